Context: an optimization exercise on an open-source flow, tuned for small area, a short achievable clock period and few clock cycles per item. The choices shown serve that exercise and are no tape-out recipe. RTL that was checked went through simulation tests only; none was proved equivalent to the original. Order is by start time. A run may have started before the one above it ended, and the first run may already hold edits. Not every run is shown, and edits may drop behaviour that the tests do not exercise. No functional check of the RTL was part of runs 2 to 7, 14, 15 and 35 to 37. Power is estimated from default activity; no workload was simulated.

`constraint.sdc`:
```
create_clock -name core_clock -period 10.0 [get_ports {i_clk}]
set_input_delay 2.0000 -clock core_clock [delete_from_list [all_inputs] [get_ports {i_clk}]]
set_output_delay 2.0000 -clock core_clock [all_outputs]
set_load 0.01 [all_outputs]
```
`run.sh`:
```
#!/bin/bash
# synth_recipe.tcl (not shown) runs the flow's synth.tcl, then flattens the netlist and writes it again
# the make line also repeats each setting of config.mk as NAME=value (left out here)
make -C /OpenROAD-flow-scripts/flow DESIGN_CONFIG=/design/flow/config.mk WORK_HOME=/design/flow/orfs CLKGATE_MAP_FILE= SYNTH_SCRIPT=/design/flow/synth_recipe.tcl finish
```
`design.v`:
```
package odss_pkg;
    localparam int MAX_SIDE = 16;                        
    localparam int SIDE_W   = 5;                         
    localparam int IDX_W    = 4;                         
    localparam int ADDR_W   = 2 * IDX_W;                 
    localparam int DEPTH    = MAX_SIDE * MAX_SIDE;
    localparam int ENTRY_W  = 9;                         
    localparam int COORD_W  = 12;
    localparam int CH_W     = 8;
    localparam int IN_W     = 2 * COORD_W + 3 * CH_W;    
    localparam int OUT_W    = 3 * CH_W;                  
    localparam logic [SIDE_W-1:0] SIDE_RESET = 5'd4;
    localparam logic [CH_W-1:0]   CH_ON      = 8'hFF;
    localparam logic [CH_W-1:0]   CH_OFF     = 8'h00;
    localparam logic MODE_REBUILD = 1'b0;
    localparam logic MODE_PIXEL   = 1'b1;
    typedef struct packed {
        logic               mode;
        logic [COORD_W-1:0] col_x;
        logic [COORD_W-1:0] row_y;
        logic [CH_W-1:0]    red;
        logic [CH_W-1:0]    green;
        logic [CH_W-1:0]    blue;
    } t_cmd;
endpackage
module odss_ram #(
    parameter int WIDTH = 9,
    parameter int DEPTH = 256
) (
    input  logic                     i_clk,
    input  logic                     i_we,
    input  logic [$clog2(DEPTH)-1:0] i_waddr,
    input  logic [WIDTH-1:0]         i_wdata,
    input  logic [$clog2(DEPTH)-1:0] i_raddr,
    output logic [WIDTH-1:0]         o_rdata
);
    logic [WIDTH-1:0] r_mem [DEPTH];
    logic [WIDTH-1:0] r_rdata;
    always_ff @(posedge i_clk) begin
        if (i_we) begin
            r_mem[i_waddr] <= i_wdata;
        end
        r_rdata <= r_mem[i_raddr];
    end
    assign o_rdata = r_rdata;
endmodule
module odss_front (
    input  logic                          i_clk,
    input  logic                          i_rst_n,
    input  logic                          i_s_tvalid,
    output logic                          o_s_tready,
    input  logic [odss_pkg::IN_W-1:0]     i_s_tdata,
    input  logic [0:0]                    i_s_tuser,
    output logic                          o_cmd_valid,
    input  logic                          i_cmd_ready,
    output odss_pkg::t_cmd                o_cmd
);
    localparam int CW = odss_pkg::COORD_W;
    localparam int HW = odss_pkg::CH_W;
    odss_pkg::t_cmd r_q0;
    odss_pkg::t_cmd r_q1;
    odss_pkg::t_cmd w_in;
    logic           r_wp;
    logic           r_rp;
    logic [1:0]     r_cnt;
    logic           w_push;
    logic           w_pop;
    always_comb begin
        w_in.mode  = i_s_tuser[0];
        w_in.col_x = i_s_tdata[CW-1:0];
        w_in.row_y = i_s_tdata[2*CW-1:CW];
        w_in.red   = i_s_tdata[2*CW+HW-1:2*CW];
        w_in.green = i_s_tdata[2*CW+2*HW-1:2*CW+HW];
        w_in.blue  = i_s_tdata[2*CW+3*HW-1:2*CW+2*HW];
    end
    assign o_s_tready  = (r_cnt != 2'd2);
    assign o_cmd_valid = (r_cnt != 2'd0);
    assign o_cmd       = r_rp ? r_q1 : r_q0;
    assign w_push      = i_s_tvalid && o_s_tready;
    assign w_pop       = o_cmd_valid && i_cmd_ready;
    always_ff @(posedge i_clk) begin
        if (!i_rst_n) begin
            r_wp  <= 1'b0;
            r_rp  <= 1'b0;
            r_cnt <= 2'd0;
        end else begin
            if (w_push) begin
                r_wp <= ~r_wp;
            end
            if (w_pop) begin
                r_rp <= ~r_rp;
            end
            case ({w_push, w_pop})
                2'b10:   r_cnt <= r_cnt + 2'd1;
                2'b01:   r_cnt <= r_cnt - 2'd1;
                default: r_cnt <= r_cnt;
            endcase
        end
    end
    always_ff @(posedge i_clk) begin
        if (w_push && !r_wp) begin
            r_q0 <= w_in;
        end
        if (w_push && r_wp) begin
            r_q1 <= w_in;
        end
    end
endmodule
module odss_back (
    input  logic                           i_clk,
    input  logic                           i_rst_n,
    input  logic [odss_pkg::SIDE_W-1:0]    i_matrix_size,
    input  logic                           i_cmd_valid,
    output logic                           o_cmd_ready,
    input  odss_pkg::t_cmd                 i_cmd,
    output logic                           o_m_tvalid,
    input  logic                           i_m_tready,
    output logic [odss_pkg::OUT_W-1:0]     o_m_tdata,
    output logic [0:0]                     o_m_tuser
);
    localparam int SW = odss_pkg::SIDE_W;
    localparam int IW = odss_pkg::IDX_W;
    localparam int AW = odss_pkg::ADDR_W;
    localparam int EW = odss_pkg::ENTRY_W;
    localparam int HW = odss_pkg::CH_W;
    localparam int PW = HW + 2 * SW - 1;    
    localparam int KW = 2 * SW - 1;         
    typedef enum logic [4:0] {
        S_IDLE = 5'b00001,
        S_WALK = 5'b00010,
        S_MOD  = 5'b00100,
        S_READ = 5'b01000,
        S_CALC = 5'b10000
    } t_state;
    function automatic logic [IW-1:0] f_mod_nib(input logic [IW-1:0] rem,
                                                input logic [IW-1:0] nib,
                                                input logic [SW-1:0] side);
        logic [SW-1:0] t;
        t = {1'b0, rem};
        for (int b = IW - 1; b >= 0; b = b - 1) begin
            t = {t[IW-1:0], nib[b]};
            if (t >= side) begin
                t = t - side;
            end
        end
        f_mod_nib = t[IW-1:0];
    endfunction
    t_state          r_state, n_state;
    odss_pkg::t_cmd  r_cmd, n_cmd;
    logic [SW-1:0]   r_side, n_side;
    logic            r_built, n_built;
    logic [IW-1:0]   r_row, n_row;
    logic [IW-1:0]   r_col, n_col;
    logic [AW-1:0]   r_k, n_k;
    logic [EW-1:0]   r_rank, n_rank;
    logic [SW-1:0]   r_leg, n_leg;
    logic [SW-1:0]   r_step, n_step;
    logic            r_col_leg, n_col_leg;
    logic            r_fwd, n_fwd;
    logic [1:0]      r_mcnt, n_mcnt;
    logic [IW-1:0]   r_xm, n_xm;
    logic [IW-1:0]   r_ym, n_ym;
    logic [PW-1:0]   r_prod [3];
    logic            r_out_valid, n_out_valid;
    logic [HW-1:0]   r_out_r, r_out_g, r_out_b;
    logic            r_out_user;
    logic            w_load;
    logic [KW-1:0]   w_size;
    logic [KW-1:0]   w_scale;
    logic [KW-1:0]   w_half;
    logic [AW-1:0]   w_last;
    logic [AW-1:0]   w_half_m1;
    logic [SW-1:0]   w_clamp;
    logic [IW-1:0]   w_xnib, w_ynib;
    logic [PW-1:0]   w_thr;
    logic [EW-1:0]   w_entry;
    logic            w_we;
    assign w_size    = KW'(r_side) * KW'(r_side);
    assign w_scale   = w_size + KW'(1);
    assign w_half    = KW'(({1'b0, w_size} + {{KW{1'b0}}, 1'b1}) >> 1);
    assign w_last    = AW'(w_size - KW'(1));
    assign w_half_m1 = AW'(w_half - KW'(1));
    assign w_thr     = {w_entry, {HW{1'b0}}};
    always_comb begin
        if (i_matrix_size == '0) begin
            w_clamp = SW'(1);
        end else if (i_matrix_size > SW'(odss_pkg::MAX_SIDE)) begin
            w_clamp = SW'(odss_pkg::MAX_SIDE);
        end else begin
            w_clamp = i_matrix_size;
        end
    end
    always_comb begin
        case (r_mcnt)
            2'd0: begin
                w_xnib = r_cmd.col_x[11:8];
                w_ynib = r_cmd.row_y[11:8];
            end
            2'd1: begin
                w_xnib = r_cmd.col_x[7:4];
                w_ynib = r_cmd.row_y[7:4];
            end
            default: begin
                w_xnib = r_cmd.col_x[3:0];
                w_ynib = r_cmd.row_y[3:0];
            end
        endcase
    end
    odss_ram #(
        .WIDTH (EW),
        .DEPTH (odss_pkg::DEPTH)
    ) u_screen (
        .i_clk   (i_clk),
        .i_we    (w_we),
        .i_waddr ({r_col, r_row}),
        .i_wdata (r_rank),
        .i_raddr ({r_xm, r_ym}),
        .o_rdata (w_entry)
    );
    assign w_load = (r_state == S_CALC) && (!r_out_valid || i_m_tready);
    always_comb begin
        n_state     = r_state;
        n_cmd       = r_cmd;
        n_side      = r_side;
        n_built     = r_built;
        n_row       = r_row;
        n_col       = r_col;
        n_k         = r_k;
        n_rank      = r_rank;
        n_leg       = r_leg;
        n_step      = r_step;
        n_col_leg   = r_col_leg;
        n_fwd       = r_fwd;
        n_mcnt      = r_mcnt;
        n_xm        = r_xm;
        n_ym        = r_ym;
        n_out_valid = r_out_valid && !i_m_tready;
        o_cmd_ready = 1'b0;
        w_we        = 1'b0;
        case (r_state)
            S_IDLE: begin
                o_cmd_ready = 1'b1;
                if (i_cmd_valid) begin
                    n_cmd = i_cmd;
                    if (i_cmd.mode == odss_pkg::MODE_REBUILD) begin
                        n_side    = w_clamp;
                        n_col     = IW'(w_clamp >> 1);
                        n_row     = IW'(w_clamp >> 1) - {{(IW-1){1'b0}}, ~w_clamp[0]};
                        n_k       = '0;
                        n_rank    = EW'(1);
                        n_leg     = SW'(1);
                        n_step    = '0;
                        n_col_leg = 1'b0;
                        n_fwd     = 1'b1;
                        n_state   = S_WALK;
                    end else begin
                        n_mcnt  = '0;
                        n_xm    = '0;
                        n_ym    = '0;
                        n_state = S_MOD;
                    end
                end
            end
            S_WALK: begin
                w_we = 1'b1;
                if (r_k == w_last) begin
                    n_built = 1'b1;
                    n_state = S_IDLE;
                end else begin
                    n_k    = r_k + AW'(1);
                    n_rank = (r_k == w_half_m1) ? EW'(2) : r_rank + EW'(2);
                    if (!r_col_leg) begin
                        n_row = r_fwd ? r_row + IW'(1) : r_row - IW'(1);
                    end else begin
                        n_col = r_fwd ? r_col - IW'(1) : r_col + IW'(1);
                    end
                    if (r_step == r_leg - SW'(1)) begin
                        n_step    = '0;
                        n_col_leg = ~r_col_leg;
                        if (r_col_leg) begin
                            n_fwd = ~r_fwd;
                            n_leg = r_leg + SW'(1);
                        end
                    end else begin
                        n_step = r_step + SW'(1);
                    end
                end
            end
            S_MOD: begin
                n_xm = f_mod_nib(r_xm, w_xnib, r_side);
                n_ym = f_mod_nib(r_ym, w_ynib, r_side);
                if (r_mcnt == 2'd2) begin
                    n_state = S_READ;
                end else begin
                    n_mcnt = r_mcnt + 2'd1;
                end
            end
            S_READ: begin
                n_state = S_CALC;
            end
            S_CALC: begin
                if (w_load) begin
                    n_out_valid = 1'b1;
                    n_state     = S_IDLE;
                end
            end
            default: begin
                n_state = S_IDLE;
            end
        endcase
    end
    always_ff @(posedge i_clk) begin
        if (!i_rst_n) begin
            r_state     <= S_IDLE;
            r_side      <= SW'(1);
            r_built     <= 1'b0;
            r_row       <= '0;
            r_col       <= '0;
            r_k         <= '0;
            r_rank      <= '0;
            r_leg       <= SW'(1);
            r_step      <= '0;
            r_col_leg   <= 1'b0;
            r_fwd       <= 1'b1;
            r_mcnt      <= '0;
            r_out_valid <= 1'b0;
        end else begin
            r_state     <= n_state;
            r_side      <= n_side;
            r_built     <= n_built;
            r_row       <= n_row;
            r_col       <= n_col;
            r_k         <= n_k;
            r_rank      <= n_rank;
            r_leg       <= n_leg;
            r_step      <= n_step;
            r_col_leg   <= n_col_leg;
            r_fwd       <= n_fwd;
            r_mcnt      <= n_mcnt;
            r_out_valid <= n_out_valid;
        end
    end
    always_ff @(posedge i_clk) begin
        r_cmd <= n_cmd;
        r_xm  <= n_xm;
        r_ym  <= n_ym;
        if (r_state == S_MOD) begin
            r_prod[0] <= PW'(r_cmd.red)   * PW'(w_scale);
            r_prod[1] <= PW'(r_cmd.green) * PW'(w_scale);
            r_prod[2] <= PW'(r_cmd.blue)  * PW'(w_scale);
        end
        if (w_load) begin
            r_out_user <= r_built;
            r_out_r    <= (r_built && r_prod[0] > w_thr) ? odss_pkg::CH_ON : odss_pkg::CH_OFF;
            r_out_g    <= (r_built && r_prod[1] > w_thr) ? odss_pkg::CH_ON : odss_pkg::CH_OFF;
            r_out_b    <= (r_built && r_prod[2] > w_thr) ? odss_pkg::CH_ON : odss_pkg::CH_OFF;
        end
    end
    assign o_m_tvalid   = r_out_valid;
    assign o_m_tdata    = {r_out_b, r_out_g, r_out_r};
    assign o_m_tuser[0] = r_out_user;
endmodule
module ordered_dither_spiral_screen_unit (
    input  logic                          i_clk,
    input  logic                          i_rst_n,
    input  logic                          i_cfg_valid,
    output logic                          o_cfg_ready,
    input  logic [odss_pkg::SIDE_W-1:0]   i_cfg_data,     
    input  logic                          s_axis_tvalid,
    output logic                          s_axis_tready,
    input  logic [odss_pkg::IN_W-1:0]     s_axis_tdata,
    input  logic [0:0]                    s_axis_tuser,   
    output logic                          m_axis_tvalid,
    input  logic                          m_axis_tready,
    output logic [odss_pkg::OUT_W-1:0]    m_axis_tdata,
    output logic [0:0]                    m_axis_tuser    
);
    logic [odss_pkg::SIDE_W-1:0] r_matrix_size;
    odss_pkg::t_cmd              w_cmd;
    logic                        w_cmd_valid;
    logic                        w_cmd_ready;
    assign o_cfg_ready = 1'b1;
    always_ff @(posedge i_clk) begin
        if (!i_rst_n) begin
            r_matrix_size <= odss_pkg::SIDE_RESET;
        end else if (i_cfg_valid) begin
            r_matrix_size <= i_cfg_data;
        end
    end
    odss_front u_front (
        .i_clk       (i_clk),
        .i_rst_n     (i_rst_n),
        .i_s_tvalid  (s_axis_tvalid),
        .o_s_tready  (s_axis_tready),
        .i_s_tdata   (s_axis_tdata),
        .i_s_tuser   (s_axis_tuser),
        .o_cmd_valid (w_cmd_valid),
        .i_cmd_ready (w_cmd_ready),
        .o_cmd       (w_cmd)
    );
    odss_back u_back (
        .i_clk         (i_clk),
        .i_rst_n       (i_rst_n),
        .i_matrix_size (r_matrix_size),
        .i_cmd_valid   (w_cmd_valid),
        .o_cmd_ready   (w_cmd_ready),
        .i_cmd         (w_cmd),
        .o_m_tvalid    (m_axis_tvalid),
        .i_m_tready    (m_axis_tready),
        .o_m_tdata     (m_axis_tdata),
        .o_m_tuser     (m_axis_tuser)
    );
endmodule
```
`config.mk`:
```
export PLATFORM = sky130hd
export DESIGN_NAME = ordered_dither_spiral_screen_unit
export DESIGN_NICKNAME = ordered_dither_spiral_screen_unit
export VERILOG_FILES = /design/flow/design.v
export SDC_FILE = /design/flow/constraint.sdc
export NUM_CORES = 4
export LEC_CHECK = 0
export CAP_MARGIN = 20
export CORE_MARGIN = 2
export CORE_UTILIZATION = 40
export PLACE_DENSITY = 0.6
export SLEW_MARGIN = 20
```
==> flow_metrics.tcl, run 1 <==
set metrics [dict create \
    cts_sinks 2582 \
    gp_congestion 0.788 \
    maxSlewHeadroom_pct 17.6 \
    start_util_pct 40.1 \
    port_buffers 85 \
    cts_max_path_buffers 4 \
    grt_pass1_vias 53300 \
    antenna_found_initial 5 \
    syn_to_final_growth_pct 12.9 \
    vias 52300 \
    first_iter_violations 5380 \
    fin_ws_ns 1.67 \
    hp-start "u_back.r_mcnt[0]$_SDFFE_PN0P_" \
    period_needed_ns 8.33 \
    hold_violations 0 \
    cp_top_family "adder cells" \
    grt_setup_unrepaired "no" \
    path_clk_slew_ns 0.06 \
    cts.htree.levels 5 \
    synth_area_um2 108000 \
    dpl-instance-area_um2 113000 \
    drv_slew 0 \
    drc_errors 0 \
    coreArea_um2 270000 \
    fin_area_um2 122000 \
    ir_drop_mv 0.455 \
    wire_per_inst_um 27.7 \
    die_w_um 525 \
    ys.flop_type "edfxtp_1" \
    grt_pass1_wl_um 378000 \
    p_total_mw 34.2 \
    cts_tree "built" \
    syn_area_per_cell_um2 20.1 \
    synth_warnings 5 \
    tns_ns 0 \
    slowest_delay_ns 0.55 \
    fin_crit_sh_pct 83.3 \
    hold_class "reg -> reg" \
    drt_pass1_iterations 5 \
    postCtsHoldBufs 0 \
    cts_inserted_buffers 281 \
    drv_cap 0 \
    num_io_pins 87 \
    setup_violations 0 \
    clk_latency_ns 0.84 \
    final_common_cell "edfxtp_1" \
    num_rows 191 \
    drive_above_1_share_pct 23.4 \
    synth_cell_types 78 \
    status "timing/DRC/antenna clean" \
    post-cts-setup-buffers 0 \
    cts-root-buf "clkbuf_16" \
    critPathMaxFanout 24 \
    fillers 22500 \
    dieArea_um2 275000 \
    dp_hpwl_um 154000 \
    arrival_ns 8.91 \
    nets 5971 \
    cp.required_ns 10.58 \
    crit_top_cell "inv_1" \
    dp_slack_ns 1.66 \
    clock_skew_ns 0.0456 \
    synth.ff_latch_count 2582 \
    criticalPathCategory "reg -> reg" \
    async_reset_ff_share_pct 0 \
    cp-start-kind "flip-flop" \
    synth_edf_count 2513 \
    p_leak_nw 38.7 \
    tightest_slew_ns 1.24 \
    grt_max_degree 212 \
    wirelength_um 259000 \
    slowest_stage "fa_1" \
    track_usage_pct 18.6 \
    fmaxAchievable_mhz 120 \
    cts_resized 0 \
    routed_via_density 5.59 \
    syn_inst 5405 \
    powerDensity_nw_per_um2 279 \
    synth.area.top_cells "edfxtp_1 (70%), mux4_2 (16%), fa_1 (2.5%), ha_1 (2.3%), nor2_1 (1.3%)" \
    synth_top_cell_area_share_pct 69.6 \
    overflow 0 \
    critPathLaunch "u_back.r_side[1]$_SDFFE_PN0P_" \
    die_h_um 525 \
    crit_path_end_kind "flip-flop" \
    yosysTopAreaCell "edfxtp_1" \
    yosysSeqAreaShare_pct 70.8 \
    cp.buffers_inverters 7 \
    final_antenna_net_count 0 \
    r2r_start "u_back.r_side[1]$_SDFFE_PN0P_" \
    final_cell_mix "edfxtp_1 (2513), mux4_2 (765), nor2_1 (370)" \
]
-- sequential cells by signal, summed over array words and instances, names as in the netlist, 5 cells and up --
register	count
u_back.u_screen.r_mem	2304
u_back.r_prod	51
u_front.r_q0	49
u_front.r_q1	49
u_back.r_cmd	48
u_back.r_rank	9
u_back.u_screen.r_rdata	9
u_back.r_k	8
r_matrix_size	5
u_back.r_leg	5
u_back.r_side	5
u_back.r_state	5
u_back.r_step	5
-- metrics by stage --
stage	hold slack [ns]	utilization (%)	std cells
after floorplan	0.452	-	5409
after global placement	0.467	42.0	8864
after detailed placement	0.493	42.0	8864
after CTS	0.503	45.3	9357
after global routing	0.534	45.3	9360
final	0.502	45.3	9363
-- worst register-to-register path: cells and delay by family, from the launching register on --
kind                       cells  cell delay (ns)
DFF                            1             0.52
adders and majority gates      8             3.53
and+or+nand+nor                5             1.21
buffers and inverters          7             0.98
AOI/OAI and AO/OA              8             1.64
xor gates and xnor gates       2             0.18
-- synthesized netlist by cell type, drive strengths merged (4+ instances only) --
cell type	number
or4	4
o31ai	9
o21a	16
buf	125
nand3	40
mux2	63
nor3b	6
ha	198
and3	41
nor2	372
xnor3	5
a211o	5
nand4	13
or2	7
a31o	6
inv	217
xor2	44
a211oi	10
nor4	5
edfxtp	2513
a21boi	4
a22o	8
mux2i	24
xnor2	48
dfxtp	69
fa	135
nor3	20
o21ai	45
and2	88
mux4	765
a21oi	58
a31oi	6
or3	9
nor2b	31
nand2b	17
a21o	27
nand2	149
clkbuf	156
-- layer usage --
| layer | share of wire (%) | global-route usage, % | wire length [µm] | vias to the layer above |
|---|---|---|---|---|
| met5 | 0 | 0 | 0 | - |
| met2 | 49 | 30.0 | 126000 | 1778 |
| met1 | 43 | 26.4 | 110000 | 28100 |
| met4 | 2.2 | 4.75 | 5730 | 0 |
| met3 | 6.5 | 3.05 | 16900 | 340 |
| li1 | - | - | - | 22100 |
-- final timing paths --
path | endpoint | slack, ns | depth (start not counted)
max | u_back.r_prod[2][16]$_DFFE_PP_ | 1.67 | 30
min | u_back.r_mcnt[0]$_SDFFE_PN0P_ | 0.50 | 2
max reg2reg | u_back.r_prod[2][16]$_DFFE_PP_ | 1.67 | 30
min reg2reg | u_back.r_mcnt[0]$_SDFFE_PN0P_ | 0.50 | 2
-- power breakdown --
group          switching, mW  leakage [nW]  total (mW)  internal [mW]
Sequential             0.301          22.7        12.6           12.3
Clock                   4.19          4.38        10.2           6.02
Combinational           6.31          11.6        11.4           5.06
Total                   10.8          38.7        34.2           23.4
-- area by class of cell --
cell class,count,area (µm²),share of cell area [%]
inverters,218,818,0.668
flip-flops and latches,2582,76900,62.8
clock inverters,136,1310,1.07
multi-input cells,2328,29700,24.3
repair buffers,168,1610,1.32
diodes,4,10.0,0.00817
well taps,3570,4470,3.65
clock buffers,357,7640,6.24
-- logic make-up after synthesis --
group	share of synthesized area, %
AOI/OAI and AO/OA	1.43
muxes	16.8
and+or+nand+nor	3.43
other	0.00692
buffers and inverters	1.88
xor gates and xnor gates	0.882
adders and majority gates	4.77
DFF	70.8
Testbench counts, summed over its fixed seeds: cycles 98,288, items 12,795.
==> run 2: changes to the inputs <==
==> design.v (replaced) <==
package odss_pkg;
    localparam int SIDE_W = 5;                           
    localparam int IN_W   = 48;                          
    localparam int OUT_W  = 24;                          
    function automatic logic [31:0] f_wts(input logic [3:0] nm1);
        case (nm1)
            4'd0: f_wts = 32'h00000000;
            4'd1: f_wts = 32'h00000000;
            4'd2: f_wts = 32'h21212121;
            4'd3: f_wts = 32'h00000000;
            4'd4: f_wts = 32'h34213421;
            4'd5: f_wts = 32'h24242424;
            4'd6: f_wts = 32'h42142142;
            4'd7: f_wts = 32'h00000000;
            4'd8: f_wts = 32'h57842157;
            4'd9: f_wts = 32'h84268426;
            4'd10: f_wts = 32'h216379a5;
            4'd11: f_wts = 32'h84848484;
            4'd12: f_wts = 32'h7a59bc63;
            4'd13: f_wts = 32'h42842842;
            4'd14: f_wts = 32'h84218421;
            4'd15: f_wts = 32'h00000000;
            default: f_wts = 32'h0;
        endcase
    endfunction
    function automatic logic [7:0] f_ctr(input logic [3:0] nm1);
        case (nm1)
            4'd0: f_ctr = {4'd0, 4'd0};
            4'd1: f_ctr = {4'd1, 4'd0};
            4'd2: f_ctr = {4'd1, 4'd1};
            4'd3: f_ctr = {4'd2, 4'd1};
            4'd4: f_ctr = {4'd2, 4'd2};
            4'd5: f_ctr = {4'd3, 4'd2};
            4'd6: f_ctr = {4'd3, 4'd3};
            4'd7: f_ctr = {4'd4, 4'd3};
            4'd8: f_ctr = {4'd4, 4'd4};
            4'd9: f_ctr = {4'd5, 4'd4};
            4'd10: f_ctr = {4'd5, 4'd5};
            4'd11: f_ctr = {4'd6, 4'd5};
            4'd12: f_ctr = {4'd6, 4'd6};
            4'd13: f_ctr = {4'd7, 4'd6};
            4'd14: f_ctr = {4'd7, 4'd7};
            4'd15: f_ctr = {4'd8, 4'd7};
            default: f_ctr = 8'h0;
        endcase
    endfunction
    function automatic logic [7:0] f_half(input logic [3:0] nm1);
        case (nm1)
            4'd0: f_half = 8'd1;
            4'd1: f_half = 8'd2;
            4'd2: f_half = 8'd5;
            4'd3: f_half = 8'd8;
            4'd4: f_half = 8'd13;
            4'd5: f_half = 8'd18;
            4'd6: f_half = 8'd25;
            4'd7: f_half = 8'd32;
            4'd8: f_half = 8'd41;
            4'd9: f_half = 8'd50;
            4'd10: f_half = 8'd61;
            4'd11: f_half = 8'd72;
            4'd12: f_half = 8'd85;
            4'd13: f_half = 8'd98;
            4'd14: f_half = 8'd113;
            4'd15: f_half = 8'd128;
            default: f_half = 8'd0;
        endcase
    endfunction
    function automatic logic [8:0] f_scale(input logic [3:0] nm1);
        case (nm1)
            4'd0: f_scale = 9'd2;
            4'd1: f_scale = 9'd5;
            4'd2: f_scale = 9'd10;
            4'd3: f_scale = 9'd17;
            4'd4: f_scale = 9'd26;
            4'd5: f_scale = 9'd37;
            4'd6: f_scale = 9'd50;
            4'd7: f_scale = 9'd65;
            4'd8: f_scale = 9'd82;
            4'd9: f_scale = 9'd101;
            4'd10: f_scale = 9'd122;
            4'd11: f_scale = 9'd145;
            4'd12: f_scale = 9'd170;
            4'd13: f_scale = 9'd197;
            4'd14: f_scale = 9'd226;
            4'd15: f_scale = 9'd257;
            default: f_scale = 9'd0;
        endcase
    endfunction
    function automatic logic [7:0] f_kidx(input logic [7:0] ab);
        case (ab)
            8'h00: f_kidx = 8'd255;
            8'h01: f_kidx = 8'd254;
            8'h02: f_kidx = 8'd253;
            8'h03: f_kidx = 8'd252;
            8'h04: f_kidx = 8'd251;
            8'h05: f_kidx = 8'd250;
            8'h06: f_kidx = 8'd249;
            8'h07: f_kidx = 8'd248;
            8'h08: f_kidx = 8'd247;
            8'h09: f_kidx = 8'd246;
            8'h0a: f_kidx = 8'd245;
            8'h0b: f_kidx = 8'd244;
            8'h0c: f_kidx = 8'd243;
            8'h0d: f_kidx = 8'd242;
            8'h0e: f_kidx = 8'd241;
            8'h0f: f_kidx = 8'd240;
            8'h10: f_kidx = 8'd196;
            8'h11: f_kidx = 8'd195;
            8'h12: f_kidx = 8'd194;
            8'h13: f_kidx = 8'd193;
            8'h14: f_kidx = 8'd192;
            8'h15: f_kidx = 8'd191;
            8'h16: f_kidx = 8'd190;
            8'h17: f_kidx = 8'd189;
            8'h18: f_kidx = 8'd188;
            8'h19: f_kidx = 8'd187;
            8'h1a: f_kidx = 8'd186;
            8'h1b: f_kidx = 8'd185;
            8'h1c: f_kidx = 8'd184;
            8'h1d: f_kidx = 8'd183;
            8'h1e: f_kidx = 8'd182;
            8'h1f: f_kidx = 8'd239;
            8'h20: f_kidx = 8'd197;
            8'h21: f_kidx = 8'd144;
            8'h22: f_kidx = 8'd143;
            8'h23: f_kidx = 8'd142;
            8'h24: f_kidx = 8'd141;
            8'h25: f_kidx = 8'd140;
            8'h26: f_kidx = 8'd139;
            8'h27: f_kidx = 8'd138;
            8'h28: f_kidx = 8'd137;
            8'h29: f_kidx = 8'd136;
            8'h2a: f_kidx = 8'd135;
            8'h2b: f_kidx = 8'd134;
            8'h2c: f_kidx = 8'd133;
            8'h2d: f_kidx = 8'd132;
            8'h2e: f_kidx = 8'd181;
            8'h2f: f_kidx = 8'd238;
            8'h30: f_kidx = 8'd198;
            8'h31: f_kidx = 8'd145;
            8'h32: f_kidx = 8'd100;
            8'h33: f_kidx = 8'd99;
            8'h34: f_kidx = 8'd98;
            8'h35: f_kidx = 8'd97;
            8'h36: f_kidx = 8'd96;
            8'h37: f_kidx = 8'd95;
            8'h38: f_kidx = 8'd94;
            8'h39: f_kidx = 8'd93;
            8'h3a: f_kidx = 8'd92;
            8'h3b: f_kidx = 8'd91;
            8'h3c: f_kidx = 8'd90;
            8'h3d: f_kidx = 8'd131;
            8'h3e: f_kidx = 8'd180;
            8'h3f: f_kidx = 8'd237;
            8'h40: f_kidx = 8'd199;
            8'h41: f_kidx = 8'd146;
            8'h42: f_kidx = 8'd101;
            8'h43: f_kidx = 8'd64;
            8'h44: f_kidx = 8'd63;
            8'h45: f_kidx = 8'd62;
            8'h46: f_kidx = 8'd61;
            8'h47: f_kidx = 8'd60;
            8'h48: f_kidx = 8'd59;
            8'h49: f_kidx = 8'd58;
            8'h4a: f_kidx = 8'd57;
            8'h4b: f_kidx = 8'd56;
            8'h4c: f_kidx = 8'd89;
            8'h4d: f_kidx = 8'd130;
            8'h4e: f_kidx = 8'd179;
            8'h4f: f_kidx = 8'd236;
            8'h50: f_kidx = 8'd200;
            8'h51: f_kidx = 8'd147;
            8'h52: f_kidx = 8'd102;
            8'h53: f_kidx = 8'd65;
            8'h54: f_kidx = 8'd36;
            8'h55: f_kidx = 8'd35;
            8'h56: f_kidx = 8'd34;
            8'h57: f_kidx = 8'd33;
            8'h58: f_kidx = 8'd32;
            8'h59: f_kidx = 8'd31;
            8'h5a: f_kidx = 8'd30;
            8'h5b: f_kidx = 8'd55;
            8'h5c: f_kidx = 8'd88;
            8'h5d: f_kidx = 8'd129;
            8'h5e: f_kidx = 8'd178;
            8'h5f: f_kidx = 8'd235;
            8'h60: f_kidx = 8'd201;
            8'h61: f_kidx = 8'd148;
            8'h62: f_kidx = 8'd103;
            8'h63: f_kidx = 8'd66;
            8'h64: f_kidx = 8'd37;
            8'h65: f_kidx = 8'd16;
            8'h66: f_kidx = 8'd15;
            8'h67: f_kidx = 8'd14;
            8'h68: f_kidx = 8'd13;
            8'h69: f_kidx = 8'd12;
            8'h6a: f_kidx = 8'd29;
            8'h6b: f_kidx = 8'd54;
            8'h6c: f_kidx = 8'd87;
            8'h6d: f_kidx = 8'd128;
            8'h6e: f_kidx = 8'd177;
            8'h6f: f_kidx = 8'd234;
            8'h70: f_kidx = 8'd202;
            8'h71: f_kidx = 8'd149;
            8'h72: f_kidx = 8'd104;
            8'h73: f_kidx = 8'd67;
            8'h74: f_kidx = 8'd38;
            8'h75: f_kidx = 8'd17;
            8'h76: f_kidx = 8'd4;
            8'h77: f_kidx = 8'd3;
            8'h78: f_kidx = 8'd2;
            8'h79: f_kidx = 8'd11;
            8'h7a: f_kidx = 8'd28;
            8'h7b: f_kidx = 8'd53;
            8'h7c: f_kidx = 8'd86;
            8'h7d: f_kidx = 8'd127;
            8'h7e: f_kidx = 8'd176;
            8'h7f: f_kidx = 8'd233;
            8'h80: f_kidx = 8'd203;
            8'h81: f_kidx = 8'd150;
            8'h82: f_kidx = 8'd105;
            8'h83: f_kidx = 8'd68;
            8'h84: f_kidx = 8'd39;
            8'h85: f_kidx = 8'd18;
            8'h86: f_kidx = 8'd5;
            8'h87: f_kidx = 8'd0;
            8'h88: f_kidx = 8'd1;
            8'h89: f_kidx = 8'd10;
            8'h8a: f_kidx = 8'd27;
            8'h8b: f_kidx = 8'd52;
            8'h8c: f_kidx = 8'd85;
            8'h8d: f_kidx = 8'd126;
            8'h8e: f_kidx = 8'd175;
            8'h8f: f_kidx = 8'd232;
            8'h90: f_kidx = 8'd204;
            8'h91: f_kidx = 8'd151;
            8'h92: f_kidx = 8'd106;
            8'h93: f_kidx = 8'd69;
            8'h94: f_kidx = 8'd40;
            8'h95: f_kidx = 8'd19;
            8'h96: f_kidx = 8'd6;
            8'h97: f_kidx = 8'd7;
            8'h98: f_kidx = 8'd8;
            8'h99: f_kidx = 8'd9;
            8'h9a: f_kidx = 8'd26;
            8'h9b: f_kidx = 8'd51;
            8'h9c: f_kidx = 8'd84;
            8'h9d: f_kidx = 8'd125;
            8'h9e: f_kidx = 8'd174;
            8'h9f: f_kidx = 8'd231;
            8'ha0: f_kidx = 8'd205;
            8'ha1: f_kidx = 8'd152;
            8'ha2: f_kidx = 8'd107;
            8'ha3: f_kidx = 8'd70;
            8'ha4: f_kidx = 8'd41;
            8'ha5: f_kidx = 8'd20;
            8'ha6: f_kidx = 8'd21;
            8'ha7: f_kidx = 8'd22;
            8'ha8: f_kidx = 8'd23;
            8'ha9: f_kidx = 8'd24;
            8'haa: f_kidx = 8'd25;
            8'hab: f_kidx = 8'd50;
            8'hac: f_kidx = 8'd83;
            8'had: f_kidx = 8'd124;
            8'hae: f_kidx = 8'd173;
            8'haf: f_kidx = 8'd230;
            8'hb0: f_kidx = 8'd206;
            8'hb1: f_kidx = 8'd153;
            8'hb2: f_kidx = 8'd108;
            8'hb3: f_kidx = 8'd71;
            8'hb4: f_kidx = 8'd42;
            8'hb5: f_kidx = 8'd43;
            8'hb6: f_kidx = 8'd44;
            8'hb7: f_kidx = 8'd45;
            8'hb8: f_kidx = 8'd46;
            8'hb9: f_kidx = 8'd47;
            8'hba: f_kidx = 8'd48;
            8'hbb: f_kidx = 8'd49;
            8'hbc: f_kidx = 8'd82;
            8'hbd: f_kidx = 8'd123;
            8'hbe: f_kidx = 8'd172;
            8'hbf: f_kidx = 8'd229;
            8'hc0: f_kidx = 8'd207;
            8'hc1: f_kidx = 8'd154;
            8'hc2: f_kidx = 8'd109;
            8'hc3: f_kidx = 8'd72;
            8'hc4: f_kidx = 8'd73;
            8'hc5: f_kidx = 8'd74;
            8'hc6: f_kidx = 8'd75;
            8'hc7: f_kidx = 8'd76;
            8'hc8: f_kidx = 8'd77;
            8'hc9: f_kidx = 8'd78;
            8'hca: f_kidx = 8'd79;
            8'hcb: f_kidx = 8'd80;
            8'hcc: f_kidx = 8'd81;
            8'hcd: f_kidx = 8'd122;
            8'hce: f_kidx = 8'd171;
            8'hcf: f_kidx = 8'd228;
            8'hd0: f_kidx = 8'd208;
            8'hd1: f_kidx = 8'd155;
            8'hd2: f_kidx = 8'd110;
            8'hd3: f_kidx = 8'd111;
            8'hd4: f_kidx = 8'd112;
            8'hd5: f_kidx = 8'd113;
            8'hd6: f_kidx = 8'd114;
            8'hd7: f_kidx = 8'd115;
            8'hd8: f_kidx = 8'd116;
            8'hd9: f_kidx = 8'd117;
            8'hda: f_kidx = 8'd118;
            8'hdb: f_kidx = 8'd119;
            8'hdc: f_kidx = 8'd120;
            8'hdd: f_kidx = 8'd121;
            8'hde: f_kidx = 8'd170;
            8'hdf: f_kidx = 8'd227;
            8'he0: f_kidx = 8'd209;
            8'he1: f_kidx = 8'd156;
            8'he2: f_kidx = 8'd157;
            8'he3: f_kidx = 8'd158;
            8'he4: f_kidx = 8'd159;
            8'he5: f_kidx = 8'd160;
            8'he6: f_kidx = 8'd161;
            8'he7: f_kidx = 8'd162;
            8'he8: f_kidx = 8'd163;
            8'he9: f_kidx = 8'd164;
            8'hea: f_kidx = 8'd165;
            8'heb: f_kidx = 8'd166;
            8'hec: f_kidx = 8'd167;
            8'hed: f_kidx = 8'd168;
            8'hee: f_kidx = 8'd169;
            8'hef: f_kidx = 8'd226;
            8'hf0: f_kidx = 8'd210;
            8'hf1: f_kidx = 8'd211;
            8'hf2: f_kidx = 8'd212;
            8'hf3: f_kidx = 8'd213;
            8'hf4: f_kidx = 8'd214;
            8'hf5: f_kidx = 8'd215;
            8'hf6: f_kidx = 8'd216;
            8'hf7: f_kidx = 8'd217;
            8'hf8: f_kidx = 8'd218;
            8'hf9: f_kidx = 8'd219;
            8'hfa: f_kidx = 8'd220;
            8'hfb: f_kidx = 8'd221;
            8'hfc: f_kidx = 8'd222;
            8'hfd: f_kidx = 8'd223;
            8'hfe: f_kidx = 8'd224;
            8'hff: f_kidx = 8'd225;
            default: f_kidx = 8'd0;
        endcase
    endfunction
endpackage
module odss_front #(
    parameter int QD = 4
) (
    input  logic        i_clk,
    input  logic        i_rst_n,
    input  logic        i_pix_in,
    output logic        o_s_tready,
    input  logic        i_pv,
    input  logic [3:0]  i_pd,
    output logic        o_m_tvalid,
    input  logic        i_m_tready,
    output logic [23:0] o_m_tdata,
    output logic [0:0]  o_m_tuser
);
    localparam int CW = $clog2(QD + 2);
    logic          r_rdy;
    logic [CW-1:0] r_cred;       
    logic [CW-1:0] w_cred;
    logic          r_ov;
    logic [3:0]    r_od;
    logic [3:0]    r_q [QD];
    logic [CW-1:0] r_qn;
    logic [CW-1:0] w_qn;         
    logic          w_pop;
    logic          w_load;
    assign w_pop  = r_ov && i_m_tready;
    assign w_load = !r_ov || i_m_tready;
    assign w_cred = r_cred + CW'(i_pix_in) - CW'(w_pop);
    assign w_qn   = (w_load && r_qn != '0) ? r_qn - CW'(1) : r_qn;
    always_ff @(posedge i_clk) begin
        if (!i_rst_n) begin
            r_cred <= '0;
            r_rdy  <= 1'b1;
            r_ov   <= 1'b0;
            r_qn   <= '0;
        end else begin
            r_cred <= w_cred;
            r_rdy  <= (w_cred != CW'(QD + 1));
            if (w_load) begin
                r_ov <= (r_qn != '0) || i_pv;
            end
            r_qn <= w_qn + CW'(i_pv && !(w_load && r_qn == '0));
        end
    end
    always_ff @(posedge i_clk) begin
        if (w_load) begin
            r_od <= (r_qn != '0) ? r_q[0] : i_pd;
        end
        for (int i = 0; i < QD; i++) begin
            if (w_load && r_qn != '0) begin
                if (CW'(i) + CW'(1) < r_qn) begin
                    r_q[i] <= (i + 1 < QD) ? r_q[(i + 1) % QD] : i_pd;
                end else if (CW'(i) + CW'(1) == r_qn) begin
                    r_q[i] <= i_pd;
                end
            end else if (!w_load && CW'(i) == r_qn) begin
                r_q[i] <= i_pd;
            end
        end
    end
    assign o_s_tready = r_rdy;
    assign o_m_tvalid = r_ov;
    assign o_m_tdata  = {{8{r_od[2]}}, {8{r_od[1]}}, {8{r_od[0]}}};
    assign o_m_tuser  = r_od[3];
endmodule
module odss_back (
    input  logic        i_clk,
    input  logic        i_rst_n,
    input  logic [3:0]  i_cfg,
    input  logic        i_beat,
    input  logic        i_mode,
    input  logic [47:0] i_data,
    output logic        o_pv,
    output logic [3:0]  o_pd       
);
    function automatic logic [7:0] f_wsum(input logic [11:0] x,
                                          input logic [31:0] wts);
        logic [7:0] s;
        s = {4'd0, x[3:0]};
        for (int i = 4; i < 12; i++) begin
            s = s + (x[i] ? {4'd0, wts[4*(i-4) +: 4]} : 8'd0);
        end
        f_wsum = s;
    endfunction
    function automatic logic [3:0] f_red(input logic [7:0] s,
                                         input logic [4:0] n);
        logic [7:0] sub;
        sub = '0;
        for (int j = 1; j <= 9; j++) begin
            if (s >= 8'(j) * {3'd0, n}) begin
                sub = 8'(j) * {3'd0, n};
            end
        end
        f_red = (n == 5'd1) ? 4'd0 : s[3:0] - sub[3:0];
    endfunction
    logic        r1_v, r1_pix;
    logic [11:0] r1_x, r1_y;
    logic [7:0]  r1_c [3];
    logic [3:0]  r_sn;
    logic        r_sb;
    logic        r2_v, r2_b;
    logic [3:0]  r2_n;
    logic [7:0]  r2_sx, r2_sy;
    logic [16:0] r2_p [3];
    logic        r3_v, r3_b;
    logic [3:0]  r3_n;
    logic [7:0]  r3_ab;
    logic [7:0]  r3_t [3];
    logic        r4_v, r4_b;
    logic [3:0]  r4_n;
    logic [7:0]  r4_k;
    logic [7:0]  r4_t [3];
    logic [31:0] w_wts;
    logic [8:0]  w_scale;
    logic [4:0]  w_n3;
    logic [7:0]  w_ctr3;
    logic [3:0]  w_xm, w_ym;
    logic [7:0]  w_half;
    logic [8:0]  w_rank;
    always_ff @(posedge i_clk) begin
        if (!i_rst_n) begin
            r1_v <= 1'b0;
            r2_v <= 1'b0;
            r3_v <= 1'b0;
            r4_v <= 1'b0;
            r_sb <= 1'b0;
        end else begin
            r1_v <= i_beat;
            r2_v <= r1_v && r1_pix;
            r3_v <= r2_v;
            r4_v <= r3_v;
            if (r1_v && !r1_pix) begin
                r_sb <= 1'b1;
            end
        end
    end
    always_ff @(posedge i_clk) begin
        if (r1_v && !r1_pix) begin
            r_sn <= i_cfg;
        end
    end
    always_ff @(posedge i_clk) begin
        r1_pix  <= i_mode;
        r1_x    <= i_data[11:0];
        r1_y    <= i_data[23:12];
        r1_c[0] <= i_data[31:24];
        r1_c[1] <= i_data[39:32];
        r1_c[2] <= i_data[47:40];
    end
    assign w_wts   = odss_pkg::f_wts(r_sn);
    assign w_scale = odss_pkg::f_scale(r_sn);
    always_ff @(posedge i_clk) begin
        r2_b  <= r_sb;
        r2_n  <= r_sn;
        r2_sx <= f_wsum(r1_x, w_wts);
        r2_sy <= f_wsum(r1_y, w_wts);
        for (int j = 0; j < 3; j++) begin
            r2_p[j] <= 17'(r1_c[j]) * 17'(w_scale);
        end
    end
    assign w_n3   = 5'(r2_n) + 5'd1;
    assign w_ctr3 = odss_pkg::f_ctr(r2_n);
    assign w_xm   = f_red(r2_sx, w_n3);
    assign w_ym   = f_red(r2_sy, w_n3);
    always_ff @(posedge i_clk) begin
        r3_b  <= r2_b;
        r3_n  <= r2_n;
        r3_ab <= {w_xm - w_ctr3[7:4] + 4'd8, w_ym - w_ctr3[3:0] + 4'd7};
        for (int j = 0; j < 3; j++) begin
            r3_t[j] <= r2_p[j][16:8] - 9'(r2_p[j][7:0] == 8'd0 && r2_p[j][16:8] != 9'd0);
        end
    end
    always_ff @(posedge i_clk) begin
        r4_b <= r3_b;
        r4_n <= r3_n;
        r4_k <= odss_pkg::f_kidx(r3_ab);
        for (int j = 0; j < 3; j++) begin
            r4_t[j] <= r3_t[j];
        end
    end
    assign w_half = odss_pkg::f_half(r4_n);
    assign w_rank = (r4_k < w_half) ? {r4_k, 1'b1}
                                    : {r4_k - w_half, 1'b0} + 9'd2;
    assign o_pv = r4_v;
    always_comb begin
        o_pd[3] = r4_b;
        for (int j = 0; j < 3; j++) begin
            o_pd[j] = r4_b && (w_rank <= 9'(r4_t[j]));
        end
    end
endmodule
module ordered_dither_spiral_screen_unit (
    input  logic                          i_clk,
    input  logic                          i_rst_n,
    input  logic                          i_cfg_valid,
    output logic                          o_cfg_ready,
    input  logic [odss_pkg::SIDE_W-1:0]   i_cfg_data,     
    input  logic                          s_axis_tvalid,
    output logic                          s_axis_tready,
    input  logic [odss_pkg::IN_W-1:0]     s_axis_tdata,
    input  logic [0:0]                    s_axis_tuser,   
    output logic                          m_axis_tvalid,
    input  logic                          m_axis_tready,
    output logic [odss_pkg::OUT_W-1:0]    m_axis_tdata,
    output logic [0:0]                    m_axis_tuser    
);
    logic [3:0] r_cfg;           
    logic       w_beat;
    logic       w_pix_in;
    logic       w_pv;
    logic [3:0] w_pd;
    assign o_cfg_ready = 1'b1;
    always_ff @(posedge i_clk) begin
        if (!i_rst_n) begin
            r_cfg <= 4'd3;
        end else if (i_cfg_valid) begin
            if (i_cfg_data == '0) begin
                r_cfg <= 4'd0;
            end else if (i_cfg_data > 5'd16) begin
                r_cfg <= 4'd15;
            end else begin
                r_cfg <= 4'(i_cfg_data - 5'd1);
            end
        end
    end
    assign w_beat   = s_axis_tvalid && s_axis_tready;
    assign w_pix_in = w_beat && s_axis_tuser[0];
    odss_back u_back (
        .i_clk    (i_clk),
        .i_rst_n  (i_rst_n),
        .i_cfg    (r_cfg),
        .i_beat   (w_beat),
        .i_mode   (s_axis_tuser[0]),
        .i_data   (s_axis_tdata),
        .o_pv     (w_pv),
        .o_pd     (w_pd)
    );
    odss_front #(.QD(5)) u_out (
        .i_clk      (i_clk),
        .i_rst_n    (i_rst_n),
        .i_pix_in   (w_pix_in),
        .o_s_tready (s_axis_tready),
        .i_pv       (w_pv),
        .i_pd       (w_pd),
        .o_m_tvalid (m_axis_tvalid),
        .i_m_tready (m_axis_tready),
        .o_m_tdata  (m_axis_tdata),
        .o_m_tuser  (m_axis_tuser)
    );
endmodule
==> run 2 against run 1 <==
Against the previous run:
- sequential power fell by 86%
- fmax grew 3.1%
- sequential cell count is 2300 lower
- non-clock buffer count fell by 63
- critical path type unchanged
- critical endpoint is now u_back.r3_ab[3]$_DFF_P_
==> flow_metrics.tcl, run 2 <==
set metrics [dict create \
    status "timing/DRC/antenna clean" \
    ir_drop_mv 0.147 \
    path_clk_slew_ns 0.06 \
    crit_top_cell "ha_1" \
    syn_area_per_cell_um2 9.03 \
    fin_crit_sh_pct 80.8 \
    post-cts-setup-buffers 0 \
    antennaDiodeCount 0 \
    fillers 5522 \
    syn_inst 2584 \
    crit_path_end_kind "flip-flop" \
    rrSetupSlack_ns 1.92 \
    synth.ff_latch_count 282 \
    powerDensity_nw_per_um2 276 \
    grt_max_degree 59 \
    coreArea_um2 57700 \
    postCtsHoldBufs 0 \
    die_h_um 246 \
    critPathMaxFanout 20 \
    cts_inserted_buffers 36 \
    drt_pass1_iterations 5 \
    whs_ns 0.319 \
    ys.flop_type "dfxtp_1" \
    final_common_cell "inv_1" \
    grt_pass1_vias 18100 \
    arrival_ns 8.48 \
    hold_class "reg -> reg" \
    overflow 0 \
    post-route-util_pct 45.2 \
    nets 3174 \
    final_antenna_net_count 0 \
    criticalPathCategory "reg -> reg" \
    setup_violations 0 \
    yosys-top-cells-count "inv_1 (351), ha_1 (307), nand2_1 (269), dfxtp_1 (254), fa_1 (189)" \
    drv_cap 0 \
    fin_area_um2 26100 \
    syn_to_final_growth_pct 11.7 \
    cp.required_ns 10.40 \
    num_io_pins 87 \
    fin_cells 3411 \
    multi_input_area_um2 15600 \
    p_total_mw 7.18 \
    wire_per_inst_um 16.1 \
    tightest_slew_ns 1.11 \
    fmaxAchievable_mhz 124 \
    regMostFlops "u_back.r2_p" \
    async_reset_ff_share_pct 0 \
    largest_reg_flops 51 \
    track_usage_pct 18.5 \
    synth_edf_count 28 \
    die_w_um 246 \
    yosysMostFrequentCell "inv_1" \
    synth_warnings 8 \
    num_rows 88 \
    antenna_found_initial 0 \
    seqCellArea_um2 5930 \
    final_cell_mix "inv_1 (351), ha_1 (307), nand2_1 (269)" \
    yosysSeqAreaShare_pct 25.4 \
    period_needed_ns 8.08 \
    synth_area_um2 23300 \
    synth_cell_types 81 \
    start_util_pct 40.4 \
    vias 17800 \
    maxSlewHeadroom_pct 26.2 \
    grt_pass1_wl_um 91100 \
    tns_ns 0 \
    dp_hpwl_um 41800 \
    dieArea_um2 60300 \
    port_buffers 85 \
    cts_max_path_buffers 3 \
    hold_violations 0 \
    clock_skew_ns 0.0208 \
    routed_via_density 5.23 \
    dp_slack_ns 1.94 \
    cts.htree.levels 2 \
    drc_errors 0 \
    p_leak_nw 12.4 \
    cts_sinks 282 \
    cts-root-buf "clkbuf_16" \
    grt_setup_unrepaired "no" \
    synth.area.top_cells "dfxtp_1 (22%), ha_1 (16%), fa_1 (16%), inv_1 (5.6%), and2_1 (4.5%)" \
    slowest_delay_ns 0.88 \
    cts_tree "built" \
    first_iter_violations 1077 \
    wirelength_um 55000 \
    slowest_stage "dfxtp_1" \
    cp-start-kind "flip-flop" \
    drv_slew 0 \
    dp.cells 3346 \
    dpl-instance-area_um2 24800 \
    synth_top_cell_area_share_pct 21.8 \
    cts_resized 0 \
    clk_latency_ns 0.54 \
    drive_above_1_share_pct 4.88 \
    yosysTopAreaCell "dfxtp_1" \
    gp_congestion 0.913 \
    fin_ws_ns 1.92 \
]
## run 2: cell types whose count changed after synthesis, sizes merged, moves of 54 or more
cell    delta
nand2    +120
clkbuf    -86
fa        +54
buf       -87
ha       +109
dfxtp    +185
o21ai     +58
inv      +137
mux4     -761
a21oi     +80
and2      +78
nor2     -247
edfxtp  -2485
## run 2: path summary, 6_finish.rpt
kind / start / endpoint / cells past startpoint
max: u_back.r2_n[0]$_DFF_P_ / u_back.r3_ab[3]$_DFF_P_ / 29
min: u_back.r3_t[1][5]$_DFF_P_ / u_back.r4_t[1][5]$_DFF_P_ / 0
max reg2reg: u_back.r2_n[0]$_DFF_P_ / u_back.r3_ab[3]$_DFF_P_ / 29
min reg2reg: u_back.r3_t[1][5]$_DFF_P_ / u_back.r4_t[1][5]$_DFF_P_ / 0
## run 2: cells by family (layout without fill, tap and decap cells)
group | count (synthesis) | in the layout | share of synthesized area, %
other cells | 1 | 1 | 0.0161
buf+inv | 466 | 528 | 7.89
mux | 34 | 34 | 1.77
compound gates | 482 | 482 | 13.3
simple gates | 718 | 718 | 14.9
fa+ha+maj | 506 | 506 | 33.1
flops | 282 | 282 | 25.4
xor+xnor | 95 | 95 | 3.57
## run 2: layout make-up
cell class	count	share of cell area, %
multi-input cells	1836	59.7
flip-flops and latches	282	22.7
inverters	358	5.16
clock buffers	46	3.95
repair buffers	105	3.84
well taps	765	3.67
clock inverters	19	0.903
## run 2: critical path, delay by kind of cell, from the launching register on
kind	cells	cell delay, ns
buf+inv	2	0.49
simple gates	7	1.59
xor+xnor	3	1.07
flops	1	0.88
compound gates	8	1.22
fa+ha+maj	9	2.69
## run 2: layer usage
layer	GRT usage [%]	vias to the layer above	share of wire, %
li1	-	8658	-
met1	24.4	8640	46
met2	31.4	444	47
met3	2.50	81	4.5
met4	5.42	0	2.2
met5	0	-	0
## run 2: where the power goes
part / switching (mW) / internal (mW) / leakage, nW
sequential: 0.271 / 1.48 / 2.39
clock: 0.514 / 0.841 / 0.626
combinational: 2.30 / 1.78 / 9.35
==> run 3: changes to the inputs <==
--- a/config.mk
+++ b/config.mk
@@ -5,8 +5,10 @@
 export SDC_FILE = /design/flow/constraint.sdc
 export NUM_CORES = 4
 export LEC_CHECK = 0
+export ABC_CLOCK_PERIOD_IN_PS = 4000
 export CAP_MARGIN = 20
 export CORE_MARGIN = 2
 export CORE_UTILIZATION = 40
 export PLACE_DENSITY = 0.6
+export SETUP_SLACK_MARGIN = 5
 export SLEW_MARGIN = 20
==> run 3 against run 2 <==
Against the previous run:
- synthesized area unchanged
- highest routed layer is now met5
- critical path depth unchanged
- clock skew decreased by 0.0072 ns
- largest cell class unchanged
- hold slack improved by 0.0034 ns
- count of clock-buffer cells in the layout increased by 2
- synthesized cell count unchanged
==> flow_metrics.tcl, run 3 <==
set metrics [dict create \
    async_reset_ff_share_pct 0 \
    drive_above_1_share_pct 10.0 \
    hold_class "reg -> reg" \
    synth_area_um2 23300 \
    crit_path_end_kind "flip-flop" \
    regMostFlops "u_back.r2_p" \
    final_cell_mix "inv_1 (345), ha_1 (292), nand2_1 (267)" \
    clock_skew_ns 0.0136 \
    syn_area_per_cell_um2 9.03 \
    cts_max_path_buffers 3 \
    ir_drop_mv 0.135 \
    largest_reg_flops 51 \
    criticalPathCategory "reg -> reg" \
    synth_cell_types 81 \
    vias 18200 \
    track_usage_pct 18.9 \
    final_antenna_net_count 0 \
    grt_setup_unrepaired "yes" \
    p_total_mw 7.48 \
    crit_top_cell "ha_4" \
    drt_pass1_iterations 5 \
    dp_slack_ns 2.53 \
    overflow 0 \
    synth_warnings 8 \
    syn_to_final_growth_pct 16.7 \
    die_w_um 246 \
    drc_errors 0 \
    period_needed_ns 6.46 \
    slowest_delay_ns 0.49 \
    cts_tree "built" \
    tns_ns 0 \
    grt_max_degree 59 \
    cts_inserted_buffers 34 \
    synth.area.top_cells "dfxtp_1 (22%), ha_1 (16%), fa_1 (16%), inv_1 (5.6%), and2_1 (4.5%)" \
    nets 3237 \
    yosysMostFrequentCell "inv_1" \
    yosys-top-cells-count "inv_1 (351), ha_1 (307), nand2_1 (269), dfxtp_1 (254), fa_1 (189)" \
    wire_per_inst_um 16.7 \
    cp-start-kind "flip-flop" \
    powerDensity_nw_per_um2 275 \
    grt_pass1_wl_um 93200 \
    fin_ws_ns 3.54 \
    antenna_found_initial 1 \
    wirelength_um 58100 \
    critPathMaxFanout 5 \
    synth_top_cell_area_share_pct 21.8 \
    first_iter_violations 1403 \
    num_rows 88 \
    start_util_pct 40.4 \
    arrival_ns 6.86 \
    synth.ff_latch_count 282 \
    final_common_cell "inv_1" \
    cts_sinks 282 \
    setup_violations 0 \
    cts-root-buf "clkbuf_16" \
    fmaxAchievable_mhz 155 \
    synth_edf_count 28 \
    fin_area_um2 27200 \
    yosysTopAreaCell "dfxtp_1" \
    routed_via_density 5.25 \
    drv_cap 0 \
    yosysSeqAreaShare_pct 25.4 \
    gp_congestion 0.900 \
    hold_violations 0 \
    cts.htree.levels 2 \
    fin_cells 3473 \
    dieArea_um2 60300 \
    clk_latency_ns 0.54 \
    slowest_stage "fa_1" \
    cp.required_ns 10.41 \
    grt_pass1_vias 18500 \
    dp.cells 3340 \
    dp_hpwl_um 42000 \
    path_clk_slew_ns 0.07 \
    tightest_slew_ns 0.874 \
    fin_crit_sh_pct 64.6 \
    whs_ns 0.322 \
    maxSlewHeadroom_pct 41.7 \
    syn_inst 2584 \
    num_io_pins 87 \
    port_buffers 85 \
    die_h_um 246 \
    post-route-util_pct 47.2 \
    p_leak_nw 12.8 \
    coreArea_um2 57700 \
    drv_slew 0 \
    status "timing/DRC/antenna clean" \
    ys.flop_type "dfxtp_1" \
    dpl-instance-area_um2 24900 \
]
run 3: cell counts after synthesis:
No cell type changed its count.
run 3: critical path, delay by kind of cell (launching register included):
family	cells	cell delay [ns]
DFF	1	0.38
xor gates and xnor gates	4	0.65
AOI/OAI and AO/OA	9	1.44
buffers and inverters	3	0.26
and+or+nand+nor	5	1.15
adders and majority gates	8	2.45
run 3: final cells by class:
| type | count | area [µm²] |
|---|---|---|
| fillers | 5442 | 30500 |
| multi-input cells | 1836 | 16100 |
| flip-flops and latches | 282 | 5960 |
| repair buffers | 169 | 1600 |
| inverters | 358 | 1400 |
| clock buffers | 48 | 1070 |
| well taps | 765 | 957 |
| clock inverters | 13 | 154 |
| repair inverters | 1 | 8.76 |
| diodes | 1 | 2.50 |
run 3: worst paths after layout:
check | startpoint | to | slack, ns | cells after the start
worst max-delay path | u_back.r2_n[0]$_DFF_P_ | u_back.r3_ab[3]$_DFF_P_ | 3.54 | 29
worst min-delay path | u_back.r3_t[0][4]$_DFF_P_ | u_back.r4_t[0][4]$_DFF_P_ | 0.32 | 0
worst max register to register | u_back.r2_n[0]$_DFF_P_ | u_back.r3_ab[3]$_DFF_P_ | 3.54 | 29
worst min register to register | u_back.r3_t[0][4]$_DFF_P_ | u_back.r4_t[0][4]$_DFF_P_ | 0.32 | 0
run 3: logic make-up after synthesis:
group / synth area share (%)
and+or+nand+nor: 14.9
adders and majority gates: 33.1
AOI/OAI and AO/OA: 13.3
buffers and inverters: 7.89
DFF: 25.4
xor gates and xnor gates: 3.57
muxes: 1.77
other: 0.0161
run 3: per-layer routing:
layer	GRT usage, %	vias to the layer above	wire [µm]
met5	0	-	13
met4	5.86	2	1460
met3	2.75	98	3220
met2	31.9	493	27400
met1	25.0	8875	25900
li1	-	8767	-
run 3: what timing repair did:
item	in CTS	in global routing
hold buffers	0	0
cloned	1	0
hold endpoints to repair	0	0
setup buffers	35	35
resized for setup	53	65
pin swaps	37	43
endpoints found under the setup margin	19	22
run 3: where the power goes:
part | leakage (nW) | switching, mW | internal [mW]
sequential | 2.40 | 0.285 | 1.48
combinational | 9.80 | 2.41 | 2.00
clock | 0.600 | 0.501 | 0.803
total | 12.8 | 3.20 | 4.28
==> run 4: changes to the inputs <==
==> design.v (replaced) <==
package odss_pkg;
    localparam int SIDE_W = 5;                           
    localparam int IN_W   = 48;                          
    localparam int OUT_W  = 24;                          
    localparam logic [4:0] SIDE_RESET = 5'd4;              
    localparam logic [1023:0] T_WTS = 1024'h84218421428428427a59bc6384848484216379a58426842657842157000000004214214224242424342134210000000021212121000000000000000000000000;
    function automatic logic [31:0] f_wts(input logic [4:0] n);
        f_wts = T_WTS[32*n +: 32];
    endfunction
    localparam logic [191:0] T_VFAC = 192'he31aa4799510309184081000;
    function automatic logic [5:0] f_vfac(input logic [4:0] n);
        f_vfac = T_VFAC[6*n +: 6];
    endfunction
    localparam logic [255:0] T_HALF = 256'h80808080808080808080808080808080716255483d32292019120d0805020101;
    function automatic logic [7:0] f_half(input logic [4:0] n);
        f_half = T_HALF[8*n +: 8];
    endfunction
    localparam logic [2047:0] T_KIDX = 2048'he1e0dfdedddcdbdad9d8d7d6d5d4d3d2e2a9a8a7a6a5a4a3a2a1a09f9e9d9cd1e3aa797877767574737271706f6e9bd0e4ab7a51504f4e4d4c4b4a49486d9acfe5ac7b5231302f2e2d2c2b2a476c99cee6ad7c533219181716151429466b98cde7ae7d54331a090807061328456a97cce8af7e55341b0a0100051227446996cbe9b07f56351c0b0203041126436895caeab18057361d0c0d0e0f1025426794c9ebb28158371e1f2021222324416693c8ecb3825938393a3b3c3d3e3f406592c7edb4835a5b5c5d5e5f606162636491c6eeb58485868788898a8b8c8d8e8f90c5efb6b7b8b9babbbcbdbebfc0c1c2c3c4f0f1f2f3f4f5f6f7f8f9fafbfcfdfeff;
    function automatic logic [7:0] f_kidx(input logic [7:0] ab);
        f_kidx = T_KIDX[8*ab +: 8];
    endfunction
endpackage
module odss_front #(
    parameter int QD = 4
) (
    input  logic        i_clk,
    input  logic        i_rst_n,
    input  logic        i_pix_in,
    output logic        o_s_tready,
    input  logic        i_pv,
    input  logic [3:0]  i_pd,
    output logic        o_m_tvalid,
    input  logic        i_m_tready,
    output logic [23:0] o_m_tdata,
    output logic [0:0]  o_m_tuser
);
    localparam int CW = $clog2(QD + 2);
    logic          r_rdy;
    logic [CW-1:0] r_cred;       
    logic [CW-1:0] w_cred;
    logic          r_ov;
    logic [3:0]    r_od;
    logic [3:0]    r_q [QD];
    logic [CW-1:0] r_qn;
    logic [CW-1:0] w_qn;         
    logic          w_pop;
    logic          w_load;
    assign w_pop  = r_ov && i_m_tready;
    assign w_load = !r_ov || i_m_tready;
    assign w_cred = r_cred + CW'(i_pix_in) - CW'(w_pop);
    assign w_qn   = (w_load && r_qn != '0) ? r_qn - CW'(1) : r_qn;
    always_ff @(posedge i_clk) begin
        if (!i_rst_n) begin
            r_cred <= '0;
            r_rdy  <= 1'b1;
            r_ov   <= 1'b0;
            r_qn   <= '0;
        end else begin
            r_cred <= w_cred;
            r_rdy  <= (w_cred != CW'(QD + 1));
            if (w_load) begin
                r_ov <= (r_qn != '0) || i_pv;
            end
            r_qn <= w_qn + CW'(i_pv && !(w_load && r_qn == '0));
        end
    end
    always_ff @(posedge i_clk) begin
        if (w_load) begin
            r_od <= (r_qn != '0) ? r_q[0] : i_pd;
        end
        for (int i = 0; i < QD; i++) begin
            if (w_load && r_qn != '0) begin
                if (CW'(i) + CW'(1) < r_qn) begin
                    r_q[i] <= (i + 1 < QD) ? r_q[(i + 1) % QD] : i_pd;
                end else if (CW'(i) + CW'(1) == r_qn) begin
                    r_q[i] <= i_pd;
                end
            end else if (!w_load && CW'(i) == r_qn) begin
                r_q[i] <= i_pd;
            end
        end
    end
    assign o_s_tready = r_rdy;
    assign o_m_tvalid = r_ov;
    assign o_m_tdata  = {{8{r_od[2]}}, {8{r_od[1]}}, {8{r_od[0]}}};
    assign o_m_tuser  = r_od[3];
endmodule
module odss_back (
    input  logic        i_clk,
    input  logic        i_rst_n,
    input  logic [4:0]  i_cfg,      
    input  logic        i_beat,
    input  logic        i_mode,
    input  logic [47:0] i_data,
    output logic        o_pv,
    output logic [3:0]  o_pd        
);
    function automatic logic [6:0] f_wsum(input logic [11:0] x,
                                          input logic [31:0] wts);
        logic [6:0] s;
        s = {3'd0, x[3:0]};
        for (int i = 4; i < 12; i++) begin
            s = s + (x[i] ? {3'd0, wts[4*(i-4) +: 4]} : 7'd0);
        end
        f_wsum = s;
    endfunction
    function automatic logic [6:0] f_rsub(input logic [6:0] s,
                                          input logic [4:0] n,
                                          input int         k);
        logic [7:0] d;
        d = {1'b0, s >> k} - {3'b0, n};
        f_rsub = d[7] ? s : 7'((d[6:0] << k) | (s & 7'((1 << k) - 1)));
    endfunction
    function automatic logic f_lt(input logic [6:0] a, input logic [6:0] b);
        logic l;
        l = 1'b0;
        for (int i = 0; i < 7; i++) begin
            l = (~a[i] & b[i]) | ((~a[i] | b[i]) & l);
        end
        f_lt = l;
    endfunction
    function automatic logic f_eq(input logic [6:0] a, input logic [6:0] b);
        f_eq = (a == b);
    endfunction
    logic        r1_v, r1_pix;
    logic [11:0] r1_x, r1_y;
    logic [7:0]  r1_c [3];
    logic [4:0]  r_sn;
    logic        r_sb;
    logic        r2_v, r2_b;
    logic [4:0]  r2_n;
    logic [6:0]  r2_sx, r2_sy;
    logic [7:0]  r2_ph [3];
    logic [2:0]  r2_e;
    logic        r3_v, r3_b;
    logic [4:0]  r3_n;
    logic [5:0]  r3_sx, r3_sy;
    logic [7:0]  r3_t [3];
    logic        r4_v, r4_b;
    logic [4:0]  r4_n;
    logic [7:0]  r4_ab;
    logic [7:0]  r4_t [3];
    logic        r5_v, r5_b;
    logic [4:0]  r5_n;
    logic [7:0]  r5_k;
    logic [7:0]  r5_t [3];
    logic [31:0] w_wts;
    logic [5:0]  w_vfac;
    logic [15:0] w_p [3];
    logic [6:0]  w_sx3, w_sy3, w_sx4, w_sy4;
    logic [7:0]  w_half;
    logic        w_u;
    logic [7:0]  w_kd;
    logic [6:0]  w_kp;
    always_ff @(posedge i_clk) begin
        if (!i_rst_n) begin
            r1_v <= 1'b0;
            r2_v <= 1'b0;
            r3_v <= 1'b0;
            r4_v <= 1'b0;
            r5_v <= 1'b0;
            r_sb <= 1'b0;
        end else begin
            r1_v <= i_beat;
            r2_v <= r1_v && r1_pix;
            r3_v <= r2_v;
            r4_v <= r3_v;
            r5_v <= r4_v;
            if (r1_v && !r1_pix) begin
                r_sb <= 1'b1;
            end
        end
    end
    always_ff @(posedge i_clk) begin
        if (r1_v && !r1_pix) begin
            r_sn <= i_cfg;
        end
    end
    always_ff @(posedge i_clk) begin
        r1_pix  <= i_mode;
        r1_x    <= i_data[11:0];
        r1_y    <= i_data[23:12];
        r1_c[0] <= i_data[31:24];
        r1_c[1] <= i_data[39:32];
        r1_c[2] <= i_data[47:40];
    end
    assign w_wts   = odss_pkg::f_wts(r_sn);
    assign w_vfac  = odss_pkg::f_vfac(r_sn);
    always_comb begin
        for (int j = 0; j < 3; j++) begin
            w_p[j] = 16'(16'(r1_c[j]) * 16'(w_vfac) << 2)
                   + (r_sn[0] ? 16'(r1_c[j]) << 1 : 16'(r1_c[j]));
        end
    end
    always_ff @(posedge i_clk) begin
        r2_b  <= r_sb;
        r2_n  <= r_sn;
        r2_sx <= f_wsum(r1_x, w_wts);
        r2_sy <= f_wsum(r1_y, w_wts);
        for (int j = 0; j < 3; j++) begin
            r2_ph[j] <= r_sn[4] ? r1_c[j] : w_p[j][15:8];
            r2_e[j]  <= (r1_c[j] == 8'd128) && r_sn[0];
        end
    end
    assign w_sx3 = f_rsub(f_rsub(r2_sx, r2_n, 3), r2_n, 2);
    assign w_sy3 = f_rsub(f_rsub(r2_sy, r2_n, 3), r2_n, 2);
    always_ff @(posedge i_clk) begin
        r3_b  <= r2_b;
        r3_n  <= r2_n;
        r3_sx <= w_sx3[5:0];
        r3_sy <= w_sy3[5:0];
        for (int j = 0; j < 3; j++) begin
            r3_t[j] <= r2_ph[j] - 8'(r2_e[j]);
        end
    end
    assign w_sx4 = f_rsub(f_rsub({1'b0, r3_sx}, r3_n, 1), r3_n, 0);
    assign w_sy4 = f_rsub(f_rsub({1'b0, r3_sy}, r3_n, 1), r3_n, 0);
    always_ff @(posedge i_clk) begin
        r4_b  <= r3_b;
        r4_n  <= r3_n;
        r4_ab <= {w_sx4[3:0] - r3_n[4:1] + 4'd8,
                  w_sy4[3:0] - 4'(5'(r3_n - 5'd1) >> 1) + 4'd7};
        for (int j = 0; j < 3; j++) begin
            r4_t[j] <= r3_t[j];
        end
    end
    always_ff @(posedge i_clk) begin
        r5_b <= r4_b;
        r5_n <= r4_n;
        r5_k <= odss_pkg::f_kidx(r4_ab);
        for (int j = 0; j < 3; j++) begin
            r5_t[j] <= r4_t[j];
        end
    end
    assign w_half = odss_pkg::f_half(r5_n);
    assign w_u    = f_lt(r5_k[6:0], w_half[6:0]) && !r5_k[7] || w_half[7] && !r5_k[7];
    assign w_kd   = r5_k - w_half;
    assign w_kp   = w_u ? r5_k[6:0] : w_kd[6:0];
    assign o_pv = r5_v;
    always_comb begin
        o_pd[3] = r5_b;
        for (int j = 0; j < 3; j++) begin
            o_pd[j] = r5_b && (f_lt(w_kp, r5_t[j][7:1])
                               || (w_u && r5_t[j][0] && f_eq(w_kp, r5_t[j][7:1])));
        end
    end
endmodule
module ordered_dither_spiral_screen_unit (
    input  logic                          i_clk,
    input  logic                          i_rst_n,
    input  logic                          i_cfg_valid,
    output logic                          o_cfg_ready,
    input  logic [odss_pkg::SIDE_W-1:0]   i_cfg_data,     
    input  logic                          s_axis_tvalid,
    output logic                          s_axis_tready,
    input  logic [odss_pkg::IN_W-1:0]     s_axis_tdata,
    input  logic [0:0]                    s_axis_tuser,   
    output logic                          m_axis_tvalid,
    input  logic                          m_axis_tready,
    output logic [odss_pkg::OUT_W-1:0]    m_axis_tdata,
    output logic [0:0]                    m_axis_tuser    
);
    logic [4:0] r_cfg;           
    logic       w_beat;
    logic       w_pix_in;
    logic       w_pv;
    logic [3:0] w_pd;
    assign o_cfg_ready = 1'b1;
    always_ff @(posedge i_clk) begin
        if (!i_rst_n) begin
            r_cfg <= odss_pkg::SIDE_RESET;
        end else if (i_cfg_valid) begin
            if (i_cfg_data == '0) begin
                r_cfg <= 5'd1;
            end else if (i_cfg_data > 5'd16) begin
                r_cfg <= 5'd16;
            end else begin
                r_cfg <= i_cfg_data;
            end
        end
    end
    assign w_beat   = s_axis_tvalid && s_axis_tready;
    assign w_pix_in = w_beat && s_axis_tuser[0];
    odss_back u_back (
        .i_clk    (i_clk),
        .i_rst_n  (i_rst_n),
        .i_cfg    (r_cfg),
        .i_beat   (w_beat),
        .i_mode   (s_axis_tuser[0]),
        .i_data   (s_axis_tdata),
        .o_pv     (w_pv),
        .o_pd     (w_pd)
    );
    odss_front #(.QD(6)) u_out (
        .i_clk      (i_clk),
        .i_rst_n    (i_rst_n),
        .i_pix_in   (w_pix_in),
        .o_s_tready (s_axis_tready),
        .i_pv       (w_pv),
        .i_pd       (w_pd),
        .o_m_tvalid (m_axis_tvalid),
        .i_m_tready (m_axis_tready),
        .o_m_tdata  (m_axis_tdata),
        .o_m_tuser  (m_axis_tuser)
    );
endmodule
--- a/config.mk
+++ b/config.mk
@@ -5,7 +5,7 @@
 export SDC_FILE = /design/flow/constraint.sdc
 export NUM_CORES = 4
 export LEC_CHECK = 0
-export ABC_CLOCK_PERIOD_IN_PS = 4000
+export ABC_AREA = 1
 export CAP_MARGIN = 20
 export CORE_MARGIN = 2
 export CORE_UTILIZATION = 40
==> run 4 against run 3 <==
Against the previous run:
- synthesized area down 14%
- combinational power down about 40%
- non-clock buffer count up 1
- sequential cell count down 16
==> flow_metrics.tcl, run 4 <==
set metrics [dict create \
    tns_ns 0 \
    synthXorXnorAreaFrac_pct 3.47 \
    synthMuxAreaShare_pct 0.112 \
    whs_ns 0.320 \
    tightest_slew_ns 0.869 \
    hp-start "u_back.r4_t[2][1]$_DFF_P_" \
    fmaxAchievable_mhz 194 \
    synth_cell_types 64 \
    yosys.area_share.simple_pct 18.9 \
    syn_to_final_growth_pct 19.3 \
    async_reset_ff_share_pct 0 \
    dp_slack_ns 3.44 \
    reg2reg_depth 28 \
    grt_pass1_vias 16400 \
    hold_depth 0 \
    dp_hpwl_um 38500 \
    r2r-end "u_back.r2_ph[2][6]$_DFF_P_" \
    fillers 4745 \
    wirelength_um 51100 \
    synth.area.top_cells "dfxtp_1 (23%), ha_1 (15%), fa_1 (13%), nand2_1 (9.8%), inv_1 (8.3%)" \
    overflow 0 \
    grt_pass1_wl_um 82300 \
    status "timing/DRC/antenna clean" \
    path_clk_slew_ns 0.07 \
    synth_comb_area_leader "adder cells" \
    cts_inserted_buffers 31 \
    yosysTopAreaCell "dfxtp_1" \
    synth_warnings 10 \
    die_w_um 228 \
    first_iter_violations 1244 \
    ys.flop_type "dfxtp_1" \
    multi_input_area_um2 13000 \
    port_buffers 85 \
    syn_area_per_cell_um2 7.96 \
    wire_per_inst_um 15.3 \
    ir_drop_mv 0.139 \
    drive_above_1_share_pct 12.5 \
    cts.htree.levels 1 \
    synth_edf_count 33 \
    setup_violations 0 \
    yosysSeqAreaShare_pct 28.1 \
    final_common_cell "nand2_1" \
    num_rows 82 \
    critPathMaxFanout 6 \
    cts_max_path_buffers 3 \
    slowest_delay_ns 0.59 \
    routed_via_density 4.99 \
    cts-root-buf "clkbuf_16" \
    gp_congestion 0.980 \
    dieArea_um2 52000 \
    synth_compound_area_share_pct 9.74 \
    antennaDiodeCount 0 \
    cts_sinks 266 \
    num_io_pins 87 \
    p_leak_nw 11.6 \
    syn_inst 2526 \
    die_h_um 228 \
    grt_max_degree 47 \
    cts_tree "built" \
    holdPathEnd "u_back.r5_t[2][1]$_DFF_P_" \
    arrival_ns 5.67 \
    start_util_pct 40.3 \
    cp.required_ns 10.51 \
    drv_slew 0 \
    fin_cells 3347 \
    clk_latency_ns 0.59 \
    grt_setup_unrepaired "yes" \
    synth.ff_latch_count 266 \
    drv_cap 0 \
    synthAdderAreaFrac_pct 28.7 \
    vias 16700 \
    synth_area_um2 20100 \
    criticalPathCategory "reg -> reg" \
    nets 3089 \
    p_total_mw 5.25 \
    synth_top_cell_area_share_pct 23.2 \
    yosysMostFrequentCell "nand2_1" \
    fin_ws_ns 4.83 \
    slowest_stage "fa_1" \
    track_usage_pct 19.1 \
    dp.cells 3211 \
    seqCellArea_um2 5660 \
    dpl-instance-area_um2 21400 \
    hold_class "reg -> reg" \
    post-route-util_pct 48.1 \
    cp-start-kind "flip-flop" \
    crit_path_end_kind "flip-flop" \
    final_antenna_net_count 0 \
    fin_area_um2 24000 \
    yosys-top-cells-count "nand2_1 (525), inv_1 (447), ha_1 (245), dfxtp_1 (233), nor2_1 (179)" \
    drt_pass1_iterations 6 \
    antenna_found_initial 0 \
    hold_violations 0 \
    drc_errors 0 \
    coreArea_um2 49900 \
    rrSetupSlack_ns 4.83 \
    fin_crit_sh_pct 51.7 \
    clock_skew_ns 0.0235 \
    powerDensity_nw_per_um2 219 \
    maxSlewHeadroom_pct 41.3 \
    r2r_start "u_back.r_sn[0]$_DFFE_PP_" \
    period_needed_ns 5.17 \
    final_cell_mix "nand2_1 (497), inv_1 (422), dfxtp_1 (233)" \
]
-- run 4: changes by cell type in the layout (fill, tap and decap cells not counted), moves of 28 or more --
cell | previous run | this run
nor2_1 | 121 | 164
ha_1 | 292 | 215
fa_1 | 185 | 130
o21a_1 | 31 | 1
nand2_1 | 267 | 497
inv_1 | 345 | 422
nand3_1 | 17 | 117
a21oi_1 | 131 | 103
and2_1 | 163 | 1
xnor2_1 | 62 | 29
-- run 4: what timing repair did --
item                                    in CTS  in global routing
setup buffers                               58                 17
endpoints found under the setup margin      34                 30
resized for setup                          106                 97
hold buffers                                 0                  0
pin swaps                                   65                 56
cloned                                       3                  0
-- run 4: cell type report --
type,count,area share [%]
timing repair buffer,170,6.72
clock buffer,37,3.63
multi-input combinational,1719,54.4
sequential,266,23.6
clock inverter,21,0.752
inverter,462,7.37
tap,672,3.51
-- run 4: power by group --
group	internal (mW)	total (mW)	switching (mW)
Combinational	1.01	2.64	1.63
Clock	0.640	1.14	0.499
Sequential	1.31	1.47	0.157
-- run 4: cell families after synthesis --
kind of cell / count (synthesis)
AOI/OAI and AO/OA: 348
buffers and inverters: 541
and+or+nand+nor: 910
other: 1
DFF: 266
muxes: 2
adders and majority gates: 380
xor gates and xnor gates: 78
-- run 4: worst max path at each step --
stage	from	to	cells after the start
after CTS	u_back.r_sn[0]$_DFFE_PP_	u_back.r2_ph[0][3]$_DFF_P_	30
final	u_back.r_sn[0]$_DFFE_PP_	u_back.r2_ph[2][6]$_DFF_P_	28
after global placement	u_back.r_sn[0]$_DFFE_PP_	u_back.r2_ph[2][6]$_DFF_P_	27
after detailed placement	u_back.r_sn[0]$_DFFE_PP_	u_back.r2_ph[2][6]$_DFF_P_	27
after global routing	u_back.r_sn[0]$_DFFE_PP_	u_back.r2_ph[0][3]$_DFF_P_	32
after floorplan	u_back.r_sn[0]$_DFFE_PP_	u_back.r2_ph[0][2]$_DFF_P_	27
-- run 4: per-layer routing --
| metal | track usage (%) | vias up | wire [µm] |
|---|---|---|---|
| li1 | - | 8230 | - |
| met1 | 24.7 | 7828 | 22000 |
| met2 | 33.1 | 524 | 24500 |
| met3 | 2.03 | 121 | 2810 |
| met4 | 7.07 | 0 | 1760 |
| met5 | 0 | - | 0 |
-- run 4: critical path, delay by kind of cell (launching register included) --
family	cells	cell delay, ns
DFF	1	0.41
buffers and inverters	7	0.73
and+or+nand+nor	10	1.18
xor gates and xnor gates	1	0.18
AOI/OAI and AO/OA	4	0.44
adders and majority gates	6	2.13
==> run 5: changes to the inputs <==
--- a/config.mk
+++ b/config.mk
@@ -5,7 +5,7 @@
 export SDC_FILE = /design/flow/constraint.sdc
 export NUM_CORES = 4
 export LEC_CHECK = 0
-export ABC_AREA = 1
+export ABC_CLOCK_PERIOD_IN_PS = 4000
 export CAP_MARGIN = 20
 export CORE_MARGIN = 2
 export CORE_UTILIZATION = 40
==> run 5 against run 4 <==
Against the previous run:
- still clean on timing, DRC and antenna
- register-to-register slack got worse by 0.12 ns
- core utilization fell by 0.38 points
- final cell count fell by 12%
- non-clock buffer count rose by 1
==> flow_metrics.tcl, run 5 <==
set metrics [dict create \
    grt_setup_unrepaired "yes" \
    overflow 0 \
    rrSetupSlack_ns 4.71 \
    synth.ff_latch_count 266 \
    grt_pass1_vias 14800 \
    synth_warnings 10 \
    yosysSeqAreaShare_pct 28.6 \
    synth_edf_count 33 \
    first_iter_violations 974 \
    gp_congestion 0.911 \
    routed_via_density 5.05 \
    maxSlewHeadroom_pct 42.8 \
    hold_depth 0 \
    final_cell_mix "nand2_1 (252), inv_1 (250), dfxtp_1 (231)" \
    fin_ws_ns 4.71 \
    syn_to_final_growth_pct 17.7 \
    ir_drop_mv 0.126 \
    final_common_cell "nand2_1" \
    p_leak_nw 10.6 \
    fmaxAchievable_mhz 189 \
    drc_errors 0 \
    cp-start-kind "flip-flop" \
    synth.area.top_cells "dfxtp_1 (24%), ha_1 (15%), fa_1 (14%), inv_1 (5.0%), edfxtp_1 (5.0%)" \
    critPathMaxFanout 6 \
    cts-root-buf "clkbuf_16" \
    switching_power_mw 2.02 \
    yosys-top-cells-count "inv_1 (265), nand2_1 (258), ha_1 (245), dfxtp_1 (233), fa_1 (135)" \
    seqPwrFrac_pct 28.6 \
    grt_pass1_wl_um 74300 \
    syn_area_per_cell_um2 9.16 \
    num_io_pins 87 \
    crit_path_end_kind "flip-flop" \
    hold_class "reg -> reg" \
    internal_power_mw 3.05 \
    ys.flop_type "dfxtp_1" \
    status "timing/DRC/antenna clean" \
    path_cells "buf_6 -> ha_4 -> o21a_1 -> a311oi_4 -> buf_6 -> buf_6 -> buf_6 -> nand2_4 -> fa_1 -> inv_2 -> ha_4 -> inv_2 -> fa_1 -> buf_6 -> fa_2 -> inv_2 -> ha_4 -> o21ai_2 -> o21ai_2 -> nand2_2 -> nor4b_4 -> nand4_1 -> xnor2_1 -> o21ai_1" \
    syn_inst 2161 \
    cts_sinks 266 \
    final_antenna_net_count 0 \
    critPathLaunch "u_back.r_sn[1]$_DFFE_PP_" \
    tightest_slew_ns 0.857 \
    slowest_delay_ns 0.53 \
    dp_hpwl_um 32000 \
    clock_skew_ns 0.0132 \
    cts_inserted_buffers 30 \
    r2r-end "u_back.r2_ph[2][7]$_DFF_P_" \
    criticalPathCategory "reg -> reg" \
    vias 14900 \
    wirelength_um 45800 \
    clock_power_share_pct 21.6 \
    cp.required_ns 10.43 \
    clk_latency_ns 0.56 \
    dp.cells 2816 \
    setup_violations 0 \
    wire_per_inst_um 15.6 \
    port_buffers 85 \
    critPathCapture "u_back.r2_ph[2][7]$_DFF_P_" \
    arrival_ns 5.73 \
    synth_cell_types 72 \
    num_rows 81 \
    drt_pass1_iterations 5 \
    dp_slack_ns 3.96 \
    die_h_um 226 \
    dieArea_um2 51300 \
    async_reset_ff_share_pct 0 \
    switching_share_pct 39.8 \
    drive_above_1_share_pct 12.9 \
    powerDensity_nw_per_um2 218 \
    grt_max_degree 77 \
    drv_slew 0 \
    cts_max_path_buffers 3 \
    period_needed_ns 5.29 \
    hold_violations 0 \
    p_comb_share_pct 49.8 \
    slowest_stage "fa_1" \
    start_util_pct 40.5 \
    crit_top_cell "buf_6" \
    path_clk_slew_ns 0.06 \
    tns_ns 0 \
    fin_cells 2942 \
    r2r_start "u_back.r_sn[1]$_DFFE_PP_" \
    antenna_found_initial 0 \
    cts_tree "built" \
    reg2reg_depth 24 \
    cts.htree.levels 1 \
    die_w_um 226 \
    nets 2694 \
    fin_crit_sh_pct 52.9 \
    coreArea_um2 48800 \
    synth_top_cell_area_share_pct 23.6 \
    synth_area_um2 19800 \
    track_usage_pct 17.8 \
    antennaDiodeCount 0 \
    yosysTopAreaCell "dfxtp_1" \
    drv_cap 0 \
    yosysMostFrequentCell "inv_1" \
]
run 5: changes by cell type in the layout (fill, tap and decap cells not counted), moves of 22 or more:
| cell | before | now |
|---|---|---|
| nand2_2 | 26 | 4 |
| nor2_1 | 164 | 93 |
| and2_1 | 1 | 74 |
| inv_1 | 422 | 250 |
| a21o_1 | 5 | 33 |
| o21ai_0 | 112 | 85 |
| nand3_1 | 117 | 24 |
| mux2_2 | 2 | 39 |
| xnor2_1 | 29 | 69 |
| nand2_1 | 497 | 252 |
| nor2b_1 | 0 | 26 |
run 5: layer usage:
| layer | global-route usage, % | share of wire, % |
|---|---|---|
| met5 | 0 | 0 |
| met4 | 4.94 | 2.1 |
| met3 | 2.02 | 4.7 |
| met2 | 31.0 | 49 |
| met1 | 23.3 | 45 |
run 5: final cells by class:
cell class,instances,area [µm²]
Timing Repair Buffer,171,1650
Tap cell,664,831
Clock buffer,38,862
Fill cell,4551,25600
Multi-Input combinational cell,1517,13100
Inverter,269,1020
Sequential cell,266,5660
Clock inverter,17,138
run 5: logic make-up after synthesis:
logic type | Yosys count | share of synthesized area (%)
buf+inv | 378 | 7.73
compound gates | 371 | 11.7
mux | 57 | 3.52
flops | 266 | 28.6
xor+xnor | 113 | 5.00
simple gates | 595 | 14.3
fa+ha+maj | 380 | 29.1
other cells | 1 | 0.0189
run 5: worst max-delay path: cells and delay by family (launching register included):
family | cells | cell delay, ns
flip-flops | 1 | 0.50
AO/OA/AOI/OAI | 5 | 0.73
XOR/XNOR | 1 | 0.18
AND/OR/NAND/NOR | 4 | 0.66
adder cells (fa/ha/maj) | 6 | 2.23
buffers and inverters | 8 | 0.89
run 5: worst min-delay path by stage:
stage	slack [ns]	endpoint	startpoint
finish	0.32	u_back.r4_b$_DFF_P_	u_back.r3_b$_DFF_P_
global route	0.32	u_back.r5_t[2][2]$_DFF_P_	u_back.r4_t[2][2]$_DFF_P_
CTS	0.32	u_back.r5_n[1]$_DFF_P_	u_back.r4_n[1]$_DFF_P_
detailed placement	0.31	u_back.r4_t[0][2]$_DFF_P_	u_back.r3_t[0][2]$_DFF_P_
global placement	0.31	u_back.r4_t[2][2]$_DFF_P_	u_back.r3_t[2][2]$_DFF_P_
floorplan	0.31	u_back.r3_b$_DFF_P_	u_back.r2_b$_DFF_P_
run 5: repair_timing:
item	CTS	global route
cloned	3	2
setup endpoints to repair	47	38
pin swaps	33	53
setup buffers	35	31
resized for setup	61	69
hold buffers	0	0
run 5: through the flow:
stage               instance area [µm²]  hold slack (ns)  utilization [%]  power, mW
finish                            23300            0.320             47.7       5.07
global route                      23300            0.324             47.7       5.50
CTS                               22700            0.323             46.5       5.06
detailed placement                21200            0.312             43.4       3.88
global placement                  21200            0.310             43.4       3.82
floorplan                         19900            0.310                -       3.31
run 5: power by group through the flow:
stage / logic (mW) / registers [mW] / clock network [mW]
after detailed placement: 2.42 / 1.47 / 0
after global routing: 2.85 / 1.47 / 1.18
after CTS: 2.48 / 1.45 / 1.13
after floorplan: 1.90 / 1.41 / 0
final: 2.53 / 1.45 / 1.09
after global placement: 2.36 / 1.46 / 0
==> run 6: changes to the inputs <==
--- a/design.v
+++ b/design.v
@@ -126,6 +126,8 @@
     logic [11:0] r1_x, r1_y;
     logic [7:0]  r1_c [3];
     logic [4:0]  r_sn;
+    logic [5:0]  r_vf;           
+    logic [31:0] r_wts;          
     logic        r_sb;
     logic        r2_v, r2_b;
     logic [4:0]  r2_n;
@@ -138,7 +140,7 @@
     logic [7:0]  r3_t [3];
     logic        r4_v, r4_b;
     logic [4:0]  r4_n;
-    logic [7:0]  r4_ab;
+    logic [7:0]  r4_m;
     logic [7:0]  r4_t [3];
     logic        r5_v, r5_b;
     logic [4:0]  r5_n;
@@ -174,6 +176,8 @@
     always_ff @(posedge i_clk) begin
         if (r1_v && !r1_pix) begin
             r_sn <= i_cfg;
+            r_vf <= odss_pkg::f_vfac(i_cfg);
+            r_wts <= odss_pkg::f_wts(i_cfg);
         end
     end
     always_ff @(posedge i_clk) begin
@@ -184,8 +188,8 @@
         r1_c[1] <= i_data[39:32];
         r1_c[2] <= i_data[47:40];
     end
-    assign w_wts   = odss_pkg::f_wts(r_sn);
-    assign w_vfac  = odss_pkg::f_vfac(r_sn);
+    assign w_wts   = r_wts;
+    assign w_vfac  = r_vf;
     always_comb begin
         for (int j = 0; j < 3; j++) begin
             w_p[j] = 16'(16'(r1_c[j]) * 16'(w_vfac) << 2)
@@ -218,8 +222,7 @@
     always_ff @(posedge i_clk) begin
         r4_b  <= r3_b;
         r4_n  <= r3_n;
-        r4_ab <= {w_sx4[3:0] - r3_n[4:1] + 4'd8,
-                  w_sy4[3:0] - 4'(5'(r3_n - 5'd1) >> 1) + 4'd7};
+        r4_m  <= {w_sx4[3:0], w_sy4[3:0]};
         for (int j = 0; j < 3; j++) begin
             r4_t[j] <= r3_t[j];
         end
@@ -227,7 +230,8 @@
     always_ff @(posedge i_clk) begin
         r5_b <= r4_b;
         r5_n <= r4_n;
-        r5_k <= odss_pkg::f_kidx(r4_ab);
+        r5_k <= odss_pkg::f_kidx({r4_m[7:4] - r4_n[4:1] + 4'd8,
+                                  r4_m[3:0] - 4'(5'(r4_n - 5'd1) >> 1) + 4'd7});
         for (int j = 0; j < 3; j++) begin
             r5_t[j] <= r4_t[j];
         end
--- a/config.mk
+++ b/config.mk
@@ -5,7 +5,7 @@
 export SDC_FILE = /design/flow/constraint.sdc
 export NUM_CORES = 4
 export LEC_CHECK = 0
-export ABC_CLOCK_PERIOD_IN_PS = 4000
+export ABC_AREA = 1
 export CAP_MARGIN = 20
 export CORE_MARGIN = 2
 export CORE_UTILIZATION = 40
==> run 6 against run 5 <==
Against the previous run:
- still clean on timing, DRC and antenna
- die area grew 7.2%
- total power grew 33%
- fmax grew 12%
- sequential power grew 19%
- core utilization shrank 2.1 points
- routed wire length grew 9.3%
- non-clock buffer count shrank 55
- synthesized area grew 7.3%
==> flow_metrics.tcl, run 6 <==
set metrics [dict create \
    status "timing/DRC/antenna clean" \
    final_common_cell "nand2_1" \
    cts_sinks 298 \
    first_iter_violations 1213 \
    gp_congestion 0.931 \
    grt_pass1_vias 16600 \
    powerDensity_nw_per_um2 282 \
    regMostFlops "u_back.r_wts" \
    fin_area_um2 23900 \
    cts.htree.levels 2 \
    path_clk_slew_ns 0.06 \
    drt_pass1_iterations 5 \
    grt_setup_unrepaired "yes" \
    dieArea_um2 55000 \
    tightest_slew_ns 0.909 \
    path_cells "buf_4 -> nand2_1 -> inv_1 -> fa_1 -> inv_1 -> fa_1 -> fa_1 -> inv_1 -> ha_1 -> a21oi_2 -> o21ai_2 -> xor2_1 -> ha_1 -> nand2_1 -> o21a_1 -> nand2_1 -> nand2_2 -> nor2_4 -> nand3_1 -> nand3_1 -> o21ai_0" \
    cts-root-buf "clkbuf_16" \
    arrival_ns 5.13 \
    nets 3117 \
    vias 16700 \
    largest_reg_flops 27 \
    grt_max_degree 44 \
    drc_errors 0 \
    slowest_delay_ns 0.55 \
    final_antenna_net_count 0 \
    coreArea_um2 52600 \
    fmaxAchievable_mhz 212 \
    dp_hpwl_um 38700 \
    synth.ff_latch_count 298 \
    syn_area_per_cell_um2 8.10 \
    syn_to_final_growth_pct 12.7 \
    routed_via_density 4.91 \
    cts_max_path_buffers 3 \
    yosysMostFrequentCell "nand2_1" \
    cts_inserted_buffers 35 \
    postCtsHoldBufs 0 \
    syn_inst 2621 \
    clock_skew_ns 0.0223 \
    dpl-instance-area_um2 22500 \
    yosysSeqAreaShare_pct 31.2 \
    yosysTopAreaCell "dfxtp_1" \
    synth.area.top_cells "dfxtp_1 (22%), ha_1 (14%), fa_1 (13%), nand2_1 (10%), edfxtp_1 (9.3%)" \
    overflow 0 \
    final_cell_mix "nand2_1 (575), inv_1 (507), ha_1 (243)" \
    drv_cap 0 \
    async_reset_ff_share_pct 0 \
    antennaDiodeCount 0 \
    port_buffers 85 \
    crit_path_end_kind "flip-flop" \
    p_leak_nw 12.2 \
    p_total_mw 6.75 \
    fin_ws_ns 5.28 \
    wire_per_inst_um 14.8 \
    clk_latency_ns 0.55 \
    synth_warnings 10 \
    dp_slack_ns 5.00 \
    ys.flop_type "dfxtp_1" \
    maxSlewHeadroom_pct 39.4 \
    wirelength_um 50100 \
    num_io_pins 87 \
    synth_edf_count 66 \
    hold_class "reg -> reg" \
    drv_slew 0 \
    antenna_found_initial 0 \
    hold_violations 0 \
    synth_cell_types 52 \
    grt_pass1_wl_um 81600 \
    critPathMaxFanout 6 \
    cts_tree "built" \
    cp.required_ns 10.41 \
    track_usage_pct 18.5 \
    yosys-top-cells-count "nand2_1 (576), inv_1 (507), ha_1 (243), dfxtp_1 (232), o21ai_0 (150)" \
    period_needed_ns 4.72 \
    fin_crit_sh_pct 47.2 \
    cp-start-kind "flip-flop" \
    synth_area_um2 21200 \
    criticalPathCategory "reg -> reg" \
    slowest_stage "fa_1" \
    ir_drop_mv 0.154 \
    drive_above_1_share_pct 4.92 \
    fillers 5105 \
    num_rows 84 \
    rrSetupSlack_ns 5.28 \
    die_h_um 234 \
    tns_ns 0 \
    synth_top_cell_area_share_pct 21.9 \
    start_util_pct 40.4 \
    die_w_um 234 \
    setup_violations 0 \
]
## run 6: cell count changes in the layout (fill, tap and decap cells not counted), sizes merged, moves of 33 or more
cell    before  now
and2        77    1
edfxtp      33   66
nand2      258  585
buf         83   30
nor2        99  145
mux2        41    4
inv        272  521
o21ai      111  171
nand3       27  113
## run 6: repair_timing
item,CTS,global route
endpoints found under the setup margin,1,26
pin swaps,0,0
resized for setup,0,4
setup buffers,2,21
## run 6: final timing paths
check                                    start                    endpoint  depth (start not counted)
hold / removal       u_back.r3_t[2][5]$_DFF_P_   u_back.r4_t[2][5]$_DFF_P_                          0
hold reg to reg      u_back.r3_t[2][5]$_DFF_P_   u_back.r4_t[2][5]$_DFF_P_                          0
setup / recovery  u_back.r_vf[2]$_SDFFCE_PP0P_  u_back.r2_ph[0][6]$_DFF_P_                         21
setup reg to reg  u_back.r_vf[2]$_SDFFCE_PP0P_  u_back.r2_ph[0][6]$_DFF_P_                         21
## run 6: stage by stage
step	instances	util, %	hold WS, ns
6_report	3392	45.5	0.324
3_3_place_gp	3308	42.9	0.313
4_1_cts	3371	45.2	0.327
5_1_grt	3392	45.5	0.330
2_1_floorplan	2621	-	0.310
3_5_place_dp	3308	42.9	0.312
## run 6: where the power goes
part | internal, mW | total [mW] | switching [mW]
combinational | 1.32 | 3.68 | 2.36
clock | 0.811 | 1.33 | 0.523
sequential | 1.56 | 1.73 | 0.170
## run 6: per-layer routing
metal,track usage (%),wire [µm],part of all wire (%)
met4,6.39,1210,2.4
met1,23.8,22400,45
met5,0,0,0
met2,31.8,24000,48
met3,2.51,2510,5.0
## run 6: cells by family (layout without fill, tap and decap cells)
group / after synthesis / in the layout / share of synthesized area (%)
and+or+nand+nor: 898 / 898 / 17.5
buffers and inverters: 611 / 694 / 11.5
adders and majority gates: 378 / 378 / 27.0
AOI/OAI and AO/OA: 346 / 346 / 9.04
DFF: 298 / 298 / 31.2
xor gates and xnor gates: 85 / 85 / 3.51
muxes: 4 / 4 / 0.212
other: 1 / 1 / 0.0177
## run 6: area by class of cell
class	instances	area (µm²)	share of cell area (%)
multi-input cells	1712	12200	50.9
flip-flops and latches	298	6630	27.7
inverters	517	1940	8.11
repair buffers	116	1120	4.66
clock buffers	41	940	3.93
well taps	688	861	3.60
clock inverters	20	265	1.11
## run 6: worst max-delay path, delay by kind of cell, from the launching register on
family                   cells  cell delay [ns]
buffers and inverters        4             0.35
XOR/XNOR                     1             0.15
adder cells (fa/ha/maj)      5             2.25
AO/OA/AOI/OAI                4             0.57
AND/OR/NAND/NOR              7             0.70
flip-flops                   1             0.53
==> run 7: changes to the inputs <==
--- a/config.mk
+++ b/config.mk
@@ -5,7 +5,7 @@
 export SDC_FILE = /design/flow/constraint.sdc
 export NUM_CORES = 4
 export LEC_CHECK = 0
-export ABC_AREA = 1
+export ABC_CLOCK_PERIOD_IN_PS = 4000
 export CAP_MARGIN = 20
 export CORE_MARGIN = 2
 export CORE_UTILIZATION = 40
==> run 7 against run 6 <==
Against the previous run:
- sequential power rose by 2%
- via count down 8.0%
- core utilization increased by 0.32 points
- non-clock buffer count is 11 higher
- final area grew 0.70%
- synthesized cell count fell by 15%
- die area about the same
- routed wire length is 5.9% lower
- count of clock-buffer cells in the layout grew 3
- synthesized area hardly changed
- largest cell class unchanged
- largest power group unchanged
- highest routed layer unchanged
==> flow_metrics.tcl, run 7 <==
set metrics [dict create \
    status "timing/DRC/antenna clean" \
    wirelength_um 47100 \
    powerDensity_nw_per_um2 304 \
    die_h_um 234 \
    p_leak_nw 11.0 \
    p_comb_share_pct 56.5 \
    syn_to_final_growth_pct 13.6 \
    synth.ff_latch_count 298 \
    cts-root-buf "clkbuf_16" \
    synth_top_cell_area_share_pct 21.9 \
    fin_ws_ns 5.24 \
    post-route-util_pct 45.9 \
    grt_setup_unrepaired "yes" \
    cp.required_ns 10.42 \
    syn_area_per_cell_um2 9.51 \
    cts_inserted_buffers 37 \
    hold_class "reg -> reg" \
    grt_max_degree 50 \
    postCtsHoldBufs 0 \
    clock_skew_ns 0.0209 \
    tightest_slew_ns 0.959 \
    maxSlewHeadroom_pct 35.9 \
    antenna_found_initial 1 \
    synth_warnings 10 \
    internal_power_mw 4.20 \
    regMostFlops "u_back.r_wts" \
    synth_area_um2 21200 \
    grt_pass1_wl_um 78400 \
    dp_hpwl_um 34900 \
    wire_per_inst_um 15.7 \
    overflow 0 \
    switching_share_pct 42.6 \
    track_usage_pct 17.6 \
    start_util_pct 40.4 \
    fin_crit_sh_pct 47.6 \
    cp-start-kind "flip-flop" \
    yosysTopAreaCell "dfxtp_1" \
    seqPwrFrac_pct 24.1 \
    drv_cap 0 \
    arrival_ns 5.18 \
    ir_drop_mv 0.343 \
    drv_slew 0 \
    fmaxAchievable_mhz 210 \
    tns_ns 0 \
    cts_max_path_buffers 3 \
    drc_errors 0 \
    nets 2721 \
    dieArea_um2 54900 \
    grt_pass1_vias 15400 \
    cts_tree "built" \
    final_antenna_net_count 0 \
    path_clk_slew_ns 0.06 \
    cts_sinks 298 \
    routed_via_density 5.11 \
    setup_violations 0 \
    dp_slack_ns 4.74 \
    coreArea_um2 52600 \
    synth_edf_count 66 \
    drive_above_1_share_pct 9.04 \
    yosys-top-cells-count "inv_1 (271), nand2_1 (262), ha_1 (243), dfxtp_1 (232), fa_1 (135)" \
    final_cell_mix "inv_1 (271), nand2_1 (261), ha_1 (241)" \
    synth.area.top_cells "dfxtp_1 (22%), ha_1 (14%), fa_1 (13%), edfxtp_1 (9.3%), inv_1 (4.8%)" \
    clock_power_share_pct 19.3 \
    vias 15300 \
    criticalPathCategory "reg -> reg" \
    switching_power_mw 3.12 \
    hold_violations 0 \
    gp_congestion 0.912 \
    whs_ns 0.314 \
    ys.flop_type "dfxtp_1" \
    final_common_cell "inv_1" \
    syn_inst 2232 \
    async_reset_ff_share_pct 0 \
    port_buffers 85 \
    drt_pass1_iterations 7 \
    yosysMostFrequentCell "inv_1" \
    first_iter_violations 996 \
    period_needed_ns 4.76 \
    num_rows 84 \
    synth_cell_types 90 \
    largest_reg_flops 27 \
    crit_path_end_kind "flip-flop" \
    yosysSeqAreaShare_pct 31.2 \
    critPathMaxFanout 11 \
    cts.htree.levels 2 \
    clk_latency_ns 0.54 \
    num_io_pins 87 \
    die_w_um 234 \
]
-- run 7: cell count changes after synthesis, sizes merged, moves of 17 or more --
cell    before  now
nor2b        0   19
mux2         4   49
o21ai      171   98
nor2       145   88
nor3        15   32
clkbuf      42   67
nand2b       0   21
a21o         6   42
inv        514  272
and2         1   98
nand2      585  262
nand3      113   25
xnor2       42   59
-- run 7: logic make-up (layout without fill, tap and decap cells) --
kind of cell | Yosys count | after routing | share of synthesized area, %
AO/OA/AOI/OAI | 388 | 388 | 12.2
buffers and inverters | 387 | 466 | 7.54
XOR/XNOR | 100 | 100 | 4.29
flip-flops | 298 | 298 | 31.2
other | 1 | 2 | 0.0177
AND/OR/NAND/NOR | 612 | 612 | 14.0
multiplexers | 68 | 68 | 3.67
adder cells (fa/ha/maj) | 378 | 378 | 27.1
-- run 7: power by group through the flow --
stage,registers [mW],logic (mW),clock network [mW]
floorplan,1.72,3.21,0
global placement,1.79,3.95,0
detailed placement,1.80,4.04,0
CTS,1.77,4.08,1.46
global route,1.80,4.67,1.51
finish,1.77,4.14,1.42
-- run 7: final timing paths --
kind,slack [ns],from,cells after the start,end
min,0.31,u_back.r3_t[2][6]$_DFF_P_,0,u_back.r4_t[2][6]$_DFF_P_
max reg2reg,5.24,u_back.r_vf[2]$_SDFFCE_PP0P_,20,u_back.r2_ph[1][7]$_DFF_P_
min reg2reg,0.31,u_back.r3_t[2][6]$_DFF_P_,0,u_back.r4_t[2][6]$_DFF_P_
max,5.24,u_back.r_vf[2]$_SDFFCE_PP0P_,20,u_back.r2_ph[1][7]$_DFF_P_
-- run 7: repair_timing --
action / in CTS / in global routing
pin swaps: 0 / 12
gates resized for setup: 0 / 19
setup buffers: 9 / 20
endpoints found under the setup margin: 17 / 19
-- run 7: per-stage QoR --
stage | instances | total power [mW] | area (µm²)
3_3_place_gp | 2904 | 5.74 | 22500
4_1_cts | 2979 | 7.31 | 23900
3_5_place_dp | 2904 | 5.84 | 22500
2_1_floorplan | 2232 | 4.93 | 21200
6_report | 3000 | 7.32 | 24100
5_1_grt | 2999 | 7.98 | 24100
-- run 7: final cells by class --
class / instances / area, µm²
Tap cell: 688 / 861
Fill cell: 4983 / 28400
Clock buffer: 44 / 1010
Sequential cell: 298 / 6640
Inverter: 273 / 1020
Timing Repair Buffer: 127 / 1180
Clock inverter: 22 / 297
Multi-Input combinational cell: 1547 / 13100
Antenna cell: 1 / 2.50
-- run 7: layer usage --
layer  up-vias  global-route usage [%]  wire length [µm]
li1       7550                       -                 -
met4         0                    5.35              1320
met5         -                       0                 0
met1      7332                    22.4             20900
met2       363                    30.7             22800
met3        86                    2.85              2160
-- run 7: worst max-delay path, stage by stage, from the launching register on --
cell and delay [ns]:
edfxtp_1 0.39, buf_6 0.17, and2_1 0.16, fa_1 0.53, inv_1 0.05, fa_1 0.48, fa_1 0.55, inv_1 0.04
ha_1 0.33, nor2b_1 0.14, nor2_1 0.13, xnor2_1 0.09, ha_1 0.32, nand2_1 0.07, o21ai_1 0.12, a211oi_1 0.09
nor3_4 0.28, nand4_1 0.23, nor3b_2 0.27, xnor2_1 0.14, o21ai_1 0.07
==> run 8: changes to the inputs <==
--- a/design.v
+++ b/design.v
@@ -150,6 +150,8 @@
     logic [5:0]  w_vfac;
     logic [15:0] w_p [3];
     logic [6:0]  w_sx3, w_sy3, w_sx4, w_sy4;
+    logic [4:0]  w_nm1;
+    logic [7:0]  w_ab;
     logic [7:0]  w_half;
     logic        w_u;
     logic [7:0]  w_kd;
@@ -227,11 +229,12 @@
             r4_t[j] <= r3_t[j];
         end
     end
+    assign w_nm1 = r4_n - 5'd1;
+    assign w_ab  = {r4_m[7:4] - r4_n[4:1] + 4'd8, r4_m[3:0] - w_nm1[4:1] + 4'd7};
     always_ff @(posedge i_clk) begin
         r5_b <= r4_b;
         r5_n <= r4_n;
-        r5_k <= odss_pkg::f_kidx({r4_m[7:4] - r4_n[4:1] + 4'd8,
-                                  r4_m[3:0] - 4'(5'(r4_n - 5'd1) >> 1) + 4'd7});
+        r5_k <= odss_pkg::f_kidx(w_ab);
         for (int j = 0; j < 3; j++) begin
             r5_t[j] <= r4_t[j];
         end
--- a/config.mk
+++ b/config.mk
@@ -5,7 +5,7 @@
 export SDC_FILE = /design/flow/constraint.sdc
 export NUM_CORES = 4
 export LEC_CHECK = 0
-export ABC_CLOCK_PERIOD_IN_PS = 4000
+export ABC_AREA = 1
 export CAP_MARGIN = 20
 export CORE_MARGIN = 2
 export CORE_UTILIZATION = 40
==> run 8 against run 7 <==
Against the previous run:
- still clean
- die area rose by 1.6%
- core utilization shrank 0.51 points
- total power decreased by 5.1%
- synthesized area increased by 1.6%
- routed wire length rose by 7.5%
- synthesized cell count up 22%
- largest cell class unchanged
- final cell count rose by 17%
- via count is 12% higher
- hold slack better by 0.0068 ns
- critical endpoint is now u_back.r2_ph[1][6]$_DFF_P_
- sequential cell count up 1
- register-to-register slack gained 0.08 ns
==> flow_metrics.tcl, run 8 <==
set metrics [dict create \
    dp_slack_ns 4.87 \
    syn_area_per_cell_um2 7.94 \
    cp.required_ns 10.40 \
    p_comb_share_pct 55.4 \
    yosysMostFrequentCell "nand2_1" \
    largest_reg_flops 27 \
    fin_crit_sh_pct 46.8 \
    maxSlewHeadroom_pct 38.5 \
    port_buffers 85 \
    grt_pass1_wl_um 83600 \
    overflow 0 \
    drc_errors 0 \
    cp-start-kind "flip-flop" \
    clock_skew_ns 0.0161 \
    hp-start "u_back.r4_t[0][3]$_DFF_P_" \
    syn_to_final_growth_pct 12.8 \
    grt_setup_unrepaired "yes" \
    gp_congestion 0.912 \
    seqPwrFrac_pct 24.8 \
    criticalPathCategory "reg -> reg" \
    final_antenna_net_count 0 \
    final_common_cell "nand2_1" \
    synth_warnings 10 \
    p_leak_nw 12.6 \
    dpl-instance-area_um2 22800 \
    num_rows 85 \
    wirelength_um 50700 \
    regMostFlops "u_back.r_wts" \
    switching_power_mw 3.16 \
    cts_sinks 299 \
    grt_max_degree 47 \
    critPathLaunch "u_back.r_vf[2]$_SDFFCE_PP0P_" \
    final_cell_mix "nand2_1 (684), inv_1 (531), ha_1 (241)" \
    yosysSeqAreaShare_pct 30.8 \
    tightest_slew_ns 0.920 \
    num_io_pins 87 \
    yosys-top-cells-count "nand2_1 (684), inv_1 (531), ha_1 (243), dfxtp_1 (233), nand3_1 (151)" \
    nets 3215 \
    synth_top_cell_area_share_pct 21.6 \
    ys.flop_type "dfxtp_1" \
    r2r_start "u_back.r_vf[2]$_SDFFCE_PP0P_" \
    crit_path_end_kind "flip-flop" \
    cts_max_path_buffers 3 \
    antennaDiodeCount 0 \
    synth_cell_types 53 \
    hold_violations 0 \
    period_needed_ns 4.68 \
    grt_pass1_vias 17100 \
    start_util_pct 40.2 \
    powerDensity_nw_per_um2 286 \
    drv_cap 0 \
    wire_per_inst_um 14.5 \
    async_reset_ff_share_pct 0 \
    cts_tree "built" \
    first_iter_violations 1079 \
    synth.ff_latch_count 299 \
    cts_inserted_buffers 35 \
    path_clk_slew_ns 0.06 \
    dp_hpwl_um 38900 \
    antenna_found_initial 0 \
    track_usage_pct 18.3 \
    setup_violations 0 \
    internal_power_mw 3.79 \
    whs_ns 0.321 \
    coreArea_um2 53600 \
    synth_edf_count 66 \
    synth_area_um2 21600 \
    arrival_ns 5.08 \
    synth.area.top_cells "dfxtp_1 (22%), ha_1 (14%), fa_1 (13%), nand2_1 (12%), inv_1 (9.2%)" \
    status "timing/DRC/antenna clean" \
    fmaxAchievable_mhz 214 \
    tns_ns 0 \
    clk_latency_ns 0.54 \
    fin_ws_ns 5.32 \
    dieArea_um2 55800 \
    yosysTopAreaCell "dfxtp_1" \
    ir_drop_mv 0.130 \
    routed_via_density 4.90 \
    critPathMaxFanout 5 \
    switching_share_pct 45.5 \
    die_w_um 236 \
    cts.htree.levels 2 \
    vias 17100 \
    cts-root-buf "clkbuf_16" \
    drv_slew 0 \
    fin_area_um2 24300 \
    syn_inst 2717 \
    drive_above_1_share_pct 4.71 \
    drt_pass1_iterations 5 \
    die_h_um 236 \
    clock_power_share_pct 19.8 \
    hold_class "reg -> reg" \
]
==> run 8: cell count changes after synthesis, moves of 31 or more <==
cell      before  now
nand3_1       25  151
mux2_2        48    4
a21o_1        42    6
inv_1        271  531
and2_1        98    0
nand2_1      262  684
nor2_1        86  139
clkbuf_1      66   35
==> run 8: per-stage QoR <==
stage	std cells	power [mW]	utilization (%)
after floorplan	2717	4.58	-
after global placement	3412	5.45	42.5
after detailed placement	3412	5.52	42.5
after CTS	3479	6.94	45.0
after global routing	3499	7.59	45.4
final	3499	6.95	45.4
==> run 8: worst paths after layout <==
kind,to,slack (ns),cells after the start
worst max-delay path,u_back.r2_ph[1][6]$_DFF_P_,5.32,25
worst min-delay path,u_back.r5_t[0][3]$_DFF_P_,0.32,0
worst max register to register,u_back.r2_ph[1][6]$_DFF_P_,5.32,25
worst min register to register,u_back.r5_t[0][3]$_DFF_P_,0.32,0
==> run 8: cell type report <==
type	instances	area, µm²
clock buffers	46	1010
clock inverters	16	248
flip-flops and latches	299	6650
repair buffers	116	1130
well taps	696	871
inverters	540	2030
fillers	5283	29300
multi-input cells	1786	12400
==> run 8: repair_timing <==
action                     4_1_cts  5_1_grt
setup buffers                    5       19
hold buffers                     0        0
setup endpoints to repair       12       33
pin swaps                        0        1
resized for setup                0       11
==> run 8: cell families after synthesis <==
family,share of synthesized area (%)
buf+inv,11.9
mux,0.209
compound gates,7.03
xor+xnor,3.37
simple gates,20.0
flops,30.8
other cells,0.0174
fa+ha+maj,26.6
==> run 8: worst max-delay path: stages, from the launching register on <==
cell,delay (ns)
edfxtp_1,0.42
buf_4,0.19
nand2_1,0.06
inv_1,0.06
fa_1,0.54
inv_1,0.05
fa_1,0.46
fa_1,0.55
inv_1,0.04
ha_2,0.37
nand2_1,0.10
o21ai_2,0.15
xnor2_1,0.13
inv_1,0.06
ha_1,0.33
nand2_1,0.08
a21oi_1,0.14
a211oi_1,0.07
nand2_2,0.10
nand2_4,0.06
nor2_4,0.10
nand2_2,0.09
nor2_2,0.13
nand2_1,0.09
nand3_1,0.09
o21ai_1,0.08
==> run 8: power groups by stage <==
stage / clock, mW / combinational, mW / sequential [mW]
final: 1.37 / 3.85 / 1.72
after global routing: 1.46 / 4.38 / 1.76
after CTS: 1.41 / 3.80 / 1.73
after detailed placement: 0 / 3.77 / 1.75
after global placement: 0 / 3.70 / 1.75
after floorplan: 0 / 2.90 / 1.69
==> run 8: metal layers <==
metal,global-route usage (%),vias to the layer above,part of all wire (%)
li1,-,8541,-
met1,22.6,8038,43
met2,32.9,480,49
met3,2.20,90,4.7
met4,6.39,0,3.0
met5,0,-,0
Testbench counts for the RTL of run 8, summed over its fixed seeds: cycles 13,275, items 12,795.
==> run 9: changes to the inputs <==
--- a/design.v
+++ b/design.v
@@ -111,16 +111,13 @@
         d = {1'b0, s >> k} - {3'b0, n};
         f_rsub = d[7] ? s : 7'((d[6:0] << k) | (s & 7'((1 << k) - 1)));
     endfunction
-    function automatic logic f_lt(input logic [6:0] a, input logic [6:0] b);
+    function automatic logic f_lt8(input logic [7:0] a, input logic [7:0] b);
         logic l;
         l = 1'b0;
-        for (int i = 0; i < 7; i++) begin
+        for (int i = 0; i < 8; i++) begin
             l = (~a[i] & b[i]) | ((~a[i] | b[i]) & l);
         end
-        f_lt = l;
-    endfunction
-    function automatic logic f_eq(input logic [6:0] a, input logic [6:0] b);
-        f_eq = (a == b);
+        f_lt8 = l;
     endfunction
     logic        r1_v, r1_pix;
     logic [11:0] r1_x, r1_y;
@@ -142,34 +139,29 @@
     logic [4:0]  r4_n;
     logic [7:0]  r4_m;
     logic [7:0]  r4_t [3];
-    logic        r5_v, r5_b;
-    logic [4:0]  r5_n;
-    logic [7:0]  r5_k;
-    logic [7:0]  r5_t [3];
     logic [31:0] w_wts;
     logic [5:0]  w_vfac;
     logic [15:0] w_p [3];
     logic [6:0]  w_sx3, w_sy3, w_sx4, w_sy4;
+    logic [4:0]  w_sn_nx;
     logic [4:0]  w_nm1;
     logic [7:0]  w_ab;
+    logic [7:0]  w_k;
     logic [7:0]  w_half;
     logic        w_u;
-    logic [7:0]  w_kd;
-    logic [6:0]  w_kp;
+    logic [7:0]  w_hb [3];
     always_ff @(posedge i_clk) begin
         if (!i_rst_n) begin
             r1_v <= 1'b0;
             r2_v <= 1'b0;
             r3_v <= 1'b0;
             r4_v <= 1'b0;
-            r5_v <= 1'b0;
             r_sb <= 1'b0;
         end else begin
             r1_v <= i_beat;
             r2_v <= r1_v && r1_pix;
             r3_v <= r2_v;
             r4_v <= r3_v;
-            r5_v <= r4_v;
             if (r1_v && !r1_pix) begin
                 r_sb <= 1'b1;
             end
@@ -178,10 +170,13 @@
     always_ff @(posedge i_clk) begin
         if (r1_v && !r1_pix) begin
             r_sn <= i_cfg;
-            r_vf <= odss_pkg::f_vfac(i_cfg);
-            r_wts <= odss_pkg::f_wts(i_cfg);
         end
     end
+    assign w_sn_nx = (r1_v && !r1_pix) ? i_cfg : r_sn;
+    always_ff @(posedge i_clk) begin
+        r_vf  <= odss_pkg::f_vfac(w_sn_nx);
+        r_wts <= odss_pkg::f_wts(w_sn_nx);
+    end
     always_ff @(posedge i_clk) begin
         r1_pix  <= i_mode;
         r1_x    <= i_data[11:0];
@@ -231,24 +226,17 @@
     end
     assign w_nm1 = r4_n - 5'd1;
     assign w_ab  = {r4_m[7:4] - r4_n[4:1] + 4'd8, r4_m[3:0] - w_nm1[4:1] + 4'd7};
-    always_ff @(posedge i_clk) begin
-        r5_b <= r4_b;
-        r5_n <= r4_n;
-        r5_k <= odss_pkg::f_kidx(w_ab);
-        for (int j = 0; j < 3; j++) begin
-            r5_t[j] <= r4_t[j];
-        end
-    end
-    assign w_half = odss_pkg::f_half(r5_n);
-    assign w_u    = f_lt(r5_k[6:0], w_half[6:0]) && !r5_k[7] || w_half[7] && !r5_k[7];
-    assign w_kd   = r5_k - w_half;
-    assign w_kp   = w_u ? r5_k[6:0] : w_kd[6:0];
-    assign o_pv = r5_v;
+    assign w_k   = odss_pkg::f_kidx(w_ab);
+    assign w_half = odss_pkg::f_half(r4_n);
+    assign w_u    = f_lt8(w_k, w_half);
+    assign o_pv = r4_v;
     always_comb begin
-        o_pd[3] = r5_b;
+        o_pd[3] = r4_b;
         for (int j = 0; j < 3; j++) begin
-            o_pd[j] = r5_b && (f_lt(w_kp, r5_t[j][7:1])
-                               || (w_u && r5_t[j][0] && f_eq(w_kp, r5_t[j][7:1])));
+            w_hb[j] = w_half + {1'b0, r4_t[j][7:1]};
+            o_pd[j] = r4_b && (f_lt8(w_k, {1'b0, r4_t[j][7:1]})
+                               || (r4_t[j][0] && w_k == {1'b0, r4_t[j][7:1]})
+                               || (!w_u && f_lt8(w_k, w_hb[j])));
         end
     end
 endmodule
@@ -298,7 +286,7 @@
         .o_pv     (w_pv),
         .o_pd     (w_pd)
     );
-    odss_front #(.QD(6)) u_out (
+    odss_front #(.QD(5)) u_out (
         .i_clk      (i_clk),
         .i_rst_n    (i_rst_n),
         .i_pix_in   (w_pix_in),
==> run 9 against run 8 <==
Against the previous run:
- still clean on timing, DRC and antenna
- hold slack about the same
- register-to-register slack worse by 0.13 ns
- final area down 2.3%
- critical endpoint is now u_out.r_q[1][2]$_DFFE_PP_
- largest cell class unchanged
- highest routed layer unchanged
==> flow_metrics.tcl, run 9 <==
set metrics [dict create \
    status "timing/DRC/antenna clean" \
    postCtsHoldBufs 0 \
    port_buffers 85 \
    antennaDiodeCount 0 \
    cts_max_path_buffers 3 \
    regMostFlops "u_back.r_wts" \
    syn_to_final_growth_pct 16.4 \
    cts-root-buf "clkbuf_16" \
    period_needed_ns 4.81 \
    syn_area_per_cell_um2 7.71 \
    wire_per_inst_um 15.2 \
    gp_congestion 0.933 \
    synth_top_cell_area_share_pct 22.8 \
    cp.required_ns 10.32 \
    grt_pass1_wl_um 83300 \
    tightest_slew_ns 1.09 \
    coreArea_um2 50300 \
    drv_slew 0 \
    synthXorXnorAreaFrac_pct 4.38 \
    routed_via_density 4.94 \
    antenna_found_initial 1 \
    critPathLaunch "u_back.r4_n[1]$_DFF_P_" \
    num_io_pins 87 \
    synth_comb_area_leader "adder cells" \
    cp_top_family "simple AND/OR/NAND/NOR gates" \
    cts.htree.levels 1 \
    cts_tree "built" \
    criticalPathCategory "reg -> reg" \
    synth.ff_latch_count 256 \
    die_h_um 230 \
    path_clk_slew_ns 0.06 \
    synthMuxAreaShare_pct 0.221 \
    fillers 4878 \
    slowest_delay_ns 0.55 \
    dp_hpwl_um 39200 \
    drt_pass1_iterations 5 \
    yosys-top-cells-count "nand2_1 (663), inv_1 (482), ha_1 (253), dfxtp_1 (232), fa_1 (137)" \
    cts_inserted_buffers 27 \
    yosysSeqAreaShare_pct 26.3 \
    yosysTopAreaCell "dfxtp_1" \
    synth_area_um2 20400 \
    first_iter_violations 977 \
    hp-start "u_back.r3_b$_DFF_P_" \
    ys.flop_type "dfxtp_1" \
    tns_ns 0 \
    clk_latency_ns 0.56 \
    nets 3189 \
    maxSlewHeadroom_pct 27.6 \
    wirelength_um 52300 \
    track_usage_pct 19.1 \
    cp-start-kind "flip-flop" \
    dieArea_um2 52800 \
    vias 16900 \
    start_util_pct 40.6 \
    largest_reg_flops 27 \
    final_cell_mix "nand2_1 (640), inv_1 (470), ha_1 (243)" \
    grt_max_degree 35 \
    overflow 0 \
    crit_path_end_kind "flip-flop" \
    cp.buffers_inverters 6 \
    grt_setup_unrepaired "yes" \
    die_w_um 230 \
    drc_errors 0 \
    dp.cells 3326 \
    slowest_stage "fa_2" \
    hold_class "reg -> reg" \
    hold_violations 0 \
    setup_violations 0 \
    final_common_cell "nand2_1" \
    yosysMostFrequentCell "nand2_1" \
    final_antenna_net_count 0 \
    synthAdderAreaFrac_pct 28.9 \
    drv_cap 0 \
    rrSetupSlack_ns 5.19 \
    crit_top_cell "nor2_1" \
    synth_cell_types 55 \
    arrival_ns 5.13 \
    grt_pass1_vias 16800 \
    syn_inst 2648 \
    fmaxAchievable_mhz 208 \
    drive_above_1_share_pct 9.71 \
    synth_compound_area_share_pct 8.03 \
    critPathMaxFanout 7 \
    fin_cells 3433 \
    synth_edf_count 24 \
    fin_ws_ns 5.19 \
    synth.area.top_cells "dfxtp_1 (23%), ha_1 (16%), fa_1 (13%), nand2_1 (12%), inv_1 (8.9%)" \
    dp_slack_ns 3.75 \
    yosys.area_share.simple_pct 20.5 \
    clock_skew_ns 0.0153 \
    synth_warnings 10 \
    async_reset_ff_share_pct 0 \
    r2r_start "u_back.r4_n[1]$_DFF_P_" \
    cts_sinks 256 \
    fin_crit_sh_pct 48.1 \
    num_rows 82 \
]
==> run 9: cell types whose count changed in the layout (fill, tap and decap cells not counted), moves of 15 or more <==
cell and change:
inv_1 -61, buf_4 +22, nand3_2 +22, dfxtp_1 -25, xor2_1 +15, edfxtp_1 -42, nand2_1 -44, dfxtp_2 +15
nand3_1 -42
==> run 9: cells by family after synthesis <==
| group | Yosys count |
|---|---|
| AND/OR/NAND/NOR | 1006 |
| buffers and inverters | 589 |
| adder cells (fa/ha/maj) | 390 |
| AO/OA/AOI/OAI | 300 |
| flip-flops | 256 |
| XOR/XNOR | 102 |
| multiplexers | 4 |
| other | 1 |
==> run 9: worst reg2reg max path, delay by kind of cell (launching register included) <==
kind / cells / cell delay, ns
and+or+nand+nor: 15 / 1.51
adders and majority gates: 6 / 1.48
buffers and inverters: 6 / 0.77
DFF: 1 / 0.36
AOI/OAI and AO/OA: 2 / 0.33
xor gates and xnor gates: 1 / 0.13
==> run 9: path summary, 6_finish.rpt <==
path,to,depth (start not counted)
hold reg to reg,u_back.r4_b$_DFF_P_,0
setup / recovery,u_out.r_q[1][2]$_DFFE_PP_,30
hold / removal,u_back.r4_b$_DFF_P_,0
setup reg to reg,u_out.r_q[1][2]$_DFFE_PP_,30
==> run 9: stage by stage <==
stage | util [%] | hold WS, ns | instance area, µm²
floorplan | - | 0.310 | 20400
global placement | 43.2 | 0.311 | 21700
detailed placement | 43.2 | 0.312 | 21700
CTS | 45.6 | 0.327 | 22900
global route | 47.3 | 0.331 | 23800
finish | 47.3 | 0.321 | 23800
==> run 9: what timing repair did <==
| action | 4_1_cts | 5_1_grt |
|---|---|---|
| gates resized for setup | 44 | 137 |
| setup buffers | 19 | 31 |
| setup endpoints to repair | 28 | 26 |
| pin swaps | 7 | 45 |
| cloned | 3 | 4 |
| hold endpoints to repair | 0 | 0 |
==> run 9: layer usage <==
layer | up-vias | track usage, % | wire [µm]
li1 | 8418 | - | -
met1 | 7966 | 24.4 | 22800
met2 | 447 | 33.1 | 24900
met3 | 116 | 2.13 | 2540
met4 | 0 | 7.48 | 1940
met5 | - | 0 | 0
==> run 9: final cells by class <==
type | instances | area (µm²) | share of cell area (%)
Sequential cell | 256 | 5420 | 22.8
Timing Repair Buffer | 152 | 1560 | 6.54
Multi-Input combinational cell | 1806 | 13200 | 55.4
Clock inverter | 15 | 153 | 0.642
Clock buffer | 35 | 746 | 3.14
Tap cell | 672 | 841 | 3.54
Inverter | 497 | 1890 | 7.97
Testbench counts for the RTL of run 9, summed over its fixed seeds: cycles 13,195, items 12,795.
Power of run 9 is not shown: default switching activity piles up to over one toggle a cycle in this logic, so the estimate is an artifact.
==> run 10: changes to the inputs <==
==> flow/run.sh (new file) <==
#!/bin/bash
set -euo pipefail
bash standard.sh SETUP_SLACK_MARGIN=6 finish > layout.log 2>&1
==> standard.sh (new file) <==
#!/bin/bash
# synth_recipe.tcl (not shown) runs the flow's synth.tcl, then flattens the netlist and writes it again
# the make line also repeats each setting of config.mk as NAME=value (left out here)
make -C /OpenROAD-flow-scripts/flow DESIGN_CONFIG=/design/flow/config.mk WORK_HOME=/design/flow/orfs CLKGATE_MAP_FILE= SYNTH_SCRIPT=/design/flow/synth_recipe.tcl "${@:-finish}"
--- a/config.mk
+++ b/config.mk
@@ -10,5 +10,4 @@
 export CORE_MARGIN = 2
 export CORE_UTILIZATION = 40
 export PLACE_DENSITY = 0.6
-export SETUP_SLACK_MARGIN = 5
 export SLEW_MARGIN = 20
removed: run.sh
==> run 10 against run 9 <==
Against the previous run:
- still clean on timing, DRC and antenna
- synthesized area stayed put
- synthesized cell count stayed put
- hold slack better by 0.0050 ns
- final area increased by 6.3%
==> flow_metrics.tcl, run 10 <==
set metrics [dict create \
    drc_errors 0 \
    drv_cap 0 \
    yosysSeqAreaShare_pct 26.3 \
    period_needed_ns 4.72 \
    start_util_pct 40.6 \
    reg2reg_depth 33 \
    synth_warnings 10 \
    drv_slew 0 \
    yosysTopAreaCell "dfxtp_1" \
    cts_inserted_buffers 27 \
    status "timing/DRC/antenna clean" \
    hold_violations 0 \
    critPathMaxFanout 7 \
    die_w_um 230 \
    cts_max_path_buffers 3 \
    hold_depth 0 \
    synth.area.top_cells "dfxtp_1 (23%), ha_1 (16%), fa_1 (13%), nand2_1 (12%), inv_1 (8.9%)" \
    r2r-end "u_out.r_od[1]$_DFFE_PN_" \
    drive_above_1_share_pct 16.8 \
    wire_per_inst_um 15.6 \
    final_cell_mix "nand2_1 (603), inv_1 (453), ha_1 (228)" \
    routed_via_density 4.95 \
    first_iter_violations 1062 \
    cp.required_ns 10.30 \
    die_h_um 230 \
    crit_top_cell "nor2_1" \
    yosysMostFrequentCell "nand2_1" \
    antennaDiodeCount 0 \
    nets 3257 \
    tightest_slew_ns 1.10 \
    criticalPathCategory "reg -> reg" \
    hold_class "reg -> reg" \
    fin_crit_sh_pct 47.2 \
    dp_hpwl_um 39100 \
    port_buffers 85 \
    ys.flop_type "dfxtp_1" \
    num_rows 82 \
    cts_sinks 256 \
    num_io_pins 87 \
    path_clk_slew_ns 0.06 \
    regMostFlops "u_back.r_wts" \
    async_reset_ff_share_pct 0 \
    yosys-top-cells-count "nand2_1 (663), inv_1 (482), ha_1 (253), dfxtp_1 (232), fa_1 (137)" \
    grt_setup_unrepaired "yes" \
    drt_pass1_iterations 5 \
    syn_inst 2648 \
    slowest_stage "fa_2" \
    synth_area_um2 20400 \
    synth.ff_latch_count 256 \
    vias 17300 \
    arrival_ns 5.03 \
    largest_reg_flops 27 \
    clk_latency_ns 0.56 \
    cp-start-kind "flip-flop" \
    dieArea_um2 52800 \
    synth_top_cell_area_share_pct 22.8 \
    track_usage_pct 20.5 \
    grt_pass1_wl_um 88000 \
    hp-start "u_back.r3_t[0][2]$_DFF_P_" \
    final_common_cell "nand2_1" \
    rrSetupSlack_ns 5.28 \
    clock_skew_ns 0.0175 \
    grt_pass1_vias 17600 \
    gp_congestion 0.931 \
    maxSlewHeadroom_pct 26.3 \
    antenna_found_initial 0 \
    overflow 0 \
    fmaxAchievable_mhz 212 \
    cts-root-buf "clkbuf_16" \
    tns_ns 0 \
    slowest_delay_ns 0.70 \
    grt_max_degree 35 \
    critPathLaunch "u_back.r4_n[0]$_DFF_P_" \
    cts.htree.levels 1 \
    cts_tree "built" \
    postCtsHoldBufs 0 \
    holdPathEnd "u_back.r4_t[0][2]$_DFF_P_" \
    syn_to_final_growth_pct 23.7 \
    synth_edf_count 24 \
    synth_cell_types 55 \
    setup_violations 0 \
    syn_area_per_cell_um2 7.71 \
    final_antenna_net_count 0 \
    crit_path_end_kind "flip-flop" \
    wirelength_um 54700 \
    coreArea_um2 50300 \
    r2r_start "u_back.r4_n[0]$_DFF_P_" \
]
run 10: cell types whose count changed in the layout (fill, tap and decap cells not counted), sizes merged:
cell / before / now
nand2: 678 / 680
bufinv: 2 / 4
clkinvlp: 3 / 4
inv: 494 / 495
clkinv: 13 / 9
nand3: 134 / 135
clkbuf: 38 / 35
buf: 63 / 131
run 10: worst max-delay path by stage:
stage	end	slack [ns]	cells past startpoint
finish	u_out.r_od[1]$_DFFE_PN_	5.28	33
global route	u_out.r_q[0][2]$_DFFE_PP_	4.91	35
CTS	u_out.r_q[3][1]$_DFFE_PP_	5.32	35
detailed placement	u_out.r_q[3][1]$_DFFE_PP_	4.16	35
global placement	u_out.r_od[1]$_DFFE_PN_	4.20	35
floorplan	u_out.r_q[0][1]$_DFFE_PP_	5.68	33
run 10: timing repair:
item	in CTS	in global routing
cloned	8	0
setup buffers	84	35
gates resized for setup	171	167
setup endpoints to repair	39	42
pin swaps	66	62
run 10: critical path, delay by kind of cell (launching register included):
family	cells	cell delay, ns
flip-flops	1	0.36
AND/OR/NAND/NOR	18	1.43
XOR/XNOR	1	0.12
buffers and inverters	6	0.57
adder cells (fa/ha/maj)	5	1.52
AO/OA/AOI/OAI	3	0.44
run 10: final cells by class:
type	instances	area (µm²)
clock inverter	15	204
inverter	497	1890
tap	672	841
clock buffer	35	808
multi-input combinational	1809	13900
sequential	256	5430
fill	4819	25000
timing repair buffer	217	2200
run 10: stage by stage:
step                hold slack [ns]  worst slack [ns]  cells  cell area, µm²  utilization (%)
finish                        0.326              5.28   3501           25300             50.2
global route                  0.329              4.91   3501           25300             50.2
CTS                           0.326              5.32   3466           24300             48.4
detailed placement            0.312              4.16   3324           21900             43.5
global placement              0.310              4.20   3324           21900             43.5
floorplan                     0.310              5.68   2648           20700                -
run 10: logic make-up (layout without fill, tap and decap cells):
kind of cell             count (synthesis)  count (layout)  share of synthesized area [%]
AND/OR/NAND/NOR                       1006            1012                           20.5
buffers and inverters                  589             764                           11.6
adder cells (fa/ha/maj)                390             390                           28.9
AO/OA/AOI/OAI                          300             300                           8.03
flip-flops                             256             256                           26.3
XOR/XNOR                               102             102                           4.38
multiplexers                             4               4                          0.221
other                                    1               1                         0.0184
run 10: layer usage:
metal	vias up	part of all wire [%]	routed length, µm	track usage, %
met2	425	49	26700	36.2
met3	126	4.0	2210	2.06
met1	8194	42	23200	25.2
met4	0	4.7	2590	9.09
li1	8578	-	-	-
met5	-	0	0	0
Power of run 10 is left out for the same reason.
==> run 11: changes to the inputs <==
--- a/design.v
+++ b/design.v
@@ -111,6 +111,14 @@
         d = {1'b0, s >> k} - {3'b0, n};
         f_rsub = d[7] ? s : 7'((d[6:0] << k) | (s & 7'((1 << k) - 1)));
     endfunction
+    function automatic logic f_lt(input logic [6:0] a, input logic [6:0] b);
+        logic l;
+        l = 1'b0;
+        for (int i = 0; i < 7; i++) begin
+            l = (~a[i] & b[i]) | ((~a[i] | b[i]) & l);
+        end
+        f_lt = l;
+    endfunction
     function automatic logic f_lt8(input logic [7:0] a, input logic [7:0] b);
         logic l;
         l = 1'b0;
@@ -137,14 +145,17 @@
     logic [7:0]  r3_t [3];
     logic        r4_v, r4_b;
     logic [4:0]  r4_n;
-    logic [7:0]  r4_m;
+    logic [7:0]  r4_m;           
     logic [7:0]  r4_t [3];
     logic [31:0] w_wts;
     logic [5:0]  w_vfac;
     logic [15:0] w_p [3];
+    logic [15:0] w_pp [3][7];
     logic [6:0]  w_sx3, w_sy3, w_sx4, w_sy4;
     logic [4:0]  w_sn_nx;
     logic [4:0]  w_nm1;
+    logic [3:0]  w_kx0, w_kx1, w_ky0, w_ky1;
+    logic        w_gx, w_gy;
     logic [7:0]  w_ab;
     logic [7:0]  w_k;
     logic [7:0]  w_half;
@@ -189,8 +200,13 @@
     assign w_vfac  = r_vf;
     always_comb begin
         for (int j = 0; j < 3; j++) begin
-            w_p[j] = 16'(16'(r1_c[j]) * 16'(w_vfac) << 2)
-                   + (r_sn[0] ? 16'(r1_c[j]) << 1 : 16'(r1_c[j]));
+            for (int i = 0; i < 6; i++) begin
+                w_pp[j][i] = w_vfac[i] ? 16'(r1_c[j]) << (i + 2) : 16'd0;
+            end
+            w_pp[j][6] = r_sn[4] ? 16'(r1_c[j]) << 8 :
+                         r_sn[0] ? 16'(r1_c[j]) << 1 : 16'(r1_c[j]);
+            w_p[j] = w_pp[j][0] + w_pp[j][1] + w_pp[j][2] + w_pp[j][3]
+                   + w_pp[j][4] + w_pp[j][5] + w_pp[j][6];
         end
     end
     always_ff @(posedge i_clk) begin
@@ -199,7 +215,7 @@
         r2_sx <= f_wsum(r1_x, w_wts);
         r2_sy <= f_wsum(r1_y, w_wts);
         for (int j = 0; j < 3; j++) begin
-            r2_ph[j] <= r_sn[4] ? r1_c[j] : w_p[j][15:8];
+            r2_ph[j] <= w_p[j][15:8];
             r2_e[j]  <= (r1_c[j] == 8'd128) && r_sn[0];
         end
     end
@@ -214,19 +230,26 @@
             r3_t[j] <= r2_ph[j] - 8'(r2_e[j]);
         end
     end
-    assign w_sx4 = f_rsub(f_rsub({1'b0, r3_sx}, r3_n, 1), r3_n, 0);
-    assign w_sy4 = f_rsub(f_rsub({1'b0, r3_sy}, r3_n, 1), r3_n, 0);
+    assign w_sx4 = f_rsub({1'b0, r3_sx}, r3_n, 1);
+    assign w_sy4 = f_rsub({1'b0, r3_sy}, r3_n, 1);
+    assign w_nm1 = r3_n - 5'd1;
+    assign w_kx0 = r3_n[4:1] + 4'd8;                  
+    assign w_kx1 = r3_n[3:0] + r3_n[4:1] + 4'd8;      
+    assign w_ky0 = w_nm1[4:1] + 4'd9;                 
+    assign w_ky1 = r3_n[3:0] + w_nm1[4:1] + 4'd9;     
+    assign w_gx  = !f_lt(w_sx4, {2'b0, r3_n});
+    assign w_gy  = !f_lt(w_sy4, {2'b0, r3_n});
+    assign w_ab  = {w_sx4[3:0] - (w_gx ? w_kx1 : w_kx0),
+                    w_sy4[3:0] - (w_gy ? w_ky1 : w_ky0)};
     always_ff @(posedge i_clk) begin
         r4_b  <= r3_b;
         r4_n  <= r3_n;
-        r4_m  <= {w_sx4[3:0], w_sy4[3:0]};
+        r4_m  <= w_ab;
         for (int j = 0; j < 3; j++) begin
             r4_t[j] <= r3_t[j];
         end
     end
-    assign w_nm1 = r4_n - 5'd1;
-    assign w_ab  = {r4_m[7:4] - r4_n[4:1] + 4'd8, r4_m[3:0] - w_nm1[4:1] + 4'd7};
-    assign w_k   = odss_pkg::f_kidx(w_ab);
+    assign w_k   = odss_pkg::f_kidx(r4_m);
     assign w_half = odss_pkg::f_half(r4_n);
     assign w_u    = f_lt8(w_k, w_half);
     assign o_pv = r4_v;
==> run.sh (new file) <==
#!/bin/bash
# synth_recipe.tcl (not shown) runs the flow's synth.tcl, then flattens the netlist and writes it again
# the make line also repeats each setting of config.mk as NAME=value (left out here)
make -C /OpenROAD-flow-scripts/flow DESIGN_CONFIG=/design/flow/config.mk WORK_HOME=/design/flow/orfs CLKGATE_MAP_FILE= SYNTH_SCRIPT=/design/flow/synth_recipe.tcl finish
--- a/config.mk
+++ b/config.mk
@@ -10,4 +10,5 @@
 export CORE_MARGIN = 2
 export CORE_UTILIZATION = 40
 export PLACE_DENSITY = 0.6
+export SETUP_SLACK_MARGIN = 5
 export SLEW_MARGIN = 20
removed: flow/run.sh
removed: standard.sh
==> run 11 against run 10 <==
Against the previous run:
- register-to-register slack worse by 0.05 ns
- clock skew hardly changed
- die area is 1.3% lower
- critical endpoint is now u_back.r2_ph[2][6]$_DFF_P_
==> flow_metrics.tcl, run 11 <==
set metrics [dict create \
    syn_area_per_cell_um2 8.02 \
    grt_pass1_vias 16200 \
    final_common_cell "nand2_1" \
    cts-root-buf "clkbuf_16" \
    drt_pass1_iterations 5 \
    die_w_um 228 \
    grt_pass1_wl_um 80200 \
    synth_top_cell_area_share_pct 23.1 \
    dieArea_um2 52200 \
    regMostFlops "u_back.r_wts" \
    hold_violations 0 \
    postCtsHoldBufs 0 \
    fin_crit_sh_pct 47.7 \
    cts.htree.levels 1 \
    yosys-top-cells-count "nand2_1 (621), inv_1 (435), dfxtp_1 (232), ha_1 (231), fa_1 (164)" \
    cp.required_ns 10.46 \
    synth_cell_types 53 \
    setup_violations 0 \
    first_iter_violations 957 \
    drc_errors 0 \
    maxSlewHeadroom_pct 37.4 \
    syn_to_final_growth_pct 11.4 \
    drv_cap 0 \
    fillers 5014 \
    drv_slew 0 \
    yosysTopAreaCell "dfxtp_1" \
    num_io_pins 87 \
    antennaDiodeCount 0 \
    num_rows 82 \
    cts_tree "built" \
    coreArea_um2 50000 \
    syn_inst 2510 \
    cts_max_path_buffers 3 \
    fmaxAchievable_mhz 209 \
    critPathMaxFanout 24 \
    cp-start-kind "flip-flop" \
    r2r_start "u_back.r_vf[4]$_SDFF_PP0_" \
    synthMuxAreaShare_pct 0.329 \
    hp-start "u_back.r3_t[1][4]$_DFF_P_" \
    grt_setup_unrepaired "yes" \
    status "timing/DRC/antenna clean" \
    critPathLaunch "u_back.r_vf[4]$_SDFF_PP0_" \
    cts_sinks 256 \
    final_cell_mix "nand2_1 (621), inv_1 (433), ha_1 (231)" \
    die_h_um 228 \
    nets 3001 \
    multi_input_area_um2 12600 \
    synth_compound_area_share_pct 7.38 \
    vias 15800 \
    clk_latency_ns 0.58 \
    final_antenna_net_count 0 \
    yosys.area_share.simple_pct 19.2 \
    crit_path_end_kind "flip-flop" \
    async_reset_ff_share_pct 0 \
    synthAdderAreaFrac_pct 30.7 \
    tightest_slew_ns 0.936 \
    synth.area.top_cells "dfxtp_1 (23%), fa_1 (16%), ha_1 (14%), nand2_1 (12%), inv_1 (8.1%)" \
    yosysSeqAreaShare_pct 26.6 \
    antenna_found_initial 0 \
    synth.ff_latch_count 256 \
    yosysMostFrequentCell "nand2_1" \
    clock_skew_ns 0.0178 \
    path_clk_slew_ns 0.06 \
    period_needed_ns 4.77 \
    tns_ns 0 \
    arrival_ns 5.24 \
    start_util_pct 40.3 \
    largest_reg_flops 27 \
    hold_depth 0 \
    synth_comb_area_leader "adder cells" \
    synth_edf_count 24 \
    reg2reg_depth 16 \
    wire_per_inst_um 14.9 \
    cts_inserted_buffers 29 \
    drive_above_1_share_pct 4.71 \
    ys.flop_type "dfxtp_1" \
    seqCellArea_um2 5380 \
    routed_via_density 4.87 \
    gp_congestion 0.933 \
    criticalPathCategory "reg -> reg" \
    overflow 0 \
    dp_hpwl_um 37700 \
    grt_max_degree 42 \
    synth_warnings 11 \
    synthXorXnorAreaFrac_pct 5.00 \
    synth_area_um2 20100 \
    hold_class "reg -> reg" \
    track_usage_pct 18.7 \
    wirelength_um 48400 \
    port_buffers 85 \
]
==> run 11: cell types whose count changed after synthesis, moves of 10 or more <==
cell | previous run | this run
ha_1 | 253 | 231
inv_1 | 482 | 435
xnor2_1 | 47 | 37
o21ai_0 | 122 | 89
nand3_1 | 125 | 107
xor2_1 | 55 | 78
fa_1 | 137 | 164
nand2_1 | 663 | 621
==> run 11: metal layers <==
metal | vias to the layer above | GRT usage, % | wire length, µm
met5 | - | 0 | 0
met4 | 0 | 6.09 | 1310
met3 | 88 | 2.38 | 2430
met2 | 403 | 33.5 | 23700
met1 | 7461 | 23.1 | 20900
li1 | 7841 | - | -
==> run 11: timing repair <==
action / 4_1_cts / 5_1_grt
setup buffers: 2 / 2
endpoints found under the hold margin: 0 / 0
pin swaps: 0 / 2
resized for setup: 7 / 15
endpoints found under the setup margin: 13 / 26
==> run 11: worst max-delay path, stage by stage (launching register included) <==
cell,delay [ns]
dfxtp_2,0.72
nand2_1,0.14
fa_1,0.52
inv_1,0.06
fa_1,0.50
fa_1,0.52
fa_1,0.49
ha_1,0.29
nand4_1,0.14
o41ai_4,0.34
a21o_1,0.19
a21oi_1,0.10
nor2_1,0.09
nor2_1,0.09
o21ai_1,0.19
a21oi_1,0.11
xnor2_1,0.14
==> run 11: final cells by class <==
class / instances / area share, %
multi-input combinational: 1715 / 56.3
sequential: 256 / 24.0
inverter: 449 / 7.56
timing repair buffer: 96 / 4.19
tap: 672 / 3.75
clock buffer: 40 / 3.69
clock inverter: 12 / 0.524
==> run 11: per-stage QoR <==
stage	util, %	setup WS (ns)	hold slack [ns]	area (µm²)	std cells
3_3_place_gp	42.8	4.71	0.312	21400	3184
4_1_cts	44.8	5.06	0.326	22400	3238
6_report	44.9	5.23	0.325	22400	3240
2_1_floorplan	-	5.27	0.310	20100	2510
3_5_place_dp	42.8	4.56	0.312	21400	3184
5_1_grt	44.9	4.92	0.327	22400	3240
==> run 11: worst paths after layout <==
| check | slack (ns) | to |
|---|---|---|
| worst max-delay path | 5.23 | u_back.r2_ph[2][6]$_DFF_P_ |
| worst min-delay path | 0.32 | u_back.r4_t[1][4]$_DFF_P_ |
| worst max register to register | 5.23 | u_back.r2_ph[2][6]$_DFF_P_ |
| worst min register to register | 0.32 | u_back.r4_t[1][4]$_DFF_P_ |
==> run 11: cell families after synthesis <==
group	Yosys count
buffers and inverters	539
DFF	256
other	1
and+or+nand+nor	932
muxes	6
xor gates and xnor gates	115
AOI/OAI and AO/OA	266
adders and majority gates	395
Testbench counts for the RTL of run 11, summed over its fixed seeds: cycles 13,195, items 12,795.
Power of run 11 is not shown: the default activity estimate is doubtful for this run.
==> run 12: changes to the inputs <==
==> flow/run.sh (new file) <==
#!/bin/bash
set -euo pipefail
bash standard.sh SETUP_SLACK_MARGIN=5.6 finish > layout.log 2>&1
==> standard.sh (new file) <==
#!/bin/bash
# synth_recipe.tcl (not shown) runs the flow's synth.tcl, then flattens the netlist and writes it again
# the make line also repeats each setting of config.mk as NAME=value (left out here)
make -C /OpenROAD-flow-scripts/flow DESIGN_CONFIG=/design/flow/config.mk WORK_HOME=/design/flow/orfs CLKGATE_MAP_FILE= SYNTH_SCRIPT=/design/flow/synth_recipe.tcl "${@:-finish}"
--- a/config.mk
+++ b/config.mk
@@ -10,5 +10,4 @@
 export CORE_MARGIN = 2
 export CORE_UTILIZATION = 40
 export PLACE_DENSITY = 0.6
-export SETUP_SLACK_MARGIN = 5
 export SLEW_MARGIN = 20
removed: run.sh
==> run 12 against run 11 <==
Against the previous run:
- fmax increased by 7.1%
- global-route usage is 0.27 points higher
- sequential cell count did not move
- hold slack improved by 0.00071 ns
- clock skew rose by 0.012 ns
- sequential share of layout area fell by 0.59 points
- routed wire length rose by 3.3%
- non-clock buffer count rose by 45
- critical path type unchanged
==> flow_metrics.tcl, run 12 <==
set metrics [dict create \
    yosysTopAreaCell "dfxtp_1" \
    start_util_pct 40.3 \
    die_h_um 228 \
    num_rows 82 \
    synth.area.top_cells "dfxtp_1 (23%), fa_1 (16%), ha_1 (14%), nand2_1 (12%), inv_1 (8.1%)" \
    regMostFlops "u_back.r_wts" \
    cts-root-buf "clkbuf_16" \
    port_buffers 85 \
    maxSlewHeadroom_pct 38.6 \
    synth_area_um2 20100 \
    drv_cap 0 \
    synth_cell_types 53 \
    hold_violations 0 \
    largest_reg_flops 27 \
    first_iter_violations 996 \
    gp_congestion 0.924 \
    tns_ns 0 \
    r2r-end "u_back.r2_ph[1][7]$_DFF_P_" \
    clock_skew_ns 0.0297 \
    hold_class "reg -> reg" \
    wirelength_um 49900 \
    crit_top_cell "fa_1" \
    drv_slew 0 \
    dieArea_um2 52200 \
    period_needed_ns 4.46 \
    rrSetupSlack_ns 5.54 \
    cp-start-kind "flip-flop" \
    drt_pass1_iterations 5 \
    cts_max_path_buffers 3 \
    cts_sinks 256 \
    path_depth 19 \
    final_antenna_net_count 0 \
    syn_inst 2510 \
    path_clk_slew_ns 0.06 \
    synth_edf_count 24 \
    grt_setup_unrepaired "yes" \
    wire_per_inst_um 15.2 \
    die_w_um 228 \
    drc_errors 0 \
    reg2reg_depth 19 \
    fin_area_um2 23200 \
    slowest_delay_ns 0.54 \
    antennaDiodeCount 0 \
    fin_crit_sh_pct 44.6 \
    fillers 4877 \
    critPathLaunch "u_back.r_vf[1]$_SDFF_PP0_" \
    critPathCapture "u_back.r2_ph[1][7]$_DFF_P_" \
    path_cells "buf_12 -> nand2_1 -> fa_1 -> fa_1 -> inv_1 -> fa_1 -> fa_1 -> ha_1 -> nand4_1 -> o31ai_2 -> nand2_1 -> nand2_2 -> a21o_1 -> nand2_1 -> nand2_2 -> nand2_4 -> buf_4 -> o221ai_4 -> xor2_1" \
    cts_tree "built" \
    setup_violations 0 \
    nets 3046 \
    syn_to_final_growth_pct 15.0 \
    r2r_start "u_back.r_vf[1]$_SDFF_PP0_" \
    async_reset_ff_share_pct 0 \
    final_common_cell "nand2_1" \
    fin_cells 3286 \
    grt_max_degree 42 \
    vias 16000 \
    overflow 0 \
    dp_hpwl_um 37300 \
    drive_above_1_share_pct 8.80 \
    synth_top_cell_area_share_pct 23.1 \
    synth_warnings 11 \
    arrival_ns 4.94 \
    ys.flop_type "dfxtp_1" \
    cp_top_family "adder cells" \
    cp.required_ns 10.48 \
    clk_latency_ns 0.57 \
    criticalPathCategory "reg -> reg" \
    cts_inserted_buffers 29 \
    coreArea_um2 50000 \
    final_cell_mix "nand2_1 (615), inv_1 (430), ha_1 (230)" \
    crit_path_end_kind "flip-flop" \
    track_usage_pct 18.9 \
    num_io_pins 87 \
    yosys-top-cells-count "nand2_1 (621), inv_1 (435), dfxtp_1 (232), ha_1 (231), fa_1 (164)" \
    status "timing/DRC/antenna clean" \
    dpl-instance-area_um2 21400 \
    slowest_stage "fa_1" \
    grt_pass1_wl_um 81200 \
    routed_via_density 4.86 \
    grt_pass1_vias 16200 \
    fmaxAchievable_mhz 224 \
    dp.cells 3186 \
    critPathMaxFanout 12 \
    syn_area_per_cell_um2 8.02 \
    yosysSeqAreaShare_pct 26.6 \
    yosysMostFrequentCell "nand2_1" \
    tightest_slew_ns 0.918 \
    antenna_found_initial 0 \
    synth.ff_latch_count 256 \
    cp.buffers_inverters 3 \
    cts.htree.levels 1 \
]
[run 12: changes by cell type in the layout (fill, tap and decap cells not counted), moves of 6 or more]
| cell | change |
|---|---|
| a21oi_1 | -10 |
| a21oi_2 | +9 |
| buf_4 | +35 |
| dfxtp_1 | -15 |
| dfxtp_2 | +8 |
| dfxtp_4 | +7 |
| fa_1 | -9 |
| fa_2 | +9 |
| nand2_1 | -6 |
| o21ai_0 | -10 |
| o21ai_2 | +6 |
[run 12: stage by stage]
stage | util, % | hold slack [ns] | setup WS [ns]
2_1_floorplan | - | 0.310 | 5.60
3_3_place_gp | 42.9 | 0.310 | 4.80
3_5_place_dp | 42.9 | 0.312 | 4.68
4_1_cts | 45.6 | 0.325 | 5.54
5_1_grt | 46.4 | 0.329 | 5.26
6_report | 46.4 | 0.325 | 5.54
[run 12: worst min path at each step]
stage                     slack [ns]                      start  cells past startpoint                   endpoint
final                           0.33  u_back.r3_t[2][7]$_DFF_P_                      0  u_back.r4_t[2][7]$_DFF_P_
after detailed placement        0.31  u_back.r3_t[2][0]$_DFF_P_                      0  u_back.r4_t[2][0]$_DFF_P_
after global routing            0.33  u_back.r3_t[1][2]$_DFF_P_                      0  u_back.r4_t[1][2]$_DFF_P_
after CTS                       0.33  u_back.r3_t[2][0]$_DFF_P_                      0  u_back.r4_t[2][0]$_DFF_P_
after global placement          0.31  u_back.r3_t[2][7]$_DFF_P_                      0  u_back.r4_t[2][7]$_DFF_P_
after floorplan                 0.31        u_back.r2_b$_DFF_P_                      0        u_back.r3_b$_DFF_P_
[run 12: layer usage]
layer / GRT usage [%] / wire, µm / vias up
met4: 6.56 / 1490 / 0
met1: 24.0 / 21900 / 7504
li1: - / - / 7937
met3: 2.22 / 2320 / 103
met5: 0 / 0 / -
met2: 33.3 / 24200 / 420
[run 12: worst register-to-register path: stages, from the launching register on]
cell      delay, ns
dfxtp_2        0.39
buf_12         0.16
nand2_1        0.09
fa_1           0.52
fa_1           0.54
inv_1          0.05
fa_1           0.50
fa_1           0.42
ha_1           0.28
nand4_1        0.11
o31ai_2        0.30
nand2_1        0.10
nand2_2        0.07
a21o_1         0.14
nand2_1        0.07
nand2_2        0.09
nand2_4        0.06
buf_4          0.14
o221ai_4       0.16
xor2_1         0.18
[run 12: logic make-up after synthesis]
family	synth area share, %
and+or+nand+nor	19.2
buffers and inverters	10.8
adders and majority gates	30.7
AOI/OAI and AO/OA	7.38
DFF	26.6
xor gates and xnor gates	5.00
muxes	0.329
other	0.0186
[run 12: layout make-up]
class	instances	area (µm²)	area share, %
clock buffers	36	815	3.52
clock inverters	17	183	0.789
inverters	449	1700	7.35
multi-input cells	1715	12800	55.3
flip-flops and latches	256	5420	23.4
well taps	672	841	3.63
repair buffers	141	1390	6.00
[run 12: timing repair]
action | CTS | global route
gates resized for setup | 37 | 71
endpoints found under the setup margin | 36 | 40
setup buffers | 24 | 20
pin swaps | 11 | 36
cloned | 2 | 1
hold buffers | 0 | 0
Power of run 12 is not shown: the default activity estimate is doubtful for this run.
==> run 13: changes to the inputs <==
==> flow/run.sh (replaced) <==
#!/bin/bash
set -euo pipefail
bash standard.sh SETUP_SLACK_MARGIN=6.2 finish > layout.log 2>&1
==> run 13 against run 12 <==
Against the previous run:
- still clean
- final area rose by 1.6%
- critical path depth rose by 1
- sequential cell count did not move
- sequential share of layout area fell by 0.23 points
- synthesized area did not move
- fmax rose by 0.60%
- largest cell class unchanged
==> flow_metrics.tcl, run 13 <==
set metrics [dict create \
    cts_inserted_buffers 28 \
    synth_area_um2 20100 \
    fin_crit_sh_pct 44.3 \
    syn_to_final_growth_pct 16.9 \
    synth_top_cell_area_share_pct 23.1 \
    wirelength_um 50800 \
    start_util_pct 40.3 \
    drv_cap 0 \
    coreArea_um2 50000 \
    largest_reg_flops 27 \
    fin_ws_ns 5.57 \
    cp-start-kind "flip-flop" \
    fin_area_um2 23500 \
    period_needed_ns 4.43 \
    async_reset_ff_share_pct 0 \
    holdPathEnd "u_back.r4_t[2][4]$_DFF_P_" \
    grt_pass1_vias 16600 \
    dp_hpwl_um 37700 \
    hp-start "u_back.r3_t[2][4]$_DFF_P_" \
    drc_errors 0 \
    r2r-end "u_back.r2_ph[0][7]$_DFF_P_" \
    antenna_found_initial 0 \
    regMostFlops "u_back.r_wts" \
    whs_ns 0.323 \
    antennaDiodeCount 0 \
    die_w_um 228 \
    cts_max_path_buffers 3 \
    maxSlewHeadroom_pct 39.4 \
    arrival_ns 4.91 \
    critPathMaxFanout 5 \
    synth.area.top_cells "dfxtp_1 (23%), fa_1 (16%), ha_1 (14%), nand2_1 (12%), inv_1 (8.1%)" \
    nets 3068 \
    final_antenna_net_count 0 \
    syn_inst 2510 \
    synth.ff_latch_count 256 \
    port_buffers 85 \
    dpl-instance-area_um2 21500 \
    grt_max_degree 42 \
    tns_ns 0 \
    yosysMostFrequentCell "nand2_1" \
    clock_skew_ns 0.0299 \
    cts_sinks 256 \
    postCtsHoldBufs 0 \
    grt_pass1_wl_um 83600 \
    hold_violations 0 \
    yosysTopAreaCell "dfxtp_1" \
    final_common_cell "nand2_1" \
    final_cell_mix "nand2_1 (610), inv_1 (424), ha_1 (223)" \
    crit_path_end_kind "flip-flop" \
    yosys-top-cells-count "nand2_1 (621), inv_1 (435), dfxtp_1 (232), ha_1 (231), fa_1 (164)" \
    ys.flop_type "dfxtp_1" \
    vias 16100 \
    cts_tree "built" \
    synth_edf_count 24 \
    die_h_um 228 \
    synth_warnings 11 \
    num_io_pins 87 \
    cts.htree.levels 1 \
    drv_slew 0 \
    wire_per_inst_um 15.4 \
    criticalPathCategory "reg -> reg" \
    syn_area_per_cell_um2 8.02 \
    fmaxAchievable_mhz 226 \
    gp_congestion 0.922 \
    num_rows 82 \
    drt_pass1_iterations 5 \
    synth_cell_types 53 \
    status "timing/DRC/antenna clean" \
    hold_depth 0 \
    reg2reg_depth 20 \
    dp_slack_ns 4.97 \
    rrSetupSlack_ns 5.57 \
    dieArea_um2 52200 \
    yosysSeqAreaShare_pct 26.6 \
    r2r_start "u_back.r_sn[0]$_DFF_P_" \
    cts-root-buf "clkbuf_16" \
    grt_setup_unrepaired "yes" \
    cp.required_ns 10.48 \
    drive_above_1_share_pct 11.4 \
    first_iter_violations 912 \
    path_clk_slew_ns 0.07 \
    clk_latency_ns 0.57 \
    setup_violations 0 \
    tightest_slew_ns 0.905 \
    track_usage_pct 19.5 \
    routed_via_density 4.88 \
    overflow 0 \
    hold_class "reg -> reg" \
]
run 13: cell count changes in the layout (fill, tap and decap cells not counted), moves of 7 or more:
cell     before  now
ha_1        230  223
buf_4        45   56
o21ai_1      13   20
o21ai_0      79   71
dfxtp_1     208  193
dfxtp_2      14   23
buf_6         5   18
run 13: worst max-delay path by stage:
| stage | from | cells after the start | slack [ns] | end |
|---|---|---|---|---|
| floorplan | u_back.r_sn[4]$_DFF_P_ | 19 | 5.80 | u_back.r2_ph[2][6]$_DFF_P_ |
| global placement | u_back.r_sn[4]$_DFF_P_ | 16 | 5.04 | u_back.r2_ph[2][6]$_DFF_P_ |
| detailed placement | u_back.r_sn[4]$_DFF_P_ | 16 | 4.97 | u_back.r2_ph[2][6]$_DFF_P_ |
| CTS | u_back.r_sn[0]$_DFF_P_ | 24 | 5.60 | u_back.r2_ph[1][6]$_DFF_P_ |
| global route | u_back.r_sn[0]$_DFF_P_ | 24 | 5.33 | u_back.r2_ph[1][6]$_DFF_P_ |
| finish | u_back.r_sn[0]$_DFF_P_ | 20 | 5.57 | u_back.r2_ph[0][7]$_DFF_P_ |
run 13: final cells by class:
| class | instances | area (µm²) |
|---|---|---|
| tap | 672 | 841 |
| clock buffer | 32 | 746 |
| sequential | 256 | 5450 |
| timing repair buffer | 164 | 1560 |
| inverter | 449 | 1720 |
| multi-input combinational | 1715 | 13000 |
| clock inverter | 20 | 229 |
| fill | 4850 | 26400 |
run 13: routing by layer:
layer  global-route usage, %  routed length [µm]  up-vias
li1                        -                   -     7984
met4                    6.52                1460        0
met1                    24.5               22200     7709
met5                       0                   0        -
met3                    2.21                2210       77
met2                    34.8               24900      377
run 13: critical path: stages (launching register included):
cell      delay (ns)
dfxtp_4         0.39
buf_4           0.16
buf_6           0.12
a21oi_2         0.10
o21ai_1         0.08
fa_1            0.49
inv_1           0.05
fa_1            0.45
fa_1            0.52
fa_1            0.41
ha_1            0.28
nand4_1         0.10
o21bai_2        0.21
a21oi_4         0.09
inv_2           0.07
a21oi_4         0.06
o21bai_1        0.18
nand2_1         0.13
o21ai_2         0.17
a21o_1          0.14
xor2_1          0.14
run 13: through the flow:
stage | util [%] | instances
floorplan | - | 2510
global placement | 43.0 | 3183
detailed placement | 43.0 | 3183
CTS | 46.0 | 3271
global route | 47.1 | 3308
finish | 47.1 | 3308
run 13: cell families (layout without fill, tap and decap cells):
family	Yosys count	after routing	share of synthesized area, %
fa+ha+maj	395	395	30.7
buf+inv	539	665	10.8
xor+xnor	115	115	5.00
compound gates	266	266	7.38
other cells	1	1	0.0186
simple gates	932	932	19.2
mux	6	6	0.329
flops	256	256	26.6
run 13: timing repair:
action,CTS,global route
setup endpoints to repair,50,67
gates resized for setup,84,74
setup buffers,36,37
pin swaps,22,42
Power of run 13 is not shown: the default activity estimate is doubtful for this run.
==> run 14: changes to the inputs <==
--- a/design.v
+++ b/design.v
@@ -132,6 +132,7 @@
     logic [7:0]  r1_c [3];
     logic [4:0]  r_sn;
     logic [5:0]  r_vf;           
+    logic [2:0]  r_rs;           
     logic [31:0] r_wts;          
     logic        r_sb;
     logic        r2_v, r2_b;
@@ -186,6 +187,7 @@
     assign w_sn_nx = (r1_v && !r1_pix) ? i_cfg : r_sn;
     always_ff @(posedge i_clk) begin
         r_vf  <= odss_pkg::f_vfac(w_sn_nx);
+        r_rs  <= {w_sn_nx[4], w_sn_nx[0] && !w_sn_nx[4], !w_sn_nx[0]};
         r_wts <= odss_pkg::f_wts(w_sn_nx);
     end
     always_ff @(posedge i_clk) begin
@@ -203,8 +205,9 @@
             for (int i = 0; i < 6; i++) begin
                 w_pp[j][i] = w_vfac[i] ? 16'(r1_c[j]) << (i + 2) : 16'd0;
             end
-            w_pp[j][6] = r_sn[4] ? 16'(r1_c[j]) << 8 :
-                         r_sn[0] ? 16'(r1_c[j]) << 1 : 16'(r1_c[j]);
+            w_pp[j][6] = (r_rs[2] ? 16'(r1_c[j]) << 8 : 16'd0)
+                       | (r_rs[1] ? 16'(r1_c[j]) << 1 : 16'd0)
+                       | (r_rs[0] ? 16'(r1_c[j]) : 16'd0);
             w_p[j] = w_pp[j][0] + w_pp[j][1] + w_pp[j][2] + w_pp[j][3]
                    + w_pp[j][4] + w_pp[j][5] + w_pp[j][6];
         end
==> flow/run.sh (replaced) <==
#!/bin/bash
set -euo pipefail
bash standard.sh SETUP_SLACK_MARGIN=5.6 \
    "BUFFER_PORTS_ARGS=-buffer_cell sky130_fd_sc_hd__buf_1" \
    "CTS_ARGS=-sink_clustering_enable -repair_clock_nets -dont_use_dummy_load" \
    finish > layout.log 2>&1
==> run 14 against run 13 <==
Against the previous run:
- sequential cell count is 2 higher
- core utilization is 2.7 points lower
- setup slack better by 0.012 ns
- global-route usage is 0.76 points lower
- non-clock buffer count is 38 lower
- sequential share of layout area is 1.4 points higher
- synthesized area is 0.81% higher
- via count is 0.17% lower
- critical path type unchanged
- highest routed layer unchanged
==> flow_metrics.tcl, run 14 <==
set metrics [dict create \
    wirelength_um 49800 \
    synth_edf_count 24 \
    drc_errors 0 \
    criticalPathCategory "reg -> reg" \
    setup_violations 0 \
    multi_input_area_um2 12600 \
    holdPathEnd "u_back.r4_t[2][1]$_DFF_P_" \
    seqCellArea_um2 5470 \
    num_io_pins 87 \
    grt_pass1_wl_um 80700 \
    yosysTopAreaCell "dfxtp_1" \
    start_util_pct 40.5 \
    r2r-end "u_back.r2_ph[2][7]$_DFF_P_" \
    reg2reg_depth 19 \
    crit_path_end_kind "flip-flop" \
    cts.htree.levels 1 \
    status "timing/DRC/antenna clean" \
    cts-root-buf "clkbuf_16" \
    nets 3081 \
    largest_reg_flops 27 \
    r2r_start "u_back.r_rs[1]$_DFF_P_" \
    hold_depth 0 \
    track_usage_pct 18.7 \
    yosysSeqAreaShare_pct 26.6 \
    slowest_delay_ns 0.58 \
    cts_sinks 258 \
    drt_pass1_iterations 5 \
    coreArea_um2 50200 \
    grt_pass1_vias 16000 \
    yosysMostFrequentCell "nand2_1" \
    clk_latency_ns 0.55 \
    hold_violations 0 \
    fin_ws_ns 5.58 \
    syn_to_final_growth_pct 9.62 \
    num_rows 82 \
    cp-start-kind "flip-flop" \
    antennaDiodeCount 0 \
    yosys-top-cells-count "nand2_1 (644), inv_1 (492), dfxtp_1 (234), ha_1 (233), fa_1 (164)" \
    tightest_slew_ns 1.05 \
    path_clk_slew_ns 0.06 \
    dp_slack_ns 5.00 \
    synth_warnings 11 \
    synth_area_um2 20300 \
    vias 16100 \
    synth.area.top_cells "dfxtp_1 (23%), fa_1 (16%), ha_1 (14%), nand2_1 (12%), inv_1 (9.1%)" \
    synth_cell_types 55 \
    overflow 0 \
    regMostFlops "u_back.r_wts" \
    drv_cap 0 \
    slowest_stage "fa_1" \
    dp.cells 3229 \
    fin_crit_sh_pct 44.2 \
    final_cell_mix "nand2_1 (640), inv_1 (482), ha_1 (232)" \
    final_antenna_net_count 0 \
    dieArea_um2 52600 \
    drive_above_1_share_pct 6.48 \
    die_w_um 229 \
    cts_tree "built" \
    clock_skew_ns 0.0155 \
    antenna_found_initial 0 \
    cp.buffers_inverters 5 \
    gp_congestion 0.932 \
    post-route-util_pct 44.4 \
    async_reset_ff_share_pct 0 \
    tns_ns 0 \
    cts_max_path_buffers 3 \
    grt_max_degree 35 \
    hold_class "reg -> reg" \
    port_buffers 85 \
    routed_via_density 4.89 \
    final_common_cell "nand2_1" \
    first_iter_violations 1186 \
    cp_top_family "adder cells" \
    grt_setup_unrepaired "yes" \
    crit_top_cell "fa_1" \
    fmaxAchievable_mhz 226 \
    dp_hpwl_um 38300 \
    cp.required_ns 10.43 \
    fillers 4961 \
    hp-start "u_back.r3_t[2][1]$_DFF_P_" \
    cts_inserted_buffers 28 \
    synth.ff_latch_count 258 \
    ys.flop_type "dfxtp_1" \
    die_h_um 229 \
    wire_per_inst_um 15.1 \
    rrSetupSlack_ns 5.58 \
    synth_top_cell_area_share_pct 23.1 \
    path_cells "clkinvlp_4 -> buf_6 -> o22ai_2 -> inv_2 -> fa_1 -> inv_2 -> fa_1 -> fa_1 -> fa_1 -> ha_1 -> inv_2 -> o21ai_2 -> a21o_1 -> a21oi_2 -> o21bai_1 -> nand2_1 -> o21ai_2 -> a21oi_2 -> xor2_1" \
    critPathMaxFanout 4 \
    syn_inst 2557 \
    period_needed_ns 4.42 \
    maxSlewHeadroom_pct 29.7 \
    arrival_ns 4.85 \
    fin_cells 3295 \
    syn_area_per_cell_um2 7.94 \
    drv_slew 0 \
]
run 14: changes by cell type after synthesis, moves of 4 or more:
| cell | change |
|---|---|
| o21ai_0 | -15 |
| o22ai_1 | +21 |
| inv_1 | +57 |
| buf_1 | -4 |
| nand3b_1 | -4 |
| nor2_1 | -12 |
| o211ai_1 | +6 |
| nand3_2 | -5 |
| xor2_1 | -11 |
| nand2_1 | +23 |
| xnor2_1 | +4 |
| a21oi_1 | -14 |
run 14: cell type report:
class / instances / share of cell area, %
clock buffers: 28 / 3.15
well taps: 672 / 3.78
inverters: 503 / 8.55
repair buffers: 126 / 3.07
multi-input cells: 1706 / 56.8
repair inverters: 2 / 0.0675
flip-flops and latches: 258 / 24.6
run 14: cell families (layout without fill, tap and decap cells):
logic type | after synthesis | after routing | share of synthesized area [%]
buffers and inverters | 593 | 659 | 11.7
DFF | 258 | 258 | 26.6
other | 1 | 1 | 0.0185
muxes | 5 | 5 | 0.271
AOI/OAI and AO/OA | 264 | 264 | 7.51
adders and majority gates | 397 | 397 | 30.5
xor gates and xnor gates | 108 | 108 | 4.66
and+or+nand+nor | 931 | 931 | 18.7
run 14: repair_timing:
| item | in CTS | in global routing |
|---|---|---|
| resized for setup | 31 | 60 |
| pin swaps | 6 | 32 |
| endpoints found under the setup margin | 36 | 34 |
| hold buffers | 0 | 0 |
| cloned | 2 | 1 |
| setup buffers | 6 | 29 |
run 14: worst max path at each step:
stage	startpoint	end	slack (ns)	depth (start not counted)
2_1_floorplan	u_back.r_rs[1]$_DFF_P_	u_back.r2_ph[2][7]$_DFF_P_	5.61	20
3_3_place_gp	u_back.r_vf[2]$_SDFF_PP0_	u_back.r2_ph[2][7]$_DFF_P_	5.15	16
3_5_place_dp	u_back.r_vf[2]$_SDFF_PP0_	u_back.r2_ph[1][7]$_DFF_P_	5.00	18
4_1_cts	u_back.r_vf[0]$_SDFF_PP0_	u_back.r2_ph[1][7]$_DFF_P_	5.58	19
5_1_grt	u_back.r_rs[1]$_DFF_P_	u_back.r2_ph[1][7]$_DFF_P_	5.33	20
6_report	u_back.r_rs[1]$_DFF_P_	u_back.r2_ph[2][7]$_DFF_P_	5.58	19
run 14: through the flow:
stage	cell area, µm²	hold slack, ns
detailed placement	21000	0.312
floorplan	20300	0.310
global placement	21000	0.310
CTS	21800	0.323
global route	22300	0.325
finish	22300	0.322
run 14: layer usage:
metal,GRT usage (%),vias up,part of all wire [%]
li1,-,7979,-
met1,23.8,7587,43
met2,33.2,454,49
met3,2.18,99,5.3
met4,5.95,0,3.1
met5,0,-,0
run 14: worst reg2reg max path, cell delays in order, from the launching register on:
cell	delay, ns
dfxtp_4	0.38
clkinvlp_4	0.13
buf_6	0.15
o22ai_2	0.12
inv_2	0.06
fa_1	0.51
inv_2	0.04
fa_1	0.51
fa_1	0.58
fa_1	0.42
ha_1	0.29
inv_2	0.03
o21ai_2	0.13
a21o_1	0.16
a21oi_2	0.07
o21bai_1	0.17
nand2_1	0.13
o21ai_2	0.20
a21oi_2	0.08
xor2_1	0.14
Power of run 14 is not shown: the default activity estimate is doubtful for this run.
==> run 15: changes to the inputs <==
--- a/config.mk
+++ b/config.mk
@@ -8,6 +8,6 @@
 export ABC_AREA = 1
 export CAP_MARGIN = 20
 export CORE_MARGIN = 2
-export CORE_UTILIZATION = 40
-export PLACE_DENSITY = 0.6
+export CORE_UTILIZATION = 55
+export PLACE_DENSITY = 0.7
 export SLEW_MARGIN = 20
==> run 15 against run 14 <==
Against the previous run:
- still clean
- core utilization increased by 16 points
- sequential cell count unchanged
- hold slack got worse by 0.0052 ns
- final area decreased by 1.7%
- via count increased by 0.16%
- die area decreased by 27%
- fmax increased by 0.57%
- sequential share of layout area increased by 0.36 points
- count of clock-buffer cells in the layout decreased by 1
- largest cell class unchanged
==> flow_metrics.tcl, run 15 <==
set metrics [dict create \
    holdPathEnd "u_back.r4_t[0][4]$_DFF_P_" \
    synth_top_cell_area_share_pct 23.1 \
    cts_inserted_buffers 27 \
    hold_violations 0 \
    cts-root-buf "clkbuf_16" \
    regMostFlops "u_back.r_wts" \
    yosysMostFrequentCell "nand2_1" \
    synth.area.top_cells "dfxtp_1 (23%), fa_1 (16%), ha_1 (14%), nand2_1 (12%), inv_1 (9.1%)" \
    fin_crit_sh_pct 43.9 \
    hold_depth 0 \
    track_usage_pct 24.3 \
    routed_via_density 5.26 \
    slowest_delay_ns 0.53 \
    num_rows 70 \
    wire_per_inst_um 15.0 \
    cts_max_path_buffers 3 \
    yosysSeqAreaShare_pct 26.6 \
    synth_edf_count 24 \
    start_util_pct 55.6 \
    status "timing/DRC/antenna clean" \
    arrival_ns 4.86 \
    criticalPathCategory "reg -> reg" \
    port_buffers 85 \
    critPathMaxFanout 24 \
    cts_sinks 258 \
    drive_above_1_share_pct 5.80 \
    hold_class "reg -> reg" \
    first_iter_violations 961 \
    drv_cap 0 \
    synth_cell_types 55 \
    syn_area_per_cell_um2 7.94 \
    clk_latency_ns 0.55 \
    overflow 0 \
    tightest_slew_ns 0.877 \
    synth_area_um2 20300 \
    coreArea_um2 36500 \
    syn_inst 2557 \
    syn_to_final_growth_pct 7.75 \
    period_needed_ns 4.39 \
    grt_pass1_vias 16200 \
    cp.buffers_inverters 6 \
    drv_slew 0 \
    yosys-top-cells-count "nand2_1 (644), inv_1 (492), dfxtp_1 (234), ha_1 (233), fa_1 (164)" \
    cts_tree "built" \
    yosysTopAreaCell "dfxtp_1" \
    cp-start-kind "flip-flop" \
    nets 3062 \
    clock_skew_ns 0.0255 \
    tns_ns 0 \
    synth_warnings 11 \
    crit_path_end_kind "flip-flop" \
    fmaxAchievable_mhz 228 \
    antennaDiodeCount 0 \
    maxSlewHeadroom_pct 41.2 \
    drt_pass1_iterations 6 \
    cp_top_family "adder cells" \
    hp-start "u_back.r3_t[0][4]$_DFF_P_" \
    r2r_start "u_back.r_vf[1]$_SDFF_PP0_" \
    antenna_found_initial 0 \
    reg2reg_depth 22 \
    num_io_pins 87 \
    synth.ff_latch_count 258 \
    r2r-end "u_back.r2_ph[1][6]$_DFF_P_" \
    final_cell_mix "nand2_1 (639), inv_1 (486), ha_1 (228)" \
    final_antenna_net_count 0 \
    dieArea_um2 38500 \
    grt_setup_unrepaired "yes" \
    vias 16100 \
    wirelength_um 46100 \
    ys.flop_type "dfxtp_1" \
    cts.htree.levels 1 \
    grt_max_degree 35 \
    async_reset_ff_share_pct 0 \
    final_common_cell "nand2_1" \
    slowest_stage "fa_1" \
    path_cells "buf_8 -> nand2_1 -> inv_1 -> fa_1 -> inv_1 -> fa_1 -> inv_1 -> fa_1 -> fa_1 -> ha_1 -> nand4_1 -> o21bai_2 -> a21oi_2 -> inv_1 -> a21oi_2 -> o21bai_1 -> nand2_1 -> inv_2 -> nand2_2 -> nand3_2 -> a21oi_2 -> xnor2_1" \
    setup_violations 0 \
    grt_pass1_wl_um 76900 \
    largest_reg_flops 27 \
    cp.required_ns 10.46 \
    rrSetupSlack_ns 5.61 \
    die_w_um 196 \
    die_h_um 196 \
    drc_errors 0 \
    path_clk_slew_ns 0.06 \
    dp_hpwl_um 35700 \
    gp_congestion 0.994 \
]
## run 15: layer usage
metal | share of wire, % | GRT usage, % | wire length (µm)
met1 | 43 | 31.0 | 19600
met2 | 49 | 42.7 | 22400
met3 | 5.6 | 2.85 | 2600
met4 | 3.1 | 8.64 | 1430
met5 | 0 | 0 | 0
## run 15: through the flow
| step | util (%) | hold WS (ns) | worst slack (ns) | instances | area (µm²) |
|---|---|---|---|---|---|
| 3_3_place_gp | 56.8 | 0.310 | 5.19 | 3024 | 20800 |
| 3_5_place_dp | 56.8 | 0.312 | 5.05 | 3024 | 20800 |
| 2_1_floorplan | - | 0.310 | 5.61 | 2557 | 20300 |
| 6_report | 59.9 | 0.317 | 5.61 | 3072 | 21900 |
| 4_1_cts | 59.1 | 0.320 | 5.59 | 3060 | 21600 |
| 5_1_grt | 59.9 | 0.328 | 5.38 | 3072 | 21900 |
## run 15: cell type report
class                   instances  area, µm²
clock buffers                  27        676
fillers                      3287      14600
inverters                     503       1900
multi-input cells            1706      12700
flip-flops and latches        258       5450
well taps                     468        586
repair buffers                108        523
repair inverters                2       12.5
## run 15: how the worst max path moves through the flow
stage                                         start                    endpoint  depth (start not counted)
after floorplan              u_back.r_rs[1]$_DFF_P_  u_back.r2_ph[2][7]$_DFF_P_                         20
after global placement       u_back.r_rs[2]$_DFF_P_  u_back.r2_ph[2][7]$_DFF_P_                         16
after detailed placement     u_back.r_rs[2]$_DFF_P_  u_back.r2_ph[2][5]$_DFF_P_                         16
after CTS                    u_back.r_rs[1]$_DFF_P_  u_back.r2_ph[2][5]$_DFF_P_                         16
after global routing         u_back.r_rs[1]$_DFF_P_  u_back.r2_ph[1][6]$_DFF_P_                         21
final                     u_back.r_vf[1]$_SDFF_PP0_  u_back.r2_ph[1][6]$_DFF_P_                         22
## run 15: cell families (layout without fill, tap and decap cells)
| logic type | after synthesis | count (layout) | synth area share [%] |
|---|---|---|---|
| other cells | 1 | 1 | 0.0185 |
| fa+ha+maj | 397 | 397 | 30.5 |
| buf+inv | 593 | 640 | 11.7 |
| xor+xnor | 108 | 108 | 4.66 |
| mux | 5 | 5 | 0.271 |
| flops | 258 | 258 | 26.6 |
| compound gates | 264 | 264 | 7.51 |
| simple gates | 931 | 931 | 18.7 |
## run 15: what timing repair did
| item | in CTS | in global routing |
|---|---|---|
| cloned | 1 | 1 |
| endpoints found under the hold margin | 0 | 0 |
| endpoints found under the setup margin | 31 | 33 |
| gates resized for setup | 35 | 51 |
| pin swaps | 11 | 48 |
| setup buffers | 8 | 11 |
| hold buffers | 0 | 0 |
Power of run 15 is not shown: the default activity estimate is doubtful for this run.
==> run 16: changes to the inputs <==
--- a/design.v
+++ b/design.v
@@ -7,9 +7,13 @@
     function automatic logic [31:0] f_wts(input logic [4:0] n);
         f_wts = T_WTS[32*n +: 32];
     endfunction
-    localparam logic [191:0] T_VFAC = 192'he31aa4799510309184081000;
-    function automatic logic [5:0] f_vfac(input logic [4:0] n);
-        f_vfac = T_VFAC[6*n +: 6];
+    localparam logic [287:0] T_SCALE = 288'h80c06030180c06030180c06030180c0603017131554913d194a441190943411050140402;
+    function automatic logic [8:0] f_scale(input logic [4:0] n);
+        f_scale = T_SCALE[9*n +: 9];
+    endfunction
+    localparam logic [319:0] T_SCALE3 = 320'hc0f03c0f03c0f03c0f03c0f03c0f03c0f03c0f03a9a4f7f9b35b92f3d8c32586f138330780f01806;
+    function automatic logic [9:0] f_scale3(input logic [4:0] n);
+        f_scale3 = T_SCALE3[10*n +: 10];
     endfunction
     localparam logic [255:0] T_HALF = 256'h80808080808080808080808080808080716255483d32292019120d0805020101;
     function automatic logic [7:0] f_half(input logic [4:0] n);
@@ -131,8 +135,8 @@
     logic [11:0] r1_x, r1_y;
     logic [7:0]  r1_c [3];
     logic [4:0]  r_sn;
-    logic [5:0]  r_vf;           
-    logic [2:0]  r_rs;           
+    logic [8:0]  r_s1;           
+    logic [9:0]  r_s3;           
     logic [31:0] r_wts;          
     logic        r_sb;
     logic        r2_v, r2_b;
@@ -149,9 +153,9 @@
     logic [7:0]  r4_m;           
     logic [7:0]  r4_t [3];
     logic [31:0] w_wts;
-    logic [5:0]  w_vfac;
+    logic [9:0]  w_m [4];
     logic [15:0] w_p [3];
-    logic [15:0] w_pp [3][7];
+    logic [15:0] w_pp [3][4];
     logic [6:0]  w_sx3, w_sy3, w_sx4, w_sy4;
     logic [4:0]  w_sn_nx;
     logic [4:0]  w_nm1;
@@ -186,8 +190,8 @@
     end
     assign w_sn_nx = (r1_v && !r1_pix) ? i_cfg : r_sn;
     always_ff @(posedge i_clk) begin
-        r_vf  <= odss_pkg::f_vfac(w_sn_nx);
-        r_rs  <= {w_sn_nx[4], w_sn_nx[0] && !w_sn_nx[4], !w_sn_nx[0]};
+        r_s1  <= odss_pkg::f_scale(w_sn_nx);
+        r_s3  <= odss_pkg::f_scale3(w_sn_nx);
         r_wts <= odss_pkg::f_wts(w_sn_nx);
     end
     always_ff @(posedge i_clk) begin
@@ -199,17 +203,16 @@
         r1_c[2] <= i_data[47:40];
     end
     assign w_wts   = r_wts;
-    assign w_vfac  = r_vf;
+    assign w_m[0]  = '0;
+    assign w_m[1]  = {1'b0, r_s1};
+    assign w_m[2]  = {r_s1, 1'b0};
+    assign w_m[3]  = r_s3;
     always_comb begin
         for (int j = 0; j < 3; j++) begin
-            for (int i = 0; i < 6; i++) begin
-                w_pp[j][i] = w_vfac[i] ? 16'(r1_c[j]) << (i + 2) : 16'd0;
+            for (int i = 0; i < 4; i++) begin
+                w_pp[j][i] = 16'(w_m[r1_c[j][2*i +: 2]]) << (2 * i);
             end
-            w_pp[j][6] = (r_rs[2] ? 16'(r1_c[j]) << 8 : 16'd0)
-                       | (r_rs[1] ? 16'(r1_c[j]) << 1 : 16'd0)
-                       | (r_rs[0] ? 16'(r1_c[j]) : 16'd0);
-            w_p[j] = w_pp[j][0] + w_pp[j][1] + w_pp[j][2] + w_pp[j][3]
-                   + w_pp[j][4] + w_pp[j][5] + w_pp[j][6];
+            w_p[j] = w_pp[j][0] + w_pp[j][1] + w_pp[j][2] + w_pp[j][3];
         end
     end
     always_ff @(posedge i_clk) begin
==> run 16 against run 15 <==
Against the previous run:
- still clean
- fmax up 4.7%
- critical path depth down 3
- clock skew down 0.0028 ns
- first-iteration DRC count up 50%
- final cell count up 0.62%
- sequential share of layout area up 1.3 points
- sequential cell count up 8
- die area down 3.5%
- largest cell class unchanged
- highest routed layer unchanged
==> flow_metrics.tcl, run 16 <==
set metrics [dict create \
    yosys-top-cells-count "nand2_1 (558), inv_1 (423), dfxtp_1 (242), ha_1 (223), nor2_1 (147)" \
    yosysMostFrequentCell "nand2_1" \
    drive_above_1_share_pct 8.14 \
    whs_ns 0.324 \
    cts_sinks 266 \
    cp-start-kind "flip-flop" \
    overflow 0 \
    r2r-end "u_back.r2_ph[0][7]$_DFF_P_" \
    hold_violations 0 \
    cp.required_ns 10.43 \
    crit_path_end_kind "flip-flop" \
    reg2reg_depth 19 \
    maxSlewHeadroom_pct 40.3 \
    drc_errors 0 \
    grt_max_degree 39 \
    largest_reg_flops 27 \
    dp_slack_ns 5.33 \
    wirelength_um 49700 \
    antennaDiodeCount 0 \
    r2r_start "u_back.r_s1[7]$_SDFF_PP0_" \
    grt_pass1_wl_um 79300 \
    hold_depth 0 \
    syn_to_final_growth_pct 9.12 \
    cts.htree.levels 1 \
    drt_pass1_iterations 5 \
    cts-root-buf "clkbuf_16" \
    fin_area_um2 21400 \
    tightest_slew_ns 0.886 \
    grt_setup_unrepaired "yes" \
    synth.area.top_cells "dfxtp_1 (25%), ha_1 (14%), nand2_1 (11%), fa_1 (8.2%), inv_1 (8.1%)" \
    rrSetupSlack_ns 5.80 \
    final_cell_mix "nand2_1 (551), inv_1 (407), dfxtp_1 (224)" \
    synth_area_um2 19600 \
    setup_violations 0 \
    period_needed_ns 4.20 \
    fmaxAchievable_mhz 238 \
    synth_top_cell_area_share_pct 24.7 \
    holdPathEnd "u_back.r4_t[2][2]$_DFF_P_" \
    drv_slew 0 \
    port_buffers 85 \
    drv_cap 0 \
    clk_latency_ns 0.55 \
    dieArea_um2 37100 \
    synth_edf_count 24 \
    ys.flop_type "dfxtp_1" \
    track_usage_pct 26.6 \
    synth_cell_types 66 \
    antenna_found_initial 0 \
    num_rows 69 \
    final_antenna_net_count 0 \
    syn_inst 2539 \
    synth_warnings 12 \
    start_util_pct 55.5 \
    postCtsHoldBufs 0 \
    yosysTopAreaCell "dfxtp_1" \
    yosysSeqAreaShare_pct 28.4 \
    gp_congestion 0.956 \
    coreArea_um2 35300 \
    nets 2994 \
    synth.ff_latch_count 266 \
    grt_pass1_vias 15800 \
    criticalPathCategory "reg -> reg" \
    cts_tree "built" \
    final_common_cell "nand2_1" \
    num_io_pins 87 \
    routed_via_density 5.44 \
    critPathMaxFanout 11 \
    wire_per_inst_um 16.1 \
    cts_inserted_buffers 29 \
    hold_class "reg -> reg" \
    status "timing/DRC/antenna clean" \
    regMostFlops "u_back.r_wts" \
    clock_skew_ns 0.0227 \
    dpl-instance-area_um2 20100 \
    fin_crit_sh_pct 42.0 \
    syn_area_per_cell_um2 7.71 \
    fin_ws_ns 5.80 \
    first_iter_violations 1438 \
    cts_max_path_buffers 3 \
    hp-start "u_back.r3_t[2][2]$_DFF_P_" \
    die_h_um 193 \
    tns_ns 0 \
    async_reset_ff_share_pct 0 \
    arrival_ns 4.63 \
    dp_hpwl_um 37600 \
    die_w_um 193 \
    vias 16800 \
    path_clk_slew_ns 0.06 \
]
run 16: per-layer routing:
layer / GRT usage (%) / vias up / part of all wire, %
li1: - / 8373 / -
met1: 34.7 / 7623 / 43
met2: 45.0 / 662 / 47
met3: 2.93 / 148 / 6.6
met4: 10.7 / 0 / 3.9
met5: 0 / - / 0
run 16: critical path: stages, from the launching register on:
cell and delay [ns]:
dfxtp_1 0.79, clkinvlp_4 0.20, buf_4 0.21, o211ai_1 0.28
ha_1 0.32, a21oi_1 0.15, nand2_1 0.12, nand2_1 0.09
nand2_1 0.08, nand2_1 0.11, xor2_1 0.10, fa_1 0.55
inv_1 0.04, ha_1 0.34, nand2_1 0.08, nor3_2 0.14
nand4_1 0.13, nand2_1 0.15, a21oi_1 0.08, xnor2_1 0.12
run 16: area by class of cell:
| class | count | area [µm²] |
|---|---|---|
| clock buffer | 29 | 726 |
| tap | 461 | 577 |
| inverter | 446 | 1720 |
| sequential | 266 | 5600 |
| timing repair buffer | 134 | 687 |
| fill | 3157 | 13900 |
| multi-input combinational | 1755 | 12100 |
run 16: kinds of logic (layout without fill, tap and decap cells):
group,Yosys count,after routing,synth area share [%]
compound gates,430,430,13.4
xor+xnor,119,119,5.36
fa+ha+maj,303,303,22.4
buf+inv,518,609,10.9
flops,266,266,28.4
mux,4,4,0.224
other cells,1,1,0.0191
simple gates,898,898,19.3
run 16: worst max-delay path by stage:
| stage | from | cells after the start | slack, ns | end |
|---|---|---|---|---|
| global route | u_back.r1_c[1][0]$_DFF_P_ | 26 | 5.55 | u_back.r2_ph[1][6]$_DFF_P_ |
| CTS | u_back.r_s3[3]$_SDFF_PP0_ | 24 | 5.60 | u_back.r2_ph[1][6]$_DFF_P_ |
| finish | u_back.r_s1[7]$_SDFF_PP0_ | 19 | 5.80 | u_back.r2_ph[0][7]$_DFF_P_ |
| floorplan | u_back.r_s1[1]$_SDFF_PP0_ | 26 | 5.84 | u_back.r2_ph[1][6]$_DFF_P_ |
| global placement | u_back.r_s1[3]$_SDFF_PP0_ | 24 | 5.49 | u_back.r2_ph[1][6]$_DFF_P_ |
| detailed placement | u_back.r_s1[3]$_SDFF_PP0_ | 24 | 5.33 | u_back.r2_ph[1][6]$_DFF_P_ |
run 16: stage by stage:
stage | utilization [%] | instances
2_1_floorplan | - | 2539
3_3_place_gp | 56.9 | 3020
3_5_place_dp | 56.9 | 3020
4_1_cts | 59.2 | 3059
5_1_grt | 60.5 | 3091
6_report | 60.5 | 3091
run 16: timing repair:
action | 4_1_cts | 5_1_grt
cloned | 0 | 0
resized for setup | 12 | 70
endpoints found under the setup margin | 14 | 34
pin swaps | 0 | 8
setup buffers | 10 | 32
endpoints found under the hold margin | 0 | 0
Testbench counts for the RTL of run 16, summed over its fixed seeds: cycles 13,195, items 12,795.
Power of run 16 is not shown: the default activity estimate is doubtful for this run.
==> run 17: changes to the inputs <==
==> run.sh (new file) <==
#!/bin/bash
# synth_recipe.tcl (not shown) runs the flow's synth.tcl, then flattens the netlist and writes it again
# the make line also repeats each setting of config.mk as NAME=value (left out here)
make -C /OpenROAD-flow-scripts/flow DESIGN_CONFIG=/design/flow/config.mk WORK_HOME=/design/flow/orfs CLKGATE_MAP_FILE= SYNTH_SCRIPT=/design/flow/synth_recipe.tcl finish
--- a/config.mk
+++ b/config.mk
@@ -10,4 +10,5 @@
 export CORE_MARGIN = 2
 export CORE_UTILIZATION = 55
 export PLACE_DENSITY = 0.7
+export SETUP_SLACK_MARGIN = 5
 export SLEW_MARGIN = 20
removed: flow/run.sh
removed: standard.sh
==> run 17 against run 16 <==
Against the previous run:
- register-to-register slack got worse by 0.52 ns
- global-route usage up 0.14 points
- final area increased by 1.4%
- core utilization increased by 0.88 points
- die area unchanged
- count of clock-buffer cells in the layout increased by 5
- fmax down 11%
- critical path depth increased by 6
- synthesized cell count unchanged
- critical endpoint is now u_back.r2_ph[2][6]$_DFF_P_
==> flow_metrics.tcl, run 17 <==
set metrics [dict create \
    status "timing/DRC/antenna clean" \
    yosys-top-cells-count "nand2_1 (558), inv_1 (423), dfxtp_1 (242), ha_1 (223), nor2_1 (147)" \
    cts_sinks 266 \
    synth_warnings 12 \
    cts_inserted_buffers 29 \
    maxSlewHeadroom_pct 30.1 \
    dr_wl_met3_um 3140 \
    critPathLaunch "u_back.r1_c[2][2]$_DFF_P_" \
    routed_via_density 5.46 \
    slowest_delay_ns 0.54 \
    wl_met2_um 23000 \
    critPathMaxFanout 7 \
    track_usage_pct 26.7 \
    drive_above_1_share_pct 5.24 \
    tightest_slew_ns 1.04 \
    dp_hpwl_um 38300 \
    wirelength_um 49600 \
    r2r_start "u_back.r1_c[2][2]$_DFF_P_" \
    hold_depth 0 \
    hold_violations 0 \
    syn_area_per_cell_um2 7.71 \
    crit_top_cell "nand2_1" \
    drv_cap 0 \
    drt_pass1_iterations 6 \
    async_reset_ff_share_pct 0 \
    coreArea_um2 35300 \
    first_iter_violations 1320 \
    syn_inst 2539 \
    fmaxAchievable_mhz 212 \
    fillers 3126 \
    cp.buffers_inverters 3 \
    vias 16800 \
    hp-start "u_back.r3_t[1][2]$_DFF_P_" \
    wire_per_inst_um 16.1 \
    clock_skew_ns 0.0194 \
    slowest_stage "fa_1" \
    syn_to_final_growth_pct 10.7 \
    gp_congestion 0.975 \
    regMostFlops "u_back.r_wts" \
    yosysMostFrequentCell "nand2_1" \
    grt_pass1_wl_um 79600 \
    synth_edf_count 24 \
    hold_class "reg -> reg" \
    crit_path_end_kind "flip-flop" \
    clk_latency_ns 0.56 \
    tns_ns 0 \
    postCtsHoldBufs 0 \
    synth_area_um2 19600 \
    yosysSeqAreaShare_pct 28.4 \
    setup_violations 0 \
    antenna_found_initial 0 \
    reg2reg_depth 25 \
    grt_pass1_vias 16000 \
    synth.area.top_cells "dfxtp_1 (25%), ha_1 (14%), nand2_1 (11%), fa_1 (8.2%), inv_1 (8.1%)" \
    cp.required_ns 10.44 \
    drc_errors 0 \
    grt_setup_unrepaired "no" \
    holdPathEnd "u_back.r4_t[1][2]$_DFF_P_" \
    yosysTopAreaCell "dfxtp_1" \
    overflow 0 \
    cp-start-kind "flip-flop" \
    criticalPathCategory "reg -> reg" \
    cts.htree.levels 1 \
    num_io_pins 87 \
    die_w_um 193 \
    synth.ff_latch_count 266 \
    dieArea_um2 37100 \
    path_clk_slew_ns 0.07 \
    cts_tree "built" \
    final_cell_mix "nand2_1 (558), inv_1 (421), dfxtp_1 (238)" \
    drv_slew 0 \
    rrSetupSlack_ns 5.29 \
    arrival_ns 5.16 \
    cts_max_path_buffers 3 \
    cp_top_family "compound AO/OA/AOI/OAI gates" \
    synth_top_cell_area_share_pct 24.7 \
    fin_crit_sh_pct 47.1 \
    largest_reg_flops 27 \
    num_rows 69 \
    start_util_pct 55.5 \
    period_needed_ns 4.71 \
    final_common_cell "nand2_1" \
    ys.flop_type "dfxtp_1" \
    antennaDiodeCount 0 \
    port_buffers 85 \
    die_h_um 193 \
    grt_max_degree 39 \
    cts-root-buf "clkbuf_16" \
    top_layer_used "met4" \
    final_antenna_net_count 0 \
    synth_cell_types 66 \
    met1Wirelength_um 21700 \
    r2r-end "u_back.r2_ph[2][6]$_DFF_P_" \
    nets 2956 \
]
[run 17: cell counts after synthesis]
No cell type changed its count.
[run 17: cell type report]
cell class	count	area [µm²]	share of cell area, %
Sequential cell	266	5570	25.7
Inverter	446	1690	7.78
Clock buffer	34	786	3.62
Multi-Input combinational cell	1755	11900	54.9
Timing Repair Buffer	96	933	4.31
Clock inverter	19	233	1.07
Tap cell	461	577	2.66
[run 17: metal layers]
metal	track usage, %	up-vias
met2	45.4	603
met4	10.0	0
met5	0	-
li1	-	8344
met3	3.51	112
met1	34.6	7732
[run 17: worst max-delay path by stage]
stage | endpoint | slack (ns) | cells after the start
floorplan | u_back.r2_ph[1][6]$_DFF_P_ | 5.84 | 26
global placement | u_back.r2_ph[1][6]$_DFF_P_ | 5.46 | 24
detailed placement | u_back.r2_ph[1][6]$_DFF_P_ | 5.36 | 24
CTS | u_back.r2_ph[1][6]$_DFF_P_ | 5.35 | 24
global route | u_back.r2_ph[2][6]$_DFF_P_ | 4.99 | 25
finish | u_back.r2_ph[2][6]$_DFF_P_ | 5.29 | 25
[run 17: kinds of logic (layout without fill, tap and decap cells)]
group,after synthesis,count (layout),synth area share [%]
compound gates,430,430,13.4
xor+xnor,119,119,5.36
mux,4,4,0.224
flops,266,266,28.4
buf+inv,518,595,10.9
simple gates,898,898,19.3
fa+ha+maj,303,303,22.4
other cells,1,1,0.0191
[run 17: metrics by stage]
stage / hold slack, ns / instance area (µm²) / util [%] / setup WS [ns] / cells
after floorplan: 0.310 / 19600 / - / 5.84 / 2539
after global placement: 0.311 / 20600 / 58.3 / 5.46 / 3018
after detailed placement: 0.312 / 20600 / 58.3 / 5.36 / 3018
after CTS: 0.317 / 21600 / 61.2 / 5.35 / 3071
after global routing: 0.328 / 21700 / 61.4 / 4.99 / 3077
final: 0.316 / 21700 / 61.4 / 5.29 / 3077
[run 17: what timing repair did]
item | 4_1_cts | 5_1_grt
hold endpoints to repair | 0 | 0
setup buffers | 0 | 6
endpoints found under the setup margin | 0 | 9
gates resized for setup | 0 | 7
Power of run 17 is not shown: the default activity estimate is doubtful for this run.
==> run 18: changes to the inputs <==
--- a/design.v
+++ b/design.v
@@ -15,6 +15,14 @@
     function automatic logic [9:0] f_scale3(input logic [4:0] n);
         f_scale3 = T_SCALE3[10*n +: 10];
     endfunction
+    localparam logic [351:0] T_SCALE5 = 352'ha0b41682d05a0b41682d05a0b41682d05a0b41682d058d4f65a92d54c47e4cd1451f42e4410550640640500a;
+    function automatic logic [10:0] f_scale5(input logic [4:0] n);
+        f_scale5 = T_SCALE5[11*n +: 11];
+    endfunction
+    localparam logic [351:0] T_SCALE7 = 352'he0fc1f83f07e0fc1f83f07e0fc1f83f07e0fc1f83f07c5d58e533f76acb0d1f1c72bc40c5b07708c08c0700e;
+    function automatic logic [10:0] f_scale7(input logic [4:0] n);
+        f_scale7 = T_SCALE7[11*n +: 11];
+    endfunction
     localparam logic [255:0] T_HALF = 256'h80808080808080808080808080808080716255483d32292019120d0805020101;
     function automatic logic [7:0] f_half(input logic [4:0] n);
         f_half = T_HALF[8*n +: 8];
@@ -137,6 +145,8 @@
     logic [4:0]  r_sn;
     logic [8:0]  r_s1;           
     logic [9:0]  r_s3;           
+    logic [10:0] r_s5;           
+    logic [10:0] r_s7;           
     logic [31:0] r_wts;          
     logic        r_sb;
     logic        r2_v, r2_b;
@@ -153,9 +163,9 @@
     logic [7:0]  r4_m;           
     logic [7:0]  r4_t [3];
     logic [31:0] w_wts;
-    logic [9:0]  w_m [4];
+    logic [10:0] w_m [8];
     logic [15:0] w_p [3];
-    logic [15:0] w_pp [3][4];
+    logic [15:0] w_pp [3][3];
     logic [6:0]  w_sx3, w_sy3, w_sx4, w_sy4;
     logic [4:0]  w_sn_nx;
     logic [4:0]  w_nm1;
@@ -192,6 +202,8 @@
     always_ff @(posedge i_clk) begin
         r_s1  <= odss_pkg::f_scale(w_sn_nx);
         r_s3  <= odss_pkg::f_scale3(w_sn_nx);
+        r_s5  <= odss_pkg::f_scale5(w_sn_nx);
+        r_s7  <= odss_pkg::f_scale7(w_sn_nx);
         r_wts <= odss_pkg::f_wts(w_sn_nx);
     end
     always_ff @(posedge i_clk) begin
@@ -204,15 +216,19 @@
     end
     assign w_wts   = r_wts;
     assign w_m[0]  = '0;
-    assign w_m[1]  = {1'b0, r_s1};
-    assign w_m[2]  = {r_s1, 1'b0};
-    assign w_m[3]  = r_s3;
+    assign w_m[1]  = {2'b0, r_s1};
+    assign w_m[2]  = {1'b0, r_s1, 1'b0};
+    assign w_m[3]  = {1'b0, r_s3};
+    assign w_m[4]  = {r_s1, 2'b0};
+    assign w_m[5]  = r_s5;
+    assign w_m[6]  = {r_s3, 1'b0};
+    assign w_m[7]  = r_s7;
     always_comb begin
         for (int j = 0; j < 3; j++) begin
-            for (int i = 0; i < 4; i++) begin
-                w_pp[j][i] = 16'(w_m[r1_c[j][2*i +: 2]]) << (2 * i);
-            end
-            w_p[j] = w_pp[j][0] + w_pp[j][1] + w_pp[j][2] + w_pp[j][3];
+            w_pp[j][0] = 16'(w_m[r1_c[j][2:0]]);
+            w_pp[j][1] = 16'(w_m[r1_c[j][5:3]]) << 3;
+            w_pp[j][2] = 16'(w_m[{1'b0, r1_c[j][7:6]}]) << 6;
+            w_p[j] = w_pp[j][0] + w_pp[j][1] + w_pp[j][2];
         end
     end
     always_ff @(posedge i_clk) begin
==> flow/run.sh (new file) <==
#!/bin/bash
set -euo pipefail
bash standard.sh SETUP_SLACK_MARGIN=6.2 \
    "BUFFER_PORTS_ARGS=-buffer_cell sky130_fd_sc_hd__buf_1" \
    "CTS_ARGS=-sink_clustering_enable -repair_clock_nets -dont_use_dummy_load" \
    finish > layout.log 2>&1
==> standard.sh (new file) <==
#!/bin/bash
# synth_recipe.tcl (not shown) runs the flow's synth.tcl, then flattens the netlist and writes it again
# the make line also repeats each setting of config.mk as NAME=value (left out here)
make -C /OpenROAD-flow-scripts/flow DESIGN_CONFIG=/design/flow/config.mk WORK_HOME=/design/flow/orfs CLKGATE_MAP_FILE= SYNTH_SCRIPT=/design/flow/synth_recipe.tcl "${@:-finish}"
--- a/config.mk
+++ b/config.mk
@@ -10,5 +10,4 @@
 export CORE_MARGIN = 2
 export CORE_UTILIZATION = 55
 export PLACE_DENSITY = 0.7
-export SETUP_SLACK_MARGIN = 5
 export SLEW_MARGIN = 20
removed: run.sh
==> run 18 against run 17 <==
Against the previous run:
- die area rose by 5.2%
- sequential share of layout area fell by 0.19 points
- count of clock-buffer cells in the layout fell by 4
- synthesized cell count rose by 9.5%
- final cell count rose by 9.9%
- critical path type unchanged
- sequential cell count rose by 17
- hold slack improved by 0.0028 ns
==> flow_metrics.tcl, run 18 <==
set metrics [dict create \
    drc_errors 0 \
    wire_per_inst_um 18.4 \
    ys.flop_type "dfxtp_1" \
    hold_violations 0 \
    synth_warnings 12 \
    grt_max_degree 44 \
    regMostFlops "u_back.r_wts" \
    grt_setup_unrepaired "yes" \
    syn_area_per_cell_um2 7.42 \
    crit_path_end_kind "flip-flop" \
    antennaDiodeCount 0 \
    cts_sinks 283 \
    slowest_stage "dfxtp_2" \
    async_reset_ff_share_pct 0 \
    fin_crit_sh_pct 37.7 \
    cts-root-buf "clkbuf_16" \
    cp.required_ns 10.47 \
    port_buffers 85 \
    synth_edf_count 24 \
    cp_top_family "compound AO/OA/AOI/OAI gates" \
    num_rows 70 \
    syn_to_final_growth_pct 14.2 \
    drv_cap 0 \
    synth_cell_types 65 \
    synth_top_cell_area_share_pct 25.1 \
    die_h_um 198 \
    dieArea_um2 39100 \
    critPathMaxFanout 13 \
    postCtsHoldBufs 0 \
    period_needed_ns 3.77 \
    fmaxAchievable_mhz 265 \
    drive_above_1_share_pct 12.9 \
    cp-start-kind "flip-flop" \
    grt_pass1_wl_um 97100 \
    drt_pass1_iterations 6 \
    path_cells "clkinvlp_4 -> buf_4 -> o22ai_1 -> a221oi_1 -> o211ai_1 -> ha_1 -> a21oi_1 -> o21ai_0 -> a21oi_1 -> nand3_1 -> nand2_1 -> inv_1 -> ha_4 -> nand2_1 -> or3_1 -> o21ai_1 -> xor2_1" \
    cp.buffers_inverters 3 \
    clock_skew_ns 0.0296 \
    first_iter_violations 1516 \
    yosys-top-cells-count "nand2_1 (619), inv_1 (433), dfxtp_1 (259), ha_1 (214), nor2_1 (180)" \
    track_usage_pct 31.2 \
    cts_max_path_buffers 3 \
    yosysMostFrequentCell "nand2_1" \
    antenna_found_initial 0 \
    drv_slew 0 \
    routed_via_density 5.78 \
    setup_violations 0 \
    cts.htree.levels 1 \
    wirelength_um 62300 \
    status "timing/DRC/antenna clean" \
    final_antenna_net_count 0 \
    final_cell_mix "nand2_1 (607), inv_1 (393), dfxtp_1 (215)" \
    largest_reg_flops 27 \
    synth.ff_latch_count 283 \
    hold_class "reg -> reg" \
    criticalPathCategory "reg -> reg" \
    gp_congestion 1.04 \
    dp_hpwl_um 46200 \
    arrival_ns 4.24 \
    overflow 0 \
    start_util_pct 56.1 \
    grt_pass1_vias 18900 \
    synth_area_um2 20600 \
    vias 19500 \
    final_common_cell "nand2_1" \
    maxSlewHeadroom_pct 30.0 \
    tns_ns 0 \
    num_io_pins 87 \
    slowest_delay_ns 0.59 \
    coreArea_um2 36800 \
    path_clk_slew_ns 0.06 \
    yosysTopAreaCell "dfxtp_1" \
    cts_inserted_buffers 30 \
    cts_tree "built" \
    die_w_um 198 \
    syn_inst 2781 \
    tightest_slew_ns 1.05 \
    synth.area.top_cells "dfxtp_1 (25%), ha_1 (13%), nand2_1 (11%), inv_1 (7.9%), fa_1 (5.7%)" \
    nets 3247 \
    yosysSeqAreaShare_pct 28.6 \
    clk_latency_ns 0.56 \
]
-- run 18: cell types whose count changed after synthesis, sizes merged, moves of 19 or more --
cell	delta
nand2	+53
o22ai	+33
nor2	+31
nand3	+26
fa	-21
a211oi	+19
-- run 18: cells by family (layout without fill, tap and decap cells) --
group	count (synthesis)	in the layout	synth area share, %
AND/OR/NAND/NOR	1028	1028	20.7
AO/OA/AOI/OAI	546	546	16.5
buffers and inverters	533	665	10.4
flip-flops	283	283	28.6
adder cells (fa/ha/maj)	273	273	18.7
XOR/XNOR	113	113	4.80
multiplexers	4	4	0.212
other	1	1	0.0182
-- run 18: through the flow --
step                      cell area, µm²  hold WS, ns  cells  setup slack, ns  util, %
after global routing               23600        0.322   3381             6.05     64.1
final                              23600        0.318   3381             6.23     64.1
after floorplan                    20600        0.310   2781             6.44        -
after detailed placement           21100        0.312   3257             5.67     57.4
after global placement             21100        0.311   3257             5.72     57.4
after CTS                          22400        0.322   3316             6.19     60.8
-- run 18: path summary, 6_finish.rpt --
| path | startpoint | end | slack [ns] | cells after the start |
|---|---|---|---|---|
| setup / recovery | u_back.r_s1[7]$_SDFF_PP0_ | u_back.r2_ph[1][7]$_DFF_P_ | 6.23 | 17 |
| hold / removal | u_back.r3_t[1][1]$_DFF_P_ | u_back.r4_t[1][1]$_DFF_P_ | 0.32 | 0 |
| setup reg to reg | u_back.r_s1[7]$_SDFF_PP0_ | u_back.r2_ph[1][7]$_DFF_P_ | 6.23 | 17 |
| hold reg to reg | u_back.r3_t[1][1]$_DFF_P_ | u_back.r4_t[1][1]$_DFF_P_ | 0.32 | 0 |
-- run 18: what timing repair did --
item	4_1_cts	5_1_grt
setup buffers	29	64
setup endpoints to repair	58	68
pin swaps	5	42
resized for setup	93	191
gates cloned	0	1
-- run 18: per-layer routing --
layer  vias to the layer above  wire length [µm]  track usage (%)  share of wire, %
li1                       9442                 -                -                 -
met1                      8993             25500             40.3                41
met2                       886             28700             51.8                46
met3                       216              4910             3.96               7.9
met4                         0              3240             14.5               5.2
met5                         -                 0                0                 0
-- run 18: cell type report --
| cell class | instances | area, µm² |
|---|---|---|
| multi-input combinational | 1965 | 13300 |
| fill | 3286 | 13200 |
| sequential | 283 | 6010 |
| inverter | 453 | 1820 |
| timing repair buffer | 181 | 1070 |
| clock buffer | 30 | 751 |
| tap | 468 | 586 |
| timing repair inverter | 1 | 5.00 |
Testbench counts for the RTL of run 18, summed over its fixed seeds: cycles 13,195, items 12,795.
Power of run 18 is not shown: the default activity estimate is doubtful for this run.
==> run 19: changes to the inputs <==
==> flow/run.sh (replaced) <==
#!/bin/bash
set -euo pipefail
bash standard.sh SETUP_SLACK_MARGIN=5.8 \
    "BUFFER_PORTS_ARGS=-buffer_cell sky130_fd_sc_hd__buf_1" \
    "CTS_ARGS=-sink_clustering_enable -repair_clock_nets -dont_use_dummy_load" \
    finish > layout.log 2>&1
==> run 19 against run 18 <==
Against the previous run:
- still clean on timing, DRC and antenna
- setup slack lost 0.18 ns
- core utilization shrank 3.3 points
- final area shrank 5.1%
- die area is the same
- routed wire length shrank 3.0%
- synthesized area is the same
- first-iteration DRC count grew 9.1%
- final cell count shrank 1.9%
- global-route usage shrank 0.23 points
- fmax shrank 4.6%
- sequential cell count is the same
==> flow_metrics.tcl, run 19 <==
set metrics [dict create \
    status "timing/DRC/antenna clean" \
    hold_depth 0 \
    synth_area_um2 20600 \
    coreArea_um2 36800 \
    cts-root-buf "clkbuf_16" \
    first_iter_violations 1654 \
    synth_top_cell_area_share_pct 25.1 \
    drive_above_1_share_pct 6.43 \
    setup_violations 0 \
    cts_tree "built" \
    antennaDiodeCount 0 \
    drv_cap 0 \
    critPathLaunch "u_back.r1_y[5]$_DFF_P_" \
    routed_via_density 5.78 \
    fin_area_um2 22400 \
    cp-start-kind "flip-flop" \
    criticalPathCategory "reg -> reg" \
    clk_latency_ns 0.56 \
    nets 3182 \
    path_clk_slew_ns 0.06 \
    drt_pass1_iterations 6 \
    tns_ns 0 \
    cts_sinks 283 \
    reg2reg_depth 13 \
    syn_area_per_cell_um2 7.42 \
    tightest_slew_ns 1.03 \
    slowest_stage "fa_1" \
    yosysMostFrequentCell "nand2_1" \
    period_needed_ns 3.95 \
    crit_top_cell "fa_1" \
    slowest_delay_ns 0.55 \
    async_reset_ff_share_pct 0 \
    drv_slew 0 \
    synth_edf_count 24 \
    final_common_cell "nand2_1" \
    rrSetupSlack_ns 6.05 \
    synth_cell_types 65 \
    wirelength_um 60400 \
    hp-start "u_back.r3_t[1][1]$_DFF_P_" \
    num_io_pins 87 \
    synth_warnings 12 \
    regMostFlops "u_back.r_wts" \
    dieArea_um2 39100 \
    num_rows 70 \
    r2r_start "u_back.r1_y[5]$_DFF_P_" \
    hold_class "reg -> reg" \
    hold_violations 0 \
    start_util_pct 56.1 \
    r2r-end "u_back.r2_sy[6]$_DFF_P_" \
    holdPathEnd "u_back.r4_t[1][1]$_DFF_P_" \
    dp_slack_ns 5.67 \
    synth.ff_latch_count 283 \
    wire_per_inst_um 18.2 \
    dp_hpwl_um 46200 \
    yosys-top-cells-count "nand2_1 (619), inv_1 (433), dfxtp_1 (259), ha_1 (214), nor2_1 (180)" \
    track_usage_pct 30.9 \
    grt_pass1_wl_um 96400 \
    final_cell_mix "nand2_1 (617), inv_1 (414), dfxtp_1 (241)" \
    crit_path_end_kind "flip-flop" \
    fin_ws_ns 6.05 \
    cp.required_ns 10.45 \
    fillers 3404 \
    maxSlewHeadroom_pct 31.2 \
    clock_skew_ns 0.0300 \
    synth.area.top_cells "dfxtp_1 (25%), ha_1 (13%), nand2_1 (11%), inv_1 (7.9%), fa_1 (5.7%)" \
    yosysSeqAreaShare_pct 28.6 \
    fmaxAchievable_mhz 253 \
    dpl-instance-area_um2 21100 \
    port_buffers 85 \
    overflow 0 \
    syn_to_final_growth_pct 8.34 \
    ys.flop_type "dfxtp_1" \
    path_cells "nand2_1 -> inv_1 -> fa_1 -> fa_1 -> inv_1 -> fa_1 -> fa_1 -> inv_1 -> ha_1 -> inv_1 -> fa_1 -> o21ai_0 -> xor2_1" \
    cts_inserted_buffers 30 \
    die_w_um 198 \
    arrival_ns 4.40 \
    grt_setup_unrepaired "yes" \
    cts.htree.levels 1 \
    die_h_um 198 \
    antenna_found_initial 0 \
    grt_max_degree 44 \
    gp_congestion 1.04 \
    syn_inst 2781 \
    grt_pass1_vias 18700 \
    critPathMaxFanout 4 \
    largest_reg_flops 27 \
    vias 19200 \
    drc_errors 0 \
    whs_ns 0.318 \
    final_antenna_net_count 0 \
    fin_crit_sh_pct 39.5 \
    cts_max_path_buffers 3 \
    yosysTopAreaCell "dfxtp_1" \
]
## run 19: cell types whose count changed in the layout (fill, tap and decap cells not counted), sizes merged
| cell | previous run | this run |
|---|---|---|
| buf | 181 | 117 |
| inv | 426 | 431 |
| clkinvlp | 20 | 16 |
| clkinv | 7 | 6 |
| bufinv | 1 | 0 |
## run 19: layout make-up
type	count	area [µm²]	area share (%)
Clock buffer	30	751	3.36
Inverter	453	1760	7.88
Tap cell	468	586	2.62
Multi-Input combinational cell	1965	12800	57.1
Timing Repair Buffer	117	559	2.50
Sequential cell	283	5930	26.5
## run 19: kinds of logic (layout without fill, tap and decap cells)
| group | after synthesis | in the layout | share of synthesized area [%] |
|---|---|---|---|
| simple gates | 1028 | 1028 | 20.7 |
| compound gates | 546 | 546 | 16.5 |
| fa+ha+maj | 273 | 273 | 18.7 |
| xor+xnor | 113 | 113 | 4.80 |
| mux | 4 | 4 | 0.212 |
| other cells | 1 | 1 | 0.0182 |
| flops | 283 | 283 | 28.6 |
| buf+inv | 533 | 600 | 10.4 |
## run 19: per-layer routing
layer  vias to the layer above  track usage, %  share of wire [%]
met5                         -               0                  0
met4                         0            13.7                4.9
met3                       214            4.37                7.3
met2                       837            51.6                 46
met1                      8800            39.9                 42
li1                       9309               -                  -
## run 19: stage by stage
step	util (%)	cells
after floorplan	-	2781
after global placement	57.4	3257
after detailed placement	57.4	3257
after CTS	59.5	3290
after global routing	60.8	3316
final	60.8	3316
## run 19: critical path: cells and delay by family, from the launching register on
| kind | cells | cell delay (ns) |
|---|---|---|
| AO/OA/AOI/OAI | 1 | 0.22 |
| flip-flops | 1 | 0.40 |
| adder cells (fa/ha/maj) | 6 | 2.61 |
| buffers and inverters | 4 | 0.26 |
| AND/OR/NAND/NOR | 1 | 0.08 |
| XOR/XNOR | 1 | 0.27 |
## run 19: how the worst max path moves through the flow
stage / endpoint / slack [ns] / depth (start not counted)
final: u_back.r2_sy[6]$_DFF_P_ / 6.05 / 13
after global routing: u_back.r2_ph[2][7]$_DFF_P_ / 5.75 / 21
after CTS: u_back.r2_ph[0][6]$_DFF_P_ / 5.81 / 18
after detailed placement: u_out.r_q[3][1]$_DFFE_PP_ / 5.67 / 25
after global placement: u_out.r_od[1]$_DFFE_PN_ / 5.72 / 25
after floorplan: u_back.r2_sx[6]$_DFF_P_ / 6.44 / 11
## run 19: repair_timing
action,in CTS,in global routing
hold buffers,0,0
setup buffers,3,26
endpoints found under the setup margin,13,54
pin swaps,0,0
cloned,0,0
gates resized for setup,6,77
Power of run 19 is not shown: the default activity estimate is doubtful for this run.
==> run 20: changes to the inputs <==
==> flow/run.sh (replaced) <==
#!/bin/bash
set -euo pipefail
bash standard.sh SETUP_SLACK_MARGIN=6.6 \
    "BUFFER_PORTS_ARGS=-buffer_cell sky130_fd_sc_hd__buf_1" \
    "CTS_ARGS=-sink_clustering_enable -repair_clock_nets -dont_use_dummy_load" \
    finish > layout.log 2>&1
==> run 20 against run 19 <==
Against the previous run:
- still clean
- global-route usage grew 1.5 points
- non-clock buffer count increased by 185
- via count up 8.0%
- final area rose by 16%
- setup slack better by 0.30 ns
- die area is the same
- fmax grew 8.3%
- critical path type unchanged
==> flow_metrics.tcl, run 20 <==
set metrics [dict create \
    synth_edf_count 24 \
    maxSlewHeadroom_pct 35.2 \
    cts_tree "built" \
    drt_pass1_iterations 6 \
    drive_above_1_share_pct 24.7 \
    final_cell_mix "nand2_1 (561), inv_1 (343), dfxtp_1 (194)" \
    criticalPathCategory "reg -> reg" \
    met1Wirelength_um 26300 \
    final_common_cell "nand2_1" \
    grt_max_degree 44 \
    num_io_pins 87 \
    cp.buffers_inverters 4 \
    cp-start-kind "flip-flop" \
    synth_top_cell_area_share_pct 25.1 \
    die_w_um 198 \
    postCtsHoldBufs 0 \
    cts_sinks 283 \
    slowest_delay_ns 0.41 \
    vias 20700 \
    critPathLaunch "u_back.r1_c[1][0]$_DFF_P_" \
    fin_crit_sh_pct 36.5 \
    rrSetupSlack_ns 6.35 \
    hold_depth 0 \
    ys.flop_type "dfxtp_1" \
    hold_violations 0 \
    cts_inserted_buffers 30 \
    critPathMaxFanout 6 \
    hp-start "u_back.r3_t[1][2]$_DFF_P_" \
    setup_violations 0 \
    port_buffers 85 \
    async_reset_ff_share_pct 0 \
    whs_ns 0.315 \
    yosysSeqAreaShare_pct 28.6 \
    r2r-end "u_back.r2_ph[1][7]$_DFF_P_" \
    synth_cell_types 65 \
    r2r_start "u_back.r1_c[1][0]$_DFF_P_" \
    hold_class "reg -> reg" \
    synth_warnings 12 \
    final_antenna_net_count 0 \
    syn_area_per_cell_um2 7.42 \
    drv_slew 0 \
    coreArea_um2 36800 \
    wire_per_inst_um 19.2 \
    period_needed_ns 3.65 \
    path_cells "buf_6 -> nand3_4 -> buf_12 -> o22ai_4 -> a221oi_4 -> o2111ai_2 -> ha_1 -> nand2_1 -> a21oi_2 -> nor2_4 -> o21ai_4 -> buf_6 -> nand2_4 -> nand2_2 -> inv_2 -> ha_4 -> nand2_2 -> or3_4 -> o21ai_2 -> xor2_1" \
    antenna_found_initial 0 \
    antennaDiodeCount 0 \
    yosys-top-cells-count "nand2_1 (619), inv_1 (433), dfxtp_1 (259), ha_1 (214), nor2_1 (180)" \
    first_iter_violations 1880 \
    arrival_ns 4.14 \
    path_depth 20 \
    clk_latency_ns 0.57 \
    slowest_stage "ha_1" \
    grt_setup_unrepaired "yes" \
    synth_area_um2 20600 \
    grt_pass1_vias 19500 \
    clock_skew_ns 0.0304 \
    grt_pass1_wl_um 101000 \
    tightest_slew_ns 0.972 \
    wirelength_um 67400 \
    seqCellArea_um2 6090 \
    dr_wl_met3_um 5900 \
    cp.required_ns 10.49 \
    die_h_um 198 \
    track_usage_pct 32.4 \
    syn_inst 2781 \
    cp_top_family "compound AO/OA/AOI/OAI gates" \
    nets 3368 \
    status "timing/DRC/antenna clean" \
    regMostFlops "u_back.r_wts" \
    dp_hpwl_um 45900 \
    tns_ns 0 \
    synth.ff_latch_count 283 \
    fmaxAchievable_mhz 274 \
    syn_to_final_growth_pct 26.0 \
    cts_max_path_buffers 3 \
    dieArea_um2 39100 \
    routed_via_density 5.91 \
    yosysMostFrequentCell "nand2_1" \
    synth.area.top_cells "dfxtp_1 (25%), ha_1 (13%), nand2_1 (11%), inv_1 (7.9%), fa_1 (5.7%)" \
    drv_cap 0 \
    top_layer_used "met4" \
    gp_congestion 0.994 \
    fillers 2891 \
    overflow 0 \
    num_rows 70 \
    holdPathEnd "u_back.r4_t[1][2]$_DFF_P_" \
    reg2reg_depth 20 \
    cts-root-buf "clkbuf_16" \
    cts.htree.levels 1 \
    wl_met2_um 31400 \
    drc_errors 0 \
    yosysTopAreaCell "dfxtp_1" \
    multi_input_area_um2 14500 \
    start_util_pct 56.1 \
    crit_path_end_kind "flip-flop" \
    largest_reg_flops 27 \
    path_clk_slew_ns 0.06 \
]
[run 20: changes by cell type in the layout (fill, tap and decap cells not counted), moves of 23 or more]
| cell | before | now |
|---|---|---|
| inv_1 | 414 | 343 |
| buf_6 | 0 | 23 |
| dfxtp_1 | 241 | 194 |
| dfxtp_4 | 2 | 42 |
| nand2_1 | 617 | 561 |
| inv_2 | 17 | 59 |
| ha_4 | 0 | 31 |
| nand3_1 | 125 | 86 |
| nand2_2 | 9 | 50 |
| buf_4 | 32 | 183 |
| a21oi_2 | 3 | 27 |
| a21oi_1 | 149 | 120 |
| ha_1 | 212 | 177 |
[run 20: cell families after synthesis]
| logic type | count (synthesis) | share of synthesized area [%] |
|---|---|---|
| simple gates | 1028 | 20.7 |
| compound gates | 546 | 16.5 |
| fa+ha+maj | 273 | 18.7 |
| xor+xnor | 113 | 4.80 |
| mux | 4 | 0.212 |
| buf+inv | 533 | 10.4 |
| other cells | 1 | 0.0182 |
| flops | 283 | 28.6 |
[run 20: worst max-delay path by stage]
| stage | endpoint | slack, ns |
|---|---|---|
| 5_1_grt | u_back.r2_ph[1][7]$_DFF_P_ | 6.25 |
| 3_3_place_gp | u_out.r_q[2][2]$_DFFE_PP_ | 5.58 |
| 3_5_place_dp | u_out.r_od[2]$_DFFE_PN_ | 5.52 |
| 4_1_cts | u_back.r2_sy[6]$_DFF_P_ | 6.40 |
| 6_report | u_back.r2_ph[1][7]$_DFF_P_ | 6.35 |
| 2_1_floorplan | u_back.r2_sx[6]$_DFF_P_ | 6.58 |
[run 20: per-layer routing]
layer / track usage (%) / up-vias
li1: - / 9701
met1: 40.3 / 9598
met2: 54.4 / 1071
met3: 5.29 / 314
met4: 16.1 / 0
met5: 0 / -
[run 20: metrics by stage]
step	util [%]	instance area (µm²)	cells	worst slack, ns
final	70.7	26000	3502	6.35
after global routing	70.7	26000	3502	6.25
after CTS	65.1	23900	3404	6.40
after detailed placement	57.6	21200	3261	5.52
after global placement	57.5	21200	3260	5.58
after floorplan	-	20700	2781	6.58
[run 20: layout make-up]
class	instances	area share [%]
tap	468	2.25
inverter	453	7.22
timing repair buffer	302	8.33
clock buffer	30	2.89
multi-input combinational	1966	55.9
sequential	283	23.4
[run 20: repair_timing]
item,4_1_cts,5_1_grt
setup buffers,112,96
pin swaps,85,192
setup endpoints to repair,64,71
gates resized for setup,321,337
cloned,1,2
[run 20: worst reg2reg max path, delay by kind of cell (launching register included)]
family	cells	cell delay (ns)
AOI/OAI and AO/OA	6	1.02
xor gates and xnor gates	1	0.15
and+or+nand+nor	7	0.86
buffers and inverters	4	0.44
DFF	1	0.38
adders and majority gates	2	0.74
Power of run 20 is not shown: the default activity estimate is doubtful for this run.
==> run 21: changes to the inputs <==
==> flow/run.sh (replaced) <==
#!/bin/bash
set -euo pipefail
bash standard.sh SETUP_SLACK_MARGIN=6.0 \
    "BUFFER_PORTS_ARGS=-buffer_cell sky130_fd_sc_hd__buf_1" \
    "CTS_ARGS=-sink_clustering_enable -repair_clock_nets -dont_use_dummy_load -buf_list {sky130_fd_sc_hd__clkbuf_4 sky130_fd_sc_hd__clkbuf_8}" \
    finish > layout.log 2>&1
==> run 21 against run 20 <==
Against the previous run:
- synthesized area did not move
- hold slack got worse by 0.024 ns
- core utilization fell by 9.1 points
- final cell count fell by 4.2%
- largest cell class unchanged
==> flow_metrics.tcl, run 21 <==
set metrics [dict create \
    hold_violations 0 \
    drc_errors 0 \
    port_buffers 85 \
    tns_ns 0 \
    postCtsHoldBufs 0 \
    crit_path_end_kind "flip-flop" \
    status "timing/DRC/antenna clean" \
    yosysMostFrequentCell "nand2_1" \
    period_needed_ns 3.90 \
    wire_per_inst_um 18.3 \
    dp_hpwl_um 46200 \
    arrival_ns 4.45 \
    clock_skew_ns 0.123 \
    overflow 0 \
    grt_setup_unrepaired "yes" \
    first_iter_violations 1719 \
    cts_tree "built" \
    setup_violations 0 \
    tightest_slew_ns 1.05 \
    cts_max_path_buffers 3 \
    regMostFlops "u_back.r_wts" \
    routed_via_density 5.80 \
    cts_inserted_buffers 46 \
    fin_crit_sh_pct 39.0 \
    syn_to_final_growth_pct 9.82 \
    yosysTopAreaCell "dfxtp_1" \
    antenna_found_initial 0 \
    drt_pass1_iterations 6 \
    final_common_cell "nand2_1" \
    cts.htree.levels 2 \
    drv_slew 0 \
    grt_max_degree 44 \
    track_usage_pct 31.3 \
    hold_class "reg -> reg" \
    final_cell_mix "nand2_1 (612), inv_1 (407), dfxtp_1 (229)" \
    syn_area_per_cell_um2 7.42 \
    synth_top_cell_area_share_pct 25.1 \
    cp.required_ns 10.55 \
    synth_area_um2 20600 \
    die_h_um 198 \
    async_reset_ff_share_pct 0 \
    coreArea_um2 36800 \
    start_util_pct 56.1 \
    cp-start-kind "flip-flop" \
    maxSlewHeadroom_pct 30.1 \
    synth_cell_types 65 \
    critPathMaxFanout 6 \
    cts_sinks 283 \
    yosysSeqAreaShare_pct 28.6 \
    fillers 3421 \
    grt_pass1_wl_um 97000 \
    clk_latency_ns 0.63 \
    fmaxAchievable_mhz 257 \
    synth_warnings 12 \
    vias 19400 \
    antennaDiodeCount 0 \
    path_clk_slew_ns 0.06 \
    synth.ff_latch_count 283 \
    cts-root-buf "clkbuf_8" \
    num_io_pins 87 \
    ys.flop_type "dfxtp_1" \
    yosys-top-cells-count "nand2_1 (619), inv_1 (433), dfxtp_1 (259), ha_1 (214), nor2_1 (180)" \
    grt_pass1_vias 19000 \
    drive_above_1_share_pct 9.56 \
    final_antenna_net_count 0 \
    synth.area.top_cells "dfxtp_1 (25%), ha_1 (13%), nand2_1 (11%), inv_1 (7.9%), fa_1 (5.7%)" \
    criticalPathCategory "reg -> reg" \
    largest_reg_flops 27 \
    nets 3221 \
    synth_edf_count 24 \
    dieArea_um2 39100 \
    wirelength_um 61300 \
    gp_congestion 1.04 \
    die_w_um 198 \
    drv_cap 0 \
    num_rows 70 \
    syn_inst 2781 \
]
==> run 21: cell counts after synthesis <==
No cell type changed its count.
==> run 21: path summary, 6_finish.rpt <==
check	startpoint	to	slack [ns]	cells past startpoint
max	u_back.r_wts[30]$_SDFF_PP0_	u_back.r2_sy[6]$_DFF_P_	6.10	13
min	u_back.r3_t[0][4]$_DFF_P_	u_back.r4_t[0][4]$_DFF_P_	0.29	0
max reg2reg	u_back.r_wts[30]$_SDFF_PP0_	u_back.r2_sy[6]$_DFF_P_	6.10	13
min reg2reg	u_back.r3_t[0][4]$_DFF_P_	u_back.r4_t[0][4]$_DFF_P_	0.29	0
==> run 21: cell families after synthesis <==
group / synth area share [%]
compound gates: 16.5
xor+xnor: 4.80
fa+ha+maj: 18.7
buf+inv: 10.4
flops: 28.6
mux: 0.212
other cells: 0.0182
simple gates: 20.7
==> run 21: area by class of cell <==
class | count | area [µm²] | share of cell area [%]
multi-input combinational | 1965 | 13000 | 57.3
sequential | 283 | 5960 | 26.3
inverter | 453 | 1770 | 7.81
timing repair buffer | 140 | 736 | 3.25
clock buffer | 46 | 633 | 2.79
tap | 468 | 586 | 2.58
==> run 21: routing by layer <==
layer / share of wire (%) / routed length (µm) / track usage, %
met5: 0 / 0 / 0
met4: 5.3 / 3220 / 15.6
met3: 7.8 / 4810 / 4.56
met2: 46 / 28000 / 51.8
met1: 41 / 25300 / 39.9
==> run 21: timing repair <==
action,4_1_cts,5_1_grt
resized for setup,28,137
pin swaps,0,10
setup buffers,12,40
endpoints found under the setup margin,32,43
gates cloned,0,0
==> run 21: metrics by stage <==
step | area [µm²] | setup slack, ns | cells | util (%) | hold WS (ns)
finish | 22700 | 6.10 | 3355 | 61.6 | 0.291
detailed placement | 21100 | 5.67 | 3257 | 57.4 | 0.312
global route | 22700 | 5.94 | 3355 | 61.6 | 0.292
CTS | 21900 | 6.00 | 3315 | 59.6 | 0.296
global placement | 21100 | 5.72 | 3257 | 57.4 | 0.311
floorplan | 20600 | 6.44 | 2781 | - | 0.310
==> run 21: worst max-delay path: stages (launching register included) <==
cell	delay, ns
dfxtp_2	0.40
nand2_1	0.08
inv_1	0.07
fa_1	0.47
fa_1	0.55
inv_1	0.05
fa_1	0.51
fa_1	0.49
inv_1	0.07
ha_1	0.19
inv_1	0.06
fa_1	0.44
o21ai_2	0.23
xor2_2	0.19
Power of run 21 is not shown: the default activity estimate is doubtful for this run.
==> run 22: changes to the inputs <==
==> flow/run.sh (replaced) <==
#!/bin/bash
set -euo pipefail
bash standard.sh SETUP_SLACK_MARGIN=6.0 \
    "BUFFER_PORTS_ARGS=-buffer_cell sky130_fd_sc_hd__buf_1" \
    "CTS_ARGS=-sink_clustering_enable -repair_clock_nets -dont_use_dummy_load -buf_list sky130_fd_sc_hd__clkbuf_8 -sink_clustering_size 25 -sink_clustering_max_diameter 50" \
    finish > layout.log 2>&1
==> run 22 against run 21 <==
Against the previous run:
- die area unchanged
- global-route usage decreased by 0.51 points
- non-clock buffer count unchanged
- critical path depth unchanged
- sequential cell count unchanged
- sequential share of layout area increased by 0.34 points
- fmax increased by 0.25%
- critical path type unchanged
- largest cell class unchanged
==> flow_metrics.tcl, run 22 <==
set metrics [dict create \
    synth_area_um2 20600 \
    die_w_um 198 \
    grt_max_degree 44 \
    ys.flop_type "dfxtp_1" \
    whs_ns 0.307 \
    die_h_um 198 \
    hold_violations 0 \
    dp_hpwl_um 46200 \
    grt_pass1_wl_um 96000 \
    vias 19300 \
    dieArea_um2 39100 \
    setup_violations 0 \
    grt_setup_unrepaired "yes" \
    syn_inst 2781 \
    cp.required_ns 10.52 \
    port_buffers 85 \
    yosysSeqAreaShare_pct 28.6 \
    path_clk_slew_ns 0.11 \
    drv_slew 0 \
    slowest_stage "fa_1" \
    tns_ns 0 \
    critPathMaxFanout 6 \
    synth.ff_latch_count 283 \
    dp_slack_ns 5.67 \
    coreArea_um2 36800 \
    hold_class "reg -> reg" \
    synth_warnings 12 \
    path_cells "nand2_1 -> inv_1 -> fa_1 -> fa_1 -> inv_1 -> fa_1 -> fa_1 -> inv_1 -> ha_1 -> inv_1 -> fa_1 -> o21ai_2 -> xor2_2" \
    met1Wirelength_um 25400 \
    cts_sinks 283 \
    synth_edf_count 24 \
    cp-start-kind "flip-flop" \
    maxSlewHeadroom_pct 33.8 \
    cts.htree.levels 1 \
    final_common_cell "nand2_1" \
    dpl-instance-area_um2 21100 \
    antennaDiodeCount 0 \
    cts-root-buf "clkbuf_8" \
    postCtsHoldBufs 0 \
    track_usage_pct 30.8 \
    cp_top_family "adder cells" \
    grt_pass1_vias 18800 \
    overflow 0 \
    arrival_ns 4.41 \
    status "timing/DRC/antenna clean" \
    cts_inserted_buffers 28 \
    yosys-top-cells-count "nand2_1 (619), inv_1 (433), dfxtp_1 (259), ha_1 (214), nor2_1 (180)" \
    regMostFlops "u_back.r_wts" \
    num_rows 70 \
    fin_crit_sh_pct 38.9 \
    wirelength_um 60700 \
    antenna_found_initial 0 \
    gp_congestion 1.04 \
    wire_per_inst_um 18.2 \
    drt_pass1_iterations 8 \
    nets 3203 \
    slowest_delay_ns 0.55 \
    drive_above_1_share_pct 8.75 \
    synth_top_cell_area_share_pct 25.1 \
    dr_wl_met3_um 4710 \
    fmaxAchievable_mhz 257 \
    async_reset_ff_share_pct 0 \
    yosysTopAreaCell "dfxtp_1" \
    period_needed_ns 3.89 \
    cp.buffers_inverters 4 \
    syn_to_final_growth_pct 8.36 \
    tightest_slew_ns 0.990 \
    fin_ws_ns 6.11 \
    num_io_pins 87 \
    start_util_pct 56.1 \
    top_layer_used "met4" \
    wl_met2_um 27500 \
    syn_area_per_cell_um2 7.42 \
    synth_cell_types 65 \
    routed_via_density 5.79 \
    cts_tree "built" \
    clock_skew_ns 0.0725 \
    final_antenna_net_count 0 \
    final_cell_mix "nand2_1 (612), inv_1 (409), dfxtp_1 (230)" \
    first_iter_violations 1761 \
    yosysMostFrequentCell "nand2_1" \
    cts_max_path_buffers 3 \
    criticalPathCategory "reg -> reg" \
    fin_area_um2 22400 \
    largest_reg_flops 27 \
    crit_top_cell "fa_1" \
    clk_latency_ns 0.63 \
    synth.area.top_cells "dfxtp_1 (25%), ha_1 (13%), nand2_1 (11%), inv_1 (7.9%), fa_1 (5.7%)" \
    drc_errors 0 \
    crit_path_end_kind "flip-flop" \
    drv_cap 0 \
]
-- run 22: cells by family (layout without fill, tap and decap cells) --
| group | Yosys count | count (layout) | synth area share [%] |
|---|---|---|---|
| multiplexers | 4 | 4 | 0.212 |
| AO/OA/AOI/OAI | 546 | 546 | 16.5 |
| AND/OR/NAND/NOR | 1028 | 1028 | 20.7 |
| buffers and inverters | 533 | 621 | 10.4 |
| adder cells (fa/ha/maj) | 273 | 273 | 18.7 |
| flip-flops | 283 | 283 | 28.6 |
| other | 1 | 1 | 0.0182 |
| XOR/XNOR | 113 | 113 | 4.80 |
-- run 22: path summary, 6_finish.rpt --
path	start	to	slack, ns	cells past startpoint
setup / recovery	u_back.r_wts[30]$_SDFF_PP0_	u_back.r2_sy[6]$_DFF_P_	6.11	13
hold / removal	u_back.r_sb$_SDFFE_PN0P_	u_back.r2_b$_DFF_P_	0.31	0
setup reg to reg	u_back.r_wts[30]$_SDFF_PP0_	u_back.r2_sy[6]$_DFF_P_	6.11	13
hold reg to reg	u_back.r_sb$_SDFFE_PN0P_	u_back.r2_b$_DFF_P_	0.31	0
-- run 22: layer usage --
metal  up-vias  global-route usage [%]
li1       9362                       -
met3       219                    4.35
met4         0                    14.2
met2       886                    51.2
met1      8857                    39.6
met5         -                       0
-- run 22: per-stage QoR --
step                      instances  util (%)
final                          3337      60.8
after global routing           3337      60.8
after CTS                      3298      58.9
after detailed placement       3257      57.4
after global placement         3257      57.4
after floorplan                2781         -
-- run 22: cell type report --
| class | count | area (µm²) |
|---|---|---|
| timing repair buffer | 140 | 736 |
| fill | 3437 | 14400 |
| clock buffer | 28 | 385 |
| tap | 468 | 586 |
| inverter | 453 | 1760 |
| multi-input combinational | 1965 | 12900 |
| sequential | 283 | 5960 |
-- run 22: timing repair --
| action | 4_1_cts | 5_1_grt |
|---|---|---|
| pin swaps | 1 | 7 |
| setup buffers | 13 | 39 |
| endpoints found under the hold margin | 0 | 0 |
| setup endpoints to repair | 40 | 48 |
| resized for setup | 27 | 120 |
Power of run 22 is not shown: the default activity estimate is doubtful for this run.
==> run 23: changes to the inputs <==
==> flow/run.sh (replaced) <==
#!/bin/bash
set -euo pipefail
bash standard.sh SETUP_SLACK_MARGIN=6.0 \
    "BUFFER_PORTS_ARGS=-buffer_cell sky130_fd_sc_hd__buf_1" \
    "CTS_ARGS=-sink_clustering_enable -repair_clock_nets -dont_use_dummy_load -buf_list sky130_fd_sc_hd__clkbuf_8 -sink_clustering_size 20 -sink_clustering_max_diameter 40" \
    finish > layout.log 2>&1
==> run 23 against run 22 <==
Against the previous run:
- final cell count rose by 0.69%
- setup slack got worse by 0.0011 ns
- final area rose by 1.2%
- register-to-register slack barely moved
- global-route usage rose by 0.46 points
- first-iteration DRC count fell by 5.7%
- hold slack improved by 0.0050 ns
- synthesized area did not move
- count of clock-buffer cells in the layout rose by 11
- fmax barely moved
==> flow_metrics.tcl, run 23 <==
set metrics [dict create \
    cp-start-kind "flip-flop" \
    async_reset_ff_share_pct 0 \
    drv_cap 0 \
    grt_max_degree 44 \
    routed_via_density 5.79 \
    gp_congestion 1.04 \
    drv_slew 0 \
    cts_max_path_buffers 3 \
    tns_ns 0 \
    crit_path_end_kind "flip-flop" \
    postCtsHoldBufs 0 \
    yosysSeqAreaShare_pct 28.6 \
    hp-start "u_back.r2_n[2]$_DFF_P_" \
    grt_setup_unrepaired "yes" \
    wire_per_inst_um 18.3 \
    die_w_um 198 \
    synth_area_um2 20600 \
    rrSetupSlack_ns 6.11 \
    status "timing/DRC/antenna clean" \
    ys.flop_type "dfxtp_1" \
    setup_violations 0 \
    r2r-end "u_back.r2_sy[6]$_DFF_P_" \
    nets 3226 \
    grt_pass1_wl_um 96700 \
    coreArea_um2 36800 \
    dp.cells 3257 \
    dieArea_um2 39100 \
    drt_pass1_iterations 6 \
    fin_cells 3360 \
    synth_warnings 12 \
    r2r_start "u_back.r_wts[30]$_SDFF_PP0_" \
    synth_cell_types 65 \
    final_common_cell "nand2_1" \
    num_rows 70 \
    cts.htree.levels 2 \
    period_needed_ns 3.89 \
    path_clk_slew_ns 0.10 \
    syn_area_per_cell_um2 7.42 \
    track_usage_pct 31.2 \
    syn_inst 2781 \
    cts-root-buf "clkbuf_8" \
    cts_sinks 283 \
    dp_hpwl_um 46200 \
    largest_reg_flops 27 \
    hold_class "reg -> reg" \
    antenna_found_initial 0 \
    yosysMostFrequentCell "nand2_1" \
    fmaxAchievable_mhz 257 \
    syn_to_final_growth_pct 9.62 \
    wirelength_um 61400 \
    fillers 3410 \
    grt_pass1_vias 18800 \
    clk_latency_ns 0.62 \
    criticalPathCategory "reg -> reg" \
    synth.ff_latch_count 283 \
    vias 19500 \
    drive_above_1_share_pct 9.47 \
    synth_edf_count 24 \
    antennaDiodeCount 0 \
    num_io_pins 87 \
    synth.area.top_cells "dfxtp_1 (25%), ha_1 (13%), nand2_1 (11%), inv_1 (7.9%), fa_1 (5.7%)" \
    critPathMaxFanout 6 \
    hold_depth 0 \
    critPathLaunch "u_back.r_wts[30]$_SDFF_PP0_" \
    overflow 0 \
    final_antenna_net_count 0 \
    yosysTopAreaCell "dfxtp_1" \
    maxSlewHeadroom_pct 35.1 \
    synth_top_cell_area_share_pct 25.1 \
    tightest_slew_ns 0.971 \
    cts_inserted_buffers 39 \
    clock_skew_ns 0.0769 \
    drc_errors 0 \
    cts_tree "built" \
    hold_violations 0 \
    holdPathEnd "u_back.r3_n[2]$_DFF_P_" \
    cp.required_ns 10.49 \
    start_util_pct 56.1 \
    final_cell_mix "nand2_1 (615), inv_1 (408), dfxtp_1 (228)" \
    yosys-top-cells-count "nand2_1 (619), inv_1 (433), dfxtp_1 (259), ha_1 (214), nor2_1 (180)" \
    arrival_ns 4.38 \
    port_buffers 85 \
    first_iter_violations 1661 \
    reg2reg_depth 13 \
    die_h_um 198 \
    fin_crit_sh_pct 38.9 \
    regMostFlops "u_back.r_wts" \
]
[run 23: cell count changes in the layout (fill, tap and decap cells not counted), moves of 2 or more]
cell / previous run / this run
o21ai_1: 21 / 24
o21ai_0: 112 / 109
dfxtp_4: 6 / 8
dfxtp_1: 230 / 228
buf_4: 54 / 65
clkbuf_8: 28 / 39
inv_2: 22 / 18
nand2_1: 612 / 615
nand2_2: 13 / 10
inv_4: 0 / 2
clkinvlp_4: 14 / 19
[run 23: layer usage]
metal	track usage, %	vias to the layer above	routed length [µm]
met5	0	-	0
met4	15.0	0	3220
met3	5.22	256	4790
met2	51.6	886	28000
met1	39.8	8931	25400
li1	-	9385	-
[run 23: repair_timing]
action / CTS / global route
gates resized for setup: 26 / 129
cloned: 0 / 1
pin swaps: 1 / 10
setup buffers: 12 / 51
setup endpoints to repair: 37 / 46
[run 23: cell type report]
cell class,instances,area (µm²),share of cell area [%]
flip-flops and latches,283,5960,26.4
inverters,453,1780,7.87
clock buffers,39,537,2.37
well taps,468,586,2.59
multi-input cells,1965,12900,57.1
repair buffers,151,818,3.62
repair inverters,1,7.51,0.0332
[run 23: cells by family (layout without fill, tap and decap cells)]
group                    count (synthesis)  count (layout)  synth area share, %
AND/OR/NAND/NOR                       1028            1028                 20.7
AO/OA/AOI/OAI                          546             546                 16.5
buffers and inverters                  533             644                 10.4
flip-flops                             283             283                 28.6
adder cells (fa/ha/maj)                273             273                 18.7
XOR/XNOR                               113             113                 4.80
multiplexers                             4               4                0.212
other                                    1               1               0.0182
[run 23: metrics by stage]
step | utilization, % | setup slack [ns] | cell area (µm²) | hold WS (ns)
6_report | 61.5 | 6.11 | 22600 | 0.312
5_1_grt | 61.5 | 5.88 | 22600 | 0.318
4_1_cts | 59.3 | 6.00 | 21800 | 0.316
3_5_place_dp | 57.4 | 5.67 | 21100 | 0.312
3_3_place_gp | 57.4 | 5.72 | 21100 | 0.311
2_1_floorplan | - | 6.44 | 20600 | 0.310
[run 23: how the worst max path moves through the flow]
stage | endpoint | slack (ns) | cells after the start
after CTS | u_back.r2_ph[2][7]$_DFF_P_ | 6.00 | 19
after floorplan | u_back.r2_sx[6]$_DFF_P_ | 6.44 | 11
after global placement | u_out.r_od[1]$_DFFE_PN_ | 5.72 | 25
after detailed placement | u_out.r_q[3][1]$_DFFE_PP_ | 5.67 | 25
final | u_back.r2_sy[6]$_DFF_P_ | 6.11 | 13
after global routing | u_back.r2_ph[2][7]$_DFF_P_ | 5.88 | 21
[run 23: critical path: stages (launching register included)]
cell and delay [ns]:
dfxtp_2 0.41, nand2_1 0.08, inv_1 0.07, fa_1 0.46
fa_1 0.55, inv_1 0.05, fa_1 0.50, fa_1 0.49
inv_1 0.07, ha_1 0.18, inv_1 0.06, fa_1 0.43
o21ai_2 0.20, xor2_2 0.19
Power of run 23 is not shown: the default activity estimate is doubtful for this run.
==> run 24: changes to the inputs <==
==> design.v: back to that of run 16 <==
==> flow/run.sh (replaced) <==
#!/bin/bash
set -euo pipefail
bash standard.sh SETUP_SLACK_MARGIN=6.0 \
    "BUFFER_PORTS_ARGS=-buffer_cell sky130_fd_sc_hd__buf_1" \
    "CTS_ARGS=-sink_clustering_enable -repair_clock_nets -dont_use_dummy_load -buf_list sky130_fd_sc_hd__clkbuf_8 -sink_clustering_size 25 -sink_clustering_max_diameter 50" \
    finish > layout.log 2>&1
==> run 24 against run 23 <==
Against the previous run:
- hold slack worse by 0.0075 ns
- global-route usage is 4.4 points lower
- fmax is 0.33% lower
- via count is 11% lower
- final cell count is 7.1% lower
- non-clock buffer count is 15 higher
- clock skew is 0.013 ns lower
- sequential cell count is 17 lower
- sequential share of layout area is 0.43 points lower
- routed wire length is 17% lower
- die area is 5.0% lower
- highest routed layer unchanged
==> flow_metrics.tcl, run 24 <==
set metrics [dict create \
    synth_top_cell_area_share_pct 24.7 \
    setup_violations 0 \
    cp.required_ns 10.48 \
    fmaxAchievable_mhz 256 \
    yosys.area_share.simple_pct 19.3 \
    critPathLaunch "u_back.r1_c[2][2]$_DFF_P_" \
    synth_area_um2 19600 \
    vias 17300 \
    status "timing/DRC/antenna clean" \
    cts_sinks 266 \
    grt_pass1_wl_um 79900 \
    synthXorXnorAreaFrac_pct 5.36 \
    drt_pass1_iterations 6 \
    start_util_pct 55.5 \
    synth.ff_latch_count 266 \
    grt_pass1_vias 15900 \
    first_iter_violations 1198 \
    period_needed_ns 3.90 \
    syn_to_final_growth_pct 10.9 \
    synth_edf_count 24 \
    cts.htree.levels 1 \
    whs_ns 0.305 \
    wire_per_inst_um 16.3 \
    async_reset_ff_share_pct 0 \
    dp_hpwl_um 37800 \
    slowest_delay_ns 0.48 \
    hold_class "reg -> reg" \
    postCtsHoldBufs 0 \
    yosys-top-cells-count "nand2_1 (558), inv_1 (423), dfxtp_1 (242), ha_1 (223), nor2_1 (147)" \
    clock_skew_ns 0.0641 \
    largest_reg_flops 27 \
    syn_area_per_cell_um2 7.71 \
    grt_setup_unrepaired "yes" \
    synth.area.top_cells "dfxtp_1 (25%), ha_1 (14%), nand2_1 (11%), fa_1 (8.2%), inv_1 (8.1%)" \
    num_io_pins 87 \
    synth_comb_area_leader "adder cells" \
    final_common_cell "nand2_1" \
    cts-root-buf "clkbuf_8" \
    synth_compound_area_share_pct 13.4 \
    path_cells "inv_6 -> nor2_4 -> inv_1 -> o221ai_1 -> ha_1 -> nand4_1 -> nand2_1 -> nand2_2 -> nand2_2 -> a21oi_4 -> o21bai_2 -> buf_4 -> buf_4 -> xor2_1 -> fa_1 -> ha_1 -> a21oi_2 -> o21bai_4 -> a21oi_2 -> or2_1 -> nand2_1 -> xor2_1" \
    num_rows 69 \
    drv_cap 0 \
    track_usage_pct 26.8 \
    cp_top_family "adder cells" \
    fin_crit_sh_pct 39.0 \
    final_antenna_net_count 0 \
    rrSetupSlack_ns 6.10 \
    regMostFlops "u_back.r_wts" \
    die_w_um 193 \
    grt_max_degree 39 \
    drc_errors 0 \
    syn_inst 2539 \
    crit_path_end_kind "flip-flop" \
    cp-start-kind "flip-flop" \
    nets 3026 \
    reg2reg_depth 22 \
    slowest_stage "fa_1" \
    synthMuxAreaShare_pct 0.224 \
    yosysTopAreaCell "dfxtp_1" \
    antenna_found_initial 0 \
    cts_tree "built" \
    yosysMostFrequentCell "nand2_1" \
    synth_cell_types 66 \
    synthAdderAreaFrac_pct 22.4 \
    critPathMaxFanout 4 \
    path_clk_slew_ns 0.09 \
    criticalPathCategory "reg -> reg" \
    yosysSeqAreaShare_pct 28.4 \
    tightest_slew_ns 0.876 \
    final_cell_mix "nand2_1 (529), inv_1 (393), dfxtp_1 (212)" \
    r2r_start "u_back.r1_c[2][2]$_DFF_P_" \
    cts_max_path_buffers 3 \
    critPathCapture "u_back.r2_ph[2][6]$_DFF_P_" \
    routed_via_density 5.54 \
    clk_latency_ns 0.63 \
    dpl-instance-area_um2 20100 \
    cp.buffers_inverters 4 \
    maxSlewHeadroom_pct 41.1 \
    synth_warnings 12 \
    fin_area_um2 21700 \
    dieArea_um2 37100 \
    wirelength_um 50900 \
    die_h_um 193 \
    tns_ns 0 \
    coreArea_um2 35300 \
    r2r-end "u_back.r2_ph[2][6]$_DFF_P_" \
    port_buffers 85 \
    cts_inserted_buffers 29 \
    drv_slew 0 \
    overflow 0 \
    arrival_ns 4.38 \
    path_depth 22 \
    antennaDiodeCount 0 \
    gp_congestion 0.970 \
    ys.flop_type "dfxtp_1" \
    hold_violations 0 \
    drive_above_1_share_pct 12.4 \
]
[run 24: changes by cell type after synthesis, sizes merged, moves of 19 or more]
cell | previous run | this run
a211oi | 22 | 3
o22ai | 78 | 45
nand3 | 135 | 109
nor2 | 185 | 154
nand2 | 629 | 576
fa | 59 | 80
[run 24: cells by family (layout without fill, tap and decap cells)]
kind of cell	count (synthesis)	after routing
buffers and inverters	518	641
other	1	1
multiplexers	4	4
flip-flops	266	266
AND/OR/NAND/NOR	898	898
AO/OA/AOI/OAI	430	430
XOR/XNOR	119	119
adder cells (fa/ha/maj)	303	303
[run 24: through the flow]
stage	cells	util, %	worst slack (ns)
global placement	3021	56.9	5.51
global route	3123	61.5	5.89
CTS	3073	59.1	5.93
floorplan	2539	-	6.01
detailed placement	3021	56.9	5.35
finish	3123	61.5	6.10
[run 24: cell type report]
type,instances,area [µm²]
clock buffer,29,399
fill,3147,13600
inverter,446,1750
multi-input combinational,1755,12400
sequential,266,5630
tap,461,577
timing repair buffer,166,943
[run 24: timing repair]
action | CTS | global route
gates resized for setup | 67 | 129
setup buffers | 23 | 50
pin swaps | 7 | 56
endpoints found under the setup margin | 38 | 43
endpoints found under the hold margin | 0 | 0
[run 24: worst min path at each step]
stage	startpoint	endpoint	cells past startpoint
floorplan	u_back.r2_b$_DFF_P_	u_back.r3_b$_DFF_P_	0
global placement	u_back.r3_t[1][2]$_DFF_P_	u_back.r4_t[1][2]$_DFF_P_	0
detailed placement	u_back.r2_b$_DFF_P_	u_back.r3_b$_DFF_P_	0
CTS	u_back.r2_sx[1]$_DFF_P_	u_back.r3_sx[1]$_DFF_P_	0
global route	u_back.r2_sx[1]$_DFF_P_	u_back.r3_sx[1]$_DFF_P_	0
finish	u_back.r2_sx[1]$_DFF_P_	u_back.r3_sx[1]$_DFF_P_	0
[run 24: routing by layer]
layer  share of wire (%)  GRT usage [%]
met1                  43           35.1
met2                  47           44.6
met3                 6.5           3.46
met4                 4.3           11.5
met5                   0              0
Testbench counts for the RTL of run 24, summed over its fixed seeds: cycles 13,195, items 12,795.
Power of run 24 is not shown: the default activity estimate is doubtful for this run.
==> run 25: changes to the inputs <==
==> design.v: back to that of run 18 <==
--- a/config.mk
+++ b/config.mk
@@ -8,6 +8,6 @@
 export ABC_AREA = 1
 export CAP_MARGIN = 20
 export CORE_MARGIN = 2
-export CORE_UTILIZATION = 55
-export PLACE_DENSITY = 0.7
+export CORE_UTILIZATION = 70
+export PLACE_DENSITY = 0.8
 export SLEW_MARGIN = 20
==> run 25 against run 24 <==
Against the previous run:
- routed wire length up 25%
- clock skew grew 0.014 ns
- hold slack better by 0.010 ns
- non-clock buffer count is 26 lower
- core utilization grew 15 points
- fmax down 0.48%
- synthesized area increased by 5.3%
- critical path depth down 3
- sequential cell count rose by 17
- count of clock-buffer cells in the layout decreased by 4
- sequential share of layout area rose by 0.95 points
- synthesized cell count grew 9.5%
==> flow_metrics.tcl, run 25 <==
set metrics [dict create \
    status "timing/DRC/antenna clean" \
    hp-start "u_back.r2_sx[1]$_DFF_P_" \
    maxSlewHeadroom_pct 40.8 \
    critPathMaxFanout 11 \
    hold_depth 0 \
    grt_max_degree 44 \
    die_h_um 176 \
    routed_via_density 6.32 \
    crit_path_end_kind "flip-flop" \
    yosysTopAreaCell "dfxtp_1" \
    holdPathEnd "u_back.r3_sx[1]$_DFF_P_" \
    antennaDiodeCount 0 \
    yosysSeqAreaShare_pct 28.6 \
    drive_above_1_share_pct 8.34 \
    cts.htree.levels 1 \
    final_cell_mix "nand2_1 (618), inv_1 (407), dfxtp_1 (229)" \
    syn_inst 2781 \
    nets 3201 \
    grt_pass1_vias 19800 \
    die_w_um 176 \
    vias 20500 \
    cts_sinks 283 \
    rrSetupSlack_ns 6.08 \
    synth_warnings 12 \
    cts-root-buf "clkbuf_8" \
    criticalPathCategory "reg -> reg" \
    gp_congestion 1.00 \
    dieArea_um2 30900 \
    drt_pass1_iterations 7 \
    synth_area_um2 20600 \
    final_common_cell "nand2_1" \
    regMostFlops "u_back.r_wts" \
    syn_area_per_cell_um2 7.42 \
    period_needed_ns 3.92 \
    hold_class "reg -> reg" \
    fin_crit_sh_pct 39.2 \
    yosysMostFrequentCell "nand2_1" \
    synth.ff_latch_count 283 \
    setup_violations 0 \
    synth_top_cell_area_share_pct 25.1 \
    cts_max_path_buffers 3 \
    path_clk_slew_ns 0.12 \
    ys.flop_type "dfxtp_1" \
    cp-start-kind "flip-flop" \
    antenna_found_initial 0 \
    port_buffers 85 \
    critPathLaunch "u_back.r_s3[6]$_SDFF_PP0_" \
    synth.area.top_cells "dfxtp_1 (25%), ha_1 (13%), nand2_1 (11%), inv_1 (7.9%), fa_1 (5.7%)" \
    track_usage_pct 39.6 \
    yosys-top-cells-count "nand2_1 (619), inv_1 (433), dfxtp_1 (259), ha_1 (214), nor2_1 (180)" \
    clock_skew_ns 0.0786 \
    drv_cap 0 \
    overflow 0 \
    drc_errors 0 \
    synth_cell_types 65 \
    grt_pass1_wl_um 98200 \
    r2r_start "u_back.r_s3[6]$_SDFF_PP0_" \
    tns_ns 0 \
    fmaxAchievable_mhz 255 \
    drv_slew 0 \
    cp.required_ns 10.51 \
    wire_per_inst_um 19.6 \
    first_iter_violations 2826 \
    reg2reg_depth 19 \
    syn_to_final_growth_pct 7.36 \
    num_rows 62 \
    cts_inserted_buffers 25 \
    async_reset_ff_share_pct 0 \
    arrival_ns 4.43 \
    tightest_slew_ns 0.887 \
    largest_reg_flops 27 \
    clk_latency_ns 0.61 \
    fin_area_um2 22200 \
    coreArea_um2 28900 \
    dpl-instance-area_um2 21000 \
    dp_hpwl_um 47100 \
    synth_edf_count 24 \
    final_antenna_net_count 0 \
    cts_tree "built" \
    start_util_pct 71.5 \
    grt_setup_unrepaired "yes" \
    wirelength_um 63700 \
    r2r-end "u_back.r2_ph[2][7]$_DFF_P_" \
    num_io_pins 87 \
    fillers 2042 \
    hold_violations 0 \
]
-- run 25: logic make-up after synthesis --
kind of cell / after synthesis / synth area share [%]
adders and majority gates: 273 / 18.7
DFF: 283 / 28.6
and+or+nand+nor: 1028 / 20.7
other: 1 / 0.0182
AOI/OAI and AO/OA: 546 / 16.5
buffers and inverters: 533 / 10.4
xor gates and xnor gates: 113 / 4.80
muxes: 4 / 0.212
-- run 25: worst max-delay path, stage by stage, from the launching register on --
cell and delay, ns:
dfxtp_1 0.57, clkinvlp_4 0.42, o22ai_1 0.24, a211oi_1 0.08
o221ai_1 0.16, ha_2 0.38, a21oi_2 0.18, nor2_1 0.07
a211oi_2 0.24, a21oi_2 0.12, o21ai_0 0.21, nand2_1 0.08
nand2_1 0.06, inv_1 0.04, ha_1 0.36, a21oi_1 0.20
nor3_1 0.07, nor2_1 0.10, nand3_1 0.11, xor2_1 0.15
-- run 25: how the worst max path moves through the flow --
stage,slack (ns),depth (start not counted),to
6_report,6.08,19,u_back.r2_ph[2][7]$_DFF_P_
5_1_grt,5.86,21,u_back.r2_ph[1][7]$_DFF_P_
4_1_cts,6.01,27,u_out.r_q[1][1]$_DFFE_PP_
3_5_place_dp,5.76,27,u_out.r_q[1][1]$_DFFE_PP_
3_3_place_gp,5.92,18,u_back.r2_ph[1][7]$_DFF_P_
2_1_floorplan,6.44,11,u_back.r2_sx[6]$_DFF_P_
-- run 25: routing by layer --
layer  track usage (%)  wire length [µm]  vias up
li1                  -                 -     9337
met1              47.1             23200     9311
met2              67.5             29500     1455
met3              6.93              6470      431
met4              22.9              4560        0
met5                 0                 0        -
-- run 25: repair_timing --
action / CTS / global route
hold buffers: 0 / 0
setup buffers: 11 / 40
cloned: 0 / 1
pin swaps: 0 / 11
gates resized for setup: 24 / 112
endpoints found under the setup margin: 32 / 42
hold endpoints to repair: 0 / 0
-- run 25: final cells by class --
cell class	instances	area (µm²)	area share, %
multi-input cells	1965	12800	58.0
repair buffers	140	739	3.34
clock buffers	25	344	1.55
well taps	384	480	2.17
repair inverters	1	5.00	0.0226
inverters	453	1780	8.04
flip-flops and latches	283	5960	26.9
-- run 25: per-stage QoR --
step / worst slack [ns] / hold slack (ns) / util, % / cells
2_1_floorplan: 6.44 / 0.310 / - / 2781
3_3_place_gp: 5.92 / 0.311 / 72.8 / 3174
3_5_place_dp: 5.76 / 0.312 / 72.8 / 3174
4_1_cts: 6.01 / 0.313 / 74.5 / 3210
5_1_grt: 5.86 / 0.317 / 76.8 / 3251
6_report: 6.08 / 0.315 / 76.8 / 3251
Testbench counts for the RTL of run 25, summed over its fixed seeds: cycles 13,195, items 12,795.
Power of run 25 is not shown: the default activity estimate is doubtful for this run.
==> run 26: changes to the inputs <==
==> design.v: back to that of run 16 <==
--- a/config.mk
+++ b/config.mk
@@ -8,6 +8,7 @@
 export ABC_AREA = 1
 export CAP_MARGIN = 20
 export CORE_MARGIN = 2
-export CORE_UTILIZATION = 70
-export PLACE_DENSITY = 0.8
+export CORE_UTILIZATION = 55
+export PLACE_DENSITY = 0.7
 export SLEW_MARGIN = 20
+export TNS_END_PERCENT = 10
==> run 26 against run 25 <==
Against the previous run:
- fmax down 0.11%
- hold slack worse by 0.010 ns
- clock skew decreased by 0.014 ns
- synthesized area decreased by 5.1%
- die area rose by 20%
- routed wire length is 20% lower
- sequential cell count decreased by 17
==> flow_metrics.tcl, run 26 <==
set metrics [dict create \
    status "timing/DRC/antenna clean" \
    fillers 3136 \
    criticalPathCategory "reg -> reg" \
    drv_slew 0 \
    setup_violations 0 \
    multi_input_area_um2 12400 \
    slowest_stage "dfxtp_2" \
    tns_ns 0 \
    vias 17300 \
    yosysMostFrequentCell "nand2_1" \
    fmaxAchievable_mhz 255 \
    synth_cell_types 66 \
    path_clk_slew_ns 0.09 \
    cp.buffers_inverters 4 \
    die_h_um 193 \
    synth_top_cell_area_share_pct 24.7 \
    tightest_slew_ns 0.894 \
    yosys-top-cells-count "nand2_1 (558), inv_1 (423), dfxtp_1 (242), ha_1 (223), nor2_1 (147)" \
    num_io_pins 87 \
    synth_area_um2 19600 \
    ys.flop_type "dfxtp_1" \
    clk_latency_ns 0.63 \
    critPathMaxFanout 11 \
    dp_hpwl_um 37800 \
    fin_crit_sh_pct 39.2 \
    coreArea_um2 35300 \
    hp-start "u_back.r2_sx[1]$_DFF_P_" \
    first_iter_violations 1248 \
    synth_edf_count 24 \
    start_util_pct 55.5 \
    drt_pass1_iterations 7 \
    rrSetupSlack_ns 6.08 \
    port_buffers 85 \
    overflow 0 \
    hold_depth 0 \
    cts.htree.levels 1 \
    synth.area.top_cells "dfxtp_1 (25%), ha_1 (14%), nand2_1 (11%), fa_1 (8.2%), inv_1 (8.1%)" \
    r2r-end "u_back.r2_ph[0][5]$_DFF_P_" \
    synth_warnings 12 \
    grt_setup_unrepaired "yes" \
    wirelength_um 51000 \
    grt_max_degree 39 \
    arrival_ns 4.44 \
    cts_inserted_buffers 29 \
    slowest_delay_ns 0.57 \
    antenna_found_initial 0 \
    hold_violations 0 \
    syn_to_final_growth_pct 10.8 \
    final_antenna_net_count 0 \
    antennaDiodeCount 0 \
    wire_per_inst_um 16.3 \
    track_usage_pct 26.8 \
    cp_top_family "adder cells" \
    maxSlewHeadroom_pct 39.9 \
    dieArea_um2 37100 \
    grt_pass1_wl_um 79800 \
    nets 3031 \
    cp.required_ns 10.51 \
    reg2reg_depth 19 \
    gp_congestion 0.970 \
    cts_sinks 266 \
    async_reset_ff_share_pct 0 \
    clock_skew_ns 0.0642 \
    cts_max_path_buffers 3 \
    r2r_start "u_back.r_s1[7]$_SDFF_PP0_" \
    cts-root-buf "clkbuf_8" \
    yosysSeqAreaShare_pct 28.4 \
    holdPathEnd "u_back.r3_sx[1]$_DFF_P_" \
    die_w_um 193 \
    regMostFlops "u_back.r_wts" \
    seqCellArea_um2 5630 \
    syn_area_per_cell_um2 7.71 \
    drv_cap 0 \
    routed_via_density 5.53 \
    drive_above_1_share_pct 12.2 \
    synth.ff_latch_count 266 \
    cts_tree "built" \
    drc_errors 0 \
    largest_reg_flops 27 \
    num_rows 69 \
    cp-start-kind "flip-flop" \
    period_needed_ns 3.92 \
    path_cells "clkinvlp_4 -> buf_4 -> o211ai_1 -> ha_1 -> a21oi_1 -> nand2_2 -> buf_4 -> xnor2_2 -> fa_1 -> inv_1 -> ha_4 -> nand2_1 -> nor2_1 -> a211oi_2 -> o21ai_1 -> nand2_1 -> nand2_1 -> a21oi_2 -> xor2_1" \
    crit_path_end_kind "flip-flop" \
    crit_top_cell "nand2_1" \
    yosysTopAreaCell "dfxtp_1" \
    postCtsHoldBufs 0 \
    syn_inst 2539 \
    final_cell_mix "nand2_1 (532), inv_1 (395), dfxtp_1 (215)" \
    grt_pass1_vias 15900 \
    final_common_cell "nand2_1" \
    hold_class "reg -> reg" \
]
run 26: logic make-up (layout without fill, tap and decap cells):
kind of cell	after synthesis	count (layout)	synth area share (%)
xor+xnor	119	119	5.36
simple gates	898	898	19.3
compound gates	430	430	13.4
mux	4	4	0.224
buf+inv	518	646	10.9
fa+ha+maj	303	303	22.4
flops	266	266	28.4
other cells	1	1	0.0191
run 26: per-stage QoR:
stage / instance area [µm²] / hold WS [ns] / utilization (%) / instances / setup slack (ns)
3_3_place_gp: 20100 / 0.311 / 56.9 / 3021 / 5.51
6_report: 21700 / 0.305 / 61.5 / 3128 / 6.08
4_1_cts: 20900 / 0.304 / 59.1 / 3072 / 5.93
2_1_floorplan: 19600 / 0.310 / - / 2539 / 6.01
5_1_grt: 21700 / 0.313 / 61.5 / 3128 / 5.86
3_5_place_dp: 20100 / 0.312 / 56.9 / 3021 / 5.35
run 26: metal layers:
layer  track usage, %  share of wire [%]
met4             11.5                4.4
met2             44.6                 47
met5                0                  0
met3             3.46                6.4
met1             35.0                 43
run 26: repair_timing:
item / 4_1_cts / 5_1_grt
setup endpoints to repair: 38 / 43
setup buffers: 22 / 56
resized for setup: 65 / 117
endpoints found under the hold margin: 0 / 0
pin swaps: 6 / 57
run 26: area by class of cell:
type / count / area share, %
Clock buffer: 29 / 1.84
Inverter: 446 / 8.03
Multi-Input combinational cell: 1755 / 57.1
Sequential cell: 266 / 25.9
Tap cell: 461 / 2.66
Timing Repair Buffer: 171 / 4.46
run 26: worst max-delay path by stage:
stage,start,end,slack (ns),depth (start not counted)
3_5_place_dp,u_back.r_s1[2]$_SDFF_PP0_,u_back.r2_ph[2][6]$_DFF_P_,5.35,23
4_1_cts,u_back.r1_c[2][1]$_DFF_P_,u_back.r2_ph[2][6]$_DFF_P_,5.93,25
5_1_grt,u_back.r1_c[2][1]$_DFF_P_,u_back.r2_ph[2][4]$_DFF_P_,5.86,23
6_report,u_back.r_s1[7]$_SDFF_PP0_,u_back.r2_ph[0][5]$_DFF_P_,6.08,19
3_3_place_gp,u_back.r_s1[3]$_SDFF_PP0_,u_back.r2_ph[1][6]$_DFF_P_,5.51,24
2_1_floorplan,u_back.r_s1[1]$_SDFF_PP0_,u_back.r2_ph[1][6]$_DFF_P_,6.01,26
Testbench counts for the RTL of run 26, summed over its fixed seeds: cycles 13,195, items 12,795.
Power of run 26 is not shown: the default activity estimate is doubtful for this run.
==> run 27: changes to the inputs <==
--- a/config.mk
+++ b/config.mk
@@ -11,4 +11,3 @@
 export CORE_UTILIZATION = 55
 export PLACE_DENSITY = 0.7
 export SLEW_MARGIN = 20
-export TNS_END_PERCENT = 10
==> run 27 against run 26 <==
Against the previous run:
- hold slack is essentially flat
- critical path depth grew 3
- setup slack gained 0.023 ns
- final cell count shrank 0.16%
- register-to-register slack gained 0.02 ns
- critical endpoint is now u_back.r2_ph[2][6]$_DFF_P_
- highest routed layer unchanged
==> flow_metrics.tcl, run 27 <==
set metrics [dict create \
    status "timing/DRC/antenna clean" \
    syn_area_per_cell_um2 7.71 \
    cts_max_path_buffers 3 \
    arrival_ns 4.38 \
    hold_depth 0 \
    cp.required_ns 10.48 \
    tightest_slew_ns 0.876 \
    clock_skew_ns 0.0641 \
    gp_congestion 0.970 \
    dpl-instance-area_um2 20100 \
    start_util_pct 55.5 \
    criticalPathCategory "reg -> reg" \
    post-route-util_pct 61.5 \
    ys.flop_type "dfxtp_1" \
    dieArea_um2 37100 \
    grt_setup_unrepaired "yes" \
    drv_slew 0 \
    first_iter_violations 1198 \
    r2r_start "u_back.r1_c[2][2]$_DFF_P_" \
    routed_via_density 5.54 \
    maxSlewHeadroom_pct 41.1 \
    dp_hpwl_um 37800 \
    path_depth 22 \
    r2r-end "u_back.r2_ph[2][6]$_DFF_P_" \
    port_buffers 85 \
    slowest_stage "fa_1" \
    drt_pass1_iterations 6 \
    coreArea_um2 35300 \
    synth_edf_count 24 \
    final_antenna_net_count 0 \
    cts_inserted_buffers 29 \
    crit_path_end_kind "flip-flop" \
    antenna_found_initial 0 \
    cts.htree.levels 1 \
    final_common_cell "nand2_1" \
    wirelength_um 50900 \
    synth_area_um2 19600 \
    vias 17300 \
    tns_ns 0 \
    cts_sinks 266 \
    reg2reg_depth 22 \
    async_reset_ff_share_pct 0 \
    grt_pass1_wl_um 79900 \
    grt_pass1_vias 15900 \
    yosysSeqAreaShare_pct 28.4 \
    hp-start "u_back.r2_sx[1]$_DFF_P_" \
    synth_cell_types 66 \
    num_io_pins 87 \
    clk_latency_ns 0.63 \
    cts_tree "built" \
    wire_per_inst_um 16.3 \
    fin_crit_sh_pct 39.0 \
    synth.ff_latch_count 266 \
    syn_to_final_growth_pct 10.9 \
    hold_class "reg -> reg" \
    track_usage_pct 26.8 \
    die_w_um 193 \
    synth_warnings 12 \
    yosysTopAreaCell "dfxtp_1" \
    antennaDiodeCount 0 \
    largest_reg_flops 27 \
    grt_max_degree 39 \
    drv_cap 0 \
    critPathMaxFanout 4 \
    fin_area_um2 21700 \
    rrSetupSlack_ns 6.10 \
    path_cells "inv_6 -> nor2_4 -> inv_1 -> o221ai_1 -> ha_1 -> nand4_1 -> nand2_1 -> nand2_2 -> nand2_2 -> a21oi_4 -> o21bai_2 -> buf_4 -> buf_4 -> xor2_1 -> fa_1 -> ha_1 -> a21oi_2 -> o21bai_4 -> a21oi_2 -> or2_1 -> nand2_1 -> xor2_1" \
    slowest_delay_ns 0.48 \
    hold_violations 0 \
    synth_top_cell_area_share_pct 24.7 \
    num_rows 69 \
    overflow 0 \
    cp-start-kind "flip-flop" \
    syn_inst 2539 \
    yosys-top-cells-count "nand2_1 (558), inv_1 (423), dfxtp_1 (242), ha_1 (223), nor2_1 (147)" \
    die_h_um 193 \
    postCtsHoldBufs 0 \
    cp.buffers_inverters 4 \
    cts-root-buf "clkbuf_8" \
    period_needed_ns 3.90 \
    path_clk_slew_ns 0.09 \
    nets 3026 \
    synth.area.top_cells "dfxtp_1 (25%), ha_1 (14%), nand2_1 (11%), fa_1 (8.2%), inv_1 (8.1%)" \
    regMostFlops "u_back.r_wts" \
    yosysMostFrequentCell "nand2_1" \
    final_cell_mix "nand2_1 (529), inv_1 (393), dfxtp_1 (212)" \
    cp_top_family "adder cells" \
    fmaxAchievable_mhz 256 \
    drive_above_1_share_pct 12.4 \
    drc_errors 0 \
    holdPathEnd "u_back.r3_sx[1]$_DFF_P_" \
    setup_violations 0 \
]
## run 27: worst register-to-register path: cells and delay by family (launching register included)
kind	cells	cell delay, ns
adders and majority gates	3	1.06
AOI/OAI and AO/OA	6	0.95
DFF	1	0.40
xor gates and xnor gates	2	0.30
and+or+nand+nor	7	0.69
buffers and inverters	4	0.38
## run 27: logic make-up after synthesis
family / Yosys count / synth area share [%]
xor gates and xnor gates: 119 / 5.36
adders and majority gates: 303 / 22.4
muxes: 4 / 0.224
DFF: 266 / 28.4
and+or+nand+nor: 898 / 19.3
AOI/OAI and AO/OA: 430 / 13.4
other: 1 / 0.0191
buffers and inverters: 518 / 10.9
## run 27: cell type report
class                   count  area (µm²)
fillers                  3147       13600
multi-input cells        1755       12400
flip-flops and latches    266        5630
inverters                 446        1750
repair buffers            166         943
well taps                 461         577
clock buffers              29         399
## run 27: worst max path at each step
stage	startpoint	to
after floorplan	u_back.r_s1[1]$_SDFF_PP0_	u_back.r2_ph[1][6]$_DFF_P_
after global placement	u_back.r_s1[3]$_SDFF_PP0_	u_back.r2_ph[1][6]$_DFF_P_
after detailed placement	u_back.r_s1[2]$_SDFF_PP0_	u_back.r2_ph[2][6]$_DFF_P_
after CTS	u_back.r1_c[2][1]$_DFF_P_	u_back.r2_ph[2][6]$_DFF_P_
after global routing	u_back.r1_c[0][0]$_DFF_P_	u_back.r2_ph[0][5]$_DFF_P_
final	u_back.r1_c[2][2]$_DFF_P_	u_back.r2_ph[2][6]$_DFF_P_
## run 27: layer usage
| metal | wire length [µm] | track usage, % |
|---|---|---|
| met1 | 21700 | 35.1 |
| met5 | 0 | 0 |
| met4 | 2190 | 11.5 |
| met2 | 23800 | 44.6 |
| met3 | 3290 | 3.46 |
## run 27: metrics by stage
stage | setup WS [ns] | cells | hold WS [ns]
floorplan | 6.01 | 2539 | 0.310
global placement | 5.51 | 3021 | 0.311
detailed placement | 5.35 | 3021 | 0.312
CTS | 5.93 | 3073 | 0.304
global route | 5.89 | 3123 | 0.313
finish | 6.10 | 3123 | 0.305
## run 27: timing repair
action | 4_1_cts | 5_1_grt
pin swaps | 7 | 56
endpoints found under the setup margin | 38 | 43
endpoints found under the hold margin | 0 | 0
setup buffers | 23 | 50
resized for setup | 67 | 129
Power of run 27 is not shown: the default activity estimate is doubtful for this run.
==> run 28: changes to the inputs <==
==> flow/run.sh (replaced) <==
#!/bin/bash
set -euo pipefail
bash standard.sh SETUP_SLACK_MARGIN=5.8 \
    "BUFFER_PORTS_ARGS=-buffer_cell sky130_fd_sc_hd__buf_1" \
    "CTS_ARGS=-sink_clustering_enable -repair_clock_nets -dont_use_dummy_load -buf_list sky130_fd_sc_hd__clkbuf_8 -sink_clustering_size 25 -sink_clustering_max_diameter 50" \
    finish > layout.log 2>&1
==> run 28 against run 27 <==
Against the previous run:
- critical path depth unchanged
- core utilization down 1.2 points
- die area stayed put
- critical endpoint unchanged
- global-route usage fell by 0.37 points
- still clean on timing, DRC and antenna
- first-iteration DRC count grew 12%
- synthesized area stayed put
- via count decreased by 2.3%
- highest routed layer unchanged
==> flow_metrics.tcl, run 28 <==
set metrics [dict create \
    met1Wirelength_um 21500 \
    largest_reg_flops 27 \
    cp.required_ns 10.41 \
    top_layer_used "met4" \
    cts_tree "built" \
    path_cells "clkinvlp_4 -> buf_4 -> o221ai_2 -> ha_1 -> nand4_1 -> nand2_1 -> nand2_2 -> nand2_4 -> a21oi_4 -> o21bai_4 -> a21oi_2 -> o21bai_1 -> buf_4 -> buf_4 -> xnor2_1 -> fa_1 -> inv_1 -> ha_1 -> a21oi_1 -> or2_1 -> nand2_1 -> xor2_1" \
    wire_per_inst_um 16.1 \
    num_rows 69 \
    drv_slew 0 \
    async_reset_ff_share_pct 0 \
    criticalPathCategory "reg -> reg" \
    dr_wl_met3_um 3170 \
    dp_hpwl_um 37600 \
    postCtsHoldBufs 0 \
    synth_top_cell_area_share_pct 24.7 \
    synth_edf_count 24 \
    synth.area.top_cells "dfxtp_1 (25%), ha_1 (14%), nand2_1 (11%), fa_1 (8.2%), inv_1 (8.1%)" \
    yosys-top-cells-count "nand2_1 (558), inv_1 (423), dfxtp_1 (242), ha_1 (223), nor2_1 (147)" \
    ys.flop_type "dfxtp_1" \
    setup_violations 0 \
    syn_area_per_cell_um2 7.71 \
    synth_warnings 12 \
    coreArea_um2 35300 \
    crit_path_end_kind "flip-flop" \
    yosysTopAreaCell "dfxtp_1" \
    fillers 3171 \
    routed_via_density 5.46 \
    antenna_found_initial 0 \
    critPathMaxFanout 5 \
    tightest_slew_ns 0.903 \
    synth_cell_types 66 \
    gp_congestion 0.956 \
    num_io_pins 87 \
    final_common_cell "nand2_1" \
    arrival_ns 4.47 \
    slowest_delay_ns 0.53 \
    cts_inserted_buffers 29 \
    status "timing/DRC/antenna clean" \
    hp-start "u_back.r2_sx[1]$_DFF_P_" \
    cts_sinks 266 \
    drv_cap 0 \
    crit_top_cell "buf_4" \
    path_clk_slew_ns 0.07 \
    grt_pass1_wl_um 79000 \
    grt_max_degree 39 \
    drt_pass1_iterations 6 \
    maxSlewHeadroom_pct 39.2 \
    start_util_pct 55.5 \
    r2r_start "u_back.r_s1[1]$_SDFF_PP0_" \
    yosysSeqAreaShare_pct 28.4 \
    cts-root-buf "clkbuf_8" \
    cts_max_path_buffers 3 \
    cts.htree.levels 1 \
    drc_errors 0 \
    cp-start-kind "flip-flop" \
    die_h_um 193 \
    syn_inst 2539 \
    hold_violations 0 \
    vias 16900 \
    synth.ff_latch_count 266 \
    wirelength_um 49900 \
    dieArea_um2 37100 \
    clock_skew_ns 0.0934 \
    syn_to_final_growth_pct 8.77 \
    synth_area_um2 19600 \
    overflow 0 \
    grt_pass1_vias 15800 \
    nets 3000 \
    critPathLaunch "u_back.r_s1[1]$_SDFF_PP0_" \
    antennaDiodeCount 0 \
    tns_ns 0 \
    first_iter_violations 1341 \
    slowest_stage "fa_1" \
    final_cell_mix "nand2_1 (537), inv_1 (406), dfxtp_1 (221)" \
    hold_class "reg -> reg" \
    grt_setup_unrepaired "yes" \
    final_antenna_net_count 0 \
    period_needed_ns 4.05 \
    clk_latency_ns 0.62 \
    drive_above_1_share_pct 9.67 \
    track_usage_pct 26.5 \
    wl_met2_um 23400 \
    regMostFlops "u_back.r_wts" \
    fmaxAchievable_mhz 247 \
    port_buffers 85 \
    yosysMostFrequentCell "nand2_1" \
    die_w_um 193 \
    fin_crit_sh_pct 40.5 \
]
[run 28: critical path: cells and delay by family (launching register included)]
family | cells | cell delay (ns)
AOI/OAI and AO/OA | 6 | 0.94
xor gates and xnor gates | 2 | 0.27
adders and majority gates | 3 | 1.12
buffers and inverters | 5 | 0.61
DFF | 1 | 0.37
and+or+nand+nor | 6 | 0.55
[run 28: what timing repair did]
action,CTS,global route
setup buffers,16,32
pin swaps,3,39
resized for setup,44,90
gates cloned,0,0
setup endpoints to repair,32,35
[run 28: cells by family after synthesis]
group                      after synthesis  share of synthesized area [%]
muxes                                    4                          0.224
DFF                                    266                           28.4
and+or+nand+nor                        898                           19.3
other                                    1                         0.0191
AOI/OAI and AO/OA                      430                           13.4
buffers and inverters                  518                           10.9
xor gates and xnor gates               119                           5.36
adders and majority gates              303                           22.4
[run 28: worst paths after layout]
kind	endpoint	slack (ns)	cells past startpoint
setup / recovery	u_back.r2_ph[2][6]$_DFF_P_	5.95	22
hold / removal	u_back.r3_sx[1]$_DFF_P_	0.32	0
setup reg to reg	u_back.r2_ph[2][6]$_DFF_P_	5.95	22
hold reg to reg	u_back.r3_sx[1]$_DFF_P_	0.32	0
[run 28: layout make-up]
type	instances	area, µm²	area share [%]
flip-flops and latches	266	5620	26.4
multi-input cells	1755	12200	57.5
repair buffers	140	744	3.49
clock buffers	29	399	1.87
well taps	461	577	2.71
inverters	446	1720	8.07
[run 28: stage by stage]
stage	hold WS, ns	setup WS (ns)	area [µm²]	std cells	utilization [%]
after detailed placement	0.312	5.33	20100	3020	56.9
after global placement	0.311	5.49	20100	3020	56.9
after floorplan	0.310	5.84	19600	2539	-
final	0.316	5.95	21300	3097	60.3
after global routing	0.326	5.69	21300	3097	60.3
after CTS	0.319	5.80	20700	3065	58.7
[run 28: routing by layer]
metal / up-vias / GRT usage [%]
met5: - / 0
met4: 0 / 10.8
met3: 149 / 2.96
met2: 709 / 44.8
met1: 7645 / 34.4
li1: 8398 / -
Power of run 28 is not shown: the default activity estimate is doubtful for this run.
==> run 29: changes to the inputs <==
==> flow/run.sh (replaced) <==
#!/bin/bash
set -euo pipefail
bash standard.sh SETUP_SLACK_MARGIN=6.2 \
    "BUFFER_PORTS_ARGS=-buffer_cell sky130_fd_sc_hd__buf_1" \
    "CTS_ARGS=-sink_clustering_enable -repair_clock_nets -dont_use_dummy_load -buf_list sky130_fd_sc_hd__clkbuf_8 -sink_clustering_size 25 -sink_clustering_max_diameter 50" \
    finish > layout.log 2>&1
==> run 29 against run 28 <==
Against the previous run:
- core utilization up 2.7 points
- fmax up 2.6%
- first-iteration DRC count down 5.0%
- final area up 4.4%
- synthesized cell count unchanged
- setup slack better by 0.10 ns
- count of clock-buffer cells in the layout unchanged
- routed wire length up 2.7%
- synthesized area unchanged
- still clean on timing, DRC and antenna
- sequential share of layout area down 0.92 points
- hold slack better by 0.0030 ns
- critical path depth up 3
==> flow_metrics.tcl, run 29 <==
set metrics [dict create \
    clk_latency_ns 0.64 \
    synth_cell_types 66 \
    cts_max_path_buffers 3 \
    drv_slew 0 \
    gp_congestion 0.987 \
    grt_pass1_vias 16200 \
    fin_area_um2 22200 \
    dp_hpwl_um 37600 \
    synth.area.top_cells "dfxtp_1 (25%), ha_1 (14%), nand2_1 (11%), fa_1 (8.2%), inv_1 (8.1%)" \
    fin_crit_sh_pct 39.5 \
    arrival_ns 4.43 \
    wire_per_inst_um 16.3 \
    die_h_um 193 \
    cp-start-kind "flip-flop" \
    track_usage_pct 27.1 \
    synth_area_um2 19600 \
    crit_path_end_kind "flip-flop" \
    tightest_slew_ns 0.905 \
    cp.required_ns 10.48 \
    antenna_found_initial 1 \
    final_antenna_net_count 0 \
    syn_to_final_growth_pct 13.6 \
    cts.htree.levels 1 \
    synth.ff_latch_count 266 \
    antennaDiodeCount 0 \
    tns_ns 0 \
    cts-root-buf "clkbuf_8" \
    wl_met2_um 23600 \
    async_reset_ff_share_pct 0 \
    drc_errors 0 \
    seqCellArea_um2 5660 \
    dr_wl_met3_um 3570 \
    nets 3055 \
    maxSlewHeadroom_pct 39.0 \
    grt_setup_unrepaired "yes" \
    critPathMaxFanout 6 \
    yosysSeqAreaShare_pct 28.4 \
    cts_sinks 266 \
    first_iter_violations 1274 \
    final_cell_mix "nand2_1 (525), inv_1 (386), ha_1 (208)" \
    die_w_um 193 \
    ys.flop_type "dfxtp_1" \
    overflow 0 \
    multi_input_area_um2 12700 \
    path_clk_slew_ns 0.11 \
    num_rows 69 \
    num_io_pins 87 \
    postCtsHoldBufs 0 \
    criticalPathCategory "reg -> reg" \
    coreArea_um2 35300 \
    clock_skew_ns 0.0610 \
    synth_top_cell_area_share_pct 24.7 \
    synth_warnings 12 \
    routed_via_density 5.49 \
    yosys-top-cells-count "nand2_1 (558), inv_1 (423), dfxtp_1 (242), ha_1 (223), nor2_1 (147)" \
    final_common_cell "nand2_1" \
    syn_area_per_cell_um2 7.71 \
    syn_inst 2539 \
    fillers 3066 \
    period_needed_ns 3.95 \
    start_util_pct 55.5 \
    regMostFlops "u_back.r_wts" \
    drv_cap 0 \
    largest_reg_flops 27 \
    drive_above_1_share_pct 14.9 \
    dieArea_um2 37100 \
    port_buffers 85 \
    fmaxAchievable_mhz 253 \
    dpl-instance-area_um2 20200 \
    top_layer_used "met4" \
    hold_class "reg -> reg" \
    met1Wirelength_um 21600 \
    cts_tree "built" \
    grt_max_degree 39 \
    yosysTopAreaCell "dfxtp_1" \
    hold_violations 0 \
    cts_inserted_buffers 29 \
    vias 17300 \
    status "timing/DRC/antenna clean" \
    drt_pass1_iterations 8 \
    grt_pass1_wl_um 80800 \
    yosysMostFrequentCell "nand2_1" \
    wirelength_um 51300 \
    setup_violations 0 \
    synth_edf_count 24 \
]
[run 29: cell count changes in the layout (fill, tap and decap cells not counted), sizes merged]
cell      before  now
clkinvlp       9   13
buf          140  195
inv          430  423
clkinv         7   10
[run 29: layout make-up]
cell class	count	share of cell area, %
Tap cell	461	2.59
Multi-Input combinational cell	1755	56.9
Timing Repair Buffer	195	5.29
Clock buffer	29	1.79
Inverter	446	7.95
Sequential cell	266	25.5
[run 29: logic make-up after synthesis]
kind of cell | count (synthesis) | synth area share, %
xor gates and xnor gates | 119 | 5.36
other | 1 | 0.0191
and+or+nand+nor | 898 | 19.3
adders and majority gates | 303 | 22.4
muxes | 4 | 0.224
buffers and inverters | 518 | 10.9
AOI/OAI and AO/OA | 430 | 13.4
DFF | 266 | 28.4
[run 29: what timing repair did]
action                     in CTS  in global routing
gates resized for setup       113                143
hold endpoints to repair        0                  0
setup endpoints to repair      45                 53
pin swaps                      32                 73
setup buffers                  49                 55
[run 29: per-layer routing]
metal | global-route usage (%) | vias up
met5 | 0 | -
met4 | 10.8 | 0
met3 | 3.69 | 220
met2 | 45.5 | 742
met1 | 35.2 | 7840
li1 | - | 8503
[run 29: worst max-delay path, stage by stage, from the launching register on]
cell and delay [ns]:
dfxtp_4 0.40, inv_4 0.04, nor2_4 0.14, inv_4 0.06, o221ai_2 0.18, ha_1 0.28
nand4_1 0.11, nand2_1 0.09, nand2_2 0.11, a21oi_4 0.07, nor2_4 0.12, o21bai_4 0.10
a21oi_4 0.21, o21bai_2 0.12, nand2_2 0.11, nand2_4 0.06, nand2_4 0.08, nand2_2 0.06
fa_1 0.52, inv_1 0.06, ha_4 0.24, a21oi_4 0.19, o21ai_2 0.09, nand2_1 0.08
nand4_1 0.14, xor2_1 0.16
[run 29: worst paths after layout]
kind | slack (ns) | endpoint | from | cells after the start
setup reg to reg | 6.05 | u_back.r2_ph[1][7]$_DFF_P_ | u_back.r1_c[1][3]$_DFF_P_ | 25
hold / removal | 0.32 | u_back.r4_t[1][6]$_DFF_P_ | u_back.r3_t[1][6]$_DFF_P_ | 0
setup / recovery | 6.05 | u_back.r2_ph[1][7]$_DFF_P_ | u_back.r1_c[1][3]$_DFF_P_ | 25
hold reg to reg | 0.32 | u_back.r4_t[1][6]$_DFF_P_ | u_back.r3_t[1][6]$_DFF_P_ | 0
[run 29: per-stage QoR]
stage                     std cells  hold WS [ns]  utilization [%]  setup slack (ns)
after floorplan                2539         0.310                -              6.20
final                          3152         0.319             63.0              6.05
after global routing           3152         0.324             63.0              5.84
after global placement         3019         0.310             57.2              5.49
after CTS                      3097         0.317             60.3              6.18
after detailed placement       3019         0.312             57.2              5.42
Power of run 29 is not shown: the default activity estimate is doubtful for this run.
==> run 30: changes to the inputs <==
==> flow/run.sh (replaced) <==
#!/bin/bash
set -euo pipefail
bash standard.sh SETUP_SLACK_MARGIN=6.0 \
    "BUFFER_PORTS_ARGS=-buffer_cell sky130_fd_sc_hd__buf_1" \
    "CTS_ARGS=-sink_clustering_enable -repair_clock_nets -dont_use_dummy_load -buf_list sky130_fd_sc_hd__clkbuf_8 -sink_clustering_size 25 -sink_clustering_max_diameter 50" \
    finish > layout.log 2>&1
--- a/config.mk
+++ b/config.mk
@@ -5,7 +5,7 @@
 export SDC_FILE = /design/flow/constraint.sdc
 export NUM_CORES = 4
 export LEC_CHECK = 0
-export ABC_AREA = 1
+export ABC_CLOCK_PERIOD_IN_PS = 4000
 export CAP_MARGIN = 20
 export CORE_MARGIN = 2
 export CORE_UTILIZATION = 55
==> run 30 against run 29 <==
Against the previous run:
- clock skew decreased by 0.0075 ns
- hold slack improved by 0.0056 ns
- via count decreased by 3.4%
- sequential share of layout area decreased by 1.2 points
- critical path depth decreased by 4
- count of clock-buffer cells in the layout unchanged
- non-clock buffer count increased by 32
==> flow_metrics.tcl, run 30 <==
set metrics [dict create \
    async_reset_ff_share_pct 0 \
    syn_to_final_growth_pct 13.8 \
    cp.required_ns 10.51 \
    fillers 2966 \
    tns_ns 0 \
    cts_sinks 266 \
    clock_skew_ns 0.0536 \
    grt_pass1_wl_um 81000 \
    final_antenna_net_count 0 \
    yosysSeqAreaShare_pct 27.1 \
    track_usage_pct 25.4 \
    first_iter_violations 1177 \
    fin_ws_ns 5.57 \
    gp_congestion 0.945 \
    antennaDiodeCount 0 \
    largest_reg_flops 27 \
    vias 16700 \
    port_buffers 85 \
    dp_hpwl_um 35500 \
    regMostFlops "u_back.r_wts" \
    die_h_um 197 \
    start_util_pct 56.0 \
    cts_max_path_buffers 3 \
    maxSlewHeadroom_pct 29.1 \
    dp_slack_ns 5.17 \
    postCtsHoldBufs 0 \
    syn_inst 2253 \
    ys.flop_type "dfxtp_1" \
    clk_latency_ns 0.59 \
    synth.ff_latch_count 266 \
    dp.cells 2681 \
    cts-root-buf "clkbuf_8" \
    critPathLaunch "u_back.r_s1[2]$_SDFF_PP0_" \
    cts_inserted_buffers 29 \
    synth_edf_count 24 \
    seqCellArea_um2 5660 \
    final_common_cell "dfxtp_1" \
    drv_slew 0 \
    synth_compound_area_share_pct 18.2 \
    num_rows 70 \
    criticalPathCategory "reg -> reg" \
    nets 2734 \
    tightest_slew_ns 1.05 \
    dieArea_um2 38900 \
    hold_class "reg -> reg" \
    grt_setup_unrepaired "yes" \
    drv_cap 0 \
    drc_errors 0 \
    die_w_um 197 \
    coreArea_um2 36700 \
    routed_via_density 5.89 \
    synth_area_um2 20500 \
    wire_per_inst_um 18.1 \
    syn_area_per_cell_um2 9.11 \
    grt_max_degree 68 \
    synthAdderAreaFrac_pct 21.9 \
    drive_above_1_share_pct 21.8 \
    yosysTopAreaCell "dfxtp_1" \
    num_io_pins 87 \
    wirelength_um 51200 \
    final_cell_mix "dfxtp_1 (204), inv_1 (200), ha_1 (200)" \
    yosys-top-cells-count "dfxtp_1 (242), ha_1 (223), inv_1 (218), nand2_1 (143), nor2_1 (126)" \
    hp-start "u_back.r3_t[1][3]$_DFF_P_" \
    synth_warnings 12 \
    synthXorXnorAreaFrac_pct 5.03 \
    arrival_ns 4.94 \
    synth_comb_area_leader "adder cells" \
    cp-start-kind "flip-flop" \
    setup_violations 0 \
    yosys.area_share.simple_pct 13.2 \
    synth.area.top_cells "dfxtp_1 (24%), ha_1 (14%), fa_1 (7.8%), mux2_2 (5.7%), inv_1 (4.0%)" \
    grt_pass1_vias 16300 \
    fin_crit_sh_pct 44.3 \
    synth_cell_types 100 \
    multi_input_area_um2 14400 \
    synth_top_cell_area_share_pct 23.6 \
    powerDensity_nw_per_um2 293 \
    synthMuxAreaShare_pct 6.95 \
    r2r_start "u_back.r_s1[2]$_SDFF_PP0_" \
    path_clk_slew_ns 0.09 \
    fmaxAchievable_mhz 225 \
    hold_violations 0 \
    period_needed_ns 4.43 \
    crit_path_end_kind "flip-flop" \
    fin_cells 2838 \
    ir_drop_mv 0.153 \
    drt_pass1_iterations 6 \
    p_leak_nw 10.3 \
    antenna_found_initial 0 \
    critPathMaxFanout 3 \
    yosysMostFrequentCell "dfxtp_1" \
    status "timing/DRC/antenna clean" \
    overflow 0 \
    cts_tree "built" \
    cts.htree.levels 1 \
]
==> run 30: changes by cell type after synthesis, sizes merged, moves of 52 or more <==
cell    previous run  this run
a22o               0        54
inv              438       222
mux2               3       104
nand2            576       144
nand3            109        20
o221ai            59         7
==> run 30: path summary, 6_finish.rpt <==
| check | to | slack, ns | cells past startpoint |
|---|---|---|---|
| setup reg to reg | u_back.r2_ph[2][5]$_DFF_P_ | 5.57 | 21 |
| hold / removal | u_back.r4_t[1][3]$_DFF_P_ | 0.32 | 0 |
| setup / recovery | u_back.r2_ph[2][5]$_DFF_P_ | 5.57 | 21 |
| hold reg to reg | u_back.r4_t[1][3]$_DFF_P_ | 0.32 | 0 |
==> run 30: routing by layer <==
metal  up-vias  wire length (µm)  GRT usage, %
met1      7977             22200          32.4
met3       141              2570          2.83
met4         0              2000          10.6
met2       542             24500          43.5
li1       8052                 -             -
met5         -                 0             0
==> run 30: area by class of cell <==
type	instances	area share, %
sequential	266	24.2
inverter	223	3.70
clock buffer	29	1.71
multi-input combinational	1625	61.5
timing repair buffer	227	6.32
tap	468	2.51
==> run 30: metrics by stage <==
stage               hold slack, ns  area (µm²)  util, %  power, mW
global route                 0.328       23400     63.7       7.39
CTS                          0.327       22400     61.1       6.29
global placement             0.310       21000     57.3       5.35
finish                       0.324       23400     63.7       6.85
detailed placement           0.312       21000     57.3       5.43
floorplan                    0.310       20800        -       4.63
==> run 30: cell families after synthesis <==
logic type | count (synthesis)
AOI/OAI and AO/OA | 529
DFF | 266
muxes | 127
and+or+nand+nor | 537
other | 1
buffers and inverters | 362
adders and majority gates | 313
xor gates and xnor gates | 118
==> run 30: repair_timing <==
| action | 4_1_cts | 5_1_grt |
|---|---|---|
| pin swaps | 66 | 89 |
| gates resized for setup | 111 | 120 |
| cloned | 0 | 2 |
| setup buffers | 74 | 52 |
| endpoints found under the setup margin | 48 | 50 |
==> run 30: critical path, cell delays in order (launching register included) <==
cell and delay (ns):
dfxtp_4 0.36, buf_6 0.11, mux2_4 0.25, a22o_1 0.18
ha_1 0.29, a41oi_2 0.22, nor2b_1 0.08, o21a_1 0.21
o21a_1 0.21, buf_4 0.14, or2_4 0.24, fa_1 0.56
inv_2 0.05, ha_4 0.25, and3_4 0.19, nand3_4 0.08
o21ai_4 0.20, a21oi_4 0.09, o21ai_2 0.20, a21oi_2 0.10
nand2b_4 0.15, a221oi_2 0.20
==> run 30: report_power, final <==
group | internal, mW | switching [mW]
logic | 2.04 | 2.55
clock network | 0.254 | 0.333
registers | 1.39 | 0.270
==> run 31: changes to the inputs <==
--- a/config.mk
+++ b/config.mk
@@ -5,9 +5,10 @@
 export SDC_FILE = /design/flow/constraint.sdc
 export NUM_CORES = 4
 export LEC_CHECK = 0
-export ABC_CLOCK_PERIOD_IN_PS = 4000
+export ABC_AREA = 1
 export CAP_MARGIN = 20
 export CORE_MARGIN = 2
 export CORE_UTILIZATION = 55
+export GPL_ROUTABILITY_DRIVEN = 0
 export PLACE_DENSITY = 0.7
 export SLEW_MARGIN = 20
==> run 31 against run 30 <==
Against the previous run:
- still clean
- setup slack better by 0.47 ns
- core utilization decreased by 2.4 points
- final area fell by 7.5%
- sequential share of layout area grew 1.9 points
- hold slack worse by 0.020 ns
- final cell count up 9.9%
==> flow_metrics.tcl, run 31 <==
set metrics [dict create \
    cp-start-kind "flip-flop" \
    drt_pass1_iterations 6 \
    yosysTopAreaCell "dfxtp_1" \
    crit_top_cell "nand2_2" \
    maxSlewHeadroom_pct 28.9 \
    synthMuxAreaShare_pct 0.224 \
    postCtsHoldBufs 0 \
    synth_area_um2 19600 \
    slowest_stage "dfxtp_1" \
    num_rows 69 \
    tns_ns 0 \
    yosysMostFrequentCell "nand2_1" \
    dieArea_um2 37100 \
    grt_setup_unrepaired "yes" \
    overflow 0 \
    synth_cell_types 66 \
    drv_cap 0 \
    synth.ff_latch_count 266 \
    final_common_cell "nand2_1" \
    synth_comb_area_leader "adder cells" \
    drv_slew 0 \
    drc_errors 0 \
    period_needed_ns 3.96 \
    tightest_slew_ns 1.06 \
    dr_wl_met3_um 3790 \
    track_usage_pct 25.4 \
    fin_ws_ns 6.04 \
    async_reset_ff_share_pct 0 \
    grt_pass1_vias 16100 \
    synth_top_cell_area_share_pct 24.7 \
    antenna_found_initial 0 \
    fmaxAchievable_mhz 252 \
    yosysSeqAreaShare_pct 28.4 \
    start_util_pct 55.5 \
    wire_per_inst_um 15.3 \
    r2r-end "u_back.r2_ph[1][6]$_DFF_P_" \
    grt_pass1_wl_um 76900 \
    wl_met2_um 22300 \
    synth.area.top_cells "dfxtp_1 (25%), ha_1 (14%), nand2_1 (11%), fa_1 (8.2%), inv_1 (8.1%)" \
    path_cells "clkinvlp_4 -> buf_4 -> buf_4 -> o221ai_1 -> ha_1 -> inv_1 -> o21bai_2 -> nand2_2 -> nand2_2 -> nand2_2 -> nand2_1 -> fa_1 -> inv_1 -> ha_4 -> a21oi_4 -> nor2_1 -> nor2_1 -> nand2_1 -> a21o_1 -> xor2_1" \
    antennaDiodeCount 0 \
    critPathLaunch "u_back.r_s1[8]$_DFF_P_" \
    port_buffers 85 \
    synth_compound_area_share_pct 13.4 \
    ys.flop_type "dfxtp_1" \
    coreArea_um2 35300 \
    dp_hpwl_um 36000 \
    synthXorXnorAreaFrac_pct 5.36 \
    clock_skew_ns 0.0608 \
    yosys.area_share.simple_pct 19.3 \
    crit_path_end_kind "flip-flop" \
    reg2reg_depth 20 \
    syn_to_final_growth_pct 10.4 \
    r2r_start "u_back.r_s1[8]$_DFF_P_" \
    grt_max_degree 39 \
    hold_depth 0 \
    status "timing/DRC/antenna clean" \
    cts_max_path_buffers 3 \
    top_layer_used "met4" \
    first_iter_violations 1619 \
    arrival_ns 4.43 \
    largest_reg_flops 27 \
    rrSetupSlack_ns 6.04 \
    criticalPathCategory "reg -> reg" \
    met1Wirelength_um 19800 \
    slowest_delay_ns 0.63 \
    clk_latency_ns 0.61 \
    critPathMaxFanout 10 \
    holdPathEnd "u_back.r3_sx[0]$_DFF_P_" \
    die_w_um 193 \
    syn_area_per_cell_um2 7.71 \
    cp.required_ns 10.47 \
    die_h_um 193 \
    fillers 3116 \
    cts-root-buf "clkbuf_8" \
    yosys-top-cells-count "nand2_1 (558), inv_1 (423), dfxtp_1 (242), ha_1 (223), nor2_1 (147)" \
    syn_inst 2539 \
    final_antenna_net_count 0 \
    vias 17100 \
    setup_violations 0 \
    cts_sinks 266 \
    regMostFlops "u_back.r_wts" \
    synth_edf_count 24 \
    path_clk_slew_ns 0.12 \
    hold_violations 0 \
    hp-start "u_back.r2_sx[0]$_DFF_P_" \
    synth_warnings 12 \
    cts.htree.levels 1 \
    fin_crit_sh_pct 39.6 \
    cts_inserted_buffers 25 \
    dp_slack_ns 5.44 \
    cts_tree "built" \
    drive_above_1_share_pct 12.0 \
    num_io_pins 87 \
    wirelength_um 47800 \
    hold_class "reg -> reg" \
    nets 3021 \
    synthAdderAreaFrac_pct 22.4 \
    final_cell_mix "nand2_1 (531), inv_1 (394), ha_1 (211), dfxtp_1 (211), nor2_1 (138)" \
    routed_via_density 5.47 \
]
[run 31: cell types whose count changed in the layout (fill, tap and decap cells not counted), moves of 36 or more]
cell,change
a22o_1,-54
o221ai_1,+49
mux2_2,-98
nand2_1,+390
inv_1,+194
nor2b_1,-36
nand3_1,+82
and2_1,-46
buf_4,-42
o22ai_1,+38
[run 31: logic make-up after synthesis]
group | count (synthesis)
AOI/OAI and AO/OA | 430
xor gates and xnor gates | 119
adders and majority gates | 303
buffers and inverters | 518
DFF | 266
muxes | 4
other | 1
and+or+nand+nor | 898
[run 31: metrics by stage]
stage	hold slack, ns	util [%]	instances	area (µm²)
floorplan	0.310	-	2539	19600
CTS	0.301	58.9	3068	20800
global route	0.314	61.2	3118	21600
finish	0.304	61.2	3118	21600
detailed placement	0.312	56.9	3018	20100
global placement	0.310	56.9	3018	20100
[run 31: final cells by class]
| cell class | count | area (µm²) | share of cell area, % |
|---|---|---|---|
| clock buffers | 25 | 344 | 1.59 |
| inverters | 446 | 1750 | 8.10 |
| multi-input cells | 1755 | 12400 | 57.3 |
| flip-flops and latches | 266 | 5640 | 26.1 |
| well taps | 461 | 577 | 2.67 |
| repair buffers | 165 | 921 | 4.26 |
[run 31: worst max path at each step]
stage	end	slack (ns)	cells after the start
after floorplan	u_back.r2_ph[1][6]$_DFF_P_	6.01	26
after CTS	u_back.r2_ph[2][6]$_DFF_P_	6.00	25
after global routing	u_back.r2_ph[0][5]$_DFF_P_	5.84	25
after global placement	u_back.r2_ph[1][6]$_DFF_P_	5.56	24
final	u_back.r2_ph[1][6]$_DFF_P_	6.04	20
after detailed placement	u_back.r2_ph[2][6]$_DFF_P_	5.44	23
[run 31: timing repair]
item / in CTS / in global routing
pin swaps: 6 / 62
setup buffers: 25 / 50
resized for setup: 65 / 132
endpoints found under the setup margin: 37 / 42
[run 31: worst max-delay path, delay by kind of cell (launching register included)]
family          cells  cell delay, ns
fa+ha+maj           3            1.09
buf+inv             5            0.71
compound gates      4            0.71
flops               1            0.63
simple gates        7            0.56
xor+xnor            1            0.13
[run 31: metal layers]
metal	vias to the layer above	track usage, %
met1	7704	32.5
met2	764	42.8
met5	-	0
li1	8427	-
met4	0	10.8
met3	171	3.49
Power of run 31 is not shown: the default activity estimate is doubtful for this run.
==> run 32: changes to the inputs <==
--- a/config.mk
+++ b/config.mk
@@ -8,7 +8,6 @@
 export ABC_AREA = 1
 export CAP_MARGIN = 20
 export CORE_MARGIN = 2
-export CORE_UTILIZATION = 55
-export GPL_ROUTABILITY_DRIVEN = 0
-export PLACE_DENSITY = 0.7
+export CORE_UTILIZATION = 50
+export PLACE_DENSITY = 0.65
 export SLEW_MARGIN = 20
==> run 32 against run 31 <==
Against the previous run:
- still clean
- via count fell by 1.1%
- count of clock-buffer cells in the layout rose by 2
- final area grew 1.1%
- hold slack worse by 0.036 ns
- first-iteration DRC count shrank 36%
- critical path type unchanged
- critical endpoint unchanged
- highest routed layer unchanged
==> flow_metrics.tcl, run 32 <==
set metrics [dict create \
    async_reset_ff_share_pct 0 \
    syn_inst 2539 \
    drt_pass1_iterations 9 \
    tns_ns 0 \
    drv_cap 0 \
    path_clk_slew_ns 0.11 \
    num_io_pins 87 \
    critPathMaxFanout 14 \
    dieArea_um2 40800 \
    grt_setup_unrepaired "yes" \
    grt_pass1_wl_um 81700 \
    synth.area.top_cells "dfxtp_1 (25%), ha_1 (14%), nand2_1 (11%), fa_1 (8.2%), inv_1 (8.1%)" \
    track_usage_pct 24.4 \
    synthAdderAreaFrac_pct 22.4 \
    routed_via_density 5.31 \
    tightest_slew_ns 0.904 \
    fin_area_um2 21900 \
    postCtsHoldBufs 0 \
    drive_above_1_share_pct 12.6 \
    rrSetupSlack_ns 6.06 \
    synth_comb_area_leader "adder cells" \
    port_buffers 85 \
    synth_edf_count 24 \
    cts.htree.levels 1 \
    nets 3025 \
    syn_to_final_growth_pct 11.7 \
    clk_latency_ns 0.62 \
    period_needed_ns 3.94 \
    status "timing/DRC/antenna clean" \
    gp_congestion 0.968 \
    r2r-end "u_back.r2_ph[1][6]$_DFF_P_" \
    yosys-top-cells-count "nand2_1 (558), inv_1 (423), dfxtp_1 (242), ha_1 (223), nor2_1 (147)" \
    syn_area_per_cell_um2 7.71 \
    overflow 0 \
    start_util_pct 50.7 \
    clock_skew_ns 0.0781 \
    synth_warnings 12 \
    synthXorXnorAreaFrac_pct 5.36 \
    synth_area_um2 19600 \
    num_rows 72 \
    yosysSeqAreaShare_pct 28.4 \
    first_iter_violations 1039 \
    reg2reg_depth 20 \
    wirelength_um 50300 \
    cts_inserted_buffers 27 \
    dp.cells 3076 \
    die_h_um 202 \
    cts_tree "built" \
    dpl-instance-area_um2 20200 \
    grt_max_degree 39 \
    cts_sinks 266 \
    synth.ff_latch_count 266 \
    yosysTopAreaCell "dfxtp_1" \
    largest_reg_flops 27 \
    grt_pass1_vias 16200 \
    regMostFlops "u_back.r_wts" \
    criticalPathCategory "reg -> reg" \
    final_cell_mix "nand2_1 (528), inv_1 (393), dfxtp_1 (213)" \
    critPathCapture "u_back.r2_ph[1][6]$_DFF_P_" \
    synth_top_cell_area_share_pct 24.7 \
    synthMuxAreaShare_pct 0.224 \
    die_w_um 202 \
    cts_max_path_buffers 3 \
    yosysMostFrequentCell "nand2_1" \
    antennaDiodeCount 0 \
    drv_slew 0 \
    coreArea_um2 38600 \
    synth_compound_area_share_pct 13.4 \
    ys.flop_type "dfxtp_1" \
    wire_per_inst_um 15.8 \
    fmaxAchievable_mhz 254 \
    final_antenna_net_count 0 \
    antenna_found_initial 0 \
    fin_cells 3179 \
    final_common_cell "nand2_1" \
    cts-root-buf "clkbuf_8" \
    cp.required_ns 10.48 \
    crit_path_end_kind "flip-flop" \
    arrival_ns 4.41 \
    maxSlewHeadroom_pct 39.2 \
    yosys.area_share.simple_pct 19.3 \
    hold_violations 0 \
    dp_hpwl_um 38000 \
    synth_cell_types 66 \
    r2r_start "u_back.r_s1[6]$_SDFF_PP0_" \
    setup_violations 0 \
    hold_class "reg -> reg" \
    critPathLaunch "u_back.r_s1[6]$_SDFF_PP0_" \
    cp-start-kind "flip-flop" \
    vias 16900 \
    drc_errors 0 \
    fin_crit_sh_pct 39.4 \
]
==> run 32: cell counts after synthesis <==
No cell type changed its count.
==> run 32: worst max-delay path: stages (launching register included) <==
cell      delay [ns]
dfxtp_2         0.57
inv_1           0.34
o221ai_1        0.33
ha_1            0.30
inv_1           0.07
o21bai_2        0.08
a21oi_2         0.22
o21bai_2        0.12
nand2_2         0.10
nand2_2         0.08
nand2_4         0.09
nand2_2         0.05
fa_1            0.49
inv_2           0.05
ha_4            0.23
a21oi_4         0.17
nor2_4          0.04
nor2_2          0.09
nand2_1         0.07
a21o_1          0.19
xor2_1          0.13
==> run 32: worst min-delay path by stage <==
stage	slack (ns)	depth (start not counted)	from	to
6_report	0.27	0	u_back.r2_sx[1]$_DFF_P_	u_back.r3_sx[1]$_DFF_P_
3_3_place_gp	0.31	0	u_back.r3_t[0][3]$_DFF_P_	u_back.r4_t[0][3]$_DFF_P_
2_1_floorplan	0.31	0	u_back.r2_b$_DFF_P_	u_back.r3_b$_DFF_P_
3_5_place_dp	0.31	0	u_back.r2_sx[1]$_DFF_P_	u_back.r3_sx[1]$_DFF_P_
5_1_grt	0.28	0	u_back.r2_sx[1]$_DFF_P_	u_back.r3_sx[1]$_DFF_P_
4_1_cts	0.27	0	u_back.r2_sx[1]$_DFF_P_	u_back.r3_sx[1]$_DFF_P_
==> run 32: layer usage <==
layer / share of wire, % / GRT usage, % / vias to the layer above
met5: 0 / 0 / -
met4: 3.6 / 9.40 / 0
met3: 5.9 / 3.18 / 123
met2: 48 / 41.9 / 587
met1: 42 / 31.2 / 7732
li1: - / - / 8444
==> run 32: final cells by class <==
type                            instances  area, µm²
Clock buffer                           27        372
Fill cell                            3604      16800
Inverter                              446       1760
Multi-Input combinational cell       1755      12500
Sequential cell                       266       5640
Tap cell                              518        648
Timing Repair Buffer                  167        942
==> run 32: repair_timing <==
item / 4_1_cts / 5_1_grt
pin swaps: 8 / 68
endpoints found under the hold margin: 0 / 0
resized for setup: 72 / 150
setup buffers: 27 / 49
endpoints found under the setup margin: 38 / 42
==> run 32: logic make-up (layout without fill, tap and decap cells) <==
family / after synthesis / count (layout)
compound gates: 430 / 430
xor+xnor: 119 / 119
fa+ha+maj: 303 / 303
buf+inv: 518 / 640
flops: 266 / 266
mux: 4 / 4
other cells: 1 / 1
simple gates: 898 / 898
==> run 32: stage by stage <==
stage               util [%]  worst slack, ns  hold slack [ns]
finish                  56.6             6.06            0.269
global route            56.6             5.83            0.278
CTS                     54.3             5.96            0.273
detailed placement      52.1             5.40            0.312
global placement        52.1             5.44            0.311
floorplan                  -             6.01            0.310
Power of run 32 is not shown: the default activity estimate is doubtful for this run.
==> run 33: changes to the inputs <==
--- a/config.mk
+++ b/config.mk
@@ -6,8 +6,8 @@
 export NUM_CORES = 4
 export LEC_CHECK = 0
 export ABC_AREA = 1
-export CAP_MARGIN = 20
+export CAP_MARGIN = 10
 export CORE_MARGIN = 2
-export CORE_UTILIZATION = 50
-export PLACE_DENSITY = 0.65
-export SLEW_MARGIN = 20
+export CORE_UTILIZATION = 55
+export PLACE_DENSITY = 0.7
+export SLEW_MARGIN = 10
==> run 33 against run 32 <==
Against the previous run:
- sequential share of layout area up 0.17 points
- routed wire length grew 1.2%
- first-iteration DRC count is 15% higher
- non-clock buffer count is 1 lower
- global-route usage rose by 2.4 points
- die area is 8.9% lower
- synthesized cell count is the same
- via count increased by 2.4%
- clock skew is 0.014 ns lower
- hold slack gained 0.036 ns
==> flow_metrics.tcl, run 33 <==
set metrics [dict create \
    synth_top_cell_area_share_pct 24.7 \
    nets 3026 \
    syn_area_per_cell_um2 7.71 \
    cts_sinks 266 \
    postCtsHoldBufs 0 \
    status "timing/DRC/antenna clean" \
    slowest_delay_ns 0.48 \
    arrival_ns 4.38 \
    port_buffers 85 \
    tightest_slew_ns 0.876 \
    cts_max_path_buffers 3 \
    cp-start-kind "flip-flop" \
    final_antenna_net_count 0 \
    clk_latency_ns 0.63 \
    num_io_pins 87 \
    yosysTopAreaCell "dfxtp_1" \
    wirelength_um 50900 \
    largest_reg_flops 27 \
    clock_skew_ns 0.0641 \
    grt_pass1_wl_um 79900 \
    regMostFlops "u_back.r_wts" \
    final_cell_mix "nand2_1 (529), inv_1 (393), dfxtp_1 (212)" \
    dp_hpwl_um 37800 \
    synth_cell_types 66 \
    hold_violations 0 \
    yosysSeqAreaShare_pct 28.4 \
    grt_pass1_vias 15900 \
    coreArea_um2 35300 \
    criticalPathCategory "reg -> reg" \
    wire_per_inst_um 16.3 \
    yosysMostFrequentCell "nand2_1" \
    die_w_um 193 \
    num_rows 69 \
    syn_to_final_growth_pct 10.9 \
    tns_ns 0 \
    cts_inserted_buffers 29 \
    antenna_found_initial 0 \
    drt_pass1_iterations 6 \
    die_h_um 193 \
    path_cells "inv_6 -> nor2_4 -> inv_1 -> o221ai_1 -> ha_1 -> nand4_1 -> nand2_1 -> nand2_2 -> nand2_2 -> a21oi_4 -> o21bai_2 -> buf_4 -> buf_4 -> xor2_1 -> fa_1 -> ha_1 -> a21oi_2 -> o21bai_4 -> a21oi_2 -> or2_1 -> nand2_1 -> xor2_1" \
    drv_cap 0 \
    synth_edf_count 24 \
    cts-root-buf "clkbuf_8" \
    syn_inst 2539 \
    slowest_stage "fa_1" \
    vias 17300 \
    fillers 3147 \
    cts.htree.levels 1 \
    period_needed_ns 3.90 \
    overflow 0 \
    fmaxAchievable_mhz 256 \
    hold_class "reg -> reg" \
    first_iter_violations 1198 \
    drv_slew 0 \
    crit_path_end_kind "flip-flop" \
    critPathMaxFanout 4 \
    synth_warnings 12 \
    dieArea_um2 37100 \
    async_reset_ff_share_pct 0 \
    maxSlewHeadroom_pct 41.1 \
    whs_ns 0.305 \
    drive_above_1_share_pct 12.4 \
    synth_area_um2 19600 \
    fin_crit_sh_pct 39.0 \
    track_usage_pct 26.8 \
    cts_tree "built" \
    synth.area.top_cells "dfxtp_1 (25%), ha_1 (14%), nand2_1 (11%), fa_1 (8.2%), inv_1 (8.1%)" \
    final_common_cell "nand2_1" \
    synth.ff_latch_count 266 \
    gp_congestion 0.970 \
    start_util_pct 55.5 \
    routed_via_density 5.54 \
    ys.flop_type "dfxtp_1" \
    setup_violations 0 \
    cp.required_ns 10.48 \
    path_clk_slew_ns 0.09 \
    grt_setup_unrepaired "yes" \
    drc_errors 0 \
    antennaDiodeCount 0 \
    post-route-util_pct 61.5 \
    grt_max_degree 39 \
    yosys-top-cells-count "nand2_1 (558), inv_1 (423), dfxtp_1 (242), ha_1 (223), nor2_1 (147)" \
]
-- run 33: cell counts after synthesis --
Identical to the previous run, type by type.
-- run 33: cell type report --
class / instances / area (µm²) / area share [%]
multi-input combinational: 1755 / 12400 / 57.2
sequential: 266 / 5630 / 25.9
inverter: 446 / 1750 / 8.04
timing repair buffer: 166 / 943 / 4.34
tap: 461 / 577 / 2.66
clock buffer: 29 / 399 / 1.84
-- run 33: what timing repair did --
item                       CTS  global route
gates resized for setup     67           129
setup endpoints to repair   38            43
pin swaps                    7            56
setup buffers               23            50
cloned                       0             0
-- run 33: final timing paths --
kind | start | to | slack, ns | cells after the start
setup / recovery | u_back.r1_c[2][2]$_DFF_P_ | u_back.r2_ph[2][6]$_DFF_P_ | 6.10 | 22
hold / removal | u_back.r2_sx[1]$_DFF_P_ | u_back.r3_sx[1]$_DFF_P_ | 0.30 | 0
setup reg to reg | u_back.r1_c[2][2]$_DFF_P_ | u_back.r2_ph[2][6]$_DFF_P_ | 6.10 | 22
hold reg to reg | u_back.r2_sx[1]$_DFF_P_ | u_back.r3_sx[1]$_DFF_P_ | 0.30 | 0
-- run 33: cells by family (layout without fill, tap and decap cells) --
family / after synthesis / count (layout) / share of synthesized area (%)
buffers and inverters: 518 / 641 / 10.9
adder cells (fa/ha/maj): 303 / 303 / 22.4
AO/OA/AOI/OAI: 430 / 430 / 13.4
XOR/XNOR: 119 / 119 / 5.36
other: 1 / 1 / 0.0191
AND/OR/NAND/NOR: 898 / 898 / 19.3
multiplexers: 4 / 4 / 0.224
flip-flops: 266 / 266 / 28.4
-- run 33: per-stage QoR --
step                      instances  setup slack, ns  area, µm²
after floorplan                2539             6.01      19600
after global placement         3021             5.51      20100
after detailed placement       3021             5.35      20100
after CTS                      3073             5.93      20900
after global routing           3123             5.89      21700
final                          3123             6.10      21700
-- run 33: critical path: cells and delay by family (launching register included) --
kind / cells / cell delay [ns]
and+or+nand+nor: 7 / 0.68
xor gates and xnor gates: 2 / 0.30
adders and majority gates: 3 / 1.06
AOI/OAI and AO/OA: 6 / 0.95
DFF: 1 / 0.40
buffers and inverters: 4 / 0.38
-- run 33: per-layer routing --
layer | wire length, µm | track usage (%) | vias to the layer above
met2 | 23800 | 44.6 | 707
met1 | 21700 | 35.1 | 7990
li1 | - | - | 8457
met3 | 3290 | 3.46 | 139
met5 | 0 | 0 | -
met4 | 2190 | 11.5 | 0
Power of run 33 is not shown: the default activity estimate is doubtful for this run.
==> run 34: changes to the inputs <==
--- a/config.mk
+++ b/config.mk
@@ -6,8 +6,8 @@
 export NUM_CORES = 4
 export LEC_CHECK = 0
 export ABC_AREA = 1
-export CAP_MARGIN = 10
+export CAP_MARGIN = 0
 export CORE_MARGIN = 2
 export CORE_UTILIZATION = 55
 export PLACE_DENSITY = 0.7
-export SLEW_MARGIN = 10
+export SLEW_MARGIN = 0
==> run 34 against run 33 <==
Against the previous run:
- clock skew unchanged
- sequential cell count unchanged
- synthesized area unchanged
- highest routed layer unchanged
==> flow_metrics.tcl, run 34 <==
set metrics [dict create \
    cts_max_path_buffers 3 \
    wirelength_um 50900 \
    ys.flop_type "dfxtp_1" \
    fin_crit_sh_pct 39.0 \
    clk_latency_ns 0.63 \
    cts_inserted_buffers 29 \
    hold_class "reg -> reg" \
    drv_cap 0 \
    hold_depth 0 \
    r2r-end "u_back.r2_ph[2][6]$_DFF_P_" \
    async_reset_ff_share_pct 0 \
    yosysMostFrequentCell "nand2_1" \
    hold_violations 0 \
    slowest_stage "fa_1" \
    grt_max_degree 39 \
    drt_pass1_iterations 6 \
    die_w_um 193 \
    syn_to_final_growth_pct 10.9 \
    final_antenna_net_count 0 \
    cts_tree "built" \
    synth_area_um2 19600 \
    vias 17300 \
    cts-root-buf "clkbuf_8" \
    yosysSeqAreaShare_pct 28.4 \
    status "timing/DRC/antenna clean" \
    synth_warnings 12 \
    grt_pass1_vias 15900 \
    antenna_found_initial 0 \
    cp_top_family "adder cells" \
    die_h_um 193 \
    arrival_ns 4.38 \
    final_common_cell "nand2_1" \
    final_cell_mix "nand2_1 (529), inv_1 (393), dfxtp_1 (212)" \
    routed_via_density 5.54 \
    drc_errors 0 \
    tns_ns 0 \
    fmaxAchievable_mhz 256 \
    synth.area.top_cells "dfxtp_1 (25%), ha_1 (14%), nand2_1 (11%), fa_1 (8.2%), inv_1 (8.1%)" \
    dieArea_um2 37100 \
    nets 3026 \
    period_needed_ns 3.90 \
    cts_sinks 266 \
    reg2reg_depth 22 \
    hp-start "u_back.r2_sx[1]$_DFF_P_" \
    track_usage_pct 26.8 \
    maxSlewHeadroom_pct 41.1 \
    tightest_slew_ns 0.876 \
    cts.htree.levels 1 \
    cp.buffers_inverters 4 \
    first_iter_violations 1198 \
    grt_setup_unrepaired "yes" \
    setup_violations 0 \
    postCtsHoldBufs 0 \
    num_io_pins 87 \
    syn_inst 2539 \
    r2r_start "u_back.r1_c[2][2]$_DFF_P_" \
    cp.required_ns 10.48 \
    drv_slew 0 \
    largest_reg_flops 27 \
    grt_pass1_wl_um 79900 \
    slowest_delay_ns 0.48 \
    clock_skew_ns 0.0641 \
    criticalPathCategory "reg -> reg" \
    cp-start-kind "flip-flop" \
    port_buffers 85 \
    rrSetupSlack_ns 6.10 \
    critPathMaxFanout 4 \
    num_rows 69 \
    synth.ff_latch_count 266 \
    synth_edf_count 24 \
    drive_above_1_share_pct 12.4 \
    wire_per_inst_um 16.3 \
    coreArea_um2 35300 \
    path_cells "inv_6 -> nor2_4 -> inv_1 -> o221ai_1 -> ha_1 -> nand4_1 -> nand2_1 -> nand2_2 -> nand2_2 -> a21oi_4 -> o21bai_2 -> buf_4 -> buf_4 -> xor2_1 -> fa_1 -> ha_1 -> a21oi_2 -> o21bai_4 -> a21oi_2 -> or2_1 -> nand2_1 -> xor2_1" \
    yosysTopAreaCell "dfxtp_1" \
    overflow 0 \
    gp_congestion 0.970 \
    dp_hpwl_um 37800 \
    synth_top_cell_area_share_pct 24.7 \
    regMostFlops "u_back.r_wts" \
    holdPathEnd "u_back.r3_sx[1]$_DFF_P_" \
    synth_cell_types 66 \
    yosys-top-cells-count "nand2_1 (558), inv_1 (423), dfxtp_1 (242), ha_1 (223), nor2_1 (147)" \
    antennaDiodeCount 0 \
    crit_path_end_kind "flip-flop" \
    start_util_pct 55.5 \
    path_clk_slew_ns 0.09 \
    syn_area_per_cell_um2 7.71 \
]
-- run 34: what timing repair did --
item,in CTS,in global routing
pin swaps,7,56
endpoints found under the setup margin,38,43
setup buffers,23,50
gates resized for setup,67,129
endpoints found under the hold margin,0,0
-- run 34: per-stage QoR --
| step | instance area (µm²) | worst slack, ns | std cells | hold WS [ns] | utilization, % |
|---|---|---|---|---|---|
| 3_3_place_gp | 20100 | 5.51 | 3021 | 0.311 | 56.9 |
| 3_5_place_dp | 20100 | 5.35 | 3021 | 0.312 | 56.9 |
| 2_1_floorplan | 19600 | 6.01 | 2539 | 0.310 | - |
| 4_1_cts | 20900 | 5.93 | 3073 | 0.304 | 59.1 |
| 6_report | 21700 | 6.10 | 3123 | 0.305 | 61.5 |
| 5_1_grt | 21700 | 5.89 | 3123 | 0.313 | 61.5 |
-- run 34: kinds of logic (layout without fill, tap and decap cells) --
| kind of cell | after synthesis | after routing | synth area share, % |
|---|---|---|---|
| buffers and inverters | 518 | 641 | 10.9 |
| flip-flops | 266 | 266 | 28.4 |
| other | 1 | 1 | 0.0191 |
| multiplexers | 4 | 4 | 0.224 |
| adder cells (fa/ha/maj) | 303 | 303 | 22.4 |
| XOR/XNOR | 119 | 119 | 5.36 |
| AO/OA/AOI/OAI | 430 | 430 | 13.4 |
| AND/OR/NAND/NOR | 898 | 898 | 19.3 |
-- run 34: how the worst max path moves through the flow --
stage | start | end | slack (ns) | depth (start not counted)
floorplan | u_back.r_s1[1]$_SDFF_PP0_ | u_back.r2_ph[1][6]$_DFF_P_ | 6.01 | 26
global placement | u_back.r_s1[3]$_SDFF_PP0_ | u_back.r2_ph[1][6]$_DFF_P_ | 5.51 | 24
detailed placement | u_back.r_s1[2]$_SDFF_PP0_ | u_back.r2_ph[2][6]$_DFF_P_ | 5.35 | 23
CTS | u_back.r1_c[2][1]$_DFF_P_ | u_back.r2_ph[2][6]$_DFF_P_ | 5.93 | 25
global route | u_back.r1_c[0][0]$_DFF_P_ | u_back.r2_ph[0][5]$_DFF_P_ | 5.89 | 27
finish | u_back.r1_c[2][2]$_DFF_P_ | u_back.r2_ph[2][6]$_DFF_P_ | 6.10 | 22
-- run 34: area by class of cell --
class,instances,area [µm²]
clock buffers,29,399
fillers,3147,13600
inverters,446,1750
multi-input cells,1755,12400
flip-flops and latches,266,5630
well taps,461,577
repair buffers,166,943
-- run 34: per-layer routing --
layer / wire (µm) / track usage [%] / vias up / part of all wire, %
li1: - / - / 8457 / -
met4: 2190 / 11.5 / 0 / 4.3
met1: 21700 / 35.1 / 7990 / 43
met3: 3290 / 3.46 / 139 / 6.5
met5: 0 / 0 / - / 0
met2: 23800 / 44.6 / 707 / 47
Power of run 34 is not shown: the default activity estimate is doubtful for this run.
==> run 35: changes to the inputs <==
--- a/design.v
+++ b/design.v
@@ -3,9 +3,9 @@
     localparam int IN_W   = 48;                          
     localparam int OUT_W  = 24;                          
     localparam logic [4:0] SIDE_RESET = 5'd4;              
-    localparam logic [1023:0] T_WTS = 1024'h84218421428428427a59bc6384848484216379a58426842657842157000000004214214224242424342134210000000021212121000000000000000000000000;
-    function automatic logic [31:0] f_wts(input logic [4:0] n);
-        f_wts = T_WTS[32*n +: 32];
+    localparam logic [1535:0] T_WTS = 1536'h84210000000084210000000084210000000084210000000084210000000084210000000084210000000084210000000084210000000084210000000084210000000084210000000084210000000084210000000084210000000084218421842184214284284284217a59bc638421848484848421216379a58421842684268421578421578421000000000421421421421421242424242421342134213421000000000021212121212121000000000001000000000000000000000000;
+    function automatic logic [47:0] f_wts(input logic [4:0] n);
+        f_wts = T_WTS[48*n +: 48];
     endfunction
     localparam logic [287:0] T_SCALE = 288'h80c06030180c06030180c06030180c0603017131554913d194a441190943411050140402;
     function automatic logic [8:0] f_scale(input logic [4:0] n);
@@ -100,11 +100,11 @@
     output logic [3:0]  o_pd        
 );
     function automatic logic [6:0] f_wsum(input logic [11:0] x,
-                                          input logic [31:0] wts);
+                                          input logic [47:0] wts);
         logic [6:0] s;
-        s = {3'd0, x[3:0]};
-        for (int i = 4; i < 12; i++) begin
-            s = s + (x[i] ? {3'd0, wts[4*(i-4) +: 4]} : 7'd0);
+        s = '0;
+        for (int i = 0; i < 12; i++) begin
+            s = s + (x[i] ? {3'd0, wts[4*i +: 4]} : 7'd0);
         end
         f_wsum = s;
     endfunction
@@ -137,7 +137,7 @@
     logic [4:0]  r_sn;
     logic [8:0]  r_s1;           
     logic [9:0]  r_s3;           
-    logic [31:0] r_wts;          
+    logic [47:0] r_wts;          
     logic        r_sb;
     logic        r2_v, r2_b;
     logic [4:0]  r2_n;
@@ -146,17 +146,13 @@
     logic [2:0]  r2_e;
     logic        r3_v, r3_b;
     logic [4:0]  r3_n;
-    logic [5:0]  r3_sx, r3_sy;
+    logic [7:0]  r3_m;           
     logic [7:0]  r3_t [3];
-    logic        r4_v, r4_b;
-    logic [4:0]  r4_n;
-    logic [7:0]  r4_m;           
-    logic [7:0]  r4_t [3];
-    logic [31:0] w_wts;
+    logic [47:0] w_wts;
     logic [9:0]  w_m [4];
     logic [15:0] w_p [3];
     logic [15:0] w_pp [3][4];
-    logic [6:0]  w_sx3, w_sy3, w_sx4, w_sy4;
+    logic [6:0]  w_sx3, w_sy3;
     logic [4:0]  w_sn_nx;
     logic [4:0]  w_nm1;
     logic [3:0]  w_kx0, w_kx1, w_ky0, w_ky1;
@@ -171,13 +167,11 @@
             r1_v <= 1'b0;
             r2_v <= 1'b0;
             r3_v <= 1'b0;
-            r4_v <= 1'b0;
             r_sb <= 1'b0;
         end else begin
             r1_v <= i_beat;
             r2_v <= r1_v && r1_pix;
             r3_v <= r2_v;
-            r4_v <= r3_v;
             if (r1_v && !r1_pix) begin
                 r_sb <= 1'b1;
             end
@@ -225,46 +219,35 @@
             r2_e[j]  <= (r1_c[j] == 8'd128) && r_sn[0];
         end
     end
-    assign w_sx3 = f_rsub(f_rsub(r2_sx, r2_n, 3), r2_n, 2);
-    assign w_sy3 = f_rsub(f_rsub(r2_sy, r2_n, 3), r2_n, 2);
+    assign w_sx3 = f_rsub(f_rsub(r2_sx, r2_n, 2), r2_n, 1);
+    assign w_sy3 = f_rsub(f_rsub(r2_sy, r2_n, 2), r2_n, 1);
+    assign w_nm1 = r2_n - 5'd1;
+    assign w_kx0 = r2_n[4:1] + 4'd8;                  
+    assign w_kx1 = r2_n[3:0] + r2_n[4:1] + 4'd8;      
+    assign w_ky0 = w_nm1[4:1] + 4'd9;                 
+    assign w_ky1 = r2_n[3:0] + w_nm1[4:1] + 4'd9;     
+    assign w_gx  = !f_lt(w_sx3, {2'b0, r2_n});
+    assign w_gy  = !f_lt(w_sy3, {2'b0, r2_n});
+    assign w_ab  = {w_sx3[3:0] - (w_gx ? w_kx1 : w_kx0),
+                    w_sy3[3:0] - (w_gy ? w_ky1 : w_ky0)};
     always_ff @(posedge i_clk) begin
         r3_b  <= r2_b;
         r3_n  <= r2_n;
-        r3_sx <= w_sx3[5:0];
-        r3_sy <= w_sy3[5:0];
+        r3_m  <= w_ab;
         for (int j = 0; j < 3; j++) begin
             r3_t[j] <= r2_ph[j] - 8'(r2_e[j]);
         end
     end
-    assign w_sx4 = f_rsub({1'b0, r3_sx}, r3_n, 1);
-    assign w_sy4 = f_rsub({1'b0, r3_sy}, r3_n, 1);
-    assign w_nm1 = r3_n - 5'd1;
-    assign w_kx0 = r3_n[4:1] + 4'd8;                  
-    assign w_kx1 = r3_n[3:0] + r3_n[4:1] + 4'd8;      
-    assign w_ky0 = w_nm1[4:1] + 4'd9;                 
-    assign w_ky1 = r3_n[3:0] + w_nm1[4:1] + 4'd9;     
-    assign w_gx  = !f_lt(w_sx4, {2'b0, r3_n});
-    assign w_gy  = !f_lt(w_sy4, {2'b0, r3_n});
-    assign w_ab  = {w_sx4[3:0] - (w_gx ? w_kx1 : w_kx0),
-                    w_sy4[3:0] - (w_gy ? w_ky1 : w_ky0)};
-    always_ff @(posedge i_clk) begin
-        r4_b  <= r3_b;
-        r4_n  <= r3_n;
-        r4_m  <= w_ab;
-        for (int j = 0; j < 3; j++) begin
-            r4_t[j] <= r3_t[j];
-        end
-    end
-    assign w_k   = odss_pkg::f_kidx(r4_m);
-    assign w_half = odss_pkg::f_half(r4_n);
+    assign w_k   = odss_pkg::f_kidx(r3_m);
+    assign w_half = odss_pkg::f_half(r3_n);
     assign w_u    = f_lt8(w_k, w_half);
-    assign o_pv = r4_v;
+    assign o_pv = r3_v;
     always_comb begin
-        o_pd[3] = r4_b;
+        o_pd[3] = r3_b;
         for (int j = 0; j < 3; j++) begin
-            w_hb[j] = w_half + {1'b0, r4_t[j][7:1]};
-            o_pd[j] = r4_b && (f_lt8(w_k, {1'b0, r4_t[j][7:1]})
-                               || (r4_t[j][0] && w_k == {1'b0, r4_t[j][7:1]})
+            w_hb[j] = w_half + {1'b0, r3_t[j][7:1]};
+            o_pd[j] = r3_b && (f_lt8(w_k, {1'b0, r3_t[j][7:1]})
+                               || (r3_t[j][0] && w_k == {1'b0, r3_t[j][7:1]})
                                || (!w_u && f_lt8(w_k, w_hb[j])));
         end
     end
@@ -315,7 +298,7 @@
         .o_pv     (w_pv),
         .o_pd     (w_pd)
     );
-    odss_front #(.QD(5)) u_out (
+    odss_front #(.QD(4)) u_out (
         .i_clk      (i_clk),
         .i_rst_n    (i_rst_n),
         .i_pix_in   (w_pix_in),
--- a/config.mk
+++ b/config.mk
@@ -6,8 +6,8 @@
 export NUM_CORES = 4
 export LEC_CHECK = 0
 export ABC_AREA = 1
-export CAP_MARGIN = 0
+export CAP_MARGIN = 20
 export CORE_MARGIN = 2
 export CORE_UTILIZATION = 55
 export PLACE_DENSITY = 0.7
-export SLEW_MARGIN = 0
+export SLEW_MARGIN = 20
==> run 35 against run 34 <==
Against the previous run:
- still clean
- die area decreased by 3.5%
- synthesized cell count grew 0.28%
- routed wire length up 1.5%
- critical path depth fell by 7
- non-clock buffer count up 21
- first-iteration DRC count grew 7.4%
- register-to-register slack got worse by 0.15 ns
- critical path type unchanged
==> flow_metrics.tcl, run 35 <==
set metrics [dict create \
    drv_slew 0 \
    tightest_slew_ns 0.826 \
    dp.cells 3017 \
    cts_inserted_buffers 29 \
    die_w_um 189 \
    num_io_pins 87 \
    synth_compound_area_share_pct 12.3 \
    nets 3064 \
    crit_path_end_kind "flip-flop" \
    num_rows 67 \
    cts_sinks 226 \
    final_antenna_net_count 0 \
    tns_ns 0 \
    vias 17200 \
    cp.required_ns 10.53 \
    dp_hpwl_um 37700 \
    wirelength_um 51700 \
    first_iter_violations 1287 \
    largest_reg_flops 34 \
    cts.htree.levels 1 \
    drt_pass1_iterations 6 \
    coreArea_um2 33700 \
    fmaxAchievable_mhz 247 \
    synth.ff_latch_count 226 \
    die_h_um 189 \
    start_util_pct 56.0 \
    arrival_ns 4.58 \
    status "timing/DRC/antenna clean" \
    routed_via_density 5.47 \
    synth_cell_types 53 \
    hold_class "reg -> reg" \
    synthAdderAreaFrac_pct 23.7 \
    path_clk_slew_ns 0.07 \
    port_buffers 85 \
    yosysSeqAreaShare_pct 25.0 \
    fin_crit_sh_pct 40.5 \
    synth_top_cell_area_share_pct 21.8 \
    grt_pass1_wl_um 81600 \
    grt_setup_unrepaired "yes" \
    drive_above_1_share_pct 17.4 \
    grt_pass1_vias 16600 \
    yosys-top-cells-count "nand2_1 (580), inv_1 (462), ha_1 (221), dfxtp_1 (206), nor2_1 (157)" \
    cp-start-kind "flip-flop" \
    clk_latency_ns 0.62 \
    fin_ws_ns 5.95 \
    rrSetupSlack_ns 5.95 \
    synth.area.top_cells "dfxtp_1 (22%), ha_1 (15%), nand2_1 (12%), inv_1 (9.2%), fa_1 (9.0%)" \
    dp_slack_ns 5.29 \
    postCtsHoldBufs 0 \
    antenna_found_initial 0 \
    drc_errors 0 \
    cts_tree "built" \
    wire_per_inst_um 16.4 \
    setup_violations 0 \
    syn_area_per_cell_um2 7.41 \
    period_needed_ns 4.05 \
    fin_cells 3145 \
    gp_congestion 0.955 \
    critPathMaxFanout 2 \
    grt_max_degree 38 \
    cts_max_path_buffers 3 \
    syn_to_final_growth_pct 15.6 \
    clock_skew_ns 0.0657 \
    antennaDiodeCount 0 \
    ys.flop_type "dfxtp_1" \
    track_usage_pct 28.0 \
    final_cell_mix "nand2_1 (521), inv_1 (421), ha_1 (190)" \
    async_reset_ff_share_pct 0 \
    regMostFlops "u_back.r_wts" \
    synth_warnings 11 \
    synth_area_um2 18900 \
    yosysTopAreaCell "dfxtp_1" \
    synth_edf_count 20 \
    synthXorXnorAreaFrac_pct 5.10 \
    synthMuxAreaShare_pct 0 \
    synth_comb_area_leader "adder cells" \
    dieArea_um2 35800 \
    maxSlewHeadroom_pct 44.3 \
    yosysMostFrequentCell "nand2_1" \
    drv_cap 0 \
    criticalPathCategory "reg -> reg" \
    overflow 0 \
    yosys.area_share.simple_pct 22.3 \
    final_common_cell "nand2_1" \
    cts-root-buf "clkbuf_8" \
    syn_inst 2546 \
    hold_violations 0 \
]
## run 35: cell types whose count changed after synthesis, moves of 7 or more
cell	previous run	this run
nand2_2	14	24
nand3_1	99	129
dfxtp_1	242	206
nand3b_1	1	13
xor2_1	77	63
inv_1	423	462
nand2_1	558	580
o21ai_1	32	10
nor2_1	147	157
a21oi_1	139	125
nor3_1	23	16
o21ai_0	88	76
## run 35: logic make-up after synthesis
| group | after synthesis |
|---|---|
| flip-flops | 226 |
| adder cells (fa/ha/maj) | 306 |
| XOR/XNOR | 109 |
| other | 1 |
| AND/OR/NAND/NOR | 982 |
| AO/OA/AOI/OAI | 376 |
| buffers and inverters | 546 |
## run 35: cell type report
type                            instances  area [µm²]
Clock buffer                           29         399
Sequential cell                       226        4830
Fill cell                            2982       11900
Timing Repair Buffer                  187        1130
Tap cell                              448         561
Inverter                              481        1890
Multi-Input combinational cell       1774       13000
## run 35: worst paths after layout
| kind | cells past startpoint | to | startpoint |
|---|---|---|---|
| setup / recovery | 15 | u_back.r2_sy[6]$_DFF_P_ | u_back.r_wts[26]$_SDFF_PP0_ |
| hold / removal | 0 | u_back.r3_b$_DFF_P_ | u_back.r2_b$_DFF_P_ |
| setup reg to reg | 15 | u_back.r2_sy[6]$_DFF_P_ | u_back.r_wts[26]$_SDFF_PP0_ |
| hold reg to reg | 0 | u_back.r3_b$_DFF_P_ | u_back.r2_b$_DFF_P_ |
## run 35: what timing repair did
| item | CTS | global route |
|---|---|---|
| gates resized for setup | 163 | 204 |
| endpoints found under the setup margin | 48 | 48 |
| cloned | 0 | 0 |
| setup buffers | 58 | 41 |
| pin swaps | 41 | 128 |
## run 35: routing by layer
metal,global-route usage (%),routed length [µm],part of all wire [%],up-vias
met5,0,0,0,-
met4,11.2,2220,4.3,0
met3,2.76,3130,6.1,164
met2,48.5,24700,48,670
met1,35.8,21700,42,7928
li1,-,-,-,8450
## run 35: through the flow
step	util, %	hold WS (ns)	area, µm²
after global routing	64.8	0.368	21800
after CTS	61.6	0.350	20700
after detailed placement	57.6	0.333	19400
after global placement	57.6	0.313	19400
after floorplan	-	0.310	18900
final	64.8	0.346	21800
## run 35: worst max-delay path, stage by stage (launching register included)
cell and delay [ns]:
dfxtp_2 0.36, buf_6 0.11, nand2_4 0.04, fa_1 0.48
inv_1 0.05, fa_1 0.50, inv_2 0.04, fa_1 0.47
fa_1 0.51, inv_2 0.04, fa_1 0.51, ha_2 0.20
inv_2 0.04, fa_2 0.35, o21ai_2 0.14, xnor2_1 0.14
Power of run 35 is not shown: the default activity estimate is doubtful for this run.
==> run 36: changes to the inputs <==
==> flow/run.sh (replaced) <==
#!/bin/bash
set -euo pipefail
bash standard.sh SETUP_SLACK_MARGIN=5.6 \
    "BUFFER_PORTS_ARGS=-buffer_cell sky130_fd_sc_hd__buf_1" \
    "CTS_ARGS=-sink_clustering_enable -repair_clock_nets -dont_use_dummy_load -buf_list sky130_fd_sc_hd__clkbuf_8 -sink_clustering_size 25 -sink_clustering_max_diameter 50" \
    finish > layout.log 2>&1
==> run 36 against run 35 <==
Against the previous run:
- still clean on timing, DRC and antenna
- core utilization fell by 3.8 points
- fmax is 5.0% lower
- hold slack got worse by 0.039 ns
- final area decreased by 5.9%
- clock skew rose by 0.032 ns
- sequential cell count did not move
- non-clock buffer count fell by 50
- routed wire length down 5.0%
- via count fell by 3.4%
- critical endpoint is now u_back.r2_ph[2][7]$_DFF_P_
==> flow_metrics.tcl, run 36 <==
set metrics [dict create \
    status "timing/DRC/antenna clean" \
    dieArea_um2 35800 \
    cts_tree "built" \
    period_needed_ns 4.26 \
    syn_area_per_cell_um2 7.41 \
    num_io_pins 87 \
    reg2reg_depth 24 \
    cp.required_ns 10.51 \
    syn_inst 2546 \
    grt_max_degree 38 \
    r2r_start "u_back.r_s3[0]$_SDFF_PP1_" \
    synth.area.top_cells "dfxtp_1 (22%), ha_1 (15%), nand2_1 (12%), inv_1 (9.2%), fa_1 (9.0%)" \
    maxSlewHeadroom_pct 46.8 \
    overflow 0 \
    coreArea_um2 33700 \
    path_clk_slew_ns 0.12 \
    routed_via_density 5.38 \
    drc_errors 0 \
    yosysMostFrequentCell "nand2_1" \
    yosysTopAreaCell "dfxtp_1" \
    hold_violations 0 \
    r2r-end "u_back.r2_ph[2][7]$_DFF_P_" \
    synth_area_um2 18900 \
    antennaDiodeCount 0 \
    clock_skew_ns 0.0972 \
    vias 16600 \
    drv_slew 0 \
    drv_cap 0 \
    synth_warnings 11 \
    fillers 3157 \
    dp_hpwl_um 37800 \
    largest_reg_flops 34 \
    die_w_um 189 \
    fmaxAchievable_mhz 235 \
    synthAdderAreaFrac_pct 23.7 \
    tns_ns 0 \
    fin_crit_sh_pct 42.6 \
    setup_violations 0 \
    synthXorXnorAreaFrac_pct 5.10 \
    cts.htree.levels 1 \
    yosys.area_share.simple_pct 22.3 \
    nets 3011 \
    hold_class "reg -> reg" \
    synthMuxAreaShare_pct 0 \
    cts_max_path_buffers 3 \
    port_buffers 85 \
    async_reset_ff_share_pct 0 \
    die_h_um 189 \
    crit_path_end_kind "flip-flop" \
    criticalPathCategory "reg -> reg" \
    critPathMaxFanout 6 \
    synth_cell_types 53 \
    gp_congestion 0.975 \
    rrSetupSlack_ns 5.74 \
    yosys-top-cells-count "nand2_1 (580), inv_1 (462), ha_1 (221), dfxtp_1 (206), nor2_1 (157)" \
    ys.flop_type "dfxtp_1" \
    synth_edf_count 20 \
    regMostFlops "u_back.r_wts" \
    grt_pass1_vias 15900 \
    first_iter_violations 1171 \
    cts-root-buf "clkbuf_8" \
    drive_above_1_share_pct 9.04 \
    synth_compound_area_share_pct 12.3 \
    grt_pass1_wl_um 78800 \
    synth_top_cell_area_share_pct 21.8 \
    antenna_found_initial 0 \
    cp-start-kind "flip-flop" \
    wirelength_um 49100 \
    start_util_pct 56.0 \
    yosysSeqAreaShare_pct 25.0 \
    grt_setup_unrepaired "yes" \
    synth_comb_area_leader "adder cells" \
    syn_to_final_growth_pct 8.80 \
    clk_latency_ns 0.63 \
    tightest_slew_ns 0.793 \
    num_rows 67 \
    final_common_cell "nand2_1" \
    drt_pass1_iterations 8 \
    critPathLaunch "u_back.r_s3[0]$_SDFF_PP1_" \
    wire_per_inst_um 15.9 \
    track_usage_pct 27.1 \
    arrival_ns 4.77 \
    final_cell_mix "nand2_1 (574), inv_1 (450), ha_1 (210)" \
    critPathCapture "u_back.r2_ph[2][7]$_DFF_P_" \
    final_antenna_net_count 0 \
    cts_inserted_buffers 26 \
    cts_sinks 226 \
    synth.ff_latch_count 226 \
]
-- run 36: cell count changes in the layout (fill, tap and decap cells not counted), moves of 10 or more --
cell / delta
a21oi_1: +12
dfxtp_1: +21
inv_2: -18
dfxtp_4: -13
nand2_2: -38
inv_1: +29
nand2_4: -15
nand2_1: +53
nor2_4: -11
ha_4: -12
nand3_1: +11
nand3_2: -10
buf_4: -41
ha_1: +20
-- run 36: stage by stage --
| step | util, % | hold slack (ns) | setup WS (ns) | std cells | instance area, µm² |
|---|---|---|---|---|---|
| after floorplan | - | 0.310 | 5.66 | 2546 | 18900 |
| after global placement | 57.6 | 0.313 | 5.36 | 3019 | 19400 |
| after detailed placement | 57.6 | 0.312 | 5.24 | 3019 | 19400 |
| after CTS | 59.0 | 0.306 | 5.58 | 3055 | 19900 |
| after global routing | 60.9 | 0.318 | 5.49 | 3092 | 20500 |
| final | 60.9 | 0.306 | 5.74 | 3092 | 20500 |
-- run 36: final cells by class --
class	instances	area, µm²	area share [%]
Inverter	481	1860	9.05
Timing Repair Buffer	137	709	3.45
Tap cell	448	561	2.73
Multi-Input combinational cell	1774	12300	59.8
Clock buffer	26	358	1.74
Sequential cell	226	4770	23.2
-- run 36: worst min path at each step --
stage	startpoint	to	slack, ns	cells past startpoint
6_report	u_back.r_sn[2]$_DFF_P_	u_back.r2_n[2]$_DFF_P_	0.31	0
5_1_grt	u_back.r_sn[2]$_DFF_P_	u_back.r2_n[2]$_DFF_P_	0.32	0
4_1_cts	u_back.r_sn[2]$_DFF_P_	u_back.r2_n[2]$_DFF_P_	0.31	0
3_5_place_dp	u_back.r2_b$_DFF_P_	u_back.r3_b$_DFF_P_	0.31	0
3_3_place_gp	u_back.r2_b$_DFF_P_	u_back.r3_b$_DFF_P_	0.31	0
2_1_floorplan	u_back.r2_b$_DFF_P_	u_back.r3_b$_DFF_P_	0.31	0
-- run 36: cell families after synthesis --
kind of cell               after synthesis
and+or+nand+nor                        982
AOI/OAI and AO/OA                      376
buffers and inverters                  546
other                                    1
adders and majority gates              306
xor gates and xnor gates               109
DFF                                    226
-- run 36: routing by layer --
layer | vias to the layer above | track usage [%] | routed length [µm]
met3 | 114 | 3.34 | 2990
met5 | - | 0 | 0
met4 | 0 | 9.72 | 1500
li1 | 8350 | - | -
met2 | 593 | 46.0 | 23300
met1 | 7565 | 35.4 | 21300
-- run 36: repair_timing --
item,4_1_cts,5_1_grt
endpoints found under the setup margin,21,39
gates resized for setup,28,90
hold buffers,0,0
hold endpoints to repair,0,0
cloned,0,0
pin swaps,1,16
setup buffers,10,37
-- run 36: critical path, stage by stage (launching register included) --
cell,delay [ns]
dfxtp_4,0.40
clkinvlp_4,0.09
buf_4,0.11
o221ai_1,0.12
ha_1,0.29
nand4_1,0.09
nand2_1,0.09
nand2_1,0.11
a21oi_2,0.18
nor2_1,0.09
o21bai_2,0.20
nand3_1,0.09
nand2_1,0.11
a21o_1,0.20
nand2_1,0.08
xor2_1,0.17
fa_1,0.55
inv_1,0.05
ha_2,0.32
a21oi_1,0.14
o21ai_0,0.10
a21oi_1,0.18
o21ai_2,0.10
a21oi_2,0.14
xnor2_1,0.12
Power of run 36 is not shown: the default activity estimate is doubtful for this run.
==> run 37: changes to the inputs <==
==> flow/run.sh (replaced) <==
#!/bin/bash
set -euo pipefail
bash standard.sh SETUP_SLACK_MARGIN=5.8 \
    "BUFFER_PORTS_ARGS=-buffer_cell sky130_fd_sc_hd__buf_1" \
    "CTS_ARGS=-sink_clustering_enable -repair_clock_nets -dont_use_dummy_load -buf_list sky130_fd_sc_hd__clkbuf_8 -sink_clustering_size 25 -sink_clustering_max_diameter 50" \
    finish > layout.log 2>&1
==> run 37 against run 36 <==
Against the previous run:
- die area stayed put
- core utilization is 1.8 points higher
- first-iteration DRC count decreased by 0.34%
- final cell count up 0.97%
- critical endpoint is now u_back.r2_sy[6]$_DFF_P_
- largest cell class unchanged
==> flow_metrics.tcl, run 37 <==
set metrics [dict create \
    path_clk_slew_ns 0.12 \
    synth.area.top_cells "dfxtp_1 (22%), ha_1 (15%), nand2_1 (12%), inv_1 (9.2%), fa_1 (9.0%)" \
    dieArea_um2 35800 \
    nets 3041 \
    cp.buffers_inverters 4 \
    coreArea_um2 33700 \
    yosys-top-cells-count "nand2_1 (580), inv_1 (462), ha_1 (221), dfxtp_1 (206), nor2_1 (157)" \
    drv_slew 0 \
    crit_path_end_kind "flip-flop" \
    grt_pass1_vias 16300 \
    crit_top_cell "fa_1" \
    r2r_start "u_back.r_wts[30]$_SDFF_PP0_" \
    fmaxAchievable_mhz 241 \
    setup_violations 0 \
    cts-root-buf "clkbuf_8" \
    antennaDiodeCount 0 \
    drt_pass1_iterations 7 \
    period_needed_ns 4.16 \
    gp_congestion 0.976 \
    yosysTopAreaCell "dfxtp_1" \
    async_reset_ff_share_pct 0 \
    hold_violations 0 \
    synth_cell_types 53 \
    rrSetupSlack_ns 5.84 \
    grt_setup_unrepaired "yes" \
    first_iter_violations 1167 \
    die_h_um 189 \
    start_util_pct 56.0 \
    regMostFlops "u_back.r_wts" \
    hold_class "reg -> reg" \
    cts_sinks 226 \
    criticalPathCategory "reg -> reg" \
    slowest_delay_ns 0.53 \
    clock_skew_ns 0.0594 \
    critPathLaunch "u_back.r_wts[30]$_SDFF_PP0_" \
    clk_latency_ns 0.62 \
    syn_to_final_growth_pct 11.9 \
    cts_inserted_buffers 26 \
    cts.htree.levels 1 \
    die_w_um 189 \
    num_io_pins 87 \
    wire_per_inst_um 16.0 \
    largest_reg_flops 34 \
    synth.ff_latch_count 226 \
    cp.required_ns 10.51 \
    tightest_slew_ns 0.815 \
    num_rows 67 \
    synth_top_cell_area_share_pct 21.8 \
    dp_hpwl_um 37700 \
    port_buffers 85 \
    final_common_cell "nand2_1" \
    drc_errors 0 \
    track_usage_pct 27.4 \
    drive_above_1_share_pct 13.4 \
    synth_warnings 11 \
    grt_pass1_wl_um 80000 \
    status "timing/DRC/antenna clean" \
    final_antenna_net_count 0 \
    vias 17000 \
    synth_edf_count 20 \
    tns_ns 0 \
    whs_ns 0.324 \
    yosysSeqAreaShare_pct 25.0 \
    synth_area_um2 18900 \
    cts_tree "built" \
    fin_crit_sh_pct 41.6 \
    ys.flop_type "dfxtp_1" \
    cp-start-kind "flip-flop" \
    critPathMaxFanout 2 \
    arrival_ns 4.66 \
    wirelength_um 50000 \
    final_cell_mix "nand2_1 (552), inv_1 (431), ha_1 (203)" \
    antenna_found_initial 1 \
    drv_cap 0 \
    cp_top_family "adder cells" \
    maxSlewHeadroom_pct 45.4 \
    path_cells "nand2_1 -> fa_1 -> inv_2 -> fa_1 -> inv_2 -> fa_1 -> fa_1 -> inv_2 -> fa_1 -> ha_2 -> inv_2 -> fa_2 -> o21ai_2 -> xnor2_1" \
    syn_inst 2546 \
    overflow 0 \
    cts_max_path_buffers 3 \
    hp-start "u_back.r2_b$_DFF_P_" \
    routed_via_density 5.44 \
    slowest_stage "fa_1" \
    syn_area_per_cell_um2 7.41 \
    yosysMostFrequentCell "nand2_1" \
    grt_max_degree 38 \
]
-- run 37: cell count changes in the layout (fill, tap and decap cells not counted), moves of 14 or more --
cell	delta
dfxtp_1	-14
inv_2	+14
inv_1	-19
nand2_1	-22
buf_4	+29
nand2_2	+14
-- run 37: kinds of logic after synthesis --
| family | Yosys count | synth area share, % |
|---|---|---|
| XOR/XNOR | 109 | 5.10 |
| adder cells (fa/ha/maj) | 306 | 23.7 |
| other | 1 | 0.0199 |
| buffers and inverters | 546 | 11.6 |
| AND/OR/NAND/NOR | 982 | 22.3 |
| flip-flops | 226 | 25.0 |
| AO/OA/AOI/OAI | 376 | 12.3 |
-- run 37: metal layers --
metal	GRT usage, %	part of all wire [%]	vias up
li1	-	-	8419
met1	35.4	43	7761
met5	0	0	-
met3	3.23	6.4	159
met4	10.2	3.7	0
met2	47.2	47	653
-- run 37: through the flow --
stage	utilization (%)	worst slack, ns	cell area [µm²]	cells
floorplan	-	5.80	18900	2546
global placement	57.6	5.40	19400	3018
detailed placement	57.6	5.26	19400	3018
CTS	59.9	5.78	20200	3071
global route	62.7	5.66	21100	3122
finish	62.7	5.84	21100	3122
-- run 37: area by class of cell --
cell class,instances,area (µm²)
multi-input combinational,1774,12600
tap,448,561
sequential,226,4810
inverter,481,1870
timing repair inverter,1,5.00
clock buffer,26,358
timing repair buffer,166,927
fill,3063,12600
-- run 37: final timing paths --
path                                                 to  depth (start not counted)
worst max-delay path            u_back.r2_sy[6]$_DFF_P_                         14
worst max register to register  u_back.r2_sy[6]$_DFF_P_                         14
worst min register to register      u_back.r3_b$_DFF_P_                          0
worst min-delay path                u_back.r3_b$_DFF_P_                          0
-- run 37: timing repair --
action / 4_1_cts / 5_1_grt
cloned: 0 / 1
endpoints found under the setup margin: 42 / 45
gates resized for setup: 88 / 152
setup buffers: 27 / 50
pin swaps: 9 / 60
hold endpoints to repair: 0 / 0
hold buffers: 0 / 0
Power of run 37 is not shown: the default activity estimate is doubtful for this run.

re-timing with driven ports:
How much do the figures lean on ideal ports? The routed layouts below were timed once more, with nothing changed but the port constraints.
Step 1, drivers: a clkbuf_16 drives i_clk and a buf_2 each remaining input, both assumed.
Step 2 also shifts input and output timing later by t, the mid clock arrival at the registers, as if the neighbouring blocks saw the same clock.
Three values: ideal ports, drivers, drivers and shift; two values: the first two.
run | shift t [ns] | setup WS [ns] | worst setup path at the end
run 1 | 0.921 | 1.673 / 1.673 / 1.673 | register to register
run 2 | 0.593 | 1.922 / 1.922 / 1.922 | register to register
run 3 | 0.593 | 3.542 / 3.542 / 3.542 | register to register
run 4 | 0.635 | 4.833 / 4.833 / 4.833 | register to register
run 5 | 0.613 | 4.708 / 4.708 / 4.708 | register to register
run 6 | 0.595 | 5.280 / 5.280 / 5.280 | register to register
run 7 | 0.591 | 5.238 / 5.238 / 5.238 | register to register
run 8 | 0.578 | 5.319 / 5.319 / 5.319 | register to register
run 9 | 0.601 | 5.186 / 5.186 / 5.186 | register to register
run 10 | 0.607 | 5.275 / 5.275 / 5.275 | register to register
run 11 | 0.629 | 5.226 / 5.226 / 5.226 | register to register
run 12 | 0.614 | 5.543 / 5.543 / 5.543 | register to register
run 13 | 0.615 | 5.570 / 5.570 / 5.570 | register to register
run 14 | 0.601 | 5.582 / 5.582 / 5.582 | register to register
run 15 | 0.589 | 5.607 / 5.607 / 5.607 | register to register
run 16 | 0.591 | 5.803 / 5.803 / 5.803 | register to register
run 17 | 0.603 | 5.286 / 5.286 / 5.286 | register to register
run 18 | 0.604 | 6.229 / 6.229 / 6.070 | input to register
run 19 | 0.594 | 6.048 / 6.048 / 6.048 | register to register
run 20 | 0.605 | 6.351 / 6.351 / 6.185 | input to register
run 21 | 0.628 | 6.102 / 6.102 / 6.029 | input to register
run 22 | 0.641 | 6.112 / 6.112 / 6.078 | input to register
run 23 | 0.623 | 6.111 / 6.111 / 6.070 | input to register
run 24 | 0.640 | 6.098 / 6.098 / 6.057 | input to register
run 25 | 0.618 | 6.079 / 6.079 / 5.975 | input to register
run 26 | 0.643 | 6.075 / 6.075 / 6.062 | input to register
run 27 | 0.640 | 6.098 / 6.098 / 6.057 | input to register
run 28 | 0.623 | 5.946 / 5.946 / 5.946 | register to register
run 29 | 0.656 | 6.049 / 6.049 / 6.027 | input to register
run 30 | 0.627 | 5.565 / 5.565 / 5.565 | register to register
run 31 | 0.609 | 6.037 / 6.037 / 6.037 | register to register
run 32 | 0.631 | 6.062 / 6.062 / 6.041 | input to register
run 33 | 0.640 | 6.098 / 6.098 / 6.057 | input to register
run 34 | 0.640 | 6.098 / 6.098 / 6.057 | input to register
run 35 | 0.629 | 5.952 / 5.952 / 5.952 | register to register
run 36 | 0.629 | 5.738 / 5.738 / 5.738 | register to register
run 37 | 0.633 | 5.843 / 5.843 / 5.843 | register to register
After both steps every run listed still meets setup and hold. The setup slack of run 20, which loses most, moves by 0.000 ns with the drivers and by -0.166 ns with both steps.
